This is an optimization exercise on Yosys and OpenROAD, whose aim is small area and few clock cycles, not a production implementation. The RTL was checked by simulation tests, not by an equivalence proof against the original design. Order is by start time. A run may have started before the one above it ended, and the first run may already hold edits. The series may have gaps, and a smaller design here may also do less where the tests do not look.

`flow/run.sh`:
```
#!/bin/bash
# synth_recipe.tcl (not shown) runs the flow's synth.tcl, then flattens the netlist and writes it again
# the make line also repeats each setting of config.mk as NAME=value (left out here)
make -C /OpenROAD-flow-scripts/flow DESIGN_CONFIG=/design/flow/config.mk WORK_HOME=/design/flow/orfs CLKGATE_MAP_FILE= SYNTH_SCRIPT=/design/flow/synth_recipe.tcl finish
```
`flow/constraint.sdc`:
```
create_clock -name core_clock -period 8.0 [get_ports {clk}]
set_input_delay 1.6000 -clock core_clock [delete_from_list [all_inputs] [get_ports {clk}]]
set_output_delay 1.6000 -clock core_clock [all_outputs]
set_load 0.01 [all_outputs]
```
`flow/design.v`:
```
`timescale 1ns/1ps
package kmeans_pkg;
  localparam int DATA_W     = 8;
  localparam int NUM_K      = 5;
  localparam int K_W        = 3;
  localparam int MAX_POINTS = 256;
  localparam int ADDR_W     = 8;
  localparam int CNT_W      = 9;
  localparam int DIST_W     = 17;
  localparam int ACC_W      = 16;
  localparam int APB_AW     = 12;
  localparam int APB_DW     = 32;
  localparam int PT_W       = 2*DATA_W;
  localparam int NUM_LANES  = 16;
  localparam int RING_D     = 16;
  localparam int PH_W       = 4;
  localparam int NUM_U      = 4;
  localparam int NUM_R      = NUM_LANES / NUM_U;
  localparam int R_W        = 2;
  localparam logic [APB_AW-1:0] REG_CTRL       = 12'h000;
  localparam logic [APB_AW-1:0] REG_STATUS     = 12'h004;
  localparam logic [APB_AW-1:0] REG_NPTS       = 12'h008;
  localparam logic [APB_AW-1:0] REG_CENT_BASE  = 12'h010;
  localparam logic [APB_AW-1:0] REG_SUM0_BASE  = 12'h040;
  localparam logic [APB_AW-1:0] REG_SUM1_BASE  = 12'h060;
  localparam logic [APB_AW-1:0] REG_CNT_BASE   = 12'h080;
  localparam logic [APB_AW-1:0] REG_POINT_BASE = 12'h400;
endpackage
`timescale 1ns/1ps
import kmeans_pkg::*;
module kmeans_apb_regs (
  input  logic                     clk,
  input  logic                     rst,
  input  logic                     psel,
  input  logic                     penable,
  input  logic                     pwrite,
  input  logic [APB_AW-1:0]        paddr,
  input  logic [APB_DW-1:0]        pwdata,
  output logic [APB_DW-1:0]        prdata,
  output logic                     pready,
  output logic                     pslverr,
  output logic                     o_start,      
  output logic                     o_prestart,   
  output logic                     o_busy,
  output logic [CNT_W-1:0]         o_npts,
  output logic [NUM_K*PT_W-1:0]    o_centroids,
  output logic                     o_pt_try,
  output logic [ADDR_W-1:0]        o_pt_addr,
  output logic [PT_W-1:0]          o_pt_data,
  input  logic                     i_pt_ok,
  input  logic [NUM_K*ACC_W-1:0]   i_sum0,
  input  logic [NUM_K*ACC_W-1:0]   i_sum1,
  input  logic [NUM_K*CNT_W-1:0]   i_count,
  input  logic                     i_done
);
  logic busy;
  logic done;
  logic access;
  logic wr_en;
  logic hit_ctrl, hit_status, hit_npts, hit_cent;
  logic hit_sum0, hit_sum1, hit_cnt, hit_point;
  logic cfg_hit;
  logic mapped;
  logic [APB_AW-1:0] cent_word, sum0_word, sum1_word, cnt_word, pt_word;
  logic [PT_W-1:0]   cent_sel;
  logic [ACC_W-1:0]  sum0_sel, sum1_sel;
  logic [CNT_W-1:0]  cnt_sel;
  function automatic logic [APB_AW-1:0] word_off(input logic [APB_AW-1:0] addr,
                                                 input logic [APB_AW-1:0] base);
    logic [APB_AW-1:0] off;
    off = addr - base;
    word_off = off >> 2;
  endfunction
  assign access = psel & penable;
  assign wr_en  = access & pwrite;
  assign cent_word = word_off(paddr, REG_CENT_BASE);
  assign sum0_word = word_off(paddr, REG_SUM0_BASE);
  assign sum1_word = word_off(paddr, REG_SUM1_BASE);
  assign cnt_word  = word_off(paddr, REG_CNT_BASE);
  assign pt_word   = word_off(paddr, REG_POINT_BASE);
  assign hit_ctrl   = (paddr == REG_CTRL);
  assign hit_status = (paddr == REG_STATUS);
  assign hit_npts   = (paddr == REG_NPTS);
  assign hit_cent   = (cent_word < NUM_K);
  assign hit_sum0   = (sum0_word < NUM_K);
  assign hit_sum1   = (sum1_word < NUM_K);
  assign hit_cnt    = (cnt_word < NUM_K);
  assign hit_point  = (pt_word < MAX_POINTS);
  assign cfg_hit = hit_ctrl | hit_npts | hit_cent | hit_point;
  assign mapped  = cfg_hit | hit_status | hit_sum0 | hit_sum1 | hit_cnt;
  assign o_pt_try  = wr_en & hit_point & ~busy;
  assign o_pt_addr = pt_word[ADDR_W-1:0];
  assign o_pt_data = pwdata[PT_W-1:0];
  assign pready  = ~(pwrite & hit_point & ~busy) | i_pt_ok;
  assign pslverr = access & (~mapped | (wr_en & cfg_hit & busy));
  assign o_start    = wr_en & hit_ctrl & pwdata[0] & ~busy;
  assign o_prestart = psel & ~penable & pwrite & hit_ctrl & pwdata[0] & ~busy;
  assign o_busy     = busy;
  always_comb begin
    cent_sel = '0;
    sum0_sel = '0;
    sum1_sel = '0;
    cnt_sel  = '0;
    for (int k = 0; k < NUM_K; k++) begin
      if (cent_word[K_W-1:0] == K_W'(k)) cent_sel = o_centroids[k*PT_W +: PT_W];
      if (sum0_word[K_W-1:0] == K_W'(k)) sum0_sel = i_sum0[k*ACC_W +: ACC_W];
      if (sum1_word[K_W-1:0] == K_W'(k)) sum1_sel = i_sum1[k*ACC_W +: ACC_W];
      if (cnt_word[K_W-1:0] == K_W'(k))  cnt_sel  = i_count[k*CNT_W +: CNT_W];
    end
  end
  always_comb begin
    prdata = '0;
    if (hit_status) begin
      prdata = {{(APB_DW-2){1'b0}}, done, busy};
    end else if (hit_npts) begin
      prdata = APB_DW'(o_npts);
    end else if (hit_cent) begin
      prdata = APB_DW'(cent_sel);
    end else if (hit_sum0) begin
      prdata = APB_DW'(sum0_sel);
    end else if (hit_sum1) begin
      prdata = APB_DW'(sum1_sel);
    end else if (hit_cnt) begin
      prdata = APB_DW'(cnt_sel);
    end
  end
  always_ff @(posedge clk) begin
    if (rst) begin
      busy        <= 1'b0;
      done        <= 1'b0;
      o_npts      <= '0;
      o_centroids <= '0;
    end else begin
      if (i_done) begin
        busy <= 1'b0;
        done <= 1'b1;
      end
      if (wr_en && !busy) begin
        if (hit_ctrl && pwdata[0]) begin
          busy    <= 1'b1;
          done    <= 1'b0;
        end
        if (hit_npts) begin
          o_npts <= (pwdata > MAX_POINTS) ? CNT_W'(MAX_POINTS)
                                          : pwdata[CNT_W-1:0];
        end
        if (hit_cent) begin
          for (int k = 0; k < NUM_K; k++) begin
            if (cent_word[K_W-1:0] == K_W'(k)) o_centroids[k*PT_W +: PT_W] <= pwdata[PT_W-1:0];
          end
        end
      end
    end
  end
endmodule
`timescale 1ns/1ps
import kmeans_pkg::*;
module kmeans_point_scan (
  input  logic                       clk,
  input  logic                       rst,
  input  logic                       i_wr_try,    
  input  logic [ADDR_W-1:0]          i_pt_addr,
  input  logic [PT_W-1:0]            i_pt_data,
  output logic                       o_wr_ok,     
  output logic [PH_W-1:0]            o_ph,
  output logic [NUM_LANES*PT_W-1:0]  o_slot0,
  output logic [NUM_LANES*PT_W-1:0]  o_slot1
);
  logic [PT_W-1:0] ring [0:NUM_LANES-1][0:RING_D-1];
  logic [PH_W-1:0] ph;
  logic            phased;
  logic [3:0]      wl, wm;
  logic            wr_do;
  assign wl = i_pt_addr[7:4];
  assign wm = i_pt_addr[3:0];
  assign o_wr_ok = ~phased | (ph == {wm[2:0], 1'b0});
  assign wr_do   = i_wr_try & o_wr_ok;
  always_ff @(posedge clk) begin
    if (rst) begin
      ph     <= '0;
      phased <= 1'b0;
    end else begin
      ph <= wr_do ? {wm[2:0], 1'b1} : ph + PH_W'(1);
      if (wr_do) phased <= 1'b1;
    end
  end
  always_ff @(posedge clk) begin
    for (int l = 0; l < NUM_LANES; l++) begin
      for (int s = 2; s < RING_D; s++) begin
        ring[l][s] <= ring[l][s-1];
      end
      ring[l][0] <= (wr_do && wl == 4'(l) && !wm[3]) ? i_pt_data : ring[l][RING_D-1];
      ring[l][1] <= (wr_do && wl == 4'(l) &&  wm[3]) ? i_pt_data : ring[l][0];
    end
  end
  always_comb begin
    for (int l = 0; l < NUM_LANES; l++) begin
      o_slot0[l*PT_W +: PT_W] = ring[l][0];
      o_slot1[l*PT_W +: PT_W] = ring[l][1];
    end
  end
  assign o_ph = ph;
endmodule
`timescale 1ns/1ps
import kmeans_pkg::*;
module kmeans_distance_pipe (
  input  logic [PT_W-1:0]       i_pt,
  input  logic [NUM_K*PT_W-1:0] i_centroids,
  output logic [NUM_K*DIST_W-1:0] o_dsq
);
  logic [8:0] k0_s0, k0_s1;
  logic [7:0] k0_u0, k0_u1;
  assign k0_s0 = {1'b0, i_pt[7:0]} - {1'b0, i_centroids[0 +: 8]};
  assign k0_s1 = {1'b0, i_pt[15:8]} - {1'b0, i_centroids[8 +: 8]};
  assign k0_u0 = k0_s0[7:0] ^ {8{k0_s0[8]}};
  assign k0_u1 = k0_s1[7:0] ^ {8{k0_s1[8]}};
  wire k0_pp0_0_1 = k0_u0[0] & k0_u0[1];
  wire k0_pp0_0_2 = k0_u0[0] & k0_u0[2];
  wire k0_pp0_0_3 = k0_u0[0] & k0_u0[3];
  wire k0_pp0_0_4 = k0_u0[0] & k0_u0[4];
  wire k0_pp0_0_5 = k0_u0[0] & k0_u0[5];
  wire k0_pp0_0_6 = k0_u0[0] & k0_u0[6];
  wire k0_pp0_0_7 = k0_u0[0] & k0_u0[7];
  wire k0_pn0_0 = k0_u0[0] & k0_s0[8];
  wire k0_pp0_1_2 = k0_u0[1] & k0_u0[2];
  wire k0_pp0_1_3 = k0_u0[1] & k0_u0[3];
  wire k0_pp0_1_4 = k0_u0[1] & k0_u0[4];
  wire k0_pp0_1_5 = k0_u0[1] & k0_u0[5];
  wire k0_pp0_1_6 = k0_u0[1] & k0_u0[6];
  wire k0_pp0_1_7 = k0_u0[1] & k0_u0[7];
  wire k0_pn0_1 = k0_u0[1] & k0_s0[8];
  wire k0_pp0_2_3 = k0_u0[2] & k0_u0[3];
  wire k0_pp0_2_4 = k0_u0[2] & k0_u0[4];
  wire k0_pp0_2_5 = k0_u0[2] & k0_u0[5];
  wire k0_pp0_2_6 = k0_u0[2] & k0_u0[6];
  wire k0_pp0_2_7 = k0_u0[2] & k0_u0[7];
  wire k0_pn0_2 = k0_u0[2] & k0_s0[8];
  wire k0_pp0_3_4 = k0_u0[3] & k0_u0[4];
  wire k0_pp0_3_5 = k0_u0[3] & k0_u0[5];
  wire k0_pp0_3_6 = k0_u0[3] & k0_u0[6];
  wire k0_pp0_3_7 = k0_u0[3] & k0_u0[7];
  wire k0_pn0_3 = k0_u0[3] & k0_s0[8];
  wire k0_pp0_4_5 = k0_u0[4] & k0_u0[5];
  wire k0_pp0_4_6 = k0_u0[4] & k0_u0[6];
  wire k0_pp0_4_7 = k0_u0[4] & k0_u0[7];
  wire k0_pn0_4 = k0_u0[4] & k0_s0[8];
  wire k0_pp0_5_6 = k0_u0[5] & k0_u0[6];
  wire k0_pp0_5_7 = k0_u0[5] & k0_u0[7];
  wire k0_pn0_5 = k0_u0[5] & k0_s0[8];
  wire k0_pp0_6_7 = k0_u0[6] & k0_u0[7];
  wire k0_pn0_6 = k0_u0[6] & k0_s0[8];
  wire k0_pn0_7 = k0_u0[7] & k0_s0[8];
  wire k0_pp1_0_1 = k0_u1[0] & k0_u1[1];
  wire k0_pp1_0_2 = k0_u1[0] & k0_u1[2];
  wire k0_pp1_0_3 = k0_u1[0] & k0_u1[3];
  wire k0_pp1_0_4 = k0_u1[0] & k0_u1[4];
  wire k0_pp1_0_5 = k0_u1[0] & k0_u1[5];
  wire k0_pp1_0_6 = k0_u1[0] & k0_u1[6];
  wire k0_pp1_0_7 = k0_u1[0] & k0_u1[7];
  wire k0_pn1_0 = k0_u1[0] & k0_s1[8];
  wire k0_pp1_1_2 = k0_u1[1] & k0_u1[2];
  wire k0_pp1_1_3 = k0_u1[1] & k0_u1[3];
  wire k0_pp1_1_4 = k0_u1[1] & k0_u1[4];
  wire k0_pp1_1_5 = k0_u1[1] & k0_u1[5];
  wire k0_pp1_1_6 = k0_u1[1] & k0_u1[6];
  wire k0_pp1_1_7 = k0_u1[1] & k0_u1[7];
  wire k0_pn1_1 = k0_u1[1] & k0_s1[8];
  wire k0_pp1_2_3 = k0_u1[2] & k0_u1[3];
  wire k0_pp1_2_4 = k0_u1[2] & k0_u1[4];
  wire k0_pp1_2_5 = k0_u1[2] & k0_u1[5];
  wire k0_pp1_2_6 = k0_u1[2] & k0_u1[6];
  wire k0_pp1_2_7 = k0_u1[2] & k0_u1[7];
  wire k0_pn1_2 = k0_u1[2] & k0_s1[8];
  wire k0_pp1_3_4 = k0_u1[3] & k0_u1[4];
  wire k0_pp1_3_5 = k0_u1[3] & k0_u1[5];
  wire k0_pp1_3_6 = k0_u1[3] & k0_u1[6];
  wire k0_pp1_3_7 = k0_u1[3] & k0_u1[7];
  wire k0_pn1_3 = k0_u1[3] & k0_s1[8];
  wire k0_pp1_4_5 = k0_u1[4] & k0_u1[5];
  wire k0_pp1_4_6 = k0_u1[4] & k0_u1[6];
  wire k0_pp1_4_7 = k0_u1[4] & k0_u1[7];
  wire k0_pn1_4 = k0_u1[4] & k0_s1[8];
  wire k0_pp1_5_6 = k0_u1[5] & k0_u1[6];
  wire k0_pp1_5_7 = k0_u1[5] & k0_u1[7];
  wire k0_pn1_5 = k0_u1[5] & k0_s1[8];
  wire k0_pp1_6_7 = k0_u1[6] & k0_u1[7];
  wire k0_pn1_6 = k0_u1[6] & k0_s1[8];
  wire k0_pn1_7 = k0_u1[7] & k0_s1[8];
  logic k0_t_c10;
  logic k0_t_c100;
  logic k0_t_c102;
  logic k0_t_c104;
  logic k0_t_c106;
  logic k0_t_c108;
  logic k0_t_c110;
  logic k0_t_c112;
  logic k0_t_c114;
  logic k0_t_c116;
  logic k0_t_c118;
  logic k0_t_c12;
  logic k0_t_c120;
  logic k0_t_c122;
  logic k0_t_c124;
  logic k0_t_c126;
  logic k0_t_c128;
  logic k0_t_c130;
  logic k0_t_c132;
  logic k0_t_c134;
  logic k0_t_c136;
  logic k0_t_c138;
  logic k0_t_c14;
  logic k0_t_c140;
  logic k0_t_c142;
  logic k0_t_c144;
  logic k0_t_c146;
  logic k0_t_c16;
  logic k0_t_c18;
  logic k0_t_c2;
  logic k0_t_c20;
  logic k0_t_c22;
  logic k0_t_c24;
  logic k0_t_c26;
  logic k0_t_c28;
  logic k0_t_c30;
  logic k0_t_c32;
  logic k0_t_c34;
  logic k0_t_c36;
  logic k0_t_c38;
  logic k0_t_c4;
  logic k0_t_c40;
  logic k0_t_c42;
  logic k0_t_c44;
  logic k0_t_c46;
  logic k0_t_c48;
  logic k0_t_c50;
  logic k0_t_c52;
  logic k0_t_c54;
  logic k0_t_c56;
  logic k0_t_c58;
  logic k0_t_c6;
  logic k0_t_c60;
  logic k0_t_c62;
  logic k0_t_c64;
  logic k0_t_c66;
  logic k0_t_c68;
  logic k0_t_c70;
  logic k0_t_c72;
  logic k0_t_c74;
  logic k0_t_c76;
  logic k0_t_c78;
  logic k0_t_c8;
  logic k0_t_c80;
  logic k0_t_c82;
  logic k0_t_c84;
  logic k0_t_c86;
  logic k0_t_c88;
  logic k0_t_c90;
  logic k0_t_c92;
  logic k0_t_c94;
  logic k0_t_c96;
  logic k0_t_c98;
  logic k0_t_s1;
  logic k0_t_s101;
  logic k0_t_s103;
  logic k0_t_s105;
  logic k0_t_s107;
  logic k0_t_s109;
  logic k0_t_s11;
  logic k0_t_s111;
  logic k0_t_s113;
  logic k0_t_s115;
  logic k0_t_s117;
  logic k0_t_s119;
  logic k0_t_s121;
  logic k0_t_s123;
  logic k0_t_s125;
  logic k0_t_s127;
  logic k0_t_s129;
  logic k0_t_s13;
  logic k0_t_s131;
  logic k0_t_s133;
  logic k0_t_s135;
  logic k0_t_s137;
  logic k0_t_s139;
  logic k0_t_s141;
  logic k0_t_s143;
  logic k0_t_s145;
  logic k0_t_s15;
  logic k0_t_s17;
  logic k0_t_s19;
  logic k0_t_s21;
  logic k0_t_s23;
  logic k0_t_s25;
  logic k0_t_s27;
  logic k0_t_s29;
  logic k0_t_s3;
  logic k0_t_s31;
  logic k0_t_s33;
  logic k0_t_s35;
  logic k0_t_s37;
  logic k0_t_s39;
  logic k0_t_s41;
  logic k0_t_s43;
  logic k0_t_s45;
  logic k0_t_s47;
  logic k0_t_s49;
  logic k0_t_s5;
  logic k0_t_s51;
  logic k0_t_s53;
  logic k0_t_s55;
  logic k0_t_s57;
  logic k0_t_s59;
  logic k0_t_s61;
  logic k0_t_s63;
  logic k0_t_s65;
  logic k0_t_s67;
  logic k0_t_s69;
  logic k0_t_s7;
  logic k0_t_s71;
  logic k0_t_s73;
  logic k0_t_s75;
  logic k0_t_s77;
  logic k0_t_s79;
  logic k0_t_s81;
  logic k0_t_s83;
  logic k0_t_s85;
  logic k0_t_s87;
  logic k0_t_s89;
  logic k0_t_s9;
  logic k0_t_s91;
  logic k0_t_s93;
  logic k0_t_s95;
  logic k0_t_s97;
  logic k0_t_s99;
  assign k0_t_s1 = k0_pp0_0_5 ^ k0_pp0_1_4;
  assign k0_t_c2 = k0_pp0_0_5 & k0_pp0_1_4;
  assign k0_t_s3 = k0_pp0_0_7 ^ k0_pp0_1_6 ^ k0_pp0_2_5;
  assign k0_t_c4 = (k0_pp0_0_7 & k0_pp0_1_6) | (k0_pp0_0_7 & k0_pp0_2_5) | (k0_pp0_1_6 & k0_pp0_2_5);
  assign k0_t_s5 = k0_pp0_3_4 ^ k0_u0[4];
  assign k0_t_c6 = k0_pp0_3_4 & k0_u0[4];
  assign k0_t_s7 = k0_pp0_0_3 ^ k0_pp0_1_2 ^ k0_u0[2];
  assign k0_t_c8 = (k0_pp0_0_3 & k0_pp0_1_2) | (k0_pp0_0_3 & k0_u0[2]) | (k0_pp0_1_2 & k0_u0[2]);
  assign k0_t_s9 = k0_pp0_0_4 ^ k0_pp0_1_3;
  assign k0_t_c10 = k0_pp0_0_4 & k0_pp0_1_3;
  assign k0_t_s11 = k0_t_s1 ^ k0_pp0_2_3 ^ k0_u0[3];
  assign k0_t_c12 = (k0_t_s1 & k0_pp0_2_3) | (k0_t_s1 & k0_u0[3]) | (k0_pp0_2_3 & k0_u0[3]);
  assign k0_t_s13 = k0_pn0_5 ^ k0_pp1_0_5 ^ k0_pp1_1_4;
  assign k0_t_c14 = (k0_pn0_5 & k0_pp1_0_5) | (k0_pn0_5 & k0_pp1_1_4) | (k0_pp1_0_5 & k0_pp1_1_4);
  assign k0_t_s15 = k0_t_c2 ^ k0_pp0_0_6 ^ k0_pp0_1_5;
  assign k0_t_c16 = (k0_t_c2 & k0_pp0_0_6) | (k0_t_c2 & k0_pp0_1_5) | (k0_pp0_0_6 & k0_pp0_1_5);
  assign k0_t_s17 = k0_pp0_2_4 ^ k0_pn0_6 ^ k0_pp1_0_6;
  assign k0_t_c18 = (k0_pp0_2_4 & k0_pn0_6) | (k0_pp0_2_4 & k0_pp1_0_6) | (k0_pn0_6 & k0_pp1_0_6);
  assign k0_t_s19 = k0_pp1_1_5 ^ k0_pp1_2_4;
  assign k0_t_c20 = k0_pp1_1_5 & k0_pp1_2_4;
  assign k0_t_s21 = k0_t_s3 ^ k0_t_s5 ^ k0_pn0_7;
  assign k0_t_c22 = (k0_t_s3 & k0_t_s5) | (k0_t_s3 & k0_pn0_7) | (k0_t_s5 & k0_pn0_7);
  assign k0_t_s23 = k0_pp1_0_7 ^ k0_pp1_1_6 ^ k0_pp1_2_5;
  assign k0_t_c24 = (k0_pp1_0_7 & k0_pp1_1_6) | (k0_pp1_0_7 & k0_pp1_2_5) | (k0_pp1_1_6 & k0_pp1_2_5);
  assign k0_t_s25 = k0_pp1_3_4 ^ k0_u1[4] ^ k0_pn1_7;
  assign k0_t_c26 = (k0_pp1_3_4 & k0_u1[4]) | (k0_pp1_3_4 & k0_pn1_7) | (k0_u1[4] & k0_pn1_7);
  assign k0_t_s27 = k0_t_c4 ^ k0_t_c6 ^ k0_pp0_1_7;
  assign k0_t_c28 = (k0_t_c4 & k0_t_c6) | (k0_t_c4 & k0_pp0_1_7) | (k0_t_c6 & k0_pp0_1_7);
  assign k0_t_s29 = k0_pp0_2_6 ^ k0_pp0_3_5 ^ k0_pp1_1_7;
  assign k0_t_c30 = (k0_pp0_2_6 & k0_pp0_3_5) | (k0_pp0_2_6 & k0_pp1_1_7) | (k0_pp0_3_5 & k0_pp1_1_7);
  assign k0_t_s31 = k0_pp1_2_6 ^ k0_pp1_3_5;
  assign k0_t_c32 = k0_pp1_2_6 & k0_pp1_3_5;
  assign k0_t_s33 = k0_pp0_2_7 ^ k0_pp0_3_6 ^ k0_pp0_4_5;
  assign k0_t_c34 = (k0_pp0_2_7 & k0_pp0_3_6) | (k0_pp0_2_7 & k0_pp0_4_5) | (k0_pp0_3_6 & k0_pp0_4_5);
  assign k0_t_s35 = k0_u0[5] ^ k0_pp1_2_7 ^ k0_pp1_3_6;
  assign k0_t_c36 = (k0_u0[5] & k0_pp1_2_7) | (k0_u0[5] & k0_pp1_3_6) | (k0_pp1_2_7 & k0_pp1_3_6);
  assign k0_t_s37 = k0_pp1_4_5 ^ k0_u1[5];
  assign k0_t_c38 = k0_pp1_4_5 & k0_u1[5];
  assign k0_t_s39 = k0_pp0_3_7 ^ k0_pp0_4_6;
  assign k0_t_c40 = k0_pp0_3_7 & k0_pp0_4_6;
  assign k0_t_s41 = k0_pp0_4_7 ^ k0_pp0_5_6;
  assign k0_t_c42 = k0_pp0_4_7 & k0_pp0_5_6;
  assign k0_t_s43 = k0_pp0_0_1 ^ k0_u0[1] ^ k0_pn0_1;
  assign k0_t_c44 = (k0_pp0_0_1 & k0_u0[1]) | (k0_pp0_0_1 & k0_pn0_1) | (k0_u0[1] & k0_pn0_1);
  assign k0_t_s45 = k0_pp0_0_2 ^ k0_pn0_2;
  assign k0_t_c46 = k0_pp0_0_2 & k0_pn0_2;
  assign k0_t_s47 = k0_t_s7 ^ k0_pn0_3 ^ k0_pp1_0_3;
  assign k0_t_c48 = (k0_t_s7 & k0_pn0_3) | (k0_t_s7 & k0_pp1_0_3) | (k0_pn0_3 & k0_pp1_0_3);
  assign k0_t_s49 = k0_pp1_1_2 ^ k0_u1[2];
  assign k0_t_c50 = k0_pp1_1_2 & k0_u1[2];
  assign k0_t_s51 = k0_t_c8 ^ k0_t_s9 ^ k0_pn0_4;
  assign k0_t_c52 = (k0_t_c8 & k0_t_s9) | (k0_t_c8 & k0_pn0_4) | (k0_t_s9 & k0_pn0_4);
  assign k0_t_s53 = k0_pp1_0_4 ^ k0_pp1_1_3 ^ k0_pn1_4;
  assign k0_t_c54 = (k0_pp1_0_4 & k0_pp1_1_3) | (k0_pp1_0_4 & k0_pn1_4) | (k0_pp1_1_3 & k0_pn1_4);
  assign k0_t_s55 = k0_t_c10 ^ k0_t_s11 ^ k0_t_s13;
  assign k0_t_c56 = (k0_t_c10 & k0_t_s11) | (k0_t_c10 & k0_t_s13) | (k0_t_s11 & k0_t_s13);
  assign k0_t_s57 = k0_pp1_2_3 ^ k0_u1[3] ^ k0_pn1_5;
  assign k0_t_c58 = (k0_pp1_2_3 & k0_u1[3]) | (k0_pp1_2_3 & k0_pn1_5) | (k0_u1[3] & k0_pn1_5);
  assign k0_t_s59 = k0_t_c12 ^ k0_t_c14 ^ k0_t_s15;
  assign k0_t_c60 = (k0_t_c12 & k0_t_c14) | (k0_t_c12 & k0_t_s15) | (k0_t_c14 & k0_t_s15);
  assign k0_t_s61 = k0_t_s17 ^ k0_t_s19 ^ k0_pn1_6;
  assign k0_t_c62 = (k0_t_s17 & k0_t_s19) | (k0_t_s17 & k0_pn1_6) | (k0_t_s19 & k0_pn1_6);
  assign k0_t_s63 = k0_t_c16 ^ k0_t_c18 ^ k0_t_c20;
  assign k0_t_c64 = (k0_t_c16 & k0_t_c18) | (k0_t_c16 & k0_t_c20) | (k0_t_c18 & k0_t_c20);
  assign k0_t_s65 = k0_t_s21 ^ k0_t_s23 ^ k0_t_s25;
  assign k0_t_c66 = (k0_t_s21 & k0_t_s23) | (k0_t_s21 & k0_t_s25) | (k0_t_s23 & k0_t_s25);
  assign k0_t_s67 = k0_t_c22 ^ k0_t_c24 ^ k0_t_c26;
  assign k0_t_c68 = (k0_t_c22 & k0_t_c24) | (k0_t_c22 & k0_t_c26) | (k0_t_c24 & k0_t_c26);
  assign k0_t_s69 = k0_t_s27 ^ k0_t_s29 ^ k0_t_s31;
  assign k0_t_c70 = (k0_t_s27 & k0_t_s29) | (k0_t_s27 & k0_t_s31) | (k0_t_s29 & k0_t_s31);
  assign k0_t_s71 = k0_t_c28 ^ k0_t_c30 ^ k0_t_c32;
  assign k0_t_c72 = (k0_t_c28 & k0_t_c30) | (k0_t_c28 & k0_t_c32) | (k0_t_c30 & k0_t_c32);
  assign k0_t_s73 = k0_t_s33 ^ k0_t_s35 ^ k0_t_s37;
  assign k0_t_c74 = (k0_t_s33 & k0_t_s35) | (k0_t_s33 & k0_t_s37) | (k0_t_s35 & k0_t_s37);
  assign k0_t_s75 = k0_t_c34 ^ k0_t_c36 ^ k0_t_c38;
  assign k0_t_c76 = (k0_t_c34 & k0_t_c36) | (k0_t_c34 & k0_t_c38) | (k0_t_c36 & k0_t_c38);
  assign k0_t_s77 = k0_t_s39 ^ k0_pp1_3_7 ^ k0_pp1_4_6;
  assign k0_t_c78 = (k0_t_s39 & k0_pp1_3_7) | (k0_t_s39 & k0_pp1_4_6) | (k0_pp1_3_7 & k0_pp1_4_6);
  assign k0_t_s79 = k0_t_c40 ^ k0_t_s41 ^ k0_u0[6];
  assign k0_t_c80 = (k0_t_c40 & k0_t_s41) | (k0_t_c40 & k0_u0[6]) | (k0_t_s41 & k0_u0[6]);
  assign k0_t_s81 = k0_pp1_4_7 ^ k0_pp1_5_6 ^ k0_u1[6];
  assign k0_t_c82 = (k0_pp1_4_7 & k0_pp1_5_6) | (k0_pp1_4_7 & k0_u1[6]) | (k0_pp1_5_6 & k0_u1[6]);
  assign k0_t_s83 = k0_t_c42 ^ k0_pp0_5_7;
  assign k0_t_c84 = k0_t_c42 & k0_pp0_5_7;
  assign k0_t_s85 = k0_pp0_6_7 ^ k0_u0[7];
  assign k0_t_c86 = k0_pp0_6_7 & k0_u0[7];
  assign k0_t_s87 = k0_u0[0] ^ k0_s0[8];
  assign k0_t_c88 = k0_u0[0] & k0_s0[8];
  assign k0_t_s89 = k0_t_s43 ^ k0_pp1_0_1;
  assign k0_t_c90 = k0_t_s43 & k0_pp1_0_1;
  assign k0_t_s91 = k0_t_c44 ^ k0_t_s45 ^ k0_pp1_0_2;
  assign k0_t_c92 = (k0_t_c44 & k0_t_s45) | (k0_t_c44 & k0_pp1_0_2) | (k0_t_s45 & k0_pp1_0_2);
  assign k0_t_s93 = k0_t_c46 ^ k0_t_s47 ^ k0_t_s49;
  assign k0_t_c94 = (k0_t_c46 & k0_t_s47) | (k0_t_c46 & k0_t_s49) | (k0_t_s47 & k0_t_s49);
  assign k0_t_s95 = k0_t_c48 ^ k0_t_c50 ^ k0_t_s51;
  assign k0_t_c96 = (k0_t_c48 & k0_t_c50) | (k0_t_c48 & k0_t_s51) | (k0_t_c50 & k0_t_s51);
  assign k0_t_s97 = k0_t_c52 ^ k0_t_c54 ^ k0_t_s55;
  assign k0_t_c98 = (k0_t_c52 & k0_t_c54) | (k0_t_c52 & k0_t_s55) | (k0_t_c54 & k0_t_s55);
  assign k0_t_s99 = k0_t_c56 ^ k0_t_c58 ^ k0_t_s59;
  assign k0_t_c100 = (k0_t_c56 & k0_t_c58) | (k0_t_c56 & k0_t_s59) | (k0_t_c58 & k0_t_s59);
  assign k0_t_s101 = k0_t_c60 ^ k0_t_c62 ^ k0_t_s63;
  assign k0_t_c102 = (k0_t_c60 & k0_t_c62) | (k0_t_c60 & k0_t_s63) | (k0_t_c62 & k0_t_s63);
  assign k0_t_s103 = k0_t_c64 ^ k0_t_c66 ^ k0_t_s67;
  assign k0_t_c104 = (k0_t_c64 & k0_t_c66) | (k0_t_c64 & k0_t_s67) | (k0_t_c66 & k0_t_s67);
  assign k0_t_s105 = k0_t_c68 ^ k0_t_c70 ^ k0_t_s71;
  assign k0_t_c106 = (k0_t_c68 & k0_t_c70) | (k0_t_c68 & k0_t_s71) | (k0_t_c70 & k0_t_s71);
  assign k0_t_s107 = k0_t_c72 ^ k0_t_c74 ^ k0_t_s75;
  assign k0_t_c108 = (k0_t_c72 & k0_t_c74) | (k0_t_c72 & k0_t_s75) | (k0_t_c74 & k0_t_s75);
  assign k0_t_s109 = k0_t_c76 ^ k0_t_c78 ^ k0_t_s79;
  assign k0_t_c110 = (k0_t_c76 & k0_t_c78) | (k0_t_c76 & k0_t_s79) | (k0_t_c78 & k0_t_s79);
  assign k0_t_s111 = k0_t_c80 ^ k0_t_c82 ^ k0_t_s83;
  assign k0_t_c112 = (k0_t_c80 & k0_t_c82) | (k0_t_c80 & k0_t_s83) | (k0_t_c82 & k0_t_s83);
  assign k0_t_s113 = k0_t_c84 ^ k0_t_s85 ^ k0_pp1_6_7;
  assign k0_t_c114 = (k0_t_c84 & k0_t_s85) | (k0_t_c84 & k0_pp1_6_7) | (k0_t_s85 & k0_pp1_6_7);
  assign k0_t_s115 = k0_t_s87 ^ k0_u1[0];
  assign k0_t_c116 = k0_t_s87 & k0_u1[0];
  assign k0_t_s117 = k0_t_c88 ^ k0_pn0_0 ^ k0_pn1_0;
  assign k0_t_c118 = (k0_t_c88 & k0_pn0_0) | (k0_t_c88 & k0_pn1_0) | (k0_pn0_0 & k0_pn1_0);
  assign k0_t_s119 = k0_t_s89 ^ k0_u1[1] ^ k0_pn1_1;
  assign k0_t_c120 = (k0_t_s89 & k0_u1[1]) | (k0_t_s89 & k0_pn1_1) | (k0_u1[1] & k0_pn1_1);
  assign k0_t_s121 = k0_t_c90 ^ k0_t_s91 ^ k0_pn1_2;
  assign k0_t_c122 = (k0_t_c90 & k0_t_s91) | (k0_t_c90 & k0_pn1_2) | (k0_t_s91 & k0_pn1_2);
  assign k0_t_s123 = k0_t_c92 ^ k0_t_s93 ^ k0_pn1_3;
  assign k0_t_c124 = (k0_t_c92 & k0_t_s93) | (k0_t_c92 & k0_pn1_3) | (k0_t_s93 & k0_pn1_3);
  assign k0_t_s125 = k0_t_c94 ^ k0_t_s95 ^ k0_t_s53;
  assign k0_t_c126 = (k0_t_c94 & k0_t_s95) | (k0_t_c94 & k0_t_s53) | (k0_t_s95 & k0_t_s53);
  assign k0_t_s127 = k0_t_c96 ^ k0_t_s97 ^ k0_t_s57;
  assign k0_t_c128 = (k0_t_c96 & k0_t_s97) | (k0_t_c96 & k0_t_s57) | (k0_t_s97 & k0_t_s57);
  assign k0_t_s129 = k0_t_c98 ^ k0_t_s99 ^ k0_t_s61;
  assign k0_t_c130 = (k0_t_c98 & k0_t_s99) | (k0_t_c98 & k0_t_s61) | (k0_t_s99 & k0_t_s61);
  assign k0_t_s131 = k0_t_c100 ^ k0_t_s101 ^ k0_t_s65;
  assign k0_t_c132 = (k0_t_c100 & k0_t_s101) | (k0_t_c100 & k0_t_s65) | (k0_t_s101 & k0_t_s65);
  assign k0_t_s133 = k0_t_c102 ^ k0_t_s103 ^ k0_t_s69;
  assign k0_t_c134 = (k0_t_c102 & k0_t_s103) | (k0_t_c102 & k0_t_s69) | (k0_t_s103 & k0_t_s69);
  assign k0_t_s135 = k0_t_c104 ^ k0_t_s105 ^ k0_t_s73;
  assign k0_t_c136 = (k0_t_c104 & k0_t_s105) | (k0_t_c104 & k0_t_s73) | (k0_t_s105 & k0_t_s73);
  assign k0_t_s137 = k0_t_c106 ^ k0_t_s107 ^ k0_t_s77;
  assign k0_t_c138 = (k0_t_c106 & k0_t_s107) | (k0_t_c106 & k0_t_s77) | (k0_t_s107 & k0_t_s77);
  assign k0_t_s139 = k0_t_c108 ^ k0_t_s109 ^ k0_t_s81;
  assign k0_t_c140 = (k0_t_c108 & k0_t_s109) | (k0_t_c108 & k0_t_s81) | (k0_t_s109 & k0_t_s81);
  assign k0_t_s141 = k0_t_c110 ^ k0_t_s111 ^ k0_pp1_5_7;
  assign k0_t_c142 = (k0_t_c110 & k0_t_s111) | (k0_t_c110 & k0_pp1_5_7) | (k0_t_s111 & k0_pp1_5_7);
  assign k0_t_s143 = k0_t_c112 ^ k0_t_s113 ^ k0_u1[7];
  assign k0_t_c144 = (k0_t_c112 & k0_t_s113) | (k0_t_c112 & k0_u1[7]) | (k0_t_s113 & k0_u1[7]);
  assign k0_t_s145 = k0_t_c114 ^ k0_t_c86;
  assign k0_t_c146 = k0_t_c114 & k0_t_c86;
  assign o_dsq[0 +: 17] = {k0_t_c146, k0_t_c144, k0_t_c142, k0_t_c140, k0_t_c138, k0_t_c136, k0_t_c134, k0_t_c132, k0_t_c130, k0_t_c128, k0_t_c126, k0_t_c124, k0_t_c122, k0_t_c120, k0_t_c118, k0_t_c116, k0_t_s115} + {1'b0, k0_t_s145, k0_t_s143, k0_t_s141, k0_t_s139, k0_t_s137, k0_t_s135, k0_t_s133, k0_t_s131, k0_t_s129, k0_t_s127, k0_t_s125, k0_t_s123, k0_t_s121, k0_t_s119, k0_t_s117, k0_s1[8]};
  logic [8:0] k1_s0, k1_s1;
  logic [7:0] k1_u0, k1_u1;
  assign k1_s0 = {1'b0, i_pt[7:0]} - {1'b0, i_centroids[16 +: 8]};
  assign k1_s1 = {1'b0, i_pt[15:8]} - {1'b0, i_centroids[24 +: 8]};
  assign k1_u0 = k1_s0[7:0] ^ {8{k1_s0[8]}};
  assign k1_u1 = k1_s1[7:0] ^ {8{k1_s1[8]}};
  wire k1_pp0_0_1 = k1_u0[0] & k1_u0[1];
  wire k1_pp0_0_2 = k1_u0[0] & k1_u0[2];
  wire k1_pp0_0_3 = k1_u0[0] & k1_u0[3];
  wire k1_pp0_0_4 = k1_u0[0] & k1_u0[4];
  wire k1_pp0_0_5 = k1_u0[0] & k1_u0[5];
  wire k1_pp0_0_6 = k1_u0[0] & k1_u0[6];
  wire k1_pp0_0_7 = k1_u0[0] & k1_u0[7];
  wire k1_pn0_0 = k1_u0[0] & k1_s0[8];
  wire k1_pp0_1_2 = k1_u0[1] & k1_u0[2];
  wire k1_pp0_1_3 = k1_u0[1] & k1_u0[3];
  wire k1_pp0_1_4 = k1_u0[1] & k1_u0[4];
  wire k1_pp0_1_5 = k1_u0[1] & k1_u0[5];
  wire k1_pp0_1_6 = k1_u0[1] & k1_u0[6];
  wire k1_pp0_1_7 = k1_u0[1] & k1_u0[7];
  wire k1_pn0_1 = k1_u0[1] & k1_s0[8];
  wire k1_pp0_2_3 = k1_u0[2] & k1_u0[3];
  wire k1_pp0_2_4 = k1_u0[2] & k1_u0[4];
  wire k1_pp0_2_5 = k1_u0[2] & k1_u0[5];
  wire k1_pp0_2_6 = k1_u0[2] & k1_u0[6];
  wire k1_pp0_2_7 = k1_u0[2] & k1_u0[7];
  wire k1_pn0_2 = k1_u0[2] & k1_s0[8];
  wire k1_pp0_3_4 = k1_u0[3] & k1_u0[4];
  wire k1_pp0_3_5 = k1_u0[3] & k1_u0[5];
  wire k1_pp0_3_6 = k1_u0[3] & k1_u0[6];
  wire k1_pp0_3_7 = k1_u0[3] & k1_u0[7];
  wire k1_pn0_3 = k1_u0[3] & k1_s0[8];
  wire k1_pp0_4_5 = k1_u0[4] & k1_u0[5];
  wire k1_pp0_4_6 = k1_u0[4] & k1_u0[6];
  wire k1_pp0_4_7 = k1_u0[4] & k1_u0[7];
  wire k1_pn0_4 = k1_u0[4] & k1_s0[8];
  wire k1_pp0_5_6 = k1_u0[5] & k1_u0[6];
  wire k1_pp0_5_7 = k1_u0[5] & k1_u0[7];
  wire k1_pn0_5 = k1_u0[5] & k1_s0[8];
  wire k1_pp0_6_7 = k1_u0[6] & k1_u0[7];
  wire k1_pn0_6 = k1_u0[6] & k1_s0[8];
  wire k1_pn0_7 = k1_u0[7] & k1_s0[8];
  wire k1_pp1_0_1 = k1_u1[0] & k1_u1[1];
  wire k1_pp1_0_2 = k1_u1[0] & k1_u1[2];
  wire k1_pp1_0_3 = k1_u1[0] & k1_u1[3];
  wire k1_pp1_0_4 = k1_u1[0] & k1_u1[4];
  wire k1_pp1_0_5 = k1_u1[0] & k1_u1[5];
  wire k1_pp1_0_6 = k1_u1[0] & k1_u1[6];
  wire k1_pp1_0_7 = k1_u1[0] & k1_u1[7];
  wire k1_pn1_0 = k1_u1[0] & k1_s1[8];
  wire k1_pp1_1_2 = k1_u1[1] & k1_u1[2];
  wire k1_pp1_1_3 = k1_u1[1] & k1_u1[3];
  wire k1_pp1_1_4 = k1_u1[1] & k1_u1[4];
  wire k1_pp1_1_5 = k1_u1[1] & k1_u1[5];
  wire k1_pp1_1_6 = k1_u1[1] & k1_u1[6];
  wire k1_pp1_1_7 = k1_u1[1] & k1_u1[7];
  wire k1_pn1_1 = k1_u1[1] & k1_s1[8];
  wire k1_pp1_2_3 = k1_u1[2] & k1_u1[3];
  wire k1_pp1_2_4 = k1_u1[2] & k1_u1[4];
  wire k1_pp1_2_5 = k1_u1[2] & k1_u1[5];
  wire k1_pp1_2_6 = k1_u1[2] & k1_u1[6];
  wire k1_pp1_2_7 = k1_u1[2] & k1_u1[7];
  wire k1_pn1_2 = k1_u1[2] & k1_s1[8];
  wire k1_pp1_3_4 = k1_u1[3] & k1_u1[4];
  wire k1_pp1_3_5 = k1_u1[3] & k1_u1[5];
  wire k1_pp1_3_6 = k1_u1[3] & k1_u1[6];
  wire k1_pp1_3_7 = k1_u1[3] & k1_u1[7];
  wire k1_pn1_3 = k1_u1[3] & k1_s1[8];
  wire k1_pp1_4_5 = k1_u1[4] & k1_u1[5];
  wire k1_pp1_4_6 = k1_u1[4] & k1_u1[6];
  wire k1_pp1_4_7 = k1_u1[4] & k1_u1[7];
  wire k1_pn1_4 = k1_u1[4] & k1_s1[8];
  wire k1_pp1_5_6 = k1_u1[5] & k1_u1[6];
  wire k1_pp1_5_7 = k1_u1[5] & k1_u1[7];
  wire k1_pn1_5 = k1_u1[5] & k1_s1[8];
  wire k1_pp1_6_7 = k1_u1[6] & k1_u1[7];
  wire k1_pn1_6 = k1_u1[6] & k1_s1[8];
  wire k1_pn1_7 = k1_u1[7] & k1_s1[8];
  logic k1_t_c10;
  logic k1_t_c100;
  logic k1_t_c102;
  logic k1_t_c104;
  logic k1_t_c106;
  logic k1_t_c108;
  logic k1_t_c110;
  logic k1_t_c112;
  logic k1_t_c114;
  logic k1_t_c116;
  logic k1_t_c118;
  logic k1_t_c12;
  logic k1_t_c120;
  logic k1_t_c122;
  logic k1_t_c124;
  logic k1_t_c126;
  logic k1_t_c128;
  logic k1_t_c130;
  logic k1_t_c132;
  logic k1_t_c134;
  logic k1_t_c136;
  logic k1_t_c138;
  logic k1_t_c14;
  logic k1_t_c140;
  logic k1_t_c142;
  logic k1_t_c144;
  logic k1_t_c146;
  logic k1_t_c16;
  logic k1_t_c18;
  logic k1_t_c2;
  logic k1_t_c20;
  logic k1_t_c22;
  logic k1_t_c24;
  logic k1_t_c26;
  logic k1_t_c28;
  logic k1_t_c30;
  logic k1_t_c32;
  logic k1_t_c34;
  logic k1_t_c36;
  logic k1_t_c38;
  logic k1_t_c4;
  logic k1_t_c40;
  logic k1_t_c42;
  logic k1_t_c44;
  logic k1_t_c46;
  logic k1_t_c48;
  logic k1_t_c50;
  logic k1_t_c52;
  logic k1_t_c54;
  logic k1_t_c56;
  logic k1_t_c58;
  logic k1_t_c6;
  logic k1_t_c60;
  logic k1_t_c62;
  logic k1_t_c64;
  logic k1_t_c66;
  logic k1_t_c68;
  logic k1_t_c70;
  logic k1_t_c72;
  logic k1_t_c74;
  logic k1_t_c76;
  logic k1_t_c78;
  logic k1_t_c8;
  logic k1_t_c80;
  logic k1_t_c82;
  logic k1_t_c84;
  logic k1_t_c86;
  logic k1_t_c88;
  logic k1_t_c90;
  logic k1_t_c92;
  logic k1_t_c94;
  logic k1_t_c96;
  logic k1_t_c98;
  logic k1_t_s1;
  logic k1_t_s101;
  logic k1_t_s103;
  logic k1_t_s105;
  logic k1_t_s107;
  logic k1_t_s109;
  logic k1_t_s11;
  logic k1_t_s111;
  logic k1_t_s113;
  logic k1_t_s115;
  logic k1_t_s117;
  logic k1_t_s119;
  logic k1_t_s121;
  logic k1_t_s123;
  logic k1_t_s125;
  logic k1_t_s127;
  logic k1_t_s129;
  logic k1_t_s13;
  logic k1_t_s131;
  logic k1_t_s133;
  logic k1_t_s135;
  logic k1_t_s137;
  logic k1_t_s139;
  logic k1_t_s141;
  logic k1_t_s143;
  logic k1_t_s145;
  logic k1_t_s15;
  logic k1_t_s17;
  logic k1_t_s19;
  logic k1_t_s21;
  logic k1_t_s23;
  logic k1_t_s25;
  logic k1_t_s27;
  logic k1_t_s29;
  logic k1_t_s3;
  logic k1_t_s31;
  logic k1_t_s33;
  logic k1_t_s35;
  logic k1_t_s37;
  logic k1_t_s39;
  logic k1_t_s41;
  logic k1_t_s43;
  logic k1_t_s45;
  logic k1_t_s47;
  logic k1_t_s49;
  logic k1_t_s5;
  logic k1_t_s51;
  logic k1_t_s53;
  logic k1_t_s55;
  logic k1_t_s57;
  logic k1_t_s59;
  logic k1_t_s61;
  logic k1_t_s63;
  logic k1_t_s65;
  logic k1_t_s67;
  logic k1_t_s69;
  logic k1_t_s7;
  logic k1_t_s71;
  logic k1_t_s73;
  logic k1_t_s75;
  logic k1_t_s77;
  logic k1_t_s79;
  logic k1_t_s81;
  logic k1_t_s83;
  logic k1_t_s85;
  logic k1_t_s87;
  logic k1_t_s89;
  logic k1_t_s9;
  logic k1_t_s91;
  logic k1_t_s93;
  logic k1_t_s95;
  logic k1_t_s97;
  logic k1_t_s99;
  assign k1_t_s1 = k1_pp0_0_5 ^ k1_pp0_1_4;
  assign k1_t_c2 = k1_pp0_0_5 & k1_pp0_1_4;
  assign k1_t_s3 = k1_pp0_0_7 ^ k1_pp0_1_6 ^ k1_pp0_2_5;
  assign k1_t_c4 = (k1_pp0_0_7 & k1_pp0_1_6) | (k1_pp0_0_7 & k1_pp0_2_5) | (k1_pp0_1_6 & k1_pp0_2_5);
  assign k1_t_s5 = k1_pp0_3_4 ^ k1_u0[4];
  assign k1_t_c6 = k1_pp0_3_4 & k1_u0[4];
  assign k1_t_s7 = k1_pp0_0_3 ^ k1_pp0_1_2 ^ k1_u0[2];
  assign k1_t_c8 = (k1_pp0_0_3 & k1_pp0_1_2) | (k1_pp0_0_3 & k1_u0[2]) | (k1_pp0_1_2 & k1_u0[2]);
  assign k1_t_s9 = k1_pp0_0_4 ^ k1_pp0_1_3;
  assign k1_t_c10 = k1_pp0_0_4 & k1_pp0_1_3;
  assign k1_t_s11 = k1_t_s1 ^ k1_pp0_2_3 ^ k1_u0[3];
  assign k1_t_c12 = (k1_t_s1 & k1_pp0_2_3) | (k1_t_s1 & k1_u0[3]) | (k1_pp0_2_3 & k1_u0[3]);
  assign k1_t_s13 = k1_pn0_5 ^ k1_pp1_0_5 ^ k1_pp1_1_4;
  assign k1_t_c14 = (k1_pn0_5 & k1_pp1_0_5) | (k1_pn0_5 & k1_pp1_1_4) | (k1_pp1_0_5 & k1_pp1_1_4);
  assign k1_t_s15 = k1_t_c2 ^ k1_pp0_0_6 ^ k1_pp0_1_5;
  assign k1_t_c16 = (k1_t_c2 & k1_pp0_0_6) | (k1_t_c2 & k1_pp0_1_5) | (k1_pp0_0_6 & k1_pp0_1_5);
  assign k1_t_s17 = k1_pp0_2_4 ^ k1_pn0_6 ^ k1_pp1_0_6;
  assign k1_t_c18 = (k1_pp0_2_4 & k1_pn0_6) | (k1_pp0_2_4 & k1_pp1_0_6) | (k1_pn0_6 & k1_pp1_0_6);
  assign k1_t_s19 = k1_pp1_1_5 ^ k1_pp1_2_4;
  assign k1_t_c20 = k1_pp1_1_5 & k1_pp1_2_4;
  assign k1_t_s21 = k1_t_s3 ^ k1_t_s5 ^ k1_pn0_7;
  assign k1_t_c22 = (k1_t_s3 & k1_t_s5) | (k1_t_s3 & k1_pn0_7) | (k1_t_s5 & k1_pn0_7);
  assign k1_t_s23 = k1_pp1_0_7 ^ k1_pp1_1_6 ^ k1_pp1_2_5;
  assign k1_t_c24 = (k1_pp1_0_7 & k1_pp1_1_6) | (k1_pp1_0_7 & k1_pp1_2_5) | (k1_pp1_1_6 & k1_pp1_2_5);
  assign k1_t_s25 = k1_pp1_3_4 ^ k1_u1[4] ^ k1_pn1_7;
  assign k1_t_c26 = (k1_pp1_3_4 & k1_u1[4]) | (k1_pp1_3_4 & k1_pn1_7) | (k1_u1[4] & k1_pn1_7);
  assign k1_t_s27 = k1_t_c4 ^ k1_t_c6 ^ k1_pp0_1_7;
  assign k1_t_c28 = (k1_t_c4 & k1_t_c6) | (k1_t_c4 & k1_pp0_1_7) | (k1_t_c6 & k1_pp0_1_7);
  assign k1_t_s29 = k1_pp0_2_6 ^ k1_pp0_3_5 ^ k1_pp1_1_7;
  assign k1_t_c30 = (k1_pp0_2_6 & k1_pp0_3_5) | (k1_pp0_2_6 & k1_pp1_1_7) | (k1_pp0_3_5 & k1_pp1_1_7);
  assign k1_t_s31 = k1_pp1_2_6 ^ k1_pp1_3_5;
  assign k1_t_c32 = k1_pp1_2_6 & k1_pp1_3_5;
  assign k1_t_s33 = k1_pp0_2_7 ^ k1_pp0_3_6 ^ k1_pp0_4_5;
  assign k1_t_c34 = (k1_pp0_2_7 & k1_pp0_3_6) | (k1_pp0_2_7 & k1_pp0_4_5) | (k1_pp0_3_6 & k1_pp0_4_5);
  assign k1_t_s35 = k1_u0[5] ^ k1_pp1_2_7 ^ k1_pp1_3_6;
  assign k1_t_c36 = (k1_u0[5] & k1_pp1_2_7) | (k1_u0[5] & k1_pp1_3_6) | (k1_pp1_2_7 & k1_pp1_3_6);
  assign k1_t_s37 = k1_pp1_4_5 ^ k1_u1[5];
  assign k1_t_c38 = k1_pp1_4_5 & k1_u1[5];
  assign k1_t_s39 = k1_pp0_3_7 ^ k1_pp0_4_6;
  assign k1_t_c40 = k1_pp0_3_7 & k1_pp0_4_6;
  assign k1_t_s41 = k1_pp0_4_7 ^ k1_pp0_5_6;
  assign k1_t_c42 = k1_pp0_4_7 & k1_pp0_5_6;
  assign k1_t_s43 = k1_pp0_0_1 ^ k1_u0[1] ^ k1_pn0_1;
  assign k1_t_c44 = (k1_pp0_0_1 & k1_u0[1]) | (k1_pp0_0_1 & k1_pn0_1) | (k1_u0[1] & k1_pn0_1);
  assign k1_t_s45 = k1_pp0_0_2 ^ k1_pn0_2;
  assign k1_t_c46 = k1_pp0_0_2 & k1_pn0_2;
  assign k1_t_s47 = k1_t_s7 ^ k1_pn0_3 ^ k1_pp1_0_3;
  assign k1_t_c48 = (k1_t_s7 & k1_pn0_3) | (k1_t_s7 & k1_pp1_0_3) | (k1_pn0_3 & k1_pp1_0_3);
  assign k1_t_s49 = k1_pp1_1_2 ^ k1_u1[2];
  assign k1_t_c50 = k1_pp1_1_2 & k1_u1[2];
  assign k1_t_s51 = k1_t_c8 ^ k1_t_s9 ^ k1_pn0_4;
  assign k1_t_c52 = (k1_t_c8 & k1_t_s9) | (k1_t_c8 & k1_pn0_4) | (k1_t_s9 & k1_pn0_4);
  assign k1_t_s53 = k1_pp1_0_4 ^ k1_pp1_1_3 ^ k1_pn1_4;
  assign k1_t_c54 = (k1_pp1_0_4 & k1_pp1_1_3) | (k1_pp1_0_4 & k1_pn1_4) | (k1_pp1_1_3 & k1_pn1_4);
  assign k1_t_s55 = k1_t_c10 ^ k1_t_s11 ^ k1_t_s13;
  assign k1_t_c56 = (k1_t_c10 & k1_t_s11) | (k1_t_c10 & k1_t_s13) | (k1_t_s11 & k1_t_s13);
  assign k1_t_s57 = k1_pp1_2_3 ^ k1_u1[3] ^ k1_pn1_5;
  assign k1_t_c58 = (k1_pp1_2_3 & k1_u1[3]) | (k1_pp1_2_3 & k1_pn1_5) | (k1_u1[3] & k1_pn1_5);
  assign k1_t_s59 = k1_t_c12 ^ k1_t_c14 ^ k1_t_s15;
  assign k1_t_c60 = (k1_t_c12 & k1_t_c14) | (k1_t_c12 & k1_t_s15) | (k1_t_c14 & k1_t_s15);
  assign k1_t_s61 = k1_t_s17 ^ k1_t_s19 ^ k1_pn1_6;
  assign k1_t_c62 = (k1_t_s17 & k1_t_s19) | (k1_t_s17 & k1_pn1_6) | (k1_t_s19 & k1_pn1_6);
  assign k1_t_s63 = k1_t_c16 ^ k1_t_c18 ^ k1_t_c20;
  assign k1_t_c64 = (k1_t_c16 & k1_t_c18) | (k1_t_c16 & k1_t_c20) | (k1_t_c18 & k1_t_c20);
  assign k1_t_s65 = k1_t_s21 ^ k1_t_s23 ^ k1_t_s25;
  assign k1_t_c66 = (k1_t_s21 & k1_t_s23) | (k1_t_s21 & k1_t_s25) | (k1_t_s23 & k1_t_s25);
  assign k1_t_s67 = k1_t_c22 ^ k1_t_c24 ^ k1_t_c26;
  assign k1_t_c68 = (k1_t_c22 & k1_t_c24) | (k1_t_c22 & k1_t_c26) | (k1_t_c24 & k1_t_c26);
  assign k1_t_s69 = k1_t_s27 ^ k1_t_s29 ^ k1_t_s31;
  assign k1_t_c70 = (k1_t_s27 & k1_t_s29) | (k1_t_s27 & k1_t_s31) | (k1_t_s29 & k1_t_s31);
  assign k1_t_s71 = k1_t_c28 ^ k1_t_c30 ^ k1_t_c32;
  assign k1_t_c72 = (k1_t_c28 & k1_t_c30) | (k1_t_c28 & k1_t_c32) | (k1_t_c30 & k1_t_c32);
  assign k1_t_s73 = k1_t_s33 ^ k1_t_s35 ^ k1_t_s37;
  assign k1_t_c74 = (k1_t_s33 & k1_t_s35) | (k1_t_s33 & k1_t_s37) | (k1_t_s35 & k1_t_s37);
  assign k1_t_s75 = k1_t_c34 ^ k1_t_c36 ^ k1_t_c38;
  assign k1_t_c76 = (k1_t_c34 & k1_t_c36) | (k1_t_c34 & k1_t_c38) | (k1_t_c36 & k1_t_c38);
  assign k1_t_s77 = k1_t_s39 ^ k1_pp1_3_7 ^ k1_pp1_4_6;
  assign k1_t_c78 = (k1_t_s39 & k1_pp1_3_7) | (k1_t_s39 & k1_pp1_4_6) | (k1_pp1_3_7 & k1_pp1_4_6);
  assign k1_t_s79 = k1_t_c40 ^ k1_t_s41 ^ k1_u0[6];
  assign k1_t_c80 = (k1_t_c40 & k1_t_s41) | (k1_t_c40 & k1_u0[6]) | (k1_t_s41 & k1_u0[6]);
  assign k1_t_s81 = k1_pp1_4_7 ^ k1_pp1_5_6 ^ k1_u1[6];
  assign k1_t_c82 = (k1_pp1_4_7 & k1_pp1_5_6) | (k1_pp1_4_7 & k1_u1[6]) | (k1_pp1_5_6 & k1_u1[6]);
  assign k1_t_s83 = k1_t_c42 ^ k1_pp0_5_7;
  assign k1_t_c84 = k1_t_c42 & k1_pp0_5_7;
  assign k1_t_s85 = k1_pp0_6_7 ^ k1_u0[7];
  assign k1_t_c86 = k1_pp0_6_7 & k1_u0[7];
  assign k1_t_s87 = k1_u0[0] ^ k1_s0[8];
  assign k1_t_c88 = k1_u0[0] & k1_s0[8];
  assign k1_t_s89 = k1_t_s43 ^ k1_pp1_0_1;
  assign k1_t_c90 = k1_t_s43 & k1_pp1_0_1;
  assign k1_t_s91 = k1_t_c44 ^ k1_t_s45 ^ k1_pp1_0_2;
  assign k1_t_c92 = (k1_t_c44 & k1_t_s45) | (k1_t_c44 & k1_pp1_0_2) | (k1_t_s45 & k1_pp1_0_2);
  assign k1_t_s93 = k1_t_c46 ^ k1_t_s47 ^ k1_t_s49;
  assign k1_t_c94 = (k1_t_c46 & k1_t_s47) | (k1_t_c46 & k1_t_s49) | (k1_t_s47 & k1_t_s49);
  assign k1_t_s95 = k1_t_c48 ^ k1_t_c50 ^ k1_t_s51;
  assign k1_t_c96 = (k1_t_c48 & k1_t_c50) | (k1_t_c48 & k1_t_s51) | (k1_t_c50 & k1_t_s51);
  assign k1_t_s97 = k1_t_c52 ^ k1_t_c54 ^ k1_t_s55;
  assign k1_t_c98 = (k1_t_c52 & k1_t_c54) | (k1_t_c52 & k1_t_s55) | (k1_t_c54 & k1_t_s55);
  assign k1_t_s99 = k1_t_c56 ^ k1_t_c58 ^ k1_t_s59;
  assign k1_t_c100 = (k1_t_c56 & k1_t_c58) | (k1_t_c56 & k1_t_s59) | (k1_t_c58 & k1_t_s59);
  assign k1_t_s101 = k1_t_c60 ^ k1_t_c62 ^ k1_t_s63;
  assign k1_t_c102 = (k1_t_c60 & k1_t_c62) | (k1_t_c60 & k1_t_s63) | (k1_t_c62 & k1_t_s63);
  assign k1_t_s103 = k1_t_c64 ^ k1_t_c66 ^ k1_t_s67;
  assign k1_t_c104 = (k1_t_c64 & k1_t_c66) | (k1_t_c64 & k1_t_s67) | (k1_t_c66 & k1_t_s67);
  assign k1_t_s105 = k1_t_c68 ^ k1_t_c70 ^ k1_t_s71;
  assign k1_t_c106 = (k1_t_c68 & k1_t_c70) | (k1_t_c68 & k1_t_s71) | (k1_t_c70 & k1_t_s71);
  assign k1_t_s107 = k1_t_c72 ^ k1_t_c74 ^ k1_t_s75;
  assign k1_t_c108 = (k1_t_c72 & k1_t_c74) | (k1_t_c72 & k1_t_s75) | (k1_t_c74 & k1_t_s75);
  assign k1_t_s109 = k1_t_c76 ^ k1_t_c78 ^ k1_t_s79;
  assign k1_t_c110 = (k1_t_c76 & k1_t_c78) | (k1_t_c76 & k1_t_s79) | (k1_t_c78 & k1_t_s79);
  assign k1_t_s111 = k1_t_c80 ^ k1_t_c82 ^ k1_t_s83;
  assign k1_t_c112 = (k1_t_c80 & k1_t_c82) | (k1_t_c80 & k1_t_s83) | (k1_t_c82 & k1_t_s83);
  assign k1_t_s113 = k1_t_c84 ^ k1_t_s85 ^ k1_pp1_6_7;
  assign k1_t_c114 = (k1_t_c84 & k1_t_s85) | (k1_t_c84 & k1_pp1_6_7) | (k1_t_s85 & k1_pp1_6_7);
  assign k1_t_s115 = k1_t_s87 ^ k1_u1[0];
  assign k1_t_c116 = k1_t_s87 & k1_u1[0];
  assign k1_t_s117 = k1_t_c88 ^ k1_pn0_0 ^ k1_pn1_0;
  assign k1_t_c118 = (k1_t_c88 & k1_pn0_0) | (k1_t_c88 & k1_pn1_0) | (k1_pn0_0 & k1_pn1_0);
  assign k1_t_s119 = k1_t_s89 ^ k1_u1[1] ^ k1_pn1_1;
  assign k1_t_c120 = (k1_t_s89 & k1_u1[1]) | (k1_t_s89 & k1_pn1_1) | (k1_u1[1] & k1_pn1_1);
  assign k1_t_s121 = k1_t_c90 ^ k1_t_s91 ^ k1_pn1_2;
  assign k1_t_c122 = (k1_t_c90 & k1_t_s91) | (k1_t_c90 & k1_pn1_2) | (k1_t_s91 & k1_pn1_2);
  assign k1_t_s123 = k1_t_c92 ^ k1_t_s93 ^ k1_pn1_3;
  assign k1_t_c124 = (k1_t_c92 & k1_t_s93) | (k1_t_c92 & k1_pn1_3) | (k1_t_s93 & k1_pn1_3);
  assign k1_t_s125 = k1_t_c94 ^ k1_t_s95 ^ k1_t_s53;
  assign k1_t_c126 = (k1_t_c94 & k1_t_s95) | (k1_t_c94 & k1_t_s53) | (k1_t_s95 & k1_t_s53);
  assign k1_t_s127 = k1_t_c96 ^ k1_t_s97 ^ k1_t_s57;
  assign k1_t_c128 = (k1_t_c96 & k1_t_s97) | (k1_t_c96 & k1_t_s57) | (k1_t_s97 & k1_t_s57);
  assign k1_t_s129 = k1_t_c98 ^ k1_t_s99 ^ k1_t_s61;
  assign k1_t_c130 = (k1_t_c98 & k1_t_s99) | (k1_t_c98 & k1_t_s61) | (k1_t_s99 & k1_t_s61);
  assign k1_t_s131 = k1_t_c100 ^ k1_t_s101 ^ k1_t_s65;
  assign k1_t_c132 = (k1_t_c100 & k1_t_s101) | (k1_t_c100 & k1_t_s65) | (k1_t_s101 & k1_t_s65);
  assign k1_t_s133 = k1_t_c102 ^ k1_t_s103 ^ k1_t_s69;
  assign k1_t_c134 = (k1_t_c102 & k1_t_s103) | (k1_t_c102 & k1_t_s69) | (k1_t_s103 & k1_t_s69);
  assign k1_t_s135 = k1_t_c104 ^ k1_t_s105 ^ k1_t_s73;
  assign k1_t_c136 = (k1_t_c104 & k1_t_s105) | (k1_t_c104 & k1_t_s73) | (k1_t_s105 & k1_t_s73);
  assign k1_t_s137 = k1_t_c106 ^ k1_t_s107 ^ k1_t_s77;
  assign k1_t_c138 = (k1_t_c106 & k1_t_s107) | (k1_t_c106 & k1_t_s77) | (k1_t_s107 & k1_t_s77);
  assign k1_t_s139 = k1_t_c108 ^ k1_t_s109 ^ k1_t_s81;
  assign k1_t_c140 = (k1_t_c108 & k1_t_s109) | (k1_t_c108 & k1_t_s81) | (k1_t_s109 & k1_t_s81);
  assign k1_t_s141 = k1_t_c110 ^ k1_t_s111 ^ k1_pp1_5_7;
  assign k1_t_c142 = (k1_t_c110 & k1_t_s111) | (k1_t_c110 & k1_pp1_5_7) | (k1_t_s111 & k1_pp1_5_7);
  assign k1_t_s143 = k1_t_c112 ^ k1_t_s113 ^ k1_u1[7];
  assign k1_t_c144 = (k1_t_c112 & k1_t_s113) | (k1_t_c112 & k1_u1[7]) | (k1_t_s113 & k1_u1[7]);
  assign k1_t_s145 = k1_t_c114 ^ k1_t_c86;
  assign k1_t_c146 = k1_t_c114 & k1_t_c86;
  assign o_dsq[17 +: 17] = {k1_t_c146, k1_t_c144, k1_t_c142, k1_t_c140, k1_t_c138, k1_t_c136, k1_t_c134, k1_t_c132, k1_t_c130, k1_t_c128, k1_t_c126, k1_t_c124, k1_t_c122, k1_t_c120, k1_t_c118, k1_t_c116, k1_t_s115} + {1'b0, k1_t_s145, k1_t_s143, k1_t_s141, k1_t_s139, k1_t_s137, k1_t_s135, k1_t_s133, k1_t_s131, k1_t_s129, k1_t_s127, k1_t_s125, k1_t_s123, k1_t_s121, k1_t_s119, k1_t_s117, k1_s1[8]};
  logic [8:0] k2_s0, k2_s1;
  logic [7:0] k2_u0, k2_u1;
  assign k2_s0 = {1'b0, i_pt[7:0]} - {1'b0, i_centroids[32 +: 8]};
  assign k2_s1 = {1'b0, i_pt[15:8]} - {1'b0, i_centroids[40 +: 8]};
  assign k2_u0 = k2_s0[7:0] ^ {8{k2_s0[8]}};
  assign k2_u1 = k2_s1[7:0] ^ {8{k2_s1[8]}};
  wire k2_pp0_0_1 = k2_u0[0] & k2_u0[1];
  wire k2_pp0_0_2 = k2_u0[0] & k2_u0[2];
  wire k2_pp0_0_3 = k2_u0[0] & k2_u0[3];
  wire k2_pp0_0_4 = k2_u0[0] & k2_u0[4];
  wire k2_pp0_0_5 = k2_u0[0] & k2_u0[5];
  wire k2_pp0_0_6 = k2_u0[0] & k2_u0[6];
  wire k2_pp0_0_7 = k2_u0[0] & k2_u0[7];
  wire k2_pn0_0 = k2_u0[0] & k2_s0[8];
  wire k2_pp0_1_2 = k2_u0[1] & k2_u0[2];
  wire k2_pp0_1_3 = k2_u0[1] & k2_u0[3];
  wire k2_pp0_1_4 = k2_u0[1] & k2_u0[4];
  wire k2_pp0_1_5 = k2_u0[1] & k2_u0[5];
  wire k2_pp0_1_6 = k2_u0[1] & k2_u0[6];
  wire k2_pp0_1_7 = k2_u0[1] & k2_u0[7];
  wire k2_pn0_1 = k2_u0[1] & k2_s0[8];
  wire k2_pp0_2_3 = k2_u0[2] & k2_u0[3];
  wire k2_pp0_2_4 = k2_u0[2] & k2_u0[4];
  wire k2_pp0_2_5 = k2_u0[2] & k2_u0[5];
  wire k2_pp0_2_6 = k2_u0[2] & k2_u0[6];
  wire k2_pp0_2_7 = k2_u0[2] & k2_u0[7];
  wire k2_pn0_2 = k2_u0[2] & k2_s0[8];
  wire k2_pp0_3_4 = k2_u0[3] & k2_u0[4];
  wire k2_pp0_3_5 = k2_u0[3] & k2_u0[5];
  wire k2_pp0_3_6 = k2_u0[3] & k2_u0[6];
  wire k2_pp0_3_7 = k2_u0[3] & k2_u0[7];
  wire k2_pn0_3 = k2_u0[3] & k2_s0[8];
  wire k2_pp0_4_5 = k2_u0[4] & k2_u0[5];
  wire k2_pp0_4_6 = k2_u0[4] & k2_u0[6];
  wire k2_pp0_4_7 = k2_u0[4] & k2_u0[7];
  wire k2_pn0_4 = k2_u0[4] & k2_s0[8];
  wire k2_pp0_5_6 = k2_u0[5] & k2_u0[6];
  wire k2_pp0_5_7 = k2_u0[5] & k2_u0[7];
  wire k2_pn0_5 = k2_u0[5] & k2_s0[8];
  wire k2_pp0_6_7 = k2_u0[6] & k2_u0[7];
  wire k2_pn0_6 = k2_u0[6] & k2_s0[8];
  wire k2_pn0_7 = k2_u0[7] & k2_s0[8];
  wire k2_pp1_0_1 = k2_u1[0] & k2_u1[1];
  wire k2_pp1_0_2 = k2_u1[0] & k2_u1[2];
  wire k2_pp1_0_3 = k2_u1[0] & k2_u1[3];
  wire k2_pp1_0_4 = k2_u1[0] & k2_u1[4];
  wire k2_pp1_0_5 = k2_u1[0] & k2_u1[5];
  wire k2_pp1_0_6 = k2_u1[0] & k2_u1[6];
  wire k2_pp1_0_7 = k2_u1[0] & k2_u1[7];
  wire k2_pn1_0 = k2_u1[0] & k2_s1[8];
  wire k2_pp1_1_2 = k2_u1[1] & k2_u1[2];
  wire k2_pp1_1_3 = k2_u1[1] & k2_u1[3];
  wire k2_pp1_1_4 = k2_u1[1] & k2_u1[4];
  wire k2_pp1_1_5 = k2_u1[1] & k2_u1[5];
  wire k2_pp1_1_6 = k2_u1[1] & k2_u1[6];
  wire k2_pp1_1_7 = k2_u1[1] & k2_u1[7];
  wire k2_pn1_1 = k2_u1[1] & k2_s1[8];
  wire k2_pp1_2_3 = k2_u1[2] & k2_u1[3];
  wire k2_pp1_2_4 = k2_u1[2] & k2_u1[4];
  wire k2_pp1_2_5 = k2_u1[2] & k2_u1[5];
  wire k2_pp1_2_6 = k2_u1[2] & k2_u1[6];
  wire k2_pp1_2_7 = k2_u1[2] & k2_u1[7];
  wire k2_pn1_2 = k2_u1[2] & k2_s1[8];
  wire k2_pp1_3_4 = k2_u1[3] & k2_u1[4];
  wire k2_pp1_3_5 = k2_u1[3] & k2_u1[5];
  wire k2_pp1_3_6 = k2_u1[3] & k2_u1[6];
  wire k2_pp1_3_7 = k2_u1[3] & k2_u1[7];
  wire k2_pn1_3 = k2_u1[3] & k2_s1[8];
  wire k2_pp1_4_5 = k2_u1[4] & k2_u1[5];
  wire k2_pp1_4_6 = k2_u1[4] & k2_u1[6];
  wire k2_pp1_4_7 = k2_u1[4] & k2_u1[7];
  wire k2_pn1_4 = k2_u1[4] & k2_s1[8];
  wire k2_pp1_5_6 = k2_u1[5] & k2_u1[6];
  wire k2_pp1_5_7 = k2_u1[5] & k2_u1[7];
  wire k2_pn1_5 = k2_u1[5] & k2_s1[8];
  wire k2_pp1_6_7 = k2_u1[6] & k2_u1[7];
  wire k2_pn1_6 = k2_u1[6] & k2_s1[8];
  wire k2_pn1_7 = k2_u1[7] & k2_s1[8];
  logic k2_t_c10;
  logic k2_t_c100;
  logic k2_t_c102;
  logic k2_t_c104;
  logic k2_t_c106;
  logic k2_t_c108;
  logic k2_t_c110;
  logic k2_t_c112;
  logic k2_t_c114;
  logic k2_t_c116;
  logic k2_t_c118;
  logic k2_t_c12;
  logic k2_t_c120;
  logic k2_t_c122;
  logic k2_t_c124;
  logic k2_t_c126;
  logic k2_t_c128;
  logic k2_t_c130;
  logic k2_t_c132;
  logic k2_t_c134;
  logic k2_t_c136;
  logic k2_t_c138;
  logic k2_t_c14;
  logic k2_t_c140;
  logic k2_t_c142;
  logic k2_t_c144;
  logic k2_t_c146;
  logic k2_t_c16;
  logic k2_t_c18;
  logic k2_t_c2;
  logic k2_t_c20;
  logic k2_t_c22;
  logic k2_t_c24;
  logic k2_t_c26;
  logic k2_t_c28;
  logic k2_t_c30;
  logic k2_t_c32;
  logic k2_t_c34;
  logic k2_t_c36;
  logic k2_t_c38;
  logic k2_t_c4;
  logic k2_t_c40;
  logic k2_t_c42;
  logic k2_t_c44;
  logic k2_t_c46;
  logic k2_t_c48;
  logic k2_t_c50;
  logic k2_t_c52;
  logic k2_t_c54;
  logic k2_t_c56;
  logic k2_t_c58;
  logic k2_t_c6;
  logic k2_t_c60;
  logic k2_t_c62;
  logic k2_t_c64;
  logic k2_t_c66;
  logic k2_t_c68;
  logic k2_t_c70;
  logic k2_t_c72;
  logic k2_t_c74;
  logic k2_t_c76;
  logic k2_t_c78;
  logic k2_t_c8;
  logic k2_t_c80;
  logic k2_t_c82;
  logic k2_t_c84;
  logic k2_t_c86;
  logic k2_t_c88;
  logic k2_t_c90;
  logic k2_t_c92;
  logic k2_t_c94;
  logic k2_t_c96;
  logic k2_t_c98;
  logic k2_t_s1;
  logic k2_t_s101;
  logic k2_t_s103;
  logic k2_t_s105;
  logic k2_t_s107;
  logic k2_t_s109;
  logic k2_t_s11;
  logic k2_t_s111;
  logic k2_t_s113;
  logic k2_t_s115;
  logic k2_t_s117;
  logic k2_t_s119;
  logic k2_t_s121;
  logic k2_t_s123;
  logic k2_t_s125;
  logic k2_t_s127;
  logic k2_t_s129;
  logic k2_t_s13;
  logic k2_t_s131;
  logic k2_t_s133;
  logic k2_t_s135;
  logic k2_t_s137;
  logic k2_t_s139;
  logic k2_t_s141;
  logic k2_t_s143;
  logic k2_t_s145;
  logic k2_t_s15;
  logic k2_t_s17;
  logic k2_t_s19;
  logic k2_t_s21;
  logic k2_t_s23;
  logic k2_t_s25;
  logic k2_t_s27;
  logic k2_t_s29;
  logic k2_t_s3;
  logic k2_t_s31;
  logic k2_t_s33;
  logic k2_t_s35;
  logic k2_t_s37;
  logic k2_t_s39;
  logic k2_t_s41;
  logic k2_t_s43;
  logic k2_t_s45;
  logic k2_t_s47;
  logic k2_t_s49;
  logic k2_t_s5;
  logic k2_t_s51;
  logic k2_t_s53;
  logic k2_t_s55;
  logic k2_t_s57;
  logic k2_t_s59;
  logic k2_t_s61;
  logic k2_t_s63;
  logic k2_t_s65;
  logic k2_t_s67;
  logic k2_t_s69;
  logic k2_t_s7;
  logic k2_t_s71;
  logic k2_t_s73;
  logic k2_t_s75;
  logic k2_t_s77;
  logic k2_t_s79;
  logic k2_t_s81;
  logic k2_t_s83;
  logic k2_t_s85;
  logic k2_t_s87;
  logic k2_t_s89;
  logic k2_t_s9;
  logic k2_t_s91;
  logic k2_t_s93;
  logic k2_t_s95;
  logic k2_t_s97;
  logic k2_t_s99;
  assign k2_t_s1 = k2_pp0_0_5 ^ k2_pp0_1_4;
  assign k2_t_c2 = k2_pp0_0_5 & k2_pp0_1_4;
  assign k2_t_s3 = k2_pp0_0_7 ^ k2_pp0_1_6 ^ k2_pp0_2_5;
  assign k2_t_c4 = (k2_pp0_0_7 & k2_pp0_1_6) | (k2_pp0_0_7 & k2_pp0_2_5) | (k2_pp0_1_6 & k2_pp0_2_5);
  assign k2_t_s5 = k2_pp0_3_4 ^ k2_u0[4];
  assign k2_t_c6 = k2_pp0_3_4 & k2_u0[4];
  assign k2_t_s7 = k2_pp0_0_3 ^ k2_pp0_1_2 ^ k2_u0[2];
  assign k2_t_c8 = (k2_pp0_0_3 & k2_pp0_1_2) | (k2_pp0_0_3 & k2_u0[2]) | (k2_pp0_1_2 & k2_u0[2]);
  assign k2_t_s9 = k2_pp0_0_4 ^ k2_pp0_1_3;
  assign k2_t_c10 = k2_pp0_0_4 & k2_pp0_1_3;
  assign k2_t_s11 = k2_t_s1 ^ k2_pp0_2_3 ^ k2_u0[3];
  assign k2_t_c12 = (k2_t_s1 & k2_pp0_2_3) | (k2_t_s1 & k2_u0[3]) | (k2_pp0_2_3 & k2_u0[3]);
  assign k2_t_s13 = k2_pn0_5 ^ k2_pp1_0_5 ^ k2_pp1_1_4;
  assign k2_t_c14 = (k2_pn0_5 & k2_pp1_0_5) | (k2_pn0_5 & k2_pp1_1_4) | (k2_pp1_0_5 & k2_pp1_1_4);
  assign k2_t_s15 = k2_t_c2 ^ k2_pp0_0_6 ^ k2_pp0_1_5;
  assign k2_t_c16 = (k2_t_c2 & k2_pp0_0_6) | (k2_t_c2 & k2_pp0_1_5) | (k2_pp0_0_6 & k2_pp0_1_5);
  assign k2_t_s17 = k2_pp0_2_4 ^ k2_pn0_6 ^ k2_pp1_0_6;
  assign k2_t_c18 = (k2_pp0_2_4 & k2_pn0_6) | (k2_pp0_2_4 & k2_pp1_0_6) | (k2_pn0_6 & k2_pp1_0_6);
  assign k2_t_s19 = k2_pp1_1_5 ^ k2_pp1_2_4;
  assign k2_t_c20 = k2_pp1_1_5 & k2_pp1_2_4;
  assign k2_t_s21 = k2_t_s3 ^ k2_t_s5 ^ k2_pn0_7;
  assign k2_t_c22 = (k2_t_s3 & k2_t_s5) | (k2_t_s3 & k2_pn0_7) | (k2_t_s5 & k2_pn0_7);
  assign k2_t_s23 = k2_pp1_0_7 ^ k2_pp1_1_6 ^ k2_pp1_2_5;
  assign k2_t_c24 = (k2_pp1_0_7 & k2_pp1_1_6) | (k2_pp1_0_7 & k2_pp1_2_5) | (k2_pp1_1_6 & k2_pp1_2_5);
  assign k2_t_s25 = k2_pp1_3_4 ^ k2_u1[4] ^ k2_pn1_7;
  assign k2_t_c26 = (k2_pp1_3_4 & k2_u1[4]) | (k2_pp1_3_4 & k2_pn1_7) | (k2_u1[4] & k2_pn1_7);
  assign k2_t_s27 = k2_t_c4 ^ k2_t_c6 ^ k2_pp0_1_7;
  assign k2_t_c28 = (k2_t_c4 & k2_t_c6) | (k2_t_c4 & k2_pp0_1_7) | (k2_t_c6 & k2_pp0_1_7);
  assign k2_t_s29 = k2_pp0_2_6 ^ k2_pp0_3_5 ^ k2_pp1_1_7;
  assign k2_t_c30 = (k2_pp0_2_6 & k2_pp0_3_5) | (k2_pp0_2_6 & k2_pp1_1_7) | (k2_pp0_3_5 & k2_pp1_1_7);
  assign k2_t_s31 = k2_pp1_2_6 ^ k2_pp1_3_5;
  assign k2_t_c32 = k2_pp1_2_6 & k2_pp1_3_5;
  assign k2_t_s33 = k2_pp0_2_7 ^ k2_pp0_3_6 ^ k2_pp0_4_5;
  assign k2_t_c34 = (k2_pp0_2_7 & k2_pp0_3_6) | (k2_pp0_2_7 & k2_pp0_4_5) | (k2_pp0_3_6 & k2_pp0_4_5);
  assign k2_t_s35 = k2_u0[5] ^ k2_pp1_2_7 ^ k2_pp1_3_6;
  assign k2_t_c36 = (k2_u0[5] & k2_pp1_2_7) | (k2_u0[5] & k2_pp1_3_6) | (k2_pp1_2_7 & k2_pp1_3_6);
  assign k2_t_s37 = k2_pp1_4_5 ^ k2_u1[5];
  assign k2_t_c38 = k2_pp1_4_5 & k2_u1[5];
  assign k2_t_s39 = k2_pp0_3_7 ^ k2_pp0_4_6;
  assign k2_t_c40 = k2_pp0_3_7 & k2_pp0_4_6;
  assign k2_t_s41 = k2_pp0_4_7 ^ k2_pp0_5_6;
  assign k2_t_c42 = k2_pp0_4_7 & k2_pp0_5_6;
  assign k2_t_s43 = k2_pp0_0_1 ^ k2_u0[1] ^ k2_pn0_1;
  assign k2_t_c44 = (k2_pp0_0_1 & k2_u0[1]) | (k2_pp0_0_1 & k2_pn0_1) | (k2_u0[1] & k2_pn0_1);
  assign k2_t_s45 = k2_pp0_0_2 ^ k2_pn0_2;
  assign k2_t_c46 = k2_pp0_0_2 & k2_pn0_2;
  assign k2_t_s47 = k2_t_s7 ^ k2_pn0_3 ^ k2_pp1_0_3;
  assign k2_t_c48 = (k2_t_s7 & k2_pn0_3) | (k2_t_s7 & k2_pp1_0_3) | (k2_pn0_3 & k2_pp1_0_3);
  assign k2_t_s49 = k2_pp1_1_2 ^ k2_u1[2];
  assign k2_t_c50 = k2_pp1_1_2 & k2_u1[2];
  assign k2_t_s51 = k2_t_c8 ^ k2_t_s9 ^ k2_pn0_4;
  assign k2_t_c52 = (k2_t_c8 & k2_t_s9) | (k2_t_c8 & k2_pn0_4) | (k2_t_s9 & k2_pn0_4);
  assign k2_t_s53 = k2_pp1_0_4 ^ k2_pp1_1_3 ^ k2_pn1_4;
  assign k2_t_c54 = (k2_pp1_0_4 & k2_pp1_1_3) | (k2_pp1_0_4 & k2_pn1_4) | (k2_pp1_1_3 & k2_pn1_4);
  assign k2_t_s55 = k2_t_c10 ^ k2_t_s11 ^ k2_t_s13;
  assign k2_t_c56 = (k2_t_c10 & k2_t_s11) | (k2_t_c10 & k2_t_s13) | (k2_t_s11 & k2_t_s13);
  assign k2_t_s57 = k2_pp1_2_3 ^ k2_u1[3] ^ k2_pn1_5;
  assign k2_t_c58 = (k2_pp1_2_3 & k2_u1[3]) | (k2_pp1_2_3 & k2_pn1_5) | (k2_u1[3] & k2_pn1_5);
  assign k2_t_s59 = k2_t_c12 ^ k2_t_c14 ^ k2_t_s15;
  assign k2_t_c60 = (k2_t_c12 & k2_t_c14) | (k2_t_c12 & k2_t_s15) | (k2_t_c14 & k2_t_s15);
  assign k2_t_s61 = k2_t_s17 ^ k2_t_s19 ^ k2_pn1_6;
  assign k2_t_c62 = (k2_t_s17 & k2_t_s19) | (k2_t_s17 & k2_pn1_6) | (k2_t_s19 & k2_pn1_6);
  assign k2_t_s63 = k2_t_c16 ^ k2_t_c18 ^ k2_t_c20;
  assign k2_t_c64 = (k2_t_c16 & k2_t_c18) | (k2_t_c16 & k2_t_c20) | (k2_t_c18 & k2_t_c20);
  assign k2_t_s65 = k2_t_s21 ^ k2_t_s23 ^ k2_t_s25;
  assign k2_t_c66 = (k2_t_s21 & k2_t_s23) | (k2_t_s21 & k2_t_s25) | (k2_t_s23 & k2_t_s25);
  assign k2_t_s67 = k2_t_c22 ^ k2_t_c24 ^ k2_t_c26;
  assign k2_t_c68 = (k2_t_c22 & k2_t_c24) | (k2_t_c22 & k2_t_c26) | (k2_t_c24 & k2_t_c26);
  assign k2_t_s69 = k2_t_s27 ^ k2_t_s29 ^ k2_t_s31;
  assign k2_t_c70 = (k2_t_s27 & k2_t_s29) | (k2_t_s27 & k2_t_s31) | (k2_t_s29 & k2_t_s31);
  assign k2_t_s71 = k2_t_c28 ^ k2_t_c30 ^ k2_t_c32;
  assign k2_t_c72 = (k2_t_c28 & k2_t_c30) | (k2_t_c28 & k2_t_c32) | (k2_t_c30 & k2_t_c32);
  assign k2_t_s73 = k2_t_s33 ^ k2_t_s35 ^ k2_t_s37;
  assign k2_t_c74 = (k2_t_s33 & k2_t_s35) | (k2_t_s33 & k2_t_s37) | (k2_t_s35 & k2_t_s37);
  assign k2_t_s75 = k2_t_c34 ^ k2_t_c36 ^ k2_t_c38;
  assign k2_t_c76 = (k2_t_c34 & k2_t_c36) | (k2_t_c34 & k2_t_c38) | (k2_t_c36 & k2_t_c38);
  assign k2_t_s77 = k2_t_s39 ^ k2_pp1_3_7 ^ k2_pp1_4_6;
  assign k2_t_c78 = (k2_t_s39 & k2_pp1_3_7) | (k2_t_s39 & k2_pp1_4_6) | (k2_pp1_3_7 & k2_pp1_4_6);
  assign k2_t_s79 = k2_t_c40 ^ k2_t_s41 ^ k2_u0[6];
  assign k2_t_c80 = (k2_t_c40 & k2_t_s41) | (k2_t_c40 & k2_u0[6]) | (k2_t_s41 & k2_u0[6]);
  assign k2_t_s81 = k2_pp1_4_7 ^ k2_pp1_5_6 ^ k2_u1[6];
  assign k2_t_c82 = (k2_pp1_4_7 & k2_pp1_5_6) | (k2_pp1_4_7 & k2_u1[6]) | (k2_pp1_5_6 & k2_u1[6]);
  assign k2_t_s83 = k2_t_c42 ^ k2_pp0_5_7;
  assign k2_t_c84 = k2_t_c42 & k2_pp0_5_7;
  assign k2_t_s85 = k2_pp0_6_7 ^ k2_u0[7];
  assign k2_t_c86 = k2_pp0_6_7 & k2_u0[7];
  assign k2_t_s87 = k2_u0[0] ^ k2_s0[8];
  assign k2_t_c88 = k2_u0[0] & k2_s0[8];
  assign k2_t_s89 = k2_t_s43 ^ k2_pp1_0_1;
  assign k2_t_c90 = k2_t_s43 & k2_pp1_0_1;
  assign k2_t_s91 = k2_t_c44 ^ k2_t_s45 ^ k2_pp1_0_2;
  assign k2_t_c92 = (k2_t_c44 & k2_t_s45) | (k2_t_c44 & k2_pp1_0_2) | (k2_t_s45 & k2_pp1_0_2);
  assign k2_t_s93 = k2_t_c46 ^ k2_t_s47 ^ k2_t_s49;
  assign k2_t_c94 = (k2_t_c46 & k2_t_s47) | (k2_t_c46 & k2_t_s49) | (k2_t_s47 & k2_t_s49);
  assign k2_t_s95 = k2_t_c48 ^ k2_t_c50 ^ k2_t_s51;
  assign k2_t_c96 = (k2_t_c48 & k2_t_c50) | (k2_t_c48 & k2_t_s51) | (k2_t_c50 & k2_t_s51);
  assign k2_t_s97 = k2_t_c52 ^ k2_t_c54 ^ k2_t_s55;
  assign k2_t_c98 = (k2_t_c52 & k2_t_c54) | (k2_t_c52 & k2_t_s55) | (k2_t_c54 & k2_t_s55);
  assign k2_t_s99 = k2_t_c56 ^ k2_t_c58 ^ k2_t_s59;
  assign k2_t_c100 = (k2_t_c56 & k2_t_c58) | (k2_t_c56 & k2_t_s59) | (k2_t_c58 & k2_t_s59);
  assign k2_t_s101 = k2_t_c60 ^ k2_t_c62 ^ k2_t_s63;
  assign k2_t_c102 = (k2_t_c60 & k2_t_c62) | (k2_t_c60 & k2_t_s63) | (k2_t_c62 & k2_t_s63);
  assign k2_t_s103 = k2_t_c64 ^ k2_t_c66 ^ k2_t_s67;
  assign k2_t_c104 = (k2_t_c64 & k2_t_c66) | (k2_t_c64 & k2_t_s67) | (k2_t_c66 & k2_t_s67);
  assign k2_t_s105 = k2_t_c68 ^ k2_t_c70 ^ k2_t_s71;
  assign k2_t_c106 = (k2_t_c68 & k2_t_c70) | (k2_t_c68 & k2_t_s71) | (k2_t_c70 & k2_t_s71);
  assign k2_t_s107 = k2_t_c72 ^ k2_t_c74 ^ k2_t_s75;
  assign k2_t_c108 = (k2_t_c72 & k2_t_c74) | (k2_t_c72 & k2_t_s75) | (k2_t_c74 & k2_t_s75);
  assign k2_t_s109 = k2_t_c76 ^ k2_t_c78 ^ k2_t_s79;
  assign k2_t_c110 = (k2_t_c76 & k2_t_c78) | (k2_t_c76 & k2_t_s79) | (k2_t_c78 & k2_t_s79);
  assign k2_t_s111 = k2_t_c80 ^ k2_t_c82 ^ k2_t_s83;
  assign k2_t_c112 = (k2_t_c80 & k2_t_c82) | (k2_t_c80 & k2_t_s83) | (k2_t_c82 & k2_t_s83);
  assign k2_t_s113 = k2_t_c84 ^ k2_t_s85 ^ k2_pp1_6_7;
  assign k2_t_c114 = (k2_t_c84 & k2_t_s85) | (k2_t_c84 & k2_pp1_6_7) | (k2_t_s85 & k2_pp1_6_7);
  assign k2_t_s115 = k2_t_s87 ^ k2_u1[0];
  assign k2_t_c116 = k2_t_s87 & k2_u1[0];
  assign k2_t_s117 = k2_t_c88 ^ k2_pn0_0 ^ k2_pn1_0;
  assign k2_t_c118 = (k2_t_c88 & k2_pn0_0) | (k2_t_c88 & k2_pn1_0) | (k2_pn0_0 & k2_pn1_0);
  assign k2_t_s119 = k2_t_s89 ^ k2_u1[1] ^ k2_pn1_1;
  assign k2_t_c120 = (k2_t_s89 & k2_u1[1]) | (k2_t_s89 & k2_pn1_1) | (k2_u1[1] & k2_pn1_1);
  assign k2_t_s121 = k2_t_c90 ^ k2_t_s91 ^ k2_pn1_2;
  assign k2_t_c122 = (k2_t_c90 & k2_t_s91) | (k2_t_c90 & k2_pn1_2) | (k2_t_s91 & k2_pn1_2);
  assign k2_t_s123 = k2_t_c92 ^ k2_t_s93 ^ k2_pn1_3;
  assign k2_t_c124 = (k2_t_c92 & k2_t_s93) | (k2_t_c92 & k2_pn1_3) | (k2_t_s93 & k2_pn1_3);
  assign k2_t_s125 = k2_t_c94 ^ k2_t_s95 ^ k2_t_s53;
  assign k2_t_c126 = (k2_t_c94 & k2_t_s95) | (k2_t_c94 & k2_t_s53) | (k2_t_s95 & k2_t_s53);
  assign k2_t_s127 = k2_t_c96 ^ k2_t_s97 ^ k2_t_s57;
  assign k2_t_c128 = (k2_t_c96 & k2_t_s97) | (k2_t_c96 & k2_t_s57) | (k2_t_s97 & k2_t_s57);
  assign k2_t_s129 = k2_t_c98 ^ k2_t_s99 ^ k2_t_s61;
  assign k2_t_c130 = (k2_t_c98 & k2_t_s99) | (k2_t_c98 & k2_t_s61) | (k2_t_s99 & k2_t_s61);
  assign k2_t_s131 = k2_t_c100 ^ k2_t_s101 ^ k2_t_s65;
  assign k2_t_c132 = (k2_t_c100 & k2_t_s101) | (k2_t_c100 & k2_t_s65) | (k2_t_s101 & k2_t_s65);
  assign k2_t_s133 = k2_t_c102 ^ k2_t_s103 ^ k2_t_s69;
  assign k2_t_c134 = (k2_t_c102 & k2_t_s103) | (k2_t_c102 & k2_t_s69) | (k2_t_s103 & k2_t_s69);
  assign k2_t_s135 = k2_t_c104 ^ k2_t_s105 ^ k2_t_s73;
  assign k2_t_c136 = (k2_t_c104 & k2_t_s105) | (k2_t_c104 & k2_t_s73) | (k2_t_s105 & k2_t_s73);
  assign k2_t_s137 = k2_t_c106 ^ k2_t_s107 ^ k2_t_s77;
  assign k2_t_c138 = (k2_t_c106 & k2_t_s107) | (k2_t_c106 & k2_t_s77) | (k2_t_s107 & k2_t_s77);
  assign k2_t_s139 = k2_t_c108 ^ k2_t_s109 ^ k2_t_s81;
  assign k2_t_c140 = (k2_t_c108 & k2_t_s109) | (k2_t_c108 & k2_t_s81) | (k2_t_s109 & k2_t_s81);
  assign k2_t_s141 = k2_t_c110 ^ k2_t_s111 ^ k2_pp1_5_7;
  assign k2_t_c142 = (k2_t_c110 & k2_t_s111) | (k2_t_c110 & k2_pp1_5_7) | (k2_t_s111 & k2_pp1_5_7);
  assign k2_t_s143 = k2_t_c112 ^ k2_t_s113 ^ k2_u1[7];
  assign k2_t_c144 = (k2_t_c112 & k2_t_s113) | (k2_t_c112 & k2_u1[7]) | (k2_t_s113 & k2_u1[7]);
  assign k2_t_s145 = k2_t_c114 ^ k2_t_c86;
  assign k2_t_c146 = k2_t_c114 & k2_t_c86;
  assign o_dsq[34 +: 17] = {k2_t_c146, k2_t_c144, k2_t_c142, k2_t_c140, k2_t_c138, k2_t_c136, k2_t_c134, k2_t_c132, k2_t_c130, k2_t_c128, k2_t_c126, k2_t_c124, k2_t_c122, k2_t_c120, k2_t_c118, k2_t_c116, k2_t_s115} + {1'b0, k2_t_s145, k2_t_s143, k2_t_s141, k2_t_s139, k2_t_s137, k2_t_s135, k2_t_s133, k2_t_s131, k2_t_s129, k2_t_s127, k2_t_s125, k2_t_s123, k2_t_s121, k2_t_s119, k2_t_s117, k2_s1[8]};
  logic [8:0] k3_s0, k3_s1;
  logic [7:0] k3_u0, k3_u1;
  assign k3_s0 = {1'b0, i_pt[7:0]} - {1'b0, i_centroids[48 +: 8]};
  assign k3_s1 = {1'b0, i_pt[15:8]} - {1'b0, i_centroids[56 +: 8]};
  assign k3_u0 = k3_s0[7:0] ^ {8{k3_s0[8]}};
  assign k3_u1 = k3_s1[7:0] ^ {8{k3_s1[8]}};
  wire k3_pp0_0_1 = k3_u0[0] & k3_u0[1];
  wire k3_pp0_0_2 = k3_u0[0] & k3_u0[2];
  wire k3_pp0_0_3 = k3_u0[0] & k3_u0[3];
  wire k3_pp0_0_4 = k3_u0[0] & k3_u0[4];
  wire k3_pp0_0_5 = k3_u0[0] & k3_u0[5];
  wire k3_pp0_0_6 = k3_u0[0] & k3_u0[6];
  wire k3_pp0_0_7 = k3_u0[0] & k3_u0[7];
  wire k3_pn0_0 = k3_u0[0] & k3_s0[8];
  wire k3_pp0_1_2 = k3_u0[1] & k3_u0[2];
  wire k3_pp0_1_3 = k3_u0[1] & k3_u0[3];
  wire k3_pp0_1_4 = k3_u0[1] & k3_u0[4];
  wire k3_pp0_1_5 = k3_u0[1] & k3_u0[5];
  wire k3_pp0_1_6 = k3_u0[1] & k3_u0[6];
  wire k3_pp0_1_7 = k3_u0[1] & k3_u0[7];
  wire k3_pn0_1 = k3_u0[1] & k3_s0[8];
  wire k3_pp0_2_3 = k3_u0[2] & k3_u0[3];
  wire k3_pp0_2_4 = k3_u0[2] & k3_u0[4];
  wire k3_pp0_2_5 = k3_u0[2] & k3_u0[5];
  wire k3_pp0_2_6 = k3_u0[2] & k3_u0[6];
  wire k3_pp0_2_7 = k3_u0[2] & k3_u0[7];
  wire k3_pn0_2 = k3_u0[2] & k3_s0[8];
  wire k3_pp0_3_4 = k3_u0[3] & k3_u0[4];
  wire k3_pp0_3_5 = k3_u0[3] & k3_u0[5];
  wire k3_pp0_3_6 = k3_u0[3] & k3_u0[6];
  wire k3_pp0_3_7 = k3_u0[3] & k3_u0[7];
  wire k3_pn0_3 = k3_u0[3] & k3_s0[8];
  wire k3_pp0_4_5 = k3_u0[4] & k3_u0[5];
  wire k3_pp0_4_6 = k3_u0[4] & k3_u0[6];
  wire k3_pp0_4_7 = k3_u0[4] & k3_u0[7];
  wire k3_pn0_4 = k3_u0[4] & k3_s0[8];
  wire k3_pp0_5_6 = k3_u0[5] & k3_u0[6];
  wire k3_pp0_5_7 = k3_u0[5] & k3_u0[7];
  wire k3_pn0_5 = k3_u0[5] & k3_s0[8];
  wire k3_pp0_6_7 = k3_u0[6] & k3_u0[7];
  wire k3_pn0_6 = k3_u0[6] & k3_s0[8];
  wire k3_pn0_7 = k3_u0[7] & k3_s0[8];
  wire k3_pp1_0_1 = k3_u1[0] & k3_u1[1];
  wire k3_pp1_0_2 = k3_u1[0] & k3_u1[2];
  wire k3_pp1_0_3 = k3_u1[0] & k3_u1[3];
  wire k3_pp1_0_4 = k3_u1[0] & k3_u1[4];
  wire k3_pp1_0_5 = k3_u1[0] & k3_u1[5];
  wire k3_pp1_0_6 = k3_u1[0] & k3_u1[6];
  wire k3_pp1_0_7 = k3_u1[0] & k3_u1[7];
  wire k3_pn1_0 = k3_u1[0] & k3_s1[8];
  wire k3_pp1_1_2 = k3_u1[1] & k3_u1[2];
  wire k3_pp1_1_3 = k3_u1[1] & k3_u1[3];
  wire k3_pp1_1_4 = k3_u1[1] & k3_u1[4];
  wire k3_pp1_1_5 = k3_u1[1] & k3_u1[5];
  wire k3_pp1_1_6 = k3_u1[1] & k3_u1[6];
  wire k3_pp1_1_7 = k3_u1[1] & k3_u1[7];
  wire k3_pn1_1 = k3_u1[1] & k3_s1[8];
  wire k3_pp1_2_3 = k3_u1[2] & k3_u1[3];
  wire k3_pp1_2_4 = k3_u1[2] & k3_u1[4];
  wire k3_pp1_2_5 = k3_u1[2] & k3_u1[5];
  wire k3_pp1_2_6 = k3_u1[2] & k3_u1[6];
  wire k3_pp1_2_7 = k3_u1[2] & k3_u1[7];
  wire k3_pn1_2 = k3_u1[2] & k3_s1[8];
  wire k3_pp1_3_4 = k3_u1[3] & k3_u1[4];
  wire k3_pp1_3_5 = k3_u1[3] & k3_u1[5];
  wire k3_pp1_3_6 = k3_u1[3] & k3_u1[6];
  wire k3_pp1_3_7 = k3_u1[3] & k3_u1[7];
  wire k3_pn1_3 = k3_u1[3] & k3_s1[8];
  wire k3_pp1_4_5 = k3_u1[4] & k3_u1[5];
  wire k3_pp1_4_6 = k3_u1[4] & k3_u1[6];
  wire k3_pp1_4_7 = k3_u1[4] & k3_u1[7];
  wire k3_pn1_4 = k3_u1[4] & k3_s1[8];
  wire k3_pp1_5_6 = k3_u1[5] & k3_u1[6];
  wire k3_pp1_5_7 = k3_u1[5] & k3_u1[7];
  wire k3_pn1_5 = k3_u1[5] & k3_s1[8];
  wire k3_pp1_6_7 = k3_u1[6] & k3_u1[7];
  wire k3_pn1_6 = k3_u1[6] & k3_s1[8];
  wire k3_pn1_7 = k3_u1[7] & k3_s1[8];
  logic k3_t_c10;
  logic k3_t_c100;
  logic k3_t_c102;
  logic k3_t_c104;
  logic k3_t_c106;
  logic k3_t_c108;
  logic k3_t_c110;
  logic k3_t_c112;
  logic k3_t_c114;
  logic k3_t_c116;
  logic k3_t_c118;
  logic k3_t_c12;
  logic k3_t_c120;
  logic k3_t_c122;
  logic k3_t_c124;
  logic k3_t_c126;
  logic k3_t_c128;
  logic k3_t_c130;
  logic k3_t_c132;
  logic k3_t_c134;
  logic k3_t_c136;
  logic k3_t_c138;
  logic k3_t_c14;
  logic k3_t_c140;
  logic k3_t_c142;
  logic k3_t_c144;
  logic k3_t_c146;
  logic k3_t_c16;
  logic k3_t_c18;
  logic k3_t_c2;
  logic k3_t_c20;
  logic k3_t_c22;
  logic k3_t_c24;
  logic k3_t_c26;
  logic k3_t_c28;
  logic k3_t_c30;
  logic k3_t_c32;
  logic k3_t_c34;
  logic k3_t_c36;
  logic k3_t_c38;
  logic k3_t_c4;
  logic k3_t_c40;
  logic k3_t_c42;
  logic k3_t_c44;
  logic k3_t_c46;
  logic k3_t_c48;
  logic k3_t_c50;
  logic k3_t_c52;
  logic k3_t_c54;
  logic k3_t_c56;
  logic k3_t_c58;
  logic k3_t_c6;
  logic k3_t_c60;
  logic k3_t_c62;
  logic k3_t_c64;
  logic k3_t_c66;
  logic k3_t_c68;
  logic k3_t_c70;
  logic k3_t_c72;
  logic k3_t_c74;
  logic k3_t_c76;
  logic k3_t_c78;
  logic k3_t_c8;
  logic k3_t_c80;
  logic k3_t_c82;
  logic k3_t_c84;
  logic k3_t_c86;
  logic k3_t_c88;
  logic k3_t_c90;
  logic k3_t_c92;
  logic k3_t_c94;
  logic k3_t_c96;
  logic k3_t_c98;
  logic k3_t_s1;
  logic k3_t_s101;
  logic k3_t_s103;
  logic k3_t_s105;
  logic k3_t_s107;
  logic k3_t_s109;
  logic k3_t_s11;
  logic k3_t_s111;
  logic k3_t_s113;
  logic k3_t_s115;
  logic k3_t_s117;
  logic k3_t_s119;
  logic k3_t_s121;
  logic k3_t_s123;
  logic k3_t_s125;
  logic k3_t_s127;
  logic k3_t_s129;
  logic k3_t_s13;
  logic k3_t_s131;
  logic k3_t_s133;
  logic k3_t_s135;
  logic k3_t_s137;
  logic k3_t_s139;
  logic k3_t_s141;
  logic k3_t_s143;
  logic k3_t_s145;
  logic k3_t_s15;
  logic k3_t_s17;
  logic k3_t_s19;
  logic k3_t_s21;
  logic k3_t_s23;
  logic k3_t_s25;
  logic k3_t_s27;
  logic k3_t_s29;
  logic k3_t_s3;
  logic k3_t_s31;
  logic k3_t_s33;
  logic k3_t_s35;
  logic k3_t_s37;
  logic k3_t_s39;
  logic k3_t_s41;
  logic k3_t_s43;
  logic k3_t_s45;
  logic k3_t_s47;
  logic k3_t_s49;
  logic k3_t_s5;
  logic k3_t_s51;
  logic k3_t_s53;
  logic k3_t_s55;
  logic k3_t_s57;
  logic k3_t_s59;
  logic k3_t_s61;
  logic k3_t_s63;
  logic k3_t_s65;
  logic k3_t_s67;
  logic k3_t_s69;
  logic k3_t_s7;
  logic k3_t_s71;
  logic k3_t_s73;
  logic k3_t_s75;
  logic k3_t_s77;
  logic k3_t_s79;
  logic k3_t_s81;
  logic k3_t_s83;
  logic k3_t_s85;
  logic k3_t_s87;
  logic k3_t_s89;
  logic k3_t_s9;
  logic k3_t_s91;
  logic k3_t_s93;
  logic k3_t_s95;
  logic k3_t_s97;
  logic k3_t_s99;
  assign k3_t_s1 = k3_pp0_0_5 ^ k3_pp0_1_4;
  assign k3_t_c2 = k3_pp0_0_5 & k3_pp0_1_4;
  assign k3_t_s3 = k3_pp0_0_7 ^ k3_pp0_1_6 ^ k3_pp0_2_5;
  assign k3_t_c4 = (k3_pp0_0_7 & k3_pp0_1_6) | (k3_pp0_0_7 & k3_pp0_2_5) | (k3_pp0_1_6 & k3_pp0_2_5);
  assign k3_t_s5 = k3_pp0_3_4 ^ k3_u0[4];
  assign k3_t_c6 = k3_pp0_3_4 & k3_u0[4];
  assign k3_t_s7 = k3_pp0_0_3 ^ k3_pp0_1_2 ^ k3_u0[2];
  assign k3_t_c8 = (k3_pp0_0_3 & k3_pp0_1_2) | (k3_pp0_0_3 & k3_u0[2]) | (k3_pp0_1_2 & k3_u0[2]);
  assign k3_t_s9 = k3_pp0_0_4 ^ k3_pp0_1_3;
  assign k3_t_c10 = k3_pp0_0_4 & k3_pp0_1_3;
  assign k3_t_s11 = k3_t_s1 ^ k3_pp0_2_3 ^ k3_u0[3];
  assign k3_t_c12 = (k3_t_s1 & k3_pp0_2_3) | (k3_t_s1 & k3_u0[3]) | (k3_pp0_2_3 & k3_u0[3]);
  assign k3_t_s13 = k3_pn0_5 ^ k3_pp1_0_5 ^ k3_pp1_1_4;
  assign k3_t_c14 = (k3_pn0_5 & k3_pp1_0_5) | (k3_pn0_5 & k3_pp1_1_4) | (k3_pp1_0_5 & k3_pp1_1_4);
  assign k3_t_s15 = k3_t_c2 ^ k3_pp0_0_6 ^ k3_pp0_1_5;
  assign k3_t_c16 = (k3_t_c2 & k3_pp0_0_6) | (k3_t_c2 & k3_pp0_1_5) | (k3_pp0_0_6 & k3_pp0_1_5);
  assign k3_t_s17 = k3_pp0_2_4 ^ k3_pn0_6 ^ k3_pp1_0_6;
  assign k3_t_c18 = (k3_pp0_2_4 & k3_pn0_6) | (k3_pp0_2_4 & k3_pp1_0_6) | (k3_pn0_6 & k3_pp1_0_6);
  assign k3_t_s19 = k3_pp1_1_5 ^ k3_pp1_2_4;
  assign k3_t_c20 = k3_pp1_1_5 & k3_pp1_2_4;
  assign k3_t_s21 = k3_t_s3 ^ k3_t_s5 ^ k3_pn0_7;
  assign k3_t_c22 = (k3_t_s3 & k3_t_s5) | (k3_t_s3 & k3_pn0_7) | (k3_t_s5 & k3_pn0_7);
  assign k3_t_s23 = k3_pp1_0_7 ^ k3_pp1_1_6 ^ k3_pp1_2_5;
  assign k3_t_c24 = (k3_pp1_0_7 & k3_pp1_1_6) | (k3_pp1_0_7 & k3_pp1_2_5) | (k3_pp1_1_6 & k3_pp1_2_5);
  assign k3_t_s25 = k3_pp1_3_4 ^ k3_u1[4] ^ k3_pn1_7;
  assign k3_t_c26 = (k3_pp1_3_4 & k3_u1[4]) | (k3_pp1_3_4 & k3_pn1_7) | (k3_u1[4] & k3_pn1_7);
  assign k3_t_s27 = k3_t_c4 ^ k3_t_c6 ^ k3_pp0_1_7;
  assign k3_t_c28 = (k3_t_c4 & k3_t_c6) | (k3_t_c4 & k3_pp0_1_7) | (k3_t_c6 & k3_pp0_1_7);
  assign k3_t_s29 = k3_pp0_2_6 ^ k3_pp0_3_5 ^ k3_pp1_1_7;
  assign k3_t_c30 = (k3_pp0_2_6 & k3_pp0_3_5) | (k3_pp0_2_6 & k3_pp1_1_7) | (k3_pp0_3_5 & k3_pp1_1_7);
  assign k3_t_s31 = k3_pp1_2_6 ^ k3_pp1_3_5;
  assign k3_t_c32 = k3_pp1_2_6 & k3_pp1_3_5;
  assign k3_t_s33 = k3_pp0_2_7 ^ k3_pp0_3_6 ^ k3_pp0_4_5;
  assign k3_t_c34 = (k3_pp0_2_7 & k3_pp0_3_6) | (k3_pp0_2_7 & k3_pp0_4_5) | (k3_pp0_3_6 & k3_pp0_4_5);
  assign k3_t_s35 = k3_u0[5] ^ k3_pp1_2_7 ^ k3_pp1_3_6;
  assign k3_t_c36 = (k3_u0[5] & k3_pp1_2_7) | (k3_u0[5] & k3_pp1_3_6) | (k3_pp1_2_7 & k3_pp1_3_6);
  assign k3_t_s37 = k3_pp1_4_5 ^ k3_u1[5];
  assign k3_t_c38 = k3_pp1_4_5 & k3_u1[5];
  assign k3_t_s39 = k3_pp0_3_7 ^ k3_pp0_4_6;
  assign k3_t_c40 = k3_pp0_3_7 & k3_pp0_4_6;
  assign k3_t_s41 = k3_pp0_4_7 ^ k3_pp0_5_6;
  assign k3_t_c42 = k3_pp0_4_7 & k3_pp0_5_6;
  assign k3_t_s43 = k3_pp0_0_1 ^ k3_u0[1] ^ k3_pn0_1;
  assign k3_t_c44 = (k3_pp0_0_1 & k3_u0[1]) | (k3_pp0_0_1 & k3_pn0_1) | (k3_u0[1] & k3_pn0_1);
  assign k3_t_s45 = k3_pp0_0_2 ^ k3_pn0_2;
  assign k3_t_c46 = k3_pp0_0_2 & k3_pn0_2;
  assign k3_t_s47 = k3_t_s7 ^ k3_pn0_3 ^ k3_pp1_0_3;
  assign k3_t_c48 = (k3_t_s7 & k3_pn0_3) | (k3_t_s7 & k3_pp1_0_3) | (k3_pn0_3 & k3_pp1_0_3);
  assign k3_t_s49 = k3_pp1_1_2 ^ k3_u1[2];
  assign k3_t_c50 = k3_pp1_1_2 & k3_u1[2];
  assign k3_t_s51 = k3_t_c8 ^ k3_t_s9 ^ k3_pn0_4;
  assign k3_t_c52 = (k3_t_c8 & k3_t_s9) | (k3_t_c8 & k3_pn0_4) | (k3_t_s9 & k3_pn0_4);
  assign k3_t_s53 = k3_pp1_0_4 ^ k3_pp1_1_3 ^ k3_pn1_4;
  assign k3_t_c54 = (k3_pp1_0_4 & k3_pp1_1_3) | (k3_pp1_0_4 & k3_pn1_4) | (k3_pp1_1_3 & k3_pn1_4);
  assign k3_t_s55 = k3_t_c10 ^ k3_t_s11 ^ k3_t_s13;
  assign k3_t_c56 = (k3_t_c10 & k3_t_s11) | (k3_t_c10 & k3_t_s13) | (k3_t_s11 & k3_t_s13);
  assign k3_t_s57 = k3_pp1_2_3 ^ k3_u1[3] ^ k3_pn1_5;
  assign k3_t_c58 = (k3_pp1_2_3 & k3_u1[3]) | (k3_pp1_2_3 & k3_pn1_5) | (k3_u1[3] & k3_pn1_5);
  assign k3_t_s59 = k3_t_c12 ^ k3_t_c14 ^ k3_t_s15;
  assign k3_t_c60 = (k3_t_c12 & k3_t_c14) | (k3_t_c12 & k3_t_s15) | (k3_t_c14 & k3_t_s15);
  assign k3_t_s61 = k3_t_s17 ^ k3_t_s19 ^ k3_pn1_6;
  assign k3_t_c62 = (k3_t_s17 & k3_t_s19) | (k3_t_s17 & k3_pn1_6) | (k3_t_s19 & k3_pn1_6);
  assign k3_t_s63 = k3_t_c16 ^ k3_t_c18 ^ k3_t_c20;
  assign k3_t_c64 = (k3_t_c16 & k3_t_c18) | (k3_t_c16 & k3_t_c20) | (k3_t_c18 & k3_t_c20);
  assign k3_t_s65 = k3_t_s21 ^ k3_t_s23 ^ k3_t_s25;
  assign k3_t_c66 = (k3_t_s21 & k3_t_s23) | (k3_t_s21 & k3_t_s25) | (k3_t_s23 & k3_t_s25);
  assign k3_t_s67 = k3_t_c22 ^ k3_t_c24 ^ k3_t_c26;
  assign k3_t_c68 = (k3_t_c22 & k3_t_c24) | (k3_t_c22 & k3_t_c26) | (k3_t_c24 & k3_t_c26);
  assign k3_t_s69 = k3_t_s27 ^ k3_t_s29 ^ k3_t_s31;
  assign k3_t_c70 = (k3_t_s27 & k3_t_s29) | (k3_t_s27 & k3_t_s31) | (k3_t_s29 & k3_t_s31);
  assign k3_t_s71 = k3_t_c28 ^ k3_t_c30 ^ k3_t_c32;
  assign k3_t_c72 = (k3_t_c28 & k3_t_c30) | (k3_t_c28 & k3_t_c32) | (k3_t_c30 & k3_t_c32);
  assign k3_t_s73 = k3_t_s33 ^ k3_t_s35 ^ k3_t_s37;
  assign k3_t_c74 = (k3_t_s33 & k3_t_s35) | (k3_t_s33 & k3_t_s37) | (k3_t_s35 & k3_t_s37);
  assign k3_t_s75 = k3_t_c34 ^ k3_t_c36 ^ k3_t_c38;
  assign k3_t_c76 = (k3_t_c34 & k3_t_c36) | (k3_t_c34 & k3_t_c38) | (k3_t_c36 & k3_t_c38);
  assign k3_t_s77 = k3_t_s39 ^ k3_pp1_3_7 ^ k3_pp1_4_6;
  assign k3_t_c78 = (k3_t_s39 & k3_pp1_3_7) | (k3_t_s39 & k3_pp1_4_6) | (k3_pp1_3_7 & k3_pp1_4_6);
  assign k3_t_s79 = k3_t_c40 ^ k3_t_s41 ^ k3_u0[6];
  assign k3_t_c80 = (k3_t_c40 & k3_t_s41) | (k3_t_c40 & k3_u0[6]) | (k3_t_s41 & k3_u0[6]);
  assign k3_t_s81 = k3_pp1_4_7 ^ k3_pp1_5_6 ^ k3_u1[6];
  assign k3_t_c82 = (k3_pp1_4_7 & k3_pp1_5_6) | (k3_pp1_4_7 & k3_u1[6]) | (k3_pp1_5_6 & k3_u1[6]);
  assign k3_t_s83 = k3_t_c42 ^ k3_pp0_5_7;
  assign k3_t_c84 = k3_t_c42 & k3_pp0_5_7;
  assign k3_t_s85 = k3_pp0_6_7 ^ k3_u0[7];
  assign k3_t_c86 = k3_pp0_6_7 & k3_u0[7];
  assign k3_t_s87 = k3_u0[0] ^ k3_s0[8];
  assign k3_t_c88 = k3_u0[0] & k3_s0[8];
  assign k3_t_s89 = k3_t_s43 ^ k3_pp1_0_1;
  assign k3_t_c90 = k3_t_s43 & k3_pp1_0_1;
  assign k3_t_s91 = k3_t_c44 ^ k3_t_s45 ^ k3_pp1_0_2;
  assign k3_t_c92 = (k3_t_c44 & k3_t_s45) | (k3_t_c44 & k3_pp1_0_2) | (k3_t_s45 & k3_pp1_0_2);
  assign k3_t_s93 = k3_t_c46 ^ k3_t_s47 ^ k3_t_s49;
  assign k3_t_c94 = (k3_t_c46 & k3_t_s47) | (k3_t_c46 & k3_t_s49) | (k3_t_s47 & k3_t_s49);
  assign k3_t_s95 = k3_t_c48 ^ k3_t_c50 ^ k3_t_s51;
  assign k3_t_c96 = (k3_t_c48 & k3_t_c50) | (k3_t_c48 & k3_t_s51) | (k3_t_c50 & k3_t_s51);
  assign k3_t_s97 = k3_t_c52 ^ k3_t_c54 ^ k3_t_s55;
  assign k3_t_c98 = (k3_t_c52 & k3_t_c54) | (k3_t_c52 & k3_t_s55) | (k3_t_c54 & k3_t_s55);
  assign k3_t_s99 = k3_t_c56 ^ k3_t_c58 ^ k3_t_s59;
  assign k3_t_c100 = (k3_t_c56 & k3_t_c58) | (k3_t_c56 & k3_t_s59) | (k3_t_c58 & k3_t_s59);
  assign k3_t_s101 = k3_t_c60 ^ k3_t_c62 ^ k3_t_s63;
  assign k3_t_c102 = (k3_t_c60 & k3_t_c62) | (k3_t_c60 & k3_t_s63) | (k3_t_c62 & k3_t_s63);
  assign k3_t_s103 = k3_t_c64 ^ k3_t_c66 ^ k3_t_s67;
  assign k3_t_c104 = (k3_t_c64 & k3_t_c66) | (k3_t_c64 & k3_t_s67) | (k3_t_c66 & k3_t_s67);
  assign k3_t_s105 = k3_t_c68 ^ k3_t_c70 ^ k3_t_s71;
  assign k3_t_c106 = (k3_t_c68 & k3_t_c70) | (k3_t_c68 & k3_t_s71) | (k3_t_c70 & k3_t_s71);
  assign k3_t_s107 = k3_t_c72 ^ k3_t_c74 ^ k3_t_s75;
  assign k3_t_c108 = (k3_t_c72 & k3_t_c74) | (k3_t_c72 & k3_t_s75) | (k3_t_c74 & k3_t_s75);
  assign k3_t_s109 = k3_t_c76 ^ k3_t_c78 ^ k3_t_s79;
  assign k3_t_c110 = (k3_t_c76 & k3_t_c78) | (k3_t_c76 & k3_t_s79) | (k3_t_c78 & k3_t_s79);
  assign k3_t_s111 = k3_t_c80 ^ k3_t_c82 ^ k3_t_s83;
  assign k3_t_c112 = (k3_t_c80 & k3_t_c82) | (k3_t_c80 & k3_t_s83) | (k3_t_c82 & k3_t_s83);
  assign k3_t_s113 = k3_t_c84 ^ k3_t_s85 ^ k3_pp1_6_7;
  assign k3_t_c114 = (k3_t_c84 & k3_t_s85) | (k3_t_c84 & k3_pp1_6_7) | (k3_t_s85 & k3_pp1_6_7);
  assign k3_t_s115 = k3_t_s87 ^ k3_u1[0];
  assign k3_t_c116 = k3_t_s87 & k3_u1[0];
  assign k3_t_s117 = k3_t_c88 ^ k3_pn0_0 ^ k3_pn1_0;
  assign k3_t_c118 = (k3_t_c88 & k3_pn0_0) | (k3_t_c88 & k3_pn1_0) | (k3_pn0_0 & k3_pn1_0);
  assign k3_t_s119 = k3_t_s89 ^ k3_u1[1] ^ k3_pn1_1;
  assign k3_t_c120 = (k3_t_s89 & k3_u1[1]) | (k3_t_s89 & k3_pn1_1) | (k3_u1[1] & k3_pn1_1);
  assign k3_t_s121 = k3_t_c90 ^ k3_t_s91 ^ k3_pn1_2;
  assign k3_t_c122 = (k3_t_c90 & k3_t_s91) | (k3_t_c90 & k3_pn1_2) | (k3_t_s91 & k3_pn1_2);
  assign k3_t_s123 = k3_t_c92 ^ k3_t_s93 ^ k3_pn1_3;
  assign k3_t_c124 = (k3_t_c92 & k3_t_s93) | (k3_t_c92 & k3_pn1_3) | (k3_t_s93 & k3_pn1_3);
  assign k3_t_s125 = k3_t_c94 ^ k3_t_s95 ^ k3_t_s53;
  assign k3_t_c126 = (k3_t_c94 & k3_t_s95) | (k3_t_c94 & k3_t_s53) | (k3_t_s95 & k3_t_s53);
  assign k3_t_s127 = k3_t_c96 ^ k3_t_s97 ^ k3_t_s57;
  assign k3_t_c128 = (k3_t_c96 & k3_t_s97) | (k3_t_c96 & k3_t_s57) | (k3_t_s97 & k3_t_s57);
  assign k3_t_s129 = k3_t_c98 ^ k3_t_s99 ^ k3_t_s61;
  assign k3_t_c130 = (k3_t_c98 & k3_t_s99) | (k3_t_c98 & k3_t_s61) | (k3_t_s99 & k3_t_s61);
  assign k3_t_s131 = k3_t_c100 ^ k3_t_s101 ^ k3_t_s65;
  assign k3_t_c132 = (k3_t_c100 & k3_t_s101) | (k3_t_c100 & k3_t_s65) | (k3_t_s101 & k3_t_s65);
  assign k3_t_s133 = k3_t_c102 ^ k3_t_s103 ^ k3_t_s69;
  assign k3_t_c134 = (k3_t_c102 & k3_t_s103) | (k3_t_c102 & k3_t_s69) | (k3_t_s103 & k3_t_s69);
  assign k3_t_s135 = k3_t_c104 ^ k3_t_s105 ^ k3_t_s73;
  assign k3_t_c136 = (k3_t_c104 & k3_t_s105) | (k3_t_c104 & k3_t_s73) | (k3_t_s105 & k3_t_s73);
  assign k3_t_s137 = k3_t_c106 ^ k3_t_s107 ^ k3_t_s77;
  assign k3_t_c138 = (k3_t_c106 & k3_t_s107) | (k3_t_c106 & k3_t_s77) | (k3_t_s107 & k3_t_s77);
  assign k3_t_s139 = k3_t_c108 ^ k3_t_s109 ^ k3_t_s81;
  assign k3_t_c140 = (k3_t_c108 & k3_t_s109) | (k3_t_c108 & k3_t_s81) | (k3_t_s109 & k3_t_s81);
  assign k3_t_s141 = k3_t_c110 ^ k3_t_s111 ^ k3_pp1_5_7;
  assign k3_t_c142 = (k3_t_c110 & k3_t_s111) | (k3_t_c110 & k3_pp1_5_7) | (k3_t_s111 & k3_pp1_5_7);
  assign k3_t_s143 = k3_t_c112 ^ k3_t_s113 ^ k3_u1[7];
  assign k3_t_c144 = (k3_t_c112 & k3_t_s113) | (k3_t_c112 & k3_u1[7]) | (k3_t_s113 & k3_u1[7]);
  assign k3_t_s145 = k3_t_c114 ^ k3_t_c86;
  assign k3_t_c146 = k3_t_c114 & k3_t_c86;
  assign o_dsq[51 +: 17] = {k3_t_c146, k3_t_c144, k3_t_c142, k3_t_c140, k3_t_c138, k3_t_c136, k3_t_c134, k3_t_c132, k3_t_c130, k3_t_c128, k3_t_c126, k3_t_c124, k3_t_c122, k3_t_c120, k3_t_c118, k3_t_c116, k3_t_s115} + {1'b0, k3_t_s145, k3_t_s143, k3_t_s141, k3_t_s139, k3_t_s137, k3_t_s135, k3_t_s133, k3_t_s131, k3_t_s129, k3_t_s127, k3_t_s125, k3_t_s123, k3_t_s121, k3_t_s119, k3_t_s117, k3_s1[8]};
  logic [8:0] k4_s0, k4_s1;
  logic [7:0] k4_u0, k4_u1;
  assign k4_s0 = {1'b0, i_pt[7:0]} - {1'b0, i_centroids[64 +: 8]};
  assign k4_s1 = {1'b0, i_pt[15:8]} - {1'b0, i_centroids[72 +: 8]};
  assign k4_u0 = k4_s0[7:0] ^ {8{k4_s0[8]}};
  assign k4_u1 = k4_s1[7:0] ^ {8{k4_s1[8]}};
  wire k4_pp0_0_1 = k4_u0[0] & k4_u0[1];
  wire k4_pp0_0_2 = k4_u0[0] & k4_u0[2];
  wire k4_pp0_0_3 = k4_u0[0] & k4_u0[3];
  wire k4_pp0_0_4 = k4_u0[0] & k4_u0[4];
  wire k4_pp0_0_5 = k4_u0[0] & k4_u0[5];
  wire k4_pp0_0_6 = k4_u0[0] & k4_u0[6];
  wire k4_pp0_0_7 = k4_u0[0] & k4_u0[7];
  wire k4_pn0_0 = k4_u0[0] & k4_s0[8];
  wire k4_pp0_1_2 = k4_u0[1] & k4_u0[2];
  wire k4_pp0_1_3 = k4_u0[1] & k4_u0[3];
  wire k4_pp0_1_4 = k4_u0[1] & k4_u0[4];
  wire k4_pp0_1_5 = k4_u0[1] & k4_u0[5];
  wire k4_pp0_1_6 = k4_u0[1] & k4_u0[6];
  wire k4_pp0_1_7 = k4_u0[1] & k4_u0[7];
  wire k4_pn0_1 = k4_u0[1] & k4_s0[8];
  wire k4_pp0_2_3 = k4_u0[2] & k4_u0[3];
  wire k4_pp0_2_4 = k4_u0[2] & k4_u0[4];
  wire k4_pp0_2_5 = k4_u0[2] & k4_u0[5];
  wire k4_pp0_2_6 = k4_u0[2] & k4_u0[6];
  wire k4_pp0_2_7 = k4_u0[2] & k4_u0[7];
  wire k4_pn0_2 = k4_u0[2] & k4_s0[8];
  wire k4_pp0_3_4 = k4_u0[3] & k4_u0[4];
  wire k4_pp0_3_5 = k4_u0[3] & k4_u0[5];
  wire k4_pp0_3_6 = k4_u0[3] & k4_u0[6];
  wire k4_pp0_3_7 = k4_u0[3] & k4_u0[7];
  wire k4_pn0_3 = k4_u0[3] & k4_s0[8];
  wire k4_pp0_4_5 = k4_u0[4] & k4_u0[5];
  wire k4_pp0_4_6 = k4_u0[4] & k4_u0[6];
  wire k4_pp0_4_7 = k4_u0[4] & k4_u0[7];
  wire k4_pn0_4 = k4_u0[4] & k4_s0[8];
  wire k4_pp0_5_6 = k4_u0[5] & k4_u0[6];
  wire k4_pp0_5_7 = k4_u0[5] & k4_u0[7];
  wire k4_pn0_5 = k4_u0[5] & k4_s0[8];
  wire k4_pp0_6_7 = k4_u0[6] & k4_u0[7];
  wire k4_pn0_6 = k4_u0[6] & k4_s0[8];
  wire k4_pn0_7 = k4_u0[7] & k4_s0[8];
  wire k4_pp1_0_1 = k4_u1[0] & k4_u1[1];
  wire k4_pp1_0_2 = k4_u1[0] & k4_u1[2];
  wire k4_pp1_0_3 = k4_u1[0] & k4_u1[3];
  wire k4_pp1_0_4 = k4_u1[0] & k4_u1[4];
  wire k4_pp1_0_5 = k4_u1[0] & k4_u1[5];
  wire k4_pp1_0_6 = k4_u1[0] & k4_u1[6];
  wire k4_pp1_0_7 = k4_u1[0] & k4_u1[7];
  wire k4_pn1_0 = k4_u1[0] & k4_s1[8];
  wire k4_pp1_1_2 = k4_u1[1] & k4_u1[2];
  wire k4_pp1_1_3 = k4_u1[1] & k4_u1[3];
  wire k4_pp1_1_4 = k4_u1[1] & k4_u1[4];
  wire k4_pp1_1_5 = k4_u1[1] & k4_u1[5];
  wire k4_pp1_1_6 = k4_u1[1] & k4_u1[6];
  wire k4_pp1_1_7 = k4_u1[1] & k4_u1[7];
  wire k4_pn1_1 = k4_u1[1] & k4_s1[8];
  wire k4_pp1_2_3 = k4_u1[2] & k4_u1[3];
  wire k4_pp1_2_4 = k4_u1[2] & k4_u1[4];
  wire k4_pp1_2_5 = k4_u1[2] & k4_u1[5];
  wire k4_pp1_2_6 = k4_u1[2] & k4_u1[6];
  wire k4_pp1_2_7 = k4_u1[2] & k4_u1[7];
  wire k4_pn1_2 = k4_u1[2] & k4_s1[8];
  wire k4_pp1_3_4 = k4_u1[3] & k4_u1[4];
  wire k4_pp1_3_5 = k4_u1[3] & k4_u1[5];
  wire k4_pp1_3_6 = k4_u1[3] & k4_u1[6];
  wire k4_pp1_3_7 = k4_u1[3] & k4_u1[7];
  wire k4_pn1_3 = k4_u1[3] & k4_s1[8];
  wire k4_pp1_4_5 = k4_u1[4] & k4_u1[5];
  wire k4_pp1_4_6 = k4_u1[4] & k4_u1[6];
  wire k4_pp1_4_7 = k4_u1[4] & k4_u1[7];
  wire k4_pn1_4 = k4_u1[4] & k4_s1[8];
  wire k4_pp1_5_6 = k4_u1[5] & k4_u1[6];
  wire k4_pp1_5_7 = k4_u1[5] & k4_u1[7];
  wire k4_pn1_5 = k4_u1[5] & k4_s1[8];
  wire k4_pp1_6_7 = k4_u1[6] & k4_u1[7];
  wire k4_pn1_6 = k4_u1[6] & k4_s1[8];
  wire k4_pn1_7 = k4_u1[7] & k4_s1[8];
  logic k4_t_c10;
  logic k4_t_c100;
  logic k4_t_c102;
  logic k4_t_c104;
  logic k4_t_c106;
  logic k4_t_c108;
  logic k4_t_c110;
  logic k4_t_c112;
  logic k4_t_c114;
  logic k4_t_c116;
  logic k4_t_c118;
  logic k4_t_c12;
  logic k4_t_c120;
  logic k4_t_c122;
  logic k4_t_c124;
  logic k4_t_c126;
  logic k4_t_c128;
  logic k4_t_c130;
  logic k4_t_c132;
  logic k4_t_c134;
  logic k4_t_c136;
  logic k4_t_c138;
  logic k4_t_c14;
  logic k4_t_c140;
  logic k4_t_c142;
  logic k4_t_c144;
  logic k4_t_c146;
  logic k4_t_c16;
  logic k4_t_c18;
  logic k4_t_c2;
  logic k4_t_c20;
  logic k4_t_c22;
  logic k4_t_c24;
  logic k4_t_c26;
  logic k4_t_c28;
  logic k4_t_c30;
  logic k4_t_c32;
  logic k4_t_c34;
  logic k4_t_c36;
  logic k4_t_c38;
  logic k4_t_c4;
  logic k4_t_c40;
  logic k4_t_c42;
  logic k4_t_c44;
  logic k4_t_c46;
  logic k4_t_c48;
  logic k4_t_c50;
  logic k4_t_c52;
  logic k4_t_c54;
  logic k4_t_c56;
  logic k4_t_c58;
  logic k4_t_c6;
  logic k4_t_c60;
  logic k4_t_c62;
  logic k4_t_c64;
  logic k4_t_c66;
  logic k4_t_c68;
  logic k4_t_c70;
  logic k4_t_c72;
  logic k4_t_c74;
  logic k4_t_c76;
  logic k4_t_c78;
  logic k4_t_c8;
  logic k4_t_c80;
  logic k4_t_c82;
  logic k4_t_c84;
  logic k4_t_c86;
  logic k4_t_c88;
  logic k4_t_c90;
  logic k4_t_c92;
  logic k4_t_c94;
  logic k4_t_c96;
  logic k4_t_c98;
  logic k4_t_s1;
  logic k4_t_s101;
  logic k4_t_s103;
  logic k4_t_s105;
  logic k4_t_s107;
  logic k4_t_s109;
  logic k4_t_s11;
  logic k4_t_s111;
  logic k4_t_s113;
  logic k4_t_s115;
  logic k4_t_s117;
  logic k4_t_s119;
  logic k4_t_s121;
  logic k4_t_s123;
  logic k4_t_s125;
  logic k4_t_s127;
  logic k4_t_s129;
  logic k4_t_s13;
  logic k4_t_s131;
  logic k4_t_s133;
  logic k4_t_s135;
  logic k4_t_s137;
  logic k4_t_s139;
  logic k4_t_s141;
  logic k4_t_s143;
  logic k4_t_s145;
  logic k4_t_s15;
  logic k4_t_s17;
  logic k4_t_s19;
  logic k4_t_s21;
  logic k4_t_s23;
  logic k4_t_s25;
  logic k4_t_s27;
  logic k4_t_s29;
  logic k4_t_s3;
  logic k4_t_s31;
  logic k4_t_s33;
  logic k4_t_s35;
  logic k4_t_s37;
  logic k4_t_s39;
  logic k4_t_s41;
  logic k4_t_s43;
  logic k4_t_s45;
  logic k4_t_s47;
  logic k4_t_s49;
  logic k4_t_s5;
  logic k4_t_s51;
  logic k4_t_s53;
  logic k4_t_s55;
  logic k4_t_s57;
  logic k4_t_s59;
  logic k4_t_s61;
  logic k4_t_s63;
  logic k4_t_s65;
  logic k4_t_s67;
  logic k4_t_s69;
  logic k4_t_s7;
  logic k4_t_s71;
  logic k4_t_s73;
  logic k4_t_s75;
  logic k4_t_s77;
  logic k4_t_s79;
  logic k4_t_s81;
  logic k4_t_s83;
  logic k4_t_s85;
  logic k4_t_s87;
  logic k4_t_s89;
  logic k4_t_s9;
  logic k4_t_s91;
  logic k4_t_s93;
  logic k4_t_s95;
  logic k4_t_s97;
  logic k4_t_s99;
  assign k4_t_s1 = k4_pp0_0_5 ^ k4_pp0_1_4;
  assign k4_t_c2 = k4_pp0_0_5 & k4_pp0_1_4;
  assign k4_t_s3 = k4_pp0_0_7 ^ k4_pp0_1_6 ^ k4_pp0_2_5;
  assign k4_t_c4 = (k4_pp0_0_7 & k4_pp0_1_6) | (k4_pp0_0_7 & k4_pp0_2_5) | (k4_pp0_1_6 & k4_pp0_2_5);
  assign k4_t_s5 = k4_pp0_3_4 ^ k4_u0[4];
  assign k4_t_c6 = k4_pp0_3_4 & k4_u0[4];
  assign k4_t_s7 = k4_pp0_0_3 ^ k4_pp0_1_2 ^ k4_u0[2];
  assign k4_t_c8 = (k4_pp0_0_3 & k4_pp0_1_2) | (k4_pp0_0_3 & k4_u0[2]) | (k4_pp0_1_2 & k4_u0[2]);
  assign k4_t_s9 = k4_pp0_0_4 ^ k4_pp0_1_3;
  assign k4_t_c10 = k4_pp0_0_4 & k4_pp0_1_3;
  assign k4_t_s11 = k4_t_s1 ^ k4_pp0_2_3 ^ k4_u0[3];
  assign k4_t_c12 = (k4_t_s1 & k4_pp0_2_3) | (k4_t_s1 & k4_u0[3]) | (k4_pp0_2_3 & k4_u0[3]);
  assign k4_t_s13 = k4_pn0_5 ^ k4_pp1_0_5 ^ k4_pp1_1_4;
  assign k4_t_c14 = (k4_pn0_5 & k4_pp1_0_5) | (k4_pn0_5 & k4_pp1_1_4) | (k4_pp1_0_5 & k4_pp1_1_4);
  assign k4_t_s15 = k4_t_c2 ^ k4_pp0_0_6 ^ k4_pp0_1_5;
  assign k4_t_c16 = (k4_t_c2 & k4_pp0_0_6) | (k4_t_c2 & k4_pp0_1_5) | (k4_pp0_0_6 & k4_pp0_1_5);
  assign k4_t_s17 = k4_pp0_2_4 ^ k4_pn0_6 ^ k4_pp1_0_6;
  assign k4_t_c18 = (k4_pp0_2_4 & k4_pn0_6) | (k4_pp0_2_4 & k4_pp1_0_6) | (k4_pn0_6 & k4_pp1_0_6);
  assign k4_t_s19 = k4_pp1_1_5 ^ k4_pp1_2_4;
  assign k4_t_c20 = k4_pp1_1_5 & k4_pp1_2_4;
  assign k4_t_s21 = k4_t_s3 ^ k4_t_s5 ^ k4_pn0_7;
  assign k4_t_c22 = (k4_t_s3 & k4_t_s5) | (k4_t_s3 & k4_pn0_7) | (k4_t_s5 & k4_pn0_7);
  assign k4_t_s23 = k4_pp1_0_7 ^ k4_pp1_1_6 ^ k4_pp1_2_5;
  assign k4_t_c24 = (k4_pp1_0_7 & k4_pp1_1_6) | (k4_pp1_0_7 & k4_pp1_2_5) | (k4_pp1_1_6 & k4_pp1_2_5);
  assign k4_t_s25 = k4_pp1_3_4 ^ k4_u1[4] ^ k4_pn1_7;
  assign k4_t_c26 = (k4_pp1_3_4 & k4_u1[4]) | (k4_pp1_3_4 & k4_pn1_7) | (k4_u1[4] & k4_pn1_7);
  assign k4_t_s27 = k4_t_c4 ^ k4_t_c6 ^ k4_pp0_1_7;
  assign k4_t_c28 = (k4_t_c4 & k4_t_c6) | (k4_t_c4 & k4_pp0_1_7) | (k4_t_c6 & k4_pp0_1_7);
  assign k4_t_s29 = k4_pp0_2_6 ^ k4_pp0_3_5 ^ k4_pp1_1_7;
  assign k4_t_c30 = (k4_pp0_2_6 & k4_pp0_3_5) | (k4_pp0_2_6 & k4_pp1_1_7) | (k4_pp0_3_5 & k4_pp1_1_7);
  assign k4_t_s31 = k4_pp1_2_6 ^ k4_pp1_3_5;
  assign k4_t_c32 = k4_pp1_2_6 & k4_pp1_3_5;
  assign k4_t_s33 = k4_pp0_2_7 ^ k4_pp0_3_6 ^ k4_pp0_4_5;
  assign k4_t_c34 = (k4_pp0_2_7 & k4_pp0_3_6) | (k4_pp0_2_7 & k4_pp0_4_5) | (k4_pp0_3_6 & k4_pp0_4_5);
  assign k4_t_s35 = k4_u0[5] ^ k4_pp1_2_7 ^ k4_pp1_3_6;
  assign k4_t_c36 = (k4_u0[5] & k4_pp1_2_7) | (k4_u0[5] & k4_pp1_3_6) | (k4_pp1_2_7 & k4_pp1_3_6);
  assign k4_t_s37 = k4_pp1_4_5 ^ k4_u1[5];
  assign k4_t_c38 = k4_pp1_4_5 & k4_u1[5];
  assign k4_t_s39 = k4_pp0_3_7 ^ k4_pp0_4_6;
  assign k4_t_c40 = k4_pp0_3_7 & k4_pp0_4_6;
  assign k4_t_s41 = k4_pp0_4_7 ^ k4_pp0_5_6;
  assign k4_t_c42 = k4_pp0_4_7 & k4_pp0_5_6;
  assign k4_t_s43 = k4_pp0_0_1 ^ k4_u0[1] ^ k4_pn0_1;
  assign k4_t_c44 = (k4_pp0_0_1 & k4_u0[1]) | (k4_pp0_0_1 & k4_pn0_1) | (k4_u0[1] & k4_pn0_1);
  assign k4_t_s45 = k4_pp0_0_2 ^ k4_pn0_2;
  assign k4_t_c46 = k4_pp0_0_2 & k4_pn0_2;
  assign k4_t_s47 = k4_t_s7 ^ k4_pn0_3 ^ k4_pp1_0_3;
  assign k4_t_c48 = (k4_t_s7 & k4_pn0_3) | (k4_t_s7 & k4_pp1_0_3) | (k4_pn0_3 & k4_pp1_0_3);
  assign k4_t_s49 = k4_pp1_1_2 ^ k4_u1[2];
  assign k4_t_c50 = k4_pp1_1_2 & k4_u1[2];
  assign k4_t_s51 = k4_t_c8 ^ k4_t_s9 ^ k4_pn0_4;
  assign k4_t_c52 = (k4_t_c8 & k4_t_s9) | (k4_t_c8 & k4_pn0_4) | (k4_t_s9 & k4_pn0_4);
  assign k4_t_s53 = k4_pp1_0_4 ^ k4_pp1_1_3 ^ k4_pn1_4;
  assign k4_t_c54 = (k4_pp1_0_4 & k4_pp1_1_3) | (k4_pp1_0_4 & k4_pn1_4) | (k4_pp1_1_3 & k4_pn1_4);
  assign k4_t_s55 = k4_t_c10 ^ k4_t_s11 ^ k4_t_s13;
  assign k4_t_c56 = (k4_t_c10 & k4_t_s11) | (k4_t_c10 & k4_t_s13) | (k4_t_s11 & k4_t_s13);
  assign k4_t_s57 = k4_pp1_2_3 ^ k4_u1[3] ^ k4_pn1_5;
  assign k4_t_c58 = (k4_pp1_2_3 & k4_u1[3]) | (k4_pp1_2_3 & k4_pn1_5) | (k4_u1[3] & k4_pn1_5);
  assign k4_t_s59 = k4_t_c12 ^ k4_t_c14 ^ k4_t_s15;
  assign k4_t_c60 = (k4_t_c12 & k4_t_c14) | (k4_t_c12 & k4_t_s15) | (k4_t_c14 & k4_t_s15);
  assign k4_t_s61 = k4_t_s17 ^ k4_t_s19 ^ k4_pn1_6;
  assign k4_t_c62 = (k4_t_s17 & k4_t_s19) | (k4_t_s17 & k4_pn1_6) | (k4_t_s19 & k4_pn1_6);
  assign k4_t_s63 = k4_t_c16 ^ k4_t_c18 ^ k4_t_c20;
  assign k4_t_c64 = (k4_t_c16 & k4_t_c18) | (k4_t_c16 & k4_t_c20) | (k4_t_c18 & k4_t_c20);
  assign k4_t_s65 = k4_t_s21 ^ k4_t_s23 ^ k4_t_s25;
  assign k4_t_c66 = (k4_t_s21 & k4_t_s23) | (k4_t_s21 & k4_t_s25) | (k4_t_s23 & k4_t_s25);
  assign k4_t_s67 = k4_t_c22 ^ k4_t_c24 ^ k4_t_c26;
  assign k4_t_c68 = (k4_t_c22 & k4_t_c24) | (k4_t_c22 & k4_t_c26) | (k4_t_c24 & k4_t_c26);
  assign k4_t_s69 = k4_t_s27 ^ k4_t_s29 ^ k4_t_s31;
  assign k4_t_c70 = (k4_t_s27 & k4_t_s29) | (k4_t_s27 & k4_t_s31) | (k4_t_s29 & k4_t_s31);
  assign k4_t_s71 = k4_t_c28 ^ k4_t_c30 ^ k4_t_c32;
  assign k4_t_c72 = (k4_t_c28 & k4_t_c30) | (k4_t_c28 & k4_t_c32) | (k4_t_c30 & k4_t_c32);
  assign k4_t_s73 = k4_t_s33 ^ k4_t_s35 ^ k4_t_s37;
  assign k4_t_c74 = (k4_t_s33 & k4_t_s35) | (k4_t_s33 & k4_t_s37) | (k4_t_s35 & k4_t_s37);
  assign k4_t_s75 = k4_t_c34 ^ k4_t_c36 ^ k4_t_c38;
  assign k4_t_c76 = (k4_t_c34 & k4_t_c36) | (k4_t_c34 & k4_t_c38) | (k4_t_c36 & k4_t_c38);
  assign k4_t_s77 = k4_t_s39 ^ k4_pp1_3_7 ^ k4_pp1_4_6;
  assign k4_t_c78 = (k4_t_s39 & k4_pp1_3_7) | (k4_t_s39 & k4_pp1_4_6) | (k4_pp1_3_7 & k4_pp1_4_6);
  assign k4_t_s79 = k4_t_c40 ^ k4_t_s41 ^ k4_u0[6];
  assign k4_t_c80 = (k4_t_c40 & k4_t_s41) | (k4_t_c40 & k4_u0[6]) | (k4_t_s41 & k4_u0[6]);
  assign k4_t_s81 = k4_pp1_4_7 ^ k4_pp1_5_6 ^ k4_u1[6];
  assign k4_t_c82 = (k4_pp1_4_7 & k4_pp1_5_6) | (k4_pp1_4_7 & k4_u1[6]) | (k4_pp1_5_6 & k4_u1[6]);
  assign k4_t_s83 = k4_t_c42 ^ k4_pp0_5_7;
  assign k4_t_c84 = k4_t_c42 & k4_pp0_5_7;
  assign k4_t_s85 = k4_pp0_6_7 ^ k4_u0[7];
  assign k4_t_c86 = k4_pp0_6_7 & k4_u0[7];
  assign k4_t_s87 = k4_u0[0] ^ k4_s0[8];
  assign k4_t_c88 = k4_u0[0] & k4_s0[8];
  assign k4_t_s89 = k4_t_s43 ^ k4_pp1_0_1;
  assign k4_t_c90 = k4_t_s43 & k4_pp1_0_1;
  assign k4_t_s91 = k4_t_c44 ^ k4_t_s45 ^ k4_pp1_0_2;
  assign k4_t_c92 = (k4_t_c44 & k4_t_s45) | (k4_t_c44 & k4_pp1_0_2) | (k4_t_s45 & k4_pp1_0_2);
  assign k4_t_s93 = k4_t_c46 ^ k4_t_s47 ^ k4_t_s49;
  assign k4_t_c94 = (k4_t_c46 & k4_t_s47) | (k4_t_c46 & k4_t_s49) | (k4_t_s47 & k4_t_s49);
  assign k4_t_s95 = k4_t_c48 ^ k4_t_c50 ^ k4_t_s51;
  assign k4_t_c96 = (k4_t_c48 & k4_t_c50) | (k4_t_c48 & k4_t_s51) | (k4_t_c50 & k4_t_s51);
  assign k4_t_s97 = k4_t_c52 ^ k4_t_c54 ^ k4_t_s55;
  assign k4_t_c98 = (k4_t_c52 & k4_t_c54) | (k4_t_c52 & k4_t_s55) | (k4_t_c54 & k4_t_s55);
  assign k4_t_s99 = k4_t_c56 ^ k4_t_c58 ^ k4_t_s59;
  assign k4_t_c100 = (k4_t_c56 & k4_t_c58) | (k4_t_c56 & k4_t_s59) | (k4_t_c58 & k4_t_s59);
  assign k4_t_s101 = k4_t_c60 ^ k4_t_c62 ^ k4_t_s63;
  assign k4_t_c102 = (k4_t_c60 & k4_t_c62) | (k4_t_c60 & k4_t_s63) | (k4_t_c62 & k4_t_s63);
  assign k4_t_s103 = k4_t_c64 ^ k4_t_c66 ^ k4_t_s67;
  assign k4_t_c104 = (k4_t_c64 & k4_t_c66) | (k4_t_c64 & k4_t_s67) | (k4_t_c66 & k4_t_s67);
  assign k4_t_s105 = k4_t_c68 ^ k4_t_c70 ^ k4_t_s71;
  assign k4_t_c106 = (k4_t_c68 & k4_t_c70) | (k4_t_c68 & k4_t_s71) | (k4_t_c70 & k4_t_s71);
  assign k4_t_s107 = k4_t_c72 ^ k4_t_c74 ^ k4_t_s75;
  assign k4_t_c108 = (k4_t_c72 & k4_t_c74) | (k4_t_c72 & k4_t_s75) | (k4_t_c74 & k4_t_s75);
  assign k4_t_s109 = k4_t_c76 ^ k4_t_c78 ^ k4_t_s79;
  assign k4_t_c110 = (k4_t_c76 & k4_t_c78) | (k4_t_c76 & k4_t_s79) | (k4_t_c78 & k4_t_s79);
  assign k4_t_s111 = k4_t_c80 ^ k4_t_c82 ^ k4_t_s83;
  assign k4_t_c112 = (k4_t_c80 & k4_t_c82) | (k4_t_c80 & k4_t_s83) | (k4_t_c82 & k4_t_s83);
  assign k4_t_s113 = k4_t_c84 ^ k4_t_s85 ^ k4_pp1_6_7;
  assign k4_t_c114 = (k4_t_c84 & k4_t_s85) | (k4_t_c84 & k4_pp1_6_7) | (k4_t_s85 & k4_pp1_6_7);
  assign k4_t_s115 = k4_t_s87 ^ k4_u1[0];
  assign k4_t_c116 = k4_t_s87 & k4_u1[0];
  assign k4_t_s117 = k4_t_c88 ^ k4_pn0_0 ^ k4_pn1_0;
  assign k4_t_c118 = (k4_t_c88 & k4_pn0_0) | (k4_t_c88 & k4_pn1_0) | (k4_pn0_0 & k4_pn1_0);
  assign k4_t_s119 = k4_t_s89 ^ k4_u1[1] ^ k4_pn1_1;
  assign k4_t_c120 = (k4_t_s89 & k4_u1[1]) | (k4_t_s89 & k4_pn1_1) | (k4_u1[1] & k4_pn1_1);
  assign k4_t_s121 = k4_t_c90 ^ k4_t_s91 ^ k4_pn1_2;
  assign k4_t_c122 = (k4_t_c90 & k4_t_s91) | (k4_t_c90 & k4_pn1_2) | (k4_t_s91 & k4_pn1_2);
  assign k4_t_s123 = k4_t_c92 ^ k4_t_s93 ^ k4_pn1_3;
  assign k4_t_c124 = (k4_t_c92 & k4_t_s93) | (k4_t_c92 & k4_pn1_3) | (k4_t_s93 & k4_pn1_3);
  assign k4_t_s125 = k4_t_c94 ^ k4_t_s95 ^ k4_t_s53;
  assign k4_t_c126 = (k4_t_c94 & k4_t_s95) | (k4_t_c94 & k4_t_s53) | (k4_t_s95 & k4_t_s53);
  assign k4_t_s127 = k4_t_c96 ^ k4_t_s97 ^ k4_t_s57;
  assign k4_t_c128 = (k4_t_c96 & k4_t_s97) | (k4_t_c96 & k4_t_s57) | (k4_t_s97 & k4_t_s57);
  assign k4_t_s129 = k4_t_c98 ^ k4_t_s99 ^ k4_t_s61;
  assign k4_t_c130 = (k4_t_c98 & k4_t_s99) | (k4_t_c98 & k4_t_s61) | (k4_t_s99 & k4_t_s61);
  assign k4_t_s131 = k4_t_c100 ^ k4_t_s101 ^ k4_t_s65;
  assign k4_t_c132 = (k4_t_c100 & k4_t_s101) | (k4_t_c100 & k4_t_s65) | (k4_t_s101 & k4_t_s65);
  assign k4_t_s133 = k4_t_c102 ^ k4_t_s103 ^ k4_t_s69;
  assign k4_t_c134 = (k4_t_c102 & k4_t_s103) | (k4_t_c102 & k4_t_s69) | (k4_t_s103 & k4_t_s69);
  assign k4_t_s135 = k4_t_c104 ^ k4_t_s105 ^ k4_t_s73;
  assign k4_t_c136 = (k4_t_c104 & k4_t_s105) | (k4_t_c104 & k4_t_s73) | (k4_t_s105 & k4_t_s73);
  assign k4_t_s137 = k4_t_c106 ^ k4_t_s107 ^ k4_t_s77;
  assign k4_t_c138 = (k4_t_c106 & k4_t_s107) | (k4_t_c106 & k4_t_s77) | (k4_t_s107 & k4_t_s77);
  assign k4_t_s139 = k4_t_c108 ^ k4_t_s109 ^ k4_t_s81;
  assign k4_t_c140 = (k4_t_c108 & k4_t_s109) | (k4_t_c108 & k4_t_s81) | (k4_t_s109 & k4_t_s81);
  assign k4_t_s141 = k4_t_c110 ^ k4_t_s111 ^ k4_pp1_5_7;
  assign k4_t_c142 = (k4_t_c110 & k4_t_s111) | (k4_t_c110 & k4_pp1_5_7) | (k4_t_s111 & k4_pp1_5_7);
  assign k4_t_s143 = k4_t_c112 ^ k4_t_s113 ^ k4_u1[7];
  assign k4_t_c144 = (k4_t_c112 & k4_t_s113) | (k4_t_c112 & k4_u1[7]) | (k4_t_s113 & k4_u1[7]);
  assign k4_t_s145 = k4_t_c114 ^ k4_t_c86;
  assign k4_t_c146 = k4_t_c114 & k4_t_c86;
  assign o_dsq[68 +: 17] = {k4_t_c146, k4_t_c144, k4_t_c142, k4_t_c140, k4_t_c138, k4_t_c136, k4_t_c134, k4_t_c132, k4_t_c130, k4_t_c128, k4_t_c126, k4_t_c124, k4_t_c122, k4_t_c120, k4_t_c118, k4_t_c116, k4_t_s115} + {1'b0, k4_t_s145, k4_t_s143, k4_t_s141, k4_t_s139, k4_t_s137, k4_t_s135, k4_t_s133, k4_t_s131, k4_t_s129, k4_t_s127, k4_t_s125, k4_t_s123, k4_t_s121, k4_t_s119, k4_t_s117, k4_s1[8]};
endmodule
`timescale 1ns/1ps
import kmeans_pkg::*;
module kmeans_cluster_acc (
  input  logic                   clk,
  input  logic                   rst,
  input  logic                   i_clear,
  input  logic [NUM_U*NUM_K-1:0] i_win,      
  input  logic [NUM_U*PT_W-1:0]  i_pt,
  output logic [NUM_K*ACC_W-1:0] o_sum0,
  output logic [NUM_K*ACC_W-1:0] o_sum1,
  output logic [NUM_K*CNT_W-1:0] o_count
);
  logic [NUM_K*ACC_W-1:0] nsum0, nsum1;
  logic [NUM_K*CNT_W-1:0] ncount;
  logic [NUM_K*ACC_W-1:0] base0, base1;
  logic [NUM_K*CNT_W-1:0] basec;
  assign base0 = (rst | i_clear) ? '0 : o_sum0;
  assign base1 = (rst | i_clear) ? '0 : o_sum1;
  assign basec = (rst | i_clear) ? '0 : o_count;
  logic [NUM_U*NUM_K-1:0] win;
  assign win = rst ? '0 : i_win;
  logic a00_s1, a00_c2, a00_s3, a00_c4, a00_s5, a00_c6, a00_s7, a00_c8;
  logic a00_s9, a00_c10, a00_s11, a00_c12, a00_s13, a00_c14, a00_s15, a00_c16;
  logic a00_s17, a00_c18, a00_s19, a00_c20, a00_s21, a00_c22, a00_s23, a00_c24;
  logic a00_s25, a00_c26, a00_s27, a00_c28, a00_s29, a00_c30, a00_s31, a00_c32;
  logic a00_s33, a00_c34, a00_s35, a00_c36, a00_s37, a00_c38, a00_s39, a00_c40;
  logic a00_s41, a00_c42, a00_s43, a00_c44, a00_s45, a00_c46, a00_s47, a00_c48;
  logic a00_s49, a00_c50;
  assign a00_s1 = base0[0] ^ (i_pt[0] & win[0]);
  assign a00_c2 = base0[0] & (i_pt[0] & win[0]);
  assign a00_s3 = base0[1] ^ (i_pt[1] & win[0]) ^ (i_pt[17] & win[5]);
  assign a00_c4 = (base0[1] & (i_pt[1] & win[0])) | (base0[1] & (i_pt[17] & win[5])) | ((i_pt[1] & win[0]) & (i_pt[17] & win[5]));
  assign a00_s5 = base0[2] ^ (i_pt[2] & win[0]) ^ (i_pt[18] & win[5]);
  assign a00_c6 = (base0[2] & (i_pt[2] & win[0])) | (base0[2] & (i_pt[18] & win[5])) | ((i_pt[2] & win[0]) & (i_pt[18] & win[5]));
  assign a00_s7 = base0[3] ^ (i_pt[3] & win[0]) ^ (i_pt[19] & win[5]);
  assign a00_c8 = (base0[3] & (i_pt[3] & win[0])) | (base0[3] & (i_pt[19] & win[5])) | ((i_pt[3] & win[0]) & (i_pt[19] & win[5]));
  assign a00_s9 = base0[4] ^ (i_pt[4] & win[0]) ^ (i_pt[20] & win[5]);
  assign a00_c10 = (base0[4] & (i_pt[4] & win[0])) | (base0[4] & (i_pt[20] & win[5])) | ((i_pt[4] & win[0]) & (i_pt[20] & win[5]));
  assign a00_s11 = base0[5] ^ (i_pt[5] & win[0]) ^ (i_pt[21] & win[5]);
  assign a00_c12 = (base0[5] & (i_pt[5] & win[0])) | (base0[5] & (i_pt[21] & win[5])) | ((i_pt[5] & win[0]) & (i_pt[21] & win[5]));
  assign a00_s13 = base0[6] ^ (i_pt[6] & win[0]) ^ (i_pt[22] & win[5]);
  assign a00_c14 = (base0[6] & (i_pt[6] & win[0])) | (base0[6] & (i_pt[22] & win[5])) | ((i_pt[6] & win[0]) & (i_pt[22] & win[5]));
  assign a00_s15 = base0[7] ^ (i_pt[7] & win[0]) ^ (i_pt[23] & win[5]);
  assign a00_c16 = (base0[7] & (i_pt[7] & win[0])) | (base0[7] & (i_pt[23] & win[5])) | ((i_pt[7] & win[0]) & (i_pt[23] & win[5]));
  assign a00_s17 = a00_s1 ^ (i_pt[16] & win[5]);
  assign a00_c18 = a00_s1 & (i_pt[16] & win[5]);
  assign a00_s19 = a00_c2 ^ a00_s3 ^ (i_pt[33] & win[10]);
  assign a00_c20 = (a00_c2 & a00_s3) | (a00_c2 & (i_pt[33] & win[10])) | (a00_s3 & (i_pt[33] & win[10]));
  assign a00_s21 = a00_c4 ^ a00_s5 ^ (i_pt[34] & win[10]);
  assign a00_c22 = (a00_c4 & a00_s5) | (a00_c4 & (i_pt[34] & win[10])) | (a00_s5 & (i_pt[34] & win[10]));
  assign a00_s23 = a00_c6 ^ a00_s7 ^ (i_pt[35] & win[10]);
  assign a00_c24 = (a00_c6 & a00_s7) | (a00_c6 & (i_pt[35] & win[10])) | (a00_s7 & (i_pt[35] & win[10]));
  assign a00_s25 = a00_c8 ^ a00_s9 ^ (i_pt[36] & win[10]);
  assign a00_c26 = (a00_c8 & a00_s9) | (a00_c8 & (i_pt[36] & win[10])) | (a00_s9 & (i_pt[36] & win[10]));
  assign a00_s27 = a00_c10 ^ a00_s11 ^ (i_pt[37] & win[10]);
  assign a00_c28 = (a00_c10 & a00_s11) | (a00_c10 & (i_pt[37] & win[10])) | (a00_s11 & (i_pt[37] & win[10]));
  assign a00_s29 = a00_c12 ^ a00_s13 ^ (i_pt[38] & win[10]);
  assign a00_c30 = (a00_c12 & a00_s13) | (a00_c12 & (i_pt[38] & win[10])) | (a00_s13 & (i_pt[38] & win[10]));
  assign a00_s31 = a00_c14 ^ a00_s15 ^ (i_pt[39] & win[10]);
  assign a00_c32 = (a00_c14 & a00_s15) | (a00_c14 & (i_pt[39] & win[10])) | (a00_s15 & (i_pt[39] & win[10]));
  assign a00_s33 = a00_s17 ^ (i_pt[32] & win[10]);
  assign a00_c34 = a00_s17 & (i_pt[32] & win[10]);
  assign a00_s35 = a00_c18 ^ a00_s19 ^ (i_pt[49] & win[15]);
  assign a00_c36 = (a00_c18 & a00_s19) | (a00_c18 & (i_pt[49] & win[15])) | (a00_s19 & (i_pt[49] & win[15]));
  assign a00_s37 = a00_c20 ^ a00_s21 ^ (i_pt[50] & win[15]);
  assign a00_c38 = (a00_c20 & a00_s21) | (a00_c20 & (i_pt[50] & win[15])) | (a00_s21 & (i_pt[50] & win[15]));
  assign a00_s39 = a00_c22 ^ a00_s23 ^ (i_pt[51] & win[15]);
  assign a00_c40 = (a00_c22 & a00_s23) | (a00_c22 & (i_pt[51] & win[15])) | (a00_s23 & (i_pt[51] & win[15]));
  assign a00_s41 = a00_c24 ^ a00_s25 ^ (i_pt[52] & win[15]);
  assign a00_c42 = (a00_c24 & a00_s25) | (a00_c24 & (i_pt[52] & win[15])) | (a00_s25 & (i_pt[52] & win[15]));
  assign a00_s43 = a00_c26 ^ a00_s27 ^ (i_pt[53] & win[15]);
  assign a00_c44 = (a00_c26 & a00_s27) | (a00_c26 & (i_pt[53] & win[15])) | (a00_s27 & (i_pt[53] & win[15]));
  assign a00_s45 = a00_c28 ^ a00_s29 ^ (i_pt[54] & win[15]);
  assign a00_c46 = (a00_c28 & a00_s29) | (a00_c28 & (i_pt[54] & win[15])) | (a00_s29 & (i_pt[54] & win[15]));
  assign a00_s47 = a00_c30 ^ a00_s31 ^ (i_pt[55] & win[15]);
  assign a00_c48 = (a00_c30 & a00_s31) | (a00_c30 & (i_pt[55] & win[15])) | (a00_s31 & (i_pt[55] & win[15]));
  assign a00_s49 = a00_c32 ^ a00_c16 ^ base0[8];
  assign a00_c50 = (a00_c32 & a00_c16) | (a00_c32 & base0[8]) | (a00_c16 & base0[8]);
  assign nsum0[0 +: 16] = {base0[15], base0[14], base0[13], base0[12], base0[11], base0[10], a00_c50, a00_c48, a00_c46, a00_c44, a00_c42, a00_c40, a00_c38, a00_c36, a00_c34, a00_s33} + {1'b0, 1'b0, 1'b0, 1'b0, 1'b0, 1'b0, base0[9], a00_s49, a00_s47, a00_s45, a00_s43, a00_s41, a00_s39, a00_s37, a00_s35, (i_pt[48] & win[15])};
  logic a01_s1, a01_c2, a01_s3, a01_c4, a01_s5, a01_c6, a01_s7, a01_c8;
  logic a01_s9, a01_c10, a01_s11, a01_c12, a01_s13, a01_c14, a01_s15, a01_c16;
  logic a01_s17, a01_c18, a01_s19, a01_c20, a01_s21, a01_c22, a01_s23, a01_c24;
  logic a01_s25, a01_c26, a01_s27, a01_c28, a01_s29, a01_c30, a01_s31, a01_c32;
  logic a01_s33, a01_c34, a01_s35, a01_c36, a01_s37, a01_c38, a01_s39, a01_c40;
  logic a01_s41, a01_c42, a01_s43, a01_c44, a01_s45, a01_c46, a01_s47, a01_c48;
  logic a01_s49, a01_c50;
  assign a01_s1 = base1[0] ^ (i_pt[8] & win[0]);
  assign a01_c2 = base1[0] & (i_pt[8] & win[0]);
  assign a01_s3 = base1[1] ^ (i_pt[9] & win[0]) ^ (i_pt[25] & win[5]);
  assign a01_c4 = (base1[1] & (i_pt[9] & win[0])) | (base1[1] & (i_pt[25] & win[5])) | ((i_pt[9] & win[0]) & (i_pt[25] & win[5]));
  assign a01_s5 = base1[2] ^ (i_pt[10] & win[0]) ^ (i_pt[26] & win[5]);
  assign a01_c6 = (base1[2] & (i_pt[10] & win[0])) | (base1[2] & (i_pt[26] & win[5])) | ((i_pt[10] & win[0]) & (i_pt[26] & win[5]));
  assign a01_s7 = base1[3] ^ (i_pt[11] & win[0]) ^ (i_pt[27] & win[5]);
  assign a01_c8 = (base1[3] & (i_pt[11] & win[0])) | (base1[3] & (i_pt[27] & win[5])) | ((i_pt[11] & win[0]) & (i_pt[27] & win[5]));
  assign a01_s9 = base1[4] ^ (i_pt[12] & win[0]) ^ (i_pt[28] & win[5]);
  assign a01_c10 = (base1[4] & (i_pt[12] & win[0])) | (base1[4] & (i_pt[28] & win[5])) | ((i_pt[12] & win[0]) & (i_pt[28] & win[5]));
  assign a01_s11 = base1[5] ^ (i_pt[13] & win[0]) ^ (i_pt[29] & win[5]);
  assign a01_c12 = (base1[5] & (i_pt[13] & win[0])) | (base1[5] & (i_pt[29] & win[5])) | ((i_pt[13] & win[0]) & (i_pt[29] & win[5]));
  assign a01_s13 = base1[6] ^ (i_pt[14] & win[0]) ^ (i_pt[30] & win[5]);
  assign a01_c14 = (base1[6] & (i_pt[14] & win[0])) | (base1[6] & (i_pt[30] & win[5])) | ((i_pt[14] & win[0]) & (i_pt[30] & win[5]));
  assign a01_s15 = base1[7] ^ (i_pt[15] & win[0]) ^ (i_pt[31] & win[5]);
  assign a01_c16 = (base1[7] & (i_pt[15] & win[0])) | (base1[7] & (i_pt[31] & win[5])) | ((i_pt[15] & win[0]) & (i_pt[31] & win[5]));
  assign a01_s17 = a01_s1 ^ (i_pt[24] & win[5]);
  assign a01_c18 = a01_s1 & (i_pt[24] & win[5]);
  assign a01_s19 = a01_c2 ^ a01_s3 ^ (i_pt[41] & win[10]);
  assign a01_c20 = (a01_c2 & a01_s3) | (a01_c2 & (i_pt[41] & win[10])) | (a01_s3 & (i_pt[41] & win[10]));
  assign a01_s21 = a01_c4 ^ a01_s5 ^ (i_pt[42] & win[10]);
  assign a01_c22 = (a01_c4 & a01_s5) | (a01_c4 & (i_pt[42] & win[10])) | (a01_s5 & (i_pt[42] & win[10]));
  assign a01_s23 = a01_c6 ^ a01_s7 ^ (i_pt[43] & win[10]);
  assign a01_c24 = (a01_c6 & a01_s7) | (a01_c6 & (i_pt[43] & win[10])) | (a01_s7 & (i_pt[43] & win[10]));
  assign a01_s25 = a01_c8 ^ a01_s9 ^ (i_pt[44] & win[10]);
  assign a01_c26 = (a01_c8 & a01_s9) | (a01_c8 & (i_pt[44] & win[10])) | (a01_s9 & (i_pt[44] & win[10]));
  assign a01_s27 = a01_c10 ^ a01_s11 ^ (i_pt[45] & win[10]);
  assign a01_c28 = (a01_c10 & a01_s11) | (a01_c10 & (i_pt[45] & win[10])) | (a01_s11 & (i_pt[45] & win[10]));
  assign a01_s29 = a01_c12 ^ a01_s13 ^ (i_pt[46] & win[10]);
  assign a01_c30 = (a01_c12 & a01_s13) | (a01_c12 & (i_pt[46] & win[10])) | (a01_s13 & (i_pt[46] & win[10]));
  assign a01_s31 = a01_c14 ^ a01_s15 ^ (i_pt[47] & win[10]);
  assign a01_c32 = (a01_c14 & a01_s15) | (a01_c14 & (i_pt[47] & win[10])) | (a01_s15 & (i_pt[47] & win[10]));
  assign a01_s33 = a01_s17 ^ (i_pt[40] & win[10]);
  assign a01_c34 = a01_s17 & (i_pt[40] & win[10]);
  assign a01_s35 = a01_c18 ^ a01_s19 ^ (i_pt[57] & win[15]);
  assign a01_c36 = (a01_c18 & a01_s19) | (a01_c18 & (i_pt[57] & win[15])) | (a01_s19 & (i_pt[57] & win[15]));
  assign a01_s37 = a01_c20 ^ a01_s21 ^ (i_pt[58] & win[15]);
  assign a01_c38 = (a01_c20 & a01_s21) | (a01_c20 & (i_pt[58] & win[15])) | (a01_s21 & (i_pt[58] & win[15]));
  assign a01_s39 = a01_c22 ^ a01_s23 ^ (i_pt[59] & win[15]);
  assign a01_c40 = (a01_c22 & a01_s23) | (a01_c22 & (i_pt[59] & win[15])) | (a01_s23 & (i_pt[59] & win[15]));
  assign a01_s41 = a01_c24 ^ a01_s25 ^ (i_pt[60] & win[15]);
  assign a01_c42 = (a01_c24 & a01_s25) | (a01_c24 & (i_pt[60] & win[15])) | (a01_s25 & (i_pt[60] & win[15]));
  assign a01_s43 = a01_c26 ^ a01_s27 ^ (i_pt[61] & win[15]);
  assign a01_c44 = (a01_c26 & a01_s27) | (a01_c26 & (i_pt[61] & win[15])) | (a01_s27 & (i_pt[61] & win[15]));
  assign a01_s45 = a01_c28 ^ a01_s29 ^ (i_pt[62] & win[15]);
  assign a01_c46 = (a01_c28 & a01_s29) | (a01_c28 & (i_pt[62] & win[15])) | (a01_s29 & (i_pt[62] & win[15]));
  assign a01_s47 = a01_c30 ^ a01_s31 ^ (i_pt[63] & win[15]);
  assign a01_c48 = (a01_c30 & a01_s31) | (a01_c30 & (i_pt[63] & win[15])) | (a01_s31 & (i_pt[63] & win[15]));
  assign a01_s49 = a01_c32 ^ a01_c16 ^ base1[8];
  assign a01_c50 = (a01_c32 & a01_c16) | (a01_c32 & base1[8]) | (a01_c16 & base1[8]);
  assign nsum1[0 +: 16] = {base1[15], base1[14], base1[13], base1[12], base1[11], base1[10], a01_c50, a01_c48, a01_c46, a01_c44, a01_c42, a01_c40, a01_c38, a01_c36, a01_c34, a01_s33} + {1'b0, 1'b0, 1'b0, 1'b0, 1'b0, 1'b0, base1[9], a01_s49, a01_s47, a01_s45, a01_s43, a01_s41, a01_s39, a01_s37, a01_s35, (i_pt[56] & win[15])};
  assign ncount[0 +: 9] = basec[0 +: 9] + 9'(win[0]) + 9'(win[5]) + 9'(win[10]) + 9'(win[15]);
  logic a10_s1, a10_c2, a10_s3, a10_c4, a10_s5, a10_c6, a10_s7, a10_c8;
  logic a10_s9, a10_c10, a10_s11, a10_c12, a10_s13, a10_c14, a10_s15, a10_c16;
  logic a10_s17, a10_c18, a10_s19, a10_c20, a10_s21, a10_c22, a10_s23, a10_c24;
  logic a10_s25, a10_c26, a10_s27, a10_c28, a10_s29, a10_c30, a10_s31, a10_c32;
  logic a10_s33, a10_c34, a10_s35, a10_c36, a10_s37, a10_c38, a10_s39, a10_c40;
  logic a10_s41, a10_c42, a10_s43, a10_c44, a10_s45, a10_c46, a10_s47, a10_c48;
  logic a10_s49, a10_c50;
  assign a10_s1 = base0[16] ^ (i_pt[0] & win[1]);
  assign a10_c2 = base0[16] & (i_pt[0] & win[1]);
  assign a10_s3 = base0[17] ^ (i_pt[1] & win[1]) ^ (i_pt[17] & win[6]);
  assign a10_c4 = (base0[17] & (i_pt[1] & win[1])) | (base0[17] & (i_pt[17] & win[6])) | ((i_pt[1] & win[1]) & (i_pt[17] & win[6]));
  assign a10_s5 = base0[18] ^ (i_pt[2] & win[1]) ^ (i_pt[18] & win[6]);
  assign a10_c6 = (base0[18] & (i_pt[2] & win[1])) | (base0[18] & (i_pt[18] & win[6])) | ((i_pt[2] & win[1]) & (i_pt[18] & win[6]));
  assign a10_s7 = base0[19] ^ (i_pt[3] & win[1]) ^ (i_pt[19] & win[6]);
  assign a10_c8 = (base0[19] & (i_pt[3] & win[1])) | (base0[19] & (i_pt[19] & win[6])) | ((i_pt[3] & win[1]) & (i_pt[19] & win[6]));
  assign a10_s9 = base0[20] ^ (i_pt[4] & win[1]) ^ (i_pt[20] & win[6]);
  assign a10_c10 = (base0[20] & (i_pt[4] & win[1])) | (base0[20] & (i_pt[20] & win[6])) | ((i_pt[4] & win[1]) & (i_pt[20] & win[6]));
  assign a10_s11 = base0[21] ^ (i_pt[5] & win[1]) ^ (i_pt[21] & win[6]);
  assign a10_c12 = (base0[21] & (i_pt[5] & win[1])) | (base0[21] & (i_pt[21] & win[6])) | ((i_pt[5] & win[1]) & (i_pt[21] & win[6]));
  assign a10_s13 = base0[22] ^ (i_pt[6] & win[1]) ^ (i_pt[22] & win[6]);
  assign a10_c14 = (base0[22] & (i_pt[6] & win[1])) | (base0[22] & (i_pt[22] & win[6])) | ((i_pt[6] & win[1]) & (i_pt[22] & win[6]));
  assign a10_s15 = base0[23] ^ (i_pt[7] & win[1]) ^ (i_pt[23] & win[6]);
  assign a10_c16 = (base0[23] & (i_pt[7] & win[1])) | (base0[23] & (i_pt[23] & win[6])) | ((i_pt[7] & win[1]) & (i_pt[23] & win[6]));
  assign a10_s17 = a10_s1 ^ (i_pt[16] & win[6]);
  assign a10_c18 = a10_s1 & (i_pt[16] & win[6]);
  assign a10_s19 = a10_c2 ^ a10_s3 ^ (i_pt[33] & win[11]);
  assign a10_c20 = (a10_c2 & a10_s3) | (a10_c2 & (i_pt[33] & win[11])) | (a10_s3 & (i_pt[33] & win[11]));
  assign a10_s21 = a10_c4 ^ a10_s5 ^ (i_pt[34] & win[11]);
  assign a10_c22 = (a10_c4 & a10_s5) | (a10_c4 & (i_pt[34] & win[11])) | (a10_s5 & (i_pt[34] & win[11]));
  assign a10_s23 = a10_c6 ^ a10_s7 ^ (i_pt[35] & win[11]);
  assign a10_c24 = (a10_c6 & a10_s7) | (a10_c6 & (i_pt[35] & win[11])) | (a10_s7 & (i_pt[35] & win[11]));
  assign a10_s25 = a10_c8 ^ a10_s9 ^ (i_pt[36] & win[11]);
  assign a10_c26 = (a10_c8 & a10_s9) | (a10_c8 & (i_pt[36] & win[11])) | (a10_s9 & (i_pt[36] & win[11]));
  assign a10_s27 = a10_c10 ^ a10_s11 ^ (i_pt[37] & win[11]);
  assign a10_c28 = (a10_c10 & a10_s11) | (a10_c10 & (i_pt[37] & win[11])) | (a10_s11 & (i_pt[37] & win[11]));
  assign a10_s29 = a10_c12 ^ a10_s13 ^ (i_pt[38] & win[11]);
  assign a10_c30 = (a10_c12 & a10_s13) | (a10_c12 & (i_pt[38] & win[11])) | (a10_s13 & (i_pt[38] & win[11]));
  assign a10_s31 = a10_c14 ^ a10_s15 ^ (i_pt[39] & win[11]);
  assign a10_c32 = (a10_c14 & a10_s15) | (a10_c14 & (i_pt[39] & win[11])) | (a10_s15 & (i_pt[39] & win[11]));
  assign a10_s33 = a10_s17 ^ (i_pt[32] & win[11]);
  assign a10_c34 = a10_s17 & (i_pt[32] & win[11]);
  assign a10_s35 = a10_c18 ^ a10_s19 ^ (i_pt[49] & win[16]);
  assign a10_c36 = (a10_c18 & a10_s19) | (a10_c18 & (i_pt[49] & win[16])) | (a10_s19 & (i_pt[49] & win[16]));
  assign a10_s37 = a10_c20 ^ a10_s21 ^ (i_pt[50] & win[16]);
  assign a10_c38 = (a10_c20 & a10_s21) | (a10_c20 & (i_pt[50] & win[16])) | (a10_s21 & (i_pt[50] & win[16]));
  assign a10_s39 = a10_c22 ^ a10_s23 ^ (i_pt[51] & win[16]);
  assign a10_c40 = (a10_c22 & a10_s23) | (a10_c22 & (i_pt[51] & win[16])) | (a10_s23 & (i_pt[51] & win[16]));
  assign a10_s41 = a10_c24 ^ a10_s25 ^ (i_pt[52] & win[16]);
  assign a10_c42 = (a10_c24 & a10_s25) | (a10_c24 & (i_pt[52] & win[16])) | (a10_s25 & (i_pt[52] & win[16]));
  assign a10_s43 = a10_c26 ^ a10_s27 ^ (i_pt[53] & win[16]);
  assign a10_c44 = (a10_c26 & a10_s27) | (a10_c26 & (i_pt[53] & win[16])) | (a10_s27 & (i_pt[53] & win[16]));
  assign a10_s45 = a10_c28 ^ a10_s29 ^ (i_pt[54] & win[16]);
  assign a10_c46 = (a10_c28 & a10_s29) | (a10_c28 & (i_pt[54] & win[16])) | (a10_s29 & (i_pt[54] & win[16]));
  assign a10_s47 = a10_c30 ^ a10_s31 ^ (i_pt[55] & win[16]);
  assign a10_c48 = (a10_c30 & a10_s31) | (a10_c30 & (i_pt[55] & win[16])) | (a10_s31 & (i_pt[55] & win[16]));
  assign a10_s49 = a10_c32 ^ a10_c16 ^ base0[24];
  assign a10_c50 = (a10_c32 & a10_c16) | (a10_c32 & base0[24]) | (a10_c16 & base0[24]);
  assign nsum0[16 +: 16] = {base0[31], base0[30], base0[29], base0[28], base0[27], base0[26], a10_c50, a10_c48, a10_c46, a10_c44, a10_c42, a10_c40, a10_c38, a10_c36, a10_c34, a10_s33} + {1'b0, 1'b0, 1'b0, 1'b0, 1'b0, 1'b0, base0[25], a10_s49, a10_s47, a10_s45, a10_s43, a10_s41, a10_s39, a10_s37, a10_s35, (i_pt[48] & win[16])};
  logic a11_s1, a11_c2, a11_s3, a11_c4, a11_s5, a11_c6, a11_s7, a11_c8;
  logic a11_s9, a11_c10, a11_s11, a11_c12, a11_s13, a11_c14, a11_s15, a11_c16;
  logic a11_s17, a11_c18, a11_s19, a11_c20, a11_s21, a11_c22, a11_s23, a11_c24;
  logic a11_s25, a11_c26, a11_s27, a11_c28, a11_s29, a11_c30, a11_s31, a11_c32;
  logic a11_s33, a11_c34, a11_s35, a11_c36, a11_s37, a11_c38, a11_s39, a11_c40;
  logic a11_s41, a11_c42, a11_s43, a11_c44, a11_s45, a11_c46, a11_s47, a11_c48;
  logic a11_s49, a11_c50;
  assign a11_s1 = base1[16] ^ (i_pt[8] & win[1]);
  assign a11_c2 = base1[16] & (i_pt[8] & win[1]);
  assign a11_s3 = base1[17] ^ (i_pt[9] & win[1]) ^ (i_pt[25] & win[6]);
  assign a11_c4 = (base1[17] & (i_pt[9] & win[1])) | (base1[17] & (i_pt[25] & win[6])) | ((i_pt[9] & win[1]) & (i_pt[25] & win[6]));
  assign a11_s5 = base1[18] ^ (i_pt[10] & win[1]) ^ (i_pt[26] & win[6]);
  assign a11_c6 = (base1[18] & (i_pt[10] & win[1])) | (base1[18] & (i_pt[26] & win[6])) | ((i_pt[10] & win[1]) & (i_pt[26] & win[6]));
  assign a11_s7 = base1[19] ^ (i_pt[11] & win[1]) ^ (i_pt[27] & win[6]);
  assign a11_c8 = (base1[19] & (i_pt[11] & win[1])) | (base1[19] & (i_pt[27] & win[6])) | ((i_pt[11] & win[1]) & (i_pt[27] & win[6]));
  assign a11_s9 = base1[20] ^ (i_pt[12] & win[1]) ^ (i_pt[28] & win[6]);
  assign a11_c10 = (base1[20] & (i_pt[12] & win[1])) | (base1[20] & (i_pt[28] & win[6])) | ((i_pt[12] & win[1]) & (i_pt[28] & win[6]));
  assign a11_s11 = base1[21] ^ (i_pt[13] & win[1]) ^ (i_pt[29] & win[6]);
  assign a11_c12 = (base1[21] & (i_pt[13] & win[1])) | (base1[21] & (i_pt[29] & win[6])) | ((i_pt[13] & win[1]) & (i_pt[29] & win[6]));
  assign a11_s13 = base1[22] ^ (i_pt[14] & win[1]) ^ (i_pt[30] & win[6]);
  assign a11_c14 = (base1[22] & (i_pt[14] & win[1])) | (base1[22] & (i_pt[30] & win[6])) | ((i_pt[14] & win[1]) & (i_pt[30] & win[6]));
  assign a11_s15 = base1[23] ^ (i_pt[15] & win[1]) ^ (i_pt[31] & win[6]);
  assign a11_c16 = (base1[23] & (i_pt[15] & win[1])) | (base1[23] & (i_pt[31] & win[6])) | ((i_pt[15] & win[1]) & (i_pt[31] & win[6]));
  assign a11_s17 = a11_s1 ^ (i_pt[24] & win[6]);
  assign a11_c18 = a11_s1 & (i_pt[24] & win[6]);
  assign a11_s19 = a11_c2 ^ a11_s3 ^ (i_pt[41] & win[11]);
  assign a11_c20 = (a11_c2 & a11_s3) | (a11_c2 & (i_pt[41] & win[11])) | (a11_s3 & (i_pt[41] & win[11]));
  assign a11_s21 = a11_c4 ^ a11_s5 ^ (i_pt[42] & win[11]);
  assign a11_c22 = (a11_c4 & a11_s5) | (a11_c4 & (i_pt[42] & win[11])) | (a11_s5 & (i_pt[42] & win[11]));
  assign a11_s23 = a11_c6 ^ a11_s7 ^ (i_pt[43] & win[11]);
  assign a11_c24 = (a11_c6 & a11_s7) | (a11_c6 & (i_pt[43] & win[11])) | (a11_s7 & (i_pt[43] & win[11]));
  assign a11_s25 = a11_c8 ^ a11_s9 ^ (i_pt[44] & win[11]);
  assign a11_c26 = (a11_c8 & a11_s9) | (a11_c8 & (i_pt[44] & win[11])) | (a11_s9 & (i_pt[44] & win[11]));
  assign a11_s27 = a11_c10 ^ a11_s11 ^ (i_pt[45] & win[11]);
  assign a11_c28 = (a11_c10 & a11_s11) | (a11_c10 & (i_pt[45] & win[11])) | (a11_s11 & (i_pt[45] & win[11]));
  assign a11_s29 = a11_c12 ^ a11_s13 ^ (i_pt[46] & win[11]);
  assign a11_c30 = (a11_c12 & a11_s13) | (a11_c12 & (i_pt[46] & win[11])) | (a11_s13 & (i_pt[46] & win[11]));
  assign a11_s31 = a11_c14 ^ a11_s15 ^ (i_pt[47] & win[11]);
  assign a11_c32 = (a11_c14 & a11_s15) | (a11_c14 & (i_pt[47] & win[11])) | (a11_s15 & (i_pt[47] & win[11]));
  assign a11_s33 = a11_s17 ^ (i_pt[40] & win[11]);
  assign a11_c34 = a11_s17 & (i_pt[40] & win[11]);
  assign a11_s35 = a11_c18 ^ a11_s19 ^ (i_pt[57] & win[16]);
  assign a11_c36 = (a11_c18 & a11_s19) | (a11_c18 & (i_pt[57] & win[16])) | (a11_s19 & (i_pt[57] & win[16]));
  assign a11_s37 = a11_c20 ^ a11_s21 ^ (i_pt[58] & win[16]);
  assign a11_c38 = (a11_c20 & a11_s21) | (a11_c20 & (i_pt[58] & win[16])) | (a11_s21 & (i_pt[58] & win[16]));
  assign a11_s39 = a11_c22 ^ a11_s23 ^ (i_pt[59] & win[16]);
  assign a11_c40 = (a11_c22 & a11_s23) | (a11_c22 & (i_pt[59] & win[16])) | (a11_s23 & (i_pt[59] & win[16]));
  assign a11_s41 = a11_c24 ^ a11_s25 ^ (i_pt[60] & win[16]);
  assign a11_c42 = (a11_c24 & a11_s25) | (a11_c24 & (i_pt[60] & win[16])) | (a11_s25 & (i_pt[60] & win[16]));
  assign a11_s43 = a11_c26 ^ a11_s27 ^ (i_pt[61] & win[16]);
  assign a11_c44 = (a11_c26 & a11_s27) | (a11_c26 & (i_pt[61] & win[16])) | (a11_s27 & (i_pt[61] & win[16]));
  assign a11_s45 = a11_c28 ^ a11_s29 ^ (i_pt[62] & win[16]);
  assign a11_c46 = (a11_c28 & a11_s29) | (a11_c28 & (i_pt[62] & win[16])) | (a11_s29 & (i_pt[62] & win[16]));
  assign a11_s47 = a11_c30 ^ a11_s31 ^ (i_pt[63] & win[16]);
  assign a11_c48 = (a11_c30 & a11_s31) | (a11_c30 & (i_pt[63] & win[16])) | (a11_s31 & (i_pt[63] & win[16]));
  assign a11_s49 = a11_c32 ^ a11_c16 ^ base1[24];
  assign a11_c50 = (a11_c32 & a11_c16) | (a11_c32 & base1[24]) | (a11_c16 & base1[24]);
  assign nsum1[16 +: 16] = {base1[31], base1[30], base1[29], base1[28], base1[27], base1[26], a11_c50, a11_c48, a11_c46, a11_c44, a11_c42, a11_c40, a11_c38, a11_c36, a11_c34, a11_s33} + {1'b0, 1'b0, 1'b0, 1'b0, 1'b0, 1'b0, base1[25], a11_s49, a11_s47, a11_s45, a11_s43, a11_s41, a11_s39, a11_s37, a11_s35, (i_pt[56] & win[16])};
  assign ncount[9 +: 9] = basec[9 +: 9] + 9'(win[1]) + 9'(win[6]) + 9'(win[11]) + 9'(win[16]);
  logic a20_s1, a20_c2, a20_s3, a20_c4, a20_s5, a20_c6, a20_s7, a20_c8;
  logic a20_s9, a20_c10, a20_s11, a20_c12, a20_s13, a20_c14, a20_s15, a20_c16;
  logic a20_s17, a20_c18, a20_s19, a20_c20, a20_s21, a20_c22, a20_s23, a20_c24;
  logic a20_s25, a20_c26, a20_s27, a20_c28, a20_s29, a20_c30, a20_s31, a20_c32;
  logic a20_s33, a20_c34, a20_s35, a20_c36, a20_s37, a20_c38, a20_s39, a20_c40;
  logic a20_s41, a20_c42, a20_s43, a20_c44, a20_s45, a20_c46, a20_s47, a20_c48;
  logic a20_s49, a20_c50;
  assign a20_s1 = base0[32] ^ (i_pt[0] & win[2]);
  assign a20_c2 = base0[32] & (i_pt[0] & win[2]);
  assign a20_s3 = base0[33] ^ (i_pt[1] & win[2]) ^ (i_pt[17] & win[7]);
  assign a20_c4 = (base0[33] & (i_pt[1] & win[2])) | (base0[33] & (i_pt[17] & win[7])) | ((i_pt[1] & win[2]) & (i_pt[17] & win[7]));
  assign a20_s5 = base0[34] ^ (i_pt[2] & win[2]) ^ (i_pt[18] & win[7]);
  assign a20_c6 = (base0[34] & (i_pt[2] & win[2])) | (base0[34] & (i_pt[18] & win[7])) | ((i_pt[2] & win[2]) & (i_pt[18] & win[7]));
  assign a20_s7 = base0[35] ^ (i_pt[3] & win[2]) ^ (i_pt[19] & win[7]);
  assign a20_c8 = (base0[35] & (i_pt[3] & win[2])) | (base0[35] & (i_pt[19] & win[7])) | ((i_pt[3] & win[2]) & (i_pt[19] & win[7]));
  assign a20_s9 = base0[36] ^ (i_pt[4] & win[2]) ^ (i_pt[20] & win[7]);
  assign a20_c10 = (base0[36] & (i_pt[4] & win[2])) | (base0[36] & (i_pt[20] & win[7])) | ((i_pt[4] & win[2]) & (i_pt[20] & win[7]));
  assign a20_s11 = base0[37] ^ (i_pt[5] & win[2]) ^ (i_pt[21] & win[7]);
  assign a20_c12 = (base0[37] & (i_pt[5] & win[2])) | (base0[37] & (i_pt[21] & win[7])) | ((i_pt[5] & win[2]) & (i_pt[21] & win[7]));
  assign a20_s13 = base0[38] ^ (i_pt[6] & win[2]) ^ (i_pt[22] & win[7]);
  assign a20_c14 = (base0[38] & (i_pt[6] & win[2])) | (base0[38] & (i_pt[22] & win[7])) | ((i_pt[6] & win[2]) & (i_pt[22] & win[7]));
  assign a20_s15 = base0[39] ^ (i_pt[7] & win[2]) ^ (i_pt[23] & win[7]);
  assign a20_c16 = (base0[39] & (i_pt[7] & win[2])) | (base0[39] & (i_pt[23] & win[7])) | ((i_pt[7] & win[2]) & (i_pt[23] & win[7]));
  assign a20_s17 = a20_s1 ^ (i_pt[16] & win[7]);
  assign a20_c18 = a20_s1 & (i_pt[16] & win[7]);
  assign a20_s19 = a20_c2 ^ a20_s3 ^ (i_pt[33] & win[12]);
  assign a20_c20 = (a20_c2 & a20_s3) | (a20_c2 & (i_pt[33] & win[12])) | (a20_s3 & (i_pt[33] & win[12]));
  assign a20_s21 = a20_c4 ^ a20_s5 ^ (i_pt[34] & win[12]);
  assign a20_c22 = (a20_c4 & a20_s5) | (a20_c4 & (i_pt[34] & win[12])) | (a20_s5 & (i_pt[34] & win[12]));
  assign a20_s23 = a20_c6 ^ a20_s7 ^ (i_pt[35] & win[12]);
  assign a20_c24 = (a20_c6 & a20_s7) | (a20_c6 & (i_pt[35] & win[12])) | (a20_s7 & (i_pt[35] & win[12]));
  assign a20_s25 = a20_c8 ^ a20_s9 ^ (i_pt[36] & win[12]);
  assign a20_c26 = (a20_c8 & a20_s9) | (a20_c8 & (i_pt[36] & win[12])) | (a20_s9 & (i_pt[36] & win[12]));
  assign a20_s27 = a20_c10 ^ a20_s11 ^ (i_pt[37] & win[12]);
  assign a20_c28 = (a20_c10 & a20_s11) | (a20_c10 & (i_pt[37] & win[12])) | (a20_s11 & (i_pt[37] & win[12]));
  assign a20_s29 = a20_c12 ^ a20_s13 ^ (i_pt[38] & win[12]);
  assign a20_c30 = (a20_c12 & a20_s13) | (a20_c12 & (i_pt[38] & win[12])) | (a20_s13 & (i_pt[38] & win[12]));
  assign a20_s31 = a20_c14 ^ a20_s15 ^ (i_pt[39] & win[12]);
  assign a20_c32 = (a20_c14 & a20_s15) | (a20_c14 & (i_pt[39] & win[12])) | (a20_s15 & (i_pt[39] & win[12]));
  assign a20_s33 = a20_s17 ^ (i_pt[32] & win[12]);
  assign a20_c34 = a20_s17 & (i_pt[32] & win[12]);
  assign a20_s35 = a20_c18 ^ a20_s19 ^ (i_pt[49] & win[17]);
  assign a20_c36 = (a20_c18 & a20_s19) | (a20_c18 & (i_pt[49] & win[17])) | (a20_s19 & (i_pt[49] & win[17]));
  assign a20_s37 = a20_c20 ^ a20_s21 ^ (i_pt[50] & win[17]);
  assign a20_c38 = (a20_c20 & a20_s21) | (a20_c20 & (i_pt[50] & win[17])) | (a20_s21 & (i_pt[50] & win[17]));
  assign a20_s39 = a20_c22 ^ a20_s23 ^ (i_pt[51] & win[17]);
  assign a20_c40 = (a20_c22 & a20_s23) | (a20_c22 & (i_pt[51] & win[17])) | (a20_s23 & (i_pt[51] & win[17]));
  assign a20_s41 = a20_c24 ^ a20_s25 ^ (i_pt[52] & win[17]);
  assign a20_c42 = (a20_c24 & a20_s25) | (a20_c24 & (i_pt[52] & win[17])) | (a20_s25 & (i_pt[52] & win[17]));
  assign a20_s43 = a20_c26 ^ a20_s27 ^ (i_pt[53] & win[17]);
  assign a20_c44 = (a20_c26 & a20_s27) | (a20_c26 & (i_pt[53] & win[17])) | (a20_s27 & (i_pt[53] & win[17]));
  assign a20_s45 = a20_c28 ^ a20_s29 ^ (i_pt[54] & win[17]);
  assign a20_c46 = (a20_c28 & a20_s29) | (a20_c28 & (i_pt[54] & win[17])) | (a20_s29 & (i_pt[54] & win[17]));
  assign a20_s47 = a20_c30 ^ a20_s31 ^ (i_pt[55] & win[17]);
  assign a20_c48 = (a20_c30 & a20_s31) | (a20_c30 & (i_pt[55] & win[17])) | (a20_s31 & (i_pt[55] & win[17]));
  assign a20_s49 = a20_c32 ^ a20_c16 ^ base0[40];
  assign a20_c50 = (a20_c32 & a20_c16) | (a20_c32 & base0[40]) | (a20_c16 & base0[40]);
  assign nsum0[32 +: 16] = {base0[47], base0[46], base0[45], base0[44], base0[43], base0[42], a20_c50, a20_c48, a20_c46, a20_c44, a20_c42, a20_c40, a20_c38, a20_c36, a20_c34, a20_s33} + {1'b0, 1'b0, 1'b0, 1'b0, 1'b0, 1'b0, base0[41], a20_s49, a20_s47, a20_s45, a20_s43, a20_s41, a20_s39, a20_s37, a20_s35, (i_pt[48] & win[17])};
  logic a21_s1, a21_c2, a21_s3, a21_c4, a21_s5, a21_c6, a21_s7, a21_c8;
  logic a21_s9, a21_c10, a21_s11, a21_c12, a21_s13, a21_c14, a21_s15, a21_c16;
  logic a21_s17, a21_c18, a21_s19, a21_c20, a21_s21, a21_c22, a21_s23, a21_c24;
  logic a21_s25, a21_c26, a21_s27, a21_c28, a21_s29, a21_c30, a21_s31, a21_c32;
  logic a21_s33, a21_c34, a21_s35, a21_c36, a21_s37, a21_c38, a21_s39, a21_c40;
  logic a21_s41, a21_c42, a21_s43, a21_c44, a21_s45, a21_c46, a21_s47, a21_c48;
  logic a21_s49, a21_c50;
  assign a21_s1 = base1[32] ^ (i_pt[8] & win[2]);
  assign a21_c2 = base1[32] & (i_pt[8] & win[2]);
  assign a21_s3 = base1[33] ^ (i_pt[9] & win[2]) ^ (i_pt[25] & win[7]);
  assign a21_c4 = (base1[33] & (i_pt[9] & win[2])) | (base1[33] & (i_pt[25] & win[7])) | ((i_pt[9] & win[2]) & (i_pt[25] & win[7]));
  assign a21_s5 = base1[34] ^ (i_pt[10] & win[2]) ^ (i_pt[26] & win[7]);
  assign a21_c6 = (base1[34] & (i_pt[10] & win[2])) | (base1[34] & (i_pt[26] & win[7])) | ((i_pt[10] & win[2]) & (i_pt[26] & win[7]));
  assign a21_s7 = base1[35] ^ (i_pt[11] & win[2]) ^ (i_pt[27] & win[7]);
  assign a21_c8 = (base1[35] & (i_pt[11] & win[2])) | (base1[35] & (i_pt[27] & win[7])) | ((i_pt[11] & win[2]) & (i_pt[27] & win[7]));
  assign a21_s9 = base1[36] ^ (i_pt[12] & win[2]) ^ (i_pt[28] & win[7]);
  assign a21_c10 = (base1[36] & (i_pt[12] & win[2])) | (base1[36] & (i_pt[28] & win[7])) | ((i_pt[12] & win[2]) & (i_pt[28] & win[7]));
  assign a21_s11 = base1[37] ^ (i_pt[13] & win[2]) ^ (i_pt[29] & win[7]);
  assign a21_c12 = (base1[37] & (i_pt[13] & win[2])) | (base1[37] & (i_pt[29] & win[7])) | ((i_pt[13] & win[2]) & (i_pt[29] & win[7]));
  assign a21_s13 = base1[38] ^ (i_pt[14] & win[2]) ^ (i_pt[30] & win[7]);
  assign a21_c14 = (base1[38] & (i_pt[14] & win[2])) | (base1[38] & (i_pt[30] & win[7])) | ((i_pt[14] & win[2]) & (i_pt[30] & win[7]));
  assign a21_s15 = base1[39] ^ (i_pt[15] & win[2]) ^ (i_pt[31] & win[7]);
  assign a21_c16 = (base1[39] & (i_pt[15] & win[2])) | (base1[39] & (i_pt[31] & win[7])) | ((i_pt[15] & win[2]) & (i_pt[31] & win[7]));
  assign a21_s17 = a21_s1 ^ (i_pt[24] & win[7]);
  assign a21_c18 = a21_s1 & (i_pt[24] & win[7]);
  assign a21_s19 = a21_c2 ^ a21_s3 ^ (i_pt[41] & win[12]);
  assign a21_c20 = (a21_c2 & a21_s3) | (a21_c2 & (i_pt[41] & win[12])) | (a21_s3 & (i_pt[41] & win[12]));
  assign a21_s21 = a21_c4 ^ a21_s5 ^ (i_pt[42] & win[12]);
  assign a21_c22 = (a21_c4 & a21_s5) | (a21_c4 & (i_pt[42] & win[12])) | (a21_s5 & (i_pt[42] & win[12]));
  assign a21_s23 = a21_c6 ^ a21_s7 ^ (i_pt[43] & win[12]);
  assign a21_c24 = (a21_c6 & a21_s7) | (a21_c6 & (i_pt[43] & win[12])) | (a21_s7 & (i_pt[43] & win[12]));
  assign a21_s25 = a21_c8 ^ a21_s9 ^ (i_pt[44] & win[12]);
  assign a21_c26 = (a21_c8 & a21_s9) | (a21_c8 & (i_pt[44] & win[12])) | (a21_s9 & (i_pt[44] & win[12]));
  assign a21_s27 = a21_c10 ^ a21_s11 ^ (i_pt[45] & win[12]);
  assign a21_c28 = (a21_c10 & a21_s11) | (a21_c10 & (i_pt[45] & win[12])) | (a21_s11 & (i_pt[45] & win[12]));
  assign a21_s29 = a21_c12 ^ a21_s13 ^ (i_pt[46] & win[12]);
  assign a21_c30 = (a21_c12 & a21_s13) | (a21_c12 & (i_pt[46] & win[12])) | (a21_s13 & (i_pt[46] & win[12]));
  assign a21_s31 = a21_c14 ^ a21_s15 ^ (i_pt[47] & win[12]);
  assign a21_c32 = (a21_c14 & a21_s15) | (a21_c14 & (i_pt[47] & win[12])) | (a21_s15 & (i_pt[47] & win[12]));
  assign a21_s33 = a21_s17 ^ (i_pt[40] & win[12]);
  assign a21_c34 = a21_s17 & (i_pt[40] & win[12]);
  assign a21_s35 = a21_c18 ^ a21_s19 ^ (i_pt[57] & win[17]);
  assign a21_c36 = (a21_c18 & a21_s19) | (a21_c18 & (i_pt[57] & win[17])) | (a21_s19 & (i_pt[57] & win[17]));
  assign a21_s37 = a21_c20 ^ a21_s21 ^ (i_pt[58] & win[17]);
  assign a21_c38 = (a21_c20 & a21_s21) | (a21_c20 & (i_pt[58] & win[17])) | (a21_s21 & (i_pt[58] & win[17]));
  assign a21_s39 = a21_c22 ^ a21_s23 ^ (i_pt[59] & win[17]);
  assign a21_c40 = (a21_c22 & a21_s23) | (a21_c22 & (i_pt[59] & win[17])) | (a21_s23 & (i_pt[59] & win[17]));
  assign a21_s41 = a21_c24 ^ a21_s25 ^ (i_pt[60] & win[17]);
  assign a21_c42 = (a21_c24 & a21_s25) | (a21_c24 & (i_pt[60] & win[17])) | (a21_s25 & (i_pt[60] & win[17]));
  assign a21_s43 = a21_c26 ^ a21_s27 ^ (i_pt[61] & win[17]);
  assign a21_c44 = (a21_c26 & a21_s27) | (a21_c26 & (i_pt[61] & win[17])) | (a21_s27 & (i_pt[61] & win[17]));
  assign a21_s45 = a21_c28 ^ a21_s29 ^ (i_pt[62] & win[17]);
  assign a21_c46 = (a21_c28 & a21_s29) | (a21_c28 & (i_pt[62] & win[17])) | (a21_s29 & (i_pt[62] & win[17]));
  assign a21_s47 = a21_c30 ^ a21_s31 ^ (i_pt[63] & win[17]);
  assign a21_c48 = (a21_c30 & a21_s31) | (a21_c30 & (i_pt[63] & win[17])) | (a21_s31 & (i_pt[63] & win[17]));
  assign a21_s49 = a21_c32 ^ a21_c16 ^ base1[40];
  assign a21_c50 = (a21_c32 & a21_c16) | (a21_c32 & base1[40]) | (a21_c16 & base1[40]);
  assign nsum1[32 +: 16] = {base1[47], base1[46], base1[45], base1[44], base1[43], base1[42], a21_c50, a21_c48, a21_c46, a21_c44, a21_c42, a21_c40, a21_c38, a21_c36, a21_c34, a21_s33} + {1'b0, 1'b0, 1'b0, 1'b0, 1'b0, 1'b0, base1[41], a21_s49, a21_s47, a21_s45, a21_s43, a21_s41, a21_s39, a21_s37, a21_s35, (i_pt[56] & win[17])};
  assign ncount[18 +: 9] = basec[18 +: 9] + 9'(win[2]) + 9'(win[7]) + 9'(win[12]) + 9'(win[17]);
  logic a30_s1, a30_c2, a30_s3, a30_c4, a30_s5, a30_c6, a30_s7, a30_c8;
  logic a30_s9, a30_c10, a30_s11, a30_c12, a30_s13, a30_c14, a30_s15, a30_c16;
  logic a30_s17, a30_c18, a30_s19, a30_c20, a30_s21, a30_c22, a30_s23, a30_c24;
  logic a30_s25, a30_c26, a30_s27, a30_c28, a30_s29, a30_c30, a30_s31, a30_c32;
  logic a30_s33, a30_c34, a30_s35, a30_c36, a30_s37, a30_c38, a30_s39, a30_c40;
  logic a30_s41, a30_c42, a30_s43, a30_c44, a30_s45, a30_c46, a30_s47, a30_c48;
  logic a30_s49, a30_c50;
  assign a30_s1 = base0[48] ^ (i_pt[0] & win[3]);
  assign a30_c2 = base0[48] & (i_pt[0] & win[3]);
  assign a30_s3 = base0[49] ^ (i_pt[1] & win[3]) ^ (i_pt[17] & win[8]);
  assign a30_c4 = (base0[49] & (i_pt[1] & win[3])) | (base0[49] & (i_pt[17] & win[8])) | ((i_pt[1] & win[3]) & (i_pt[17] & win[8]));
  assign a30_s5 = base0[50] ^ (i_pt[2] & win[3]) ^ (i_pt[18] & win[8]);
  assign a30_c6 = (base0[50] & (i_pt[2] & win[3])) | (base0[50] & (i_pt[18] & win[8])) | ((i_pt[2] & win[3]) & (i_pt[18] & win[8]));
  assign a30_s7 = base0[51] ^ (i_pt[3] & win[3]) ^ (i_pt[19] & win[8]);
  assign a30_c8 = (base0[51] & (i_pt[3] & win[3])) | (base0[51] & (i_pt[19] & win[8])) | ((i_pt[3] & win[3]) & (i_pt[19] & win[8]));
  assign a30_s9 = base0[52] ^ (i_pt[4] & win[3]) ^ (i_pt[20] & win[8]);
  assign a30_c10 = (base0[52] & (i_pt[4] & win[3])) | (base0[52] & (i_pt[20] & win[8])) | ((i_pt[4] & win[3]) & (i_pt[20] & win[8]));
  assign a30_s11 = base0[53] ^ (i_pt[5] & win[3]) ^ (i_pt[21] & win[8]);
  assign a30_c12 = (base0[53] & (i_pt[5] & win[3])) | (base0[53] & (i_pt[21] & win[8])) | ((i_pt[5] & win[3]) & (i_pt[21] & win[8]));
  assign a30_s13 = base0[54] ^ (i_pt[6] & win[3]) ^ (i_pt[22] & win[8]);
  assign a30_c14 = (base0[54] & (i_pt[6] & win[3])) | (base0[54] & (i_pt[22] & win[8])) | ((i_pt[6] & win[3]) & (i_pt[22] & win[8]));
  assign a30_s15 = base0[55] ^ (i_pt[7] & win[3]) ^ (i_pt[23] & win[8]);
  assign a30_c16 = (base0[55] & (i_pt[7] & win[3])) | (base0[55] & (i_pt[23] & win[8])) | ((i_pt[7] & win[3]) & (i_pt[23] & win[8]));
  assign a30_s17 = a30_s1 ^ (i_pt[16] & win[8]);
  assign a30_c18 = a30_s1 & (i_pt[16] & win[8]);
  assign a30_s19 = a30_c2 ^ a30_s3 ^ (i_pt[33] & win[13]);
  assign a30_c20 = (a30_c2 & a30_s3) | (a30_c2 & (i_pt[33] & win[13])) | (a30_s3 & (i_pt[33] & win[13]));
  assign a30_s21 = a30_c4 ^ a30_s5 ^ (i_pt[34] & win[13]);
  assign a30_c22 = (a30_c4 & a30_s5) | (a30_c4 & (i_pt[34] & win[13])) | (a30_s5 & (i_pt[34] & win[13]));
  assign a30_s23 = a30_c6 ^ a30_s7 ^ (i_pt[35] & win[13]);
  assign a30_c24 = (a30_c6 & a30_s7) | (a30_c6 & (i_pt[35] & win[13])) | (a30_s7 & (i_pt[35] & win[13]));
  assign a30_s25 = a30_c8 ^ a30_s9 ^ (i_pt[36] & win[13]);
  assign a30_c26 = (a30_c8 & a30_s9) | (a30_c8 & (i_pt[36] & win[13])) | (a30_s9 & (i_pt[36] & win[13]));
  assign a30_s27 = a30_c10 ^ a30_s11 ^ (i_pt[37] & win[13]);
  assign a30_c28 = (a30_c10 & a30_s11) | (a30_c10 & (i_pt[37] & win[13])) | (a30_s11 & (i_pt[37] & win[13]));
  assign a30_s29 = a30_c12 ^ a30_s13 ^ (i_pt[38] & win[13]);
  assign a30_c30 = (a30_c12 & a30_s13) | (a30_c12 & (i_pt[38] & win[13])) | (a30_s13 & (i_pt[38] & win[13]));
  assign a30_s31 = a30_c14 ^ a30_s15 ^ (i_pt[39] & win[13]);
  assign a30_c32 = (a30_c14 & a30_s15) | (a30_c14 & (i_pt[39] & win[13])) | (a30_s15 & (i_pt[39] & win[13]));
  assign a30_s33 = a30_s17 ^ (i_pt[32] & win[13]);
  assign a30_c34 = a30_s17 & (i_pt[32] & win[13]);
  assign a30_s35 = a30_c18 ^ a30_s19 ^ (i_pt[49] & win[18]);
  assign a30_c36 = (a30_c18 & a30_s19) | (a30_c18 & (i_pt[49] & win[18])) | (a30_s19 & (i_pt[49] & win[18]));
  assign a30_s37 = a30_c20 ^ a30_s21 ^ (i_pt[50] & win[18]);
  assign a30_c38 = (a30_c20 & a30_s21) | (a30_c20 & (i_pt[50] & win[18])) | (a30_s21 & (i_pt[50] & win[18]));
  assign a30_s39 = a30_c22 ^ a30_s23 ^ (i_pt[51] & win[18]);
  assign a30_c40 = (a30_c22 & a30_s23) | (a30_c22 & (i_pt[51] & win[18])) | (a30_s23 & (i_pt[51] & win[18]));
  assign a30_s41 = a30_c24 ^ a30_s25 ^ (i_pt[52] & win[18]);
  assign a30_c42 = (a30_c24 & a30_s25) | (a30_c24 & (i_pt[52] & win[18])) | (a30_s25 & (i_pt[52] & win[18]));
  assign a30_s43 = a30_c26 ^ a30_s27 ^ (i_pt[53] & win[18]);
  assign a30_c44 = (a30_c26 & a30_s27) | (a30_c26 & (i_pt[53] & win[18])) | (a30_s27 & (i_pt[53] & win[18]));
  assign a30_s45 = a30_c28 ^ a30_s29 ^ (i_pt[54] & win[18]);
  assign a30_c46 = (a30_c28 & a30_s29) | (a30_c28 & (i_pt[54] & win[18])) | (a30_s29 & (i_pt[54] & win[18]));
  assign a30_s47 = a30_c30 ^ a30_s31 ^ (i_pt[55] & win[18]);
  assign a30_c48 = (a30_c30 & a30_s31) | (a30_c30 & (i_pt[55] & win[18])) | (a30_s31 & (i_pt[55] & win[18]));
  assign a30_s49 = a30_c32 ^ a30_c16 ^ base0[56];
  assign a30_c50 = (a30_c32 & a30_c16) | (a30_c32 & base0[56]) | (a30_c16 & base0[56]);
  assign nsum0[48 +: 16] = {base0[63], base0[62], base0[61], base0[60], base0[59], base0[58], a30_c50, a30_c48, a30_c46, a30_c44, a30_c42, a30_c40, a30_c38, a30_c36, a30_c34, a30_s33} + {1'b0, 1'b0, 1'b0, 1'b0, 1'b0, 1'b0, base0[57], a30_s49, a30_s47, a30_s45, a30_s43, a30_s41, a30_s39, a30_s37, a30_s35, (i_pt[48] & win[18])};
  logic a31_s1, a31_c2, a31_s3, a31_c4, a31_s5, a31_c6, a31_s7, a31_c8;
  logic a31_s9, a31_c10, a31_s11, a31_c12, a31_s13, a31_c14, a31_s15, a31_c16;
  logic a31_s17, a31_c18, a31_s19, a31_c20, a31_s21, a31_c22, a31_s23, a31_c24;
  logic a31_s25, a31_c26, a31_s27, a31_c28, a31_s29, a31_c30, a31_s31, a31_c32;
  logic a31_s33, a31_c34, a31_s35, a31_c36, a31_s37, a31_c38, a31_s39, a31_c40;
  logic a31_s41, a31_c42, a31_s43, a31_c44, a31_s45, a31_c46, a31_s47, a31_c48;
  logic a31_s49, a31_c50;
  assign a31_s1 = base1[48] ^ (i_pt[8] & win[3]);
  assign a31_c2 = base1[48] & (i_pt[8] & win[3]);
  assign a31_s3 = base1[49] ^ (i_pt[9] & win[3]) ^ (i_pt[25] & win[8]);
  assign a31_c4 = (base1[49] & (i_pt[9] & win[3])) | (base1[49] & (i_pt[25] & win[8])) | ((i_pt[9] & win[3]) & (i_pt[25] & win[8]));
  assign a31_s5 = base1[50] ^ (i_pt[10] & win[3]) ^ (i_pt[26] & win[8]);
  assign a31_c6 = (base1[50] & (i_pt[10] & win[3])) | (base1[50] & (i_pt[26] & win[8])) | ((i_pt[10] & win[3]) & (i_pt[26] & win[8]));
  assign a31_s7 = base1[51] ^ (i_pt[11] & win[3]) ^ (i_pt[27] & win[8]);
  assign a31_c8 = (base1[51] & (i_pt[11] & win[3])) | (base1[51] & (i_pt[27] & win[8])) | ((i_pt[11] & win[3]) & (i_pt[27] & win[8]));
  assign a31_s9 = base1[52] ^ (i_pt[12] & win[3]) ^ (i_pt[28] & win[8]);
  assign a31_c10 = (base1[52] & (i_pt[12] & win[3])) | (base1[52] & (i_pt[28] & win[8])) | ((i_pt[12] & win[3]) & (i_pt[28] & win[8]));
  assign a31_s11 = base1[53] ^ (i_pt[13] & win[3]) ^ (i_pt[29] & win[8]);
  assign a31_c12 = (base1[53] & (i_pt[13] & win[3])) | (base1[53] & (i_pt[29] & win[8])) | ((i_pt[13] & win[3]) & (i_pt[29] & win[8]));
  assign a31_s13 = base1[54] ^ (i_pt[14] & win[3]) ^ (i_pt[30] & win[8]);
  assign a31_c14 = (base1[54] & (i_pt[14] & win[3])) | (base1[54] & (i_pt[30] & win[8])) | ((i_pt[14] & win[3]) & (i_pt[30] & win[8]));
  assign a31_s15 = base1[55] ^ (i_pt[15] & win[3]) ^ (i_pt[31] & win[8]);
  assign a31_c16 = (base1[55] & (i_pt[15] & win[3])) | (base1[55] & (i_pt[31] & win[8])) | ((i_pt[15] & win[3]) & (i_pt[31] & win[8]));
  assign a31_s17 = a31_s1 ^ (i_pt[24] & win[8]);
  assign a31_c18 = a31_s1 & (i_pt[24] & win[8]);
  assign a31_s19 = a31_c2 ^ a31_s3 ^ (i_pt[41] & win[13]);
  assign a31_c20 = (a31_c2 & a31_s3) | (a31_c2 & (i_pt[41] & win[13])) | (a31_s3 & (i_pt[41] & win[13]));
  assign a31_s21 = a31_c4 ^ a31_s5 ^ (i_pt[42] & win[13]);
  assign a31_c22 = (a31_c4 & a31_s5) | (a31_c4 & (i_pt[42] & win[13])) | (a31_s5 & (i_pt[42] & win[13]));
  assign a31_s23 = a31_c6 ^ a31_s7 ^ (i_pt[43] & win[13]);
  assign a31_c24 = (a31_c6 & a31_s7) | (a31_c6 & (i_pt[43] & win[13])) | (a31_s7 & (i_pt[43] & win[13]));
  assign a31_s25 = a31_c8 ^ a31_s9 ^ (i_pt[44] & win[13]);
  assign a31_c26 = (a31_c8 & a31_s9) | (a31_c8 & (i_pt[44] & win[13])) | (a31_s9 & (i_pt[44] & win[13]));
  assign a31_s27 = a31_c10 ^ a31_s11 ^ (i_pt[45] & win[13]);
  assign a31_c28 = (a31_c10 & a31_s11) | (a31_c10 & (i_pt[45] & win[13])) | (a31_s11 & (i_pt[45] & win[13]));
  assign a31_s29 = a31_c12 ^ a31_s13 ^ (i_pt[46] & win[13]);
  assign a31_c30 = (a31_c12 & a31_s13) | (a31_c12 & (i_pt[46] & win[13])) | (a31_s13 & (i_pt[46] & win[13]));
  assign a31_s31 = a31_c14 ^ a31_s15 ^ (i_pt[47] & win[13]);
  assign a31_c32 = (a31_c14 & a31_s15) | (a31_c14 & (i_pt[47] & win[13])) | (a31_s15 & (i_pt[47] & win[13]));
  assign a31_s33 = a31_s17 ^ (i_pt[40] & win[13]);
  assign a31_c34 = a31_s17 & (i_pt[40] & win[13]);
  assign a31_s35 = a31_c18 ^ a31_s19 ^ (i_pt[57] & win[18]);
  assign a31_c36 = (a31_c18 & a31_s19) | (a31_c18 & (i_pt[57] & win[18])) | (a31_s19 & (i_pt[57] & win[18]));
  assign a31_s37 = a31_c20 ^ a31_s21 ^ (i_pt[58] & win[18]);
  assign a31_c38 = (a31_c20 & a31_s21) | (a31_c20 & (i_pt[58] & win[18])) | (a31_s21 & (i_pt[58] & win[18]));
  assign a31_s39 = a31_c22 ^ a31_s23 ^ (i_pt[59] & win[18]);
  assign a31_c40 = (a31_c22 & a31_s23) | (a31_c22 & (i_pt[59] & win[18])) | (a31_s23 & (i_pt[59] & win[18]));
  assign a31_s41 = a31_c24 ^ a31_s25 ^ (i_pt[60] & win[18]);
  assign a31_c42 = (a31_c24 & a31_s25) | (a31_c24 & (i_pt[60] & win[18])) | (a31_s25 & (i_pt[60] & win[18]));
  assign a31_s43 = a31_c26 ^ a31_s27 ^ (i_pt[61] & win[18]);
  assign a31_c44 = (a31_c26 & a31_s27) | (a31_c26 & (i_pt[61] & win[18])) | (a31_s27 & (i_pt[61] & win[18]));
  assign a31_s45 = a31_c28 ^ a31_s29 ^ (i_pt[62] & win[18]);
  assign a31_c46 = (a31_c28 & a31_s29) | (a31_c28 & (i_pt[62] & win[18])) | (a31_s29 & (i_pt[62] & win[18]));
  assign a31_s47 = a31_c30 ^ a31_s31 ^ (i_pt[63] & win[18]);
  assign a31_c48 = (a31_c30 & a31_s31) | (a31_c30 & (i_pt[63] & win[18])) | (a31_s31 & (i_pt[63] & win[18]));
  assign a31_s49 = a31_c32 ^ a31_c16 ^ base1[56];
  assign a31_c50 = (a31_c32 & a31_c16) | (a31_c32 & base1[56]) | (a31_c16 & base1[56]);
  assign nsum1[48 +: 16] = {base1[63], base1[62], base1[61], base1[60], base1[59], base1[58], a31_c50, a31_c48, a31_c46, a31_c44, a31_c42, a31_c40, a31_c38, a31_c36, a31_c34, a31_s33} + {1'b0, 1'b0, 1'b0, 1'b0, 1'b0, 1'b0, base1[57], a31_s49, a31_s47, a31_s45, a31_s43, a31_s41, a31_s39, a31_s37, a31_s35, (i_pt[56] & win[18])};
  assign ncount[27 +: 9] = basec[27 +: 9] + 9'(win[3]) + 9'(win[8]) + 9'(win[13]) + 9'(win[18]);
  logic a40_s1, a40_c2, a40_s3, a40_c4, a40_s5, a40_c6, a40_s7, a40_c8;
  logic a40_s9, a40_c10, a40_s11, a40_c12, a40_s13, a40_c14, a40_s15, a40_c16;
  logic a40_s17, a40_c18, a40_s19, a40_c20, a40_s21, a40_c22, a40_s23, a40_c24;
  logic a40_s25, a40_c26, a40_s27, a40_c28, a40_s29, a40_c30, a40_s31, a40_c32;
  logic a40_s33, a40_c34, a40_s35, a40_c36, a40_s37, a40_c38, a40_s39, a40_c40;
  logic a40_s41, a40_c42, a40_s43, a40_c44, a40_s45, a40_c46, a40_s47, a40_c48;
  logic a40_s49, a40_c50;
  assign a40_s1 = base0[64] ^ (i_pt[0] & win[4]);
  assign a40_c2 = base0[64] & (i_pt[0] & win[4]);
  assign a40_s3 = base0[65] ^ (i_pt[1] & win[4]) ^ (i_pt[17] & win[9]);
  assign a40_c4 = (base0[65] & (i_pt[1] & win[4])) | (base0[65] & (i_pt[17] & win[9])) | ((i_pt[1] & win[4]) & (i_pt[17] & win[9]));
  assign a40_s5 = base0[66] ^ (i_pt[2] & win[4]) ^ (i_pt[18] & win[9]);
  assign a40_c6 = (base0[66] & (i_pt[2] & win[4])) | (base0[66] & (i_pt[18] & win[9])) | ((i_pt[2] & win[4]) & (i_pt[18] & win[9]));
  assign a40_s7 = base0[67] ^ (i_pt[3] & win[4]) ^ (i_pt[19] & win[9]);
  assign a40_c8 = (base0[67] & (i_pt[3] & win[4])) | (base0[67] & (i_pt[19] & win[9])) | ((i_pt[3] & win[4]) & (i_pt[19] & win[9]));
  assign a40_s9 = base0[68] ^ (i_pt[4] & win[4]) ^ (i_pt[20] & win[9]);
  assign a40_c10 = (base0[68] & (i_pt[4] & win[4])) | (base0[68] & (i_pt[20] & win[9])) | ((i_pt[4] & win[4]) & (i_pt[20] & win[9]));
  assign a40_s11 = base0[69] ^ (i_pt[5] & win[4]) ^ (i_pt[21] & win[9]);
  assign a40_c12 = (base0[69] & (i_pt[5] & win[4])) | (base0[69] & (i_pt[21] & win[9])) | ((i_pt[5] & win[4]) & (i_pt[21] & win[9]));
  assign a40_s13 = base0[70] ^ (i_pt[6] & win[4]) ^ (i_pt[22] & win[9]);
  assign a40_c14 = (base0[70] & (i_pt[6] & win[4])) | (base0[70] & (i_pt[22] & win[9])) | ((i_pt[6] & win[4]) & (i_pt[22] & win[9]));
  assign a40_s15 = base0[71] ^ (i_pt[7] & win[4]) ^ (i_pt[23] & win[9]);
  assign a40_c16 = (base0[71] & (i_pt[7] & win[4])) | (base0[71] & (i_pt[23] & win[9])) | ((i_pt[7] & win[4]) & (i_pt[23] & win[9]));
  assign a40_s17 = a40_s1 ^ (i_pt[16] & win[9]);
  assign a40_c18 = a40_s1 & (i_pt[16] & win[9]);
  assign a40_s19 = a40_c2 ^ a40_s3 ^ (i_pt[33] & win[14]);
  assign a40_c20 = (a40_c2 & a40_s3) | (a40_c2 & (i_pt[33] & win[14])) | (a40_s3 & (i_pt[33] & win[14]));
  assign a40_s21 = a40_c4 ^ a40_s5 ^ (i_pt[34] & win[14]);
  assign a40_c22 = (a40_c4 & a40_s5) | (a40_c4 & (i_pt[34] & win[14])) | (a40_s5 & (i_pt[34] & win[14]));
  assign a40_s23 = a40_c6 ^ a40_s7 ^ (i_pt[35] & win[14]);
  assign a40_c24 = (a40_c6 & a40_s7) | (a40_c6 & (i_pt[35] & win[14])) | (a40_s7 & (i_pt[35] & win[14]));
  assign a40_s25 = a40_c8 ^ a40_s9 ^ (i_pt[36] & win[14]);
  assign a40_c26 = (a40_c8 & a40_s9) | (a40_c8 & (i_pt[36] & win[14])) | (a40_s9 & (i_pt[36] & win[14]));
  assign a40_s27 = a40_c10 ^ a40_s11 ^ (i_pt[37] & win[14]);
  assign a40_c28 = (a40_c10 & a40_s11) | (a40_c10 & (i_pt[37] & win[14])) | (a40_s11 & (i_pt[37] & win[14]));
  assign a40_s29 = a40_c12 ^ a40_s13 ^ (i_pt[38] & win[14]);
  assign a40_c30 = (a40_c12 & a40_s13) | (a40_c12 & (i_pt[38] & win[14])) | (a40_s13 & (i_pt[38] & win[14]));
  assign a40_s31 = a40_c14 ^ a40_s15 ^ (i_pt[39] & win[14]);
  assign a40_c32 = (a40_c14 & a40_s15) | (a40_c14 & (i_pt[39] & win[14])) | (a40_s15 & (i_pt[39] & win[14]));
  assign a40_s33 = a40_s17 ^ (i_pt[32] & win[14]);
  assign a40_c34 = a40_s17 & (i_pt[32] & win[14]);
  assign a40_s35 = a40_c18 ^ a40_s19 ^ (i_pt[49] & win[19]);
  assign a40_c36 = (a40_c18 & a40_s19) | (a40_c18 & (i_pt[49] & win[19])) | (a40_s19 & (i_pt[49] & win[19]));
  assign a40_s37 = a40_c20 ^ a40_s21 ^ (i_pt[50] & win[19]);
  assign a40_c38 = (a40_c20 & a40_s21) | (a40_c20 & (i_pt[50] & win[19])) | (a40_s21 & (i_pt[50] & win[19]));
  assign a40_s39 = a40_c22 ^ a40_s23 ^ (i_pt[51] & win[19]);
  assign a40_c40 = (a40_c22 & a40_s23) | (a40_c22 & (i_pt[51] & win[19])) | (a40_s23 & (i_pt[51] & win[19]));
  assign a40_s41 = a40_c24 ^ a40_s25 ^ (i_pt[52] & win[19]);
  assign a40_c42 = (a40_c24 & a40_s25) | (a40_c24 & (i_pt[52] & win[19])) | (a40_s25 & (i_pt[52] & win[19]));
  assign a40_s43 = a40_c26 ^ a40_s27 ^ (i_pt[53] & win[19]);
  assign a40_c44 = (a40_c26 & a40_s27) | (a40_c26 & (i_pt[53] & win[19])) | (a40_s27 & (i_pt[53] & win[19]));
  assign a40_s45 = a40_c28 ^ a40_s29 ^ (i_pt[54] & win[19]);
  assign a40_c46 = (a40_c28 & a40_s29) | (a40_c28 & (i_pt[54] & win[19])) | (a40_s29 & (i_pt[54] & win[19]));
  assign a40_s47 = a40_c30 ^ a40_s31 ^ (i_pt[55] & win[19]);
  assign a40_c48 = (a40_c30 & a40_s31) | (a40_c30 & (i_pt[55] & win[19])) | (a40_s31 & (i_pt[55] & win[19]));
  assign a40_s49 = a40_c32 ^ a40_c16 ^ base0[72];
  assign a40_c50 = (a40_c32 & a40_c16) | (a40_c32 & base0[72]) | (a40_c16 & base0[72]);
  assign nsum0[64 +: 16] = {base0[79], base0[78], base0[77], base0[76], base0[75], base0[74], a40_c50, a40_c48, a40_c46, a40_c44, a40_c42, a40_c40, a40_c38, a40_c36, a40_c34, a40_s33} + {1'b0, 1'b0, 1'b0, 1'b0, 1'b0, 1'b0, base0[73], a40_s49, a40_s47, a40_s45, a40_s43, a40_s41, a40_s39, a40_s37, a40_s35, (i_pt[48] & win[19])};
  logic a41_s1, a41_c2, a41_s3, a41_c4, a41_s5, a41_c6, a41_s7, a41_c8;
  logic a41_s9, a41_c10, a41_s11, a41_c12, a41_s13, a41_c14, a41_s15, a41_c16;
  logic a41_s17, a41_c18, a41_s19, a41_c20, a41_s21, a41_c22, a41_s23, a41_c24;
  logic a41_s25, a41_c26, a41_s27, a41_c28, a41_s29, a41_c30, a41_s31, a41_c32;
  logic a41_s33, a41_c34, a41_s35, a41_c36, a41_s37, a41_c38, a41_s39, a41_c40;
  logic a41_s41, a41_c42, a41_s43, a41_c44, a41_s45, a41_c46, a41_s47, a41_c48;
  logic a41_s49, a41_c50;
  assign a41_s1 = base1[64] ^ (i_pt[8] & win[4]);
  assign a41_c2 = base1[64] & (i_pt[8] & win[4]);
  assign a41_s3 = base1[65] ^ (i_pt[9] & win[4]) ^ (i_pt[25] & win[9]);
  assign a41_c4 = (base1[65] & (i_pt[9] & win[4])) | (base1[65] & (i_pt[25] & win[9])) | ((i_pt[9] & win[4]) & (i_pt[25] & win[9]));
  assign a41_s5 = base1[66] ^ (i_pt[10] & win[4]) ^ (i_pt[26] & win[9]);
  assign a41_c6 = (base1[66] & (i_pt[10] & win[4])) | (base1[66] & (i_pt[26] & win[9])) | ((i_pt[10] & win[4]) & (i_pt[26] & win[9]));
  assign a41_s7 = base1[67] ^ (i_pt[11] & win[4]) ^ (i_pt[27] & win[9]);
  assign a41_c8 = (base1[67] & (i_pt[11] & win[4])) | (base1[67] & (i_pt[27] & win[9])) | ((i_pt[11] & win[4]) & (i_pt[27] & win[9]));
  assign a41_s9 = base1[68] ^ (i_pt[12] & win[4]) ^ (i_pt[28] & win[9]);
  assign a41_c10 = (base1[68] & (i_pt[12] & win[4])) | (base1[68] & (i_pt[28] & win[9])) | ((i_pt[12] & win[4]) & (i_pt[28] & win[9]));
  assign a41_s11 = base1[69] ^ (i_pt[13] & win[4]) ^ (i_pt[29] & win[9]);
  assign a41_c12 = (base1[69] & (i_pt[13] & win[4])) | (base1[69] & (i_pt[29] & win[9])) | ((i_pt[13] & win[4]) & (i_pt[29] & win[9]));
  assign a41_s13 = base1[70] ^ (i_pt[14] & win[4]) ^ (i_pt[30] & win[9]);
  assign a41_c14 = (base1[70] & (i_pt[14] & win[4])) | (base1[70] & (i_pt[30] & win[9])) | ((i_pt[14] & win[4]) & (i_pt[30] & win[9]));
  assign a41_s15 = base1[71] ^ (i_pt[15] & win[4]) ^ (i_pt[31] & win[9]);
  assign a41_c16 = (base1[71] & (i_pt[15] & win[4])) | (base1[71] & (i_pt[31] & win[9])) | ((i_pt[15] & win[4]) & (i_pt[31] & win[9]));
  assign a41_s17 = a41_s1 ^ (i_pt[24] & win[9]);
  assign a41_c18 = a41_s1 & (i_pt[24] & win[9]);
  assign a41_s19 = a41_c2 ^ a41_s3 ^ (i_pt[41] & win[14]);
  assign a41_c20 = (a41_c2 & a41_s3) | (a41_c2 & (i_pt[41] & win[14])) | (a41_s3 & (i_pt[41] & win[14]));
  assign a41_s21 = a41_c4 ^ a41_s5 ^ (i_pt[42] & win[14]);
  assign a41_c22 = (a41_c4 & a41_s5) | (a41_c4 & (i_pt[42] & win[14])) | (a41_s5 & (i_pt[42] & win[14]));
  assign a41_s23 = a41_c6 ^ a41_s7 ^ (i_pt[43] & win[14]);
  assign a41_c24 = (a41_c6 & a41_s7) | (a41_c6 & (i_pt[43] & win[14])) | (a41_s7 & (i_pt[43] & win[14]));
  assign a41_s25 = a41_c8 ^ a41_s9 ^ (i_pt[44] & win[14]);
  assign a41_c26 = (a41_c8 & a41_s9) | (a41_c8 & (i_pt[44] & win[14])) | (a41_s9 & (i_pt[44] & win[14]));
  assign a41_s27 = a41_c10 ^ a41_s11 ^ (i_pt[45] & win[14]);
  assign a41_c28 = (a41_c10 & a41_s11) | (a41_c10 & (i_pt[45] & win[14])) | (a41_s11 & (i_pt[45] & win[14]));
  assign a41_s29 = a41_c12 ^ a41_s13 ^ (i_pt[46] & win[14]);
  assign a41_c30 = (a41_c12 & a41_s13) | (a41_c12 & (i_pt[46] & win[14])) | (a41_s13 & (i_pt[46] & win[14]));
  assign a41_s31 = a41_c14 ^ a41_s15 ^ (i_pt[47] & win[14]);
  assign a41_c32 = (a41_c14 & a41_s15) | (a41_c14 & (i_pt[47] & win[14])) | (a41_s15 & (i_pt[47] & win[14]));
  assign a41_s33 = a41_s17 ^ (i_pt[40] & win[14]);
  assign a41_c34 = a41_s17 & (i_pt[40] & win[14]);
  assign a41_s35 = a41_c18 ^ a41_s19 ^ (i_pt[57] & win[19]);
  assign a41_c36 = (a41_c18 & a41_s19) | (a41_c18 & (i_pt[57] & win[19])) | (a41_s19 & (i_pt[57] & win[19]));
  assign a41_s37 = a41_c20 ^ a41_s21 ^ (i_pt[58] & win[19]);
  assign a41_c38 = (a41_c20 & a41_s21) | (a41_c20 & (i_pt[58] & win[19])) | (a41_s21 & (i_pt[58] & win[19]));
  assign a41_s39 = a41_c22 ^ a41_s23 ^ (i_pt[59] & win[19]);
  assign a41_c40 = (a41_c22 & a41_s23) | (a41_c22 & (i_pt[59] & win[19])) | (a41_s23 & (i_pt[59] & win[19]));
  assign a41_s41 = a41_c24 ^ a41_s25 ^ (i_pt[60] & win[19]);
  assign a41_c42 = (a41_c24 & a41_s25) | (a41_c24 & (i_pt[60] & win[19])) | (a41_s25 & (i_pt[60] & win[19]));
  assign a41_s43 = a41_c26 ^ a41_s27 ^ (i_pt[61] & win[19]);
  assign a41_c44 = (a41_c26 & a41_s27) | (a41_c26 & (i_pt[61] & win[19])) | (a41_s27 & (i_pt[61] & win[19]));
  assign a41_s45 = a41_c28 ^ a41_s29 ^ (i_pt[62] & win[19]);
  assign a41_c46 = (a41_c28 & a41_s29) | (a41_c28 & (i_pt[62] & win[19])) | (a41_s29 & (i_pt[62] & win[19]));
  assign a41_s47 = a41_c30 ^ a41_s31 ^ (i_pt[63] & win[19]);
  assign a41_c48 = (a41_c30 & a41_s31) | (a41_c30 & (i_pt[63] & win[19])) | (a41_s31 & (i_pt[63] & win[19]));
  assign a41_s49 = a41_c32 ^ a41_c16 ^ base1[72];
  assign a41_c50 = (a41_c32 & a41_c16) | (a41_c32 & base1[72]) | (a41_c16 & base1[72]);
  assign nsum1[64 +: 16] = {base1[79], base1[78], base1[77], base1[76], base1[75], base1[74], a41_c50, a41_c48, a41_c46, a41_c44, a41_c42, a41_c40, a41_c38, a41_c36, a41_c34, a41_s33} + {1'b0, 1'b0, 1'b0, 1'b0, 1'b0, 1'b0, base1[73], a41_s49, a41_s47, a41_s45, a41_s43, a41_s41, a41_s39, a41_s37, a41_s35, (i_pt[56] & win[19])};
  assign ncount[36 +: 9] = basec[36 +: 9] + 9'(win[4]) + 9'(win[9]) + 9'(win[14]) + 9'(win[19]);
  always_ff @(posedge clk) begin
    o_sum0  <= nsum0;
    o_sum1  <= nsum1;
    o_count <= ncount;
  end
endmodule
`timescale 1ns/1ps
import kmeans_pkg::*;
module kmeans_top (
  input  logic              clk,
  input  logic              rst,
  input  logic              psel,
  input  logic              penable,
  input  logic              pwrite,
  input  logic [APB_AW-1:0] paddr,
  input  logic [APB_DW-1:0] pwdata,
  output logic [APB_DW-1:0] prdata,
  output logic              pready,
  output logic              pslverr
);
  logic                      start, prestart, busy;
  logic [CNT_W-1:0]          npts;
  logic [NUM_K*PT_W-1:0]     centroids;
  logic                      pt_try, pt_ok;
  logic [ADDR_W-1:0]         pt_addr;
  logic [PT_W-1:0]           pt_data;
  logic [PH_W-1:0]           ph;
  logic [NUM_LANES*PT_W-1:0] slot0, slot1;
  logic [NUM_K*ACC_W-1:0]    sum0;
  logic [NUM_K*ACC_W-1:0]    sum1;
  logic [NUM_K*CNT_W-1:0]    count;
  logic            run, fin, pre_q, tag, tag_q, last_round;
  logic [R_W-1:0]  rnd, rnd_q;
  logic [PH_W-1:0] q;
  logic [NUM_U*NUM_K-1:0] win, win_acc;
  logic [NUM_U-1:0]       valid, valid_q;
  logic [NUM_U*NUM_K*DIST_W-1:0] dsq, dsq_q;
  logic [NUM_U*PT_W-1:0]  acc_pt;
  kmeans_apb_regs u_regs (
    .clk         (clk),
    .rst         (rst),
    .psel        (psel),
    .penable     (penable),
    .pwrite      (pwrite),
    .paddr       (paddr),
    .pwdata      (pwdata),
    .prdata      (prdata),
    .pready      (pready),
    .pslverr     (pslverr),
    .o_start     (start),
    .o_prestart  (prestart),
    .o_busy      (busy),
    .o_npts      (npts),
    .o_centroids (centroids),
    .o_pt_try    (pt_try),
    .o_pt_addr   (pt_addr),
    .o_pt_data   (pt_data),
    .i_pt_ok     (pt_ok),
    .i_sum0      (sum0),
    .i_sum1      (sum1),
    .i_count     (count),
    .i_done      (fin)
  );
  kmeans_point_scan u_mem (
    .clk       (clk),
    .rst       (rst),
    .i_wr_try  (pt_try),
    .i_pt_addr (pt_addr),
    .i_pt_data (pt_data),
    .o_wr_ok   (pt_ok),
    .o_ph      (ph),
    .o_slot0   (slot0),
    .o_slot1   (slot1)
  );
  assign tag = run | start | prestart;
  assign last_round = ((CNT_W+1)'(rnd) + 1) * (RING_D * NUM_U) >= (CNT_W+1)'(npts);
  always_ff @(posedge clk) begin
    if (rst) begin
      run   <= 1'b0;
      fin   <= 1'b0;
      pre_q <= 1'b0;
      tag_q <= 1'b0;
      rnd   <= '0;
      q     <= '0;
    end else begin
      pre_q <= prestart;
      tag_q <= tag;
      fin   <= 1'b0;
      if (start) begin
        run <= 1'b1;
        rnd <= '0;
        q   <= pre_q ? PH_W'(2) : PH_W'(1);
      end else if (run) begin
        if (q == PH_W'(RING_D-1)) begin
          q <= '0;
          if (last_round) begin
            run <= 1'b0;
            fin <= 1'b1;
            rnd <= '0;
          end else begin
            rnd <= rnd + R_W'(1);
          end
        end else begin
          q <= q + PH_W'(1);
        end
      end
    end
  end
  genvar j;
  generate
    for (j = 0; j < NUM_U; j++) begin : g_unit
      logic [3:0]      lane, lane_q;
      logic [NUM_K-1:0] w;
      assign lane   = 4'(NUM_U * rnd + j);
      assign lane_q = 4'(NUM_U * rnd_q + j);
      assign valid[j] = {1'b0, lane, ~ph[0], ph[3:1]} < npts;
      kmeans_distance_pipe u_dist (
        .i_pt        (slot0[lane*PT_W +: PT_W]),
        .i_centroids (centroids),
        .o_dsq       (dsq[j*NUM_K*DIST_W +: NUM_K*DIST_W])
      );
      always_comb begin
        for (int k = 0; k < NUM_K; k++) begin
          w[k] = valid_q[j];
          for (int i = 0; i < NUM_K; i++) begin
            if (i < k) w[k] = w[k] & (dsq_q[(j*NUM_K+k)*DIST_W +: DIST_W] <  dsq_q[(j*NUM_K+i)*DIST_W +: DIST_W]);
            if (i > k) w[k] = w[k] & (dsq_q[(j*NUM_K+k)*DIST_W +: DIST_W] <= dsq_q[(j*NUM_K+i)*DIST_W +: DIST_W]);
          end
        end
      end
      assign win[j*NUM_K +: NUM_K] = w;
      assign acc_pt[j*PT_W +: PT_W] = slot1[lane_q*PT_W +: PT_W];
    end
  endgenerate
  always_ff @(posedge clk) begin
    dsq_q   <= dsq;
    valid_q <= valid;
    rnd_q   <= rnd;
  end
  assign win_acc = (tag_q & (start | run | fin)) ? win : '0;
  kmeans_cluster_acc u_acc (
    .clk     (clk),
    .rst     (rst),
    .i_clear (start),
    .i_win   (win_acc),
    .i_pt    (acc_pt),
    .o_sum0  (sum0),
    .o_sum1  (sum1),
    .o_count (count)
  );
endmodule
```
`flow/config.mk`:
```
export PLATFORM = sky130hd
export DESIGN_NAME = kmeans_top
export DESIGN_NICKNAME = kmeans_top
export VERILOG_FILES = /design/flow/design.v
export SDC_FILE = /design/flow/constraint.sdc
export NUM_CORES = 4
export LEC_CHECK = 0
export ABC_AREA = 1
export CAP_MARGIN = 20
export CORE_MARGIN = 2
export CORE_UTILIZATION = 60
export SLEW_MARGIN = 20
export SYNTH_MEMORY_MAX_BITS = 8192
```
==> out/qor.csv, run 1 <==
metric,value,unit
gpl congestion,1.05,
unrepaired setup endpoints after global routing,false,
Post-synth ARST share,0,%
Util after Layout,67.6,%
GRT Total Usage,34.2,%
grt total ovfl,0,
DPL Wire Length,463000,um
drt first pass iters,7,
distinct cell type count after synthesis,60,
PortBufs,66,
crit-path most repeated cell,fa_1,
busiest grt layer,met2,
# IOs,83,
clock buffer depth,4,
crit-path max cell delay,0.55,ns
CTS tree,built,
Initial Utilization,60.2,%
Final Max Slew Viols,0,
total negative slack,0,ns
max_slew headroom,16.1,%
final period utilization,94.8,%
Max Clk Rate,132,MHz
final worst slack,0.417,ns
status,finished clean,
Die Footprint,352000,um2
Chip Height,593,um
Yosys reg bits,4753,
antenna-violating nets left,0,
share of cells above drive strength 1,7.03,%
fin crit period,7.58,ns
CP Capture Point,dsq_q[133]$_DFF_P_,
Critical Path RT,8.84,ns
H-tree levels,5,
Critical Path End Type,register,
mapped cell area,208000,um2
Die Width,593,um
r2r setup slk,0.42,ns
"Reg clk slew, reported paths",0.07,ns
post-synthesis sequential area ratio,45.7,%
Place WS,0.0114,ns
initial antenna violation count,55,
Post-Synthesis Cells,21500,
Hold Path Class,register to register,
Clock Sinks,4753,
critical path arrival,8.42,ns
global-route wire length before repair,890000,um
slowest cell on the critical path,fa_1,
Startpoint Class,register,
fillers,27300,
critical path startpoint,rnd[1]$_SDFFE_PP0P_,
CTS root buf,clkbuf_16,
Reg2Reg Depth,30,
Layout area overhead,12.2,%
std cell rows,216,
Clock Latency Late Sink,1.01,ns
final std cells w/o fill,27300,
Main synth FF type,dfxtp_1,
total wire length,604000,um
met2 GRT Util,52.7,%
CP max FO,33,
syn avg cell area,9.68,um2
final-report hold violation count,0,
largest net degree at the start of global routing,86,
DR DRC count,0,
via count,146000,
CTS Buf Count,427,
number of max-cap violations,0,
met3 Use GR,6.91,%
# setup viols final,0,
clk_skew,0.0973,ns
worst r2r src,rnd[1]$_SDFFE_PP0P_,
worst flop-to-flop path endpoint,dsq_q[133]$_DFF_P_,
Setup CP Type,register to register,
Tightest Pin Transition,1.26,ns
met1 Usage GRT,45.7,%
DP Cell Count,26500,
vias per cell,5.34,
number of global-route vias before repair,143000,
Wirelength per Cell,22.1,um
Core Box Area,346000,um2
nets,25800,
Ys Warns,5,
1st-iter DRT viols,12600,
Post-synth EDFFs,0,
registers in the layout, indices dropped and copies added, names as in the netlist, 2 cells and up:
register / cells
dsq_q: 340
q: 4
rnd: 2
rnd_q: 2
u_acc.o_count: 45
u_acc.o_sum0: 80
u_acc.o_sum1: 80
u_mem.ph: 4
u_mem.ring: 4096
u_regs.o_centroids: 80
u_regs.o_npts: 9
valid_q: 4
critical path, delay by kind of cell, from the launching register on:
family          cells  cell delay [ns]
xor+xnor            1             0.14
compound gates      9             1.75
fa+ha+maj           9             3.72
simple gates        4             0.36
flops               1             0.34
buf+inv             7             1.13
area by class of cell:
type / count / area (um2) / area share (%)
multi-input combinational: 13100 / 99300 / 42.5
sequential: 4753 / 95200 / 40.7
clock buffer: 606 / 12400 / 5.30
inverter: 3200 / 12000 / 5.15
timing repair buffer: 803 / 6560 / 2.81
tap: 4578 / 5730 / 2.45
clock inverter: 173 / 2290 / 0.980
antenna: 30 / 75.1 / 0.0321
how the worst min path moves through the flow:
| stage | from | endpoint | cells past startpoint |
|---|---|---|---|
| final | u_mem.ring[216][9]$_DFF_P_ | u_mem.ring[217][9]$_DFF_P_ | 0 |
| after global routing | u_mem.ring[136][2]$_DFF_P_ | u_mem.ring[137][2]$_DFF_P_ | 0 |
| after CTS | u_mem.ring[41][12]$_DFF_P_ | u_mem.ring[42][12]$_DFF_P_ | 0 |
| after detailed placement | u_mem.ring[163][2]$_DFF_P_ | u_mem.ring[164][2]$_DFF_P_ | 0 |
| after global placement | u_mem.ring[139][9]$_DFF_P_ | u_mem.ring[140][9]$_DFF_P_ | 0 |
| after floorplan | u_mem.ring[99][0]$_DFF_P_ | u_mem.ring[100][0]$_DFF_P_ | 0 |
metrics by stage:
| step | hold WS [ns] | area, um2 |
|---|---|---|
| floorplan | 0.310 | 208000 |
| global placement | 0.310 | 219000 |
| detailed placement | 0.312 | 219000 |
| CTS | 0.252 | 233000 |
| global route | 0.252 | 234000 |
| finish | 0.260 | 234000 |
Yosys cell counts (12+ instances only):
library cell	instances	area, um2
nor4_1	14	87.6
a31oi_1	38	238
o31ai_1	19	143
o21ai_0	1155	5780
nand4_1	200	1250
fa_1	1265	25300
a21o_1	50	375
buf_2	74	370
a32o_1	55	551
o21ai_1	36	180
or2_2	49	307
o21bai_1	83	623
dfxtp_1	4753	95200
xor2_1	528	4620
a21oi_1	1015	5080
nand3b_1	49	368
xnor2_1	236	2070
o21a_1	46	345
a211oi_1	61	458
clkbuf_1	319	1200
nand2_1	3201	12000
nand3_2	12	120
buf_1	12	45.0
nand3_1	522	2610
o211ai_1	14	105
ha_1	2123	26600
buf_4	23	173
o22ai_1	88	551
nor3_1	113	566
nor2_1	2014	7560
inv_1	3187	12000
and2_1	12	75.1
nor2_2	18	113
a21boi_0	21	158
layer usage:
layer | wire, um | vias to the layer above
met1 | 258000 | 69400
met2 | 260000 | 5235
li1 | - | 69700
met4 | 36200 | 30
met5 | 197 | -
met3 | 49500 | 1321
repair_timing:
item / CTS / global route
endpoints found under the setup margin: 1 / 79
setup buffers: 0 / 0
endpoints found under the hold margin: 0 / 0
resized for setup: 1 / 12
hold buffers: 0 / 0
layout by cell type, fill, tap and decap left out, types with 17 or more instances in the layout:
master / instances
dfxtp_1: 4750
nand2_1: 3200
inv_1: 3181
ha_1: 2122
nor2_1: 2010
fa_1: 1265
o21ai_0: 1155
a21oi_1: 1006
buf_4: 708
xor2_1: 528
nand3_1: 518
clkbuf_16: 431
xnor2_1: 236
nand4_1: 200
nor3_1: 113
clkbuf_8: 94
o21bai_1: 83
clkbuf_1: 81
o22ai_1: 77
clkinv_2: 76
clkdlybuf4s50_1: 66
a211oi_1: 61
a32o_1: 54
a21o_1: 50
or2_2: 49
nand3b_1: 49
o21a_1: 46
a31oi_1: 38
o21ai_1: 36
bufinv_16: 33
diode_2: 30
buf_12: 27
nor2_2: 22
a21boi_0: 21
o31ai_1: 19
inv_6: 17
cell families after synthesis:
| logic type | share of synthesized area, % |
|---|---|
| xor+xnor | 3.22 |
| simple gates | 12.3 |
| fa+ha+maj | 24.9 |
| other cells | 0.00180 |
| flops | 45.7 |
| buf+inv | 6.65 |
| compound gates | 7.14 |
Testbench counts, summed over its fixed seeds: cycles 8,920.
Power of run 1 is not shown: the default activity estimate is doubtful for this run.
==> run 2: changes to the inputs <==
--- a/flow/design.v
+++ b/flow/design.v
@@ -2792,12 +2792,28 @@
         .o_dsq       (dsq[j*NUM_K*DIST_W +: NUM_K*DIST_W])
       );
+      logic [DIST_W-1:0] d0, d1, d2, d3, d4, da, db;
+      logic              a1, b3, ab, a4, b4;
+      assign d0 = dsq_q[(j*NUM_K+0)*DIST_W +: DIST_W];
+      assign d1 = dsq_q[(j*NUM_K+1)*DIST_W +: DIST_W];
+      assign d2 = dsq_q[(j*NUM_K+2)*DIST_W +: DIST_W];
+      assign d3 = dsq_q[(j*NUM_K+3)*DIST_W +: DIST_W];
+      assign d4 = dsq_q[(j*NUM_K+4)*DIST_W +: DIST_W];
+      assign a1 = d1 < d0;                      
+      assign b3 = d3 < d2;                      
+      assign da = a1 ? d1 : d0;
+      assign db = b3 ? d3 : d2;
+      assign ab = db < da;                      
+      assign a4 = d4 < da;                      
+      assign b4 = d4 < db;                      
       always_comb begin
-        for (int k = 0; k < NUM_K; k++) begin
-          w[k] = valid_q[j];
-          for (int i = 0; i < NUM_K; i++) begin
-            if (i < k) w[k] = w[k] & (dsq_q[(j*NUM_K+k)*DIST_W +: DIST_W] <  dsq_q[(j*NUM_K+i)*DIST_W +: DIST_W]);
-            if (i > k) w[k] = w[k] & (dsq_q[(j*NUM_K+k)*DIST_W +: DIST_W] <= dsq_q[(j*NUM_K+i)*DIST_W +: DIST_W]);
-          end
-        end
+        logic pa, pb, p4;
+        pa = ~ab & ~a4;
+        pb =  ab & ~b4;
+        p4 = (ab & b4) | (~ab & a4);
+        w[0] = valid_q[j] & pa & ~a1;
+        w[1] = valid_q[j] & pa &  a1;
+        w[2] = valid_q[j] & pb & ~b3;
+        w[3] = valid_q[j] & pb &  b3;
+        w[4] = valid_q[j] & p4;
       end
       assign win[j*NUM_K +: NUM_K] = w;
--- a/flow/config.mk
+++ b/flow/config.mk
@@ -10,4 +10,6 @@
 export CORE_MARGIN = 2
 export CORE_UTILIZATION = 60
+export CTS_CLUSTER_DIAMETER = 60
+export CTS_CLUSTER_SIZE = 30
 export SLEW_MARGIN = 20
 export SYNTH_MEMORY_MAX_BITS = 8192
==> out/qor.csv, run 2 <==
metric,value,unit,change
"Reg clk slew, reported paths",0.10,ns,was 0.07 ns
gpl congestion,1.03,,was 1.05
Tightest Pin Transition,1.20,ns,was 1.26 ns
drt first pass iters,9,,was 7
Reg2Reg Depth,33,,was 30
"commonest non-fill, non-tap cell in the layout",dfxtp_1,,unchanged
CTS Buf Count,290,,was 427
max_slew headroom,19.6,%,was 16.1%
Post-Synthesis Cells,19400,,was 21500
Util after Layout,68.6,%,was 67.6%
HP Start,u_mem.ring[92][14]$_DFF_P_,,was u_mem.ring[216][9]$_DFF_P_
crit-path most repeated cell,o21ai_0,,was fa_1
DR DRC count,0,,unchanged
unrepaired setup endpoints after global routing,true,,was false
Clock Sinks,4753,,unchanged
r2r setup slk,0.37,ns,was 0.42 ns
slowest cell on the critical path,fa_1,,unchanged
clock buffer depth,4,,unchanged
vias per cell,5.19,,was 5.34
# setup viols final,0,,unchanged
Critical Path End Type,register,,unchanged
initial antenna violation count,38,,was 55
Clock Latency Late Sink,0.98,ns,was 1.01 ns
"area leader, netlist",dfxtp_1,,unchanged
DPL Wire Length,426000,um,was 463000 um
worst flop-to-flop path endpoint,dsq_q[118]$_DFF_P_,,was dsq_q[133]$_DFF_P_
share of cells above drive strength 1,10.8,%,was 7.03%
crit-path max cell delay,0.55,ns,about the same
Yosys reg bits,4753,,unchanged
Main synth FF type,dfxtp_1,,unchanged
PortBufs,66,,unchanged
Hold Path Class,register to register,,unchanged
grt total ovfl,0,,unchanged
final period utilization,95.4,%,was 94.8%
"count leader, synth",dfxtp_1,,unchanged
status,finished clean,,unchanged
clk_skew,0.0924,ns,was 0.0973 ns
critical path arrival,8.43,ns,was 8.42 ns
GRT Total Usage,32.7,%,was 34.2%
max reg flops,4096,,unchanged
final std cells w/o fill,25500,,was 27300
Startpoint Class,register,,unchanged
Post-synth EDFFs,0,,unchanged
largest reg by FF count,u_mem.ring,,unchanged
CTS tree,built,,unchanged
hold depth,0,,unchanged
Final Max Slew Viols,0,,unchanged
Post-synth ARST share,0,%,unchanged
hold buffers post-CTS,0,,unchanged
1st-iter DRT viols,10300,,was 12600
final-report hold violation count,0,,unchanged
total wire length,547000,um,was 604000 um
fin crit period,7.63,ns,was 7.58 ns
Critical Path RT,8.80,ns,was 8.84 ns
list of most frequent post-synthesis cells,"dfxtp_1, inv_1, nand2_1",,"was dfxtp_1, nand2_1, inv_1"
top flop regs,"u_mem.ring x4096, dsq_q x340",,unchanged
Ys Warns,5,,unchanged
nets,23900,,was 25800
largest net degree at the start of global routing,111,,was 86
largest cells by area after synthesis,"dfxtp_1, fa_1, ha_1, inv_1, nand2_1",,"was dfxtp_1, ha_1, fa_1, nand2_1, inv_1"
global-route wire length before repair,805000,um,was 890000 um
Core Box Area,327000,um2,was 346000 um2
Die Footprint,332000,um2,was 352000 um2
CP max FO,9,,was 33
share of the synthesized area in the top cell type,48.4,%,was 45.7%
Wirelength per Cell,21.5,um,was 22.1 um
Die Width,577,um,was 593 um
Layout area overhead,13.9,%,was 12.2%
CTS root buf,clkbuf_16,,unchanged
antenna-violating nets left,0,,unchanged
most frequent cells in the layout,"dfxtp_1, inv_1, nand2_1",,"was dfxtp_1, nand2_1, inv_1"
DP Cell Count,24900,,was 26500
via count,132000,,was 146000
H-tree levels,5,,unchanged
syn avg cell area,10.1,um2,was 9.68 um2
Setup CP Type,register to register,,unchanged
Chip Height,577,um,was 593 um
worst r2r src,rnd[0]$_SDFFE_PP0P_,,was rnd[1]$_SDFFE_PP0P_
distinct cell type count after synthesis,67,,was 60
Worst Hold Path EP,u_mem.ring[93][14]$_DFF_P_,,was u_mem.ring[217][9]$_DFF_P_
# IOs,83,,unchanged
post-synthesis sequential area ratio,48.4,%,was 45.7%
Max Clk Rate,131,MHz,was 132 MHz
Initial Utilization,60.2,%,about the same
number of max-cap violations,0,,unchanged
std cell rows,210,,was 216
number of global-route vias before repair,129000,,was 143000
mapped cell area,197000,um2,was 208000 um2
run 2: cells by family (layout without fill, tap and decap cells):
logic type	count (synthesis)	in the layout	synth area share [%]
AOI/OAI and AO/OA	2789	2789	7.96
xor gates and xnor gates	841	841	3.74
adders and majority gates	3015	3015	24.0
buffers and inverters	3513	5186	6.78
DFF	4753	4753	48.4
other	1	47	0.00191
and+or+nand+nor	4472	4473	9.13
run 2: worst max-delay path, delay by kind of cell, from the launching register on:
kind | cells | cell delay [ns]
AOI/OAI and AO/OA | 12 | 2.39
xor gates and xnor gates | 2 | 0.30
adders and majority gates | 8 | 3.12
buffers and inverters | 8 | 1.00
DFF | 1 | 0.40
and+or+nand+nor | 3 | 0.24
run 2: stage by stage:
step	instance area (um2)	hold slack [ns]	worst slack, ns	setup TNS [ns]
floorplan	197000	0.310	0.260	0
global placement	213000	0.309	0.113	0
detailed placement	213000	0.312	0.0843	0
CTS	224000	0.261	0.0232	0
global route	224000	0.275	-0.0911	-0.330
finish	224000	0.286	0.368	0
run 2: cell type report:
class                   count  area, um2
fillers                 25500     103000
flip-flops and latches   4753      95200
multi-input cells       11100      88500
repair buffers           1621      13000
inverters                3063      11500
clock buffers             317       7570
well taps                4346       5440
clock inverters           185       2810
diodes                     31       77.6
run 2: worst max path at each step:
stage                        startpoint                  endpoint  slack [ns]  cells after the start
floorplan           rnd[0]$_SDFFE_PP0P_        dsq_q[134]$_DFF_P_        0.26                     35
global placement               paddr[1]  u_acc.o_sum1[14]$_DFF_P_        0.11                     33
detailed placement             paddr[1]  u_acc.o_sum1[30]$_DFF_P_        0.08                     30
CTS                   dsq_q[99]$_DFF_P_  u_acc.o_sum1[30]$_DFF_P_        0.02                     32
global route        rnd[0]$_SDFFE_PP0P_        dsq_q[202]$_DFF_P_       -0.09                     40
finish              rnd[0]$_SDFFE_PP0P_        dsq_q[118]$_DFF_P_        0.37                     33
run 2: what timing repair did:
action	in CTS	in global routing
setup endpoints to repair	0	163
setup buffers	0	15
resized for setup	0	114
run 2: metal layers:
layer	GRT usage [%]	part of all wire (%)	vias up
met4	16.5	6.0	2
li1	-	-	63900
met2	50.7	44	4061
met3	5.11	7.1	1047
met1	44.5	43	62900
met5	0	0.0013	-
Testbench counts for the RTL of run 2, summed over its fixed seeds: cycles 8,920.
Power of run 2 is not shown: the default activity estimate is doubtful for this run.
## Run 3: large edit since run 2, in outline
flow/design.v: 2839 -> 2225 lines; modules unchanged: 1
  kmeans_point_scan: edited, 46 -> 55 lines
  kmeans_distance_pipe: edited, 1861 -> 1496 lines, shown in part
  kmeans_cluster_acc: edited, 610 -> 360 lines, not shown
  kmeans_top: edited, 159 -> 154 lines
  code outside the modules changed too, not shown
==> module kmeans_point_scan as of run 3 <==
module kmeans_point_scan (
  input  logic                    clk,
  input  logic                    rst,
  input  logic                    i_wr_try,    
  input  logic [ADDR_W-1:0]       i_pt_addr,
  input  logic [PT_W-1:0]         i_pt_data,
  output logic                    o_wr_ok,     
  output logic [PH_W-1:0]         o_ph,
  output logic [NUM_U*PT_W-1:0]   o_slot0,
  output logic [NUM_U*PT_W-1:0]   o_slot1
);
  logic [PT_W-1:0] ring [0:NUM_U-1][0:RING_D-1];
  logic [PH_W-1:0] ph;
  logic            phased;
  logic [1:0]      wj, ws, wa;
  logic [3:0]      wm;
  logic            wr_do;
  logic [PH_W-1:0] ph_w;
  assign wj = i_pt_addr[5:4];
  assign ws = i_pt_addr[7:6];
  assign wm = i_pt_addr[3:0];
  assign o_wr_ok = ~phased | (ph[3:0] == {wm[2:0], 1'b0});
  assign wr_do   = i_wr_try & o_wr_ok;
  assign ph_w    = {ph[5:4], wm[2:0], 1'b0};
  assign wa      = ws + ph_w[5:4] + {1'b0, !wm[3] || (wm[2:0] != 3'd0)};
  always_ff @(posedge clk) begin
    if (rst) begin
      ph     <= '0;
      phased <= 1'b0;
    end else begin
      ph <= wr_do ? ph_w + PH_W'(1) : ph + PH_W'(1);
      if (wr_do) phased <= 1'b1;
    end
  end
  always_ff @(posedge clk) begin
    for (int r = 0; r < NUM_U; r++) begin
      for (int a = 0; a < 4; a++) begin
        ring[r][16*a]   <= (wr_do && wj == 2'(r) && wa == 2'(a) && !wm[3]) ? i_pt_data
                                                                            : ring[r][(16*a + RING_D - 1) % RING_D];
        ring[r][16*a+1] <= (wr_do && wj == 2'(r) && wa == 2'(a) &&  wm[3]) ? i_pt_data
                                                                            : ring[r][16*a];
        for (int s = 2; s < 16; s++) begin
          ring[r][16*a+s] <= ring[r][16*a+s-1];
        end
      end
    end
  end
  always_comb begin
    for (int r = 0; r < NUM_U; r++) begin
      o_slot0[r*PT_W +: PT_W] = ring[r][0];
      o_slot1[r*PT_W +: PT_W] = ring[r][1];
    end
  end
  assign o_ph = ph;
endmodule
==> module kmeans_distance_pipe as of run 3, first 44 of 1496 lines <==
module kmeans_distance_pipe (
  input  logic [PT_W-1:0]       i_pt,
  input  logic [NUM_K*PT_W-1:0] i_centroids,
  output logic [NUM_K*DIST_W-1:0] o_dsq
);
  logic [8:0] k0_s0, k0_s1;
  logic [7:0] k0_u0, k0_u1;
  assign k0_s0 = {1'b0, i_pt[7:0]} - {1'b0, i_centroids[0 +: 8]};
  assign k0_s1 = {1'b0, i_pt[15:8]} - {1'b0, i_centroids[8 +: 8]};
  assign k0_u0 = k0_s0[7:0] ^ {8{k0_s0[8]}};
  assign k0_u1 = k0_s1[7:0] ^ {8{k0_s1[8]}};
  wire k0_pp0_0_1 = k0_u0[0] & k0_u0[1];
  wire k0_pp0_0_2 = k0_u0[0] & k0_u0[2];
  wire k0_pp0_0_3 = k0_u0[0] & k0_u0[3];
  wire k0_pp0_0_4 = k0_u0[0] & k0_u0[4];
  wire k0_pp0_0_5 = k0_u0[0] & k0_u0[5];
  wire k0_pp0_0_6 = k0_u0[0] & k0_u0[6];
  wire k0_pp0_0_7 = k0_u0[0] & k0_u0[7];
  wire k0_pn0_0 = k0_u0[0] & k0_s0[8];
  wire k0_pp0_1_2 = k0_u0[1] & k0_u0[2];
  wire k0_pp0_1_3 = k0_u0[1] & k0_u0[3];
  wire k0_pp0_1_4 = k0_u0[1] & k0_u0[4];
  wire k0_pp0_1_5 = k0_u0[1] & k0_u0[5];
  wire k0_pp0_1_6 = k0_u0[1] & k0_u0[6];
  wire k0_pp0_1_7 = k0_u0[1] & k0_u0[7];
  wire k0_pn0_1 = k0_u0[1] & k0_s0[8];
  wire k0_pp0_2_3 = k0_u0[2] & k0_u0[3];
  wire k0_pp0_2_4 = k0_u0[2] & k0_u0[4];
  wire k0_pp0_2_5 = k0_u0[2] & k0_u0[5];
  wire k0_pp0_2_6 = k0_u0[2] & k0_u0[6];
  wire k0_pp0_2_7 = k0_u0[2] & k0_u0[7];
  wire k0_pn0_2 = k0_u0[2] & k0_s0[8];
  wire k0_pp0_3_4 = k0_u0[3] & k0_u0[4];
  wire k0_pp0_3_5 = k0_u0[3] & k0_u0[5];
  wire k0_pp0_3_6 = k0_u0[3] & k0_u0[6];
  wire k0_pp0_3_7 = k0_u0[3] & k0_u0[7];
  wire k0_pn0_3 = k0_u0[3] & k0_s0[8];
  wire k0_pp0_4_5 = k0_u0[4] & k0_u0[5];
  wire k0_pp0_4_6 = k0_u0[4] & k0_u0[6];
  wire k0_pp0_4_7 = k0_u0[4] & k0_u0[7];
  wire k0_pn0_4 = k0_u0[4] & k0_s0[8];
  wire k0_pp0_5_6 = k0_u0[5] & k0_u0[6];
  wire k0_pp0_5_7 = k0_u0[5] & k0_u0[7];
  wire k0_pn0_5 = k0_u0[5] & k0_s0[8];
==> module kmeans_top, changes in run 3 <==
@@ -18,11 +18,13 @@
   logic [PT_W-1:0]           pt_data;
   logic [PH_W-1:0]           ph;
-  logic [NUM_LANES*PT_W-1:0] slot0, slot1;
+  logic [NUM_U*PT_W-1:0]     slot0, slot1;
   logic [NUM_K*ACC_W-1:0]    sum0;
   logic [NUM_K*ACC_W-1:0]    sum1;
   logic [NUM_K*CNT_W-1:0]    count;
-  logic            run, fin, pre_q, tag, tag_q, last_round;
-  logic [R_W-1:0]  rnd, rnd_q;
+  logic            run, fin, pre_q, tag, tag_q, late, acc_clear;
   logic [PH_W-1:0] q;
+  logic [PH_W-1:0] nph;
+  logic [1:0]      cur_s;
+  logic [3:0]      cur_m, f;
   logic [NUM_U*NUM_K-1:0] win, win_acc;
   logic [NUM_U-1:0]       valid, valid_q;
@@ -66,5 +68,8 @@
   );
   assign tag = run | start | prestart;
-  assign last_round = ((CNT_W+1)'(rnd) + 1) * (RING_D * NUM_U) >= (CNT_W+1)'(npts);
+  assign nph   = -ph;
+  assign cur_s = nph[5:4];
+  assign f     = nph[3:0];
+  assign cur_m = f[0] ? {1'b0, 3'((4'd15 - f) >> 1)} : {1'b1, 3'((5'd16 - {1'b0, f}) >> 1)};
   always_ff @(posedge clk) begin
     if (rst) begin
@@ -73,26 +78,19 @@
       pre_q <= 1'b0;
       tag_q <= 1'b0;
-      rnd   <= '0;
+      late  <= 1'b0;
       q     <= '0;
     end else begin
       pre_q <= prestart;
       tag_q <= tag;
+      late  <= start & ~pre_q;
       fin   <= 1'b0;
       if (start) begin
         run <= 1'b1;
-        rnd <= '0;
         q   <= pre_q ? PH_W'(2) : PH_W'(1);
       end else if (run) begin
+        q <= q + PH_W'(1);
         if (q == PH_W'(RING_D-1)) begin
-          q <= '0;
-          if (last_round) begin
-            run <= 1'b0;
-            fin <= 1'b1;
-            rnd <= '0;
-          end else begin
-            rnd <= rnd + R_W'(1);
-          end
-        end else begin
-          q <= q + PH_W'(1);
+          run <= 1'b0;
+          fin <= 1'b1;
         end
       end
@@ -102,11 +100,8 @@
   generate
     for (j = 0; j < NUM_U; j++) begin : g_unit
-      logic [3:0]      lane, lane_q;
       logic [NUM_K-1:0] w;
-      assign lane   = 4'(NUM_U * rnd + j);
-      assign lane_q = 4'(NUM_U * rnd_q + j);
-      assign valid[j] = {1'b0, lane, ~ph[0], ph[3:1]} < npts;
+      assign valid[j] = {1'b0, cur_s, 2'(j), cur_m} < npts;
       kmeans_distance_pipe u_dist (
-        .i_pt        (slot0[lane*PT_W +: PT_W]),
+        .i_pt        (slot0[j*PT_W +: PT_W]),
         .i_centroids (centroids),
         .o_dsq       (dsq[j*NUM_K*DIST_W +: NUM_K*DIST_W])
@@ -138,5 +133,5 @@
       end
       assign win[j*NUM_K +: NUM_K] = w;
-      assign acc_pt[j*PT_W +: PT_W] = slot1[lane_q*PT_W +: PT_W];
+      assign acc_pt[j*PT_W +: PT_W] = slot1[j*PT_W +: PT_W];
     end
   endgenerate
@@ -144,11 +139,11 @@
     dsq_q   <= dsq;
     valid_q <= valid;
-    rnd_q   <= rnd;
   end
-  assign win_acc = (tag_q & (start | run | fin)) ? win : '0;
+  assign win_acc   = tag_q ? win : '0;
+  assign acc_clear = pre_q | late;
   kmeans_cluster_acc u_acc (
     .clk     (clk),
     .rst     (rst),
-    .i_clear (start),
+    .i_clear (acc_clear),
     .i_win   (win_acc),
     .i_pt    (acc_pt),
--- a/flow/config.mk
+++ b/flow/config.mk
@@ -12,4 +12,5 @@
 export CTS_CLUSTER_DIAMETER = 60
 export CTS_CLUSTER_SIZE = 30
+export GPL_TIMING_DRIVEN = 0
 export SLEW_MARGIN = 20
 export SYNTH_MEMORY_MAX_BITS = 8192
==> out/qor.csv, run 3 <==
metric,value,unit,change
Die Footprint,324000,um2,was 332000 um2
Yosys reg bits,4754,,was 4753
antenna-violating nets left,0,,unchanged
crit-path max cell delay,0.84,ns,was 0.55 ns
Wirelength per Cell,21.6,um,was 21.5 um
busiest grt layer,met2,,unchanged
max reg flops,4096,,unchanged
Die Width,570,um,was 577 um
std cell rows,207,,was 210
final std cells w/o fill,22900,,was 25500
Worst Hold Path EP,u_mem.ring[74][0]$_DFF_P_,,was u_mem.ring[93][14]$_DFF_P_
post-synthesis sequential area ratio,49.6,%,was 48.4%
Initial Utilization,60.3,%,was 60.2%
final-report hold violation count,0,,unchanged
Critical Path End Type,primary output,,was register
GRT Total Usage,30.5,%,was 32.7%
Clock Sinks,4754,,was 4753
slowest cell on the critical path,clkdlybuf4s50_1,,was fa_1
grt total ovfl,0,,unchanged
max_slew headroom,13.6,%,was 19.6%
unrepaired setup endpoints after global routing,true,,unchanged
vias per cell,5.25,,was 5.19
mapped cell area,192000,um2,was 197000 um2
clk_skew,0.0755,ns,was 0.0924 ns
Startpoint Class,input port,,was register
final period utilization,103,%,was 95.4%
clock buffer depth,4,,unchanged
Max Clk Rate,122,MHz,was 131 MHz
# setup viols final,10,,was 0
Util after Layout,65.7,%,was 68.6%
"area leader, netlist",dfxtp_1,,unchanged
Reg2Reg Depth,28,,was 33
final worst slack,-0.209,ns,was 0.368 ns
Core Box Area,318000,um2,was 327000 um2
HP Start,u_mem.ring[73][0]$_DFF_P_,,was u_mem.ring[92][14]$_DFF_P_
largest reg by FF count,u_mem.ring,,unchanged
initial antenna violation count,63,,was 38
Final Max Slew Viols,0,,unchanged
CP max FO,10,,was 9
hold buffers post-CTS,0,,unchanged
Main synth FF type,dfxtp_1,,unchanged
layout violations,setup timing,,
Post-synth ARST share,0,%,unchanged
"Reg clk slew, reported paths",0.10,ns,about the same
met1 Usage GRT,42.8,%,was 44.5%
Clock Latency Late Sink,0.92,ns,was 0.98 ns
DPL Wire Length,388000,um,was 426000 um
Tightest Pin Transition,1.29,ns,was 1.20 ns
gpl congestion,1.02,,was 1.03
drt first pass iters,8,,was 9
r2r setup slk,0.20,ns,was 0.37 ns
"commonest non-fill, non-tap cell in the layout",dfxtp_1,,unchanged
total negative slack,-1.01,ns,was 0 ns
DP Cell Count,22400,,was 24900
global-route wire length before repair,730000,um,was 805000 um
list of most frequent post-synthesis cells,"dfxtp_1, inv_1, nand2_1",,unchanged
critical path arrival,6.61,ns,was 8.43 ns
share of cells above drive strength 1,5.31,%,was 10.8%
H-tree levels,5,,unchanged
hold depth,0,,unchanged
Hold Path Class,register to register,,unchanged
nets,21600,,was 23900
Setup CP Type,input port to primary output,,was register to register
PortBufs,65,,was 66
largest net degree at the start of global routing,31,,was 111
Layout area overhead,8.92,%,was 13.9%
# IOs,83,,unchanged
share of the synthesized area in the top cell type,49.6,%,was 48.4%
most frequent cells in the layout,"dfxtp_1, inv_1, nand2_1",,unchanged
DR DRC count,0,,unchanged
"count leader, synth",dfxtp_1,,unchanged
distinct cell type count after synthesis,64,,was 67
syn avg cell area,10.6,um2,was 10.1 um2
Ys Warns,5,,unchanged
CTS tree,built,,unchanged
top flop regs,"u_mem.ring x4096, dsq_q x340",,unchanged
Post-synth EDFFs,0,,unchanged
via count,121000,,was 132000
Chip Height,570,um,was 577 um
CTS Buf Count,279,,was 290
CTS root buf,clkbuf_16,,unchanged
status,failed layout checks,,was finished clean
total wire length,496000,um,was 547000 um
met3 Use GR,6.33,%,was 5.11%
number of max-cap violations,0,,unchanged
1st-iter DRT viols,10700,,was 10300
largest cells by area after synthesis,"dfxtp_1, fa_1, ha_1, inv_1, nand2_1",,unchanged
worst r2r src,u_mem.ring[128][2]$_DFF_P_,,was rnd[0]$_SDFFE_PP0P_
met2 GRT Util,45.3,%,was 50.7%
"Cell Chain, Critical Path","clkdlybuf4s50_1, nor3_4, inv_1, clkbuf_1, o211ai_1, o211ai_1, o221ai_1, a21oi_1, o21ai_1, clkdlybuf4s50_1",,
fin crit period,8.21,ns,was 7.63 ns
number of global-route vias before repair,117000,,was 129000
Post-Synthesis Cells,18100,,was 19400
worst flop-to-flop path endpoint,dsq_q[202]$_DFF_P_,,was dsq_q[118]$_DFF_P_
Critical Path RT,6.40,ns,was 8.80 ns
-- run 3: changes by cell type after synthesis, sizes merged, moves of 67 or more --
cell and change:
inv -368, nand2 -324, o21ai -220, fa +141, xor2 -107, ha -102
clkbuf -92, nand3 +67
-- run 3: per-layer routing --
metal  wire length (um)  vias to the layer above
li1                   -                    57700
met1             220000                    57900
met2             210000                     3957
met3              40600                      958
met4              26100                        8
met5                 61                        -
-- run 3: how the worst max path moves through the flow --
stage                        from                        to  cells after the start
2_1_floorplan  dsq_q[135]$_DFF_P_  u_acc.o_sum1[78]$_DFF_P_                     39
3_3_place_gp             paddr[5]                 prdata[4]                     15
3_5_place_dp   dsq_q[206]$_DFF_P_  u_acc.o_sum0[77]$_DFF_P_                     36
4_1_cts        dsq_q[172]$_DFF_P_  u_acc.o_sum0[30]$_DFF_P_                     35
5_1_grt        dsq_q[133]$_DFF_P_  u_acc.o_sum0[78]$_DFF_P_                     40
6_report                 paddr[4]                 prdata[0]                     10
-- run 3: final cells by class --
type                       instances  area (um2)
antenna                           36        90.1
buffer                           349        1590
clock buffer                     301        7250
clock inverter                   176        2470
fill                           25600      109000
inverter                        2693       10200
multi-input combinational      10400       85900
sequential                      4754       95200
tap                             4180        5230
timing repair buffer             106        1080
-- run 3: worst max-delay path, delay by kind of cell --
family | cells | cell delay [ns]
buffers and inverters | 4 | 2.59
AOI/OAI and AO/OA | 5 | 1.65
and+or+nand+nor | 1 | 0.75
-- run 3: what timing repair did --
action,CTS,global route
cloned,0,0
pin swaps,2,9
setup buffers,5,32
resized for setup,115,201
setup endpoints to repair,139,136
-- run 3: logic make-up (layout without fill, tap and decap cells) --
group / Yosys count / after routing / synth area share [%]
fa+ha+maj: 3054 / 3054 / 25.4
other cells: 1 / 52 / 0.00195
xor+xnor: 711 / 711 / 3.24
buf+inv: 3044 / 3625 / 6.04
simple gates: 4164 / 4164 / 8.84
compound gates: 2405 / 2405 / 6.87
flops: 4754 / 4754 / 49.6
-- run 3: per-stage QoR --
step	cell area [um2]	setup slack, ns	hold WS, ns
2_1_floorplan	192000	1.41	0.310
3_3_place_gp	198000	-1.89	0.309
3_5_place_dp	198000	-1.39	0.312
4_1_cts	208000	0.000761	0.291
5_1_grt	209000	-0.0899	0.293
6_report	209000	-0.209	0.301
Testbench counts for the RTL of run 3, summed over its fixed seeds: cycles 8,920.
Power of run 3 is not shown: the default activity estimate is doubtful for this run.
==> run 4: changes to the inputs <==
--- a/flow/design.v
+++ b/flow/design.v
@@ -55,9 +55,14 @@
   logic access;
   logic wr_en;
+  logic setup;
+  logic [APB_AW-1:0] cent_word, sum0_word, sum1_word, cnt_word, pt_word;
+  logic c_ctrl, c_status, c_npts, c_cent, c_sum0, c_sum1, c_cnt, c_point;
+  logic [K_W-1:0] c_k;
   logic hit_ctrl, hit_status, hit_npts, hit_cent;
   logic hit_sum0, hit_sum1, hit_cnt, hit_point;
+  logic [K_W-1:0]    hit_k;
+  logic [ADDR_W-1:0] hit_pt;
   logic cfg_hit;
   logic mapped;
-  logic [APB_AW-1:0] cent_word, sum0_word, sum1_word, cnt_word, pt_word;
   logic [PT_W-1:0]   cent_sel;
   logic [ACC_W-1:0]  sum0_sel, sum1_sel;
@@ -71,4 +76,5 @@
   assign access = psel & penable;
   assign wr_en  = access & pwrite;
+  assign setup  = psel & ~penable;
   assign cent_word = word_off(paddr, REG_CENT_BASE);
   assign sum0_word = word_off(paddr, REG_SUM0_BASE);
@@ -76,21 +82,48 @@
   assign cnt_word  = word_off(paddr, REG_CNT_BASE);
   assign pt_word   = word_off(paddr, REG_POINT_BASE);
-  assign hit_ctrl   = (paddr == REG_CTRL);
-  assign hit_status = (paddr == REG_STATUS);
-  assign hit_npts   = (paddr == REG_NPTS);
-  assign hit_cent   = (cent_word < NUM_K);
-  assign hit_sum0   = (sum0_word < NUM_K);
-  assign hit_sum1   = (sum1_word < NUM_K);
-  assign hit_cnt    = (cnt_word < NUM_K);
-  assign hit_point  = (pt_word < MAX_POINTS);
+  assign c_ctrl   = (paddr == REG_CTRL);
+  assign c_status = (paddr == REG_STATUS);
+  assign c_npts   = (paddr == REG_NPTS);
+  assign c_cent   = (cent_word < NUM_K);
+  assign c_sum0   = (sum0_word < NUM_K);
+  assign c_sum1   = (sum1_word < NUM_K);
+  assign c_cnt    = (cnt_word < NUM_K);
+  assign c_point  = (pt_word < MAX_POINTS);
+  assign c_k      = c_cent ? cent_word[K_W-1:0] : c_sum0 ? sum0_word[K_W-1:0]
+                  : c_sum1 ? sum1_word[K_W-1:0] : cnt_word[K_W-1:0];
+  always_ff @(posedge clk) begin
+    if (rst) begin
+      hit_ctrl   <= 1'b0;
+      hit_status <= 1'b0;
+      hit_npts   <= 1'b0;
+      hit_cent   <= 1'b0;
+      hit_sum0   <= 1'b0;
+      hit_sum1   <= 1'b0;
+      hit_cnt    <= 1'b0;
+      hit_point  <= 1'b0;
+      hit_k      <= '0;
+      hit_pt     <= '0;
+    end else if (setup) begin
+      hit_ctrl   <= c_ctrl;
+      hit_status <= c_status;
+      hit_npts   <= c_npts;
+      hit_cent   <= c_cent;
+      hit_sum0   <= c_sum0;
+      hit_sum1   <= c_sum1;
+      hit_cnt    <= c_cnt;
+      hit_point  <= c_point;
+      hit_k      <= c_k;
+      hit_pt     <= pt_word[ADDR_W-1:0];
+    end
+  end
   assign cfg_hit = hit_ctrl | hit_npts | hit_cent | hit_point;
   assign mapped  = cfg_hit | hit_status | hit_sum0 | hit_sum1 | hit_cnt;
   assign o_pt_try  = wr_en & hit_point & ~busy;
-  assign o_pt_addr = pt_word[ADDR_W-1:0];
+  assign o_pt_addr = hit_pt;
   assign o_pt_data = pwdata[PT_W-1:0];
   assign pready  = ~(pwrite & hit_point & ~busy) | i_pt_ok;
   assign pslverr = access & (~mapped | (wr_en & cfg_hit & busy));
   assign o_start    = wr_en & hit_ctrl & pwdata[0] & ~busy;
-  assign o_prestart = psel & ~penable & pwrite & hit_ctrl & pwdata[0] & ~busy;
+  assign o_prestart = setup & pwrite & c_ctrl & pwdata[0] & ~busy;
   assign o_busy     = busy;
   always_comb begin
@@ -100,8 +133,10 @@
     cnt_sel  = '0;
     for (int k = 0; k < NUM_K; k++) begin
-      if (cent_word[K_W-1:0] == K_W'(k)) cent_sel = o_centroids[k*PT_W +: PT_W];
-      if (sum0_word[K_W-1:0] == K_W'(k)) sum0_sel = i_sum0[k*ACC_W +: ACC_W];
-      if (sum1_word[K_W-1:0] == K_W'(k)) sum1_sel = i_sum1[k*ACC_W +: ACC_W];
-      if (cnt_word[K_W-1:0] == K_W'(k))  cnt_sel  = i_count[k*CNT_W +: CNT_W];
+      if (hit_k == K_W'(k)) begin
+        cent_sel = o_centroids[k*PT_W +: PT_W];
+        sum0_sel = i_sum0[k*ACC_W +: ACC_W];
+        sum1_sel = i_sum1[k*ACC_W +: ACC_W];
+        cnt_sel  = i_count[k*CNT_W +: CNT_W];
+      end
     end
   end
@@ -144,5 +179,5 @@
         if (hit_cent) begin
           for (int k = 0; k < NUM_K; k++) begin
-            if (cent_word[K_W-1:0] == K_W'(k)) o_centroids[k*PT_W +: PT_W] <= pwdata[PT_W-1:0];
+            if (hit_k == K_W'(k)) o_centroids[k*PT_W +: PT_W] <= pwdata[PT_W-1:0];
           end
         end
@@ -1727,338 +1762,226 @@
   logic [NUM_U*NUM_K-1:0] win;
   assign win = rst ? '0 : i_win;
+  logic [8:0] q00;
+  assign q00 = {1'b0, i_pt[0 +: 8]} + {1'b0, i_pt[16 +: 8]};
+  logic [8:0] q01;
+  assign q01 = {1'b0, i_pt[8 +: 8]} + {1'b0, i_pt[24 +: 8]};
+  logic [8:0] q10;
+  assign q10 = {1'b0, i_pt[32 +: 8]} + {1'b0, i_pt[48 +: 8]};
+  logic [8:0] q11;
+  assign q11 = {1'b0, i_pt[40 +: 8]} + {1'b0, i_pt[56 +: 8]};
+  logic [8:0] c000;
+  assign c000 = ({9{win[0] & win[5]}} & q00)
+             | ({9{win[0] & ~win[5]}} & {1'b0, i_pt[0 +: 8]})
+             | ({9{~win[0] & win[5]}} & {1'b0, i_pt[16 +: 8]});
+  logic [8:0] c001;
+  assign c001 = ({9{win[10] & win[15]}} & q10)
+             | ({9{win[10] & ~win[15]}} & {1'b0, i_pt[32 +: 8]})
+             | ({9{~win[10] & win[15]}} & {1'b0, i_pt[48 +: 8]});
   logic a00_s1, a00_c2, a00_s3, a00_c4, a00_s5, a00_c6, a00_s7, a00_c8;
   logic a00_s9, a00_c10, a00_s11, a00_c12, a00_s13, a00_c14, a00_s15, a00_c16;
-  logic a00_s17, a00_c18, a00_s19, a00_c20, a00_s21, a00_c22, a00_s23, a00_c24;
-  logic a00_s25, a00_c26, a00_s27, a00_c28, a00_s29, a00_c30, a00_s31, a00_c32;
-  logic a00_s33, a00_c34, a00_s35, a00_c36, a00_s37, a00_c38, a00_s39, a00_c40;
-  logic a00_s41, a00_c42, a00_s43, a00_c44, a00_s45, a00_c46, a00_s47, a00_c48;
-  logic a00_s49, a00_c50;
-  assign {a00_c2, a00_s1} = base0[0] + (i_pt[0] & win[0]);
-  assign {a00_c4, a00_s3} = base0[1] + (i_pt[1] & win[0]) + (i_pt[17] & win[5]);
-  assign {a00_c6, a00_s5} = base0[2] + (i_pt[2] & win[0]) + (i_pt[18] & win[5]);
-  assign {a00_c8, a00_s7} = base0[3] + (i_pt[3] & win[0]) + (i_pt[19] & win[5]);
-  assign {a00_c10, a00_s9} = base0[4] + (i_pt[4] & win[0]) + (i_pt[20] & win[5]);
-  assign {a00_c12, a00_s11} = base0[5] + (i_pt[5] & win[0]) + (i_pt[21] & win[5]);
-  assign {a00_c14, a00_s13} = base0[6] + (i_pt[6] & win[0]) + (i_pt[22] & win[5]);
-  assign {a00_c16, a00_s15} = base0[7] + (i_pt[7] & win[0]) + (i_pt[23] & win[5]);
-  assign {a00_c18, a00_s17} = a00_s1 + (i_pt[16] & win[5]);
-  assign {a00_c20, a00_s19} = a00_c2 + a00_s3 + (i_pt[33] & win[10]);
-  assign {a00_c22, a00_s21} = a00_c4 + a00_s5 + (i_pt[34] & win[10]);
-  assign {a00_c24, a00_s23} = a00_c6 + a00_s7 + (i_pt[35] & win[10]);
-  assign {a00_c26, a00_s25} = a00_c8 + a00_s9 + (i_pt[36] & win[10]);
-  assign {a00_c28, a00_s27} = a00_c10 + a00_s11 + (i_pt[37] & win[10]);
-  assign {a00_c30, a00_s29} = a00_c12 + a00_s13 + (i_pt[38] & win[10]);
-  assign {a00_c32, a00_s31} = a00_c14 + a00_s15 + (i_pt[39] & win[10]);
-  assign {a00_c34, a00_s33} = a00_s17 + (i_pt[32] & win[10]);
-  assign {a00_c36, a00_s35} = a00_c18 + a00_s19 + (i_pt[49] & win[15]);
-  assign {a00_c38, a00_s37} = a00_c20 + a00_s21 + (i_pt[50] & win[15]);
-  assign {a00_c40, a00_s39} = a00_c22 + a00_s23 + (i_pt[51] & win[15]);
-  assign {a00_c42, a00_s41} = a00_c24 + a00_s25 + (i_pt[52] & win[15]);
-  assign {a00_c44, a00_s43} = a00_c26 + a00_s27 + (i_pt[53] & win[15]);
-  assign {a00_c46, a00_s45} = a00_c28 + a00_s29 + (i_pt[54] & win[15]);
-  assign {a00_c48, a00_s47} = a00_c30 + a00_s31 + (i_pt[55] & win[15]);
-  assign {a00_c50, a00_s49} = a00_c32 + a00_c16 + base0[8];
-  assign nsum0[0 +: 16] = {base0[15], base0[14], base0[13], base0[12], base0[11], base0[10], a00_c50, a00_c48, a00_c46, a00_c44, a00_c42, a00_c40, a00_c38, a00_c36, a00_c34, a00_s33} + {1'b0, 1'b0, 1'b0, 1'b0, 1'b0, 1'b0, base0[9], a00_s49, a00_s47, a00_s45, a00_s43, a00_s41, a00_s39, a00_s37, a00_s35, (i_pt[48] & win[15])};
+  logic a00_s17, a00_c18;
+  assign {a00_c2, a00_s1} = base0[0] + c000[0];
+  assign {a00_c4, a00_s3} = base0[1] + c000[1] + c001[1];
+  assign {a00_c6, a00_s5} = base0[2] + c000[2] + c001[2];
+  assign {a00_c8, a00_s7} = base0[3] + c000[3] + c001[3];
+  assign {a00_c10, a00_s9} = base0[4] + c000[4] + c001[4];
+  assign {a00_c12, a00_s11} = base0[5] + c000[5] + c001[5];
+  assign {a00_c14, a00_s13} = base0[6] + c000[6] + c001[6];
+  assign {a00_c16, a00_s15} = base0[7] + c000[7] + c001[7];
+  assign {a00_c18, a00_s17} = base0[8] + c000[8] + c001[8];
+  assign nsum0[0 +: 16] = {base0[15], base0[14], base0[13], base0[12], base0[11], base0[10], a00_c18, a00_c16, a00_c14, a00_c12, a00_c10, a00_c8, a00_c6, a00_c4, a00_c2, a00_s1} + {1'b0, 1'b0, 1'b0, 1'b0, 1'b0, 1'b0, base0[9], a00_s17, a00_s15, a00_s13, a00_s11, a00_s9, a00_s7, a00_s5, a00_s3, c001[0]};
+  logic [8:0] c010;
+  assign c010 = ({9{win[0] & win[5]}} & q01)
+             | ({9{win[0] & ~win[5]}} & {1'b0, i_pt[8 +: 8]})
+             | ({9{~win[0] & win[5]}} & {1'b0, i_pt[24 +: 8]});
+  logic [8:0] c011;
+  assign c011 = ({9{win[10] & win[15]}} & q11)
+             | ({9{win[10] & ~win[15]}} & {1'b0, i_pt[40 +: 8]})
+             | ({9{~win[10] & win[15]}} & {1'b0, i_pt[56 +: 8]});
   logic a01_s1, a01_c2, a01_s3, a01_c4, a01_s5, a01_c6, a01_s7, a01_c8;
   logic a01_s9, a01_c10, a01_s11, a01_c12, a01_s13, a01_c14, a01_s15, a01_c16;
-  logic a01_s17, a01_c18, a01_s19, a01_c20, a01_s21, a01_c22, a01_s23, a01_c24;
-  logic a01_s25, a01_c26, a01_s27, a01_c28, a01_s29, a01_c30, a01_s31, a01_c32;
-  logic a01_s33, a01_c34, a01_s35, a01_c36, a01_s37, a01_c38, a01_s39, a01_c40;
-  logic a01_s41, a01_c42, a01_s43, a01_c44, a01_s45, a01_c46, a01_s47, a01_c48;
-  logic a01_s49, a01_c50;
-  assign {a01_c2, a01_s1} = base1[0] + (i_pt[8] & win[0]);
-  assign {a01_c4, a01_s3} = base1[1] + (i_pt[9] & win[0]) + (i_pt[25] & win[5]);
-  assign {a01_c6, a01_s5} = base1[2] + (i_pt[10] & win[0]) + (i_pt[26] & win[5]);
-  assign {a01_c8, a01_s7} = base1[3] + (i_pt[11] & win[0]) + (i_pt[27] & win[5]);
-  assign {a01_c10, a01_s9} = base1[4] + (i_pt[12] & win[0]) + (i_pt[28] & win[5]);
-  assign {a01_c12, a01_s11} = base1[5] + (i_pt[13] & win[0]) + (i_pt[29] & win[5]);
-  assign {a01_c14, a01_s13} = base1[6] + (i_pt[14] & win[0]) + (i_pt[30] & win[5]);
-  assign {a01_c16, a01_s15} = base1[7] + (i_pt[15] & win[0]) + (i_pt[31] & win[5]);
-  assign {a01_c18, a01_s17} = a01_s1 + (i_pt[24] & win[5]);
-  assign {a01_c20, a01_s19} = a01_c2 + a01_s3 + (i_pt[41] & win[10]);
-  assign {a01_c22, a01_s21} = a01_c4 + a01_s5 + (i_pt[42] & win[10]);
-  assign {a01_c24, a01_s23} = a01_c6 + a01_s7 + (i_pt[43] & win[10]);
-  assign {a01_c26, a01_s25} = a01_c8 + a01_s9 + (i_pt[44] & win[10]);
-  assign {a01_c28, a01_s27} = a01_c10 + a01_s11 + (i_pt[45] & win[10]);
-  assign {a01_c30, a01_s29} = a01_c12 + a01_s13 + (i_pt[46] & win[10]);
-  assign {a01_c32, a01_s31} = a01_c14 + a01_s15 + (i_pt[47] & win[10]);
-  assign {a01_c34, a01_s33} = a01_s17 + (i_pt[40] & win[10]);
-  assign {a01_c36, a01_s35} = a01_c18 + a01_s19 + (i_pt[57] & win[15]);
-  assign {a01_c38, a01_s37} = a01_c20 + a01_s21 + (i_pt[58] & win[15]);
-  assign {a01_c40, a01_s39} = a01_c22 + a01_s23 + (i_pt[59] & win[15]);
-  assign {a01_c42, a01_s41} = a01_c24 + a01_s25 + (i_pt[60] & win[15]);
-  assign {a01_c44, a01_s43} = a01_c26 + a01_s27 + (i_pt[61] & win[15]);
-  assign {a01_c46, a01_s45} = a01_c28 + a01_s29 + (i_pt[62] & win[15]);
-  assign {a01_c48, a01_s47} = a01_c30 + a01_s31 + (i_pt[63] & win[15]);
-  assign {a01_c50, a01_s49} = a01_c32 + a01_c16 + base1[8];
-  assign nsum1[0 +: 16] = {base1[15], base1[14], base1[13], base1[12], base1[11], base1[10], a01_c50, a01_c48, a01_c46, a01_c44, a01_c42, a01_c40, a01_c38, a01_c36, a01_c34, a01_s33} + {1'b0, 1'b0, 1'b0, 1'b0, 1'b0, 1'b0, base1[9], a01_s49, a01_s47, a01_s45, a01_s43, a01_s41, a01_s39, a01_s37, a01_s35, (i_pt[56] & win[15])};
+  logic a01_s17, a01_c18;
+  assign {a01_c2, a01_s1} = base1[0] + c010[0];
+  assign {a01_c4, a01_s3} = base1[1] + c010[1] + c011[1];
+  assign {a01_c6, a01_s5} = base1[2] + c010[2] + c011[2];
+  assign {a01_c8, a01_s7} = base1[3] + c010[3] + c011[3];
+  assign {a01_c10, a01_s9} = base1[4] + c010[4] + c011[4];
+  assign {a01_c12, a01_s11} = base1[5] + c010[5] + c011[5];
+  assign {a01_c14, a01_s13} = base1[6] + c010[6] + c011[6];
+  assign {a01_c16, a01_s15} = base1[7] + c010[7] + c011[7];
+  assign {a01_c18, a01_s17} = base1[8] + c010[8] + c011[8];
+  assign nsum1[0 +: 16] = {base1[15], base1[14], base1[13], base1[12], base1[11], base1[10], a01_c18, a01_c16, a01_c14, a01_c12, a01_c10, a01_c8, a01_c6, a01_c4, a01_c2, a01_s1} + {1'b0, 1'b0, 1'b0, 1'b0, 1'b0, 1'b0, base1[9], a01_s17, a01_s15, a01_s13, a01_s11, a01_s9, a01_s7, a01_s5, a01_s3, c011[0]};
   assign ncount[0 +: 9] = basec[0 +: 9] + 9'(win[0]) + 9'(win[5]) + 9'(win[10]) + 9'(win[15]);
+  logic [8:0] c100;
+  assign c100 = ({9{win[1] & win[6]}} & q00)
+             | ({9{win[1] & ~win[6]}} & {1'b0, i_pt[0 +: 8]})
+             | ({9{~win[1] & win[6]}} & {1'b0, i_pt[16 +: 8]});
+  logic [8:0] c101;
+  assign c101 = ({9{win[11] & win[16]}} & q10)
+             | ({9{win[11] & ~win[16]}} & {1'b0, i_pt[32 +: 8]})
+             | ({9{~win[11] & win[16]}} & {1'b0, i_pt[48 +: 8]});
   logic a10_s1, a10_c2, a10_s3, a10_c4, a10_s5, a10_c6, a10_s7, a10_c8;
   logic a10_s9, a10_c10, a10_s11, a10_c12, a10_s13, a10_c14, a10_s15, a10_c16;
-  logic a10_s17, a10_c18, a10_s19, a10_c20, a10_s21, a10_c22, a10_s23, a10_c24;
-  logic a10_s25, a10_c26, a10_s27, a10_c28, a10_s29, a10_c30, a10_s31, a10_c32;
-  logic a10_s33, a10_c34, a10_s35, a10_c36, a10_s37, a10_c38, a10_s39, a10_c40;
-  logic a10_s41, a10_c42, a10_s43, a10_c44, a10_s45, a10_c46, a10_s47, a10_c48;
-  logic a10_s49, a10_c50;
-  assign {a10_c2, a10_s1} = base0[16] + (i_pt[0] & win[1]);
-  assign {a10_c4, a10_s3} = base0[17] + (i_pt[1] & win[1]) + (i_pt[17] & win[6]);
-  assign {a10_c6, a10_s5} = base0[18] + (i_pt[2] & win[1]) + (i_pt[18] & win[6]);
-  assign {a10_c8, a10_s7} = base0[19] + (i_pt[3] & win[1]) + (i_pt[19] & win[6]);
-  assign {a10_c10, a10_s9} = base0[20] + (i_pt[4] & win[1]) + (i_pt[20] & win[6]);
-  assign {a10_c12, a10_s11} = base0[21] + (i_pt[5] & win[1]) + (i_pt[21] & win[6]);
-  assign {a10_c14, a10_s13} = base0[22] + (i_pt[6] & win[1]) + (i_pt[22] & win[6]);
-  assign {a10_c16, a10_s15} = base0[23] + (i_pt[7] & win[1]) + (i_pt[23] & win[6]);
-  assign {a10_c18, a10_s17} = a10_s1 + (i_pt[16] & win[6]);
-  assign {a10_c20, a10_s19} = a10_c2 + a10_s3 + (i_pt[33] & win[11]);
-  assign {a10_c22, a10_s21} = a10_c4 + a10_s5 + (i_pt[34] & win[11]);
-  assign {a10_c24, a10_s23} = a10_c6 + a10_s7 + (i_pt[35] & win[11]);
-  assign {a10_c26, a10_s25} = a10_c8 + a10_s9 + (i_pt[36] & win[11]);
-  assign {a10_c28, a10_s27} = a10_c10 + a10_s11 + (i_pt[37] & win[11]);
-  assign {a10_c30, a10_s29} = a10_c12 + a10_s13 + (i_pt[38] & win[11]);
-  assign {a10_c32, a10_s31} = a10_c14 + a10_s15 + (i_pt[39] & win[11]);
-  assign {a10_c34, a10_s33} = a10_s17 + (i_pt[32] & win[11]);
-  assign {a10_c36, a10_s35} = a10_c18 + a10_s19 + (i_pt[49] & win[16]);
-  assign {a10_c38, a10_s37} = a10_c20 + a10_s21 + (i_pt[50] & win[16]);
-  assign {a10_c40, a10_s39} = a10_c22 + a10_s23 + (i_pt[51] & win[16]);
-  assign {a10_c42, a10_s41} = a10_c24 + a10_s25 + (i_pt[52] & win[16]);
-  assign {a10_c44, a10_s43} = a10_c26 + a10_s27 + (i_pt[53] & win[16]);
-  assign {a10_c46, a10_s45} = a10_c28 + a10_s29 + (i_pt[54] & win[16]);
-  assign {a10_c48, a10_s47} = a10_c30 + a10_s31 + (i_pt[55] & win[16]);
-  assign {a10_c50, a10_s49} = a10_c32 + a10_c16 + base0[24];
-  assign nsum0[16 +: 16] = {base0[31], base0[30], base0[29], base0[28], base0[27], base0[26], a10_c50, a10_c48, a10_c46, a10_c44, a10_c42, a10_c40, a10_c38, a10_c36, a10_c34, a10_s33} + {1'b0, 1'b0, 1'b0, 1'b0, 1'b0, 1'b0, base0[25], a10_s49, a10_s47, a10_s45, a10_s43, a10_s41, a10_s39, a10_s37, a10_s35, (i_pt[48] & win[16])};
+  logic a10_s17, a10_c18;
+  assign {a10_c2, a10_s1} = base0[16] + c100[0];
+  assign {a10_c4, a10_s3} = base0[17] + c100[1] + c101[1];
+  assign {a10_c6, a10_s5} = base0[18] + c100[2] + c101[2];
+  assign {a10_c8, a10_s7} = base0[19] + c100[3] + c101[3];
+  assign {a10_c10, a10_s9} = base0[20] + c100[4] + c101[4];
+  assign {a10_c12, a10_s11} = base0[21] + c100[5] + c101[5];
+  assign {a10_c14, a10_s13} = base0[22] + c100[6] + c101[6];
+  assign {a10_c16, a10_s15} = base0[23] + c100[7] + c101[7];
+  assign {a10_c18, a10_s17} = base0[24] + c100[8] + c101[8];
+  assign nsum0[16 +: 16] = {base0[31], base0[30], base0[29], base0[28], base0[27], base0[26], a10_c18, a10_c16, a10_c14, a10_c12, a10_c10, a10_c8, a10_c6, a10_c4, a10_c2, a10_s1} + {1'b0, 1'b0, 1'b0, 1'b0, 1'b0, 1'b0, base0[25], a10_s17, a10_s15, a10_s13, a10_s11, a10_s9, a10_s7, a10_s5, a10_s3, c101[0]};
+  logic [8:0] c110;
+  assign c110 = ({9{win[1] & win[6]}} & q01)
+             | ({9{win[1] & ~win[6]}} & {1'b0, i_pt[8 +: 8]})
+             | ({9{~win[1] & win[6]}} & {1'b0, i_pt[24 +: 8]});
+  logic [8:0] c111;
+  assign c111 = ({9{win[11] & win[16]}} & q11)
+             | ({9{win[11] & ~win[16]}} & {1'b0, i_pt[40 +: 8]})
+             | ({9{~win[11] & win[16]}} & {1'b0, i_pt[56 +: 8]});
   logic a11_s1, a11_c2, a11_s3, a11_c4, a11_s5, a11_c6, a11_s7, a11_c8;
   logic a11_s9, a11_c10, a11_s11, a11_c12, a11_s13, a11_c14, a11_s15, a11_c16;
-  logic a11_s17, a11_c18, a11_s19, a11_c20, a11_s21, a11_c22, a11_s23, a11_c24;
-  logic a11_s25, a11_c26, a11_s27, a11_c28, a11_s29, a11_c30, a11_s31, a11_c32;
-  logic a11_s33, a11_c34, a11_s35, a11_c36, a11_s37, a11_c38, a11_s39, a11_c40;
-  logic a11_s41, a11_c42, a11_s43, a11_c44, a11_s45, a11_c46, a11_s47, a11_c48;
-  logic a11_s49, a11_c50;
-  assign {a11_c2, a11_s1} = base1[16] + (i_pt[8] & win[1]);
-  assign {a11_c4, a11_s3} = base1[17] + (i_pt[9] & win[1]) + (i_pt[25] & win[6]);
-  assign {a11_c6, a11_s5} = base1[18] + (i_pt[10] & win[1]) + (i_pt[26] & win[6]);
-  assign {a11_c8, a11_s7} = base1[19] + (i_pt[11] & win[1]) + (i_pt[27] & win[6]);
-  assign {a11_c10, a11_s9} = base1[20] + (i_pt[12] & win[1]) + (i_pt[28] & win[6]);
-  assign {a11_c12, a11_s11} = base1[21] + (i_pt[13] & win[1]) + (i_pt[29] & win[6]);
-  assign {a11_c14, a11_s13} = base1[22] + (i_pt[14] & win[1]) + (i_pt[30] & win[6]);
-  assign {a11_c16, a11_s15} = base1[23] + (i_pt[15] & win[1]) + (i_pt[31] & win[6]);
-  assign {a11_c18, a11_s17} = a11_s1 + (i_pt[24] & win[6]);
-  assign {a11_c20, a11_s19} = a11_c2 + a11_s3 + (i_pt[41] & win[11]);
-  assign {a11_c22, a11_s21} = a11_c4 + a11_s5 + (i_pt[42] & win[11]);
-  assign {a11_c24, a11_s23} = a11_c6 + a11_s7 + (i_pt[43] & win[11]);
-  assign {a11_c26, a11_s25} = a11_c8 + a11_s9 + (i_pt[44] & win[11]);
-  assign {a11_c28, a11_s27} = a11_c10 + a11_s11 + (i_pt[45] & win[11]);
-  assign {a11_c30, a11_s29} = a11_c12 + a11_s13 + (i_pt[46] & win[11]);
-  assign {a11_c32, a11_s31} = a11_c14 + a11_s15 + (i_pt[47] & win[11]);
-  assign {a11_c34, a11_s33} = a11_s17 + (i_pt[40] & win[11]);
-  assign {a11_c36, a11_s35} = a11_c18 + a11_s19 + (i_pt[57] & win[16]);
-  assign {a11_c38, a11_s37} = a11_c20 + a11_s21 + (i_pt[58] & win[16]);
-  assign {a11_c40, a11_s39} = a11_c22 + a11_s23 + (i_pt[59] & win[16]);
-  assign {a11_c42, a11_s41} = a11_c24 + a11_s25 + (i_pt[60] & win[16]);
-  assign {a11_c44, a11_s43} = a11_c26 + a11_s27 + (i_pt[61] & win[16]);
-  assign {a11_c46, a11_s45} = a11_c28 + a11_s29 + (i_pt[62] & win[16]);
-  assign {a11_c48, a11_s47} = a11_c30 + a11_s31 + (i_pt[63] & win[16]);
-  assign {a11_c50, a11_s49} = a11_c32 + a11_c16 + base1[24];
-  assign nsum1[16 +: 16] = {base1[31], base1[30], base1[29], base1[28], base1[27], base1[26], a11_c50, a11_c48, a11_c46, a11_c44, a11_c42, a11_c40, a11_c38, a11_c36, a11_c34, a11_s33} + {1'b0, 1'b0, 1'b0, 1'b0, 1'b0, 1'b0, base1[25], a11_s49, a11_s47, a11_s45, a11_s43, a11_s41, a11_s39, a11_s37, a11_s35, (i_pt[56] & win[16])};
+  logic a11_s17, a11_c18;
+  assign {a11_c2, a11_s1} = base1[16] + c110[0];
+  assign {a11_c4, a11_s3} = base1[17] + c110[1] + c111[1];
+  assign {a11_c6, a11_s5} = base1[18] + c110[2] + c111[2];
+  assign {a11_c8, a11_s7} = base1[19] + c110[3] + c111[3];
+  assign {a11_c10, a11_s9} = base1[20] + c110[4] + c111[4];
+  assign {a11_c12, a11_s11} = base1[21] + c110[5] + c111[5];
+  assign {a11_c14, a11_s13} = base1[22] + c110[6] + c111[6];
+  assign {a11_c16, a11_s15} = base1[23] + c110[7] + c111[7];
+  assign {a11_c18, a11_s17} = base1[24] + c110[8] + c111[8];
+  assign nsum1[16 +: 16] = {base1[31], base1[30], base1[29], base1[28], base1[27], base1[26], a11_c18, a11_c16, a11_c14, a11_c12, a11_c10, a11_c8, a11_c6, a11_c4, a11_c2, a11_s1} + {1'b0, 1'b0, 1'b0, 1'b0, 1'b0, 1'b0, base1[25], a11_s17, a11_s15, a11_s13, a11_s11, a11_s9, a11_s7, a11_s5, a11_s3, c111[0]};
   assign ncount[9 +: 9] = basec[9 +: 9] + 9'(win[1]) + 9'(win[6]) + 9'(win[11]) + 9'(win[16]);
+  logic [8:0] c200;
+  assign c200 = ({9{win[2] & win[7]}} & q00)
+             | ({9{win[2] & ~win[7]}} & {1'b0, i_pt[0 +: 8]})
+             | ({9{~win[2] & win[7]}} & {1'b0, i_pt[16 +: 8]});
+  logic [8:0] c201;
+  assign c201 = ({9{win[12] & win[17]}} & q10)
+             | ({9{win[12] & ~win[17]}} & {1'b0, i_pt[32 +: 8]})
+             | ({9{~win[12] & win[17]}} & {1'b0, i_pt[48 +: 8]});
   logic a20_s1, a20_c2, a20_s3, a20_c4, a20_s5, a20_c6, a20_s7, a20_c8;
   logic a20_s9, a20_c10, a20_s11, a20_c12, a20_s13, a20_c14, a20_s15, a20_c16;
-  logic a20_s17, a20_c18, a20_s19, a20_c20, a20_s21, a20_c22, a20_s23, a20_c24;
-  logic a20_s25, a20_c26, a20_s27, a20_c28, a20_s29, a20_c30, a20_s31, a20_c32;
-  logic a20_s33, a20_c34, a20_s35, a20_c36, a20_s37, a20_c38, a20_s39, a20_c40;
-  logic a20_s41, a20_c42, a20_s43, a20_c44, a20_s45, a20_c46, a20_s47, a20_c48;
-  logic a20_s49, a20_c50;
-  assign {a20_c2, a20_s1} = base0[32] + (i_pt[0] & win[2]);
-  assign {a20_c4, a20_s3} = base0[33] + (i_pt[1] & win[2]) + (i_pt[17] & win[7]);
-  assign {a20_c6, a20_s5} = base0[34] + (i_pt[2] & win[2]) + (i_pt[18] & win[7]);
-  assign {a20_c8, a20_s7} = base0[35] + (i_pt[3] & win[2]) + (i_pt[19] & win[7]);
-  assign {a20_c10, a20_s9} = base0[36] + (i_pt[4] & win[2]) + (i_pt[20] & win[7]);
-  assign {a20_c12, a20_s11} = base0[37] + (i_pt[5] & win[2]) + (i_pt[21] & win[7]);
-  assign {a20_c14, a20_s13} = base0[38] + (i_pt[6] & win[2]) + (i_pt[22] & win[7]);
-  assign {a20_c16, a20_s15} = base0[39] + (i_pt[7] & win[2]) + (i_pt[23] & win[7]);
-  assign {a20_c18, a20_s17} = a20_s1 + (i_pt[16] & win[7]);
-  assign {a20_c20, a20_s19} = a20_c2 + a20_s3 + (i_pt[33] & win[12]);
-  assign {a20_c22, a20_s21} = a20_c4 + a20_s5 + (i_pt[34] & win[12]);
-  assign {a20_c24, a20_s23} = a20_c6 + a20_s7 + (i_pt[35] & win[12]);
-  assign {a20_c26, a20_s25} = a20_c8 + a20_s9 + (i_pt[36] & win[12]);
-  assign {a20_c28, a20_s27} = a20_c10 + a20_s11 + (i_pt[37] & win[12]);
-  assign {a20_c30, a20_s29} = a20_c12 + a20_s13 + (i_pt[38] & win[12]);
-  assign {a20_c32, a20_s31} = a20_c14 + a20_s15 + (i_pt[39] & win[12]);
-  assign {a20_c34, a20_s33} = a20_s17 + (i_pt[32] & win[12]);
-  assign {a20_c36, a20_s35} = a20_c18 + a20_s19 + (i_pt[49] & win[17]);
-  assign {a20_c38, a20_s37} = a20_c20 + a20_s21 + (i_pt[50] & win[17]);
-  assign {a20_c40, a20_s39} = a20_c22 + a20_s23 + (i_pt[51] & win[17]);
-  assign {a20_c42, a20_s41} = a20_c24 + a20_s25 + (i_pt[52] & win[17]);
-  assign {a20_c44, a20_s43} = a20_c26 + a20_s27 + (i_pt[53] & win[17]);
-  assign {a20_c46, a20_s45} = a20_c28 + a20_s29 + (i_pt[54] & win[17]);
-  assign {a20_c48, a20_s47} = a20_c30 + a20_s31 + (i_pt[55] & win[17]);
-  assign {a20_c50, a20_s49} = a20_c32 + a20_c16 + base0[40];
-  assign nsum0[32 +: 16] = {base0[47], base0[46], base0[45], base0[44], base0[43], base0[42], a20_c50, a20_c48, a20_c46, a20_c44, a20_c42, a20_c40, a20_c38, a20_c36, a20_c34, a20_s33} + {1'b0, 1'b0, 1'b0, 1'b0, 1'b0, 1'b0, base0[41], a20_s49, a20_s47, a20_s45, a20_s43, a20_s41, a20_s39, a20_s37, a20_s35, (i_pt[48] & win[17])};
+  logic a20_s17, a20_c18;
+  assign {a20_c2, a20_s1} = base0[32] + c200[0];
+  assign {a20_c4, a20_s3} = base0[33] + c200[1] + c201[1];
+  assign {a20_c6, a20_s5} = base0[34] + c200[2] + c201[2];
+  assign {a20_c8, a20_s7} = base0[35] + c200[3] + c201[3];
+  assign {a20_c10, a20_s9} = base0[36] + c200[4] + c201[4];
+  assign {a20_c12, a20_s11} = base0[37] + c200[5] + c201[5];
+  assign {a20_c14, a20_s13} = base0[38] + c200[6] + c201[6];
+  assign {a20_c16, a20_s15} = base0[39] + c200[7] + c201[7];
+  assign {a20_c18, a20_s17} = base0[40] + c200[8] + c201[8];
+  assign nsum0[32 +: 16] = {base0[47], base0[46], base0[45], base0[44], base0[43], base0[42], a20_c18, a20_c16, a20_c14, a20_c12, a20_c10, a20_c8, a20_c6, a20_c4, a20_c2, a20_s1} + {1'b0, 1'b0, 1'b0, 1'b0, 1'b0, 1'b0, base0[41], a20_s17, a20_s15, a20_s13, a20_s11, a20_s9, a20_s7, a20_s5, a20_s3, c201[0]};
+  logic [8:0] c210;
+  assign c210 = ({9{win[2] & win[7]}} & q01)
+             | ({9{win[2] & ~win[7]}} & {1'b0, i_pt[8 +: 8]})
+             | ({9{~win[2] & win[7]}} & {1'b0, i_pt[24 +: 8]});
+  logic [8:0] c211;
+  assign c211 = ({9{win[12] & win[17]}} & q11)
+             | ({9{win[12] & ~win[17]}} & {1'b0, i_pt[40 +: 8]})
+             | ({9{~win[12] & win[17]}} & {1'b0, i_pt[56 +: 8]});
   logic a21_s1, a21_c2, a21_s3, a21_c4, a21_s5, a21_c6, a21_s7, a21_c8;
   logic a21_s9, a21_c10, a21_s11, a21_c12, a21_s13, a21_c14, a21_s15, a21_c16;
-  logic a21_s17, a21_c18, a21_s19, a21_c20, a21_s21, a21_c22, a21_s23, a21_c24;
-  logic a21_s25, a21_c26, a21_s27, a21_c28, a21_s29, a21_c30, a21_s31, a21_c32;
-  logic a21_s33, a21_c34, a21_s35, a21_c36, a21_s37, a21_c38, a21_s39, a21_c40;
-  logic a21_s41, a21_c42, a21_s43, a21_c44, a21_s45, a21_c46, a21_s47, a21_c48;
-  logic a21_s49, a21_c50;
-  assign {a21_c2, a21_s1} = base1[32] + (i_pt[8] & win[2]);
-  assign {a21_c4, a21_s3} = base1[33] + (i_pt[9] & win[2]) + (i_pt[25] & win[7]);
-  assign {a21_c6, a21_s5} = base1[34] + (i_pt[10] & win[2]) + (i_pt[26] & win[7]);
-  assign {a21_c8, a21_s7} = base1[35] + (i_pt[11] & win[2]) + (i_pt[27] & win[7]);
-  assign {a21_c10, a21_s9} = base1[36] + (i_pt[12] & win[2]) + (i_pt[28] & win[7]);
-  assign {a21_c12, a21_s11} = base1[37] + (i_pt[13] & win[2]) + (i_pt[29] & win[7]);
-  assign {a21_c14, a21_s13} = base1[38] + (i_pt[14] & win[2]) + (i_pt[30] & win[7]);
-  assign {a21_c16, a21_s15} = base1[39] + (i_pt[15] & win[2]) + (i_pt[31] & win[7]);
-  assign {a21_c18, a21_s17} = a21_s1 + (i_pt[24] & win[7]);
-  assign {a21_c20, a21_s19} = a21_c2 + a21_s3 + (i_pt[41] & win[12]);
-  assign {a21_c22, a21_s21} = a21_c4 + a21_s5 + (i_pt[42] & win[12]);
-  assign {a21_c24, a21_s23} = a21_c6 + a21_s7 + (i_pt[43] & win[12]);
-  assign {a21_c26, a21_s25} = a21_c8 + a21_s9 + (i_pt[44] & win[12]);
-  assign {a21_c28, a21_s27} = a21_c10 + a21_s11 + (i_pt[45] & win[12]);
-  assign {a21_c30, a21_s29} = a21_c12 + a21_s13 + (i_pt[46] & win[12]);
-  assign {a21_c32, a21_s31} = a21_c14 + a21_s15 + (i_pt[47] & win[12]);
-  assign {a21_c34, a21_s33} = a21_s17 + (i_pt[40] & win[12]);
-  assign {a21_c36, a21_s35} = a21_c18 + a21_s19 + (i_pt[57] & win[17]);
-  assign {a21_c38, a21_s37} = a21_c20 + a21_s21 + (i_pt[58] & win[17]);
-  assign {a21_c40, a21_s39} = a21_c22 + a21_s23 + (i_pt[59] & win[17]);
-  assign {a21_c42, a21_s41} = a21_c24 + a21_s25 + (i_pt[60] & win[17]);
-  assign {a21_c44, a21_s43} = a21_c26 + a21_s27 + (i_pt[61] & win[17]);
-  assign {a21_c46, a21_s45} = a21_c28 + a21_s29 + (i_pt[62] & win[17]);
-  assign {a21_c48, a21_s47} = a21_c30 + a21_s31 + (i_pt[63] & win[17]);
-  assign {a21_c50, a21_s49} = a21_c32 + a21_c16 + base1[40];
-  assign nsum1[32 +: 16] = {base1[47], base1[46], base1[45], base1[44], base1[43], base1[42], a21_c50, a21_c48, a21_c46, a21_c44, a21_c42, a21_c40, a21_c38, a21_c36, a21_c34, a21_s33} + {1'b0, 1'b0, 1'b0, 1'b0, 1'b0, 1'b0, base1[41], a21_s49, a21_s47, a21_s45, a21_s43, a21_s41, a21_s39, a21_s37, a21_s35, (i_pt[56] & win[17])};
+  logic a21_s17, a21_c18;
+  assign {a21_c2, a21_s1} = base1[32] + c210[0];
+  assign {a21_c4, a21_s3} = base1[33] + c210[1] + c211[1];
+  assign {a21_c6, a21_s5} = base1[34] + c210[2] + c211[2];
+  assign {a21_c8, a21_s7} = base1[35] + c210[3] + c211[3];
+  assign {a21_c10, a21_s9} = base1[36] + c210[4] + c211[4];
+  assign {a21_c12, a21_s11} = base1[37] + c210[5] + c211[5];
+  assign {a21_c14, a21_s13} = base1[38] + c210[6] + c211[6];
+  assign {a21_c16, a21_s15} = base1[39] + c210[7] + c211[7];
+  assign {a21_c18, a21_s17} = base1[40] + c210[8] + c211[8];
+  assign nsum1[32 +: 16] = {base1[47], base1[46], base1[45], base1[44], base1[43], base1[42], a21_c18, a21_c16, a21_c14, a21_c12, a21_c10, a21_c8, a21_c6, a21_c4, a21_c2, a21_s1} + {1'b0, 1'b0, 1'b0, 1'b0, 1'b0, 1'b0, base1[41], a21_s17, a21_s15, a21_s13, a21_s11, a21_s9, a21_s7, a21_s5, a21_s3, c211[0]};
   assign ncount[18 +: 9] = basec[18 +: 9] + 9'(win[2]) + 9'(win[7]) + 9'(win[12]) + 9'(win[17]);
+  logic [8:0] c300;
+  assign c300 = ({9{win[3] & win[8]}} & q00)
+             | ({9{win[3] & ~win[8]}} & {1'b0, i_pt[0 +: 8]})
+             | ({9{~win[3] & win[8]}} & {1'b0, i_pt[16 +: 8]});
+  logic [8:0] c301;
+  assign c301 = ({9{win[13] & win[18]}} & q10)
+             | ({9{win[13] & ~win[18]}} & {1'b0, i_pt[32 +: 8]})
+             | ({9{~win[13] & win[18]}} & {1'b0, i_pt[48 +: 8]});
   logic a30_s1, a30_c2, a30_s3, a30_c4, a30_s5, a30_c6, a30_s7, a30_c8;
   logic a30_s9, a30_c10, a30_s11, a30_c12, a30_s13, a30_c14, a30_s15, a30_c16;
-  logic a30_s17, a30_c18, a30_s19, a30_c20, a30_s21, a30_c22, a30_s23, a30_c24;
-  logic a30_s25, a30_c26, a30_s27, a30_c28, a30_s29, a30_c30, a30_s31, a30_c32;
-  logic a30_s33, a30_c34, a30_s35, a30_c36, a30_s37, a30_c38, a30_s39, a30_c40;
-  logic a30_s41, a30_c42, a30_s43, a30_c44, a30_s45, a30_c46, a30_s47, a30_c48;
-  logic a30_s49, a30_c50;
-  assign {a30_c2, a30_s1} = base0[48] + (i_pt[0] & win[3]);
-  assign {a30_c4, a30_s3} = base0[49] + (i_pt[1] & win[3]) + (i_pt[17] & win[8]);
-  assign {a30_c6, a30_s5} = base0[50] + (i_pt[2] & win[3]) + (i_pt[18] & win[8]);
-  assign {a30_c8, a30_s7} = base0[51] + (i_pt[3] & win[3]) + (i_pt[19] & win[8]);
-  assign {a30_c10, a30_s9} = base0[52] + (i_pt[4] & win[3]) + (i_pt[20] & win[8]);
-  assign {a30_c12, a30_s11} = base0[53] + (i_pt[5] & win[3]) + (i_pt[21] & win[8]);
-  assign {a30_c14, a30_s13} = base0[54] + (i_pt[6] & win[3]) + (i_pt[22] & win[8]);
-  assign {a30_c16, a30_s15} = base0[55] + (i_pt[7] & win[3]) + (i_pt[23] & win[8]);
-  assign {a30_c18, a30_s17} = a30_s1 + (i_pt[16] & win[8]);
-  assign {a30_c20, a30_s19} = a30_c2 + a30_s3 + (i_pt[33] & win[13]);
-  assign {a30_c22, a30_s21} = a30_c4 + a30_s5 + (i_pt[34] & win[13]);
-  assign {a30_c24, a30_s23} = a30_c6 + a30_s7 + (i_pt[35] & win[13]);
-  assign {a30_c26, a30_s25} = a30_c8 + a30_s9 + (i_pt[36] & win[13]);
-  assign {a30_c28, a30_s27} = a30_c10 + a30_s11 + (i_pt[37] & win[13]);
-  assign {a30_c30, a30_s29} = a30_c12 + a30_s13 + (i_pt[38] & win[13]);
-  assign {a30_c32, a30_s31} = a30_c14 + a30_s15 + (i_pt[39] & win[13]);
-  assign {a30_c34, a30_s33} = a30_s17 + (i_pt[32] & win[13]);
-  assign {a30_c36, a30_s35} = a30_c18 + a30_s19 + (i_pt[49] & win[18]);
-  assign {a30_c38, a30_s37} = a30_c20 + a30_s21 + (i_pt[50] & win[18]);
-  assign {a30_c40, a30_s39} = a30_c22 + a30_s23 + (i_pt[51] & win[18]);
-  assign {a30_c42, a30_s41} = a30_c24 + a30_s25 + (i_pt[52] & win[18]);
-  assign {a30_c44, a30_s43} = a30_c26 + a30_s27 + (i_pt[53] & win[18]);
-  assign {a30_c46, a30_s45} = a30_c28 + a30_s29 + (i_pt[54] & win[18]);
-  assign {a30_c48, a30_s47} = a30_c30 + a30_s31 + (i_pt[55] & win[18]);
-  assign {a30_c50, a30_s49} = a30_c32 + a30_c16 + base0[56];
-  assign nsum0[48 +: 16] = {base0[63], base0[62], base0[61], base0[60], base0[59], base0[58], a30_c50, a30_c48, a30_c46, a30_c44, a30_c42, a30_c40, a30_c38, a30_c36, a30_c34, a30_s33} + {1'b0, 1'b0, 1'b0, 1'b0, 1'b0, 1'b0, base0[57], a30_s49, a30_s47, a30_s45, a30_s43, a30_s41, a30_s39, a30_s37, a30_s35, (i_pt[48] & win[18])};
+  logic a30_s17, a30_c18;
+  assign {a30_c2, a30_s1} = base0[48] + c300[0];
+  assign {a30_c4, a30_s3} = base0[49] + c300[1] + c301[1];
+  assign {a30_c6, a30_s5} = base0[50] + c300[2] + c301[2];
+  assign {a30_c8, a30_s7} = base0[51] + c300[3] + c301[3];
+  assign {a30_c10, a30_s9} = base0[52] + c300[4] + c301[4];
+  assign {a30_c12, a30_s11} = base0[53] + c300[5] + c301[5];
+  assign {a30_c14, a30_s13} = base0[54] + c300[6] + c301[6];
+  assign {a30_c16, a30_s15} = base0[55] + c300[7] + c301[7];
+  assign {a30_c18, a30_s17} = base0[56] + c300[8] + c301[8];
+  assign nsum0[48 +: 16] = {base0[63], base0[62], base0[61], base0[60], base0[59], base0[58], a30_c18, a30_c16, a30_c14, a30_c12, a30_c10, a30_c8, a30_c6, a30_c4, a30_c2, a30_s1} + {1'b0, 1'b0, 1'b0, 1'b0, 1'b0, 1'b0, base0[57], a30_s17, a30_s15, a30_s13, a30_s11, a30_s9, a30_s7, a30_s5, a30_s3, c301[0]};
+  logic [8:0] c310;
+  assign c310 = ({9{win[3] & win[8]}} & q01)
+             | ({9{win[3] & ~win[8]}} & {1'b0, i_pt[8 +: 8]})
+             | ({9{~win[3] & win[8]}} & {1'b0, i_pt[24 +: 8]});
+  logic [8:0] c311;
+  assign c311 = ({9{win[13] & win[18]}} & q11)
+             | ({9{win[13] & ~win[18]}} & {1'b0, i_pt[40 +: 8]})
+             | ({9{~win[13] & win[18]}} & {1'b0, i_pt[56 +: 8]});
   logic a31_s1, a31_c2, a31_s3, a31_c4, a31_s5, a31_c6, a31_s7, a31_c8;
   logic a31_s9, a31_c10, a31_s11, a31_c12, a31_s13, a31_c14, a31_s15, a31_c16;
-  logic a31_s17, a31_c18, a31_s19, a31_c20, a31_s21, a31_c22, a31_s23, a31_c24;
-  logic a31_s25, a31_c26, a31_s27, a31_c28, a31_s29, a31_c30, a31_s31, a31_c32;
-  logic a31_s33, a31_c34, a31_s35, a31_c36, a31_s37, a31_c38, a31_s39, a31_c40;
-  logic a31_s41, a31_c42, a31_s43, a31_c44, a31_s45, a31_c46, a31_s47, a31_c48;
-  logic a31_s49, a31_c50;
-  assign {a31_c2, a31_s1} = base1[48] + (i_pt[8] & win[3]);
-  assign {a31_c4, a31_s3} = base1[49] + (i_pt[9] & win[3]) + (i_pt[25] & win[8]);
-  assign {a31_c6, a31_s5} = base1[50] + (i_pt[10] & win[3]) + (i_pt[26] & win[8]);
-  assign {a31_c8, a31_s7} = base1[51] + (i_pt[11] & win[3]) + (i_pt[27] & win[8]);
-  assign {a31_c10, a31_s9} = base1[52] + (i_pt[12] & win[3]) + (i_pt[28] & win[8]);
-  assign {a31_c12, a31_s11} = base1[53] + (i_pt[13] & win[3]) + (i_pt[29] & win[8]);
-  assign {a31_c14, a31_s13} = base1[54] + (i_pt[14] & win[3]) + (i_pt[30] & win[8]);
-  assign {a31_c16, a31_s15} = base1[55] + (i_pt[15] & win[3]) + (i_pt[31] & win[8]);
-  assign {a31_c18, a31_s17} = a31_s1 + (i_pt[24] & win[8]);
-  assign {a31_c20, a31_s19} = a31_c2 + a31_s3 + (i_pt[41] & win[13]);
-  assign {a31_c22, a31_s21} = a31_c4 + a31_s5 + (i_pt[42] & win[13]);
-  assign {a31_c24, a31_s23} = a31_c6 + a31_s7 + (i_pt[43] & win[13]);
-  assign {a31_c26, a31_s25} = a31_c8 + a31_s9 + (i_pt[44] & win[13]);
-  assign {a31_c28, a31_s27} = a31_c10 + a31_s11 + (i_pt[45] & win[13]);
-  assign {a31_c30, a31_s29} = a31_c12 + a31_s13 + (i_pt[46] & win[13]);
-  assign {a31_c32, a31_s31} = a31_c14 + a31_s15 + (i_pt[47] & win[13]);
-  assign {a31_c34, a31_s33} = a31_s17 + (i_pt[40] & win[13]);
-  assign {a31_c36, a31_s35} = a31_c18 + a31_s19 + (i_pt[57] & win[18]);
-  assign {a31_c38, a31_s37} = a31_c20 + a31_s21 + (i_pt[58] & win[18]);
-  assign {a31_c40, a31_s39} = a31_c22 + a31_s23 + (i_pt[59] & win[18]);
-  assign {a31_c42, a31_s41} = a31_c24 + a31_s25 + (i_pt[60] & win[18]);
-  assign {a31_c44, a31_s43} = a31_c26 + a31_s27 + (i_pt[61] & win[18]);
-  assign {a31_c46, a31_s45} = a31_c28 + a31_s29 + (i_pt[62] & win[18]);
-  assign {a31_c48, a31_s47} = a31_c30 + a31_s31 + (i_pt[63] & win[18]);
-  assign {a31_c50, a31_s49} = a31_c32 + a31_c16 + base1[56];
-  assign nsum1[48 +: 16] = {base1[63], base1[62], base1[61], base1[60], base1[59], base1[58], a31_c50, a31_c48, a31_c46, a31_c44, a31_c42, a31_c40, a31_c38, a31_c36, a31_c34, a31_s33} + {1'b0, 1'b0, 1'b0, 1'b0, 1'b0, 1'b0, base1[57], a31_s49, a31_s47, a31_s45, a31_s43, a31_s41, a31_s39, a31_s37, a31_s35, (i_pt[56] & win[18])};
+  logic a31_s17, a31_c18;
+  assign {a31_c2, a31_s1} = base1[48] + c310[0];
+  assign {a31_c4, a31_s3} = base1[49] + c310[1] + c311[1];
+  assign {a31_c6, a31_s5} = base1[50] + c310[2] + c311[2];
+  assign {a31_c8, a31_s7} = base1[51] + c310[3] + c311[3];
+  assign {a31_c10, a31_s9} = base1[52] + c310[4] + c311[4];
+  assign {a31_c12, a31_s11} = base1[53] + c310[5] + c311[5];
+  assign {a31_c14, a31_s13} = base1[54] + c310[6] + c311[6];
+  assign {a31_c16, a31_s15} = base1[55] + c310[7] + c311[7];
+  assign {a31_c18, a31_s17} = base1[56] + c310[8] + c311[8];
+  assign nsum1[48 +: 16] = {base1[63], base1[62], base1[61], base1[60], base1[59], base1[58], a31_c18, a31_c16, a31_c14, a31_c12, a31_c10, a31_c8, a31_c6, a31_c4, a31_c2, a31_s1} + {1'b0, 1'b0, 1'b0, 1'b0, 1'b0, 1'b0, base1[57], a31_s17, a31_s15, a31_s13, a31_s11, a31_s9, a31_s7, a31_s5, a31_s3, c311[0]};
   assign ncount[27 +: 9] = basec[27 +: 9] + 9'(win[3]) + 9'(win[8]) + 9'(win[13]) + 9'(win[18]);
+  logic [8:0] c400;
+  assign c400 = ({9{win[4] & win[9]}} & q00)
+             | ({9{win[4] & ~win[9]}} & {1'b0, i_pt[0 +: 8]})
+             | ({9{~win[4] & win[9]}} & {1'b0, i_pt[16 +: 8]});
+  logic [8:0] c401;
+  assign c401 = ({9{win[14] & win[19]}} & q10)
+             | ({9{win[14] & ~win[19]}} & {1'b0, i_pt[32 +: 8]})
+             | ({9{~win[14] & win[19]}} & {1'b0, i_pt[48 +: 8]});
   logic a40_s1, a40_c2, a40_s3, a40_c4, a40_s5, a40_c6, a40_s7, a40_c8;
   logic a40_s9, a40_c10, a40_s11, a40_c12, a40_s13, a40_c14, a40_s15, a40_c16;
-  logic a40_s17, a40_c18, a40_s19, a40_c20, a40_s21, a40_c22, a40_s23, a40_c24;
-  logic a40_s25, a40_c26, a40_s27, a40_c28, a40_s29, a40_c30, a40_s31, a40_c32;
-  logic a40_s33, a40_c34, a40_s35, a40_c36, a40_s37, a40_c38, a40_s39, a40_c40;
-  logic a40_s41, a40_c42, a40_s43, a40_c44, a40_s45, a40_c46, a40_s47, a40_c48;
-  logic a40_s49, a40_c50;
-  assign {a40_c2, a40_s1} = base0[64] + (i_pt[0] & win[4]);
-  assign {a40_c4, a40_s3} = base0[65] + (i_pt[1] & win[4]) + (i_pt[17] & win[9]);
-  assign {a40_c6, a40_s5} = base0[66] + (i_pt[2] & win[4]) + (i_pt[18] & win[9]);
-  assign {a40_c8, a40_s7} = base0[67] + (i_pt[3] & win[4]) + (i_pt[19] & win[9]);
-  assign {a40_c10, a40_s9} = base0[68] + (i_pt[4] & win[4]) + (i_pt[20] & win[9]);
-  assign {a40_c12, a40_s11} = base0[69] + (i_pt[5] & win[4]) + (i_pt[21] & win[9]);
-  assign {a40_c14, a40_s13} = base0[70] + (i_pt[6] & win[4]) + (i_pt[22] & win[9]);
-  assign {a40_c16, a40_s15} = base0[71] + (i_pt[7] & win[4]) + (i_pt[23] & win[9]);
-  assign {a40_c18, a40_s17} = a40_s1 + (i_pt[16] & win[9]);
-  assign {a40_c20, a40_s19} = a40_c2 + a40_s3 + (i_pt[33] & win[14]);
-  assign {a40_c22, a40_s21} = a40_c4 + a40_s5 + (i_pt[34] & win[14]);
-  assign {a40_c24, a40_s23} = a40_c6 + a40_s7 + (i_pt[35] & win[14]);
-  assign {a40_c26, a40_s25} = a40_c8 + a40_s9 + (i_pt[36] & win[14]);
-  assign {a40_c28, a40_s27} = a40_c10 + a40_s11 + (i_pt[37] & win[14]);
-  assign {a40_c30, a40_s29} = a40_c12 + a40_s13 + (i_pt[38] & win[14]);
-  assign {a40_c32, a40_s31} = a40_c14 + a40_s15 + (i_pt[39] & win[14]);
-  assign {a40_c34, a40_s33} = a40_s17 + (i_pt[32] & win[14]);
-  assign {a40_c36, a40_s35} = a40_c18 + a40_s19 + (i_pt[49] & win[19]);
-  assign {a40_c38, a40_s37} = a40_c20 + a40_s21 + (i_pt[50] & win[19]);
-  assign {a40_c40, a40_s39} = a40_c22 + a40_s23 + (i_pt[51] & win[19]);
-  assign {a40_c42, a40_s41} = a40_c24 + a40_s25 + (i_pt[52] & win[19]);
-  assign {a40_c44, a40_s43} = a40_c26 + a40_s27 + (i_pt[53] & win[19]);
-  assign {a40_c46, a40_s45} = a40_c28 + a40_s29 + (i_pt[54] & win[19]);
-  assign {a40_c48, a40_s47} = a40_c30 + a40_s31 + (i_pt[55] & win[19]);
-  assign {a40_c50, a40_s49} = a40_c32 + a40_c16 + base0[72];
-  assign nsum0[64 +: 16] = {base0[79], base0[78], base0[77], base0[76], base0[75], base0[74], a40_c50, a40_c48, a40_c46, a40_c44, a40_c42, a40_c40, a40_c38, a40_c36, a40_c34, a40_s33} + {1'b0, 1'b0, 1'b0, 1'b0, 1'b0, 1'b0, base0[73], a40_s49, a40_s47, a40_s45, a40_s43, a40_s41, a40_s39, a40_s37, a40_s35, (i_pt[48] & win[19])};
+  logic a40_s17, a40_c18;
+  assign {a40_c2, a40_s1} = base0[64] + c400[0];
+  assign {a40_c4, a40_s3} = base0[65] + c400[1] + c401[1];
+  assign {a40_c6, a40_s5} = base0[66] + c400[2] + c401[2];
+  assign {a40_c8, a40_s7} = base0[67] + c400[3] + c401[3];
+  assign {a40_c10, a40_s9} = base0[68] + c400[4] + c401[4];
+  assign {a40_c12, a40_s11} = base0[69] + c400[5] + c401[5];
+  assign {a40_c14, a40_s13} = base0[70] + c400[6] + c401[6];
+  assign {a40_c16, a40_s15} = base0[71] + c400[7] + c401[7];
+  assign {a40_c18, a40_s17} = base0[72] + c400[8] + c401[8];
+  assign nsum0[64 +: 16] = {base0[79], base0[78], base0[77], base0[76], base0[75], base0[74], a40_c18, a40_c16, a40_c14, a40_c12, a40_c10, a40_c8, a40_c6, a40_c4, a40_c2, a40_s1} + {1'b0, 1'b0, 1'b0, 1'b0, 1'b0, 1'b0, base0[73], a40_s17, a40_s15, a40_s13, a40_s11, a40_s9, a40_s7, a40_s5, a40_s3, c401[0]};
+  logic [8:0] c410;
+  assign c410 = ({9{win[4] & win[9]}} & q01)
+             | ({9{win[4] & ~win[9]}} & {1'b0, i_pt[8 +: 8]})
+             | ({9{~win[4] & win[9]}} & {1'b0, i_pt[24 +: 8]});
+  logic [8:0] c411;
+  assign c411 = ({9{win[14] & win[19]}} & q11)
+             | ({9{win[14] & ~win[19]}} & {1'b0, i_pt[40 +: 8]})
+             | ({9{~win[14] & win[19]}} & {1'b0, i_pt[56 +: 8]});
   logic a41_s1, a41_c2, a41_s3, a41_c4, a41_s5, a41_c6, a41_s7, a41_c8;
   logic a41_s9, a41_c10, a41_s11, a41_c12, a41_s13, a41_c14, a41_s15, a41_c16;
-  logic a41_s17, a41_c18, a41_s19, a41_c20, a41_s21, a41_c22, a41_s23, a41_c24;
-  logic a41_s25, a41_c26, a41_s27, a41_c28, a41_s29, a41_c30, a41_s31, a41_c32;
-  logic a41_s33, a41_c34, a41_s35, a41_c36, a41_s37, a41_c38, a41_s39, a41_c40;
-  logic a41_s41, a41_c42, a41_s43, a41_c44, a41_s45, a41_c46, a41_s47, a41_c48;
-  logic a41_s49, a41_c50;
-  assign {a41_c2, a41_s1} = base1[64] + (i_pt[8] & win[4]);
-  assign {a41_c4, a41_s3} = base1[65] + (i_pt[9] & win[4]) + (i_pt[25] & win[9]);
-  assign {a41_c6, a41_s5} = base1[66] + (i_pt[10] & win[4]) + (i_pt[26] & win[9]);
-  assign {a41_c8, a41_s7} = base1[67] + (i_pt[11] & win[4]) + (i_pt[27] & win[9]);
-  assign {a41_c10, a41_s9} = base1[68] + (i_pt[12] & win[4]) + (i_pt[28] & win[9]);
-  assign {a41_c12, a41_s11} = base1[69] + (i_pt[13] & win[4]) + (i_pt[29] & win[9]);
-  assign {a41_c14, a41_s13} = base1[70] + (i_pt[14] & win[4]) + (i_pt[30] & win[9]);
-  assign {a41_c16, a41_s15} = base1[71] + (i_pt[15] & win[4]) + (i_pt[31] & win[9]);
-  assign {a41_c18, a41_s17} = a41_s1 + (i_pt[24] & win[9]);
-  assign {a41_c20, a41_s19} = a41_c2 + a41_s3 + (i_pt[41] & win[14]);
-  assign {a41_c22, a41_s21} = a41_c4 + a41_s5 + (i_pt[42] & win[14]);
-  assign {a41_c24, a41_s23} = a41_c6 + a41_s7 + (i_pt[43] & win[14]);
-  assign {a41_c26, a41_s25} = a41_c8 + a41_s9 + (i_pt[44] & win[14]);
-  assign {a41_c28, a41_s27} = a41_c10 + a41_s11 + (i_pt[45] & win[14]);
-  assign {a41_c30, a41_s29} = a41_c12 + a41_s13 + (i_pt[46] & win[14]);
-  assign {a41_c32, a41_s31} = a41_c14 + a41_s15 + (i_pt[47] & win[14]);
-  assign {a41_c34, a41_s33} = a41_s17 + (i_pt[40] & win[14]);
-  assign {a41_c36, a41_s35} = a41_c18 + a41_s19 + (i_pt[57] & win[19]);
-  assign {a41_c38, a41_s37} = a41_c20 + a41_s21 + (i_pt[58] & win[19]);
-  assign {a41_c40, a41_s39} = a41_c22 + a41_s23 + (i_pt[59] & win[19]);
-  assign {a41_c42, a41_s41} = a41_c24 + a41_s25 + (i_pt[60] & win[19]);
-  assign {a41_c44, a41_s43} = a41_c26 + a41_s27 + (i_pt[61] & win[19]);
-  assign {a41_c46, a41_s45} = a41_c28 + a41_s29 + (i_pt[62] & win[19]);
-  assign {a41_c48, a41_s47} = a41_c30 + a41_s31 + (i_pt[63] & win[19]);
-  assign {a41_c50, a41_s49} = a41_c32 + a41_c16 + base1[72];
-  assign nsum1[64 +: 16] = {base1[79], base1[78], base1[77], base1[76], base1[75], base1[74], a41_c50, a41_c48, a41_c46, a41_c44, a41_c42, a41_c40, a41_c38, a41_c36, a41_c34, a41_s33} + {1'b0, 1'b0, 1'b0, 1'b0, 1'b0, 1'b0, base1[73], a41_s49, a41_s47, a41_s45, a41_s43, a41_s41, a41_s39, a41_s37, a41_s35, (i_pt[56] & win[19])};
+  logic a41_s17, a41_c18;
+  assign {a41_c2, a41_s1} = base1[64] + c410[0];
+  assign {a41_c4, a41_s3} = base1[65] + c410[1] + c411[1];
+  assign {a41_c6, a41_s5} = base1[66] + c410[2] + c411[2];
+  assign {a41_c8, a41_s7} = base1[67] + c410[3] + c411[3];
+  assign {a41_c10, a41_s9} = base1[68] + c410[4] + c411[4];
+  assign {a41_c12, a41_s11} = base1[69] + c410[5] + c411[5];
+  assign {a41_c14, a41_s13} = base1[70] + c410[6] + c411[6];
+  assign {a41_c16, a41_s15} = base1[71] + c410[7] + c411[7];
+  assign {a41_c18, a41_s17} = base1[72] + c410[8] + c411[8];
+  assign nsum1[64 +: 16] = {base1[79], base1[78], base1[77], base1[76], base1[75], base1[74], a41_c18, a41_c16, a41_c14, a41_c12, a41_c10, a41_c8, a41_c6, a41_c4, a41_c2, a41_s1} + {1'b0, 1'b0, 1'b0, 1'b0, 1'b0, 1'b0, base1[73], a41_s17, a41_s15, a41_s13, a41_s11, a41_s9, a41_s7, a41_s5, a41_s3, c411[0]};
   assign ncount[36 +: 9] = basec[36 +: 9] + 9'(win[4]) + 9'(win[9]) + 9'(win[14]) + 9'(win[19]);
   always_ff @(posedge clk) begin
--- a/flow/config.mk
+++ b/flow/config.mk
@@ -12,5 +12,4 @@
 export CTS_CLUSTER_DIAMETER = 60
 export CTS_CLUSTER_SIZE = 30
-export GPL_TIMING_DRIVEN = 0
 export SLEW_MARGIN = 20
 export SYNTH_MEMORY_MAX_BITS = 8192
==> out/qor.csv, run 4 <==
metric,value,unit,change
status,finished clean,,was failed layout checks
list of most frequent post-synthesis cells,"dfxtp_1, inv_1, nand2_1",,unchanged
Wirelength per Cell,21.9,um,was 21.6 um
Max Clk Rate,132,MHz,was 122 MHz
CTS root buf,clkbuf_16,,unchanged
crit-path max cell delay,0.69,ns,was 0.84 ns
Initial Utilization,60.1,%,was 60.3%
gpl congestion,1.02,,about the same
"count leader, synth",dfxtp_1,,unchanged
Die Width,568,um,was 570 um
"Reg clk slew, reported paths",0.10,ns,about the same
Util after Layout,66.2,%,was 65.7%
Yosys reg bits,4771,,was 4754
Setup CP Type,register to register,,was input port to primary output
Layout area overhead,10.0,%,was 8.92%
# IOs,83,,unchanged
Hold Path Class,register to register,,unchanged
Chip Height,568,um,was 570 um
Place WS,0.0748,ns,was -1.39 ns
slowest cell on the critical path,dfxtp_1,,was clkdlybuf4s50_1
number of max-cap violations,0,,unchanged
Final Max Slew Viols,0,,unchanged
drt first pass iters,7,,was 8
initial antenna violation count,59,,was 63
top flop regs,"u_mem.ring x4096, dsq_q x340",,unchanged
std cell rows,207,,unchanged
Core Box Area,317000,um2,was 318000 um2
critical path arrival,8.42,ns,was 6.61 ns
Clock Latency Late Sink,0.92,ns,about the same
largest net degree at the start of global routing,112,,was 31
CTS Buf Count,280,,was 279
Main synth FF type,dfxtp_1,,unchanged
Finished Cell Area,210000,um2,was 209000 um2
Die Footprint,323000,um2,was 324000 um2
PortBufs,66,,was 65
largest cells by area after synthesis,"dfxtp_1, fa_1, ha_1, inv_1, nand2_1",,unchanged
share of cells above drive strength 1,6.59,%,was 5.31%
Tightest Pin Transition,1.17,ns,was 1.29 ns
DR DRC count,0,,unchanged
via count,121000,,about the same
unrepaired setup endpoints after global routing,true,,unchanged
DPL Wire Length,392000,um,was 388000 um
GRT Total Usage,31.3,%,was 30.5%
vias per cell,5.23,,was 5.25
"Buf+Inv Stages, Crit Path",8,,was 4
global-route wire length before repair,746000,um,was 730000 um
1st-iter DRT viols,11000,,was 10700
Critical Path RT,8.82,ns,was 6.40 ns
nets,21800,,was 21600
"commonest non-fill, non-tap cell in the layout",dfxtp_1,,unchanged
Post-DP Area,200000,um2,was 198000 um2
clk_skew,0.0764,ns,was 0.0755 ns
largest reg by FF count,u_mem.ring,,unchanged
Startpoint Class,register,,was input port
CP max FO,9,,was 10
final period utilization,94.9,%,was 103%
Clock Sinks,4771,,was 4754
antenna-violating nets left,0,,unchanged
final worst slack,0.407,ns,was -0.209 ns
share of the synthesized area in the top cell type,50.1,%,was 49.6%
max reg flops,4096,,unchanged
total wire length,506000,um,was 496000 um
distinct cell type count after synthesis,64,,unchanged
number of global-route vias before repair,117000,,about the same
total negative slack,0,ns,was -1.01 ns
Post-synth EDFFs,0,,unchanged
grt total ovfl,0,,unchanged
syn avg cell area,10.5,um2,was 10.6 um2
fin crit period,7.59,ns,was 8.21 ns
H-tree levels,5,,unchanged
most frequent cells in the layout,"dfxtp_1, inv_1, nand2_1",,unchanged
post-synthesis sequential area ratio,50.1,%,was 49.6%
Post-Synthesis Cells,18200,,was 18100
max_slew headroom,21.7,%,was 13.6%
fillers,25000,,was 25600
Post-synth ARST share,0,%,unchanged
# setup viols final,0,,was 10
"CP delay by family, top",adder cells,,was buffers and inverters
CTS tree,built,,unchanged
"area leader, netlist",dfxtp_1,,unchanged
clock buffer depth,4,,unchanged
Critical Path End Type,register,,was primary output
Ys Warns,5,,unchanged
mapped cell area,191000,um2,was 192000 um2
final-report hold violation count,0,,unchanged
-- run 4: cell count changes after synthesis, sizes merged, moves of 34 or more --
cell / delta
clkbuf: +45
fa: -138
inv: +62
nand2: +146
nand3: +124
nor2: -296
o21bai: +34
o221ai: +53
-- run 4: layer usage --
metal | share of wire [%] | vias to the layer above | track usage [%]
li1 | - | 58500 | -
met1 | 45 | 57800 | 44.7
met2 | 43 | 3760 | 47.1
met3 | 7.9 | 884 | 5.66
met4 | 4.7 | 16 | 12.4
met5 | 0.020 | - | 0
-- run 4: logic make-up after synthesis --
family	count (synthesis)	share of synthesized area (%)
flip-flops	4771	50.1
AND/OR/NAND/NOR	4158	8.86
AO/OA/AOI/OAI	2469	7.18
adder cells (fa/ha/maj)	2944	24.3
buffers and inverters	3134	6.22
XOR/XNOR	737	3.38
other	1	0.00197
-- run 4: path summary, 6_finish.rpt --
check | start | endpoint | slack, ns | cells past startpoint
max | u_regs.o_centroids[9]$_SDFFE_PP0P_ | dsq_q[270]$_DFF_P_ | 0.41 | 35
min | u_mem.ring[27][3]$_DFF_P_ | u_mem.ring[28][3]$_DFF_P_ | 0.30 | 0
max reg2reg | u_regs.o_centroids[9]$_SDFFE_PP0P_ | dsq_q[270]$_DFF_P_ | 0.41 | 35
min reg2reg | u_mem.ring[27][3]$_DFF_P_ | u_mem.ring[28][3]$_DFF_P_ | 0.30 | 0
-- run 4: metrics by stage --
stage | cells | hold slack [ns]
final | 23100 | 0.303
after global routing | 23100 | 0.299
after CTS | 23100 | 0.284
after detailed placement | 22700 | 0.312
after global placement | 22700 | 0.309
after floorplan | 18200 | 0.310
-- run 4: area by class of cell --
class | instances | area, um2 | share of cell area (%)
Clock inverter | 158 | 2430 | 1.16
Multi-Input combinational cell | 10300 | 83700 | 39.9
Sequential cell | 4771 | 95500 | 45.5
Timing Repair Buffer | 635 | 5260 | 2.51
Tap cell | 4180 | 5230 | 2.49
Inverter | 2756 | 10400 | 4.94
Antenna cell | 16 | 40.0 | 0.0191
Clock buffer | 303 | 7370 | 3.51
-- run 4: timing repair --
item / 4_1_cts / 5_1_grt
setup endpoints to repair: 3 / 80
hold buffers: 0 / 0
resized for setup: 3 / 93
setup buffers: 0 / 8
pin swaps: 0 / 5
Testbench counts for the RTL of run 4, summed over its fixed seeds: cycles 8,920.
Power of run 4 is not shown: the default activity estimate is doubtful for this run.
==> run 5: changes to the inputs <==
--- a/flow/config.mk
+++ b/flow/config.mk
@@ -12,4 +12,6 @@
 export CTS_CLUSTER_DIAMETER = 60
 export CTS_CLUSTER_SIZE = 30
+export GPL_TIMING_DRIVEN = 0
+export SETUP_SLACK_MARGIN = 0.25
 export SLEW_MARGIN = 20
 export SYNTH_MEMORY_MAX_BITS = 8192
==> out/qor.csv, run 5 <==
metric,value,unit,change
Die Width,568,um,unchanged
Setup CP Type,register to primary output,,was register to register
via count,122000,,was 121000
Ys Warns,5,,unchanged
unrepaired setup endpoints after global routing,true,,unchanged
PortBufs,65,,was 66
number of max-cap violations,0,,unchanged
Die Footprint,323000,um2,unchanged
CTS Buf Count,281,,was 280
Layout area overhead,10.8,%,was 10.0%
DPL Wire Length,391000,um,was 392000 um
DR DRC count,0,,unchanged
"commonest non-fill, non-tap cell in the layout",dfxtp_1,,unchanged
max reg flops,4096,,unchanged
gpl congestion,1.01,,was 1.02
"Reg clk slew, reported paths",0.10,ns,about the same
"count leader, synth",dfxtp_1,,unchanged
Startpoint Class,register,,unchanged
number of global-route vias before repair,116000,,was 117000
grt total ovfl,0,,unchanged
Critical Path RT,6.40,ns,was 8.82 ns
Wirelength per Cell,22.1,um,was 21.9 um
Post-Synthesis Cells,18200,,unchanged
vias per cell,5.28,,was 5.23
std cell rows,207,,unchanged
post-synthesis sequential area ratio,50.1,%,unchanged
most frequent cells in the layout,"dfxtp_1, inv_1, nand2_1",,unchanged
# setup viols final,0,,unchanged
drt first pass iters,16,,was 7
H-tree levels,5,,unchanged
hold buffers post-CTS,0,,unchanged
CP max FO,10,,was 9
clock buffer depth,4,,unchanged
Chip Height,568,um,unchanged
1st-iter DRT viols,10900,,was 11000
antenna-violating nets left,0,,unchanged
syn avg cell area,10.5,um2,unchanged
Critical Path End Type,primary output,,was register
Initial Utilization,60.1,%,unchanged
Max Clk Rate,126,MHz,was 132 MHz
share of the synthesized area in the top cell type,50.1,%,unchanged
Post-synth ARST share,0,%,unchanged
largest reg by FF count,u_mem.ring,,unchanged
distinct cell type count after synthesis,64,,unchanged
clk_skew,0.0927,ns,was 0.0764 ns
initial antenna violation count,53,,was 59
Tightest Pin Transition,1.35,ns,was 1.17 ns
share of cells above drive strength 1,7.00,%,was 6.59%
final period utilization,98.8,%,was 94.9%
GRT Total Usage,31.4,%,was 31.3%
total wire length,512000,um,was 506000 um
fillers,25100,,was 25000
final hold slack,0.283,ns,was 0.303 ns
largest cells by area after synthesis,"dfxtp_1, fa_1, ha_1, inv_1, nand2_1",,unchanged
nets,21800,,about the same
Yosys reg bits,4771,,unchanged
"area leader, netlist",dfxtp_1,,unchanged
final-report hold violation count,0,,unchanged
Clock Sinks,4771,,unchanged
Core Box Area,317000,um2,unchanged
Place WS,-2.78,ns,was 0.0748 ns
CTS root buf,clkbuf_16,,unchanged
Finished Cell Area,211000,um2,was 210000 um2
Clock Latency Late Sink,0.96,ns,was 0.92 ns
max_slew headroom,10.1,%,was 21.7%
global-route wire length before repair,742000,um,was 746000 um
list of most frequent post-synthesis cells,"dfxtp_1, inv_1, nand2_1",,unchanged
final worst slack,0.0925,ns,was 0.407 ns
fin crit period,7.91,ns,was 7.59 ns
Post-synth EDFFs,0,,unchanged
CTS tree,built,,unchanged
status,finished clean,,unchanged
Hold Path Class,register to register,,unchanged
mapped cell area,191000,um2,unchanged
largest net degree at the start of global routing,31,,was 112
Final Max Slew Viols,0,,unchanged
# IOs,83,,unchanged
top flop regs,"u_mem.ring x4096, dsq_q x340",,unchanged
Main synth FF type,dfxtp_1,,unchanged
Post-DP Area,197000,um2,was 200000 um2
critical path arrival,6.31,ns,was 8.42 ns
==> run 5: changes by cell type in the layout (fill, tap and decap cells not counted), sizes merged <==
cell           before   now
bufinv             14    11
inv              2817  2792
clkinvlp           13    43
diode              16    41
clkinv             70    83
clkdlybuf4s50      66    65
clkdlybuf4s15       0     1
buf               569   269
clkbuf            303   611
==> run 5: area by class of cell <==
type                       count  area (um2)  area share (%)
inverter                    2756       10500            4.96
buffer                       378        1890           0.893
timing repair buffer         266        2710            1.28
clock inverter               173        2550            1.21
sequential                  4771       95600            45.2
multi-input combinational  10300       85500            40.4
antenna                       41         103          0.0485
clock buffer                 302        7340            3.47
tap                         4180        5230            2.47
==> run 5: repair_timing <==
item | CTS | global route
pin swaps | 19 | 133
setup buffers | 61 | 131
setup endpoints to repair | 272 | 148
gates cloned | 0 | 0
gates resized for setup | 334 | 487
==> run 5: final timing paths <==
kind / startpoint / endpoint / slack, ns / cells after the start
setup / recovery: u_regs.hit_k[1]$_SDFFE_PP0P_ / prdata[2] / 0.09 / 10
hold / removal: u_mem.ring[9][12]$_DFF_P_ / u_mem.ring[10][12]$_DFF_P_ / 0.28 / 0
setup reg to reg: u_mem.ring[64][0]$_DFF_P_ / dsq_q[99]$_DFF_P_ / 0.42 / 33
hold reg to reg: u_mem.ring[9][12]$_DFF_P_ / u_mem.ring[10][12]$_DFF_P_ / 0.28 / 0
==> run 5: per-stage QoR <==
step / util, % / TNS, ns / instances
4_1_cts: 65.7 / 0 / 23000
3_3_place_gp: 62.0 / -229.04 / 22500
6_report: 66.6 / 0 / 23200
5_1_grt: 66.6 / 0 / 23200
3_5_place_dp: 62.1 / -230.62 / 22500
2_1_floorplan: - / 0 / 18200
==> run 5: logic make-up after synthesis <==
group / count (synthesis) / synth area share (%)
fa+ha+maj: 2944 / 24.3
simple gates: 4158 / 8.86
other cells: 1 / 0.00197
flops: 4771 / 50.1
buf+inv: 3134 / 6.22
xor+xnor: 737 / 3.38
compound gates: 2469 / 7.18
==> run 5: per-layer routing <==
layer / up-vias / global-route usage (%) / part of all wire, % / routed length, um
met1: 58600 / 42.9 / 43 / 219000
met2: 4170 / 46.4 / 42 / 215000
met4: 16 / 16.7 / 6.4 / 32600
li1: 58600 / - / - / -
met5: - / 0 / 0.069 / 351
met3: 1069 / 7.06 / 8.8 / 45100
==> run 5: critical path, stage by stage, from the launching register on <==
cell	delay, ns
dfxtp_1	0.52
nand2_1	0.35
nor2_1	0.77
clkinv_2	0.60
clkbuf_1	0.64
o211ai_1	0.40
nand3_1	0.16
o21ai_0	0.28
a21oi_1	0.31
a311oi_2	0.66
clkdlybuf4s50_1	0.67
Power of run 5 is not shown: the default activity estimate is doubtful for this run.

static timing again, ports no longer ideal:
No port has a modelled driver above. Below, the same layouts with a new extraction and two added sets of constraints. Step 1 assumes that a clkbuf_16 drives the clock port and a buf_2 every other input. Step 2 adds t to the input delays and takes it off the output delays; t is the mean of the earliest and latest rising clock arrival at the registers after step 1. Input paths then give back, and output paths get back, about the clock's delay inside the block. Three values: ideal ports, drivers, drivers and shift; two values: the first two.
run | shift t [ns] | setup slack, ns | worst hold slack (ns) | clock arrival spread, ns | worst register clock-pin slew, ns
run 1 | 1.079 | 0.417 / 0.405 / 0.246 | 0.260 / 0.260 / 0.260 | 0.102 / 0.103 | 0.08 / 0.08
run 2 | 1.046 | 0.368 / 0.368 / 0.029 | 0.286 / 0.286 / 0.286 | 0.094 / 0.094 | 0.12 / 0.12
run 3 | 1.002 | -0.209 / -0.332 / -0.647 | 0.301 / 0.301 / 0.301 | 0.088 / 0.088 | 0.11 / 0.11
run 4 | 0.994 | 0.407 / 0.407 / 0.407 | 0.303 / 0.303 / 0.303 | 0.094 / 0.094 | 0.11 / 0.11
run 5 | 1.020 | 0.092 / -0.011 / -0.527 | 0.283 / 0.283 / 0.283 | 0.099 / 0.099 | 0.11 / 0.11
With both steps, setup timing fails in run 5, where it was met with ideal ports. For run 5, which loses most, drivers alone change the setup slack by -0.103 ns; drivers and shift together by -0.619 ns.
